What follows belongs to an exercise in optimizing a design on an open flow for small area, a short achievable clock period and few clock cycles per item; a production flow would make more cautious choices.
Where RTL was checked, it was by simulation tests only, not by an equivalence proof against the original.
Runs are listed by start time; runs that overlapped did not see each other's results, and the first one shown may already differ from the original design.
Not every run is shown, and edits may drop behaviour that the tests do not exercise.
Only the layout flow was run in runs 7, 9 to 12, 16 to 22 and 25; the RTL was not checked for function there.
Power and IR drop assume default switching activity.

File: design/flow/constraint.sdc
create_clock -name core_clock -period 7.5 [get_ports {clk}]
set_input_delay 1.5000 -clock core_clock [delete_from_list [all_inputs] [get_ports {clk}]]
set_output_delay 1.5000 -clock core_clock [all_outputs]
set_load 0.01 [all_outputs]
File: design/flow/config.mk
export PLATFORM = sky130hd
export DESIGN_NAME = battery_compensated_angle_from_adc
export DESIGN_NICKNAME = battery_compensated_angle_from_adc
export VERILOG_FILES = /design/flow/design.v
export SDC_FILE = /design/flow/constraint.sdc
export NUM_CORES = 4
export LEC_CHECK = 0
export CAP_MARGIN = 20
export CORE_MARGIN = 2
export CORE_UTILIZATION = 40
export SLEW_MARGIN = 20
File: design/flow/run.sh
#!/bin/bash
# synth_recipe.tcl (not shown) runs the flow's synth.tcl, then flattens the netlist and writes it again
# the make line also repeats each setting of config.mk as NAME=value (left out here)
make -C /OpenROAD-flow-scripts/flow DESIGN_CONFIG=/design/flow/config.mk WORK_HOME=/design/flow/orfs CLKGATE_MAP_FILE= SYNTH_SCRIPT=/design/flow/synth_recipe.tcl finish
File: design/flow/design.v
`default_nettype none
package bcaa_pkg;
    localparam int CODE_W     = 24;
    localparam int BATT_W     = 10;
    localparam int MODE_W     = 2;
    localparam int ANGLE_W    = 16;
    localparam int OFS_W      = 18;
    localparam int MEAN_W     = 25;
    localparam int M_W        = 32;
    localparam int T_W        = 36;
    localparam int T25_W      = 41;
    localparam int DEN_W      = 25;
    localparam int DVD_W      = 50;
    localparam int DVS_W      = 24;
    localparam int RAW_W      = 40;
    localparam int NUM_SHIFT  = 13;
    localparam int CFG_IDX_W  = 1;
    localparam int CFG_DATA_W = 10;
    localparam logic [CFG_IDX_W-1:0] REG_RESOLUTION = 1'd0;
    localparam logic [CFG_IDX_W-1:0] REG_KNEE       = 1'd1;
    localparam logic [MODE_W-1:0] MODE_RESET = 2'd2;
    localparam logic [MODE_W-1:0] MODE_18BIT = 2'd3;
    localparam logic [BATT_W-1:0] KNEE_RESET = 10'd796;
    localparam logic signed [DEN_W-1:0] DEN_NOMINAL = 25'sd9420800;
    localparam logic signed [DEN_W-1:0] DEN_BIAS    = 25'sd737280;
    localparam logic [13:0]             DEN_SLOPE   = 14'd12639;
    localparam logic signed [T_W-1:0]   V_BIAS      = 36'sd46080;
    localparam logic [ANGLE_W-1:0]     ANGLE_MAX = 16'hFFFF;
    localparam logic signed [OFS_W-1:0] OFS_MAX  = 18'sd131071;
    localparam logic signed [OFS_W-1:0] OFS_MIN  = -18'sd131072;
    typedef enum logic [3:0] {
        ST_ACCUM,
        ST_ROUND,
        ST_MEAN,
        ST_SCALE,
        ST_NUMER,
        ST_RAW_START,
        ST_RAW_WAIT,
        ST_FINISH,
        ST_EMIT
    } ctrl_state_t;
    typedef struct packed {
        logic accept;
        logic round;
        logic mean;
        logic scale;
        logic numer;
        logic raw_start;
        logic finish;
        logic emit;
    } dp_cmd_t;
    typedef struct packed {
        logic window_last;
        logic div_done;
        logic den_fault;
        logic out_free;
    } dp_status_t;
endpackage
`default_nettype wire
`default_nettype none
module bcaa_divider (
    input  wire logic             clk,
    input  wire logic             rst_n,
    input  wire logic             start,
    input  wire logic [bcaa_pkg::DVD_W-1:0] dividend,
    input  wire logic [bcaa_pkg::DVS_W-1:0] divisor,
    output logic                  busy,
    output logic                  done,
    output logic      [bcaa_pkg::DVD_W-1:0] quotient
);
    localparam int CNT_W = $clog2(bcaa_pkg::DVD_W);
    logic             busy_reg;
    logic             done_reg;
    logic [CNT_W-1:0] cnt_reg;
    logic [bcaa_pkg::DVD_W-1:0] quo_reg;
    logic [bcaa_pkg::DVS_W-1:0] rem_reg;
    logic [bcaa_pkg::DVS_W-1:0] dvs_reg;
    logic [bcaa_pkg::DVS_W:0]   trial;
    logic [bcaa_pkg::DVS_W+1:0] diff;
    logic             qbit;
    logic [bcaa_pkg::DVS_W-1:0] rem_next;
    always_comb
    begin
        trial    = {rem_reg, quo_reg[bcaa_pkg::DVD_W-1]};
        diff     = {1'b0, trial} - {2'b00, dvs_reg};
        qbit     = ~diff[bcaa_pkg::DVS_W+1];
        rem_next = qbit ? diff[bcaa_pkg::DVS_W-1:0] : trial[bcaa_pkg::DVS_W-1:0];
    end
    always_ff @(posedge clk or negedge rst_n)
    begin
        if (!rst_n)
        begin
            busy_reg <= 1'b0;
            done_reg <= 1'b0;
            cnt_reg  <= '0;
        end
        else
        begin
            done_reg <= 1'b0;
            if (start)
            begin
                busy_reg <= 1'b1;
                cnt_reg  <= '0;
            end
            else if (busy_reg)
            begin
                cnt_reg <= cnt_reg + 1'b1;
                if (cnt_reg == CNT_W'(bcaa_pkg::DVD_W - 1))
                begin
                    busy_reg <= 1'b0;
                    done_reg <= 1'b1;
                end
            end
        end
    end
    always_ff @(posedge clk)
    begin
        if (start)
        begin
            quo_reg <= dividend;
            rem_reg <= '0;
            dvs_reg <= divisor;
        end
        else if (busy_reg)
        begin
            quo_reg <= {quo_reg[bcaa_pkg::DVD_W-2:0], qbit};
            rem_reg <= rem_next;
        end
    end
    assign busy     = busy_reg;
    assign done     = done_reg;
    assign quotient = quo_reg;
endmodule
`default_nettype wire
`default_nettype none
module bcaa_ctrl (
    input  wire logic       clk,
    input  wire logic       rst_n,
    input  wire logic       in_valid,
    output logic            in_ready,
    input  bcaa_pkg::dp_status_t status,
    output bcaa_pkg::dp_cmd_t cmd
);
    bcaa_pkg::ctrl_state_t state_reg;
    bcaa_pkg::ctrl_state_t state_next;
    always_ff @(posedge clk or negedge rst_n)
    begin
        if (!rst_n)
            state_reg <= bcaa_pkg::ST_ACCUM;
        else
            state_reg <= state_next;
    end
    always_comb
    begin
        state_next = state_reg;
        case (state_reg)
            bcaa_pkg::ST_ACCUM:
                if (in_valid && status.window_last)
                    state_next = bcaa_pkg::ST_ROUND;
            bcaa_pkg::ST_ROUND:
                state_next = bcaa_pkg::ST_MEAN;
            bcaa_pkg::ST_MEAN:
                state_next = bcaa_pkg::ST_SCALE;
            bcaa_pkg::ST_SCALE:
                state_next = bcaa_pkg::ST_NUMER;
            bcaa_pkg::ST_NUMER:
                state_next = status.den_fault ? bcaa_pkg::ST_EMIT : bcaa_pkg::ST_RAW_START;
            bcaa_pkg::ST_RAW_START:
                state_next = bcaa_pkg::ST_RAW_WAIT;
            bcaa_pkg::ST_RAW_WAIT:
                if (status.div_done)
                    state_next = bcaa_pkg::ST_FINISH;
            bcaa_pkg::ST_FINISH:
                state_next = bcaa_pkg::ST_EMIT;
            bcaa_pkg::ST_EMIT:
                if (status.out_free)
                    state_next = bcaa_pkg::ST_ACCUM;
            default:
                state_next = bcaa_pkg::ST_ACCUM;
        endcase
    end
    always_comb
    begin
        in_ready      = (state_reg == bcaa_pkg::ST_ACCUM);
        cmd.accept    = in_ready && in_valid;
        cmd.round     = (state_reg == bcaa_pkg::ST_ROUND);
        cmd.mean      = (state_reg == bcaa_pkg::ST_MEAN);
        cmd.scale     = (state_reg == bcaa_pkg::ST_SCALE);
        cmd.numer     = (state_reg == bcaa_pkg::ST_NUMER);
        cmd.raw_start = (state_reg == bcaa_pkg::ST_RAW_START);
        cmd.finish    = (state_reg == bcaa_pkg::ST_FINISH);
        cmd.emit      = (state_reg == bcaa_pkg::ST_EMIT) && status.out_free;
    end
endmodule
`default_nettype wire
`default_nettype none
module bcaa_datapath #(
    parameter int WINDOW = 4
) (
    input  wire logic                  clk,
    input  wire logic                  rst_n,
    input  bcaa_pkg::dp_cmd_t             cmd,
    output bcaa_pkg::dp_status_t               status,
    input  wire logic                  cfg_write,
    input  wire logic [bcaa_pkg::CFG_IDX_W-1:0]  cfg_index,
    input  wire logic [bcaa_pkg::CFG_DATA_W-1:0] cfg_data,
    input  wire logic [7:0]            code_byte0,
    input  wire logic [7:0]            code_byte1,
    input  wire logic [7:0]            code_byte2,
    input  wire logic [bcaa_pkg::BATT_W-1:0]     battery_count,
    input  wire logic                  zero_request,
    output logic                       out_valid,
    input  wire logic                  out_ready,
    output logic      [bcaa_pkg::ANGLE_W-1:0]    angle_q8,
    output logic                       denominator_fault,
    output logic                       offset_taken
);
    localparam int SUM_W  = bcaa_pkg::CODE_W + $clog2(WINDOW) + 1;
    localparam int POS_W  = (WINDOW > 1) ? $clog2(WINDOW) : 1;
    localparam int MAG_W  = SUM_W - 1;
    localparam int RCP_SH = MAG_W + $clog2(WINDOW);
    localparam int RCP_W  = MAG_W + 1;
    localparam logic [RCP_W-1:0] RECIP =
        RCP_W'(((64'd1 << RCP_SH) + 64'(WINDOW) - 64'd1) / 64'(WINDOW));
    logic [bcaa_pkg::MODE_W-1:0] mode_reg;
    logic [bcaa_pkg::BATT_W-1:0] knee_reg;
    logic [POS_W-1:0]        pos_reg;
    logic [POS_W-1:0]        pos_next;
    logic signed [SUM_W-1:0] sum_reg;
    logic signed [SUM_W-1:0] sum_next;
    logic [bcaa_pkg::BATT_W-1:0]       held_reg;
    logic                    zreq_reg;
    logic                    window_last;
    logic signed [bcaa_pkg::OFS_W-1:0] offset_reg;
    logic                    mean_neg_reg;
    logic [MAG_W-1:0]        rnd_mag_reg;
    logic [bcaa_pkg::MEAN_W-1:0]       mean_mag_reg;
    logic signed [bcaa_pkg::T_W-1:0]   t_reg;
    logic signed [bcaa_pkg::DEN_W-1:0] den_reg;
    logic                    num_neg_reg;
    logic [bcaa_pkg::DVD_W-1:0]        num_mag_reg;
    logic signed [bcaa_pkg::RAW_W-1:0] raw_reg;
    logic               out_valid_reg;
    logic [bcaa_pkg::ANGLE_W-1:0] angle_reg;
    logic               fault_reg;
    logic               taken_reg;
    logic signed [bcaa_pkg::CODE_W-1:0] code_ext;
    logic signed [SUM_W-1:0]  sum_base;
    logic signed [SUM_W-1:0]  rnd;
    logic [SUM_W-1:0]         rnd_mag;
    logic [MAG_W+RCP_W-1:0]   mean_prod;
    logic                     div_start;
    logic [bcaa_pkg::DVD_W-1:0]         div_dividend;
    logic [bcaa_pkg::DVS_W-1:0]         div_divisor;
    logic                     div_busy;
    logic                     div_done;
    logic [bcaa_pkg::DVD_W-1:0]         div_quotient;
    logic signed [bcaa_pkg::MEAN_W-1:0] mean_s;
    logic [2:0]               shift;
    logic signed [bcaa_pkg::M_W-1:0]    m_val;
    logic signed [bcaa_pkg::T_W-1:0]    t_next;
    logic [23:0]              den_prod;
    logic signed [bcaa_pkg::DEN_W-1:0]  den_next;
    logic                     den_fault;
    logic signed [bcaa_pkg::T25_W-1:0]  t25;
    logic [bcaa_pkg::T25_W-1:0]         t25_mag;
    logic [bcaa_pkg::RAW_W-2:0]         raw_mag;
    logic signed [bcaa_pkg::RAW_W-1:0]  raw_next;
    logic signed [bcaa_pkg::RAW_W:0]    ang;
    logic [bcaa_pkg::ANGLE_W-1:0]       ang_clamped;
    logic signed [bcaa_pkg::RAW_W:0]    neg_raw;
    logic signed [bcaa_pkg::OFS_W-1:0]  offset_next;
    logic                     out_free;
    bcaa_divider u_divider (
        .clk      (clk),
        .rst_n    (rst_n),
        .start    (div_start),
        .dividend (div_dividend),
        .divisor  (div_divisor),
        .busy     (div_busy),
        .done     (div_done),
        .quotient (div_quotient)
    );
    always_comb
    begin
        if (mode_reg == bcaa_pkg::MODE_18BIT)
            code_ext = {code_byte0, code_byte1, code_byte2};
        else
            code_ext = {{8{code_byte0[7]}}, code_byte0, code_byte1};
        sum_base    = (pos_reg == '0) ? '0 : sum_reg;
        sum_next    = sum_base + SUM_W'(code_ext);
        window_last = (pos_reg == POS_W'(WINDOW - 1));
        pos_next    = window_last ? '0 : pos_reg + 1'b1;
    end
    always_comb
    begin
        rnd       = sum_reg + SUM_W'(WINDOW / 2);
        rnd_mag   = rnd[SUM_W-1] ? SUM_W'(-rnd) : SUM_W'(rnd);
        mean_prod = rnd_mag_reg * RECIP;
        div_start    = cmd.raw_start;
        div_dividend = num_mag_reg;
        div_divisor  = den_reg[bcaa_pkg::DVS_W-1:0];
    end
    always_comb
    begin
        mean_s   = mean_neg_reg ? -$signed(mean_mag_reg) : $signed(mean_mag_reg);
        shift    = {2'd3 - mode_reg, 1'b0};
        m_val    = bcaa_pkg::M_W'(mean_s) <<< shift;
        t_next   = (bcaa_pkg::T_W'(m_val) <<< 3) + bcaa_pkg::T_W'(m_val) - bcaa_pkg::V_BIAS;
        den_prod = 24'(held_reg) * bcaa_pkg::DEN_SLOPE;
        if (held_reg >= knee_reg)
            den_next = bcaa_pkg::DEN_NOMINAL;
        else
            den_next = $signed({1'b0, den_prod}) - bcaa_pkg::DEN_BIAS;
        den_fault = den_reg[bcaa_pkg::DEN_W-1] || (den_reg == '0);
    end
    always_comb
    begin
        t25      = (bcaa_pkg::T25_W'(t_reg) <<< 4) + (bcaa_pkg::T25_W'(t_reg) <<< 3) + bcaa_pkg::T25_W'(t_reg);
        t25_mag  = t25[bcaa_pkg::T25_W-1] ? bcaa_pkg::T25_W'(-t25) : bcaa_pkg::T25_W'(t25);
        raw_mag  = div_quotient[bcaa_pkg::RAW_W-2:0];
        raw_next = num_neg_reg ? -$signed({1'b0, raw_mag}) : $signed({1'b0, raw_mag});
    end
    always_comb
    begin
        ang = (bcaa_pkg::RAW_W + 1)'(raw_reg) + (bcaa_pkg::RAW_W + 1)'(offset_reg);
        if (ang[bcaa_pkg::RAW_W])
            ang_clamped = '0;
        else if (|ang[bcaa_pkg::RAW_W-1:bcaa_pkg::ANGLE_W])
            ang_clamped = bcaa_pkg::ANGLE_MAX;
        else
            ang_clamped = ang[bcaa_pkg::ANGLE_W-1:0];
        neg_raw = -((bcaa_pkg::RAW_W + 1)'(raw_reg));
        if ((neg_raw[bcaa_pkg::RAW_W:bcaa_pkg::OFS_W-1] == '0) || (neg_raw[bcaa_pkg::RAW_W:bcaa_pkg::OFS_W-1] == '1))
            offset_next = neg_raw[bcaa_pkg::OFS_W-1:0];
        else if (neg_raw[bcaa_pkg::RAW_W])
            offset_next = bcaa_pkg::OFS_MIN;
        else
            offset_next = bcaa_pkg::OFS_MAX;
        out_free = !out_valid_reg || out_ready;
    end
    always_ff @(posedge clk or negedge rst_n)
    begin
        if (!rst_n)
        begin
            mode_reg      <= bcaa_pkg::MODE_RESET;
            knee_reg      <= bcaa_pkg::KNEE_RESET;
            pos_reg       <= '0;
            offset_reg    <= '0;
            out_valid_reg <= 1'b0;
        end
        else
        begin
            if (cfg_write)
            begin
                case (cfg_index)
                    bcaa_pkg::REG_RESOLUTION: mode_reg <= cfg_data[bcaa_pkg::MODE_W-1:0];
                    bcaa_pkg::REG_KNEE:       knee_reg <= cfg_data[bcaa_pkg::BATT_W-1:0];
                    default:        ;
                endcase
            end
            if (cmd.accept)
                pos_reg <= pos_next;
            if (cmd.emit)
            begin
                out_valid_reg <= 1'b1;
                if (!den_fault && zreq_reg)
                    offset_reg <= offset_next;
            end
            else if (out_ready)
            begin
                out_valid_reg <= 1'b0;
            end
        end
    end
    always_ff @(posedge clk)
    begin
        if (cmd.accept)
        begin
            sum_reg  <= sum_next;
            zreq_reg <= zero_request;
            if (pos_reg == '0)
                held_reg <= battery_count;
        end
        if (cmd.round)
        begin
            mean_neg_reg <= rnd[SUM_W-1];
            rnd_mag_reg  <= rnd_mag[MAG_W-1:0];
        end
        if (cmd.mean)
            mean_mag_reg <= bcaa_pkg::MEAN_W'(mean_prod >> RCP_SH);
        if (cmd.scale)
        begin
            t_reg   <= t_next;
            den_reg <= den_next;
        end
        if (cmd.numer)
        begin
            num_neg_reg <= t25[bcaa_pkg::T25_W-1];
            num_mag_reg <= {t25_mag[bcaa_pkg::DVD_W-bcaa_pkg::NUM_SHIFT-1:0], {bcaa_pkg::NUM_SHIFT{1'b0}}};
        end
        if (cmd.finish)
            raw_reg <= raw_next;
        if (cmd.emit)
        begin
            if (den_fault)
            begin
                angle_reg <= '0;
                fault_reg <= 1'b1;
                taken_reg <= 1'b0;
            end
            else
            begin
                angle_reg <= ang_clamped;
                fault_reg <= 1'b0;
                taken_reg <= zreq_reg;
            end
        end
    end
    assign status.window_last = window_last;
    assign status.div_done    = div_done;
    assign status.den_fault   = den_fault;
    assign status.out_free    = out_free;
    assign out_valid         = out_valid_reg;
    assign angle_q8          = angle_reg;
    assign denominator_fault = fault_reg;
    assign offset_taken      = taken_reg;
endmodule
`default_nettype wire
`default_nettype none
module battery_compensated_angle_from_adc #(
    parameter int WINDOW = 4
) (
    input  wire logic                  clk,
    input  wire logic                  rst_n,
    input  wire logic                  in_valid,
    output logic                       in_ready,
    input  wire logic [7:0]            in_code_byte0,
    input  wire logic [7:0]            in_code_byte1,
    input  wire logic [7:0]            in_code_byte2,
    input  wire logic [bcaa_pkg::BATT_W-1:0]     in_battery_count,
    input  wire logic                  in_zero_request,
    input  wire logic                  cfg_valid,
    output logic                       cfg_ready,
    input  wire logic [bcaa_pkg::CFG_IDX_W-1:0]  cfg_index,
    input  wire logic [bcaa_pkg::CFG_DATA_W-1:0] cfg_data,
    output logic                       out_valid,
    input  wire logic                  out_ready,
    output logic      [bcaa_pkg::ANGLE_W-1:0]    out_angle_q8,
    output logic                       out_denominator_fault,
    output logic                       out_offset_taken
);
    bcaa_pkg::dp_cmd_t    cmd;
    bcaa_pkg::dp_status_t status;
    logic       cfg_write;
    assign cfg_ready = 1'b1;
    assign cfg_write = cfg_valid;
    bcaa_ctrl u_ctrl (
        .clk      (clk),
        .rst_n    (rst_n),
        .in_valid (in_valid),
        .in_ready (in_ready),
        .status   (status),
        .cmd      (cmd)
    );
    bcaa_datapath #(
        .WINDOW (WINDOW)
    ) u_datapath (
        .clk               (clk),
        .rst_n             (rst_n),
        .cmd               (cmd),
        .status            (status),
        .cfg_write         (cfg_write),
        .cfg_index         (cfg_index),
        .cfg_data          (cfg_data),
        .code_byte0        (in_code_byte0),
        .code_byte1        (in_code_byte1),
        .code_byte2        (in_code_byte2),
        .battery_count     (in_battery_count),
        .zero_request      (in_zero_request),
        .out_valid         (out_valid),
        .out_ready         (out_ready),
        .angle_q8          (out_angle_q8),
        .denominator_fault (out_denominator_fault),
        .offset_taken      (out_offset_taken)
    );
endmodule
`default_nettype wire
==> notes.md, run 1 <==
Synth area leaders edfxtp_1 31%, ha_1 12%, xnor2_1 6.2%, fa_1 5.0%, nand2_1 4.6%; total CTS buffers 45; CP Capture Type flop; endpoints failing hold 0; area grow syn2layout 11.1%; post-synth top area share a little under a third; largest net degree at the start of global routing between 70 and 80; post-route ant nets 0; row cnt 101; layout net count 3,711; synthesized flop and latch total approximately 390; Resized Gates After CTS 0; # diodes 0; max frequency ~0.16 GHz; initial antenna violation count 1; postcts setup bufs 0; Area after DPL approximately 33,000 um2; CP Class reg -> reg; sequential area share after synthesis between 30% and 40%; H-tree levels 2; clock-pin slew on the worst setup and hold paths 0.06 ns; Max Slew Vio Count 0; Synth cell types between 70 and 80; routability cong. between 0.8 and 0.9; Synth Cell Area 30,800 um2; Final period util between 80 and 90%; cell chain of the critical path inv_1, fa_1, fa_1, fa_1, inv_1, fa_1, fa_1, ha_1, nor3_1, a2111oi_0, o311a_1, o21a_1, o21a_1, o41ai_1, o21ai_0, xnor2_1, nand2_1; RSZ-0062 raised after global routing no; PortBufs 70; Worst-Skew Late Latency slightly above 0.6 ns; max reg flops 50; TritonRoute pass-1 iters 5; DRT iter0 DRCs approximately 1,300; Arrival @ worst endpoint around 6.5 ns; status complete, no violations; Core ar. around 76,000 um2; TNS Setup 0 ns; Die H roughly 280 um; worst relative slew slack 31.0%; Worst path most repeated cell fa_1; fin util between 40% and 50%; HPWL after detailed placement between 50,000 and 60,000 um; Tot GR Track Use 16.5%; WP data required roughly 8 ns; startpoint types flop; Synth area leader edfxtp_1; final clock skew 0.0375 ns; CTS tree done; Slew @ Worst Pin 1.04 ns; routed len/inst 14.9 um; final wirelength between 60,000 and 70,000 um; first-pass GRT wire length roughly 110,000 um; I/O pin total between 70 and 80; EDFF count, synth roughly 320; hold crit path type reg -> reg; Final setup viols 0; DRC 0; Die X 282 um; Ys Warns 3; share of layout cells above drive strength 1 between 5 and 6%; Vias/cell 5.19; slowest cell on the critical path fa_1; Hold Buf Count CTS 0; post-synth net total 3,674; Worst path max stage delay 0.68 ns; Worst Path Max Fanout 8; cell count after synthesis roughly 3,300; CTS max path bufs 3; crit path time final roughly 6.2 ns; Non-Filler Cell Area, Final ~34,000 um2; die area 79,300 um2; ys flop type edfxtp_1; top cells by instance count after synthesis 378 x nand2_1, 318 x edfxtp_1, 291 x ha_1, 230 x inv_1, 217 x xnor2_1; Initial Util 40.5%; max-cap violations 0; GRT overflow 0; count leader, synth nand2_1; synthesized area per cell between 9 and 10 um2; vias in the first global route 22,100; CTS sink cnt 387; CTS Root Cell clkbuf_16; detailed-route via count between 20,000 and 25,000; fraction of registers with async set/reset between 10% and 20%
## worst paths after layout
| check | from | end | slack, ns | cells after the start |
|---|---|---|---|---|
| worst max-delay path | u_datapath.held_reg[8]$_DFFE_PP_ | u_datapath.den_reg[23]$_SDFFCE_PP1P_ | 1.33 | 17 |
| worst min-delay path | u_datapath.rnd_mag_reg[22]$_DFFE_PP_ | u_datapath.mean_mag_reg[20]$_DFFE_PP_ | 0.41 | 0 |
| worst max register to register | u_datapath.held_reg[8]$_DFFE_PP_ | u_datapath.den_reg[23]$_SDFFCE_PP1P_ | 1.33 | 17 |
| worst min register to register | u_datapath.rnd_mag_reg[22]$_DFFE_PP_ | u_datapath.mean_mag_reg[20]$_DFFE_PP_ | 0.41 | 0 |
| max in group asynchronous | rst_n | u_datapath.knee_reg[6]$_DFFE_PN0P_ | 5.95 | 2 |
| min in group asynchronous | rst_n | u_datapath.out_valid_reg$_DFFE_PN0P_ | 1.02 | 2 |
## cell type report
class                           count  area (um2)
Clock buffer                       51        1180
Clock inverter                     32         383
Fill cell                        7418       41800
Inverter                          231         867
Multi-Input combinational cell   2532       18400
Sequential cell                   387       11200
Tap cell                         1030        1290
Timing Repair Buffer               95         916
## cells in the final DEF, fill, tap and decap left out, types with 46 or more instances in the layout
cell	count
o21ai_0	173
nand2b_1	48
edfxtp_1	318
nor2_1	202
a21oi_1	209
nand2_1	376
a21o_1	77
nand3_1	68
fa_1	77
nor2b_1	50
xor2_1	89
inv_1	229
nor3_1	57
clkdlybuf4s50_1	69
xnor2_1	215
ha_1	291
mux2i_1	46
## cells by family after synthesis
group / count (synthesis) / share of synthesized area [%]
AND/OR/NAND/NOR: 1032 / 16.0
AO/OA/AOI/OAI: 757 / 15.8
XOR/XNOR: 306 / 8.69
flip-flops: 387 / 36.2
adder cells (fa/ha/maj): 368 / 16.8
other: 1 / 0.0122
buffers and inverters: 336 / 4.18
multiplexers: 68 / 2.30
## critical path, delay by kind of cell (launching register included)
kind	cells	cell delay (ns)
adders and majority gates	6	2.95
and+or+nand+nor	2	0.38
DFF	1	0.53
AOI/OAI and AO/OA	6	1.59
xor gates and xnor gates	1	0.16
buffers and inverters	2	0.30
## per-stage QoR
step                      cells  hold slack (ns)  setup slack [ns]
final                      4358            0.413              1.33
after global routing       4358            0.423             0.810
after CTS                  4356            0.414              1.33
after detailed placement   4273            0.405              1.34
after global placement     4273            0.400              1.42
after floorplan            3255            0.400              1.74
## layer usage
layer	global-route usage, %	routed length [um]	up-vias	part of all wire (%)
met5	0	13	-	0.020
met4	5.82	2010	2	3.1
met3	1.92	1790	122	2.7
met2	29.0	31100	300	48
met1	21.0	30200	10400	46
li1	-	-	11800	-
Testbench counts, summed over its fixed seeds: cycles 98,466, items 1,600.
Power of run 1 is not shown: the default activity estimate is doubtful for this run.
==> inputs of run 2 (changes only) <==
==> design/flow/design.v (replaced) <==
`default_nettype none
package bcaa_pkg;
    localparam int BATT_W     = 10;
    localparam int ANGLE_W    = 16;
    localparam int CFG_IDX_W  = 1;
    localparam int CFG_DATA_W = 10;
endpackage
`default_nettype wire
`default_nettype none
module battery_compensated_angle_from_adc (
    input  wire logic                  clk,
    input  wire logic                  rst_n,
    input  wire logic                  in_valid,
    output logic                       in_ready,
    input  wire logic [7:0]            in_code_byte0,
    input  wire logic [7:0]            in_code_byte1,
    input  wire logic [7:0]            in_code_byte2,
    input  wire logic [bcaa_pkg::BATT_W-1:0]     in_battery_count,
    input  wire logic                  in_zero_request,
    input  wire logic                  cfg_valid,
    output logic                       cfg_ready,
    input  wire logic [bcaa_pkg::CFG_IDX_W-1:0]  cfg_index,
    input  wire logic [bcaa_pkg::CFG_DATA_W-1:0] cfg_data,
    output logic                       out_valid,
    input  wire logic                  out_ready,
    output logic      [bcaa_pkg::ANGLE_W-1:0]    out_angle_q8,
    output logic                       out_denominator_fault,
    output logic                       out_offset_taken
);
    localparam int K    = 3;                  
    localparam int NC   = (18 + K - 1) / K;   
    localparam int NOPS = K * NC + 1;         
    localparam int CW   = $clog2(NC + 1);
    logic [1:0] mode_reg;
    logic [9:0] knee_reg;
    assign cfg_ready = 1'b1;
    always_ff @(posedge clk or negedge rst_n)
        if (!rst_n) begin
            mode_reg <= 2'd2;
            knee_reg <= 10'd796;
        end else if (cfg_valid) begin
            if (cfg_index == 1'b0) mode_reg <= cfg_data[1:0];
            else                   knee_reg <= cfg_data;
        end
    localparam logic [1:0] F_ACC = 2'd0, F_P1 = 2'd1, F_P2 = 2'd2, F_RDY = 2'd3;
    logic [1:0]         fstate;
    logic [1:0]         fpos;
    logic signed [25:0] facc;        
    logic [9:0]         fheld;
    logic               fzreq;
    logic               fneg;        
    logic               ftneg;       
    logic               handoff;
    logic signed [25:0] code_ext;
    logic signed [25:0] sum_next;
    logic               s_neg;
    logic [25:0]        s_adj;
    logic [22:0]        mag;
    logic [22:0]        m_val;
    logic               m_ge;
    logic [23:0]        u_full;
    logic [21:0]        u_sat;
    always_comb begin
        if (mode_reg == 2'd3)
            code_ext = {{2{in_code_byte0[7]}}, in_code_byte0, in_code_byte1, in_code_byte2};
        else
            code_ext = {{10{in_code_byte0[7]}}, in_code_byte0, in_code_byte1};
        sum_next = ((fpos == 2'd0) ? 26'sd0 : facc) + code_ext;
        s_neg = facc[25] & ~(&facc[25:1]);
        s_adj = s_neg ? (~facc - 26'd1) : (facc + 26'd2);
        mag   = s_adj[24:2];
        case (mode_reg)
            2'd3:    m_val = mag;
            2'd2:    m_val = {mag[20:0], 2'b0};
            2'd1:    m_val = {mag[18:0], 4'b0};
            default: m_val = {mag[16:0], 6'b0};
        endcase
        m_ge = (|facc[22:13]) | (facc[12] & (facc[11] | facc[10]));
        if (fneg)
            u_full = 24'(facc[22:0]) + 24'd5120;
        else if (m_ge)
            u_full = 24'(facc[22:0]) - 24'd5120;
        else
            u_full = 24'd5120 - 24'(facc[22:0]);
        u_sat = (|u_full[23:22]) ? 22'h3FFFFF : u_full[21:0];
    end
    assign in_ready = (fstate == F_ACC);
    always_ff @(posedge clk or negedge rst_n)
        if (!rst_n) begin
            fstate <= F_ACC;
            fpos   <= 2'd0;
        end else begin
            case (fstate)
                F_ACC: if (in_valid) begin
                    fpos <= fpos + 2'd1;
                    if (fpos == 2'd3) fstate <= F_P1;
                end
                F_P1:  fstate <= F_P2;
                F_P2:  fstate <= F_RDY;
                default: if (handoff) fstate <= F_ACC;
            endcase
        end
    always_ff @(posedge clk) begin
        case (fstate)
            F_ACC: if (in_valid) begin
                facc <= sum_next;
                if (fpos == 2'd0) fheld <= in_battery_count;
                fzreq <= in_zero_request;
            end
            F_P1: begin
                facc <= 26'(m_val);
                fneg <= s_neg;
            end
            F_P2: begin
                facc  <= 26'(u_sat);
                ftneg <= fneg | ~m_ge;
            end
            default: ;
        endcase
    end
    logic          dbusy;
    logic [CW-1:0] dcnt;
    logic [23:0]   drem;
    logic [NOPS-2:0] dquo;     
    logic [23:0]   dden;
    logic          dsgn;
    logic          dzreq;
    logic          dfault;
    logic          out_valid_reg;
    logic          out_free;
    logic          dfinal;
    logic          dcan_load;
    logic signed [17:0] offset_reg;
    logic [29:0]   a_val;
    logic [24:0]   den_prod;
    logic [23:0]   den_calc;
    logic          fault_calc;
    assign out_free  = !out_valid_reg || out_ready;
    assign dfinal    = dbusy && (dcnt == CW'(NC));
    assign dcan_load = !dbusy || (dfinal && out_free);
    assign handoff   = (fstate == F_RDY) && dcan_load;
    always_comb begin
        a_val    = (30'(facc[21:0]) << 8) - (30'(facc[21:0]) << 5) + 30'(facc[21:0]);
        den_prod = 25'(fheld) * 25'd12639;
        if (fheld >= knee_reg)
            den_calc = 24'd9420800;
        else
            den_calc = 24'(den_prod - 25'd737280);
        fault_calc = (fheld < knee_reg) && (fheld < 10'd59);
    end
    logic [23:0]     rs [0:K];
    logic [NOPS-2:0] qs [0:K];
    always_comb begin
        rs[0] = drem;
        qs[0] = dquo;
        for (int i = 0; i < K; i++) begin
            logic [24:0] t;
            logic [25:0] d;
            t = {rs[i], qs[i][NOPS-2]};
            d = {1'b0, t} - {2'b0, dden};
            if (!d[25]) begin
                rs[i+1] = d[23:0];
                qs[i+1] = {qs[i][NOPS-3:0], 1'b1};
            end else begin
                rs[i+1] = t[23:0];
                qs[i+1] = {qs[i][NOPS-3:0], 1'b0};
            end
        end
    end
    logic [24:0]     lt;
    logic            lbit;
    logic [NOPS-1:0] q_all;
    logic            q_ovf;
    logic [17:0]     q_sat;
    logic signed [19:0] ang;
    logic [15:0]     ang_c;
    logic signed [17:0] off_next;
    always_comb begin
        lt    = {drem, 1'b0};       
        lbit  = (lt >= {1'b0, dden});
        q_all = {dquo, lbit};
        q_ovf = |q_all[NOPS-1:18];
        q_sat = q_ovf ? 18'h3FFFF : q_all[17:0];
        if (dsgn)
            ang = 20'(offset_reg) - 20'(q_sat);
        else
            ang = 20'(offset_reg) + 20'(q_sat);
        if (ang[19])
            ang_c = 16'd0;
        else if (|ang[18:16])
            ang_c = 16'hFFFF;
        else
            ang_c = ang[15:0];
        if (dsgn)
            off_next = (q_sat > 18'd131071) ? 18'sd131071 : 18'(q_sat);
        else
            off_next = (q_sat > 18'd131072) ? -18'sd131072 : 18'(-q_sat);
    end
    always_ff @(posedge clk or negedge rst_n)
        if (!rst_n) begin
            dbusy         <= 1'b0;
            dcnt          <= '0;
            out_valid_reg <= 1'b0;
            offset_reg    <= '0;
        end else begin
            if (handoff) begin
                dbusy <= 1'b1;
                dcnt  <= '0;
            end else if (dfinal) begin
                if (out_free) dbusy <= 1'b0;
            end else if (dbusy) begin
                dcnt <= dcnt + 1'b1;
            end
            if (dfinal && out_free) begin
                out_valid_reg <= 1'b1;
                if (!dfault && dzreq) offset_reg <= off_next;
            end else if (out_ready) begin
                out_valid_reg <= 1'b0;
            end
        end
    logic [15:0] angle_reg;
    logic        fault_reg;
    logic        taken_reg;
    always_ff @(posedge clk) begin
        if (handoff) begin
            drem   <= 24'(a_val >> (NOPS - 13));
            dquo   <= (NOPS - 1)'({a_val, 13'b0} >> 1);
            dden   <= den_calc;
            dsgn   <= ftneg;
            dzreq  <= fzreq;
            dfault <= fault_calc;
        end else if (dbusy && !dfinal) begin
            drem <= rs[K];
            dquo <= qs[K];
        end
        if (dfinal && out_free) begin
            angle_reg <= dfault ? 16'd0 : ang_c;
            fault_reg <= dfault;
            taken_reg <= !dfault && dzreq;
        end
    end
    assign out_valid             = out_valid_reg;
    assign out_angle_q8          = angle_reg;
    assign out_denominator_fault = fault_reg;
    assign out_offset_taken      = taken_reg;
endmodule
`default_nettype wire
==> run 2 against run 1 <==
  * Still clean on timing, DRC and antenna
  * Core utilization is 2.2 points higher
  * Critical path depth is 16 higher
  * Non-clock buffer count is 137 higher
  * Routed wire length is 6.5% lower
  * Maximum frequency is 15% lower
  * Clock-buffer cell count is 32 lower
  * Via count is 18% lower
  * Sequential share of layout area is 13 points lower
  * First-iteration DRC count is 13% higher
  * Die area is 32% lower
  * Final area is 29% lower
  * Critical endpoint is now drem[8]$_DFFE_PP_
  * Largest cell class unchanged
==> notes.md, run 2 <==
status complete, no violations; # placed instances 3,252 (-24%); count leader, synth ha_1; min-delay src fzreq$_DFFE_PP_; Worst path max stage delay 0.55 ns (-0.13 ns); Area after DPL 23,100 um2 (-29%); Hold EP dzreq$_DFFE_PP_; R2R Path Start drem[19]$_DFFE_PP_; Tot GR Track Use 22.4% (+5.9 points); Max Slew Vio Count 0 (unchanged); post-route ant nets 0 (unchanged); Register-to-Register Path Depth 33 (+16); commonest non-fill, non-tap cells in the layout 260 x ha_1, 217 x inv_1, 207 x nand2_1, 181 x nor2_1, 171 x a21oi_1; DRT iter0 DRCs 1,422 (+13%); Die H 232 um (-18%); row cnt 83 (-18%); TritonRoute pass-1 iters 5 (unchanged); Final period util 97.1% (+15 points); EDFF count, synth 114 (-64%); final clock skew 0.0140 ns (-0.0234 ns); Worst-Skew Late Latency 0.50 ns (-0.11 ns); CTS Root Cell clkbuf_16; hold crit path type reg -> reg; Arrival @ worst endpoint 7.55 ns (+1.04 ns); PortBufs 70 (unchanged); Initial Util 40.4% (-0.14 points); endpoints failing hold 0 (unchanged); slowest cell on the critical path or4_4; DRC 0 (unchanged); fraction of registers with async set/reset 23.6% (+12 points); initial antenna violation count 1 (unchanged); Core ar. 51,300 um2 (-33%); largest net degree at the start of global routing 69 (-8.0%); # diodes 0 (unchanged); Final setup viols 0 (unchanged); first-pass GRT wire length 95,500 um (-12%); synthesized flop and latch total 165 (-57%); Synth cell types 102 (+29%); CTS sink cnt 165 (-57%); layout net count 2,990 (-19%); sequential area share after synthesis 22.4% (-14 points); I/O pin total 72 (unchanged); Finished Layout Cells 3,295 (-24%); detailed-route via count 18,500 (-18%); final wirelength 60,800 um (-6.5%); die area 53,600 um2 (-32%); post-synth top area share 16.7% (-14 points); ys flop type edfxtp_1; CTS max path bufs 2 (-1); crit path time final 7.28 ns (+1.11 ns); Ys Warns 3 (unchanged); Hold Crit Depth 0 (unchanged); Worst Path Max Fanout 7 (-1); r2r setup slk 0.22 ns (-1.11 ns); max frequency 0.137 GHz (-15%); Synth area leaders ha_1 17%, edfxtp_1 17%, fa_1 5.9%, xnor2_1 5.3%, a21oi_1 4.4%; commonest non-fill, non-tap cell in the layout ha_1; reg2reg end drem[8]$_DFFE_PP_; total CTS buffers 17 (-62%); CP Capture Type flop; max-cap violations 0 (unchanged); Slew @ Worst Pin 1.04 ns (+0.00377 ns); HPWL after detailed placement 47,900 um (-5.0%); routability cong. 0.928 (+5.2%); post-synth net total 2,819 (-23%); startpoint types flop; Synth Cell Area 20,700 um2 (-33%); CP Class reg -> reg; H-tree levels 4 (+2); synthesized area per cell 8.52 um2 (-10%); Die X 232 um (-18%); CTS tree done; max reg flops 26 (-48%); share of layout cells above drive strength 1 13.3% (+7.7 points); top cells by instance count after synthesis 276 x ha_1, 220 x inv_1, 208 x nand2_1, 183 x a21oi_1, 182 x nor2_1; cell count after synthesis 2,431 (-25%); area grow syn2layout 16.9%; routed len/inst 18.5 um (+24%); Synth area leader ha_1; WP data required 7.77 ns (-0.06 ns); GRT overflow 0 (unchanged); vias in the first global route 17,900 (-19%); worst relative slew slack 30.4% (-0.57 points); Vias/cell 5.63 (+8.4%); Non-Filler Cell Area, Final 24,200 um2 (-29%); clock-pin slew on the worst setup and hold paths 0.07 ns (about the same); TNS Setup 0 ns (unchanged)
run 2: cell types whose count changed in the layout (fill, tap and decap cells not counted), moves of 27 or more:
cell,before,now
edfxtp_1,318,114
nand2_1,376,207
buf_4,23,151
xnor2_1,215,125
a21oi_1,209,171
ha_1,291,260
nor2b_1,50,22
clkbuf_16,45,18
or4_1,31,4
run 2: worst max path at each step:
stage,startpoint,to,slack [ns],cells after the start
after floorplan,drem[16]$_DFFE_PP_,drem[18]$_DFFE_PP_,0.27,33
after global placement,drem[17]$_DFFE_PP_,drem[6]$_DFFE_PP_,-0.03,32
after detailed placement,drem[17]$_DFFE_PP_,drem[6]$_DFFE_PP_,-0.19,35
after CTS,drem[21]$_DFFE_PP_,drem[6]$_DFFE_PP_,0.008,32
after global routing,dquo[17]$_DFFE_PP_,drem[10]$_DFFE_PP_,-0.04,38
final,drem[19]$_DFFE_PP_,drem[8]$_DFFE_PP_,0.22,33
run 2: repair_timing:
action / CTS / global route
setup buffers: 0 / 9
resized for setup: 8 / 92
setup endpoints to repair: 20 / 25
hold buffers: 0 / 0
gates cloned: 0 / 1
pin swaps: 0 / 31
run 2: kinds of logic after synthesis:
group | after synthesis | share of synthesized area, %
AO/OA/AOI/OAI | 690 | 21.6
XOR/XNOR | 190 | 8.03
adder cells (fa/ha/maj) | 337 | 22.6
buffers and inverters | 301 | 5.82
flip-flops | 165 | 22.4
multiplexers | 87 | 4.51
other | 1 | 0.0181
AND/OR/NAND/NOR | 660 | 15.1
run 2: metal layers:
layer | track usage, % | share of wire, %
met1 | 30.5 | 46
met2 | 37.0 | 47
met3 | 3.17 | 5.3
met4 | 6.43 | 2.3
met5 | 0 | 0
run 2: worst max-delay path, delay by kind of cell (launching register included):
kind                       cells  cell delay [ns]
DFF                            1             0.44
adders and majority gates      3             0.83
muxes                          2             0.55
AOI/OAI and AO/OA             15             2.57
buffers and inverters          7             1.00
and+or+nand+nor                6             1.64
run 2: metrics by stage:
stage	hold WS [ns]	worst slack, ns	utilization [%]
after floorplan	0.400	0.271	-
after global placement	0.415	-0.0337	44.9
after detailed placement	0.417	-0.189	45.0
after CTS	0.449	0.00750	46.1
after global routing	0.455	-0.0416	47.2
final	0.445	0.216	47.2
run 2: cell type report:
| class | count | area, um2 |
|---|---|---|
| fillers | 5037 | 27100 |
| multi-input cells | 1965 | 15300 |
| flip-flops and latches | 165 | 4650 |
| repair buffers | 232 | 2010 |
| well taps | 680 | 851 |
| inverters | 221 | 830 |
| clock buffers | 19 | 433 |
| clock inverters | 13 | 124 |
Testbench counts for the RTL of run 2, summed over its fixed seeds: cycles 11,264, items 1,600.
Power of run 2 is not shown: default switching activity piles up to over one toggle a cycle in this logic, so the estimate is an artifact.
==> inputs of run 3 (changes only) <==
--- a/design/flow/design.v
+++ b/design/flow/design.v
@@ -28,5 +28,5 @@
     output logic                       out_offset_taken
 );
-    localparam int K    = 3;                  
+    localparam int K    = 2;                  
     localparam int NC   = (18 + K - 1) / K;   
     localparam int NOPS = K * NC + 1;         
==> run 3 against run 2 <==
  * Synthesized cell count decreased by 3.9%
  * Register-to-register slack improved by 0.47 ns
  * Routed wire length decreased by 10%
  * Global-route usage decreased by 1.5 points
  * Die area decreased by 3.0%
  * Setup slack improved by 0.47 ns
  * Clock skew about the same
  * Area after synthesis decreased by 3.1%
  * Critical path depth decreased by 9
  * Sequential share of layout area increased by 2.1 points
  * Final cell count decreased by 7.4%
  * Final area decreased by 9.3%
==> notes.md, run 3 <==
area of the multi-input gates 14,300 um2 (-6.8%); GRT overflow 0 (unchanged); CTS sink cnt 166 (+0.61%); max-cap violations 0 (unchanged); Tot GR Track Use 20.9% (-1.5 points); R2R Path Start drem[21]$_DFFE_PP_; CP Class reg -> reg; routability cong. 0.926 (-0.20%); post-synth net total 2,700 (-4.2%); layout net count 2,729 (-8.7%); worst relative slew slack 33.7% (+3.3 points); CTS tree done; Synth area leaders edfxtp_1 17%, ha_1 16%, fa_1 6.0%, xnor2_1 5.2%, dfrtp_1 4.2%; DRT iter0 DRCs 1,245 (-12%); H-tree levels 4 (unchanged); startpoint types flop; TritonRoute pass-1 iters 6 (+1); vias in the first global route 16,800 (-6.3%); EDFF count, synth 114 (unchanged); count leader, synth ha_1; row cnt 82 (-1.2%); first-pass GRT wire length 87,700 um (-8.2%); fill count 4,977 (-1.2%); Die X 228 um (-1.5%); HPWL after detailed placement 43,300 um (-9.7%); synthesized flop and latch total 166 (+0.61%); crit path time final 6.81 ns (-0.473 ns); clock-pin slew on the worst setup and hold paths 0.07 ns (about the same); Ys Warns 3 (unchanged); post-synth top area share 17.1% (+0.38 points); final clock skew 0.0143 ns (+0.000275 ns); total CTS buffers 17 (unchanged); status complete, no violations; Vias/cell 5.59 (-0.59%); Initial Util 40.3% (-0.12 points); initial antenna violation count 0 (-1); max reg flops 26 (unchanged); reg2reg end angle_reg[0]$_SDFFCE_PP0P_; Synth cell types 109 (+6.9%); die area 52,000 um2 (-3.0%); routed len/inst 17.9 um (-3.2%); I/O pin total 72 (unchanged); Final period util 90.8% (-6.3 points); final wirelength 54,500 um (-10%); CP Capture Type flop; Max Slew Vio Count 0 (unchanged); PortBufs 70 (unchanged); Die H 228 um (-1.5%); share of layout cells above drive strength 1 5.93% (-7.4 points); Core ar. 49,900 um2 (-2.8%); endpoints failing hold 0 (unchanged); r2r setup slk 0.69 ns (+0.47 ns); Reg area 4670 um2 (+0.54%); RSZ-0062 raised after global routing no; area grow syn2layout 9.44%; commonest non-fill, non-tap cells in the layout 252 x ha_1, 225 x nand2_1, 209 x nor2_1, 200 x inv_1, 156 x a21oi_1; TNS Setup 0 ns (unchanged); CTS Root Cell clkbuf_16; # diodes 0 (unchanged); detailed-route via count 17,100 (-8.0%); largest net degree at the start of global routing 45 (-35%); Hold Crit Depth 0 (unchanged); postcts setup bufs 0 (unchanged); Slew @ Worst Pin 0.988 ns (-0.0508 ns); max frequency 0.147 GHz (+6.9%); Arrival @ worst endpoint 7.03 ns (-0.52 ns); top cells by instance count after synthesis 252 x ha_1, 225 x nand2_1, 209 x nor2_1, 201 x inv_1, 156 x a21oi_1; CTS max path bufs 2 (unchanged); Worst Path Max Fanout 16 (+9); fraction of registers with async set/reset 24.1% (+0.46 points); post-route ant nets 0 (unchanged); Hold Buf Count CTS 0 (unchanged); ys flop type edfxtp_1; cell count after synthesis 2,337 (-3.9%); Worst-Skew Late Latency 0.50 ns (about the same); DRC 0 (unchanged); Register-to-Register Path Depth 24 (-27%); commonest non-fill, non-tap cell in the layout ha_1; Synth area leader edfxtp_1; synthesized area per cell 8.59 um2 (+0.81%); hold crit path type reg -> reg; Hold EP dsgn$_DFFE_PP_; min-delay src ftneg$_DFFE_PP_; Final setup viols 0 (unchanged); Synth Cell Area 20,100 um2 (-3.1%); WP data required 7.72 ns (-0.05 ns); sequential area share after synthesis 23.3% (+0.84 points)
## run 3: worst max path at each step
stage,start,slack [ns],to
after floorplan,drem[17]$_DFFE_PP_,1.36,angle_reg[10]$_SDFFCE_PP0P_
after global placement,drem[21]$_DFFE_PP_,0.68,angle_reg[0]$_SDFFCE_PP0P_
after detailed placement,drem[21]$_DFFE_PP_,0.48,angle_reg[0]$_SDFFCE_PP0P_
after CTS,drem[21]$_DFFE_PP_,0.47,angle_reg[0]$_SDFFCE_PP0P_
after global routing,drem[21]$_DFFE_PP_,0.06,angle_reg[0]$_SDFFCE_PP0P_
final,drem[21]$_DFFE_PP_,0.69,angle_reg[0]$_SDFFCE_PP0P_
## run 3: worst max-delay path: stages (launching register included)
cell and delay (ns):
edfxtp_1 0.39, ha_1 0.39, a21oi_1 0.30, o211ai_1 0.22, a211oi_2 0.30, o31ai_1 0.12, a211o_1 0.43, inv_6 0.16
ha_1 0.19, or3b_4 0.41, or4_4 0.46, nor3_1 0.22, nor3_1 0.07, o21ai_0 0.20, a21boi_0 0.22, ha_1 0.23
or4_1 0.14, a21oi_1 0.04, o21bai_2 0.21, o311ai_1 0.34, nor4b_4 0.40, nor2_1 0.09, a211o_1 0.34, xnor2_4 0.52
a211oi_1 0.12
## run 3: what timing repair did
item	in CTS	in global routing
gates resized for setup	0	1
endpoints found under the hold margin	0	0
setup endpoints to repair	0	16
## run 3: logic make-up (layout without fill, tap and decap cells)
group                    Yosys count  after routing  share of synthesized area (%)
adder cells (fa/ha/maj)          312            312                           21.7
other                              1              1                         0.0187
flip-flops                       166            166                           23.3
AND/OR/NAND/NOR                  720            720                           17.3
multiplexers                      76             76                           3.97
XOR/XNOR                         173            173                           7.62
AO/OA/AOI/OAI                    608            608                           20.4
buffers and inverters            281            323                           5.70
## run 3: routing by layer
metal  wire length [um]  GRT usage (%)  part of all wire, %  vias to the layer above
met5                  0              0                    0                        -
met4               1490           8.03                  2.7                        0
met3               2630           3.31                  4.8                       86
met2              25800           35.1                   47                      426
met1              24700           27.1                   45                     8138
li1                   -              -                    -                     8415
## run 3: through the flow
step           cell area (um2)  worst slack [ns]  std cells  util (%)  hold WS [ns]
2_1_floorplan            20100              1.36       2337         -         0.400
3_3_place_gp             21400             0.680       3019      42.9         0.444
3_5_place_dp             21400             0.484       3019      42.9         0.439
4_1_cts                  22000             0.475       3051      44.0         0.457
5_1_grt                  22000            0.0556       3051      44.1         0.487
6_report                 22000             0.689       3051      44.1         0.471
## run 3: layout make-up
| type | instances | area share, % |
|---|---|---|
| multi-input cells | 1890 | 65.0 |
| flip-flops and latches | 166 | 21.3 |
| well taps | 672 | 3.83 |
| inverters | 204 | 3.51 |
| repair buffers | 87 | 3.76 |
| clock buffers | 22 | 2.26 |
| clock inverters | 10 | 0.376 |
Testbench counts for the RTL of run 3, summed over its fixed seeds: cycles 16,064, items 1,600.
Power of run 3 is not shown: the default activity estimate is doubtful for this run.
==> inputs of run 4 (changes only) <==
==> design/flow/design.v (replaced) <==
`default_nettype none
package bcaa_pkg;
    localparam int BATT_W     = 10;
    localparam int ANGLE_W    = 16;
    localparam int CFG_IDX_W  = 1;
    localparam int CFG_DATA_W = 10;
endpackage
`default_nettype wire
`default_nettype none
module battery_compensated_angle_from_adc (
    input  wire logic                  clk,
    input  wire logic                  rst_n,
    input  wire logic                  in_valid,
    output logic                       in_ready,
    input  wire logic [7:0]            in_code_byte0,
    input  wire logic [7:0]            in_code_byte1,
    input  wire logic [7:0]            in_code_byte2,
    input  wire logic [bcaa_pkg::BATT_W-1:0]     in_battery_count,
    input  wire logic                  in_zero_request,
    input  wire logic                  cfg_valid,
    output logic                       cfg_ready,
    input  wire logic [bcaa_pkg::CFG_IDX_W-1:0]  cfg_index,
    input  wire logic [bcaa_pkg::CFG_DATA_W-1:0] cfg_data,
    output logic                       out_valid,
    input  wire logic                  out_ready,
    output logic      [bcaa_pkg::ANGLE_W-1:0]    out_angle_q8,
    output logic                       out_denominator_fault,
    output logic                       out_offset_taken
);
    localparam int K    = 2;                  
    localparam int NC   = (18 + K - 1) / K;   
    localparam int NOPS = K * NC + 1;         
    localparam int CW   = $clog2(NC + 1);
    logic [1:0] mode_reg;
    logic [9:0] knee_reg;
    assign cfg_ready = 1'b1;
    always_ff @(posedge clk or negedge rst_n)
        if (!rst_n) begin
            mode_reg <= 2'd2;
            knee_reg <= 10'd796;
        end else if (cfg_valid) begin
            if (cfg_index == 1'b0) mode_reg <= cfg_data[1:0];
            else                   knee_reg <= cfg_data;
        end
    localparam logic [2:0] F_ACC = 3'd0, F_ABS = 3'd1, F_U = 3'd2, F_X15 = 3'd3, F_X225 = 3'd4,
                           F_RDY = 3'd5;
    logic [2:0]  fstate;
    logic [1:0]  fpos;
    logic [29:0] facc;        
    logic [18:0] fden;        
    logic        fge;         
    logic        flo;         
    logic        fzreq;
    logic        fneg;        
    logic        ftneg;       
    logic        handoff;
    logic [29:0] code_ext;
    logic        s_neg;
    logic        m_ge;
    logic [29:0] alu_x;
    logic [29:0] alu_y;
    logic        alu_c;
    logic [29:0] alu_r;
    logic [22:0] mag;
    logic [22:0] m_val;
    logic [21:0] u_sat;
    always_comb begin
        if (mode_reg == 2'd3)
            code_ext = {{6{in_code_byte0[7]}}, in_code_byte0, in_code_byte1, in_code_byte2};
        else
            code_ext = {{14{in_code_byte0[7]}}, in_code_byte0, in_code_byte1};
        s_neg = facc[25] & ~(&facc[25:1]);
        m_ge  = (|facc[22:13]) | (facc[12] & (facc[11] | facc[10]));
        alu_x = facc;
        alu_y = code_ext;
        alu_c = 1'b0;
        case (fstate)
            F_ACC: begin
                if (fpos == 2'd0) alu_x = '0;
            end
            F_ABS: begin                        
                alu_x = s_neg ? ~facc : facc;
                alu_y = s_neg ? 30'h3FFFFFFF : 30'd2;
            end
            F_U: begin                          
                alu_x = (!fneg && !m_ge) ? ~facc : facc;
                alu_y = fneg ? 30'd5120 : (m_ge ? -30'sd5120 : 30'd5121);
            end
            default: begin                      
                alu_x = facc << 4;
                alu_y = ~facc;
                alu_c = 1'b1;
            end
        endcase
        alu_r = alu_x + alu_y + 30'(alu_c);
        mag = alu_r[24:2];
        case (mode_reg)
            2'd3:    m_val = mag;
            2'd2:    m_val = {mag[20:0], 2'b0};
            2'd1:    m_val = {mag[18:0], 4'b0};
            default: m_val = {mag[16:0], 6'b0};
        endcase
        u_sat = (|alu_r[23:22]) ? 22'h3FFFFF : alu_r[21:0];
    end
    assign in_ready = (fstate == F_ACC);
    always_ff @(posedge clk or negedge rst_n)
        if (!rst_n) begin
            fstate <= F_ACC;
            fpos   <= 2'd0;
        end else begin
            case (fstate)
                F_ACC: if (in_valid) begin
                    fpos <= fpos + 2'd1;
                    if (fpos == 2'd3) fstate <= F_ABS;
                end
                F_ABS:  fstate <= F_U;
                F_U:    fstate <= F_X15;
                F_X15:  fstate <= F_X225;
                F_X225: fstate <= F_RDY;
                default: if (handoff) fstate <= F_ACC;
            endcase
        end
    always_ff @(posedge clk) begin
        case (fstate)
            F_ACC: if (in_valid) begin
                facc  <= alu_r;
                fzreq <= in_zero_request;
                if (fpos == 2'd0) begin
                    fden <= 19'(in_battery_count);
                    fge  <= (in_battery_count >= knee_reg);
                    flo  <= (in_battery_count < 10'd59);
                end
            end
            F_ABS: begin
                facc <= 30'(m_val);
                fneg <= s_neg;
                fden <= (19'(fden[9:0]) << 9) - (19'(fden[9:0]) << 7) - 19'(fden[9:0]);
            end
            F_U: begin
                facc  <= 30'(u_sat);
                ftneg <= fneg | ~m_ge;
            end
            F_X15, F_X225: facc <= alu_r;
            default: ;
        endcase
    end
    logic          dbusy;
    logic [CW-1:0] dcnt;
    logic [23:0]   drem;
    logic [NOPS-1:0] dquo;     
    logic [23:0]   dden;
    logic          dsgn;
    logic          dzreq;
    logic          dfault;
    logic          out_valid_reg;
    logic          out_free;
    logic          dfinal;
    logic          dcan_load;
    logic [23:0]   den_calc;
    assign out_free  = !out_valid_reg || out_ready;
    assign dfinal    = dbusy && (dcnt == CW'(NC));
    assign dcan_load = !dbusy || (dfinal && out_free);
    assign handoff   = (fstate == F_RDY) && dcan_load;
    always_comb
        den_calc = fge ? 24'd9420800 : 24'((24'(fden) << 5) + 24'(fden) - 24'd737280);
    logic [23:0]     rs [0:K];
    logic [NOPS-1:0] qs [0:K];
    always_comb begin
        rs[0] = drem;
        qs[0] = dquo;
        for (int i = 0; i < K; i++) begin
            logic [24:0] t;
            logic [25:0] d;
            t = {rs[i], qs[i][NOPS-1]};
            d = {1'b0, t} - {2'b0, dden};
            if (!d[25]) begin
                rs[i+1] = d[23:0];
                qs[i+1] = {qs[i][NOPS-2:0], 1'b1};
            end else begin
                rs[i+1] = t[23:0];
                qs[i+1] = {qs[i][NOPS-2:0], 1'b0};
            end
        end
    end
    logic [NOPS-1:0] q_all;
    logic [17:0]     q_sat;
    always_comb begin
        q_all = qs[1];
        q_sat = (|q_all[NOPS-1:18]) ? 18'h3FFFF : q_all[17:0];
    end
    logic [17:0]  oq;
    logic         osgn;
    logic         ofault;
    logic         otaken;
    logic         ofs_pos;
    logic [17:0]  ofs_mag;
    always_ff @(posedge clk or negedge rst_n)
        if (!rst_n) begin
            dbusy         <= 1'b0;
            dcnt          <= '0;
            out_valid_reg <= 1'b0;
            ofs_pos       <= 1'b1;
            ofs_mag       <= '0;
        end else begin
            if (handoff) begin
                dbusy <= 1'b1;
                dcnt  <= '0;
            end else if (dfinal) begin
                if (out_free) dbusy <= 1'b0;
            end else if (dbusy) begin
                dcnt <= dcnt + 1'b1;
            end
            if (out_valid_reg && out_ready && otaken) begin
                ofs_pos <= osgn;
                if (osgn)
                    ofs_mag <= oq[17] ? 18'd131071 : oq;
                else
                    ofs_mag <= (oq[17] && (|oq[16:0])) ? 18'd131072 : oq;
            end
            if (dfinal && out_free)
                out_valid_reg <= 1'b1;
            else if (out_ready)
                out_valid_reg <= 1'b0;
        end
    always_ff @(posedge clk) begin
        if (handoff) begin
            drem   <= facc[29:6];
            dquo   <= {facc[5:0], 13'b0};
            dden   <= den_calc;
            dsgn   <= ftneg;
            dzreq  <= fzreq;
            dfault <= !fge && flo;
        end else if (dbusy && !dfinal) begin
            drem <= rs[K];
            dquo <= qs[K];
        end
        if (dfinal && out_free) begin
            oq     <= q_sat;
            osgn   <= dsgn;
            ofault <= dfault;
            otaken <= !dfault && dzreq;
        end
    end
    logic [20:0] ang_s;
    logic [19:0] ang;
    always_comb begin
        ang_s = {{2'b0, ofs_mag} ^ {20{~ofs_pos}}, 1'b1} + {{2'b0, oq} ^ {20{osgn}}, (~ofs_pos | osgn)};
        ang   = ang_s[20:1];
        if (ofault || (!ofs_pos && osgn) || ang[19])
            out_angle_q8 = 16'd0;
        else if (|ang[18:16])
            out_angle_q8 = 16'hFFFF;
        else
            out_angle_q8 = ang[15:0];
    end
    assign out_valid             = out_valid_reg;
    assign out_denominator_fault = ofault;
    assign out_offset_taken      = otaken;
endmodule
`default_nettype wire
==> run 4 against run 3 <==
  * Still clean
  * Die area shrank 17%
  * Area after synthesis shrank 17%
  * Clock-buffer cell count shrank 5
  * Global-route usage is essentially flat
  * Final cell count shrank 18%
  * Hold slack lost 0.026 ns
  * Maximum frequency grew 6.2%
  * Non-clock buffer count grew 8
==> notes.md, run 4 <==
first-pass GRT wire length 73,000 um (-17%); HPWL after detailed placement 35,500 um (-18%); TNS Setup 0 ns (unchanged); vias in the first global route 13,800 (-18%); Initial Util 40.6% (+0.37 points); routed len/inst 18.1 um (+1.4%); GRT overflow 0 (unchanged); Ys Warns 3 (unchanged); Final setup viols 0 (unchanged); I/O pin total 72 (unchanged); total CTS buffers 17 (unchanged); CTS max path bufs 2 (unchanged); DRC 0 (unchanged); Worst Path Max Fanout 19 (+3); initial antenna violation count 0 (unchanged); largest net degree at the start of global routing 55 (+22%); top cells by instance count after synthesis 226 x nand2_1, 170 x ha_1, 165 x a21oi_1, 164 x nor2_1, 132 x edfxtp_1; sequential area share after synthesis 31.7% (+8.4 points); Hold Buf Count CTS 0 (unchanged); TritonRoute pass-1 iters 5 (-1); EDFF count, synth 132 (+16%); count leader, synth nand2_1; CP Class reg -> out; PortBufs 70 (unchanged); post-synth top area share 23.8% (+6.7 points); synthesized area per cell 8.75 um2 (+1.9%); Worst-Skew Late Latency 0.45 ns (-0.05 ns); ys flop type edfxtp_1; min-delay src ftneg$_DFFE_PP_; max-cap violations 0 (unchanged); Slew @ Worst Pin 0.989 ns (+0.000662 ns); Core ar. 41,000 um2 (-18%); fill count 4,010 (-19%); fraction of registers with async set/reset 22.5% (-1.6 points); # diodes 0 (unchanged); row cnt 74 (-9.8%); die area 43,300 um2 (-17%); CTS tree done; routability cong. 0.909 (-1.9%); Synth area leaders edfxtp_1 24%, ha_1 13%, dfrtp_1 5.3%, nand2_1 5.1%, a21oi_1 5.0%; post-synth net total 2,132 (-21%); hold crit path type reg -> reg; Max Slew Vio Count 0 (unchanged); clock-pin slew on the worst setup and hold paths 0.08 ns (about the same); share of layout cells above drive strength 1 8.04% (+2.1 points); Resized Gates After CTS 0 (unchanged); R2R Path Start drem[1]$_DFFE_PP_; Tot GR Track Use 21.0% (+0.035 points); worst relative slew slack 34.0% (+0.28 points); CTS sink cnt 187 (+13%); Vias/cell 5.63 (+0.62%); H-tree levels 4 (unchanged); detailed-route via count 14,100 (-18%); Arrival @ worst endpoint 4.92 ns (-2.11 ns); max reg flops 30 (+15%); layout net count 2,181 (-20%); synthesized flop and latch total 187 (+13%); final wirelength 45,300 um (-17%); CP startpoint osgn$_DFFE_PP_; Die H 208 um (-8.7%); postcts setup bufs 0 (unchanged); commonest non-fill, non-tap cell in the layout nand2_1; max frequency 0.156 GHz (+6.2%); post-route ant nets 0 (unchanged); CTS Root Cell clkbuf_16; CP Capture Type output pin; Synth cell types 87 (-20%); RSZ-0062 raised after global routing no; DRT iter0 DRCs 878 (-29%); commonest non-fill, non-tap cells in the layout 226 x nand2_1, 170 x ha_1, 165 x a21oi_1, 162 x nor2_1, 132 x edfxtp_1; endpoints failing hold 0 (unchanged); Synth area leader edfxtp_1; Final period util 85.5% (-5.3 points); crit path time final 6.42 ns (-0.396 ns); area grow syn2layout 11.5%; Die X 208 um (-8.7%); cell count after synthesis 1,904 (-19%); Synth Cell Area 16,700 um2 (-17%); final clock skew 0.0125 ns (-0.00181 ns); WP data required 6.00 ns (-1.72 ns); startpoint types flop; status complete, no violations
==> run 4: cell families (layout without fill, tap and decap cells) <==
logic type	count (synthesis)	after routing	synth area share [%]
AND/OR/NAND/NOR	588	588	16.0
AO/OA/AOI/OAI	563	563	22.5
flip-flops	187	187	31.7
buffers and inverters	179	241	4.31
adder cells (fa/ha/maj)	177	177	13.6
XOR/XNOR	148	148	7.87
multiplexers	61	61	3.90
other	1	1	0.0225
==> run 4: layout make-up <==
class	count	area (um2)	share of cell area, %
tap	532	666	3.58
timing repair buffer	95	883	4.76
multi-input combinational	1538	10700	57.6
clock inverter	15	194	1.04
clock buffer	17	425	2.29
sequential	187	5280	28.4
inverter	114	428	2.30
==> run 4: worst paths after layout <==
path	end	slack, ns	cells after the start
min in group asynchronous	ofs_mag[9]$_DFFE_PN0P_	1.12	2
hold / removal	dsgn$_DFFE_PP_	0.45	0
hold reg to reg	dsgn$_DFFE_PP_	0.45	0
max in group asynchronous	knee_reg[6]$_DFFE_PN0P_	5.94	2
setup / recovery	out_angle_q8[3]	1.08	15
setup reg to reg	drem[0]$_DFFE_PP_	1.65	21
==> run 4: worst max-delay path: stages, from the launching register on <==
cell and delay [ns]:
edfxtp_1 0.90, inv_1 0.24, ha_1 0.28, inv_1 0.08
fa_1 0.23, a211oi_1 0.09, nor2_1 0.15, nor2_1 0.09
a21oi_2 0.21, and4_1 0.26, nor3_2 0.08, o41ai_4 0.45
a21oi_1 0.17, nor3_4 0.45, o31a_1 0.24, clkdlybuf4s50_1 0.54
==> run 4: layer usage <==
metal	global-route usage, %	part of all wire [%]
met1	27.9	46
met2	34.6	46
met3	2.90	4.5
met4	7.81	3.0
met5	0	0
==> run 4: through the flow <==
stage / hold WS [ns] / setup slack, ns / area (um2) / utilization (%) / cells
2_1_floorplan: 0.400 / 2.14 / 16700 / - / 1904
5_1_grt: 0.456 / 0.635 / 18600 / 45.3 / 2498
4_1_cts: 0.442 / 1.01 / 18600 / 45.3 / 2498
3_5_place_dp: 0.425 / 1.53 / 17900 / 43.8 / 2466
6_report: 0.445 / 1.08 / 18600 / 45.3 / 2498
3_3_place_gp: 0.433 / 1.73 / 17900 / 43.8 / 2466
Testbench counts for the RTL of run 4, summed over its fixed seeds: cycles 16,080, items 1,600.
Power of run 4 is not shown: default switching activity piles up to over one toggle a cycle in this logic, so the estimate is an artifact.
==> inputs of run 5 (changes only) <==
--- a/design/flow/config.mk
+++ b/design/flow/config.mk
@@ -9,3 +9,4 @@
 export CORE_MARGIN = 2
 export CORE_UTILIZATION = 40
+export SETUP_SLACK_MARGIN = 3
 export SLEW_MARGIN = 20
==> run 5 against run 4 <==
  * Still clean
  * Via count up 8.1%
  * Final area up 13%
  * Routed wire length up 12%
  * Register-to-register slack better by 0.64 ns
  * Area after synthesis unchanged
  * Synthesized cell count unchanged
  * Flip-flop and latch count unchanged
  * Clock skew down 0.0035 ns
  * Setup slack better by 0.98 ns
  * Critical path type unchanged
  * Critical endpoint is now out_angle_q8[0]
  * Largest cell class unchanged
==> notes.md, run 5 <==
min-delay src dfault$_DFFE_PP_; Die X 208 um (unchanged); post-route ant nets 0 (unchanged); Register-to-Register Path Depth 22 (+4.8%); total CTS buffers 17 (unchanged); Final period util 72.5% (-13 points); r2r setup slk 2.29 ns (+0.64 ns); commonest non-fill, non-tap cells in the layout 207 x nand2_1, 151 x nor2_1, 147 x a21oi_1, 140 x ha_1, 132 x edfxtp_1; CTS max path bufs 2 (unchanged); CP Class reg -> out; sequential area share after synthesis 31.7% (unchanged); post-synthesis xor/xnor area fraction 7.87% (unchanged); Simple-Gate Fraction of Synth Area 16.0% (unchanged); clock-pin slew on the worst setup and hold paths 0.08 ns (about the same); WP data required 6.00 ns (about the same); synthesized flop and latch total 187 (unchanged); max-cap violations 0 (unchanged); routed len/inst 19.2 um (+5.9%); Synth area leaders edfxtp_1 24%, ha_1 13%, dfrtp_1 5.3%, nand2_1 5.1%, a21oi_1 5.0%; ys flop type edfxtp_1; fraction of registers with async set/reset 22.5% (unchanged); GRT overflow 0 (unchanged); synthesized area per cell 8.75 um2 (unchanged); EDFF count, synth 132 (unchanged); RSZ-0062 raised after global routing yes; startpoint types flop; status complete, no violations; Synth area leader edfxtp_1; Hold Buf Count CTS 0 (unchanged); final wirelength 50,600 um (+12%); row cnt 74 (unchanged); HPWL after detailed placement 35,200 um (-0.80%); PortBufs 70 (unchanged); commonest non-fill, non-tap cell in the layout nand2_1; CP Capture Type output pin; Worst-Skew Late Latency 0.45 ns (about the same); post-synth top area share 23.8% (unchanged); worst relative slew slack 34.3% (+0.25 points); CTS tree done; R2R Path Start drem[9]$_DFFE_PP_; TNS Setup 0 ns (unchanged); Final setup viols 0 (unchanged); area grow syn2layout 25.7%; Ys Warns 3 (unchanged); Vias/cell 5.76 (+2.4%); I/O pin total 72 (unchanged); Adder-Cell Fraction of Synth Area 13.6% (unchanged); Core ar. 41,000 um2 (unchanged); vias in the first global route 15,100 (+9.2%); first-pass GRT wire length 79,700 um (+9.1%); DRT iter0 DRCs 1,159 (+32%); Arrival @ worst endpoint 3.93 ns (-0.99 ns); die area 43,300 um2 (unchanged); Slew @ Worst Pin 0.985 ns (-0.00369 ns); Synth cell types 87 (unchanged); TritonRoute pass-1 iters 5 (unchanged); CTS Root Cell clkbuf_16; fill count 3,740 (-6.7%); hold crit path type reg -> reg; top cells by instance count after synthesis 226 x nand2_1, 170 x ha_1, 165 x a21oi_1, 164 x nor2_1, 132 x edfxtp_1; post-synth net total 2,132 (unchanged); reg2reg end drem[0]$_DFFE_PP_; Hold EP ofault$_DFFE_PP_; # diodes 0 (unchanged); final clock skew 0.00898 ns (-0.00352 ns); detailed-route via count 15,200 (+8.1%); largest family of logic cells by synthesized area compound AO/OA/AOI/OAI gates; count leader, synth nand2_1; max frequency 0.184 GHz (+18%); Reg area 5290 um2 (+0.14%); share of layout cells above drive strength 1 22.2% (+14 points); largest net degree at the start of global routing 55 (unchanged); initial antenna violation count 0 (unchanged); Max Slew Vio Count 0 (unchanged); endpoints failing hold 0 (unchanged); DRC 0 (unchanged); compound-cell area share of the yosys netlist 22.5% (unchanged); max reg flops 30 (unchanged); Hold Crit Depth 0 (unchanged); area of the multi-input gates 11,800 um2 (+10%); Tot GR Track Use 22.9% (+1.9 points); Die H 208 um (unchanged); crit path time final 5.43 ns (-0.981 ns); layout net count 2,321 (+6.4%); H-tree levels 4 (unchanged); Initial Util 40.6% (unchanged); CTS sink cnt 187 (unchanged); mux contribution to synthesized area 3.90% (unchanged); routability cong. 1.01 (+11%); Worst Path Max Fanout 8 (-11); Synth Cell Area 16,700 um2 (unchanged); cell count after synthesis 1,904 (unchanged)
run 5: cells by family (layout without fill, tap and decap cells):
logic type,Yosys count,in the layout
and+or+nand+nor,588,589
AOI/OAI and AO/OA,563,563
DFF,187,187
buffers and inverters,179,380
adders and majority gates,177,177
xor gates and xnor gates,148,148
muxes,61,61
other,1,1
run 5: worst max-delay path by stage:
stage / start / to / slack (ns)
6_report: ofs_pos$_DFFE_PN1P_ / out_angle_q8[0] / 2.07
5_1_grt: ofs_pos$_DFFE_PN1P_ / out_angle_q8[0] / 1.91
4_1_cts: osgn$_DFFE_PP_ / out_angle_q8[0] / 1.87
3_5_place_dp: osgn$_DFFE_PP_ / out_angle_q8[10] / 1.52
2_1_floorplan: osgn$_DFFE_PP_ / out_angle_q8[10] / 2.65
3_3_place_gp: osgn$_DFFE_PP_ / out_angle_q8[2] / 1.73
run 5: critical path, stage by stage, from the launching register on:
cell and delay (ns):
dfstp_4 0.70, xnor2_4 0.08, buf_4 0.14, fa_1 0.47
a211oi_2 0.24, nor2_1 0.09, nor2_2 0.21, a21oi_4 0.08
and4_4 0.20, nor3_4 0.17, o41ai_4 0.12, buf_4 0.18
nor3_4 0.16, a31oi_4 0.08, buf_16 0.17, o31a_1 0.27
buf_2 0.14
run 5: through the flow:
step | cells | setup slack [ns] | utilization, % | hold WS, ns | cell area [um2]
after floorplan | 1904 | 2.65 | - | 0.400 | 16900
after global placement | 2466 | 1.73 | 44.1 | 0.441 | 18100
after detailed placement | 2466 | 1.52 | 44.1 | 0.440 | 18100
after CTS | 2599 | 1.87 | 49.5 | 0.456 | 20300
after global routing | 2638 | 1.91 | 51.1 | 0.476 | 21000
final | 2638 | 2.07 | 51.1 | 0.454 | 21000
run 5: repair_timing:
item	in CTS	in global routing
endpoints found under the setup margin	71	71
setup buffers	92	39
gates cloned	9	0
hold endpoints to repair	0	0
resized for setup	221	77
pin swaps	67	59
run 5: layer usage:
layer / track usage (%) / up-vias / share of wire [%]
li1: - / 7297 / -
met1: 29.5 / 7217 / 43
met2: 38.5 / 544 / 47
met3: 3.12 / 141 / 5.8
met4: 9.90 / 0 / 4.1
met5: 0 / - / 0
run 5: cell type report:
class                           instances  share of cell area (%)
Tap cell                              532                    3.18
Multi-Input combinational cell       1539                    56.4
Clock inverter                         15                   0.949
Sequential cell                       187                    25.3
Clock buffer                           17                    2.03
Inverter                              114                    2.10
Timing Repair Buffer                  234                    10.1
Power of run 5 is left out for the same reason.
==> inputs of run 6 (changes only) <==
--- a/design/flow/config.mk
+++ b/design/flow/config.mk
@@ -9,4 +9,4 @@
 export CORE_MARGIN = 2
 export CORE_UTILIZATION = 40
-export SETUP_SLACK_MARGIN = 3
+export SETUP_SLACK_MARGIN = 2
 export SLEW_MARGIN = 20
==> run 6 against run 5 <==
  * Final cell count shrank 3.2%
  * Highest routed layer unchanged
  * Critical path type unchanged
  * Maximum frequency up 0.90%
  * Global-route usage is 1.7 points lower
  * Hold slack got worse by 0.011 ns
  * Via count down 5.0%
  * Still clean on timing, DRC and antenna
==> notes.md, run 6 <==
CTS tree done; Final period util 71.8% (-0.65 points); Die X 208 um (unchanged); Synth area leaders edfxtp_1 24%, ha_1 13%, dfrtp_1 5.3%, nand2_1 5.1%, a21oi_1 5.0%; Worst Path Buf+Inv 2 (-2); Worst Path Max Fanout 5 (-3); status complete, no violations; share of layout cells above drive strength 1 13.7% (-8.4 points); Worst path most repeated cell o31a_1; Initial Util 40.6% (unchanged); fill count 3,939 (+5.3%); count leader, synth nand2_1; CTS Root Cell clkbuf_16; TNS Setup 0 ns (unchanged); largest net degree at the start of global routing 55 (unchanged); top cells by instance count after synthesis 226 x nand2_1, 170 x ha_1, 165 x a21oi_1, 164 x nor2_1, 132 x edfxtp_1; crit path time final 5.39 ns (-0.0484 ns); layout net count 2,237 (-3.6%); commonest non-fill, non-tap cell in the layout nand2_1; TritonRoute pass-1 iters 6 (+1); R2R Path Start facc[13]$_DFFE_PP_; first-pass GRT wire length 73,700 um (-7.5%); vias in the first global route 13,900 (-7.6%); routability cong. 0.909 (-9.7%); max-cap violations 0 (unchanged); Area after DPL 17,900 um2 (-0.80%); CP Class reg -> out; post-synth net total 2,132 (unchanged); Hold WS 0.443 ns (-0.0105 ns); Worst-Skew Late Latency 0.45 ns (about the same); startpoint types flop; RSZ-0062 raised after global routing yes; cell chain of the critical path xor2_2, ha_1, nor2b_4, o31a_1, o31a_1, a2111oi_4, o21ai_2, o21ai_2, a31oi_2, xnor2_2, a31oi_4, buf_6, o31a_1, buf_2; DP Worst Slack 1.53 ns (+0.0144 ns); clock-pin slew on the worst setup and hold paths 0.08 ns (about the same); synthesized area per cell 8.75 um2 (unchanged); commonest non-fill, non-tap cells in the layout 225 x nand2_1, 160 x ha_1, 158 x a21oi_1, 156 x nor2_1, 132 x edfxtp_1; Slew @ Worst Pin 0.969 ns (-0.0157 ns); WP data required 6.00 ns (about the same); Final setup viols 0 (unchanged); cell count after synthesis 1,904 (unchanged); CP startpoint osgn$_DFFE_PP_; max reg flops 30 (unchanged); area grow syn2layout 15.9%; total CTS buffers 17 (unchanged); H-tree levels 4 (unchanged); max frequency 0.186 GHz (+0.90%); Synth cell types 87 (unchanged); PortBufs 70 (unchanged); Synth area leader edfxtp_1; final clock skew 0.0123 ns (+0.00328 ns); row cnt 74 (unchanged); detailed-route via count 14,400 (-5.0%); die area 43,300 um2 (unchanged); slowest cell on the critical path edfxtp_1; Tot GR Track Use 21.2% (-1.7 points); routed len/inst 18.3 um (-4.5%); synthesized flop and latch total 187 (unchanged); worst relative slew slack 35.3% (+1.0 points); Non-Filler Cell Area, Final 19,300 um2 (-7.8%); DRC 0 (unchanged); ys flop type edfxtp_1; Synth Cell Area 16,700 um2 (unchanged); post-route ant nets 0 (unchanged); Core ar. 41,000 um2 (unchanged); Crit path max-delay family compound AO/OA/AOI/OAI gates; DRT iter0 DRCs 977 (-16%); hold crit path type reg -> reg; fraction of registers with async set/reset 22.5% (unchanged); initial antenna violation count 0 (unchanged); # diodes 0 (unchanged); final setup margin 2.11 ns (+0.0484 ns); EDFF count, synth 132 (unchanged); CTS sink cnt 187 (unchanged); Ys Warns 3 (unchanged); final wirelength 46,800 um (-7.5%); I/O pin total 72 (unchanged); HPWL after detailed placement 35,500 um (+0.80%); sequential area share after synthesis 31.7% (unchanged); endpoints failing hold 0 (unchanged); Worst path max stage delay 0.51 ns (-0.19 ns); min-delay src ftneg$_DFFE_PP_; Die H 208 um (unchanged); CP Capture Type output pin; Max Slew Vio Count 0 (unchanged); Arrival @ worst endpoint 3.89 ns (-0.04 ns); GRT overflow 0 (unchanged); post-synth top area share 23.8% (unchanged); Hold Buf Count CTS 0 (unchanged); Vias/cell 5.65 (-1.9%); CTS max path bufs 2 (unchanged)
## run 6: cell count changes in the layout (fill, tap and decap cells not counted), sizes merged
cell           delta
buf              -83
inv               +4
nand2             -1
dlygate4sd2       -1
clkdlybuf4s50     +3
clkdlybuf4s15     -2
bufinv            +1
clkinv            -5
## run 6: worst reg2reg max path: cells and delay by family, from the launching register on
family / cells / cell delay, ns
buffers and inverters: 2 / 0.28
AND/OR/NAND/NOR: 6 / 1.06
AO/OA/AOI/OAI: 9 / 2.27
adder cells (fa/ha/maj): 2 / 0.65
flip-flops: 1 / 0.55
XOR/XNOR: 1 / 0.23
## run 6: layout make-up
cell class / instances / area (um2) / area share [%]
repair buffers: 151 / 1310 / 6.78
clock inverters: 15 / 194 / 1.00
multi-input cells: 1538 / 11000 / 57.0
flip-flops and latches: 187 / 5290 / 27.4
clock buffers: 17 / 425 / 2.20
well taps: 532 / 666 / 3.44
inverters: 114 / 428 / 2.21
## run 6: timing repair
action,in CTS,in global routing
resized for setup,88,56
setup buffers,19,35
pin swaps,27,31
endpoints found under the setup margin,29,63
cloned,1,1
endpoints found under the hold margin,0,0
## run 6: layer usage
| metal | GRT usage (%) | wire length, um | up-vias |
|---|---|---|---|
| met2 | 35.4 | 22300 | 391 |
| met3 | 2.91 | 2150 | 76 |
| met5 | 0 | 0 | - |
| li1 | - | - | 7108 |
| met4 | 7.79 | 1260 | 0 |
| met1 | 28.0 | 21100 | 6864 |
## run 6: through the flow
step	util [%]	cells
final	47.1	2554
after global routing	47.1	2554
after CTS	45.8	2518
after detailed placement	43.8	2466
after global placement	43.8	2466
after floorplan	-	1904
## run 6: final timing paths
kind                                      endpoint  slack (ns)  cells after the start
setup / recovery                  out_angle_q8[14]        2.11                     14
hold / removal                      dsgn$_DFFE_PP_        0.44                      0
setup reg to reg                facc[22]$_DFFE_PP_        2.20                     20
hold reg to reg                     dsgn$_DFFE_PP_        0.44                      0
max in group asynchronous  knee_reg[6]$_DFFE_PN0P_        5.94                      2
min in group asynchronous   ofs_mag[9]$_DFFE_PN0P_        1.12                      2
## run 6: logic make-up after synthesis
| family | share of synthesized area [%] |
|---|---|
| AND/OR/NAND/NOR | 16.0 |
| buffers and inverters | 4.31 |
| adder cells (fa/ha/maj) | 13.6 |
| flip-flops | 31.7 |
| AO/OA/AOI/OAI | 22.5 |
| XOR/XNOR | 7.87 |
| multiplexers | 3.90 |
| other | 0.0225 |
Power of run 6 is left out for the same reason.
==> inputs of run 7 (changes only) <==
==> design/flow/design.v (replaced) <==
`default_nettype none
package bcaa_pkg;
    localparam int BATT_W     = 10;
    localparam int ANGLE_W    = 16;
    localparam int CFG_IDX_W  = 1;
    localparam int CFG_DATA_W = 10;
endpackage
`default_nettype wire
`default_nettype none
module battery_compensated_angle_from_adc (
    input  wire logic                  clk,
    input  wire logic                  rst_n,
    input  wire logic                  in_valid,
    output logic                       in_ready,
    input  wire logic [7:0]            in_code_byte0,
    input  wire logic [7:0]            in_code_byte1,
    input  wire logic [7:0]            in_code_byte2,
    input  wire logic [bcaa_pkg::BATT_W-1:0]     in_battery_count,
    input  wire logic                  in_zero_request,
    input  wire logic                  cfg_valid,
    output logic                       cfg_ready,
    input  wire logic [bcaa_pkg::CFG_IDX_W-1:0]  cfg_index,
    input  wire logic [bcaa_pkg::CFG_DATA_W-1:0] cfg_data,
    output logic                       out_valid,
    input  wire logic                  out_ready,
    output logic      [bcaa_pkg::ANGLE_W-1:0]    out_angle_q8,
    output logic                       out_denominator_fault,
    output logic                       out_offset_taken
);
    localparam int NSTEP = 9;                 
    logic [1:0] mode_reg;
    logic [9:0] knee_reg;
    assign cfg_ready = 1'b1;
    always_ff @(posedge clk or negedge rst_n)
        if (!rst_n) begin
            mode_reg <= 2'd2;
            knee_reg <= 10'd796;
        end else if (cfg_valid) begin
            if (cfg_index == 1'b0) mode_reg <= cfg_data[1:0];
            else                   knee_reg <= cfg_data;
        end
    localparam logic [2:0] F_ACC = 3'd0, F_ABS = 3'd1, F_SHIFT = 3'd2, F_U = 3'd3, F_X15 = 3'd4,
                           F_X225 = 3'd5, F_RDY = 3'd6;
    logic [2:0]  fstate;
    logic [1:0]  fpos;
    logic [29:0] facc;        
    logic [23:0] fden;        
    logic        fge;         
    logic        flo;         
    logic        fzreq;
    logic        fneg;        
    logic        fmge;        
    logic        ftneg;       
    logic        handoff;
    logic [29:0] code_ext;
    logic        s_neg;
    logic        m_ge;
    logic [29:0] alu_x;
    logic [29:0] alu_y;
    logic        alu_c;
    logic [29:0] alu_r;
    logic [22:0] m_val;
    always_comb begin
        if (mode_reg == 2'd3)
            code_ext = {{6{in_code_byte0[7]}}, in_code_byte0, in_code_byte1, in_code_byte2};
        else
            code_ext = {{14{in_code_byte0[7]}}, in_code_byte0, in_code_byte1};
        s_neg = fneg;
        alu_x = facc;
        alu_y = code_ext;
        alu_c = 1'b0;
        case (fstate)
            F_ACC: begin
                if (fpos == 2'd0) alu_x = '0;
            end
            F_ABS: begin                        
                alu_x = s_neg ? ~facc : facc;
                alu_y = s_neg ? 30'h3FFFFFFF : 30'd2;
            end
            F_U: begin                          
                alu_x = (!fneg && !fmge) ? ~facc : facc;
                alu_y = fneg ? 30'd5120 : (fmge ? -30'sd5120 : 30'd5121);
            end
            F_RDY: begin                        
                alu_y = ~(30'(fden) << 5);
                alu_c = 1'b1;
            end
            default: begin                      
                alu_x = facc << 4;
                alu_y = ~facc;
                alu_c = 1'b1;
            end
        endcase
        alu_r = alu_x + alu_y + 30'(alu_c);
        if (facc[29])
            m_val = '0;
        else if (mode_reg == 2'd3 && (|facc[24:23]))
            m_val = 23'h200000;
        else
            case (mode_reg)
                2'd3:    m_val = facc[24:2];
                2'd2:    m_val = {facc[22:2], 2'b0};
                2'd1:    m_val = {facc[20:2], 4'b0};
                default: m_val = {facc[18:2], 6'b0};
            endcase
        m_ge = (|m_val[22:13]) | (m_val[12] & (m_val[11] | m_val[10]));
    end
    assign in_ready = (fstate == F_ACC);
    always_ff @(posedge clk or negedge rst_n)
        if (!rst_n) begin
            fstate <= F_ACC;
            fpos   <= 2'd0;
        end else begin
            case (fstate)
                F_ACC: if (in_valid) begin
                    fpos <= fpos + 2'd1;
                    if (fpos == 2'd3) fstate <= F_ABS;
                end
                F_ABS:   fstate <= F_SHIFT;
                F_SHIFT: fstate <= F_U;
                F_U:     fstate <= F_X15;
                F_X15:   fstate <= F_X225;
                F_X225:  fstate <= F_RDY;
                default: if (handoff) fstate <= F_ACC;
            endcase
        end
    always_ff @(posedge clk) begin
        case (fstate)
            F_ACC: if (in_valid) begin
                facc  <= alu_r;
                fneg  <= alu_r[25];
                fzreq <= in_zero_request;
                if (fpos == 2'd0) fden <= 24'(in_battery_count);
            end
            F_ABS: begin
                facc <= alu_r;
                fge  <= (fden[9:0] >= knee_reg);
                flo  <= (fden[9:0] < 10'd59);
                fden <= 24'((19'(fden[9:0]) << 9) - (19'(fden[9:0]) << 7) - 19'(fden[9:0]));
            end
            F_SHIFT: begin
                facc <= 30'(m_val);
                fmge <= m_ge;
                fden <= fge ? 24'd9420800 : ((fden << 5) + fden - 24'd737280);
            end
            F_U: begin
                facc  <= alu_r;
                ftneg <= fneg | ~fmge;
            end
            F_X15, F_X225: facc <= alu_r;
            default: ;
        endcase
    end
    logic        dbusy;
    logic [3:0]  dcnt;
    logic [23:0] drem;
    logic [17:0] dquo;        
    logic [23:0] dden;
    logic        dovf;        
    logic        dsgn;
    logic        dzreq;
    logic        dfault;
    logic        out_valid_reg;
    logic        out_free;
    logic        dfinal;
    logic        dcan_load;
    assign out_free  = !out_valid_reg || out_ready;
    assign dfinal    = dbusy && (dcnt == 4'(NSTEP));
    assign dcan_load = !dbusy || (dfinal && out_free);
    assign handoff   = (fstate == F_RDY) && dcan_load;
    logic [25:0] x4;
    logic [26:0] s1, s2, s3;
    logic [26:0] c3s, c3c;    
    logic        ge1, ge2, ge3;
    logic [23:0] rem_next;
    logic [1:0]  qdig;
    always_comb begin
        x4 = {drem, dquo[17:16]};
        s1 = {1'b0, x4} - {3'b0, dden};
        s2 = {1'b0, x4} - {2'b0, dden, 1'b0};
        c3s = {1'b0, x4} ^ ~{3'b0, dden} ^ ~{2'b0, dden, 1'b0};
        c3c = ({1'b0, x4} & ~{3'b0, dden}) | ({1'b0, x4} & ~{2'b0, dden, 1'b0})
            | (~{3'b0, dden} & ~{2'b0, dden, 1'b0});
        s3 = 27'(({c3s, 1'b1} + {c3c[25:0], 1'b1, 1'b1}) >> 1);
        ge1 = !s1[26];
        ge2 = !s2[26];
        ge3 = !s3[26];
        if (ge3)      rem_next = s3[23:0];
        else if (ge2) rem_next = s2[23:0];
        else if (ge1) rem_next = s1[23:0];
        else          rem_next = x4[23:0];
        qdig = {ge2, ge3 | (ge1 & ~ge2)};
    end
    always_ff @(posedge clk or negedge rst_n)
        if (!rst_n) begin
            dbusy <= 1'b0;
            dcnt  <= '0;
        end else begin
            if (handoff) begin
                dbusy <= 1'b1;
                dcnt  <= '0;
            end else if (dfinal) begin
                if (out_free) dbusy <= 1'b0;
            end else if (dbusy) begin
                dcnt <= dcnt + 1'b1;
            end
        end
    always_ff @(posedge clk) begin
        if (handoff) begin
            drem   <= facc[28:5];
            dquo   <= {facc[4:0], 13'b0};
            dovf   <= !alu_r[29];
            dden   <= fden;
            dsgn   <= ftneg;
            dzreq  <= fzreq;
            dfault <= !fge && flo;
        end else if (dbusy && !dfinal) begin
            drem <= rem_next;
            dquo <= {dquo[15:0], qdig};
        end
    end
    logic [17:0] q_sat;
    logic        ofs_pos;
    logic [17:0] ofs_mag;
    logic [15:0] angle_reg;
    logic        fault_reg;
    logic        taken_reg;
    logic        emit;
    assign emit  = dfinal && out_free;
    assign q_sat = dovf ? 18'h3FFFF : dquo;
    always_ff @(posedge clk or negedge rst_n)
        if (!rst_n) begin
            out_valid_reg <= 1'b0;
            ofs_pos       <= 1'b1;
            ofs_mag       <= '0;
        end else begin
            if (emit)
                out_valid_reg <= 1'b1;
            else if (out_ready)
                out_valid_reg <= 1'b0;
            if (emit && !dfault && dzreq) begin
                ofs_pos <= dsgn;
                if (dsgn)
                    ofs_mag <= q_sat[17] ? 18'd131071 : q_sat;
                else
                    ofs_mag <= (q_sat[17] && (|q_sat[16:0])) ? 18'd131072 : q_sat;
            end
        end
    logic [20:0] ang_s;
    logic [19:0] ang;
    logic [15:0] ang_c;
    always_comb begin
        ang_s = {{2'b0, ofs_mag} ^ {20{~ofs_pos}}, 1'b1} + {{2'b0, q_sat} ^ {20{dsgn}}, (~ofs_pos | dsgn)};
        ang   = ang_s[20:1];
        if (dfault || (!ofs_pos && dsgn) || ang[19])
            ang_c = 16'd0;
        else if (|ang[18:16])
            ang_c = 16'hFFFF;
        else
            ang_c = ang[15:0];
    end
    always_ff @(posedge clk) begin
        if (emit) begin
            angle_reg <= ang_c;
            fault_reg <= dfault;
            taken_reg <= !dfault && dzreq;
        end
    end
    assign out_valid             = out_valid_reg;
    assign out_angle_q8          = angle_reg;
    assign out_denominator_fault = fault_reg;
    assign out_offset_taken      = taken_reg;
endmodule
`default_nettype wire
--- a/design/flow/config.mk
+++ b/design/flow/config.mk
@@ -9,4 +9,4 @@
 export CORE_MARGIN = 2
 export CORE_UTILIZATION = 40
-export SETUP_SLACK_MARGIN = 2
+export SETUP_SLACK_MARGIN = 2.5
 export SLEW_MARGIN = 20
==> run 7 against run 6 <==
  * Still clean
  * Non-clock buffer count fell by 57
  * Clock-buffer cell count rose by 7
  * Routed wire length rose by 26%
  * Final cell count rose by 13%
==> notes.md, run 7 <==
die area 49,300 um2 (+14%); CP Class reg -> reg; max-cap violations 0 (unchanged); layout net count 2,530 (+13%); post-synth net total 2,502 (+17%); clock-pin slew on the worst setup and hold paths 0.07 ns (about the same); Die X 222 um (+6.7%); Hold Buf Count CTS 0 (unchanged); largest net degree at the start of global routing 44 (-20%); HPWL after detailed placement 44,700 um (+26%); vias in the first global route 16,600 (+19%); crit path time final 4.80 ns (-0.584 ns); cell count after synthesis 2,236 (+17%); post-synthesis xor/xnor area fraction 7.37% (-0.50 points); post-synth top area share 21.3% (-2.5 points); Ys Warns 1 (-2); commonest non-fill, non-tap cells in the layout 237 x nand2_1, 185 x ha_1, 175 x nor2_1, 175 x o21ai_0, 166 x a21oi_1; detailed-route via count 17,100 (+19%); DRC 0 (unchanged); Worst-Skew Late Latency 0.49 ns (+0.04 ns); Vias/cell 5.94 (+5.0%); Worst path most repeated cell a211oi_1; first-pass GRT wire length 92,300 um (+25%); endpoints failing hold 0 (unchanged); Final period util 64.0% (-7.8 points); mux contribution to synthesized area 3.44% (-0.46 points); Reg area 5380 um2 (+1.7%); Arrival @ worst endpoint 5.03 ns (+1.14 ns); area grow syn2layout 10.8%; row cnt 79 (+6.8%); final clock skew 0.0114 ns (-0.000863 ns); startpoint types flop; slowest cell on the critical path nor2_1; CTS Root Cell clkbuf_16; Worst Path Max Fanout 17 (+12); hold crit path type reg -> reg; max frequency 0.208 GHz (+12%); status complete, no violations; PortBufs 70 (unchanged); Die H 222 um (+6.7%); count leader, synth nand2_1; TNS Setup 0 ns (unchanged); TritonRoute pass-1 iters 5 (-1); H-tree levels 4 (unchanged); fraction of registers with async set/reset 22.1% (-0.35 points); Worst path max stage delay 0.72 ns (+0.21 ns); Core ar. 46,800 um2 (+14%); WP data required 7.73 ns (+1.73 ns); Max Slew Vio Count 0 (unchanged); DRT iter0 DRCs 1,456 (+49%); I/O pin total 72 (unchanged); GRT overflow 0 (unchanged); top cells by instance count after synthesis 240 x nand2_1, 185 x ha_1, 177 x nor2_1, 177 x o21ai_0, 168 x a21oi_1; CTS sink cnt 190 (+1.6%); RSZ-0062 raised after global routing no; # diodes 0 (unchanged); CTS max path bufs 2 (unchanged); total CTS buffers 17 (unchanged); Synth area leaders edfxtp_1 21%, ha_1 12%, xnor2_1 5.2%, nand2_1 4.7%, o21ai_0 4.7%; largest family of logic cells by synthesized area compound AO/OA/AOI/OAI gates; synthesized area per cell 8.51 um2 (-2.8%); cell chain of the critical path inv_1, fa_1, ha_1, nor2b_1, o31ai_1, a21oi_1, a211oi_1, a211oi_1, a21o_1, nor2_1, o211a_1, a211oi_2; Adder-Cell Fraction of Synth Area 15.4% (+1.8 points); fill count 4,586 (+16%); final wirelength 58,900 um (+26%); max reg flops 30 (unchanged); share of layout cells above drive strength 1 6.76% (-7.0 points); area of the multi-input gates 12,900 um2 (+17%); worst relative slew slack 37.9% (+2.6 points); sequential area share after synthesis 28.3% (-3.5 points); initial antenna violation count 0 (unchanged); Simple-Gate Fraction of Synth Area 17.2% (+1.2 points); Tot GR Track Use 23.8% (+2.6 points); Synth Cell Area 19,000 um2 (+14%); CP Capture Type flop; Initial Util 40.7% (+0.049 points); post-route ant nets 0 (unchanged); CTS tree done; ys flop type edfxtp_1; synthesized flop and latch total 190 (+1.6%); EDFF count, synth 135 (+2.3%); routed len/inst 20.4 um (+11%); Synth cell types 86 (-1.1%); Slew @ Worst Pin 0.927 ns (-0.0420 ns); routability cong. 0.935 (+2.9%); Synth area leader edfxtp_1; compound-cell area share of the yosys netlist 24.0% (+1.4 points); Final setup viols 0 (unchanged); commonest non-fill, non-tap cell in the layout nand2_1
-- run 7: final cells by class --
| type | instances | area share, % |
|---|---|---|
| clock buffers | 24 | 2.59 |
| clock inverters | 8 | 0.469 |
| inverters | 125 | 2.25 |
| multi-input cells | 1836 | 61.4 |
| flip-flops and latches | 190 | 25.5 |
| well taps | 607 | 3.61 |
| repair buffers | 94 | 4.20 |
-- run 7: cells by family (layout without fill, tap and decap cells) --
| family | after synthesis | in the layout |
|---|---|---|
| AND/OR/NAND/NOR | 702 | 702 |
| AO/OA/AOI/OAI | 699 | 699 |
| adder cells (fa/ha/maj) | 216 | 216 |
| buffers and inverters | 210 | 251 |
| flip-flops | 190 | 190 |
| XOR/XNOR | 160 | 160 |
| multiplexers | 58 | 58 |
| other | 1 | 1 |
-- run 7: worst paths after layout --
path                              startpoint                       to  slack [ns]  cells after the start
setup / recovery           dden[1]$_DFFE_PP_       drem[20]$_DFFE_PP_        2.70                     12
hold / removal               fzreq$_DFFE_PP_          dzreq$_DFFE_PP_        0.42                      0
setup reg to reg           dden[1]$_DFFE_PP_       drem[20]$_DFFE_PP_        2.70                     12
hold reg to reg              fzreq$_DFFE_PP_          dzreq$_DFFE_PP_        0.42                      0
max in group asynchronous              rst_n    fstate[1]$_DFFE_PN0P_        5.82                      2
min in group asynchronous              rst_n  mode_reg[0]$_DFFE_PN0P_        1.13                      2
-- run 7: per-layer routing --
layer | wire length [um] | up-vias | GRT usage, % | part of all wire, %
met2 | 26900 | 601 | 38.5 | 46
met1 | 26800 | 8195 | 31.6 | 45
met3 | 3310 | 119 | 3.96 | 5.6
li1 | - | 8213 | - | -
met4 | 1900 | 0 | 9.22 | 3.2
met5 | 0 | - | 0 | 0
-- run 7: stage by stage --
stage	cells	area [um2]	utilization [%]	hold slack, ns	setup slack (ns)
3_3_place_gp	2850	20300	43.4	0.403	1.95
4_1_cts	2882	21000	44.9	0.426	2.48
6_report	2884	21100	45.1	0.424	2.70
3_5_place_dp	2850	20300	43.4	0.408	1.83
5_1_grt	2884	21100	45.1	0.429	2.48
2_1_floorplan	2236	19000	-	0.400	3.03
-- run 7: critical path, delay by kind of cell, from the launching register on --
kind            cells  cell delay [ns]
compound gates      7             2.19
simple gates        2             0.87
fa+ha+maj           2             0.82
flops               1             0.43
buf+inv             1             0.22
-- run 7: what timing repair did --
item,in CTS,in global routing
pin swaps,0,4
cloned,0,1
setup buffers,0,1
resized for setup,9,17
endpoints found under the setup margin,19,15
Power of run 7 is left out for the same reason.
==> inputs of run 8 (changes only) <==
--- a/design/flow/design.v
+++ b/design/flow/design.v
@@ -41,5 +41,5 @@
         end
     localparam logic [2:0] F_ACC = 3'd0, F_ABS = 3'd1, F_SHIFT = 3'd2, F_U = 3'd3, F_X15 = 3'd4,
-                           F_X225 = 3'd5, F_RDY = 3'd6;
+                           F_X225 = 3'd5;
     logic [2:0]  fstate;
     logic [1:0]  fpos;
@@ -82,8 +82,4 @@
                 alu_y = fneg ? 30'd5120 : (fmge ? -30'sd5120 : 30'd5121);
             end
-            F_RDY: begin                        
-                alu_y = ~(30'(fden) << 5);
-                alu_c = 1'b1;
-            end
             default: begin                      
                 alu_x = facc << 4;
@@ -121,5 +117,4 @@
                 F_U:     fstate <= F_X15;
                 F_X15:   fstate <= F_X225;
-                F_X225:  fstate <= F_RDY;
                 default: if (handoff) fstate <= F_ACC;
             endcase
@@ -148,5 +143,5 @@
                 ftneg <= fneg | ~fmge;
             end
-            F_X15, F_X225: facc <= alu_r;
+            F_X15: facc <= alu_r;
             default: ;
         endcase
@@ -157,16 +152,20 @@
     logic [17:0] dquo;        
     logic [23:0] dden;
+    logic        dtop;        
     logic        dovf;        
     logic        dsgn;
     logic        dzreq;
     logic        dfault;
+    logic        sv;          
     logic        out_valid_reg;
     logic        out_free;
+    logic        st_free;
     logic        dfinal;
     logic        dcan_load;
     assign out_free  = !out_valid_reg || out_ready;
-    assign dfinal    = dbusy && (dcnt == 4'(NSTEP));
-    assign dcan_load = !dbusy || (dfinal && out_free);
-    assign handoff   = (fstate == F_RDY) && dcan_load;
+    assign st_free   = !sv || out_free;
+    assign dfinal    = dbusy && (dcnt == 4'(NSTEP - 1));
+    assign dcan_load = !dbusy || (dfinal && st_free);
+    assign handoff   = (fstate == F_X225) && dcan_load;
     logic [25:0] x4;
     logic [26:0] s1, s2, s3;
@@ -201,5 +200,5 @@
                 dcnt  <= '0;
             end else if (dfinal) begin
-                if (out_free) dbusy <= 1'b0;
+                if (st_free) dbusy <= 1'b0;
             end else if (dbusy) begin
                 dcnt <= dcnt + 1'b1;
@@ -208,7 +207,7 @@
     always_ff @(posedge clk) begin
         if (handoff) begin
-            drem   <= facc[28:5];
-            dquo   <= {facc[4:0], 13'b0};
-            dovf   <= !alu_r[29];
+            drem   <= alu_r[28:5];
+            dquo   <= {alu_r[4:0], 13'b0};
+            dtop   <= alu_r[29];
             dden   <= fden;
             dsgn   <= ftneg;
@@ -216,8 +215,14 @@
             dfault <= !fge && flo;
         end else if (dbusy && !dfinal) begin
+            if (dcnt == 4'd0)
+                dovf <= dtop || (drem >= dden);
             drem <= rem_next;
             dquo <= {dquo[15:0], qdig};
         end
     end
+    logic [17:0] sq;
+    logic        ssgn;
+    logic        sfault;
+    logic        szreq;
     logic [17:0] q_sat;
     logic        ofs_pos;
@@ -226,23 +231,30 @@
     logic        fault_reg;
     logic        taken_reg;
+    logic        st_load;
     logic        emit;
-    assign emit  = dfinal && out_free;
-    assign q_sat = dovf ? 18'h3FFFF : dquo;
-    always_ff @(posedge clk or negedge rst_n)
-        if (!rst_n) begin
+    assign st_load = dfinal && st_free;
+    assign emit    = sv && out_free;
+    assign q_sat   = dovf ? 18'h3FFFF : {dquo[15:0], qdig};
+    always_ff @(posedge clk or negedge rst_n)
+        if (!rst_n) begin
+            sv            <= 1'b0;
             out_valid_reg <= 1'b0;
             ofs_pos       <= 1'b1;
             ofs_mag       <= '0;
         end else begin
+            if (st_load)
+                sv <= 1'b1;
+            else if (emit)
+                sv <= 1'b0;
             if (emit)
                 out_valid_reg <= 1'b1;
             else if (out_ready)
                 out_valid_reg <= 1'b0;
-            if (emit && !dfault && dzreq) begin
-                ofs_pos <= dsgn;
-                if (dsgn)
-                    ofs_mag <= q_sat[17] ? 18'd131071 : q_sat;
+            if (emit && !sfault && szreq) begin
+                ofs_pos <= ssgn;
+                if (ssgn)
+                    ofs_mag <= sq[17] ? 18'd131071 : sq;
                 else
-                    ofs_mag <= (q_sat[17] && (|q_sat[16:0])) ? 18'd131072 : q_sat;
+                    ofs_mag <= (sq[17] && (|sq[16:0])) ? 18'd131072 : sq;
             end
         end
@@ -251,7 +263,7 @@
     logic [15:0] ang_c;
     always_comb begin
-        ang_s = {{2'b0, ofs_mag} ^ {20{~ofs_pos}}, 1'b1} + {{2'b0, q_sat} ^ {20{dsgn}}, (~ofs_pos | dsgn)};
+        ang_s = {{2'b0, ofs_mag} ^ {20{~ofs_pos}}, 1'b1} + {{2'b0, sq} ^ {20{ssgn}}, (~ofs_pos | ssgn)};
         ang   = ang_s[20:1];
-        if (dfault || (!ofs_pos && dsgn) || ang[19])
+        if (sfault || (!ofs_pos && ssgn) || ang[19])
             ang_c = 16'd0;
         else if (|ang[18:16])
@@ -261,8 +273,14 @@
     end
     always_ff @(posedge clk) begin
+        if (st_load) begin
+            sq     <= q_sat;
+            ssgn   <= dsgn;
+            sfault <= dfault;
+            szreq  <= dzreq;
+        end
         if (emit) begin
             angle_reg <= ang_c;
-            fault_reg <= dfault;
-            taken_reg <= !dfault && dzreq;
+            fault_reg <= sfault;
+            taken_reg <= !sfault && szreq;
         end
     end
==> run 8 against run 7 <==
  * Still clean
  * Critical path depth increased by 1
  * Core utilization increased by 0.15 points
  * Clock-buffer cell count increased by 16
  * First-iteration DRC count increased by 21%
  * Hold slack improved by 0.036 ns
  * Routed wire length increased by 0.28%
  * Final cell count increased by 3.8%
  * Global-route usage decreased by 1.7 points
==> notes.md, run 8 <==
status complete, no violations; Hold Crit Depth 0 (unchanged); routed len/inst 19.7 um (-3.4%); post-synth net total 2,561 (+2.4%); TNS Setup 0 ns (unchanged); fill count 4,803 (+4.7%); synthesized area per cell 8.96 um2 (+5.3%); Die X 229 um (+3.3%); largest net degree at the start of global routing 56 (+27%); Worst path most repeated cell a211oi_1; EDFF count, synth 157 (+16%); first-pass GRT wire length 94,500 um (+2.4%); Final period util 63.6% (-0.38 points); Ys Warns 1 (unchanged); sequential area share after synthesis 29.8% (+1.5 points); commonest non-fill, non-tap cells in the layout 209 x ha_1, 198 x nand2_1, 191 x a21oi_1, 160 x nor2_1, 157 x edfxtp_1; max frequency 0.209 GHz (+0.60%); hold crit path type reg -> reg; final clock skew 0.0359 ns (+0.0245 ns); cell count after synthesis 2,271 (+1.6%); CP Class reg -> reg; die area 52,700 um2 (+6.8%); crit path time final 4.77 ns (-0.0288 ns); reg2reg end drem[17]$_DFFE_PP_; CTS sink cnt 213 (+12%); Hold WS 0.460 ns (+0.0359 ns); initial antenna violation count 0 (unchanged); post-synth top area share 23.2% (+1.9 points); r2r setup slk 2.73 ns (+0.03 ns); ys flop type edfxtp_1; DP Worst Slack 2.07 ns (+0.240 ns); DRC 0 (unchanged); max-cap violations 0 (unchanged); CP startpoint dden[1]$_DFFE_PP_; vias in the first global route 17,200 (+3.6%); clock-pin slew on the worst setup and hold paths 0.06 ns (about the same); startpoint types flop; endpoints failing hold 0 (unchanged); Synth area leaders edfxtp_1 23%, ha_1 13%, a21oi_1 4.7%, dfrtp_1 4.4%, xnor2_1 4.0%; commonest non-fill, non-tap cell in the layout ha_1; max reg flops 30 (unchanged); Core ar. 50,200 um2 (+7.3%); H-tree levels 1 (-3); Synth Cell Area 20,300 um2 (+6.9%); final setup margin 2.73 ns (+0.0288 ns); Die H 229 um (+3.3%); Final setup viols 0 (unchanged); Worst Path Max Fanout 27 (+10); final wirelength 59,100 um (+0.28%); cell chain of the critical path inv_1, fa_1, ha_1, nor2b_1, o31ai_1, a21oi_1, a31o_1, a41o_1, a31oi_4, buf_4, nand3_1, a211oi_1, a211oi_1; Max Slew Vio Count 0 (unchanged); Slew @ Worst Pin 1.10 ns (+0.169 ns); post-route ant nets 0 (unchanged); Initial Util 40.5% (-0.14 points); share of layout cells above drive strength 1 7.75% (+0.99 points); Synth area leader edfxtp_1; count leader, synth ha_1; TritonRoute pass-1 iters 7 (+2); RSZ-0062 raised after global routing no; layout net count 2,591 (+2.4%); CTS tree done; top cells by instance count after synthesis 209 x ha_1, 198 x nand2_1, 192 x a21oi_1, 162 x nor2_1, 157 x edfxtp_1; Worst path max stage delay 0.56 ns (-0.16 ns); min-delay src fden[19]$_DFFE_PP_; detailed-route via count 17,800 (+3.7%); Vias/cell 5.93 (-0.15%); slowest cell on the critical path a211oi_1; CTS Root Cell clkbuf_16; WP data required 7.76 ns (+0.03 ns); DRT iter0 DRCs 1,768 (+21%); total CTS buffers 27 (+10); area grow syn2layout 11.5%; worst relative slew slack 26.9% (-11 points); Arrival @ worst endpoint 5.03 ns (about the same); Register-to-Register Path Depth 13 (+1); Synth cell types 100 (+16%); synthesized flop and latch total 213 (+12%); # diodes 0 (unchanged); CTS max path bufs 3 (+1); Tot GR Track Use 22.1% (-1.7 points); Hold EP dden[19]$_DFFE_PP_; R2R Path Start dden[1]$_DFFE_PP_; HPWL after detailed placement 44,900 um (+0.40%); GRT overflow 0 (unchanged); I/O pin total 72 (unchanged); PortBufs 70 (unchanged); fraction of registers with async set/reset 20.2% (-1.9 points); Worst-Skew Late Latency 0.58 ns (+0.09 ns); CP Capture Type flop; row cnt 82 (+3.8%); routability cong. 0.924 (-1.1%)
==> run 8: cell types whose count changed after synthesis, sizes merged, moves of 14 or more <==
| cell | change |
|---|---|
| ha | +24 |
| nand2 | -41 |
| xnor2 | -21 |
| a311oi | +15 |
| a21o | +14 |
| nor2 | -14 |
| o21a | -18 |
| xor2 | +25 |
| edfxtp | +22 |
| a21oi | +26 |
| a221o | +23 |
==> run 8: worst max-delay path by stage <==
stage                         endpoint  slack (ns)  cells after the start
CTS                 drem[23]$_DFFE_PP_        2.51                     13
finish              drem[17]$_DFFE_PP_        2.73                     13
global route        drem[18]$_DFFE_PP_        2.52                     13
floorplan           drem[21]$_DFFE_PP_        3.07                     14
detailed placement  drem[23]$_DFFE_PP_        2.07                     14
global placement    drem[23]$_DFFE_PP_        2.21                     14
==> run 8: cells by family after synthesis <==
logic type	count (synthesis)	synth area share [%]
adders and majority gates	239	15.8
xor gates and xnor gates	164	7.06
muxes	57	3.36
DFF	213	29.8
buffers and inverters	212	4.11
and+or+nand+nor	647	15.2
other	1	0.0184
AOI/OAI and AO/OA	738	24.7
==> run 8: metal layers <==
| layer | vias to the layer above | wire length (um) | global-route usage [%] |
|---|---|---|---|
| met3 | 100 | 3220 | 2.20 |
| li1 | 8537 | - | - |
| met5 | - | 0 | 0 |
| met4 | 0 | 1790 | 6.84 |
| met1 | 8545 | 27200 | 30.5 |
| met2 | 573 | 26900 | 36.3 |
==> run 8: cell type report <==
class | instances | area, um2 | share of cell area, %
clock inverter | 10 | 169 | 0.745
inverter | 124 | 468 | 2.06
clock buffer | 40 | 796 | 3.51
timing repair buffer | 89 | 841 | 3.71
sequential | 213 | 6060 | 26.7
tap | 672 | 841 | 3.71
multi-input combinational | 1846 | 13500 | 59.5
==> run 8: critical path, delay by kind of cell (launching register included) <==
kind / cells / cell delay, ns
flops: 1 / 0.45
simple gates: 2 / 0.50
buf+inv: 2 / 0.64
fa+ha+maj: 2 / 0.83
compound gates: 7 / 2.02
==> run 8: through the flow <==
step | instance area (um2) | utilization (%) | cells
2_1_floorplan | 20300 | - | 2271
5_1_grt | 22700 | 45.2 | 2994
3_5_place_dp | 21700 | 43.2 | 2942
6_report | 22700 | 45.2 | 2994
4_1_cts | 22700 | 45.2 | 2993
3_3_place_gp | 21700 | 43.2 | 2942
==> run 8: what timing repair did <==
item,CTS,global route
pin swaps,0,1
endpoints found under the setup margin,19,7
setup buffers,1,1
resized for setup,4,7
hold buffers,0,0
Testbench counts for the RTL of run 8, summed over its fixed seeds: cycles 14,488, items 1,600.
Power of run 8 is left out for the same reason.
==> inputs of run 9 (changes only) <==
--- a/design/flow/design.v
+++ b/design/flow/design.v
@@ -53,5 +53,10 @@
     logic        ftneg;       
     logic        handoff;
-    logic [29:0] code_ext;
+    logic [23:0] code_ext;
+    logic [23:0] ireg;        
+    logic        iv;
+    logic [1:0]  apos;        
+    logic        consume;
+    logic        take;
     logic        s_neg;
     logic        m_ge;
@@ -63,10 +68,10 @@
     always_comb begin
         if (mode_reg == 2'd3)
-            code_ext = {{6{in_code_byte0[7]}}, in_code_byte0, in_code_byte1, in_code_byte2};
+            code_ext = {in_code_byte0, in_code_byte1, in_code_byte2};
         else
-            code_ext = {{14{in_code_byte0[7]}}, in_code_byte0, in_code_byte1};
+            code_ext = {{8{in_code_byte0[7]}}, in_code_byte0, in_code_byte1};
         s_neg = fneg;
         alu_x = facc;
-        alu_y = code_ext;
+        alu_y = {{6{ireg[23]}}, ireg};
         alu_c = 1'b0;
         case (fstate)
@@ -102,12 +107,24 @@
         m_ge = (|m_val[22:13]) | (m_val[12] & (m_val[11] | m_val[10]));
     end
-    assign in_ready = (fstate == F_ACC);
+    assign consume  = (fstate == F_ACC) && iv;
+    assign in_ready = (!iv || consume)
+                   && ((apos != 2'd0) || (fstate == F_ACC && fpos == 2'd0 && !iv)
+                       || (fstate == F_X225 && dcan_load));
+    assign take     = in_valid && in_ready;
     always_ff @(posedge clk or negedge rst_n)
         if (!rst_n) begin
             fstate <= F_ACC;
             fpos   <= 2'd0;
+            apos   <= 2'd0;
+            iv     <= 1'b0;
         end else begin
+            if (take) begin
+                apos <= apos + 2'd1;
+                iv   <= 1'b1;
+            end else if (consume) begin
+                iv   <= 1'b0;
+            end
             case (fstate)
-                F_ACC: if (in_valid) begin
+                F_ACC: if (iv) begin
                     fpos <= fpos + 2'd1;
                     if (fpos == 2'd3) fstate <= F_ABS;
@@ -121,10 +138,13 @@
         end
     always_ff @(posedge clk) begin
+        if (take) begin
+            ireg <= code_ext;
+            if (apos == 2'd0) fden  <= 24'(in_battery_count);
+            if (apos == 2'd3) fzreq <= in_zero_request;
+        end
         case (fstate)
-            F_ACC: if (in_valid) begin
+            F_ACC: if (iv) begin
                 facc  <= alu_r;
                 fneg  <= alu_r[25];
-                fzreq <= in_zero_request;
-                if (fpos == 2'd0) fden <= 24'(in_battery_count);
             end
             F_ABS: begin
==> run 9 against run 8 <==
  * Synthesized cell count fell by 0.57%
  * Hold slack lost 0.044 ns
  * Critical endpoint is now drem[18]$_DFFE_PP_
  * Critical path depth rose by 3
  * Sequential share of layout area rose by 3.0 points
  * Flip-flop and latch count rose by 27
==> notes.md, run 9 <==
status complete, no violations; Die X 230 um (+0.32%); crit path time final 4.80 ns (+0.0242 ns); sequential area share after synthesis 33.5% (+3.7 points); CTS sink cnt 240 (+13%); GRT overflow 0 (unchanged); Worst-Skew Late Latency 0.57 ns (about the same); largest net degree at the start of global routing 47 (-16%); RSZ-0062 raised after global routing yes; Tot GR Track Use 21.2% (-0.86 points); Register-to-Register Path Depth 16 (+3); I/O pin total 72 (unchanged); post-route ant nets 0 (unchanged); Reg area 6860 um2 (+13%); ys flop type edfxtp_1; Initial Util 40.6% (+0.093 points); routed len/inst 19.1 um (-3.3%); M3 GR Usage 3.37% (+1.2 points); max frequency 0.208 GHz (-0.50%); Synth cell types 91 (-9.0%); R2R Path Start fstate[0]$_DFFE_PN0P_; CTS max path bufs 3 (unchanged); slowest cell on the critical path dfrtp_4; final wirelength 57,400 um (-2.9%); H-tree levels 1 (unchanged); CP Depth 16 (+3); synthesized flop and latch total 240 (+13%); HPWL after detailed placement 44,200 um (-1.5%); CP Class reg -> reg; total CTS buffers 30 (+11%); # placed instances 2,934 (-0.27%); fraction of registers with async set/reset 19.2% (-1.0 points); Hold Crit Depth 0 (unchanged); Hold Buf Count CTS 0 (unchanged); cell count after synthesis 2,258 (-0.57%); startpoint types flop; hold crit path type reg -> reg; CTS Root Cell clkbuf_16; max reg flops 30 (unchanged); commonest non-fill, non-tap cell in the layout nand2_1; Synth Cell Area 20,500 um2 (+0.64%); detailed-route via count 17,000 (-4.2%); WP data required 7.80 ns (+0.04 ns); EDFF count, synth 181 (+15%); PortBufs 70 (unchanged); Crit path max-delay family compound AO/OA/AOI/OAI gates; r2r setup slk 2.70 ns (-0.02 ns); layout net count 2,602 (+0.42%); share of layout cells above drive strength 1 7.93% (+0.17 points); Worst Path Buf+Inv 0 (-2); Die H 230 um (+0.32%); initial antenna violation count 0 (unchanged); Final setup viols 0 (unchanged); endpoints failing hold 0 (unchanged); TNS Setup 0 ns (unchanged); Synth area leader edfxtp_1; Worst path most repeated cell a21o_1; Ys Warns 1 (unchanged); reg2reg end drem[18]$_DFFE_PP_; post-synth net total 2,550 (-0.43%); Vias/cell 5.66 (-4.6%); met1 GRT Util 28.3% (-2.2 points); clock-pin slew on the worst setup and hold paths 0.07 ns (about the same); top cells by instance count after synthesis 262 x nand2_1, 211 x ha_1, 187 x a21oi_1, 186 x nor2_1, 181 x edfxtp_1; vias in the first global route 16,600 (-3.4%); area of the multi-input gates 12,900 um2 (-4.5%); DRC 0 (unchanged); CTS tree done; Non-Filler Cell Area, Final 23,000 um2 (+1.6%); Final period util 64.0% (+0.32 points); CP Capture Type flop; die area 53,000 um2 (+0.63%); Finished Layout Cells 3,006 (+0.40%); cell chain of the critical path and2_2, and2_1, a211oi_4, a21boi_2, a221o_1, ha_1, a21o_1, a21o_1, a21o_1, a41oi_1, a211oi_1, or3_1, a21oi_1, o21ai_0, xnor2_1, a221oi_2; count leader, synth nand2_1; synthesized area per cell 9.06 um2 (+1.2%); DP Worst Slack 1.85 ns (-0.224 ns); Slew @ Worst Pin 1.02 ns (-0.0803 ns); Worst path max stage delay 0.57 ns (about the same); Synth area leaders edfxtp_1 27%, ha_1 13%, nand2_1 4.8%, dfrtp_1 4.8%, xnor2_1 4.6%; Core ar. 50,400 um2 (+0.41%); post-synth top area share 26.6% (+3.4 points); TritonRoute pass-1 iters 5 (-2); worst relative slew slack 32.0% (+5.1 points); Arrival @ worst endpoint 5.09 ns (+0.06 ns); final clock skew 0.0162 ns (-0.0197 ns); met2 Use GR 35.3% (-1.1 points); Max Slew Vio Count 0 (unchanged); row cnt 82 (unchanged); area grow syn2layout 12.6%; routability cong. 0.931 (+0.75%); Worst Path Max Fanout 16 (-41%); final setup margin 2.70 ns (-0.0242 ns); fill count 4,849 (+0.96%); min-delay src dzreq$_DFFE_PP_; Area after DPL 21,800 um2 (+0.61%); # diodes 0 (unchanged); first-pass GRT wire length 90,200 um (-4.5%); GR peak layer met2; DRT iter0 DRCs 1,304 (-26%); commonest non-fill, non-tap cells in the layout 260 x nand2_1, 211 x ha_1, 185 x a21oi_1, 184 x nor2_1, 181 x edfxtp_1; Hold EP szreq$_DFFE_PP_; max-cap violations 0 (unchanged)
-- run 9: changes by cell type after synthesis, sizes merged, moves of 15 or more --
cell,change
o22ai,+21
and3,-19
nand3,-16
a311oi,-15
edfxtp,+24
nor2,+23
nand2,+63
a221o,-15
xnor2,+15
-- run 9: worst max-delay path by stage --
| stage | slack [ns] | start | end |
|---|---|---|---|
| finish | 2.70 | fstate[0]$_DFFE_PN0P_ | drem[18]$_DFFE_PP_ |
| global route | 2.43 | fstate[0]$_DFFE_PN0P_ | drem[21]$_DFFE_PP_ |
| CTS | 2.52 | fstate[0]$_DFFE_PN0P_ | drem[18]$_DFFE_PP_ |
| detailed placement | 1.85 | fstate[0]$_DFFE_PN0P_ | facc[24]$_SDFFCE_PP0P_ |
| global placement | 2.10 | fstate[0]$_DFFE_PN0P_ | drem[19]$_DFFE_PP_ |
| floorplan | 2.85 | fstate[0]$_DFFE_PN0P_ | facc[24]$_SDFFCE_PP0P_ |
-- run 9: metrics by stage --
| stage | hold slack [ns] | utilization (%) |
|---|---|---|
| finish | 0.416 | 45.7 |
| global route | 0.426 | 45.7 |
| CTS | 0.420 | 45.4 |
| detailed placement | 0.409 | 43.3 |
| global placement | 0.406 | 43.3 |
| floorplan | 0.400 | - |
-- run 9: cell families after synthesis --
kind of cell / synth area share (%)
AO/OA/AOI/OAI: 20.7
XOR/XNOR: 7.36
adder cells (fa/ha/maj): 15.8
buffers and inverters: 3.94
flip-flops: 33.5
multiplexers: 3.66
other: 0.0183
AND/OR/NAND/NOR: 15.0
-- run 9: layer usage --
layer  vias up  share of wire (%)
li1       8307                  -
met1      8083                 45
met2       514                 46
met3       102                5.9
met4         0                2.9
met5         -                  0
-- run 9: area by class of cell --
| cell class | count | share of cell area (%) |
|---|---|---|
| clock buffer | 42 | 3.86 |
| clock inverter | 14 | 0.527 |
| inverter | 125 | 2.07 |
| multi-input combinational | 1810 | 55.9 |
| sequential | 240 | 29.8 |
| tap | 672 | 3.65 |
| timing repair buffer | 103 | 4.18 |
-- run 9: repair_timing --
item / CTS / global route
setup buffers: 0 / 16
gates resized for setup: 13 / 10
cloned: 0 / 0
setup endpoints to repair: 35 / 27
pin swaps: 0 / 2
Power of run 9 is left out for the same reason.
==> inputs of run 10 (changes only) <==
==> design/flow/design.v (replaced) <==
`default_nettype none
package bcaa_pkg;
    localparam int BATT_W     = 10;
    localparam int ANGLE_W    = 16;
    localparam int CFG_IDX_W  = 1;
    localparam int CFG_DATA_W = 10;
endpackage
`default_nettype wire
`default_nettype none
module battery_compensated_angle_from_adc (
    input  wire logic                  clk,
    input  wire logic                  rst_n,
    input  wire logic                  in_valid,
    output logic                       in_ready,
    input  wire logic [7:0]            in_code_byte0,
    input  wire logic [7:0]            in_code_byte1,
    input  wire logic [7:0]            in_code_byte2,
    input  wire logic [bcaa_pkg::BATT_W-1:0]     in_battery_count,
    input  wire logic                  in_zero_request,
    input  wire logic                  cfg_valid,
    output logic                       cfg_ready,
    input  wire logic [bcaa_pkg::CFG_IDX_W-1:0]  cfg_index,
    input  wire logic [bcaa_pkg::CFG_DATA_W-1:0] cfg_data,
    output logic                       out_valid,
    input  wire logic                  out_ready,
    output logic      [bcaa_pkg::ANGLE_W-1:0]    out_angle_q8,
    output logic                       out_denominator_fault,
    output logic                       out_offset_taken
);
    localparam int NSTEP = 9;                 
    logic [1:0] mode_reg;
    logic       mode3_reg;    
    logic [9:0] knee_reg;
    assign cfg_ready = 1'b1;
    always_ff @(posedge clk or negedge rst_n)
        if (!rst_n) begin
            mode_reg  <= 2'd2;
            mode3_reg <= 1'b0;
            knee_reg  <= 10'd796;
        end else if (cfg_valid) begin
            if (cfg_index == 1'b0) begin
                mode_reg  <= cfg_data[1:0];
                mode3_reg <= (cfg_data[1:0] == 2'd3);
            end else begin
                knee_reg  <= cfg_data;
            end
        end
    logic        fs_acc, fs_abs, fs_shift, fs_u, fs_x15, fs_x225;
    logic        n_acc, n_abs, n_shift, n_u, n_x15, n_x225;
    logic        c_zero;      
    logic        c_inv;       
    logic        c_code;      
    logic        c_sh4;       
    logic        k_m1, k_2, k_5120, k_m5120, k_5121;    
    logic [1:0]  fpos;
    logic [29:0] facc;        
    logic [23:0] fden;        
    logic        fge;         
    logic        flo;         
    logic        fzreq;
    logic        fneg;        
    logic        fmge;        
    logic        ftneg;       
    logic        handoff;
    logic [23:0] code_ext;
    logic [23:0] ireg;        
    logic        iv;
    logic [1:0]  apos;        
    logic        consume;
    logic        take;
    logic        m_ge;
    logic [29:0] alu_x;
    logic [29:0] alu_y;
    logic [29:0] alu_k;
    logic [29:0] alu_r;
    logic [22:0] m_val;
    always_comb begin
        if (mode3_reg)
            code_ext = {in_code_byte0, in_code_byte1, in_code_byte2};
        else
            code_ext = {{8{in_code_byte0[7]}}, in_code_byte0, in_code_byte1};
        alu_k = ({30{k_m1}}) | (k_2 ? 30'd2 : 30'd0) | (k_5120 ? 30'd5120 : 30'd0)
              | (k_m5120 ? 30'h3FFFEC00 : 30'd0) | (k_5121 ? 30'd5121 : 30'd0);
        alu_x = (c_zero ? 30'd0 : facc) ^ {30{c_inv}};
        alu_y = (c_code ? {{6{ireg[23]}}, ireg} : 30'd0) | (c_sh4 ? (facc << 4) : 30'd0) | alu_k;
        alu_r = alu_x + alu_y + 30'(c_sh4);
        if (facc[29])
            m_val = '0;
        else if (mode_reg == 2'd3 && (|facc[24:23]))
            m_val = 23'h200000;
        else
            case (mode_reg)
                2'd3:    m_val = facc[24:2];
                2'd2:    m_val = {facc[22:2], 2'b0};
                2'd1:    m_val = {facc[20:2], 4'b0};
                default: m_val = {facc[18:2], 6'b0};
            endcase
        m_ge = (|m_val[22:13]) | (m_val[12] & (m_val[11] | m_val[10]));
    end
    assign consume  = fs_acc && iv;
    assign in_ready = (!iv || consume)
                   && ((apos != 2'd0) || (fs_acc && fpos == 2'd0 && !iv) || (fs_x225 && dcan_load));
    assign take     = in_valid && in_ready;
    always_comb begin
        n_abs   = consume && (fpos == 2'd3);
        n_acc   = (fs_acc && !n_abs) || (fs_x225 && handoff);
        n_shift = fs_abs;
        n_u     = fs_shift;
        n_x15   = fs_u;
        n_x225  = fs_x15 || (fs_x225 && !handoff);
    end
    always_ff @(posedge clk or negedge rst_n)
        if (!rst_n) begin
            fs_acc   <= 1'b1;
            fs_abs   <= 1'b0;
            fs_shift <= 1'b0;
            fs_u     <= 1'b0;
            fs_x15   <= 1'b0;
            fs_x225  <= 1'b0;
            c_zero   <= 1'b1;
            c_inv    <= 1'b0;
            c_code   <= 1'b1;
            c_sh4    <= 1'b0;
            k_m1     <= 1'b0;
            k_2      <= 1'b0;
            k_5120   <= 1'b0;
            k_m5120  <= 1'b0;
            k_5121   <= 1'b0;
            fpos     <= 2'd0;
            apos     <= 2'd0;
            iv       <= 1'b0;
        end else begin
            if (take) begin
                apos <= apos + 2'd1;
                iv   <= 1'b1;
            end else if (consume) begin
                iv   <= 1'b0;
            end
            if (consume)
                fpos <= fpos + 2'd1;
            fs_acc   <= n_acc;
            fs_abs   <= n_abs;
            fs_shift <= n_shift;
            fs_u     <= n_u;
            fs_x15   <= n_x15;
            fs_x225  <= n_x225;
            if (fs_x225 && handoff)
                c_zero <= 1'b1;
            else if (consume)
                c_zero <= 1'b0;
            c_inv   <= (n_abs && alu_r[25]) || (n_u && !fneg && !m_ge) || n_x15 || n_x225;
            c_code  <= n_acc;
            c_sh4   <= n_x15 || n_x225;
            k_m1    <= n_abs && alu_r[25];
            k_2     <= n_abs && !alu_r[25];
            k_5120  <= n_u && fneg;
            k_m5120 <= n_u && !fneg && m_ge;
            k_5121  <= n_u && !fneg && !m_ge;
        end
    always_ff @(posedge clk) begin
        if (take) begin
            ireg <= code_ext;
            if (apos == 2'd0) fden  <= 24'(in_battery_count);
            if (apos == 2'd3) fzreq <= in_zero_request;
        end
        if (consume) begin
            facc <= alu_r;
            fneg <= alu_r[25];
        end
        if (fs_abs || fs_u || fs_x15)
            facc <= alu_r;
        if (fs_abs) begin
            fge  <= (fden[9:0] >= knee_reg);
            flo  <= (fden[9:0] < 10'd59);
            fden <= 24'((19'(fden[9:0]) << 9) - (19'(fden[9:0]) << 7) - 19'(fden[9:0]));
        end
        if (fs_shift) begin
            facc <= 30'(m_val);
            fmge <= m_ge;
            fden <= fge ? 24'd9420800 : ((fden << 5) + fden - 24'd737280);
        end
        if (fs_u)
            ftneg <= fneg | ~fmge;
    end
    logic        dbusy;
    logic [3:0]  dcnt;
    logic [23:0] drem;
    logic [5:0]  dlow;        
    logic [17:0] dquo;        
    logic [23:0] dden;
    logic [25:0] dden3;       
    logic        dtop;        
    logic        dovf;        
    logic        dsgn;
    logic        dzreq;
    logic        dfault;
    logic        rv;
    logic        rovf;
    logic        rsgn;
    logic        rzreq;
    logic        rfault;
    logic        out_valid_reg;
    logic        out_free;
    logic        emit;
    logic        dstep;
    logic        dfinal;
    logic        dcan_load;
    assign out_free  = !out_valid_reg || out_ready;
    assign emit      = rv && out_free;
    assign dstep     = dbusy && !(rv && !out_free);
    assign dfinal    = dbusy && (dcnt == 4'(NSTEP - 1));
    assign dcan_load = !dbusy || (dfinal && dstep);
    assign handoff   = fs_x225 && dcan_load;
    logic [25:0] x4;
    logic [26:0] s1, s2, s3;
    logic        ge1, ge2, ge3;
    logic [23:0] rem_next;
    logic [1:0]  qdig;
    always_comb begin
        x4 = {drem, dlow[5:4]};
        s1 = {1'b0, x4} - {3'b0, dden};
        s2 = {1'b0, x4} - {2'b0, dden, 1'b0};
        s3 = {1'b0, x4} - {1'b0, dden3};
        ge1 = !s1[26];
        ge2 = !s2[26];
        ge3 = !s3[26];
        if (ge3)      rem_next = s3[23:0];
        else if (ge2) rem_next = s2[23:0];
        else if (ge1) rem_next = s1[23:0];
        else          rem_next = x4[23:0];
        qdig = {ge2, ge3 | (ge1 & ~ge2)};
    end
    always_ff @(posedge clk or negedge rst_n)
        if (!rst_n) begin
            dbusy <= 1'b0;
            dcnt  <= '0;
            rv    <= 1'b0;
        end else begin
            if (handoff) begin
                dbusy <= 1'b1;
                dcnt  <= '0;
            end else if (dfinal && dstep) begin
                dbusy <= 1'b0;
            end else if (dstep) begin
                dcnt <= dcnt + 1'b1;
            end
            if (dfinal && dstep)
                rv <= 1'b1;
            else if (emit)
                rv <= 1'b0;
        end
    always_ff @(posedge clk) begin
        if (handoff) begin
            drem   <= alu_r[28:5];
            dlow   <= {alu_r[4:0], 1'b0};
            dtop   <= alu_r[29];
            dden   <= fden;
            dden3  <= (26'(fden) << 1) + 26'(fden);
            dsgn   <= ftneg;
            dzreq  <= fzreq;
            dfault <= !fge && flo;
        end else if (dstep) begin
            if (dcnt == 4'd0)
                dovf <= dtop || (drem >= dden);
            drem <= rem_next;
            dlow <= {dlow[3:0], 2'b0};
        end
        if (dstep)
            dquo <= {dquo[15:0], qdig};
        if (dfinal && dstep) begin
            rovf   <= dovf;
            rsgn   <= dsgn;
            rzreq  <= dzreq;
            rfault <= dfault;
        end
    end
    logic [17:0] q_sat;
    logic        ofs_pos;
    logic [17:0] ofs_mag;
    logic [15:0] angle_reg;
    logic        fault_reg;
    logic        taken_reg;
    assign q_sat = rovf ? 18'h3FFFF : dquo;
    always_ff @(posedge clk or negedge rst_n)
        if (!rst_n) begin
            out_valid_reg <= 1'b0;
            ofs_pos       <= 1'b1;
            ofs_mag       <= '0;
        end else begin
            if (emit)
                out_valid_reg <= 1'b1;
            else if (out_ready)
                out_valid_reg <= 1'b0;
            if (emit && !rfault && rzreq) begin
                ofs_pos <= rsgn;
                if (rsgn)
                    ofs_mag <= q_sat[17] ? 18'd131071 : q_sat;
                else
                    ofs_mag <= (q_sat[17] && (|q_sat[16:0])) ? 18'd131072 : q_sat;
            end
        end
    logic [20:0] ang_s;
    logic [19:0] ang;
    logic [15:0] ang_c;
    always_comb begin
        ang_s = {{2'b0, ofs_mag} ^ {20{~ofs_pos}}, 1'b1} + {{2'b0, q_sat} ^ {20{rsgn}}, (~ofs_pos | rsgn)};
        ang   = ang_s[20:1];
        if (rfault || (!ofs_pos && rsgn) || ang[19])
            ang_c = 16'd0;
        else if (|ang[18:16])
            ang_c = 16'hFFFF;
        else
            ang_c = ang[15:0];
    end
    always_ff @(posedge clk) begin
        if (emit) begin
            angle_reg <= ang_c;
            fault_reg <= rfault;
            taken_reg <= !rfault && rzreq;
        end
    end
    assign out_valid             = out_valid_reg;
    assign out_angle_q8          = angle_reg;
    assign out_denominator_fault = fault_reg;
    assign out_offset_taken      = taken_reg;
endmodule
`default_nettype wire
==> run 10 against run 9 <==
  * Still clean on timing, DRC and antenna
  * Routed wire length shrank 1.7%
  * Maximum frequency rose by 0.12%
  * Hold slack better by 0.0014 ns
  * Critical path type is now in -> out
  * Largest cell class unchanged
==> notes.md, run 10 <==
commonest non-fill, non-tap cells in the layout 243 x ha_1, 221 x nand2_1, 200 x edfxtp_1, 172 x a21oi_1, 164 x nor2_1; PortBufs 70 (unchanged); total CTS buffers 34 (+13%); max reg flops 30 (unchanged); Final setup viols 0 (unchanged); Hold Buf Count CTS 0 (unchanged); EDFF count, synth 200 (+10%); Adder-Cell Fraction of Synth Area 14.7% (-1.1 points); CTS sink cnt 265 (+10%); Synth Cell Area 21,800 um2 (+6.4%); post-route ant nets 0 (unchanged); post-synth top area share 27.6% (+1.0 points); CTS Root Cell clkbuf_16; routed len/inst 18.2 um (-4.5%); Vias/cell 5.58 (-1.4%); Max Slew Vio Count 0 (unchanged); post-synth net total 2,623 (+2.9%); cell count after synthesis 2,321 (+2.8%); CTS tree done; worst relative slew slack 33.1% (+1.0 points); largest family of logic cells by synthesized area compound AO/OA/AOI/OAI gates; routability cong. 0.920 (-1.2%); top cells by instance count after synthesis 243 x ha_1, 221 x nand2_1, 200 x edfxtp_1, 172 x a21oi_1, 164 x nor2_1; Slew @ Worst Pin 0.997 ns (-0.0183 ns); RSZ-0062 raised after global routing no; synthesized flop and latch total 265 (+10%); DRC 0 (unchanged); Tot GR Track Use 20.0% (-1.2 points); vias in the first global route 17,000 (+2.3%); fill count 5,179 (+6.8%); final clock skew 0.0243 ns (+0.00815 ns); CP Class in -> out; count leader, synth ha_1; compound-cell area share of the yosys netlist 20.2% (-0.50 points); WP data required 6.00 ns (-1.80 ns); commonest non-fill, non-tap cell in the layout ha_1; largest net degree at the start of global routing 59 (+26%); Arrival @ worst endpoint 3.29 ns (-1.80 ns); H-tree levels 2 (+1); Synth cell types 101 (+11%); I/O pin total 72 (unchanged); TNS Setup 0 ns (unchanged); area grow syn2layout 11.5%; Worst-Skew Late Latency 0.54 ns (-0.03 ns); TritonRoute pass-1 iters 5 (unchanged); post-synthesis xor/xnor area fraction 8.93% (+1.6 points); CP Capture Type output pin; Die H 237 um (+3.1%); share of layout cells above drive strength 1 6.59% (-1.3 points); CTS max path bufs 3 (unchanged); ys flop type edfxtp_1; Initial Util 40.4% (-0.18 points); die area 56,300 um2 (+6.2%); DRT iter0 DRCs 1,312 (+0.61%); mux contribution to synthesized area 3.51% (-0.14 points); HPWL after detailed placement 43,100 um (-2.6%); detailed-route via count 17,300 (+1.5%); startpoint types input port; max-cap violations 0 (unchanged); Synth area leaders edfxtp_1 28%, ha_1 14%, xnor2_1 6.1%, dfrtp_1 5.6%, a21oi_1 4.0%; first-pass GRT wire length 90,600 um (+0.44%); hold crit path type reg -> reg; status complete, no violations; layout net count 2,675 (+2.8%); Simple-Gate Fraction of Synth Area 13.7% (-1.3 points); Worst Path Max Fanout 25 (+9); crit path time final 4.79 ns (-0.00586 ns); endpoints failing hold 0 (unchanged); fraction of registers with async set/reset 21.9% (+2.7 points); Die X 237 um (+3.1%); sequential area share after synthesis 35.0% (+1.5 points); Ys Warns 1 (unchanged); Final period util 63.9% (-0.078 points); synthesized area per cell 9.38 um2 (+3.5%); initial antenna violation count 1 (+1); final wirelength 56,400 um (-1.7%); row cnt 85 (+3.7%); GRT overflow 0 (unchanged); max frequency 0.209 GHz (+0.12%); Core ar. 53,800 um2 (+6.8%); Synth area leader edfxtp_1; clock-pin slew on the worst setup and hold paths 0.05 ns (-0.02 ns)
==> run 10: cell count changes in the layout (fill, tap and decap cells not counted), sizes merged, moves of 15 or more <==
| cell | delta |
|---|---|
| edfxtp | +19 |
| fa | -22 |
| ha | +32 |
| inv | +30 |
| nand2 | -41 |
| nor2 | -21 |
| o21ai | -24 |
| o22a | +15 |
| or2 | -20 |
| xnor2 | +44 |
==> run 10: critical path: stages <==
cell,delay [ns]
clkdlybuf4s50_1,0.48
nand3b_1,0.13
and2_1,0.18
buf_12,0.18
nand4b_1,0.15
nand2_1,0.11
nand2_1,0.09
a21oi_1,0.14
o21bai_1,0.16
clkbuf_2,0.18
==> run 10: cell type report <==
| type | count | area [um2] | share of cell area (%) |
|---|---|---|---|
| clock inverters | 18 | 148 | 0.609 |
| multi-input cells | 1830 | 13300 | 54.9 |
| inverters | 152 | 571 | 2.35 |
| diodes | 1 | 2.50 | 0.0103 |
| well taps | 696 | 871 | 3.59 |
| flip-flops and latches | 265 | 7610 | 31.4 |
| clock buffers | 44 | 898 | 3.70 |
| repair buffers | 90 | 853 | 3.52 |
==> run 10: logic make-up (layout without fill, tap and decap cells) <==
family / Yosys count / in the layout
buffers and inverters: 226 / 304
AOI/OAI and AO/OA: 657 / 657
DFF: 265 / 265
muxes: 65 / 65
other: 1 / 2
xor gates and xnor gates: 221 / 221
adders and majority gates: 251 / 251
and+or+nand+nor: 635 / 635
==> run 10: final timing paths <==
path                                  from                 endpoint  slack (ns)  cells past startpoint
setup / recovery                 out_ready                 in_ready        2.71                     10
hold / removal             ftneg$_DFFE_PP_           dsgn$_DFFE_PP_        0.42                      0
hold reg to reg            ftneg$_DFFE_PP_           dsgn$_DFFE_PP_        0.42                      0
min in group asynchronous            rst_n  knee_reg[5]$_DFFE_PN0P_        1.09                      2
max in group asynchronous            rst_n   ofs_mag[3]$_DFFE_PN0P_        5.79                      2
setup reg to reg           c_inv$_DFF_PN0_       drem[23]$_DFFE_PP_        3.10                     14
==> run 10: what timing repair did <==
action	in CTS	in global routing
pin swaps	1	0
resized for setup	2	4
setup buffers	1	0
endpoints found under the setup margin	1	1
==> run 10: routing by layer <==
layer  up-vias  part of all wire, %  global-route usage (%)  wire length, um
li1       8581                    -                       -                -
met1      8224                   46                    26.8            26200
met2       367                   47                    34.0            26500
met3        91                  3.9                    2.24             2180
met4         0                  2.8                    6.23             1550
met5         -                    0                       0                0
==> run 10: per-stage QoR <==
stage | setup slack, ns | std cells | util [%] | instance area, um2 | hold WS, ns
finish | 2.71 | 3096 | 45.1 | 24300 | 0.417
global route | 2.51 | 3095 | 45.1 | 24300 | 0.425
CTS | 2.52 | 3095 | 45.1 | 24200 | 0.415
detailed placement | 1.97 | 3032 | 43.1 | 23200 | 0.407
global placement | 2.01 | 3032 | 43.1 | 23200 | 0.402
floorplan | 2.87 | 2321 | - | 21800 | 0.381
Power of run 10 is not shown: the default activity estimate is doubtful for this run.
==> inputs of run 11 (changes only) <==
--- a/design/flow/config.mk
+++ b/design/flow/config.mk
@@ -9,4 +9,4 @@
 export CORE_MARGIN = 2
 export CORE_UTILIZATION = 40
-export SETUP_SLACK_MARGIN = 2.5
+export SETUP_SLACK_MARGIN = 3.0
 export SLEW_MARGIN = 20
==> run 11 against run 10 <==
  * Still clean on timing, DRC and antenna
  * Die area unchanged
  * Via count rose by 0.89%
  * Sequential share of layout area fell by 0.46 points
  * Setup slack gained 0.36 ns
  * Flip-flop and latch count is the same
  * Hold slack better by 0.0052 ns
  * Critical path depth grew 14
  * Routed wire length is 1.3% higher
  * Global-route usage up 0.18 points
  * Final area rose by 1.5%
  * Critical path type is now in -> reg
==> notes.md, run 11 <==
Worst path max stage delay 0.36 ns (-0.12 ns); min-delay src dzreq$_DFFE_PP_; worst relative slew slack 28.5% (-4.6 points); startpoint types input port; CTS tree done; R2R Path Start c_zero$_DFFE_PN1P_; CP Capture Type flop; fraction of registers with async set/reset 21.9% (unchanged); Worst path most repeated cell buf_4; post-synth top area share 27.6% (unchanged); status complete, no violations; DRC 0 (unchanged); initial antenna violation count 0 (-1); cell count after synthesis 2,321 (unchanged); CTS max path bufs 3 (unchanged); TNS Setup 0 ns (unchanged); post-route ant nets 0 (unchanged); endpoints failing hold 0 (unchanged); Synth cell types 101 (unchanged); Vias/cell 5.58 (+0.12%); PortBufs 70 (unchanged); CTS Root Cell clkbuf_16; commonest non-fill, non-tap cells in the layout 243 x ha_1, 219 x nand2_1, 200 x edfxtp_1, 171 x a21oi_1, 164 x nor2_1; Die H 237 um (unchanged); die area 56,300 um2 (unchanged); post-synth net total 2,623 (unchanged); Synth area leader edfxtp_1; routed len/inst 18.3 um (+0.48%); Non-Filler Cell Area, Final 24,600 um2 (+1.5%); Worst-Skew Late Latency 0.56 ns (+0.02 ns); slowest cell on the critical path or3_1; Crit path max-delay family buffers and inverters; synthesized area per cell 9.38 um2 (unchanged); clock-pin slew on the worst setup and hold paths 0.06 ns (about the same); RSZ-0062 raised after global routing no; Hold WS 0.422 ns (+0.00519 ns); first-pass GRT wire length 91,100 um (+0.46%); CP Depth 24 (+14); share of layout cells above drive strength 1 8.13% (+1.5 points); TritonRoute pass-1 iters 5 (unchanged); vias in the first global route 16,900 (-0.22%); DP Worst Slack 1.68 ns (-0.295 ns); cell chain of the critical path buf_6, nand3b_1, and2_4, buf_12, nand4b_1, buf_4, buf_4, buf_4, buf_4, buf_4, buf_4, buf_4, buf_4, buf_4, buf_4, buf_4, buf_4, buf_4, buf_4, buf_4, buf_6, a31o_4, or2_4, or3_1; Worst Path Max Fanout 4 (-84%); final wirelength 57,100 um (+1.3%); final clock skew 0.0206 ns (-0.00374 ns); CP Class in -> reg; DRT iter0 DRCs 1,260 (-4.0%); top cells by instance count after synthesis 243 x ha_1, 221 x nand2_1, 200 x edfxtp_1, 172 x a21oi_1, 164 x nor2_1; Final period util 59.0% (-4.8 points); detailed-route via count 17,400 (+0.89%); hold crit path type reg -> reg; final setup margin 3.07 ns (+0.363 ns); Core ar. 53,800 um2 (unchanged); Ys Warns 1 (unchanged); WP data required 7.94 ns (+1.94 ns); count leader, synth ha_1; CTS sink cnt 265 (unchanged); area grow syn2layout 13.1%; Initial Util 40.4% (unchanged); synthesized flop and latch total 265 (unchanged); ys flop type edfxtp_1; Synth area leaders edfxtp_1 28%, ha_1 14%, xnor2_1 6.1%, dfrtp_1 5.6%, a21oi_1 4.0%; max frequency 0.226 GHz (+8.2%); commonest non-fill, non-tap cell in the layout ha_1; GRT overflow 0 (unchanged); Arrival @ worst endpoint 4.87 ns (+1.58 ns); Final setup viols 0 (unchanged); Slew @ Worst Pin 1.07 ns (+0.0680 ns); r2r setup slk 3.20 ns (+0.10 ns); Hold EP rzreq$_DFFE_PP_; Hold Crit Depth 0 (unchanged); routability cong. 0.932 (+1.3%); layout net count 2,700 (+0.93%); reg2reg end drem[23]$_DFFE_PP_; EDFF count, synth 200 (unchanged); Max Slew Vio Count 0 (unchanged); Tot GR Track Use 20.2% (+0.18 points); max reg flops 30 (unchanged); Worst Path Buf+Inv 18 (+15); Area after DPL 23,200 um2 (about the same); HPWL after detailed placement 42,800 um (-0.71%); max-cap violations 0 (unchanged); Synth Cell Area 21,800 um2 (unchanged); sequential area share after synthesis 35.0% (unchanged); total CTS buffers 34 (unchanged); I/O pin total 72 (unchanged); row cnt 85 (unchanged); Hold Buf Count CTS 0 (unchanged); crit path time final 4.43 ns (-0.363 ns); Die X 237 um (unchanged); Register-to-Register Path Depth 16 (+2); # diodes 0 (-1); H-tree levels 2 (unchanged); largest net degree at the start of global routing 59 (unchanged)
## run 11: kinds of logic after synthesis
| logic type | synth area share, % |
|---|---|
| fa+ha+maj | 14.7 |
| other cells | 0.0172 |
| simple gates | 13.7 |
| compound gates | 20.2 |
| flops | 35.0 |
| xor+xnor | 8.93 |
| mux | 3.51 |
| buf+inv | 3.98 |
## run 11: worst max-delay path by stage
stage	start	endpoint	slack, ns
floorplan	out_ready	drem[10]$_DFFE_PP_	3.00
global placement	out_ready	in_ready	1.70
detailed placement	out_ready	in_ready	1.68
CTS	out_ready	in_ready	3.01
global route	out_ready	c_inv$_DFF_PN0_	2.98
finish	out_ready	c_inv$_DFF_PN0_	3.07
## run 11: timing repair
| action | in CTS | in global routing |
|---|---|---|
| setup buffers | 20 | 6 |
| gates cloned | 2 | 0 |
| gates resized for setup | 22 | 10 |
| setup endpoints to repair | 24 | 12 |
| pin swaps | 4 | 4 |
## run 11: area by class of cell
cell class                      count  area [um2]
Clock buffer                       43         906
Fill cell                        5146       29200
Tap cell                          696         871
Clock inverter                     19         198
Inverter                          152         571
Multi-Input combinational cell   1830       13400
Timing Repair Buffer              115        1120
Sequential cell                   265        7610
## run 11: metrics by stage
| step | util [%] | std cells |
|---|---|---|
| 2_1_floorplan | - | 2321 |
| 3_3_place_gp | 43.1 | 3030 |
| 3_5_place_dp | 43.1 | 3030 |
| 4_1_cts | 45.6 | 3114 |
| 5_1_grt | 45.8 | 3120 |
| 6_report | 45.8 | 3120 |
## run 11: per-layer routing
layer,part of all wire (%),routed length (um),up-vias,global-route usage (%)
met2,48,27600,409,35.2
met5,0,0,-,0
li1,-,-,8629,-
met3,4.2,2420,99,2.57
met1,45,25500,8280,25.8
met4,2.9,1660,0,7.05
Power of run 11 is not shown: the default activity estimate is doubtful for this run.
==> inputs of run 12 (changes only) <==
--- a/design/flow/design.v
+++ b/design/flow/design.v
@@ -65,6 +65,5 @@
     logic [23:0] code_ext;
     logic [23:0] ireg;        
-    logic        iv;
-    logic [1:0]  apos;        
+    logic        iv;          
     logic        consume;
     logic        take;
@@ -98,8 +97,11 @@
         m_ge = (|m_val[22:13]) | (m_val[12] & (m_val[11] | m_val[10]));
     end
-    assign consume  = fs_acc && iv;
-    assign in_ready = (!iv || consume)
-                   && ((apos != 2'd0) || (fs_acc && fpos == 2'd0 && !iv) || (fs_x225 && dcan_load));
-    assign take     = in_valid && in_ready;
+    logic        take_first;
+    logic        take_last;
+    assign consume    = fs_acc && iv;
+    assign in_ready   = (fs_acc && !(fpos == 2'd3 && iv)) || handoff;
+    assign take       = in_valid && in_ready;
+    assign take_first = (fs_acc && fpos == 2'd0 && !iv) || handoff;
+    assign take_last  = fs_acc && ((fpos == 2'd3 && !iv) || (fpos == 2'd2 && iv));
     always_comb begin
         n_abs   = consume && (fpos == 2'd3);
@@ -128,13 +130,7 @@
             k_5121   <= 1'b0;
             fpos     <= 2'd0;
-            apos     <= 2'd0;
             iv       <= 1'b0;
         end else begin
-            if (take) begin
-                apos <= apos + 2'd1;
-                iv   <= 1'b1;
-            end else if (consume) begin
-                iv   <= 1'b0;
-            end
+            iv <= take;
             if (consume)
                 fpos <= fpos + 2'd1;
@@ -159,9 +155,7 @@
         end
     always_ff @(posedge clk) begin
-        if (take) begin
-            ireg <= code_ext;
-            if (apos == 2'd0) fden  <= 24'(in_battery_count);
-            if (apos == 2'd3) fzreq <= in_zero_request;
-        end
+        ireg <= code_ext;
+        if (take && take_first) fden  <= 24'(in_battery_count);
+        if (take && take_last)  fzreq <= in_zero_request;
         if (consume) begin
             facc <= alu_r;
@@ -196,5 +190,4 @@
     logic        dfault;
     logic        rv;
-    logic        rovf;
     logic        rsgn;
     logic        rzreq;
@@ -210,6 +203,8 @@
     assign dstep     = dbusy && !(rv && !out_free);
     assign dfinal    = dbusy && (dcnt == 4'(NSTEP - 1));
-    assign dcan_load = !dbusy || (dfinal && dstep);
+    assign dcan_load = !dbusy || dfinal;
     assign handoff   = fs_x225 && dcan_load;
+    logic        dovf_now;
+    assign dovf_now = (dcnt == 4'd0) ? (dtop || (drem >= dden)) : dovf;
     logic [25:0] x4;
     logic [26:0] s1, s2, s3;
@@ -262,12 +257,11 @@
         end else if (dstep) begin
             if (dcnt == 4'd0)
-                dovf <= dtop || (drem >= dden);
+                dovf <= dovf_now;
             drem <= rem_next;
             dlow <= {dlow[3:0], 2'b0};
         end
         if (dstep)
-            dquo <= {dquo[15:0], qdig};
+            dquo <= {dquo[15:0], (qdig | {2{dovf_now}}) ^ {2{dsgn}}};
         if (dfinal && dstep) begin
-            rovf   <= dovf;
             rsgn   <= dsgn;
             rzreq  <= dzreq;
@@ -277,14 +271,14 @@
     logic [17:0] q_sat;
     logic        ofs_pos;
-    logic [17:0] ofs_mag;
+    logic [17:0] ofs_x;
     logic [15:0] angle_reg;
     logic        fault_reg;
     logic        taken_reg;
-    assign q_sat = rovf ? 18'h3FFFF : dquo;
+    assign q_sat = dquo ^ {18{rsgn}};
     always_ff @(posedge clk or negedge rst_n)
         if (!rst_n) begin
             out_valid_reg <= 1'b0;
             ofs_pos       <= 1'b1;
-            ofs_mag       <= '0;
+            ofs_x         <= '0;
         end else begin
             if (emit)
@@ -295,7 +289,7 @@
                 ofs_pos <= rsgn;
                 if (rsgn)
-                    ofs_mag <= q_sat[17] ? 18'd131071 : q_sat;
+                    ofs_x <= q_sat[17] ? 18'd131071 : q_sat;
                 else
-                    ofs_mag <= (q_sat[17] && (|q_sat[16:0])) ? 18'd131072 : q_sat;
+                    ofs_x <= ~((q_sat[17] && (|q_sat[16:0])) ? 18'd131072 : q_sat);
             end
         end
@@ -304,5 +298,5 @@
     logic [15:0] ang_c;
     always_comb begin
-        ang_s = {{2'b0, ofs_mag} ^ {20{~ofs_pos}}, 1'b1} + {{2'b0, q_sat} ^ {20{rsgn}}, (~ofs_pos | rsgn)};
+        ang_s = {{{2{~ofs_pos}}, ofs_x}, 1'b1} + {{{2{rsgn}}, dquo}, (~ofs_pos | rsgn)};
         ang   = ang_s[20:1];
         if (rfault || (!ofs_pos && rsgn) || ang[19])
==> run 12 against run 11 <==
  * Still clean on timing, DRC and antenna
  * Core utilization decreased by 0.23 points
  * Synthesized cell count down 0.26%
  * Critical path depth down 17
  * Largest cell class unchanged
==> notes.md, run 12 <==
I/O pin total 72 (unchanged); Area after DPL 22,900 um2 (-1.4%); ys flop type edfxtp_1; fin util 45.5% (-0.23 points); Ys Warns 1 (unchanged); H-tree levels 2 (unchanged); PD cells 141 nW/um2; Register-to-Register Path Depth 15 (-1); post-synth top area share 24.5% (-3.1 points); startpoint types flop; Vias/cell 5.68 (+1.7%); Synth area leaders edfxtp_1 25%, ha_1 14%, dfrtp_1 5.5%, xnor2_1 4.9%, a21oi_1 4.3%; cell count after synthesis 2,315 (-0.26%); Initial Util 40.6% (+0.16 points); Worst path max stage delay 0.57 ns (+0.21 ns); Final period util 56.7% (-2.4 points); TritonRoute pass-1 iters 5 (unchanged); fraction of registers with async set/reset 21.4% (-0.51 points); die area 55,400 um2 (-1.5%); GRT overflow 0 (unchanged); Synth area leader edfxtp_1; total CTS buffers 34 (unchanged); status complete, no violations; slowest cell on the critical path clkdlybuf4s50_1; Die X 235 um (-0.77%); max-cap violations 0 (unchanged); Gate power share ~3.5%; post-synth net total 2,616 (-0.27%); endpoints failing hold 0 (unchanged); detailed-route via count 17,500 (+0.62%); reg2reg end drem[17]$_DFFE_PP_; DR WL met2 27,100 um (-1.8%); CTS tree done; PortBufs 70 (unchanged); WP data required 6.00 ns (-1.94 ns); sw frac a little under a quarter; Psw between 700 and 800 uW; Worst Path Max Fanout 12 (+8); routed len/inst 18.9 um (+3.4%); RSZ-0062 raised after global routing no; hold crit path type reg -> reg; Hold WS 0.443 ns (+0.0208 ns); Arrival @ worst endpoint 2.75 ns (-2.12 ns); R2R Path Start c_zero$_DFFE_PN1P_; DRT iter0 DRCs 1,246 (-1.1%); P_leak around 10 nW; commonest non-fill, non-tap cells in the layout 242 x ha_1, 223 x nand2_1, 184 x a21oi_1, 175 x edfxtp_1, 154 x nor2_1; Resized Gates After CTS 0 (-100%); CP Capture Type output pin; share of layout cells above drive strength 1 6.84% (-1.3 points); Die H 235 um (-0.77%); Sequential Power Share between 40% and 50%; cell chain of the critical path inv_1, ha_1, nand3b_1, nand2_1, nand2_1, nand2_1, clkdlybuf4s50_1; min-delay src dzreq$_DFFE_PP_; Worst Path Buf+Inv 2 (-16); synthesized flop and latch total 262 (-1.1%); routability cong. 0.927 (-0.47%); fill count 5,108 (-0.74%); crit path time final 4.25 ns (-0.177 ns); Max Slew Vio Count 0 (unchanged); Clock power frac about half; DRC 0 (unchanged); Worst path most repeated cell nand2_1; largest net degree at the start of global routing 57 (-3.4%); r2r setup slk 3.33 ns (+0.13 ns); count leader, synth ha_1; Synth Cell Area 21,400 um2 (-1.6%); total power 3.38 mW; final wirelength 58,500 um (+2.4%); Core ar. 52,800 um2 (-2.0%); Non-Filler Cell Area, Final 24,000 um2 (-2.4%); postcts setup bufs 0 (-100%); final clock skew 0.0155 ns (-0.00508 ns); first-pass GRT wire length 93,300 um (+2.4%); CTS Root Cell clkbuf_16; met3 routed wirelength 2160 um (-11%); vias in the first global route 17,100 (+0.77%); CTS sink cnt 262 (-1.1%); sequential area share after synthesis 34.0% (-0.94 points); worst relative slew slack 38.7% (+10 points); Hold EP rzreq$_DFFE_PP_; Tot GR Track Use 20.9% (+0.69 points); Hold Crit Depth 0 (unchanged); maximum VDD drop roughly 150 uV; Hold Buf Count CTS 0 (unchanged); synthesized area per cell 9.26 um2 (-1.3%); CTS max path bufs 3 (unchanged); clock-pin slew on the worst setup and hold paths 0.06 ns (about the same); Slew @ Worst Pin 0.917 ns (-0.148 ns); HPWL after detailed placement 44,700 um (+4.5%); CP Class reg -> out; Final setup viols 0 (unchanged); P_int approximately 2.6 mW; TNS Setup 0 ns (unchanged); top cells by instance count after synthesis 242 x ha_1, 223 x nand2_1, 185 x a21oi_1, 175 x edfxtp_1, 154 x nor2_1; layout net count 2,674 (-0.96%); EDFF count, synth 175 (-13%); post-route ant nets 0 (unchanged); Worst-Skew Late Latency 0.56 ns (about the same); max frequency 0.235 GHz (+4.2%); top sig layer met4; M1 WL 27,400 um (+7.8%); Crit path max-delay family simple AND/OR/NAND/NOR gates; Synth cell types 93 (-7.9%); row cnt 84 (-1.2%); area grow syn2layout 12.1%; max reg flops 30 (unchanged); commonest non-fill, non-tap cell in the layout ha_1; initial antenna violation count 0 (unchanged)
run 12: cell count changes in the layout (fill, tap and decap cells not counted), moves of 17 or more:
cell,change
o21ai_0,+20
dfxtp_1,+24
xnor2_1,-33
buf_4,-18
edfxtp_1,-25
o21ai_1,-17
run 12: power by group through the flow:
stage               clock, mW  combinational, mW  sequential [mW]
global placement            0              0.116             1.61
CTS                      1.72              0.119             1.58
global route             1.78              0.129             1.58
finish                   1.69              0.117             1.58
floorplan                   0             0.0784             1.59
detailed placement          0              0.118             1.61
run 12: area by class of cell:
| class | count | area (um2) | share of cell area (%) |
|---|---|---|---|
| antenna | 1 | 2.50 | 0.0104 |
| clock buffer | 45 | 932 | 3.88 |
| clock inverter | 17 | 221 | 0.922 |
| inverter | 149 | 559 | 2.33 |
| multi-input combinational | 1835 | 13300 | 55.4 |
| sequential | 262 | 7290 | 30.3 |
| tap | 688 | 861 | 3.58 |
| timing repair buffer | 91 | 853 | 3.55 |
run 12: metrics by stage:
stage / instances / setup WS, ns
after floorplan: 2315 / 3.54
after global placement: 3024 / 3.29
after global routing: 3087 / 3.04
after detailed placement: 3025 / 3.25
after CTS: 3087 / 3.21
final: 3088 / 3.25
run 12: how the worst max path moves through the flow:
stage / startpoint / endpoint / slack, ns / cells after the start
after floorplan: c_inv$_DFF_PN0_ / drem[17]$_DFFE_PP_ / 3.54 / 14
after detailed placement: c_zero$_DFFE_PN1P_ / drem[17]$_DFFE_PP_ / 3.25 / 15
after CTS: dcnt[0]$_DFFE_PN0P_ / in_ready / 3.21 / 7
after global routing: c_zero$_DFFE_PN1P_ / drem[21]$_DFFE_PP_ / 3.04 / 15
final: dcnt[0]$_DFFE_PN0P_ / in_ready / 3.25 / 7
after global placement: c_zero$_DFFE_PN1P_ / drem[17]$_DFFE_PP_ / 3.29 / 15
run 12: cell families (layout without fill, tap and decap cells):
family / count (synthesis) / count (layout) / synth area share (%)
buffers and inverters: 218 / 302 / 3.92
AND/OR/NAND/NOR: 646 / 646 / 14.4
AO/OA/AOI/OAI: 690 / 690 / 21.6
flip-flops: 262 / 262 / 34.0
XOR/XNOR: 177 / 177 / 7.27
other: 1 / 2 / 0.0175
adder cells (fa/ha/maj): 250 / 250 / 14.9
multiplexers: 71 / 71 / 3.87
run 12: per-layer routing:
layer / vias to the layer above / track usage, %
met5: - / 0
met4: 0 / 6.93
met3: 94 / 2.72
met2: 364 / 34.5
met1: 8390 / 28.3
li1: 8677 / -
==> inputs of run 13 (changes only) <==
--- a/design/flow/design.v
+++ b/design/flow/design.v
@@ -183,5 +183,4 @@
     logic [17:0] dquo;        
     logic [23:0] dden;
-    logic [25:0] dden3;       
     logic        dtop;        
     logic        dovf;        
@@ -209,4 +208,5 @@
     logic [25:0] x4;
     logic [26:0] s1, s2, s3;
+    logic [26:0] c3s, c3c;    
     logic        ge1, ge2, ge3;
     logic [23:0] rem_next;
@@ -216,5 +216,8 @@
         s1 = {1'b0, x4} - {3'b0, dden};
         s2 = {1'b0, x4} - {2'b0, dden, 1'b0};
-        s3 = {1'b0, x4} - {1'b0, dden3};
+        c3s = {1'b0, x4} ^ ~{3'b0, dden} ^ ~{2'b0, dden, 1'b0};
+        c3c = ({1'b0, x4} & ~{3'b0, dden}) | ({1'b0, x4} & ~{2'b0, dden, 1'b0})
+            | (~{3'b0, dden} & ~{2'b0, dden, 1'b0});
+        s3 = 27'(({c3s, 1'b1} + {c3c[25:0], 1'b1, 1'b1}) >> 1);
         ge1 = !s1[26];
         ge2 = !s2[26];
@@ -251,5 +254,4 @@
             dtop   <= alu_r[29];
             dden   <= fden;
-            dden3  <= (26'(fden) << 1) + 26'(fden);
             dsgn   <= ftneg;
             dzreq  <= fzreq;
==> run 13 against run 12 <==
  * Critical path depth is 1 higher
  * Sequential share of layout area down 0.18 points
  * Core utilization fell by 0.20 points
  * Register-to-register slack got worse by 0.08 ns
  * Via count is 10% lower
  * Area after synthesis decreased by 9.2%
  * Maximum frequency fell by 1.1%
  * Routed wire length down 7.2%
  * Setup slack got worse by 0.049 ns
  * Combinational power barely moved
  * Critical endpoint unchanged
  * Largest cell class unchanged
  * Largest power group is now sequential cells
==> notes.md, run 13 <==
status complete, no violations; Worst Path Max Fanout 35 (+23); die area 50,400 um2 (-9.1%); Die H 225 um (-4.6%); row cnt 80 (-4.8%); Max Slew Vio Count 0 (unchanged); reg2reg end drem[23]$_DFFE_PP_; max reg flops 30 (unchanged); post-synth net total 2,360 (-9.8%); final setup margin 3.20 ns (-0.0487 ns); top cells by instance count after synthesis 210 x ha_1, 182 x nand2_1, 169 x a21oi_1, 150 x edfxtp_1, 147 x nor2_1; PD cells 136 nW/um2 (-3.7%); maximum VDD drop 168 uV (+14%); final clock skew 0.0128 ns (-0.00274 ns); vias in the first global route 15,300 (-10%); initial antenna violation count 0 (unchanged); final wirelength 54,300 um (-7.2%); Die X 225 um (-4.6%); Ys Warns 1 (unchanged); RSZ-0062 raised after global routing no; count leader, synth ha_1; GRT overflow 0 (unchanged); synthesized area per cell 9.40 um2 (+1.6%); max-cap violations 0 (unchanged); Synth Cell Area 19,500 um2 (-9.2%); Vias/cell 5.73 (+0.97%); post-route ant nets 0 (unchanged); Tot GR Track Use 21.4% (+0.51 points); layout net count 2,408 (-9.9%); Final period util 57.3% (+0.65 points); commonest non-fill, non-tap cells in the layout 210 x ha_1, 182 x nand2_1, 169 x a21oi_1, 150 x edfxtp_1, 147 x nor2_1; CP Capture Type output pin; sequential area share after synthesis 33.6% (-0.41 points); largest net degree at the start of global routing 57 (unchanged); cell count after synthesis 2,069 (-11%); commonest non-fill, non-tap cell in the layout ha_1; R2R Path Start c_zero$_DFFE_PN1P_; max frequency 0.233 GHz (-1.1%); Area after DPL 20,700 um2 (-9.4%); Worst-Skew Late Latency 0.55 ns (about the same); first-pass GRT wire length 85,800 um (-8.0%); synthesized flop and latch total 237 (-9.5%); HPWL after detailed placement 41,300 um (-7.5%); crit path time final 4.30 ns (+0.0487 ns); DRT iter0 DRCs 1,193 (-4.3%); area grow syn2layout 11.5%; CTS sink cnt 237 (-9.5%); Initial Util 40.7% (+0.050 points); H-tree levels 1 (-1); CTS Root Cell clkbuf_16; Slew @ Worst Pin 1.11 ns (+0.194 ns); Synth cell types 89 (-4.3%); EDFF count, synth 150 (-14%); TritonRoute pass-1 iters 5 (unchanged); Arrival @ worst endpoint 2.80 ns (+0.05 ns); TNS Setup 0 ns (unchanged); endpoints failing hold 0 (unchanged); CP startpoint dcnt[0]$_DFFE_PN0P_; fraction of registers with async set/reset 23.6% (+2.3 points); clock-pin slew on the worst setup and hold paths 0.06 ns (about the same); routability cong. 0.894 (-3.6%); postcts setup bufs 0 (unchanged); worst setup path endpoint in_ready; CTS max path bufs 3 (unchanged); startpoint types flop; I/O pin total 72 (unchanged); DRC 0 (unchanged); ys flop type edfxtp_1; Register-to-Register Path Depth 14 (-1); CP Class reg -> out; Non-Filler Cell Area, Final 21,700 um2 (-9.7%); share of layout cells above drive strength 1 7.02% (+0.18 points); CTS tree done; total CTS buffers 27 (-21%); DP Worst Slack 3.18 ns (-0.0704 ns); post-synth top area share 23.2% (-1.4 points); # diodes 0 (-1); Final setup viols 0 (unchanged); Synth area leader edfxtp_1; P_leak 9.46 nW (-9.7%); worst relative slew slack 25.4% (-13 points); WP data required 6.00 ns (about the same); routed len/inst 19.7 um (+4.2%); PortBufs 70 (unchanged); Synth area leaders edfxtp_1 23%, ha_1 14%, dfrtp_1 6.0%, xnor2_1 4.8%, a21oi_1 4.3%; Core ar. 47,800 um2 (-9.3%); r2r setup slk 3.25 ns (-0.08 ns); Hold WS 0.421 ns (-0.0218 ns); detailed-route via count 15,800 (-10%); hold crit path type reg -> reg
run 13: cell families after synthesis:
kind of cell | Yosys count | synth area share (%)
other | 1 | 0.0193
AO/OA/AOI/OAI | 584 | 19.6
flip-flops | 237 | 33.6
XOR/XNOR | 168 | 7.56
multiplexers | 72 | 4.43
buffers and inverters | 179 | 3.67
AND/OR/NAND/NOR | 588 | 14.5
adder cells (fa/ha/maj) | 240 | 16.6
run 13: stage by stage:
step                total power, mW  util (%)  instances
finish                         2.94      45.3       2752
global placement               1.57      43.3       2702
CTS                            2.98      45.3       2751
global route                   3.04      45.3       2752
detailed placement             1.57      43.3       2702
floorplan                      1.51         -       2069
run 13: layout make-up:
| type | instances | area, um2 |
|---|---|---|
| clock buffer | 35 | 800 |
| inverter | 117 | 439 |
| sequential | 237 | 6540 |
| tap | 615 | 769 |
| fill | 4637 | 26200 |
| multi-input combinational | 1654 | 12200 |
| clock inverter | 14 | 144 |
| timing repair buffer | 80 | 771 |
run 13: routing by layer:
metal  vias to the layer above  track usage, %  wire length (um)
met3                        81            2.18              2700
met4                         0            6.28              1730
li1                       7661               -                 -
met5                         -               0                 0
met2                       431            34.2             24400
met1                      7596            30.7             25500
run 13: critical path, stage by stage, from the launching register on:
cell,delay [ns]
dfrtp_1,0.41
inv_1,0.06
ha_1,0.20
nand3b_1,0.27
nand2_1,0.09
nand2_1,0.08
buf_4,0.40
nand2_1,0.16
clkdlybuf4s50_1,0.55
run 13: how the worst min path moves through the flow:
stage                startpoint               end  slack, ns  depth (start not counted)
6_report        dzreq$_DFFE_PP_   rzreq$_DFFE_PP_       0.42                          0
5_1_grt        dfault$_DFFE_PP_  rfault$_DFFE_PP_       0.43                          0
4_1_cts        dfault$_DFFE_PP_  rfault$_DFFE_PP_       0.42                          0
3_5_place_dp   dfault$_DFFE_PP_  rfault$_DFFE_PP_       0.41                          0
3_3_place_gp     fs_u$_DFF_PN0_  fs_x15$_DFF_PN0_       0.40                          0
2_1_floorplan    fs_u$_DFF_PN0_  fs_x15$_DFF_PN0_       0.40                          0
run 13: timing repair:
| item | CTS | global route |
|---|---|---|
| resized for setup | 0 | 2 |
| setup endpoints to repair | 0 | 9 |
| hold endpoints to repair | 0 | 0 |
| hold buffers | 0 | 0 |
run 13: report_power, final:
part | internal (mW) | leakage (nW) | total [mW] | switching [mW]
clock | 0.827 | 0.470 | 1.40 | 0.574
sequential | 1.40 | 2.25 | 1.43 | 0.0210
combinational | 0.0646 | 6.74 | 0.114 | 0.0497
Testbench counts for the RTL of run 13, summed over its fixed seeds: cycles 14,496, items 1,600.
==> inputs of run 14 (changes only) <==
--- a/design/flow/config.mk
+++ b/design/flow/config.mk
@@ -9,4 +9,4 @@
 export CORE_MARGIN = 2
 export CORE_UTILIZATION = 40
-export SETUP_SLACK_MARGIN = 3.0
+export SETUP_SLACK_MARGIN = 3.5
 export SLEW_MARGIN = 20
==> run 14 against run 13 <==
  * Final cell count grew 0.40%
  * Core utilization grew 0.47 points
  * Routed wire length grew 0.80%
  * Synthesized cell count is the same
  * Die area is the same
  * Final area grew 1.0%
  * Sequential power is essentially flat
  * Flip-flop and latch count is the same
  * Register-to-register slack gained 0.36 ns
  * Hold slack gained 0.0010 ns
  * Critical path type is now reg -> reg
  * Critical endpoint is now drem[23]$_DFFE_PP_
  * Highest routed layer unchanged
==> notes.md, run 14 <==
status complete, no violations; first-pass GRT wire length 86,400 um (+0.69%); crit path time final 3.89 ns (-0.412 ns); Die X 225 um (unchanged); Synth area leaders edfxtp_1 23%, ha_1 14%, dfrtp_1 6.0%, xnor2_1 4.8%, a21oi_1 4.3%; CTS sink cnt 237 (unchanged); synthesized flop and latch total 237 (unchanged); synthesized area per cell 9.40 um2 (unchanged); routability cong. 0.894 (unchanged); CP Capture Type flop; Max Slew Vio Count 0 (unchanged); RSZ-0062 raised after global routing no; final wirelength 54,700 um (+0.80%); # placed instances 2,702 (unchanged); Final period util 51.8% (-5.5 points); R2R Path Start c_zero$_DFFE_PN1P_; Final setup viols 0 (unchanged); sequential area share after synthesis 33.6% (unchanged); CP Class reg -> reg; CP startpoint c_zero$_DFFE_PN1P_; CTS Root Cell clkbuf_16; EDFF count, synth 150 (unchanged); DRC 0 (unchanged); TNS Setup 0 ns (unchanged); count leader, synth ha_1; final clock skew 0.0139 ns (+0.00115 ns); layout net count 2,419 (+0.46%); die area 50,400 um2 (unchanged); Slew @ Worst Pin 1.12 ns (+0.00673 ns); DRT iter0 DRCs 1,177 (-1.3%); reg2reg end drem[23]$_DFFE_PP_; post-synth net total 2,360 (unchanged); Worst-Skew Late Latency 0.55 ns (about the same); PD cells 134 nW/um2 (-1.1%); # diodes 0 (unchanged); max-cap violations 0 (unchanged); ys flop type edfxtp_1; total power 2.94 mW (about the same); share of layout cells above drive strength 1 8.15% (+1.1 points); P_leak 9.56 nW (+1.0%); CTS tree done; GRT overflow 0 (unchanged); hold crit path type reg -> reg; maximum VDD drop 167 uV (-0.60%); max reg flops 30 (unchanged); max frequency 0.257 GHz (+11%); Initial Util 40.7% (unchanged); clock-pin slew on the worst setup and hold paths 0.06 ns (about the same); worst relative slew slack 25.0% (-0.45 points); CTS max path bufs 3 (unchanged); Worst Path Max Fanout 5 (-86%); post-synth top area share 23.2% (unchanged); commonest non-fill, non-tap cells in the layout 210 x ha_1, 182 x nand2_1, 169 x a21oi_1, 150 x edfxtp_1, 147 x nor2_1; Tot GR Track Use 21.6% (+0.18 points); largest net degree at the start of global routing 57 (unchanged); initial antenna violation count 0 (unchanged); Vias/cell 5.74 (+0.15%); top cells by instance count after synthesis 210 x ha_1, 182 x nand2_1, 169 x a21oi_1, 150 x edfxtp_1, 147 x nor2_1; Synth area leader edfxtp_1; Register-to-Register Path Depth 14 (unchanged); startpoint types flop; cell count after synthesis 2,069 (unchanged); Ys Warns 1 (unchanged); Synth Cell Area 19,500 um2 (unchanged); vias in the first global route 15,400 (+0.66%); H-tree levels 1 (unchanged); commonest non-fill, non-tap cell in the layout ha_1; PortBufs 70 (unchanged); detailed-route via count 15,900 (+0.55%); Synth cell types 89 (unchanged); TritonRoute pass-1 iters 5 (unchanged); fraction of registers with async set/reset 23.6% (unchanged); worst setup path endpoint drem[23]$_DFFE_PP_; area grow syn2layout 12.7%; fin util 45.8% (+0.47 points); Die H 225 um (unchanged); r2r setup slk 3.61 ns (+0.36 ns); WP data required 7.88 ns (+1.88 ns); Core ar. 47,800 um2 (unchanged); DP Worst Slack 3.18 ns (unchanged); Finished Layout Cells 2,763 (+0.40%); row cnt 80 (unchanged); routed len/inst 19.8 um (+0.39%); endpoints failing hold 0 (unchanged); I/O pin total 72 (unchanged); final setup margin 3.61 ns (+0.412 ns); fill count 4,622 (-0.32%); HPWL after detailed placement 41,300 um (unchanged); Hold Buf Count CTS 0 (unchanged); post-route ant nets 0 (unchanged); Arrival @ worst endpoint 4.26 ns (+1.46 ns); total CTS buffers 27 (unchanged)
==> run 14: cell counts after synthesis <==
Identical to the previous run, type by type.
==> run 14: cells by family (layout without fill, tap and decap cells) <==
| logic type | count (synthesis) | count (layout) | share of synthesized area [%] |
|---|---|---|---|
| compound gates | 584 | 585 | 19.6 |
| xor+xnor | 168 | 168 | 7.56 |
| fa+ha+maj | 240 | 240 | 16.6 |
| buf+inv | 179 | 257 | 3.67 |
| flops | 237 | 237 | 33.6 |
| mux | 72 | 72 | 4.43 |
| other cells | 1 | 1 | 0.0193 |
| simple gates | 588 | 588 | 14.5 |
==> run 14: repair_timing <==
item | CTS | global route
setup buffers | 4 | 7
cloned | 1 | 0
pin swaps | 3 | 10
resized for setup | 11 | 20
endpoints found under the setup margin | 23 | 41
==> run 14: critical path, stage by stage, from the launching register on <==
cell	delay, ns
dfstp_4	0.63
nand2b_1	0.12
xnor2_1	0.08
fa_2	0.37
fa_2	0.38
a21o_1	0.22
a311oi_2	0.38
nor4_1	0.11
or3_4	0.45
o21ai_4	0.18
a211o_4	0.16
o21ai_1	0.10
xnor2_2	0.16
a22o_1	0.19
a221oi_2	0.17
==> run 14: worst min-delay path by stage <==
stage / start / endpoint / slack [ns] / cells after the start
5_1_grt: dfault$_DFFE_PP_ / rfault$_DFFE_PP_ / 0.43 / 0
2_1_floorplan: fs_u$_DFF_PN0_ / fs_x15$_DFF_PN0_ / 0.40 / 0
4_1_cts: dfault$_DFFE_PP_ / rfault$_DFFE_PP_ / 0.42 / 0
6_report: dzreq$_DFFE_PP_ / rzreq$_DFFE_PP_ / 0.42 / 0
3_3_place_gp: fs_u$_DFF_PN0_ / fs_x15$_DFF_PN0_ / 0.40 / 0
3_5_place_dp: dfault$_DFFE_PP_ / rfault$_DFFE_PP_ / 0.41 / 0
==> run 14: layout make-up <==
type / count / area [um2] / share of cell area, %
Tap cell: 615 / 769 / 3.51
Sequential cell: 237 / 6550 / 29.9
Multi-Input combinational cell: 1654 / 12300 / 56.2
Timing Repair Buffer: 91 / 907 / 4.14
Clock inverter: 14 / 144 / 0.657
Inverter: 117 / 439 / 2.00
Clock buffer: 35 / 800 / 3.65
==> run 14: where the power goes <==
group / switching (mW) / internal, mW
sequential: 0.0209 / 1.40
clock: 0.573 / 0.827
combinational: 0.0497 / 0.0646
total: 0.644 / 2.30
==> run 14: through the flow <==
step                      hold WS (ns)  cell area [um2]
final                            0.422            21900
after CTS                        0.424            21800
after global placement           0.403            20700
after global routing             0.433            21900
after floorplan                  0.396            19500
after detailed placement         0.409            20700
==> run 14: layer usage <==
layer,vias up,GRT usage [%],wire [um]
met5,-,0,0
met4,0,7.24,1970
met3,87,2.66,2730
met2,424,34.2,24500
met1,7658,30.6,25500
li1,7686,-,-
==> inputs of run 15 (changes only) <==
--- a/design/flow/config.mk
+++ b/design/flow/config.mk
@@ -9,4 +9,4 @@
 export CORE_MARGIN = 2
 export CORE_UTILIZATION = 40
-export SETUP_SLACK_MARGIN = 3.5
+export SETUP_SLACK_MARGIN = 4.0
 export SLEW_MARGIN = 20
==> run 15 against run 14 <==
  * Still clean
  * Sequential power hardly changed
  * Clock skew is 0.0052 ns higher
  * Final cell count is 3.6% higher
  * First-iteration DRC count is 7.6% lower
  * Hold slack better by 0.0017 ns
  * Via count is 3.9% higher
  * Combinational power is 4% lower
  * Clock-buffer cell count is 1 higher
  * Clock power is 3% lower
  * Power is 1.4% lower
  * Non-clock buffer count is 95 higher
  * Setup slack better by 0.19 ns
  * Largest cell class unchanged
==> notes.md, run 15 <==
Final setup viols 0 (unchanged); R2R Path Start c_zero$_DFFE_PN1P_; DP Worst Slack 3.21 ns (+0.0256 ns); total CTS buffers 28 (+3.7%); DRC 0 (unchanged); status complete, no violations; EDFF count, synth 150 (unchanged); sequential area share after synthesis 33.6% (unchanged); Worst-Skew Late Latency 0.58 ns (+0.03 ns); max reg flops 30 (unchanged); fraction of registers with async set/reset 23.6% (unchanged); WP data required 7.80 ns (-0.08 ns); initial antenna violation count 1 (+1); Adder-Cell Fraction of Synth Area 16.6% (unchanged); endpoints failing hold 0 (unchanged); ys flop type edfxtp_1; row cnt 80 (unchanged); maximum VDD drop 183 uV (+9.5%); vias in the first global route 15,900 (+3.0%); clock-pin slew on the worst setup and hold paths 0.06 ns (about the same); TritonRoute pass-1 iters 5 (unchanged); Hold Buf Count CTS 0 (unchanged); commonest non-fill, non-tap cells in the layout 203 x ha_1, 175 x nand2_1, 154 x a21oi_1, 150 x edfxtp_1, 140 x nor2_1; PD cells 124 nW/um2 (-7.2%); DRT iter0 DRCs 1,088 (-7.6%); Synth area leaders edfxtp_1 23%, ha_1 14%, dfrtp_1 6.0%, xnor2_1 4.8%, a21oi_1 4.3%; post-synthesis xor/xnor area fraction 7.56% (unchanged); synthesized flop and latch total 237 (unchanged); post-synth top area share 23.2% (unchanged); max-cap violations 0 (unchanged); final wirelength 58,100 um (+6.1%); cell count after synthesis 2,069 (unchanged); Arrival @ worst endpoint 4.00 ns (-0.26 ns); Final period util 49.3% (-2.6 points); fill count 4,443 (-3.9%); GRT overflow 0 (unchanged); top cells by instance count after synthesis 210 x ha_1, 182 x nand2_1, 169 x a21oi_1, 150 x edfxtp_1, 147 x nor2_1; # placed instances 2,706 (+0.15%); Synth area leader edfxtp_1; count leader, synth ha_1; Initial Util 40.7% (unchanged); startpoint types flop; total power 2.90 mW (-1.4%); TNS Setup 0 ns (unchanged); share of layout cells above drive strength 1 16.7% (+8.6 points); layout net count 2,516 (+4.0%); H-tree levels 1 (unchanged); CTS Root Cell clkbuf_16; cell chain of the critical path nand2b_4, xnor2_2, fa_2, fa_2, a21o_1, a311oi_4, nor4_2, or3_4, o21ai_4, a211o_4, buf_6, xnor2_4, a22oi_1, o21ai_1; routed len/inst 20.3 um (+2.5%); I/O pin total 72 (unchanged); routability cong. 0.913 (+2.1%); Synth Cell Area 19,500 um2 (unchanged); CP Capture Type flop; final setup margin 3.80 ns (+0.192 ns); Tot GR Track Use 22.0% (+0.45 points); compound-cell area share of the yosys netlist 19.6% (unchanged); Core ar. 47,800 um2 (unchanged); Simple-Gate Fraction of Synth Area 14.5% (unchanged); CTS max path bufs 3 (unchanged); Die X 225 um (unchanged); post-synth net total 2,360 (unchanged); min-delay src dfault$_DFFE_PP_; Slew @ Worst Pin 1.04 ns (-0.0807 ns); CP startpoint c_zero$_DFFE_PN1P_; die area 50,400 um2 (unchanged); worst relative slew slack 30.6% (+5.6 points); largest family of logic cells by synthesized area compound AO/OA/AOI/OAI gates; hold crit path type reg -> reg; Finished Layout Cells 2,862 (+3.6%); detailed-route via count 16,500 (+3.9%); CTS tree done; Ys Warns 1 (unchanged); max frequency 0.271 GHz (+5.2%); mux contribution to synthesized area 4.43% (unchanged); Vias/cell 5.76 (+0.32%); Die H 225 um (unchanged); Max Slew Vio Count 0 (unchanged); Synth cell types 89 (unchanged); # diodes 0 (unchanged); area grow syn2layout 19.8%; slowest cell on the critical path dfstp_4; P_leak 10.2 nW (+6.4%); CP Class reg -> reg; RSZ-0062 raised after global routing yes; post-route ant nets 0 (unchanged); Worst path max stage delay 0.64 ns (about the same); first-pass GRT wire length 87,700 um (+1.5%); CTS sink cnt 237 (unchanged); Worst path most repeated cell fa_2; r2r setup slk 3.80 ns (+0.19 ns); final clock skew 0.0191 ns (+0.00521 ns); HPWL after detailed placement 41,300 um (about the same); PortBufs 70 (unchanged); crit path time final 3.70 ns (-0.192 ns); commonest non-fill, non-tap cell in the layout ha_1; Worst Path Max Fanout 4 (-1); largest net degree at the start of global routing 57 (unchanged); synthesized area per cell 9.40 um2 (unchanged)
[run 15: worst paths after layout]
path,cells after the start,to
hold reg to reg,0,rfault$_DFFE_PP_
hold / removal,0,rfault$_DFFE_PP_
setup reg to reg,14,drem[19]$_DFFE_PP_
min in group asynchronous,2,knee_reg[6]$_DFFE_PN0P_
setup / recovery,14,drem[19]$_DFFE_PP_
max in group asynchronous,2,k_m1$_DFF_PN0_
[run 15: critical path: cells and delay by family (launching register included)]
kind                     cells  cell delay [ns]
AO/OA/AOI/OAI                6             1.25
adder cells (fa/ha/maj)      2             0.71
flip-flops                   1             0.64
AND/OR/NAND/NOR              3             0.58
XOR/XNOR                     2             0.13
buffers and inverters        1             0.12
[run 15: repair_timing]
| action | CTS | global route |
|---|---|---|
| pin swaps | 21 | 45 |
| endpoints found under the setup margin | 65 | 72 |
| resized for setup | 84 | 105 |
| cloned | 2 | 4 |
| setup buffers | 34 | 64 |
[run 15: per-layer routing]
| metal | up-vias | part of all wire [%] | track usage, % |
|---|---|---|---|
| met1 | 7963 | 43 | 29.3 |
| met5 | - | 0.019 | 0 |
| met3 | 111 | 6.1 | 3.47 |
| met2 | 507 | 46 | 36.2 |
| met4 | 2 | 4.8 | 8.33 |
| li1 | 7893 | - | - |
[run 15: area by class of cell]
| cell class | count | area, um2 | share of cell area [%] |
|---|---|---|---|
| multi-input cells | 1655 | 12900 | 55.4 |
| well taps | 615 | 769 | 3.30 |
| clock buffers | 36 | 761 | 3.26 |
| flip-flops and latches | 237 | 6550 | 28.1 |
| inverters | 117 | 442 | 1.90 |
| repair buffers | 186 | 1720 | 7.39 |
| clock inverters | 16 | 148 | 0.634 |
[run 15: stage by stage]
step | utilization [%] | cell area, um2 | hold WS [ns]
4_1_cts | 46.6 | 22300 | 0.424
3_5_place_dp | 43.4 | 20800 | 0.408
3_3_place_gp | 43.4 | 20800 | 0.401
2_1_floorplan | - | 19500 | 0.396
5_1_grt | 48.7 | 23300 | 0.436
6_report | 48.7 | 23300 | 0.424
[run 15: cell families (layout without fill, tap and decap cells)]
logic type,after synthesis,count (layout)
simple gates,588,588
xor+xnor,168,168
fa+ha+maj,240,240
other cells,1,1
flops,237,237
mux,72,72
compound gates,584,586
buf+inv,179,355
[run 15: power breakdown]
part	leakage, nW	switching [mW]	internal [mW]
logic	7.47	0.0446	0.0646
clock network	0.448	0.575	0.785
registers	2.25	0.0252	1.40
==> inputs of run 16 (changes only) <==
--- a/design/flow/design.v
+++ b/design/flow/design.v
@@ -46,8 +46,9 @@
             end
         end
-    logic        fs_acc, fs_abs, fs_shift, fs_u, fs_x15, fs_x225;
+    logic        fs_clr, fs_acc, fs_abs, fs_shift, fs_u, fs_x15, fs_x225;
     logic        n_acc, n_abs, n_shift, n_u, n_x15, n_x225;
-    logic        c_zero;      
-    logic        c_inv;       
+    logic        c_inv_lo;    
+    logic        c_inv_hi;
+    logic        in_ready_q;
     logic        c_code;      
     logic        c_sh4;       
@@ -81,5 +82,5 @@
         alu_k = ({30{k_m1}}) | (k_2 ? 30'd2 : 30'd0) | (k_5120 ? 30'd5120 : 30'd0)
               | (k_m5120 ? 30'h3FFFEC00 : 30'd0) | (k_5121 ? 30'd5121 : 30'd0);
-        alu_x = (c_zero ? 30'd0 : facc) ^ {30{c_inv}};
+        alu_x = facc ^ {{15{c_inv_hi}}, {15{c_inv_lo}}};
         alu_y = (c_code ? {{6{ireg[23]}}, ireg} : 30'd0) | (c_sh4 ? (facc << 4) : 30'd0) | alu_k;
         alu_r = alu_x + alu_y + 30'(c_sh4);
@@ -100,5 +101,5 @@
     logic        take_last;
     assign consume    = fs_acc && iv;
-    assign in_ready   = (fs_acc && !(fpos == 2'd3 && iv)) || handoff;
+    assign in_ready   = in_ready_q;      
     assign take       = in_valid && in_ready;
     assign take_first = (fs_acc && fpos == 2'd0 && !iv) || handoff;
@@ -106,5 +107,5 @@
     always_comb begin
         n_abs   = consume && (fpos == 2'd3);
-        n_acc   = (fs_acc && !n_abs) || (fs_x225 && handoff);
+        n_acc   = fs_clr || (fs_acc && !n_abs) || (fs_x225 && handoff);
         n_shift = fs_abs;
         n_u     = fs_shift;
@@ -114,5 +115,6 @@
     always_ff @(posedge clk or negedge rst_n)
         if (!rst_n) begin
-            fs_acc   <= 1'b1;
+            fs_clr   <= 1'b1;
+            fs_acc   <= 1'b0;
             fs_abs   <= 1'b0;
             fs_shift <= 1'b0;
@@ -120,6 +122,7 @@
             fs_x15   <= 1'b0;
             fs_x225  <= 1'b0;
-            c_zero   <= 1'b1;
-            c_inv    <= 1'b0;
+            c_inv_lo <= 1'b0;
+            c_inv_hi <= 1'b0;
+            in_ready_q <= 1'b0;
             c_code   <= 1'b1;
             c_sh4    <= 1'b0;
@@ -133,6 +136,6 @@
         end else begin
             iv <= take;
-            if (consume)
-                fpos <= fpos + 2'd1;
+            fpos <= fpos_n;
+            fs_clr   <= 1'b0;
             fs_acc   <= n_acc;
             fs_abs   <= n_abs;
@@ -141,9 +144,7 @@
             fs_x15   <= n_x15;
             fs_x225  <= n_x225;
-            if (fs_x225 && handoff)
-                c_zero <= 1'b1;
-            else if (consume)
-                c_zero <= 1'b0;
-            c_inv   <= (n_abs && alu_r[25]) || (n_u && !fneg && !m_ge) || n_x15 || n_x225;
+            c_inv_lo <= (n_abs && alu_r[25]) || (n_u && !fneg && !m_ge) || n_x15 || n_x225;
+            c_inv_hi <= (n_abs && alu_r[25]) || (n_u && !fneg && !m_ge) || n_x15 || n_x225;
+            in_ready_q <= (n_acc && !(fpos_n == 2'd3 && take)) || (n_x225 && (!dbusy_n || dfinal_n));
             c_code  <= n_acc;
             c_sh4   <= n_x15 || n_x225;
@@ -164,4 +165,6 @@
         if (fs_abs || fs_u || fs_x15)
             facc <= alu_r;
+        if (fs_clr || handoff)
+            facc <= '0;
         if (fs_abs) begin
             fge  <= (fden[9:0] >= knee_reg);
@@ -183,5 +186,4 @@
     logic [17:0] dquo;        
     logic [23:0] dden;
-    logic        dtop;        
     logic        dovf;        
     logic        dsgn;
@@ -204,6 +206,24 @@
     assign dcan_load = !dbusy || dfinal;
     assign handoff   = fs_x225 && dcan_load;
+    logic        dbusy_n;
+    logic [3:0]  dcnt_n;
+    logic        dfinal_n;
+    logic [1:0]  fpos_n;
+    always_comb begin
+        dbusy_n = dbusy;
+        dcnt_n  = dcnt;
+        if (handoff) begin
+            dbusy_n = 1'b1;
+            dcnt_n  = '0;
+        end else if (dfinal && dstep) begin
+            dbusy_n = 1'b0;
+        end else if (dstep) begin
+            dcnt_n  = dcnt + 1'b1;
+        end
+        dfinal_n = dbusy_n && (dcnt_n == 4'(NSTEP - 1));
+        fpos_n   = fpos + 2'(consume);
+    end
     logic        dovf_now;
-    assign dovf_now = (dcnt == 4'd0) ? (dtop || (drem >= dden)) : dovf;
+    assign dovf_now = (dcnt == 4'd0) ? (drem >= dden) : dovf;
     logic [25:0] x4;
     logic [26:0] s1, s2, s3;
@@ -235,12 +255,6 @@
             rv    <= 1'b0;
         end else begin
-            if (handoff) begin
-                dbusy <= 1'b1;
-                dcnt  <= '0;
-            end else if (dfinal && dstep) begin
-                dbusy <= 1'b0;
-            end else if (dstep) begin
-                dcnt <= dcnt + 1'b1;
-            end
+            dbusy <= dbusy_n;
+            dcnt  <= dcnt_n;
             if (dfinal && dstep)
                 rv <= 1'b1;
@@ -252,5 +266,4 @@
             drem   <= alu_r[28:5];
             dlow   <= {alu_r[4:0], 1'b0};
-            dtop   <= alu_r[29];
             dden   <= fden;
             dsgn   <= ftneg;
--- a/design/flow/config.mk
+++ b/design/flow/config.mk
@@ -9,4 +9,4 @@
 export CORE_MARGIN = 2
 export CORE_UTILIZATION = 40
-export SETUP_SLACK_MARGIN = 4.0
+export SETUP_SLACK_MARGIN = 3.5
 export SLEW_MARGIN = 20
==> run 16 against run 15 <==
  * Still clean on timing, DRC and antenna
  * Clock skew shrank 0.0016 ns
  * Final cell count shrank 2.6%
  * Die area grew 0.12%
  * First-iteration DRC count grew 18%
  * Clock-buffer cell count grew 12
  * Critical path depth grew 2
  * Flip-flop and latch count grew 1
  * Final area shrank 5.6%
  * Critical path type unchanged
==> notes.md, run 16 <==
layout net count 2,438 (-3.1%); Slew @ Worst Pin 1.15 ns (+0.116 ns); largest net degree at the start of global routing 61 (+7.0%); ys flop type edfxtp_1; Initial Util 40.6% (about the same); Hold EP dzreq$_DFFE_PP_; max-cap violations 0 (unchanged); DRT iter0 DRCs 1,280 (+18%); Vias/cell 5.77 (+0.19%); Arrival @ worst endpoint 4.14 ns (+0.14 ns); TNS Setup 0 ns (unchanged); first-pass GRT wire length 87,100 um (-0.75%); worst relative slew slack 22.6% (-8.0 points); PortBufs 70 (unchanged); CP Capture Type flop; Worst Path Max Fanout 5 (+1); R2R Path Start dden[1]$_DFFE_PP_; synthesized area per cell 9.36 um2 (-0.46%); post-route ant nets 0 (unchanged); hold crit path type reg -> reg; Synth area leader edfxtp_1; die area 50,500 um2 (+0.12%); initial antenna violation count 0 (-1); Synth cell types 84 (-5.6%); endpoints failing hold 0 (unchanged); H-tree levels 1 (unchanged); Final setup viols 0 (unchanged); cell count after synthesis 2,081 (+0.58%); CTS Root Cell clkbuf_16; Tot GR Track Use 21.6% (-0.44 points); final wirelength 54,600 um (-6.0%); CP startpoint dden[1]$_DFFE_PP_; CTS tree done; Worst-Skew Late Latency 0.58 ns (about the same); max reg flops 30 (unchanged); sequential area share after synthesis 33.7% (+0.062 points); WP data required 7.80 ns (about the same); final clock skew 0.0175 ns (-0.00163 ns); Die H 225 um (about the same); status complete, no violations; Max Slew Vio Count 0 (unchanged); GRT overflow 0 (unchanged); commonest non-fill, non-tap cell in the layout ha_1; CP Class reg -> reg; Worst path most repeated cell inv_1; post-synth top area share 23.0% (-0.18 points); CTS max path bufs 3 (unchanged); clock-pin slew on the worst setup and hold paths 0.06 ns (about the same); fill count 4,583 (+3.2%); Synth area leaders edfxtp_1 23%, ha_1 13%, dfrtp_1 6.3%, a21oi_1 5.2%, xor2_1 4.3%; share of layout cells above drive strength 1 8.10% (-8.6 points); Die X 225 um (about the same); r2r setup slk 3.66 ns (-0.14 ns); row cnt 80 (unchanged); Hold Crit Depth 0 (unchanged); cell chain of the critical path inv_1, fa_1, inv_1, ha_1, inv_1, fa_1, a21oi_1, o22ai_1, a41oi_2, buf_4, o211ai_1, o21a_1, o21ai_0, o2bb2ai_1, xor2_1, o221ai_1; min-delay src fzreq$_DFFE_PP_; startpoint types flop; detailed-route via count 16,100 (-2.4%); EDFF count, synth 149 (-0.67%); Worst path max stage delay 0.45 ns (-0.19 ns); crit path time final 3.84 ns (+0.140 ns); commonest non-fill, non-tap cells in the layout 208 x ha_1, 201 x a21oi_1, 174 x nand2_1, 149 x edfxtp_1, 138 x nor2_1; area of the multi-input gates 12,400 um2 (-4.1%); slowest cell on the critical path edfxtp_1; post-synth net total 2,370 (+0.42%); Ys Warns 1 (unchanged); synthesized flop and latch total 238 (+0.42%); reg2reg end drem[21]$_DFFE_PP_; count leader, synth ha_1; routed len/inst 19.6 um (-3.5%); area grow syn2layout 12.9%; CTS sink cnt 238 (+0.42%); top cells by instance count after synthesis 208 x ha_1, 204 x a21oi_1, 174 x nand2_1, 149 x edfxtp_1, 141 x nor2_1; routability cong. 0.918 (+0.64%); # diodes 0 (unchanged); max frequency 0.261 GHz (-3.6%); vias in the first global route 15,800 (-0.68%); TritonRoute pass-1 iters 7 (+2); Final period util 51.1% (+1.9 points); Synth Cell Area 19,500 um2 (+0.12%); Register-to-Register Path Depth 16 (+2); total CTS buffers 29 (+3.6%); I/O pin total 72 (unchanged); fraction of registers with async set/reset 24.4% (+0.74 points); DRC 0 (unchanged); RSZ-0062 raised after global routing no; Core ar. 47,900 um2 (+0.21%); Reg area 6560 um2 (+0.21%); HPWL after detailed placement 41,300 um (about the same)
## run 16: worst max-delay path: cells and delay by family, from the launching register on
kind | cells | cell delay [ns]
compound gates | 8 | 1.42
xor+xnor | 1 | 0.16
fa+ha+maj | 3 | 1.02
buf+inv | 4 | 0.51
flops | 1 | 0.45
## run 16: how the worst max path moves through the flow
stage	endpoint	slack, ns	depth (start not counted)
2_1_floorplan	facc[26]$_SDFFE_PP0P_	3.60	13
3_3_place_gp	drem[20]$_DFFE_PP_	3.15	11
3_5_place_dp	facc[26]$_SDFFE_PP0P_	3.08	12
4_1_cts	drem[20]$_DFFE_PP_	3.43	11
5_1_grt	drem[21]$_DFFE_PP_	3.47	16
6_report	drem[21]$_DFFE_PP_	3.66	16
## run 16: metrics by stage
stage | hold WS, ns | util (%) | std cells | worst slack (ns) | area (um2)
after floorplan | 0.395 | - | 2081 | 3.60 | 19500
after global routing | 0.424 | 45.9 | 2787 | 3.47 | 22000
after global placement | 0.403 | 43.5 | 2720 | 3.15 | 20800
after detailed placement | 0.407 | 43.5 | 2720 | 3.08 | 20800
after CTS | 0.423 | 45.5 | 2775 | 3.43 | 21800
final | 0.421 | 45.9 | 2787 | 3.66 | 22000
## run 16: area by class of cell
cell class                 instances  area share [%]
sequential                       238            29.8
multi-input combinational       1668            56.3
inverter                         119            2.03
tap                              615            3.50
timing repair buffer              93            4.06
clock inverter                     6           0.165
clock buffer                      48            4.13
## run 16: logic make-up (layout without fill, tap and decap cells)
logic type	count (synthesis)	after routing	synth area share [%]
AOI/OAI and AO/OA	637	637	21.2
and+or+nand+nor	546	548	13.5
adders and majority gates	238	238	16.4
DFF	238	238	33.7
buffers and inverters	177	266	3.44
xor gates and xnor gates	166	166	7.46
muxes	77	77	4.24
other	2	2	0.0386
## run 16: per-layer routing
| layer | track usage (%) | wire length, um |
|---|---|---|
| met1 | 29.7 | 25100 |
| met2 | 36.4 | 25500 |
| met3 | 2.18 | 2510 |
| met4 | 5.77 | 1570 |
| met5 | 0 | 0 |
## run 16: what timing repair did
item / CTS / global route
setup endpoints to repair: 55 / 46
hold buffers: 0 / 0
gates resized for setup: 10 / 20
cloned: 1 / 1
setup buffers: 0 / 10
pin swaps: 1 / 4
Power of run 16 is not shown: default switching activity piles up to over one toggle a cycle in this logic, so the estimate is an artifact.
==> inputs of run 17 (changes only) <==
--- a/design/flow/design.v
+++ b/design/flow/design.v
@@ -226,26 +226,18 @@
     logic        dovf_now;
     assign dovf_now = (dcnt == 4'd0) ? (drem >= dden) : dovf;
-    logic [25:0] x4;
-    logic [26:0] s1, s2, s3;
-    logic [26:0] c3s, c3c;    
-    logic        ge1, ge2, ge3;
+    logic [24:0] t1, t2;
+    logic [25:0] e1, e2;
+    logic [23:0] r1;
     logic [23:0] rem_next;
     logic [1:0]  qdig;
     always_comb begin
-        x4 = {drem, dlow[5:4]};
-        s1 = {1'b0, x4} - {3'b0, dden};
-        s2 = {1'b0, x4} - {2'b0, dden, 1'b0};
-        c3s = {1'b0, x4} ^ ~{3'b0, dden} ^ ~{2'b0, dden, 1'b0};
-        c3c = ({1'b0, x4} & ~{3'b0, dden}) | ({1'b0, x4} & ~{2'b0, dden, 1'b0})
-            | (~{3'b0, dden} & ~{2'b0, dden, 1'b0});
-        s3 = 27'(({c3s, 1'b1} + {c3c[25:0], 1'b1, 1'b1}) >> 1);
-        ge1 = !s1[26];
-        ge2 = !s2[26];
-        ge3 = !s3[26];
-        if (ge3)      rem_next = s3[23:0];
-        else if (ge2) rem_next = s2[23:0];
-        else if (ge1) rem_next = s1[23:0];
-        else          rem_next = x4[23:0];
-        qdig = {ge2, ge3 | (ge1 & ~ge2)};
+        t1 = {drem, dlow[5]};
+        e1 = {1'b0, t1} - {2'b0, dden};
+        qdig[1] = !e1[25];
+        r1 = qdig[1] ? e1[23:0] : t1[23:0];
+        t2 = {r1, dlow[4]};
+        e2 = {1'b0, t2} - {2'b0, dden};
+        qdig[0] = !e2[25];
+        rem_next = qdig[0] ? e2[23:0] : t2[23:0];
     end
     always_ff @(posedge clk or negedge rst_n)
--- a/design/flow/config.mk
+++ b/design/flow/config.mk
@@ -9,4 +9,4 @@
 export CORE_MARGIN = 2
 export CORE_UTILIZATION = 40
-export SETUP_SLACK_MARGIN = 3.5
+export SETUP_SLACK_MARGIN = 3.0
 export SLEW_MARGIN = 20
==> run 17 against run 16 <==
  * Register-to-register slack got worse by 1.0 ns
  * Synthesized cell count fell by 12%
  * First-iteration DRC count fell by 23%
  * Non-clock buffer count rose by 40
  * Clock skew fell by 0.0041 ns
  * Sequential share of layout area rose by 1.2 points
  * Final cell count fell by 8.0%
==> notes.md, run 17 <==
total CTS buffers 29 (unchanged); Final period util 64.5% (+13 points); Synth cell types 93 (+11%); WP data required 7.80 ns (about the same); post-synth net total 2,079 (-12%); I/O pin total 72 (unchanged); TNS Setup 0 ns (unchanged); top cells by instance count after synthesis 182 x ha_1, 155 x nand2_1, 149 x edfxtp_1, 142 x a21oi_1, 141 x nor2_1; max reg flops 30 (unchanged); Hold Crit Depth 0 (unchanged); Synth area leader edfxtp_1; r2r setup slk 2.67 ns (-1.00 ns); # diodes 0 (unchanged); PortBufs 70 (unchanged); post-synth top area share 25.4% (+2.4 points); Synth area leaders edfxtp_1 25%, ha_1 13%, dfrtp_1 7.0%, xor2_1 4.4%, a21oi_1 4.0%; final clock skew 0.0134 ns (-0.00411 ns); Slew @ Worst Pin 1.03 ns (-0.128 ns); slowest cell on the critical path o31ai_4; min-delay src ftneg$_DFFE_PP_; Register-to-Register Path Depth 21 (+5); Ys Warns 1 (unchanged); Core ar. 43,300 um2 (-9.8%); Worst path most repeated cell ha_4; CP Class reg -> reg; ys flop type edfxtp_1; startpoint types flop; Synth Cell Area 17,600 um2 (-9.5%); area grow syn2layout 20.2%; CP Capture Type flop; clock-pin slew on the worst setup and hold paths 0.06 ns (about the same); CTS sink cnt 238 (unchanged); first-pass GRT wire length 74,500 um (-14%); Initial Util 40.7% (+0.096 points); crit path time final 4.83 ns (+0.999 ns); commonest non-fill, non-tap cell in the layout ha_1; DP Worst Slack 1.55 ns (-1.53 ns); EDFF count, synth 149 (unchanged); cell count after synthesis 1,840 (-12%); Vias/cell 5.59 (-3.1%); Die H 214 um (-4.8%); GRT overflow 0 (unchanged); commonest non-fill, non-tap cells in the layout 159 x ha_1, 150 x nand2_1, 149 x edfxtp_1, 136 x a21oi_1, 136 x nor2_1; Die X 214 um (-4.8%); cell chain of the critical path inv_2, ha_4, buf_4, inv_1, o221ai_2, o31ai_4, nor3_4, o21ai_4, a21oi_4, buf_12, buf_16, mux2_4, ha_4, nand2_4, or3_4, o311ai_4, a41o_4, a21bo_4, nor2b_4, a211oi_2, a21oi_1; CTS tree done; Worst-Skew Late Latency 0.58 ns (about the same); CTS Root Cell clkbuf_16; DRC 0 (unchanged); endpoints failing hold 0 (unchanged); max frequency 0.207 GHz (-21%); Arrival @ worst endpoint 5.13 ns (+0.99 ns); max-cap violations 0 (unchanged); post-route ant nets 0 (unchanged); fin util 48.9% (+3.1 points); die area 45,700 um2 (-9.4%); CP startpoint dden[7]$_DFFE_PP_; fraction of registers with async set/reset 24.4% (unchanged); CTS max path bufs 3 (unchanged); initial antenna violation count 0 (unchanged); worst relative slew slack 29.8% (+7.2 points); TritonRoute pass-1 iters 5 (-2); status complete, no violations; count leader, synth ha_1; reg2reg end drem[10]$_DFFE_PP_; routed len/inst 18.5 um (-5.4%); worst setup path endpoint drem[10]$_DFFE_PP_; Worst Path Max Fanout 6 (+1); final setup margin 2.67 ns (-0.999 ns); sequential area share after synthesis 37.2% (+3.6 points); Worst path max stage delay 0.42 ns (-0.03 ns); detailed-route via count 14,300 (-11%); HPWL after detailed placement 33,400 um (-19%); final wirelength 47,500 um (-13%); share of layout cells above drive strength 1 14.6% (+6.5 points); Tot GR Track Use 20.6% (-0.98 points); largest net degree at the start of global routing 59 (-3.3%); DRT iter0 DRCs 989 (-23%); synthesized area per cell 9.58 um2 (+2.3%); Max Slew Vio Count 0 (unchanged); layout net count 2,196 (-9.9%); Final setup viols 0 (unchanged); vias in the first global route 13,900 (-12%); row cnt 76 (-5.0%); H-tree levels 1 (unchanged); RSZ-0062 raised after global routing yes; synthesized flop and latch total 238 (unchanged); Hold Buf Count CTS 0 (unchanged); routability cong. 0.914 (-0.45%); hold crit path type reg -> reg; R2R Path Start dden[7]$_DFFE_PP_
run 17: worst min-delay path by stage:
stage | end | slack [ns]
6_report | dsgn$_DFFE_PP_ | 0.42
5_1_grt | rfault$_DFFE_PP_ | 0.43
4_1_cts | dsgn$_DFFE_PP_ | 0.42
3_5_place_dp | dsgn$_DFFE_PP_ | 0.40
3_3_place_gp | rfault$_DFFE_PP_ | 0.41
2_1_floorplan | fs_u$_DFF_PN0_ | 0.38
run 17: cells by family after synthesis:
family	synth area share [%]
xor gates and xnor gates	7.56
other	0.0426
adders and majority gates	13.6
and+or+nand+nor	13.6
DFF	37.2
buffers and inverters	3.79
muxes	5.11
AOI/OAI and AO/OA	19.1
run 17: worst max-delay path, delay by kind of cell (launching register included):
family / cells / cell delay, ns
compound gates: 9 / 2.06
buf+inv: 5 / 0.65
simple gates: 4 / 0.61
fa+ha+maj: 2 / 0.55
flops: 1 / 0.38
mux: 1 / 0.32
run 17: layout make-up:
| type | instances | area (um2) |
|---|---|---|
| Clock buffer | 38 | 845 |
| Clock inverter | 16 | 153 |
| Fill cell | 4070 | 22100 |
| Inverter | 113 | 424 |
| Multi-Input combinational cell | 1442 | 11200 |
| Sequential cell | 238 | 6560 |
| Tap cell | 585 | 732 |
| Timing Repair Buffer | 133 | 1270 |
run 17: stage by stage:
stage	cells	area (um2)	hold WS (ns)
finish	2565	21200	0.420
global route	2565	21200	0.427
CTS	2543	20800	0.419
detailed placement	2454	19100	0.405
global placement	2454	19100	0.408
floorplan	1840	17900	0.381
run 17: what timing repair did:
action,CTS,global route
pin swaps,17,30
setup buffers,27,20
gates cloned,8,1
endpoints found under the setup margin,27,49
hold endpoints to repair,0,0
gates resized for setup,52,40
run 17: routing by layer:
metal	vias up	part of all wire, %	GRT usage, %
li1	6993	-	-
met2	379	46	34.3
met1	6901	46	28.2
met4	0	2.3	5.70
met5	-	0	0
met3	57	4.9	2.68
Power of run 17 is left out for the same reason.
==> inputs of run 18 (changes only) <==
--- a/design/flow/config.mk
+++ b/design/flow/config.mk
@@ -9,4 +9,4 @@
 export CORE_MARGIN = 2
 export CORE_UTILIZATION = 40
-export SETUP_SLACK_MARGIN = 3.0
+export SETUP_SLACK_MARGIN = 3.5
 export SLEW_MARGIN = 20
==> run 18 against run 17 <==
  * Clock-buffer cell count up 6
  * Clock skew about the same
  * Critical path type unchanged
  * Global-route usage up 0.48 points
  * Hold slack better by 0.0020 ns
  * Via count up 0.23%
  * Synthesized cell count unchanged
  * Register-to-register slack better by 0.03 ns
  * Flip-flop and latch count unchanged
  * Sequential share of layout area down 0.48 points
==> notes.md, run 18 <==
status complete, no violations; post-route ant nets 0 (unchanged); hold crit path type reg -> reg; max frequency 0.208 GHz (+0.57%); crit path time final 4.81 ns (-0.0272 ns); Hold WS 0.422 ns (+0.00205 ns); Final period util 64.1% (-0.36 points); Register-to-Register Path Depth 19 (-9.5%); DRC 0 (unchanged); CTS sink cnt 238 (unchanged); Synth area leaders edfxtp_1 25%, ha_1 13%, dfrtp_1 7.0%, xor2_1 4.4%, a21oi_1 4.0%; vias in the first global route 14,200 (+2.1%); Synth cell types 93 (unchanged); met2 Use GR 35.7% (+1.4 points); CTS Root Cell clkbuf_16; top cells by instance count after synthesis 182 x ha_1, 155 x nand2_1, 149 x edfxtp_1, 142 x a21oi_1, 141 x nor2_1; fraction of registers with async set/reset 24.4% (unchanged); Core ar. 43,300 um2 (unchanged); die area 45,700 um2 (unchanged); Ys Warns 1 (unchanged); max reg flops 30 (unchanged); Hold Crit Depth 0 (unchanged); GRT overflow 0 (unchanged); initial antenna violation count 0 (unchanged); WP data required 7.79 ns (about the same); row cnt 76 (unchanged); TritonRoute pass-1 iters 5 (unchanged); CTS tree done; count leader, synth ha_1; final clock skew 0.0130 ns (-0.000378 ns); post-synth top area share 25.4% (unchanged); I/O pin total 72 (unchanged); largest net degree at the start of global routing 59 (unchanged); synthesized flop and latch total 238 (unchanged); Final setup viols 0 (unchanged); Die X 214 um (unchanged); Tot GR Track Use 21.1% (+0.48 points); Max Slew Vio Count 0 (unchanged); H-tree levels 1 (unchanged); total CTS buffers 28 (-3.4%); synthesized area per cell 9.58 um2 (unchanged); Slew @ Worst Pin 1.10 ns (+0.0777 ns); R2R Path Start drem[10]$_DFFE_PP_; Non-Filler Cell Area, Final 21,500 um2 (+1.7%); Arrival @ worst endpoint 5.10 ns (-0.03 ns); # diodes 0 (unchanged); Die H 214 um (unchanged); CP Class reg -> reg; GR peak layer met2; Hold EP rzreq$_DFFE_PP_; worst relative slew slack 25.7% (-4.2 points); r2r setup slk 2.69 ns (+0.03 ns); ys flop type edfxtp_1; reg2reg end drem[13]$_DFFE_PP_; min-delay src dzreq$_DFFE_PP_; Hold Buf Count CTS 0 (unchanged); met1 GRT Util 28.8% (+0.58 points); commonest non-fill, non-tap cell in the layout ha_1; startpoint types flop; HPWL after detailed placement 33,500 um (+0.26%); CP Capture Type flop; DRT iter0 DRCs 852 (-14%); final wirelength 48,200 um (+1.4%); layout net count 2,219 (+1.0%); CTS max path bufs 3 (unchanged); fill count 4,050 (-0.49%); TNS Setup 0 ns (unchanged); endpoints failing hold 0 (unchanged); routability cong. 0.916 (+0.17%); Vias/cell 5.55 (-0.62%); Area after DPL 19,200 um2 (+0.12%); Initial Util 40.7% (unchanged); cell count after synthesis 1,840 (unchanged); commonest non-fill, non-tap cells in the layout 154 x ha_1, 150 x nand2_1, 149 x edfxtp_1, 136 x nor2_1, 132 x a21oi_1; share of layout cells above drive strength 1 16.8% (+2.2 points); Worst-Skew Late Latency 0.57 ns (about the same); post-synth net total 2,079 (unchanged); RSZ-0062 raised after global routing yes; area grow syn2layout 22.1%; PortBufs 70 (unchanged); Synth area leader edfxtp_1; Worst Path Max Fanout 8 (+2); clock-pin slew on the worst setup and hold paths 0.06 ns (about the same); first-pass GRT wire length 76,600 um (+2.9%); detailed-route via count 14,400 (+0.23%); max-cap violations 0 (unchanged); routed len/inst 18.6 um (+0.51%); Synth Cell Area 17,600 um2 (unchanged); M3 GR Usage 2.31% (-0.37 points); sequential area share after synthesis 37.2% (unchanged); EDFF count, synth 149 (unchanged)
run 18: cell counts after synthesis:
No cell type changed its count.
run 18: timing repair:
item                                    CTS  global route
pin swaps                                60            49
setup buffers                            47            22
endpoints found under the setup margin   53            79
gates resized for setup                  84            49
cloned                                    9             1
hold endpoints to repair                  0             0
run 18: cell families after synthesis:
kind of cell / share of synthesized area [%]
AOI/OAI and AO/OA: 19.1
muxes: 5.11
adders and majority gates: 13.6
buffers and inverters: 3.79
other: 0.0426
xor gates and xnor gates: 7.56
and+or+nand+nor: 13.6
DFF: 37.2
run 18: worst max-delay path by stage:
stage	cells after the start	slack [ns]	start	to
finish	19	2.69	drem[10]$_DFFE_PP_	drem[13]$_DFFE_PP_
global placement	20	1.50	drem[6]$_DFFE_PP_	drem[4]$_DFFE_PP_
global route	20	2.52	drem[10]$_DFFE_PP_	drem[1]$_DFFE_PP_
detailed placement	23	1.24	dden[7]$_DFFE_PP_	drem[4]$_DFFE_PP_
floorplan	24	2.97	drem[6]$_DFFE_PP_	drem[10]$_DFFE_PP_
CTS	20	2.74	drem[3]$_DFFE_PP_	drem[11]$_DFFE_PP_
run 18: layer usage:
| metal | vias up | share of wire, % |
|---|---|---|
| li1 | 7038 | - |
| met5 | - | 0 |
| met4 | 0 | 2.4 |
| met3 | 81 | 4.4 |
| met2 | 352 | 47 |
| met1 | 6892 | 46 |
run 18: final cells by class:
type	instances	area [um2]	area share (%)
multi-input cells	1444	11400	53.0
flip-flops and latches	238	6570	30.5
repair buffers	155	1450	6.74
clock buffers	44	876	4.07
well taps	585	732	3.40
inverters	113	424	1.97
clock inverters	8	66.3	0.308
run 18: worst max-delay path: stages, from the launching register on:
cell	delay [ns]
edfxtp_1	0.49
ha_4	0.32
nand2_1	0.10
o211ai_1	0.20
o211ai_1	0.17
o221ai_2	0.30
o21ai_4	0.12
a21oi_4	0.23
buf_6	0.18
mux2_4	0.33
ha_4	0.31
nand3_2	0.11
or3_4	0.42
o311ai_4	0.34
a41o_4	0.35
buf_4	0.14
a21bo_4	0.18
nand2_1	0.06
o21ai_1	0.07
mux2i_1	0.09
run 18: metrics by stage:
step	util (%)	worst slack [ns]	std cells
finish	49.7	2.69	2587
global route	49.7	2.52	2587
CTS	48.6	2.74	2564
detailed placement	44.3	1.24	2456
global placement	44.3	1.50	2456
floorplan	-	2.97	1840
Power of run 18 is left out for the same reason.
==> inputs of run 19 (changes only) <==
--- a/design/flow/design.v
+++ b/design/flow/design.v
@@ -226,18 +226,26 @@
     logic        dovf_now;
     assign dovf_now = (dcnt == 4'd0) ? (drem >= dden) : dovf;
-    logic [24:0] t1, t2;
-    logic [25:0] e1, e2;
-    logic [23:0] r1;
+    logic [25:0] x4;
+    logic [26:0] s1, s2, s3;
+    logic [26:0] c3s, c3c;    
+    logic        ge1, ge2, ge3;
     logic [23:0] rem_next;
     logic [1:0]  qdig;
     always_comb begin
-        t1 = {drem, dlow[5]};
-        e1 = {1'b0, t1} - {2'b0, dden};
-        qdig[1] = !e1[25];
-        r1 = qdig[1] ? e1[23:0] : t1[23:0];
-        t2 = {r1, dlow[4]};
-        e2 = {1'b0, t2} - {2'b0, dden};
-        qdig[0] = !e2[25];
-        rem_next = qdig[0] ? e2[23:0] : t2[23:0];
+        x4 = {drem, dlow[5:4]};
+        s1 = {1'b0, x4} - {3'b0, dden};
+        s2 = {1'b0, x4} - {2'b0, dden, 1'b0};
+        c3s = {1'b0, x4} ^ ~{3'b0, dden} ^ ~{2'b0, dden, 1'b0};
+        c3c = ({1'b0, x4} & ~{3'b0, dden}) | ({1'b0, x4} & ~{2'b0, dden, 1'b0})
+            | (~{3'b0, dden} & ~{2'b0, dden, 1'b0});
+        s3 = 27'(({c3s, 1'b1} + {c3c[25:0], 1'b1, 1'b1}) >> 1);
+        ge1 = !s1[26];
+        ge2 = !s2[26];
+        ge3 = !s3[26];
+        if (ge3)      rem_next = s3[23:0];
+        else if (ge2) rem_next = s2[23:0];
+        else if (ge1) rem_next = s1[23:0];
+        else          rem_next = x4[23:0];
+        qdig = {ge2, ge3 | (ge1 & ~ge2)};
     end
     always_ff @(posedge clk or negedge rst_n)
--- a/design/flow/config.mk
+++ b/design/flow/config.mk
@@ -8,5 +8,5 @@
 export CAP_MARGIN = 20
 export CORE_MARGIN = 2
-export CORE_UTILIZATION = 40
+export CORE_UTILIZATION = 60
 export SETUP_SLACK_MARGIN = 3.5
 export SLEW_MARGIN = 20
==> run 19 against run 18 <==
  * Still clean on timing, DRC and antenna
  * Non-clock buffer count shrank 65
  * Clock-buffer cell count shrank 6
  * Routed wire length grew 12%
  * Final area grew 0.80%
  * Synthesized cell count grew 13%
  * Largest cell class unchanged
==> notes.md, run 19 <==
CTS sink cnt 238 (unchanged); Die X 184 um (-14%); Final setup viols 0 (unchanged); CTS max path bufs 3 (unchanged); Tot GR Track Use 32.0% (+11 points); TNS Setup 0 ns (unchanged); GRT overflow 0 (unchanged); CP Capture Type flop; worst relative slew slack 38.7% (+13 points); Ys Warns 1 (unchanged); endpoints failing hold 0 (unchanged); ys flop type edfxtp_1; detailed-route via count 16,300 (+14%); max frequency 0.261 GHz (+25%); Worst path max stage delay 0.50 ns (about the same); hold crit path type reg -> reg; vias in the first global route 16,200 (+14%); Worst-Skew Late Latency 0.56 ns (about the same); Final period util 51.1% (-13 points); count leader, synth ha_1; Synth Cell Area 19,500 um2 (+11%); sequential area share after synthesis 33.7% (-3.6 points); HPWL after detailed placement 41,500 um (+24%); die area 33,900 um2 (-26%); Vias/cell 6.28 (+13%); synthesized area per cell 9.36 um2 (-2.2%); post-synth top area share 23.0% (-2.4 points); Crit path max-delay family compound AO/OA/AOI/OAI gates; CTS Root Cell clkbuf_16; WP data required 7.94 ns (+0.15 ns); CP Class reg -> reg; cell chain of the critical path or3_1, a221o_1, ha_1, a21oi_1, o21ai_0, a41oi_2, a31oi_2, o31a_1, nand2b_1, xor2_2, and2_1, or3_1; Synth area leaders edfxtp_1 23%, ha_1 13%, dfrtp_1 6.3%, a21oi_1 5.2%, xor2_1 4.3%; DRT iter0 DRCs 1,568 (+84%); # diodes 0 (unchanged); crit path time final 3.83 ns (-0.972 ns); cell count after synthesis 2,081 (+13%); Synth cell types 84 (-9.7%); final clock skew 0.0184 ns (+0.00540 ns); synthesized flop and latch total 238 (unchanged); CTS tree done; H-tree levels 1 (unchanged); Synth area leader edfxtp_1; final wirelength 54,100 um (+12%); fill count 2,569 (-37%); max-cap violations 0 (unchanged); largest net degree at the start of global routing 59 (unchanged); top cells by instance count after synthesis 208 x ha_1, 204 x a21oi_1, 174 x nand2_1, 149 x edfxtp_1, 141 x nor2_1; clock-pin slew on the worst setup and hold paths 0.06 ns (about the same); Max Slew Vio Count 0 (unchanged); DRC 0 (unchanged); row cnt 65 (-14%); post-synth net total 2,370 (+14%); Worst path most repeated cell or3_1; routed len/inst 20.8 um (+12%); post-route ant nets 0 (unchanged); Die H 184 um (-14%); Worst Path Buf+Inv 0 (-2); initial antenna violation count 0 (unchanged); max reg flops 30 (unchanged); share of layout cells above drive strength 1 8.09% (-8.7 points); commonest non-fill, non-tap cells in the layout 208 x ha_1, 202 x a21oi_1, 174 x nand2_1, 149 x edfxtp_1, 138 x nor2_1; EDFF count, synth 149 (unchanged); status complete, no violations; routability cong. 1.00 (+9.5%); RSZ-0062 raised after global routing yes; slowest cell on the critical path dfrtp_2; TritonRoute pass-1 iters 8 (+3); fraction of registers with async set/reset 24.4% (unchanged); Core ar. 31,800 um2 (-27%); PortBufs 70 (unchanged); Slew @ Worst Pin 0.919 ns (-0.184 ns); Worst Path Max Fanout 13 (+5); startpoint types flop; area grow syn2layout 11.4%; Initial Util 61.3% (+21 points); layout net count 2,431 (+9.6%); commonest non-fill, non-tap cell in the layout ha_1; first-pass GRT wire length 85,800 um (+12%); Arrival @ worst endpoint 4.27 ns (-0.83 ns); Hold WS 0.425 ns (+0.00327 ns); total CTS buffers 27 (-3.6%); I/O pin total 72 (unchanged)
[run 19: cells by family after synthesis]
family,after synthesis,synth area share (%)
compound gates,637,21.2
simple gates,546,13.5
fa+ha+maj,238,16.4
flops,238,33.7
buf+inv,177,3.44
xor+xnor,166,7.46
mux,77,4.24
other cells,2,0.0386
[run 19: layout make-up]
class                           count  area, um2  share of cell area (%)
Clock inverter                     12       95.1                   0.438
Sequential cell                   238       6560                    30.2
Multi-Input combinational cell   1666      12400                    57.1
Inverter                          119        447                    2.06
Tap cell                          435        544                    2.51
Clock buffer                       38        800                    3.69
Timing Repair Buffer               90        857                    3.95
[run 19: worst reg2reg max path, cell delays in order (launching register included)]
cell and delay (ns):
dfrtp_2 0.50, or3_1 0.44, a221o_1 0.30, ha_1 0.37, a21oi_1 0.18, o21ai_0 0.16
a41oi_2 0.27, a31oi_2 0.16, o31a_1 0.29, nand2b_1 0.20, xor2_2 0.24, and2_1 0.21
or3_1 0.38
[run 19: repair_timing]
| item | 4_1_cts | 5_1_grt |
|---|---|---|
| resized for setup | 11 | 26 |
| hold buffers | 0 | 0 |
| setup buffers | 0 | 7 |
| setup endpoints to repair | 37 | 50 |
| pin swaps | 0 | 4 |
[run 19: final timing paths]
path	slack, ns	depth (start not counted)	end	start
max	3.67	12	c_inv_lo$_DFF_PN0_	k_m1$_DFF_PN0_
min	0.42	0	dzreq$_DFFE_PP_	fzreq$_DFFE_PP_
max reg2reg	3.67	12	c_inv_lo$_DFF_PN0_	k_m1$_DFF_PN0_
min reg2reg	0.42	0	dzreq$_DFFE_PP_	fzreq$_DFFE_PP_
max in group asynchronous	5.85	2	c_sh4$_DFF_PN0_	rst_n
min in group asynchronous	1.11	2	k_5121$_DFF_PN0_	rst_n
[run 19: metal layers]
layer / share of wire (%) / GRT usage [%] / vias to the layer above
met5: 0 / 0 / -
li1: - / - / 7819
met2: 47 / 53.0 / 616
met3: 6.8 / 4.19 / 122
met1: 43 / 43.3 / 7769
met4: 3.2 / 11.0 / 0
[run 19: stage by stage]
step | cells | area, um2 | util (%) | setup slack [ns]
floorplan | 2081 | 19500 | - | 3.60
global placement | 2541 | 20600 | 64.8 | 3.15
detailed placement | 2541 | 20600 | 64.8 | 3.04
CTS | 2591 | 21600 | 67.8 | 3.44
global route | 2598 | 21700 | 68.2 | 3.44
finish | 2598 | 21700 | 68.2 | 3.67
Power of run 19 is left out for the same reason.
==> inputs of run 20 (changes only) <==
--- a/design/flow/config.mk
+++ b/design/flow/config.mk
@@ -8,5 +8,5 @@
 export CAP_MARGIN = 20
 export CORE_MARGIN = 2
-export CORE_UTILIZATION = 60
-export SETUP_SLACK_MARGIN = 3.5
+export CORE_UTILIZATION = 40
+export SETUP_SLACK_MARGIN = 3.75
 export SLEW_MARGIN = 20
==> run 20 against run 19 <==
  * Still clean
  * Routed wire length is 3.4% higher
  * Hold slack about the same
  * Die area increased by 49%
  * Via count grew 0.22%
  * Synthesized cell count is the same
  * Non-clock buffer count grew 28
  * Highest routed layer unchanged
==> notes.md, run 20 <==
ys flop type edfxtp_1; area grow syn2layout 15.3%; fraction of registers with async set/reset 24.4% (unchanged); cell count after synthesis 2,081 (unchanged); die area 50,500 um2 (+49%); Worst-Skew Late Latency 0.58 ns (+0.02 ns); Core ar. 47,900 um2 (+51%); synthesized area per cell 9.36 um2 (unchanged); commonest non-fill, non-tap cell in the layout ha_1; top cells by instance count after synthesis 208 x ha_1, 204 x a21oi_1, 174 x nand2_1, 149 x edfxtp_1, 141 x nor2_1; Worst path max stage delay 0.51 ns (about the same); count leader, synth ha_1; max-cap violations 0 (unchanged); post-route ant nets 0 (unchanged); fill count 4,545 (+77%); clock-pin slew on the worst setup and hold paths 0.06 ns (about the same); share of layout cells above drive strength 1 11.4% (+3.3 points); startpoint types flop; Die X 225 um (+22%); sequential area share after synthesis 33.7% (unchanged); Die H 225 um (+22%); Hold Buf Count CTS 0 (unchanged); detailed-route via count 16,400 (+0.22%); largest net degree at the start of global routing 61 (+3.4%); Vias/cell 5.82 (-7.4%); cell chain of the critical path fa_1, ha_1, a2111o_1, o221a_2, a31o_2, nand3_1, a21oi_4, buf_6, a21oi_2, mux2i_1, o21a_1; post-synth top area share 23.0% (unchanged); # diodes 0 (unchanged); RSZ-0062 raised after global routing yes; hold crit path type reg -> reg; min-delay src fzreq$_DFFE_PP_; HPWL after detailed placement 42,000 um (+1.3%); routed len/inst 19.9 um (-4.5%); Initial Util 40.6% (-21 points); CTS tree done; Synth cell types 84 (unchanged); EDFF count, synth 149 (unchanged); row cnt 80 (+23%); CP Capture Type flop; total CTS buffers 29 (+7.4%); I/O pin total 72 (unchanged); H-tree levels 1 (unchanged); Area after DPL 20,900 um2 (+1.2%); commonest non-fill, non-tap cells in the layout 204 x ha_1, 197 x a21oi_1, 170 x nand2_1, 149 x edfxtp_1, 138 x nor2_1; max reg flops 30 (unchanged); crit path time final 3.63 ns (-0.200 ns); Final setup viols 0 (unchanged); CTS max path bufs 3 (unchanged); CP Class reg -> reg; R2R Path Start drem[7]$_DFFE_PP_; synthesized flop and latch total 238 (unchanged); final clock skew 0.00789 ns (-0.0105 ns); layout net count 2,463 (+1.3%); Tot GR Track Use 21.8% (-10 points); Slew @ Worst Pin 1.20 ns (+0.279 ns); post-synth net total 2,370 (unchanged); PortBufs 70 (unchanged); TNS Setup 0 ns (unchanged); routability cong. 0.927 (-7.6%); Arrival @ worst endpoint 3.97 ns (-0.30 ns); Synth Cell Area 19,500 um2 (unchanged); max frequency 0.275 GHz (+5.5%); Final period util 48.5% (-2.7 points); WP data required 7.84 ns (-0.10 ns); status complete, no violations; CTS sink cnt 238 (unchanged); DRC 0 (unchanged); Worst Path Max Fanout 18 (+5); vias in the first global route 16,000 (-0.75%); Max Slew Vio Count 0 (unchanged); Non-Filler Cell Area, Final 22,500 um2 (+3.6%); final wirelength 55,900 um (+3.4%); worst relative slew slack 19.3% (-19 points); slowest cell on the critical path fa_1; Ys Warns 1 (unchanged); CTS Root Cell clkbuf_16; initial antenna violation count 0 (unchanged); Hold WS 0.424 ns (-0.000427 ns); TritonRoute pass-1 iters 5 (-3); GRT overflow 0 (unchanged); endpoints failing hold 0 (unchanged); DRT iter0 DRCs 1,088 (-31%); CP startpoint drem[7]$_DFFE_PP_; Synth area leaders edfxtp_1 23%, ha_1 13%, dfrtp_1 6.3%, a21oi_1 5.2%, xor2_1 4.3%; first-pass GRT wire length 87,800 um (+2.4%); Synth area leader edfxtp_1
[run 20: cell counts after synthesis]
No cell type changed its count.
[run 20: per-layer routing]
metal  routed length, um  global-route usage (%)  share of wire, %  vias up
li1                    -                       -                 -     7905
met1               25400                    29.8                45     7891
met2               26100                    36.4                47      484
met3                3140                    3.12               5.6       82
met4                1210                    5.06               2.2        0
met5                   0                       0                 0        -
[run 20: per-stage QoR]
stage	cells	setup slack, ns	utilization [%]
after floorplan	2081	3.81	-
after global placement	2723	2.78	43.5
after detailed placement	2723	2.78	43.5
after CTS	2791	3.75	46.0
after global routing	2812	3.68	46.9
final	2812	3.87	46.9
[run 20: kinds of logic after synthesis]
| group | after synthesis | synth area share [%] |
|---|---|---|
| multiplexers | 77 | 4.24 |
| adder cells (fa/ha/maj) | 238 | 16.4 |
| flip-flops | 238 | 33.7 |
| other | 2 | 0.0386 |
| XOR/XNOR | 166 | 7.46 |
| AND/OR/NAND/NOR | 546 | 13.5 |
| AO/OA/AOI/OAI | 637 | 21.2 |
| buffers and inverters | 177 | 3.44 |
[run 20: area by class of cell]
class / instances / area, um2 / area share (%)
clock buffers: 37 / 817 / 3.64
clock inverters: 17 / 161 / 0.718
inverters: 119 / 447 / 1.99
multi-input cells: 1668 / 12600 / 56.2
flip-flops and latches: 238 / 6560 / 29.2
well taps: 615 / 769 / 3.43
repair buffers: 118 / 1090 / 4.86
[run 20: worst max-delay path: cells and delay by family (launching register included)]
kind | cells | cell delay [ns]
buf+inv | 1 | 0.19
fa+ha+maj | 2 | 0.87
mux | 1 | 0.14
flops | 1 | 0.49
compound gates | 6 | 1.54
simple gates | 1 | 0.15
[run 20: path summary, 6_finish.rpt]
check,cells past startpoint,slack (ns),endpoint
max,11,3.87,drem[0]$_DFFE_PP_
min,0,0.42,dzreq$_DFFE_PP_
max reg2reg,11,3.87,drem[0]$_DFFE_PP_
min reg2reg,0,0.42,dzreq$_DFFE_PP_
max in group asynchronous,2,5.80,k_m1$_DFF_PN0_
min in group asynchronous,2,1.11,ofs_x[17]$_DFFE_PN0P_
[run 20: what timing repair did]
item	4_1_cts	5_1_grt
gates cloned	2	0
pin swaps	5	11
endpoints found under the setup margin	98	80
setup buffers	12	21
resized for setup	34	59
Power of run 20 is left out for the same reason.
==> inputs of run 21 (changes only) <==
--- a/design/flow/config.mk
+++ b/design/flow/config.mk
@@ -8,5 +8,5 @@
 export CAP_MARGIN = 20
 export CORE_MARGIN = 2
-export CORE_UTILIZATION = 40
-export SETUP_SLACK_MARGIN = 3.75
+export CORE_UTILIZATION = 60
+export SETUP_SLACK_MARGIN = 4.0
 export SLEW_MARGIN = 20
==> run 21 against run 20 <==
  * Via count is 4.4% higher
  * Register-to-register slack better by 0.13 ns
  * Hold slack worse by 0.0069 ns
  * Global-route usage is 11 points higher
  * Critical path depth is 2 higher
==> notes.md, run 21 <==
EDFF count, synth 149 (unchanged); Initial Util 61.3% (+21 points); final clock skew 0.0324 ns (+0.0245 ns); final wirelength 56,600 um (+1.2%); Synth cell types 84 (unchanged); top cells by instance count after synthesis 208 x ha_1, 204 x a21oi_1, 174 x nand2_1, 149 x edfxtp_1, 141 x nor2_1; max-cap violations 0 (unchanged); Synth Cell Area 19,500 um2 (unchanged); Final period util 46.7% (-1.8 points); total CTS buffers 28 (-3.4%); sequential area share after synthesis 33.7% (unchanged); Max Slew Vio Count 0 (unchanged); Arrival @ worst endpoint 3.82 ns (-0.15 ns); TNS Setup 0 ns (unchanged); Die H 184 um (-18%); CTS max path bufs 3 (unchanged); I/O pin total 72 (unchanged); hold crit path type reg -> reg; CTS sink cnt 238 (unchanged); Tot GR Track Use 32.5% (+11 points); RSZ-0062 raised after global routing yes; post-synth net total 2,370 (unchanged); Worst path max stage delay 0.49 ns (-0.02 ns); # diodes 0 (unchanged); ys flop type edfxtp_1; PortBufs 70 (unchanged); worst relative slew slack 39.6% (+20 points); DRC 0 (unchanged); area grow syn2layout 18.7%; fraction of registers with async set/reset 24.4% (unchanged); crit path time final 3.50 ns (-0.133 ns); CP Class reg -> reg; Final setup viols 0 (unchanged); TritonRoute pass-1 iters 6 (+1); Synth area leaders edfxtp_1 23%, ha_1 13%, dfrtp_1 6.3%, a21oi_1 5.2%, xor2_1 4.3%; area of the multi-input gates 13,000 um2 (+3.1%); CTS tree done; detailed-route via count 17,100 (+4.4%); Crit path max-delay family compound AO/OA/AOI/OAI gates; CTS Root Cell clkbuf_16; commonest non-fill, non-tap cells in the layout 189 x a21oi_1, 184 x ha_1, 170 x nand2_1, 149 x edfxtp_1, 137 x nor2_1; Hold Buf Count CTS 0 (unchanged); synthesized flop and latch total 238 (unchanged); routability cong. 1.01 (+9.4%); max frequency 0.286 GHz (+3.8%); Die X 184 um (-18%); startpoint types flop; share of layout cells above drive strength 1 16.6% (+5.2 points); HPWL after detailed placement 40,600 um (-3.3%); CP Capture Type flop; first-pass GRT wire length 86,000 um (-2.0%); slowest cell on the critical path dfstp_4; H-tree levels 1 (unchanged); DRT iter0 DRCs 1,553 (+43%); Reg area 6570 um2 (about the same); die area 33,900 um2 (-33%); status complete, no violations; commonest non-fill, non-tap cell in the layout a21oi_1; Slew @ Worst Pin 0.904 ns (-0.295 ns); Worst Path Max Fanout 6 (-12); post-synth top area share 23.0% (unchanged); synthesized area per cell 9.36 um2 (unchanged); layout net count 2,511 (+1.9%); Ys Warns 1 (unchanged); Worst Path Buf+Inv 1 (unchanged); vias in the first global route 15,900 (-0.70%); count leader, synth ha_1; fin util 72.7% (+26 points); largest net degree at the start of global routing 60 (-1.6%); initial antenna violation count 0 (unchanged); Synth area leader edfxtp_1; clock-pin slew on the worst setup and hold paths 0.07 ns (about the same); GRT overflow 0 (unchanged); routed len/inst 21.1 um (+6.2%); Worst-Skew Late Latency 0.58 ns (about the same); row cnt 65 (-19%); max reg flops 30 (unchanged); endpoints failing hold 0 (unchanged); fill count 2,460 (-46%); cell count after synthesis 2,081 (unchanged); Core ar. 31,800 um2 (-34%); Vias/cell 6.38 (+9.6%); cell chain of the critical path a211o_1, fa_2, fa_2, a211oi_2, o21ai_1, nand2_2, o21ai_4, o21ai_2, buf_6, o21ai_2, a21oi_2, xor2_2, o221ai_2; WP data required 7.82 ns (-0.02 ns); post-route ant nets 0 (unchanged)
[run 21: cell counts after synthesis]
No cell type changed its count.
[run 21: cell type report]
class | count | area share, %
repair inverters | 1 | 0.0217
flip-flops and latches | 238 | 28.4
clock inverters | 16 | 0.666
repair buffers | 167 | 6.70
inverters | 119 | 2.02
well taps | 435 | 2.35
clock buffers | 36 | 3.52
multi-input cells | 1667 | 56.3
[run 21: routing by layer]
layer / vias to the layer above / GRT usage, % / routed length [um]
met2: 769 / 51.8 / 25600
met3: 146 / 4.66 / 4530
met4: 0 / 12.1 / 2390
met1: 8189 / 45.1 / 24100
met5: - / 0 / 0
li1: 7978 / - / -
[run 21: worst paths after layout]
| kind | slack [ns] | to | cells past startpoint | startpoint |
|---|---|---|---|---|
| max reg2reg | 4.00 | drem[21]$_DFFE_PP_ | 13 | c_code$_DFF_PN1_ |
| min reg2reg | 0.42 | rzreq$_DFFE_PP_ | 0 | dzreq$_DFFE_PP_ |
| max | 4.00 | drem[21]$_DFFE_PP_ | 13 | c_code$_DFF_PN1_ |
| min in group asynchronous | 1.08 | fpos[1]$_DFF_PN0_ | 2 | rst_n |
| max in group asynchronous | 5.86 | c_sh4$_DFF_PN0_ | 2 | rst_n |
| min | 0.42 | rzreq$_DFFE_PP_ | 0 | dzreq$_DFFE_PP_ |
[run 21: repair_timing]
action,in CTS,in global routing
gates cloned,1,3
pin swaps,11,47
setup buffers,41,41
resized for setup,82,131
endpoints found under the setup margin,78,65
[run 21: cells by family after synthesis]
| logic type | synth area share, % |
|---|---|
| mux | 4.24 |
| simple gates | 13.5 |
| compound gates | 21.2 |
| fa+ha+maj | 16.4 |
| xor+xnor | 7.46 |
| other cells | 0.0386 |
| flops | 33.7 |
| buf+inv | 3.44 |
[run 21: metrics by stage]
| step | cells | instance area (um2) | hold WS [ns] | setup WS [ns] |
|---|---|---|---|---|
| detailed placement | 2541 | 20600 | 0.405 | 3.20 |
| floorplan | 2081 | 19500 | 0.395 | 4.02 |
| global placement | 2541 | 20600 | 0.403 | 3.19 |
| CTS | 2635 | 22300 | 0.420 | 3.98 |
| global route | 2679 | 23100 | 0.435 | 3.91 |
| finish | 2679 | 23100 | 0.418 | 4.00 |
Power of run 21 is left out for the same reason.
==> inputs of run 22 (changes only) <==
--- a/design/flow/config.mk
+++ b/design/flow/config.mk
@@ -9,4 +9,4 @@
 export CORE_MARGIN = 2
 export CORE_UTILIZATION = 60
-export SETUP_SLACK_MARGIN = 4.0
+export SETUP_SLACK_MARGIN = 3.75
 export SLEW_MARGIN = 20
==> run 22 against run 21 <==
  * Hold slack better by 0.010 ns
  * Core utilization fell by 2.9 points
  * Die area unchanged
  * Register-to-register slack worse by 0.21 ns
  * Maximum frequency decreased by 5.7%
  * Clock skew shrank 0.014 ns
  * Highest routed layer unchanged
==> notes.md, run 22 <==
Die X 184 um (unchanged); largest net degree at the start of global routing 59 (-1.7%); Die H 184 um (unchanged); CP Capture Type flop; status complete, no violations; clock-pin slew on the worst setup and hold paths 0.06 ns (about the same); crit path time final 3.71 ns (+0.211 ns); Max Slew Vio Count 0 (unchanged); CP Class reg -> reg; final wirelength 55,500 um (-1.9%); Initial Util 61.3% (unchanged); hold crit path type reg -> reg; final clock skew 0.0180 ns (-0.0144 ns); Synth area leader edfxtp_1; share of layout cells above drive strength 1 10.9% (-5.7 points); count leader, synth ha_1; WP data required 7.79 ns (-0.03 ns); ys flop type edfxtp_1; area grow syn2layout 14.0%; DRC 0 (unchanged); post-synth net total 2,370 (unchanged); met1 GRT Util 43.5% (-1.5 points); Synth area leaders edfxtp_1 23%, ha_1 13%, dfrtp_1 6.3%, a21oi_1 5.2%, xor2_1 4.3%; Crit path max-delay family compound AO/OA/AOI/OAI gates; detailed-route via count 16,700 (-2.0%); layout net count 2,465 (-1.8%); Final period util 49.5% (+2.8 points); CTS sink cnt 238 (unchanged); Worst Path Max Fanout 19 (+13); Area after DPL 20,600 um2 (about the same); Worst path max stage delay 0.45 ns (-0.04 ns); GRT overflow 0 (unchanged); vias in the first global route 16,100 (+0.97%); met2 Use GR 53.7% (+1.9 points); GR peak layer met2; RSZ-0062 raised after global routing yes; commonest non-fill, non-tap cells in the layout 206 x ha_1, 198 x a21oi_1, 174 x nand2_1, 149 x edfxtp_1, 138 x nor2_1; CTS max path bufs 3 (unchanged); TNS Setup 0 ns (unchanged); Finished Layout Cells 2,633 (-1.7%); commonest non-fill, non-tap cell in the layout ha_1; H-tree levels 1 (unchanged); Synth Cell Area 19,500 um2 (unchanged); # diodes 0 (unchanged); HPWL after detailed placement 41,900 um (+3.1%); max frequency 0.269 GHz (-5.7%); TritonRoute pass-1 iters 7 (+1); cell count after synthesis 2,081 (unchanged); Core ar. 31,800 um2 (unchanged); max-cap violations 0 (unchanged); slowest cell on the critical path edfxtp_1; Synth cell types 84 (unchanged); synthesized area per cell 9.36 um2 (unchanged); max reg flops 30 (unchanged); routed len/inst 21.1 um (-0.18%); endpoints failing hold 0 (unchanged); sequential area share after synthesis 33.7% (unchanged); Vias/cell 6.36 (-0.33%); first-pass GRT wire length 86,800 um (+0.88%); M3 GR Usage 5.55% (+0.89 points); EDFF count, synth 149 (unchanged); CTS tree done; synthesized flop and latch total 238 (unchanged); worst relative slew slack 36.0% (-3.6 points); fin util 69.8% (-2.9 points); Arrival @ worst endpoint 4.00 ns (+0.18 ns); PortBufs 70 (unchanged); Tot GR Track Use 32.6% (+0.13 points); row cnt 65 (unchanged); fraction of registers with async set/reset 24.4% (unchanged); Final setup viols 0 (unchanged); CTS Root Cell clkbuf_16; # placed instances 2,540 (-0.039%); top cells by instance count after synthesis 208 x ha_1, 204 x a21oi_1, 174 x nand2_1, 149 x edfxtp_1, 141 x nor2_1; DRT iter0 DRCs 1,566 (+0.84%); Worst Path Buf+Inv 1 (unchanged); post-route ant nets 0 (unchanged); Non-Filler Cell Area, Final 22,200 um2 (-3.9%); total CTS buffers 28 (unchanged); cell chain of the critical path ha_1, fa_1, nand2b_1, a21o_1, a21oi_4, o211ai_1, and3_2, nor2_4, buf_12, mux2_2, mux2i_2, o21ai_0; post-synth top area share 23.0% (unchanged); startpoint types flop; routability cong. 0.977 (-3.6%); initial antenna violation count 0 (unchanged); Slew @ Worst Pin 0.961 ns (+0.0569 ns); die area 33,900 um2 (unchanged); I/O pin total 72 (unchanged); Ys Warns 1 (unchanged); Worst-Skew Late Latency 0.57 ns (about the same)
==> run 22: repair_timing <==
action,CTS,global route
setup endpoints to repair,56,56
hold buffers,0,0
gates resized for setup,30,58
cloned,0,2
pin swaps,4,11
setup buffers,9,30
==> run 22: cell type report <==
type / instances / area [um2]
clock buffer: 39 / 856
inverter: 119 / 450
fill: 2506 / 9590
timing repair buffer: 121 / 1130
clock inverter: 13 / 90.1
timing repair inverter: 1 / 5.00
multi-input combinational: 1667 / 12600
sequential: 238 / 6570
tap: 435 / 544
==> run 22: layer usage <==
layer | wire length [um] | vias up
met5 | 0 | -
met4 | 1940 | 0
met3 | 4070 | 118
met2 | 25900 | 685
met1 | 23600 | 8026
li1 | - | 7905
==> run 22: final timing paths <==
check | start | to | slack [ns] | cells past startpoint
max in group asynchronous | rst_n | c_sh4$_DFF_PN0_ | 5.84 | 2
min in group asynchronous | rst_n | mode3_reg$_DFFE_PN0P_ | 1.09 | 2
worst max register to register | dden[0]$_DFFE_PP_ | drem[13]$_DFFE_PP_ | 3.79 | 12
worst min register to register | dzreq$_DFFE_PP_ | rzreq$_DFFE_PP_ | 0.43 | 0
worst max-delay path | dden[0]$_DFFE_PP_ | drem[13]$_DFFE_PP_ | 3.79 | 12
worst min-delay path | dzreq$_DFFE_PP_ | rzreq$_DFFE_PP_ | 0.43 | 0
==> run 22: kinds of logic after synthesis <==
kind of cell,synth area share [%]
AO/OA/AOI/OAI,21.2
XOR/XNOR,7.46
adder cells (fa/ha/maj),16.4
buffers and inverters,3.44
flip-flops,33.7
multiplexers,4.24
other,0.0386
AND/OR/NAND/NOR,13.5
==> run 22: worst reg2reg max path, stage by stage, from the launching register on <==
cell	delay, ns
edfxtp_1	0.45
ha_1	0.26
fa_1	0.43
nand2b_1	0.20
a21o_1	0.23
a21oi_4	0.28
o211ai_1	0.20
and3_2	0.28
nor2_4	0.17
buf_12	0.20
mux2_2	0.38
mux2i_2	0.22
o21ai_0	0.15
==> run 22: per-stage QoR <==
| stage | hold slack, ns | setup slack, ns |
|---|---|---|
| floorplan | 0.395 | 3.81 |
| global placement | 0.401 | 3.17 |
| detailed placement | 0.415 | 3.09 |
| CTS | 0.429 | 3.74 |
| global route | 0.438 | 3.70 |
| finish | 0.428 | 3.79 |
Power of run 22 is left out for the same reason.
==> inputs of run 23 (changes only) <==
==> design/flow/design.v (replaced) <==
`default_nettype none
package bcaa_pkg;
    localparam int BATT_W     = 10;
    localparam int ANGLE_W    = 16;
    localparam int CFG_IDX_W  = 1;
    localparam int CFG_DATA_W = 10;
endpackage
`default_nettype wire
`default_nettype none
module bcaa_divider (
    input  wire logic        clk,
    input  wire logic        rst_n,
    input  wire logic        load,        
    input  wire logic [31:0] a_val,       
    input  wire logic [23:0] den,         
    input  wire logic        sgn,         
    input  wire logic        zreq,
    input  wire logic        fault,
    input  wire logic        take,        
    output logic             can_load,
    output logic             rv,          
    output logic      [17:0] q_x,         
    output logic             r_sgn,
    output logic             r_zreq,
    output logic             r_fault
);
    localparam int NSTEP = 9;
    logic        dbusy;
    logic [3:0]  dcnt;
    logic [23:0] drem;
    logic [5:0]  dlow;        
    logic [17:0] dquo;        
    logic [23:0] dden;
    logic        dtop;        
    logic        dovf;        
    logic        dsgn;
    logic        dzreq;
    logic        dfault;
    logic        dstep;
    logic        dfinal;
    logic        dovf_now;
    assign dstep    = dbusy && !(rv && !take);
    assign dfinal   = dbusy && (dcnt == 4'(NSTEP - 1));
    assign can_load = !dbusy || dfinal;
    assign dovf_now = (dcnt == 4'd0) ? (dtop || (drem >= dden)) : dovf;
    logic [25:0] x4;
    logic [26:0] s1, s2, s3;
    logic [26:0] c3s, c3c;    
    logic        ge1, ge2, ge3;
    logic [23:0] rem_next;
    logic [1:0]  qdig;
    always_comb begin
        x4 = {drem, dlow[5:4]};
        s1 = {1'b0, x4} - {3'b0, dden};
        s2 = {1'b0, x4} - {2'b0, dden, 1'b0};
        c3s = {1'b0, x4} ^ ~{3'b0, dden} ^ ~{2'b0, dden, 1'b0};
        c3c = ({1'b0, x4} & ~{3'b0, dden}) | ({1'b0, x4} & ~{2'b0, dden, 1'b0})
            | (~{3'b0, dden} & ~{2'b0, dden, 1'b0});
        s3 = 27'(({c3s, 1'b1} + {c3c[25:0], 1'b1, 1'b1}) >> 1);
        ge1 = !s1[26];
        ge2 = !s2[26];
        ge3 = !s3[26];
        if (ge3)      rem_next = s3[23:0];
        else if (ge2) rem_next = s2[23:0];
        else if (ge1) rem_next = s1[23:0];
        else          rem_next = x4[23:0];
        qdig = {ge2, ge3 | (ge1 & ~ge2)};
    end
    always_ff @(posedge clk or negedge rst_n)
        if (!rst_n) begin
            dbusy <= 1'b0;
            dcnt  <= '0;
            rv    <= 1'b0;
        end else begin
            if (load) begin
                dbusy <= 1'b1;
                dcnt  <= '0;
            end else if (dfinal && dstep) begin
                dbusy <= 1'b0;
            end else if (dstep) begin
                dcnt  <= dcnt + 1'b1;
            end
            if (dfinal && dstep)
                rv <= 1'b1;
            else if (take)
                rv <= 1'b0;
        end
    always_ff @(posedge clk) begin
        if (load) begin
            drem   <= a_val[28:5];
            dlow   <= {a_val[4:0], 1'b0};
            dtop   <= |a_val[31:29];
            dden   <= den;
            dsgn   <= sgn;
            dzreq  <= zreq;
            dfault <= fault;
        end else if (dstep) begin
            if (dcnt == 4'd0)
                dovf <= dovf_now;
            drem <= rem_next;
            dlow <= {dlow[3:0], 2'b0};
        end
        if (dstep)
            dquo <= {dquo[15:0], (qdig | {2{dovf_now}}) ^ {2{dsgn}}};
        if (dfinal && dstep) begin
            r_sgn   <= dsgn;
            r_zreq  <= dzreq;
            r_fault <= dfault;
        end
    end
    assign q_x = dquo;
endmodule
`default_nettype wire
`default_nettype none
module battery_compensated_angle_from_adc (
    input  wire logic                  clk,
    input  wire logic                  rst_n,
    input  wire logic                  in_valid,
    output logic                       in_ready,
    input  wire logic [7:0]            in_code_byte0,
    input  wire logic [7:0]            in_code_byte1,
    input  wire logic [7:0]            in_code_byte2,
    input  wire logic [bcaa_pkg::BATT_W-1:0]     in_battery_count,
    input  wire logic                  in_zero_request,
    input  wire logic                  cfg_valid,
    output logic                       cfg_ready,
    input  wire logic [bcaa_pkg::CFG_IDX_W-1:0]  cfg_index,
    input  wire logic [bcaa_pkg::CFG_DATA_W-1:0] cfg_data,
    output logic                       out_valid,
    input  wire logic                  out_ready,
    output logic      [bcaa_pkg::ANGLE_W-1:0]    out_angle_q8,
    output logic                       out_denominator_fault,
    output logic                       out_offset_taken
);
    logic [1:0] mode_reg;
    logic [9:0] knee_reg;
    assign cfg_ready = 1'b1;
    always_ff @(posedge clk or negedge rst_n)
        if (!rst_n) begin
            mode_reg <= 2'd2;
            knee_reg <= 10'd796;
        end else if (cfg_valid) begin
            if (cfg_index == 1'b0) mode_reg <= cfg_data[1:0];
            else                   knee_reg <= cfg_data;
        end
    logic [25:0] k_scale;     
    logic [25:0] k_negabs;    
    logic [5:0]  m_mask;      
    always_comb
        case (mode_reg)
            2'd3:    begin k_scale = 26'd1;  k_negabs = 26'd0;        m_mask = 6'b111111; end
            2'd2:    begin k_scale = 26'd4;  k_negabs = -26'sd3;      m_mask = 6'b111100; end
            2'd1:    begin k_scale = 26'd16; k_negabs = -26'sd15;     m_mask = 6'b110000; end
            default: begin k_scale = 26'd64; k_negabs = -26'sd63;     m_mask = 6'b000000; end
        endcase
    logic [23:0] i_code;      
    logic [9:0]  i_batt;
    logic        i_zreq;
    logic [1:0]  i_pos;       
    logic        iv;
    logic [1:0]  apos;        
    logic        consume;
    logic        take;
    logic        acc_full;
    logic        abs_fire;
    logic [23:0] code_in;
    always_comb
        case (mode_reg)
            2'd3:    code_in = {in_code_byte0, in_code_byte1, in_code_byte2};
            2'd2:    code_in = {{6{in_code_byte0[7]}}, in_code_byte0, in_code_byte1, 2'b0};
            2'd1:    code_in = {{4{in_code_byte0[7]}}, in_code_byte0, in_code_byte1, 4'b0};
            default: code_in = {{2{in_code_byte0[7]}}, in_code_byte0, in_code_byte1, 6'b0};
        endcase
    assign consume  = iv && ((i_pos != 2'd0) || !acc_full || abs_fire);
    assign in_ready = !iv || consume;
    assign take     = in_valid && in_ready;
    always_ff @(posedge clk or negedge rst_n)
        if (!rst_n) begin
            iv   <= 1'b0;
            apos <= 2'd0;
        end else begin
            if (take) begin
                iv   <= 1'b1;
                apos <= apos + 2'd1;
            end else if (consume) begin
                iv   <= 1'b0;
            end
        end
    always_ff @(posedge clk)
        if (take) begin
            i_code <= code_in;
            i_batt <= in_battery_count;
            i_zreq <= in_zero_request;
            i_pos  <= apos;
        end
    logic [25:0] acc;         
    logic [25:0] acc_sum;
    logic        aneg;        
    logic        azreq;
    logic [18:0] hreg;        
    logic        hraw;
    logic        hge;         
    logic        hlo;         
    assign acc_sum = ((i_pos == 2'd0) ? k_scale : acc) + {{2{i_code[23]}}, i_code};
    always_ff @(posedge clk or negedge rst_n)
        if (!rst_n) begin
            acc_full <= 1'b0;
            hraw     <= 1'b0;
        end else begin
            if (consume && i_pos == 2'd3)
                acc_full <= 1'b1;
            else if (abs_fire)
                acc_full <= 1'b0;
            hraw <= consume && (i_pos == 2'd0);
        end
    always_ff @(posedge clk) begin
        if (consume) begin
            acc <= acc_sum;
            if (i_pos == 2'd0) begin
                hreg <= 19'(i_batt);
                hge  <= (i_batt >= knee_reg);
                hlo  <= (i_batt < 10'd59);
            end
            if (i_pos == 2'd3) begin
                aneg  <= acc_sum[25];
                azreq <= i_zreq;
            end
        end
        if (hraw)
            hreg <= (19'(hreg[9:0]) << 9) - (19'(hreg[9:0]) << 7) - 19'(hreg[9:0]);
    end
    logic [25:0] abs_r;
    logic [22:0] m_val;
    always_comb begin
        abs_r = (acc ^ {26{aneg}}) + (aneg ? k_negabs : k_scale);
        m_val = abs_r[24:2] & {17'h1FFFF, m_mask};
    end
    logic        p_u, p_x15, p_x225;      
    logic [31:0] facc;
    logic [23:0] fden;
    logic        pneg;        
    logic        ptneg;       
    logic        pzreq;
    logic        pfault;
    logic        c_xinv, c_yinv, c_sh4, k_p5120, k_m5120;
    logic        handoff;
    logic        hturn;       
    logic        can_a, can_b;
    logic [31:0] alu_x, alu_y, alu_r;
    always_comb begin
        alu_x = facc ^ {32{c_xinv}};
        alu_y = ({32{c_sh4}} & ((facc << 4) ^ {32{c_yinv}}))
              | (k_p5120 ? 32'd5120 : 32'd0) | (k_m5120 ? 32'hFFFFEC00 : 32'd0);
        alu_r = alu_x + alu_y + 32'(c_sh4);
    end
    assign handoff  = p_x225 && (hturn ? can_b : can_a);
    assign abs_fire = acc_full && (!(p_u || p_x15 || p_x225) || handoff);
    always_ff @(posedge clk or negedge rst_n)
        if (!rst_n) begin
            p_u     <= 1'b0;
            p_x15   <= 1'b0;
            p_x225  <= 1'b0;
            c_xinv  <= 1'b0;
            c_yinv  <= 1'b0;
            c_sh4   <= 1'b0;
            k_p5120 <= 1'b0;
            k_m5120 <= 1'b0;
            hturn   <= 1'b0;
        end else begin
            p_u    <= abs_fire;
            p_x15  <= p_u;
            p_x225 <= p_x15 || (p_x225 && !handoff);
            if (handoff)
                hturn <= !hturn;
            if (abs_fire) begin                   
                c_xinv  <= 1'b0;
                c_yinv  <= 1'b0;
                c_sh4   <= 1'b0;
                k_p5120 <= aneg;
                k_m5120 <= !aneg;
            end else if (p_u) begin               
                c_xinv  <= !alu_r[31];
                c_yinv  <= alu_r[31];
                c_sh4   <= 1'b1;
                k_p5120 <= 1'b0;
                k_m5120 <= 1'b0;
            end else if (p_x15) begin             
                c_xinv  <= 1'b1;
                c_yinv  <= 1'b0;
                c_sh4   <= 1'b1;
            end
        end
    always_ff @(posedge clk) begin
        if (abs_fire) begin
            facc   <= 32'(m_val);
            pneg   <= aneg;
            pzreq  <= azreq;
            pfault <= !hge && hlo;
            fden   <= hge ? 24'd9420800 : ((24'(hreg) << 5) + 24'(hreg) - 24'd737280);
        end else if (p_u || p_x15) begin
            facc <= alu_r;
        end
        if (p_u)
            ptneg <= pneg | alu_r[31];
    end
    logic        rv_a, rv_b;
    logic [17:0] q_a, q_b;
    logic        sg_a, sg_b, zr_a, zr_b, ft_a, ft_b;
    logic        eturn;       
    logic        out_valid_reg;
    logic        out_free;
    logic        emit_a, emit_b, emit;
    assign out_free = !out_valid_reg || out_ready;
    assign emit_a   = rv_a && out_free && !eturn;
    assign emit_b   = rv_b && out_free && eturn;
    assign emit     = emit_a || emit_b;
    bcaa_divider u_div_a (
        .clk      (clk),
        .rst_n    (rst_n),
        .load     (handoff && !hturn),
        .a_val    (alu_r),
        .den      (fden),
        .sgn      (ptneg),
        .zreq     (pzreq),
        .fault    (pfault),
        .take     (emit_a),
        .can_load (can_a),
        .rv       (rv_a),
        .q_x      (q_a),
        .r_sgn    (sg_a),
        .r_zreq   (zr_a),
        .r_fault  (ft_a)
    );
    bcaa_divider u_div_b (
        .clk      (clk),
        .rst_n    (rst_n),
        .load     (handoff && hturn),
        .a_val    (alu_r),
        .den      (fden),
        .sgn      (ptneg),
        .zreq     (pzreq),
        .fault    (pfault),
        .take     (emit_b),
        .can_load (can_b),
        .rv       (rv_b),
        .q_x      (q_b),
        .r_sgn    (sg_b),
        .r_zreq   (zr_b),
        .r_fault  (ft_b)
    );
    logic [17:0] rq;          
    logic        rsgn;
    logic        rzreq;
    logic        rfault;
    logic [17:0] q_sat;
    logic        ofs_pos;
    logic [17:0] ofs_x;
    logic [15:0] angle_reg;
    logic        fault_reg;
    logic        taken_reg;
    always_comb begin
        rq     = eturn ? q_b  : q_a;
        rsgn   = eturn ? sg_b : sg_a;
        rzreq  = eturn ? zr_b : zr_a;
        rfault = eturn ? ft_b : ft_a;
        q_sat  = rq ^ {18{rsgn}};
    end
    always_ff @(posedge clk or negedge rst_n)
        if (!rst_n) begin
            eturn         <= 1'b0;
            out_valid_reg <= 1'b0;
            ofs_pos       <= 1'b1;
            ofs_x         <= '0;
        end else begin
            if (emit)
                eturn <= !eturn;
            if (emit)
                out_valid_reg <= 1'b1;
            else if (out_ready)
                out_valid_reg <= 1'b0;
            if (emit && !rfault && rzreq) begin
                ofs_pos <= rsgn;
                if (rsgn)
                    ofs_x <= q_sat[17] ? 18'd131071 : q_sat;
                else
                    ofs_x <= ~((q_sat[17] && (|q_sat[16:0])) ? 18'd131072 : q_sat);
            end
        end
    logic [20:0] ang_s;
    logic [19:0] ang;
    logic [15:0] ang_c;
    always_comb begin
        ang_s = {{{2{~ofs_pos}}, ofs_x}, 1'b1} + {{{2{rsgn}}, rq}, (~ofs_pos | rsgn)};
        ang   = ang_s[20:1];
        if (rfault || (!ofs_pos && rsgn) || ang[19])
            ang_c = 16'd0;
        else if (|ang[18:16])
            ang_c = 16'hFFFF;
        else
            ang_c = ang[15:0];
    end
    always_ff @(posedge clk) begin
        if (emit) begin
            angle_reg <= ang_c;
            fault_reg <= rfault;
            taken_reg <= !rfault && rzreq;
        end
    end
    assign out_valid             = out_valid_reg;
    assign out_angle_q8          = angle_reg;
    assign out_denominator_fault = fault_reg;
    assign out_offset_taken      = taken_reg;
endmodule
`default_nettype wire
--- a/design/flow/config.mk
+++ b/design/flow/config.mk
@@ -9,4 +9,4 @@
 export CORE_MARGIN = 2
 export CORE_UTILIZATION = 60
-export SETUP_SLACK_MARGIN = 3.75
+export SETUP_SLACK_MARGIN = 4.0
 export SLEW_MARGIN = 20
==> run 23 against run 22 <==
  * Maximum frequency down 7.7%
  * Sequential share of layout area down 2.0 points
  * Hold slack worse by 0.032 ns
  * Critical path type is now reg -> out
  * Global-route usage down 0.15 points
  * Synthesized cell count up 60%
  * Via count up 67%
  * Still clean on timing, DRC and antenna
==> notes.md, run 23 <==
Ys Warns 2 (+1); Final setup viols 0 (unchanged); Die X 237 um (+29%); PortBufs 70 (unchanged); CTS max path bufs 3 (unchanged); R2R Path Start u_div_b.dden[1]$_DFFE_PP_; routed len/inst 22.0 um (+4.4%); layout net count 4,121 (+67%); sequential area share after synthesis 34.0% (+0.33 points); max reg flops 32 (+6.7%); TNS Setup 0 ns (unchanged); Hold Crit Depth 0 (unchanged); Synth area leaders edfxtp_1 29%, ha_1 14%, xor2_1 4.2%, dfrtp_1 4.0%, xnor2_1 3.9%; area grow syn2layout 23.2%; CTS Root Cell clkbuf_16; HPWL after detailed placement 65,300 um (+56%); DRC 0 (unchanged); Slew @ Worst Pin 1.24 ns (+0.276 ns); final clock skew 0.0356 ns (+0.0175 ns); commonest non-fill, non-tap cells in the layout 323 x ha_1, 313 x edfxtp_1, 230 x nor2_1, 205 x buf_4, 192 x nand2_1; status complete, no violations; max frequency 0.249 GHz (-7.7%); Core ar. 53,700 um2 (+69%); cell count after synthesis 3,338 (+60%); startpoint types flop; fraction of registers with async set/reset 15.5% (-8.9 points); final wirelength 96,100 um (+73%); EDFF count, synth 313 (+110%); Synth cell types 101 (+20%); CTS tree done; CTS sink cnt 381 (+60%); CP Class reg -> out; crit path time final 4.02 ns (+0.309 ns); Vias/cell 6.40 (+0.71%); largest net degree at the start of global routing 60 (+1.7%); reg2reg end u_div_b.drem[21]$_DFFE_PP_; count leader, synth ha_1; die area 56,100 um2 (+65%); first-pass GRT wire length 145,000 um (+68%); Final period util 53.6% (+4.1 points); hold crit path type reg -> reg; TritonRoute pass-1 iters 10 (+3); routability cong. 0.978 (about the same); Initial Util 60.6% (-0.66 points); H-tree levels 2 (+1); Hold EP u_div_b.r_zreq$_DFFE_PP_; r2r setup slk 3.51 ns (-0.28 ns); synthesized area per cell 9.75 um2 (+4.2%); share of layout cells above drive strength 1 21.4% (+10 points); worst relative slew slack 17.6% (-18 points); Max Slew Vio Count 0 (unchanged); Tot GR Track Use 32.5% (-0.15 points); total CTS buffers 44 (+57%); post-route ant nets 0 (unchanged); I/O pin total 72 (unchanged); Arrival @ worst endpoint 2.52 ns (-1.48 ns); Register-to-Register Path Depth 14 (+2); Worst-Skew Late Latency 0.59 ns (+0.02 ns); endpoints failing hold 0 (unchanged); initial antenna violation count 2 (+2); commonest non-fill, non-tap cell in the layout ha_1; fill count 3,634 (+45%); row cnt 85 (+31%); top cells by instance count after synthesis 376 x ha_1, 313 x edfxtp_1, 241 x nor2_1, 231 x a21oi_1, 211 x inv_1; CP Capture Type output pin; max-cap violations 0 (unchanged); vias in the first global route 27,000 (+68%); Synth area leader edfxtp_1; detailed-route via count 27,900 (+67%); Reg area 11,100 um2 (+69%); GRT overflow 0 (unchanged); # diodes 0 (unchanged); Synth Cell Area 32,500 um2 (+67%); post-synth net total 3,823 (+61%); RSZ-0062 raised after global routing yes; WP data required 6.00 ns (-1.79 ns); area of the multi-input gates 22,600 um2 (+80%); Die H 237 um (+29%); min-delay src u_div_b.dzreq$_DFFE_PP_; Worst Path Max Fanout 3 (-16); clock-pin slew on the worst setup and hold paths 0.06 ns (about the same); ys flop type edfxtp_1; post-synth top area share 28.9% (+5.9 points); DRT iter0 DRCs 2,507 (+60%); synthesized flop and latch total 381 (+60%)
==> run 23: changes by cell type in the layout (fill, tap and decap cells not counted), moves of 47 or more <==
cell,delta
a21o_1,+49
xnor2_1,+63
buf_4,+159
o21a_1,+47
edfxtp_1,+164
o21ai_0,+47
ha_1,+117
inv_1,+73
nor2_1,+92
xor2_1,+54
==> run 23: cells by family (layout without fill, tap and decap cells) <==
| kind of cell | after synthesis | count (layout) | share of synthesized area, % |
|---|---|---|---|
| flops | 381 | 381 | 34.0 |
| simple gates | 859 | 863 | 12.9 |
| buf+inv | 307 | 634 | 3.75 |
| other cells | 1 | 1 | 0.0115 |
| compound gates | 951 | 952 | 19.8 |
| xor+xnor | 300 | 300 | 8.07 |
| fa+ha+maj | 434 | 434 | 18.0 |
| mux | 105 | 105 | 3.44 |
==> run 23: layer usage <==
metal	GRT usage, %	routed length, um
met5	0	0
met4	12.0	4000
met3	4.55	7530
met2	53.6	45000
met1	43.6	39600
==> run 23: through the flow <==
step | hold WS, ns | cell area (um2) | cells | setup slack [ns] | utilization (%)
3_5_place_dp | 0.405 | 34000 | 4035 | 2.94 | 63.3
6_report | 0.396 | 40100 | 4366 | 3.48 | 74.7
3_3_place_gp | 0.408 | 34000 | 4035 | 3.06 | 63.3
4_1_cts | 0.391 | 38200 | 4265 | 3.54 | 71.1
5_1_grt | 0.395 | 40100 | 4366 | 3.39 | 74.7
2_1_floorplan | 0.400 | 32700 | 3338 | 3.79 | -
==> run 23: worst max-delay path, cell delays in order, from the launching register on <==
cell and delay (ns):
dfrtp_1 0.40, inv_2 0.09, ha_4 0.13, nand3b_1 0.20, nand3_2 0.15, o21ai_4 0.08, and2_4 0.18, nor2b_4 0.11
o21ai_2 0.09, buf_12 0.18, nand4_1 0.16, buf_2 0.18
==> run 23: what timing repair did <==
item                                    4_1_cts  5_1_grt
setup buffers                               142       97
hold buffers                                  0        0
gates resized for setup                     301      231
cloned                                        8        4
endpoints found under the setup margin      121      112
pin swaps                                   123      181
==> run 23: area by class of cell <==
| cell class | count | area share (%) |
|---|---|---|
| multi-input cells | 2655 | 56.5 |
| flip-flops and latches | 381 | 27.6 |
| repair buffers | 340 | 8.04 |
| clock buffers | 60 | 3.18 |
| well taps | 696 | 2.17 |
| inverters | 213 | 2.07 |
| clock inverters | 20 | 0.449 |
| repair inverters | 1 | 0.0125 |
==> run 23: worst max path at each step <==
| stage | startpoint | end | slack, ns | cells past startpoint |
|---|---|---|---|---|
| finish | u_div_b.dcnt[0]$_DFFE_PN0P_ | in_ready | 3.48 | 11 |
| global route | u_div_b.dcnt[0]$_DFFE_PN0P_ | in_ready | 3.39 | 11 |
| CTS | u_div_b.dcnt[0]$_DFFE_PN0P_ | in_ready | 3.54 | 11 |
| detailed placement | c_yinv$_DFFE_PN0P_ | u_div_a.drem[21]$_DFFE_PP_ | 2.94 | 14 |
| global placement | c_yinv$_DFFE_PN0P_ | u_div_a.drem[21]$_DFFE_PP_ | 3.06 | 14 |
| floorplan | u_div_b.dden[1]$_DFFE_PP_ | u_div_b.drem[16]$_DFFE_PP_ | 3.79 | 15 |
Testbench counts for the RTL of run 23, summed over its fixed seeds: cycles 7,320, items 1,600.
Power of run 23 is left out for the same reason.
==> inputs of run 24 (changes only) <==
--- a/design/flow/config.mk
+++ b/design/flow/config.mk
@@ -8,5 +8,5 @@
 export CAP_MARGIN = 20
 export CORE_MARGIN = 2
-export CORE_UTILIZATION = 60
-export SETUP_SLACK_MARGIN = 4.0
+export CORE_UTILIZATION = 40
+export SETUP_SLACK_MARGIN = 3.5
 export SLEW_MARGIN = 20
==> run 24 against run 23 <==
  * Via count fell by 9.3%
  * Critical path depth did not move
  * Global-route usage down 12 points
  * Non-clock buffer count decreased by 178
  * Clock skew about the same
  * Critical endpoint unchanged
==> notes.md, run 24 <==
status complete, no violations; Tot GR Track Use 20.0% (-12 points); top cells by instance count after synthesis 376 x ha_1, 313 x edfxtp_1, 241 x nor2_1, 231 x a21oi_1, 211 x inv_1; share of layout cells above drive strength 1 10.6% (-11 points); # diodes 0 (unchanged); min-delay src u_div_b.dzreq$_DFFE_PP_; synthesized flop and latch total 381 (unchanged); Max Slew Vio Count 0 (unchanged); WP data required 6.00 ns (about the same); vias in the first global route 24,300 (-9.8%); post-synth net total 3,823 (unchanged); Vias/cell 5.57 (-13%); DRC 0 (unchanged); DRT iter0 DRCs 1,697 (-32%); DR WL met2 39,900 um (-11%); EDFF count, synth 313 (unchanged); I/O pin total 72 (unchanged); R2R Path Start u_div_b.dden[1]$_DFFE_PP_; CTS Root Cell clkbuf_16; Synth cell types 101 (unchanged); met3 routed wirelength 2800 um (-63%); RSZ-0062 raised after global routing yes; row cnt 104 (+22%); largest net degree at the start of global routing 60 (unchanged); max-cap violations 0 (unchanged); Final setup viols 0 (unchanged); TritonRoute pass-1 iters 8 (-2); total CTS buffers 46 (+4.5%); top sig layer met5; Ys Warns 2 (unchanged); CP Capture Type output pin; initial antenna violation count 2 (unchanged); fin util 46.0% (-29 points); CTS max path bufs 3 (unchanged); detailed-route via count 25,400 (-9.3%); count leader, synth ha_1; Final period util 52.7% (-0.87 points); CTS tree done; HPWL after detailed placement 63,100 um (-3.4%); startpoint types flop; Core ar. 80,500 um2 (+50%); TNS Setup 0 ns (unchanged); post-synth top area share 28.9% (unchanged); first-pass GRT wire length 133,000 um (-8.3%); PortBufs 70 (unchanged); Worst path max stage delay 0.41 ns (about the same); clock-pin slew on the worst setup and hold paths 0.06 ns (about the same); Synth area leaders edfxtp_1 29%, ha_1 14%, xor2_1 4.2%, dfrtp_1 4.0%, xnor2_1 3.9%; GRT overflow 0 (unchanged); cell chain of the critical path inv_2, ha_4, nand3b_1, nand3_1, o21ai_2, and2_4, nor2b_4, o21ai_4, buf_12, nand4_1, buf_4; fraction of registers with async set/reset 15.5% (unchanged); Worst Path Max Fanout 7 (+4); H-tree levels 2 (unchanged); worst relative slew slack 34.8% (+17 points); slowest cell on the critical path dfrtp_1; final wirelength 84,400 um (-12%); post-route ant nets 0 (unchanged); hold crit path type reg -> reg; sequential area share after synthesis 34.0% (unchanged); cell count after synthesis 3,338 (unchanged); crit path time final 3.96 ns (-0.0655 ns); final clock skew 0.0352 ns (-0.000346 ns); synthesized area per cell 9.75 um2 (unchanged); max reg flops 32 (unchanged); CP Class reg -> out; Arrival @ worst endpoint 2.46 ns (-0.06 ns); Die H 289 um (+22%); area grow syn2layout 13.8%; endpoints failing hold 0 (unchanged); Worst-Skew Late Latency 0.60 ns (about the same); Hold Buf Count CTS 0 (unchanged); max frequency 0.253 GHz (+1.7%); die area 83,700 um2 (+49%); commonest non-fill, non-tap cell in the layout ha_1; Initial Util 40.4% (-20 points); Slew @ Worst Pin 0.977 ns (-0.259 ns); Synth Cell Area 32,500 um2 (unchanged); routability cong. 0.883 (-9.7%); M1 WL 39,000 um (-1.5%); commonest non-fill, non-tap cells in the layout 368 x ha_1, 313 x edfxtp_1, 236 x nor2_1, 223 x a21oi_1, 195 x nand2_1; routed len/inst 18.5 um (-16%); ys flop type edfxtp_1; Synth area leader edfxtp_1; layout net count 3,940 (-4.4%); Die X 289 um (+22%); CTS sink cnt 381 (unchanged); CP startpoint u_div_b.dcnt[1]$_DFFE_PN0P_
-- run 24: cell count changes in the layout (fill, tap and decap cells not counted), moves of 16 or more --
| cell | previous run | this run |
|---|---|---|
| a21oi_1 | 185 | 223 |
| buf_6 | 37 | 8 |
| ha_4 | 41 | 4 |
| a21oi_2 | 39 | 7 |
| o21ai_1 | 22 | 6 |
| buf_4 | 205 | 74 |
| ha_1 | 323 | 368 |
| o21ai_0 | 140 | 170 |
-- run 24: final timing paths --
| kind | end | slack, ns | cells after the start |
|---|---|---|---|
| min in group asynchronous | eturn$_DFFE_PN0P_ | 1.04 | 1 |
| max | in_ready | 3.54 | 11 |
| max in group asynchronous | c_yinv$_DFFE_PN0P_ | 5.78 | 1 |
| min | u_div_b.r_zreq$_DFFE_PP_ | 0.42 | 0 |
| min reg2reg | u_div_b.r_zreq$_DFFE_PP_ | 0.42 | 0 |
| max reg2reg | u_div_b.drem[21]$_DFFE_PP_ | 3.59 | 14 |
-- run 24: cell type report --
| type | instances | area [um2] |
|---|---|---|
| well taps | 1060 | 1330 |
| clock inverters | 25 | 196 |
| flip-flops and latches | 381 | 11100 |
| fillers | 7647 | 43500 |
| repair buffers | 162 | 1600 |
| clock buffers | 61 | 1270 |
| inverters | 213 | 803 |
| multi-input cells | 2651 | 20800 |
-- run 24: critical path, delay by kind of cell, from the launching register on --
| family | cells | cell delay (ns) |
|---|---|---|
| buffers and inverters | 3 | 0.42 |
| flip-flops | 1 | 0.41 |
| AND/OR/NAND/NOR | 5 | 0.77 |
| adder cells (fa/ha/maj) | 1 | 0.13 |
| AO/OA/AOI/OAI | 2 | 0.15 |
-- run 24: kinds of logic (layout without fill, tap and decap cells) --
kind of cell | Yosys count | count (layout) | share of synthesized area [%]
xor+xnor | 300 | 300 | 8.07
simple gates | 859 | 859 | 12.9
compound gates | 951 | 952 | 19.8
flops | 381 | 381 | 34.0
other cells | 1 | 1 | 0.0115
mux | 105 | 105 | 3.44
buf+inv | 307 | 461 | 3.75
fa+ha+maj | 434 | 434 | 18.0
-- run 24: through the flow --
stage,std cells,setup WS [ns],hold slack [ns],instance area [um2]
final,4553,3.54,0.418,37000
after global routing,4553,3.41,0.439,37000
after CTS,4514,3.40,0.418,36300
after detailed placement,4404,3.04,0.405,34400
after floorplan,3338,3.51,0.400,32600
after global placement,4403,3.15,0.402,34400
-- run 24: what timing repair did --
| action | CTS | global route |
|---|---|---|
| resized for setup | 51 | 91 |
| endpoints found under the setup margin | 84 | 85 |
| pin swaps | 10 | 37 |
| setup buffers | 21 | 38 |
| cloned | 3 | 1 |
-- run 24: metal layers --
| layer | GRT usage [%] | up-vias |
|---|---|---|
| met1 | 26.9 | 12100 |
| met5 | 0 | - |
| met3 | 1.98 | 118 |
| li1 | - | 12600 |
| met2 | 33.7 | 487 |
| met4 | 6.40 | 2 |
Power of run 24 is left out for the same reason.
==> inputs of run 25 (changes only) <==
--- a/design/flow/design.v
+++ b/design/flow/design.v
@@ -19,4 +19,5 @@
     input  wire logic        take,        
     output logic             can_load,
+    output logic             can_load_n,  
     output logic             rv,          
     output logic      [17:0] q_x,         
@@ -40,8 +41,23 @@
     logic        dfinal;
     logic        dovf_now;
+    logic        dbusy_n;
+    logic [3:0]  dcnt_n;
     assign dstep    = dbusy && !(rv && !take);
     assign dfinal   = dbusy && (dcnt == 4'(NSTEP - 1));
     assign can_load = !dbusy || dfinal;
     assign dovf_now = (dcnt == 4'd0) ? (dtop || (drem >= dden)) : dovf;
+    always_comb begin
+        dbusy_n = dbusy;
+        dcnt_n  = dcnt;
+        if (load) begin
+            dbusy_n = 1'b1;
+            dcnt_n  = '0;
+        end else if (dfinal && dstep) begin
+            dbusy_n = 1'b0;
+        end else if (dstep) begin
+            dcnt_n  = dcnt + 1'b1;
+        end
+    end
+    assign can_load_n = !dbusy_n || (dcnt_n == 4'(NSTEP - 1));
     logic [25:0] x4;
     logic [26:0] s1, s2, s3;
@@ -73,12 +89,6 @@
             rv    <= 1'b0;
         end else begin
-            if (load) begin
-                dbusy <= 1'b1;
-                dcnt  <= '0;
-            end else if (dfinal && dstep) begin
-                dbusy <= 1'b0;
-            end else if (dstep) begin
-                dcnt  <= dcnt + 1'b1;
-            end
+            dbusy <= dbusy_n;
+            dcnt  <= dcnt_n;
             if (dfinal && dstep)
                 rv <= 1'b1;
@@ -172,6 +182,7 @@
             default: code_in = {{2{in_code_byte0[7]}}, in_code_byte0, in_code_byte1, 6'b0};
         endcase
+    logic        in_ready_q;
     assign consume  = iv && ((i_pos != 2'd0) || !acc_full || abs_fire);
-    assign in_ready = !iv || consume;
+    assign in_ready = in_ready_q;        
     assign take     = in_valid && in_ready;
     always_ff @(posedge clk or negedge rst_n)
@@ -238,5 +249,7 @@
     logic        p_u, p_x15, p_x225;      
     logic [31:0] facc;
-    logic [23:0] fden;
+    logic [18:0] fden;        
+    logic        fge;         
+    logic [23:0] den;
     logic        pneg;        
     logic        ptneg;       
@@ -247,4 +260,5 @@
     logic        hturn;       
     logic        can_a, can_b;
+    logic        can_a_n, can_b_n;
     logic [31:0] alu_x, alu_y, alu_r;
     always_comb begin
@@ -255,4 +269,5 @@
     end
     assign handoff  = p_x225 && (hturn ? can_b : can_a);
+    assign den      = fge ? 24'd9420800 : ((24'(fden) << 5) + 24'(fden) - 24'd737280);
     assign abs_fire = acc_full && (!(p_u || p_x15 || p_x225) || handoff);
     always_ff @(posedge clk or negedge rst_n)
@@ -297,5 +312,6 @@
             pzreq  <= azreq;
             pfault <= !hge && hlo;
-            fden   <= hge ? 24'd9420800 : ((24'(hreg) << 5) + 24'(hreg) - 24'd737280);
+            fden   <= hreg;
+            fge    <= hge;
         end else if (p_u || p_x15) begin
             facc <= alu_r;
@@ -304,4 +320,21 @@
             ptneg <= pneg | alu_r[31];
     end
+    always_ff @(posedge clk or negedge rst_n)
+        if (!rst_n) begin
+            in_ready_q <= 1'b1;
+        end else begin
+            logic       iv_n, acc_full_n, p_u_n, p_x15_n, p_x225_n, hturn_n, handoff_n, abs_fire_n;
+            logic [1:0] i_pos_n;
+            iv_n       = take || (iv && !consume);
+            i_pos_n    = take ? apos : i_pos;
+            acc_full_n = (consume && i_pos == 2'd3) || (acc_full && !abs_fire);
+            p_u_n      = abs_fire;
+            p_x15_n    = p_u;
+            p_x225_n   = p_x15 || (p_x225 && !handoff);
+            hturn_n    = hturn ^ handoff;
+            handoff_n  = p_x225_n && (hturn_n ? can_b_n : can_a_n);
+            abs_fire_n = acc_full_n && (!(p_u_n || p_x15_n || p_x225_n) || handoff_n);
+            in_ready_q <= !iv_n || (i_pos_n != 2'd0) || !acc_full_n || abs_fire_n;
+        end
     logic        rv_a, rv_b;
     logic [17:0] q_a, q_b;
@@ -320,5 +353,5 @@
         .load     (handoff && !hturn),
         .a_val    (alu_r),
-        .den      (fden),
+        .den      (den),
         .sgn      (ptneg),
         .zreq     (pzreq),
@@ -326,4 +359,5 @@
         .take     (emit_a),
         .can_load (can_a),
+        .can_load_n (can_a_n),
         .rv       (rv_a),
         .q_x      (q_a),
@@ -337,5 +371,5 @@
         .load     (handoff && hturn),
         .a_val    (alu_r),
-        .den      (fden),
+        .den      (den),
         .sgn      (ptneg),
         .zreq     (pzreq),
@@ -343,4 +377,5 @@
         .take     (emit_b),
         .can_load (can_b),
+        .can_load_n (can_b_n),
         .rv       (rv_b),
         .q_x      (q_b),
--- a/design/flow/config.mk
+++ b/design/flow/config.mk
@@ -9,4 +9,4 @@
 export CORE_MARGIN = 2
 export CORE_UTILIZATION = 40
-export SETUP_SLACK_MARGIN = 3.5
+export SETUP_SLACK_MARGIN = 3.75
 export SLEW_MARGIN = 20
==> run 25 against run 24 <==
  * Flip-flop and latch count is 3 lower
  * First-iteration DRC count rose by 4.9%
  * Clock skew grew 0.017 ns
  * Setup slack better by 0.035 ns
  * Sequential share of layout area down 1.1 points
  * Clock-buffer cell count is 3 lower
  * Synthesized cell count did not move
  * Area after synthesis shrank 1.6%
  * Non-clock buffer count is 66 higher
  * Still clean
==> notes.md, run 25 <==
status complete, no violations; row cnt 103 (-0.96%); fin util 48.1% (+2.2 points); fraction of registers with async set/reset 15.9% (+0.39 points); worst relative slew slack 27.6% (-7.2 points); RSZ-0062 raised after global routing yes; PortBufs 70 (unchanged); max-cap violations 0 (unchanged); vias in the first global route 24,900 (+2.3%); Synth cell types 96 (-5.0%); Worst path max stage delay 0.45 ns (+0.04 ns); Max Slew Vio Count 0 (unchanged); hold crit path type reg -> reg; total CTS buffers 46 (unchanged); HPWL after detailed placement 64,600 um (+2.4%); Hold WS 0.417 ns (-0.00166 ns); Finished Layout Cells 4,615 (+1.4%); count leader, synth ha_1; GRT overflow 0 (unchanged); area grow syn2layout 18.9%; final wirelength 87,600 um (+3.8%); initial antenna violation count 0 (-2); startpoint types flop; max reg flops 32 (unchanged); Worst Path Max Fanout 7 (unchanged); Die H 287 um (-0.79%); CTS sink cnt 378 (-0.79%); Vias/cell 5.56 (-0.25%); commonest non-fill, non-tap cell in the layout ha_1; max frequency 0.255 GHz (+0.89%); crit path time final 3.92 ns (-0.0348 ns); Synth area leader edfxtp_1; endpoints failing hold 0 (unchanged); I/O pin total 72 (unchanged); # placed instances 4,400 (-0.091%); DRT iter0 DRCs 1,781 (+4.9%); Final setup viols 0 (unchanged); post-synth net total 3,825 (+0.052%); post-synth top area share 28.8% (-0.095 points); Arrival @ worst endpoint 4.35 ns (+1.89 ns); WP data required 7.93 ns (+1.93 ns); DRC 0 (unchanged); Synth area leaders edfxtp_1 29%, ha_1 15%, a21oi_1 4.7%, xor2_1 4.3%, dfrtp_1 4.1%; commonest non-fill, non-tap cells in the layout 350 x ha_1, 307 x edfxtp_1, 281 x a21oi_1, 254 x nor2_1, 203 x nand2_1; EDFF count, synth 307 (-1.9%); TNS Setup 0 ns (unchanged); slowest cell on the critical path fa_1; CTS tree done; cell count after synthesis 3,338 (unchanged); Final period util 52.3% (-0.46 points); TritonRoute pass-1 iters 9 (+1); share of layout cells above drive strength 1 15.5% (+4.9 points); Reg area 11,000 um2 (-0.92%); post-route ant nets 0 (unchanged); Synth Cell Area 32,000 um2 (-1.6%); routability cong. 0.892 (+0.95%); # diodes 0 (unchanged); die area 82,300 um2 (-1.6%); clock-pin slew on the worst setup and hold paths 0.06 ns (about the same); synthesized area per cell 9.59 um2 (-1.6%); sequential area share after synthesis 34.2% (+0.19 points); Worst-Skew Late Latency 0.60 ns (about the same); routed len/inst 19.0 um (+2.4%); CP Class reg -> reg; layout net count 4,014 (+1.9%); cell chain of the critical path inv_2, fa_1, ha_1, nor2b_4, o31a_1, o41a_1, a41o_4, a2111oi_4, buf_4, o31ai_4, a21o_4, nand2b_4, a211oi_4, a221o_1; Ys Warns 2 (unchanged); top cells by instance count after synthesis 378 x ha_1, 307 x edfxtp_1, 301 x a21oi_1, 265 x nor2_1, 206 x nand2_1; largest net degree at the start of global routing 66 (+10%); fill count 7,467 (-2.4%); first-pass GRT wire length 138,000 um (+3.3%); Slew @ Worst Pin 1.08 ns (+0.102 ns); CTS max path bufs 3 (unchanged); synthesized flop and latch total 378 (-0.79%); Die X 287 um (-0.79%); area of the multi-input gates 21,300 um2 (+2.6%); CTS Root Cell clkbuf_16; Core ar. 79,100 um2 (-1.8%); ys flop type edfxtp_1; Tot GR Track Use 20.9% (+0.89 points); Initial Util 40.5% (+0.070 points); CP Capture Type flop; H-tree levels 2 (unchanged); final clock skew 0.0523 ns (+0.0171 ns); detailed-route via count 25,600 (+1.1%)
[run 25: what timing repair did]
item                                    in CTS  in global routing
resized for setup                          128                207
hold buffers                                 0                  0
endpoints found under the setup margin     128                121
pin swaps                                   38                 77
endpoints found under the hold margin        0                  0
gates cloned                                 5                  3
setup buffers                               46                 75
[run 25: area by class of cell]
type | instances | share of cell area [%]
Multi-Input combinational cell | 2675 | 56.0
Tap cell | 1050 | 3.45
Timing Repair inverter | 1 | 0.0131
Clock buffer | 58 | 3.22
Clock inverter | 28 | 0.913
Sequential cell | 378 | 28.8
Inverter | 197 | 1.98
Timing Repair Buffer | 228 | 5.65
[run 25: critical path, delay by kind of cell, from the launching register on]
kind	cells	cell delay, ns
flip-flops	1	0.38
adder cells (fa/ha/maj)	2	0.76
buffers and inverters	2	0.30
AND/OR/NAND/NOR	2	0.37
AO/OA/AOI/OAI	8	1.91
[run 25: cells by family after synthesis]
logic type	Yosys count	share of synthesized area [%]
and+or+nand+nor	880	13.2
DFF	378	34.2
adders and majority gates	436	18.4
AOI/OAI and AO/OA	977	19.9
xor gates and xnor gates	307	8.40
buffers and inverters	288	3.43
muxes	71	2.43
other	1	0.0117
[run 25: through the flow]
step                worst slack (ns)  cell area (um2)
floorplan                       3.54            32100
global placement                2.77            34000
detailed placement              2.77            34000
CTS                             3.45            36500
global route                    3.43            38100
finish                          3.58            38100
[run 25: final timing paths]
kind                                           start  cells after the start                          to  slack [ns]
min reg2reg                   hreg[17]$_SDFFCE_PN0P_                      0          fden[17]$_DFFE_PN_        0.42
max in group asynchronous                      rst_n                      2          c_xinv$_DFFE_PN0P_        5.68
max reg2reg                u_div_b.dden[2]$_DFFE_PN_                     14  u_div_b.drem[11]$_DFFE_PP_        3.58
min in group asynchronous                      rst_n                      1     knee_reg[7]$_DFFE_PN0P_        0.76
max                        u_div_b.dden[2]$_DFFE_PN_                     14  u_div_b.drem[11]$_DFFE_PP_        3.58
min                           hreg[17]$_SDFFCE_PN0P_                      0          fden[17]$_DFFE_PN_        0.42
[run 25: metal layers]
metal / GRT usage, % / part of all wire (%) / up-vias
li1: - / - / 12700
met1: 28.4 / 46 / 12300
met2: 34.7 / 47 / 504
met3: 2.53 / 4.0 / 126
met4: 6.15 / 3.0 / 0
met5: 0 / 0 / -
Power of run 25 is left out for the same reason.
==> inputs of run 26 (changes only) <==
--- a/design/flow/design.v
+++ b/design/flow/design.v
@@ -14,4 +14,5 @@
     input  wire logic [31:0] a_val,       
     input  wire logic [23:0] den,         
+    input  wire logic        ovf,         
     input  wire logic        sgn,         
     input  wire logic        zreq,
@@ -33,5 +34,4 @@
     logic [17:0] dquo;        
     logic [23:0] dden;
-    logic        dtop;        
     logic        dovf;        
     logic        dsgn;
@@ -40,5 +40,4 @@
     logic        dstep;
     logic        dfinal;
-    logic        dovf_now;
     logic        dbusy_n;
     logic [3:0]  dcnt_n;
@@ -46,5 +45,4 @@
     assign dfinal   = dbusy && (dcnt == 4'(NSTEP - 1));
     assign can_load = !dbusy || dfinal;
-    assign dovf_now = (dcnt == 4'd0) ? (dtop || (drem >= dden)) : dovf;
     always_comb begin
         dbusy_n = dbusy;
@@ -100,5 +98,5 @@
             drem   <= a_val[28:5];
             dlow   <= {a_val[4:0], 1'b0};
-            dtop   <= |a_val[31:29];
+            dovf   <= ovf;
             dden   <= den;
             dsgn   <= sgn;
@@ -106,11 +104,9 @@
             dfault <= fault;
         end else if (dstep) begin
-            if (dcnt == 4'd0)
-                dovf <= dovf_now;
             drem <= rem_next;
             dlow <= {dlow[3:0], 2'b0};
         end
         if (dstep)
-            dquo <= {dquo[15:0], (qdig | {2{dovf_now}}) ^ {2{dsgn}}};
+            dquo <= {dquo[15:0], (qdig | {2{dovf}}) ^ {2{dsgn}}};
         if (dfinal && dstep) begin
             r_sgn   <= dsgn;
@@ -155,12 +151,21 @@
         end
     logic [25:0] k_scale;     
-    logic [25:0] k_negabs;    
+    logic [26:0] k_vpos;      
+    logic [26:0] k_vneg;      
     logic [5:0]  m_mask;      
     always_comb
         case (mode_reg)
-            2'd3:    begin k_scale = 26'd1;  k_negabs = 26'd0;        m_mask = 6'b111111; end
-            2'd2:    begin k_scale = 26'd4;  k_negabs = -26'sd3;      m_mask = 6'b111100; end
-            2'd1:    begin k_scale = 26'd16; k_negabs = -26'sd15;     m_mask = 6'b110000; end
-            default: begin k_scale = 26'd64; k_negabs = -26'sd63;     m_mask = 6'b000000; end
+            2'd3: begin
+                k_scale = 26'd1;  k_vpos = -27'sd20479; k_vneg = 27'd20480; m_mask = 6'b111111;
+            end
+            2'd2: begin
+                k_scale = 26'd4;  k_vpos = -27'sd20476; k_vneg = 27'd20477; m_mask = 6'b111100;
+            end
+            2'd1: begin
+                k_scale = 26'd16; k_vpos = -27'sd20464; k_vneg = 27'd20465; m_mask = 6'b110000;
+            end
+            default: begin
+                k_scale = 26'd64; k_vpos = -27'sd20416; k_vneg = 27'd20417; m_mask = 6'b000000;
+            end
         endcase
     logic [23:0] i_code;      
@@ -241,82 +246,74 @@
             hreg <= (19'(hreg[9:0]) << 9) - (19'(hreg[9:0]) << 7) - 19'(hreg[9:0]);
     end
-    logic [25:0] abs_r;
-    logic [22:0] m_val;
+    logic [26:0] abs_r;
+    logic [24:0] v_val;
     always_comb begin
-        abs_r = (acc ^ {26{aneg}}) + (aneg ? k_negabs : k_scale);
-        m_val = abs_r[24:2] & {17'h1FFFF, m_mask};
+        abs_r = {1'b0, acc ^ {26{aneg}}} + (aneg ? k_vneg : k_vpos);
+        v_val = abs_r[26:2] & {19'h7FFFF, m_mask};
     end
-    logic        p_u, p_x15, p_x225;      
+    logic        p_x15, p_x225, p_ovf;    
     logic [31:0] facc;
-    logic [18:0] fden;        
-    logic        fge;         
-    logic [23:0] den;
-    logic        pneg;        
+    logic [23:0] fden;        
     logic        ptneg;       
     logic        pzreq;
     logic        pfault;
-    logic        c_xinv, c_yinv, c_sh4, k_p5120, k_m5120;
+    logic        c_xinv, c_yinv, c_sh4, c_den;
     logic        handoff;
     logic        hturn;       
     logic        can_a, can_b;
     logic        can_a_n, can_b_n;
+    logic        povf;
     logic [31:0] alu_x, alu_y, alu_r;
     always_comb begin
         alu_x = facc ^ {32{c_xinv}};
-        alu_y = ({32{c_sh4}} & ((facc << 4) ^ {32{c_yinv}}))
-              | (k_p5120 ? 32'd5120 : 32'd0) | (k_m5120 ? 32'hFFFFEC00 : 32'd0);
-        alu_r = alu_x + alu_y + 32'(c_sh4);
+        alu_y = ({32{c_sh4}} & ((facc << 4) ^ {32{c_yinv}})) | ({32{c_den}} & ~(32'(fden) << 5));
+        alu_r = alu_x + alu_y + 32'(c_sh4 | c_den);
+        povf  = (|facc[31:29]) || !alu_r[31];
     end
-    assign handoff  = p_x225 && (hturn ? can_b : can_a);
-    assign den      = fge ? 24'd9420800 : ((24'(fden) << 5) + 24'(fden) - 24'd737280);
-    assign abs_fire = acc_full && (!(p_u || p_x15 || p_x225) || handoff);
+    assign handoff  = p_ovf && (hturn ? can_b : can_a);
+    assign abs_fire = acc_full && (!(p_x15 || p_x225 || p_ovf) || handoff);
     always_ff @(posedge clk or negedge rst_n)
         if (!rst_n) begin
-            p_u     <= 1'b0;
             p_x15   <= 1'b0;
             p_x225  <= 1'b0;
+            p_ovf   <= 1'b0;
             c_xinv  <= 1'b0;
             c_yinv  <= 1'b0;
             c_sh4   <= 1'b0;
-            k_p5120 <= 1'b0;
-            k_m5120 <= 1'b0;
+            c_den   <= 1'b0;
             hturn   <= 1'b0;
         end else begin
-            p_u    <= abs_fire;
-            p_x15  <= p_u;
-            p_x225 <= p_x15 || (p_x225 && !handoff);
+            p_x15  <= abs_fire;
+            p_x225 <= p_x15;
+            p_ovf  <= p_x225 || (p_ovf && !handoff);
             if (handoff)
                 hturn <= !hturn;
             if (abs_fire) begin                   
-                c_xinv  <= 1'b0;
-                c_yinv  <= 1'b0;
-                c_sh4   <= 1'b0;
-                k_p5120 <= aneg;
-                k_m5120 <= !aneg;
-            end else if (p_u) begin               
-                c_xinv  <= !alu_r[31];
-                c_yinv  <= alu_r[31];
-                c_sh4   <= 1'b1;
-                k_p5120 <= 1'b0;
-                k_m5120 <= 1'b0;
+                c_xinv <= !abs_r[26];
+                c_yinv <= abs_r[26];
+                c_sh4  <= 1'b1;
+                c_den  <= 1'b0;
             end else if (p_x15) begin             
-                c_xinv  <= 1'b1;
-                c_yinv  <= 1'b0;
-                c_sh4   <= 1'b1;
+                c_xinv <= 1'b1;
+                c_yinv <= 1'b0;
+                c_sh4  <= 1'b1;
+                c_den  <= 1'b0;
+            end else if (p_x225) begin            
+                c_xinv <= 1'b0;
+                c_yinv <= 1'b0;
+                c_sh4  <= 1'b0;
+                c_den  <= 1'b1;
             end
         end
     always_ff @(posedge clk) begin
         if (abs_fire) begin
-            facc   <= 32'(m_val);
-            pneg   <= aneg;
+            facc   <= 32'(signed'(v_val));
+            ptneg  <= aneg | abs_r[26];
             pzreq  <= azreq;
             pfault <= !hge && hlo;
-            fden   <= hreg;
-            fge    <= hge;
-        end else if (p_u || p_x15) begin
+            fden   <= hge ? 24'd9420800 : ((24'(hreg) << 5) + 24'(hreg) - 24'd737280);
+        end else if (p_x15 || p_x225) begin
             facc <= alu_r;
         end
-        if (p_u)
-            ptneg <= pneg | alu_r[31];
     end
     always_ff @(posedge clk or negedge rst_n)
@@ -324,15 +321,15 @@
             in_ready_q <= 1'b1;
         end else begin
-            logic       iv_n, acc_full_n, p_u_n, p_x15_n, p_x225_n, hturn_n, handoff_n, abs_fire_n;
+            logic       iv_n, acc_full_n, p_x15_n, p_x225_n, p_ovf_n, hturn_n, handoff_n, abs_fire_n;
             logic [1:0] i_pos_n;
             iv_n       = take || (iv && !consume);
             i_pos_n    = take ? apos : i_pos;
             acc_full_n = (consume && i_pos == 2'd3) || (acc_full && !abs_fire);
-            p_u_n      = abs_fire;
-            p_x15_n    = p_u;
-            p_x225_n   = p_x15 || (p_x225 && !handoff);
+            p_x15_n    = abs_fire;
+            p_x225_n   = p_x15;
+            p_ovf_n    = p_x225 || (p_ovf && !handoff);
             hturn_n    = hturn ^ handoff;
-            handoff_n  = p_x225_n && (hturn_n ? can_b_n : can_a_n);
-            abs_fire_n = acc_full_n && (!(p_u_n || p_x15_n || p_x225_n) || handoff_n);
+            handoff_n  = p_ovf_n && (hturn_n ? can_b_n : can_a_n);
+            abs_fire_n = acc_full_n && (!(p_x15_n || p_x225_n || p_ovf_n) || handoff_n);
             in_ready_q <= !iv_n || (i_pos_n != 2'd0) || !acc_full_n || abs_fire_n;
         end
@@ -352,6 +349,7 @@
         .rst_n    (rst_n),
         .load     (handoff && !hturn),
-        .a_val    (alu_r),
-        .den      (den),
+        .a_val    (facc),
+        .den      (fden),
+        .ovf      (povf),
         .sgn      (ptneg),
         .zreq     (pzreq),
@@ -370,6 +368,7 @@
         .rst_n    (rst_n),
         .load     (handoff && hturn),
-        .a_val    (alu_r),
-        .den      (den),
+        .a_val    (facc),
+        .den      (fden),
+        .ovf      (povf),
         .sgn      (ptneg),
         .zreq     (pzreq),
==> run 26 against run 25 <==
  * Still clean
  * Setup slack worse by 0.045 ns
  * Flip-flop and latch count stayed put
  * Core utilization is 0.15 points lower
  * Area after synthesis shrank 2.0%
  * Sequential share of layout area increased by 0.90 points
  * Register-to-register slack worse by 0.05 ns
  * Global-route usage is 0.73 points lower
  * Via count down 1.4%
  * Non-clock buffer count is 16 lower
  * Critical endpoint is now facc[24]$_DFFE_PP_
==> notes.md, run 26 <==
largest net degree at the start of global routing 75 (+14%); post-synth top area share 30.3% (+1.6 points); routability cong. 0.900 (+0.98%); synthesized area per cell 9.56 um2 (-0.36%); DRT iter0 DRCs 1,707 (-4.2%); PortBufs 70 (unchanged); Core ar. 77,600 um2 (-1.9%); share of layout cells above drive strength 1 14.5% (-0.96 points); first-pass GRT wire length 132,000 um (-4.2%); I/O pin total 72 (unchanged); WP data required 7.81 ns (-0.12 ns); vias in the first global route 24,300 (-2.3%); # diodes 0 (unchanged); Tot GR Track Use 20.1% (-0.73 points); Final setup viols 0 (unchanged); initial antenna violation count 0 (unchanged); EDFF count, synth 317 (+3.3%); Synth area leaders edfxtp_1 30%, ha_1 13%, xnor2_1 4.6%, a21oi_1 4.4%, dfrtp_1 4.1%; CP Capture Type flop; startpoint types flop; Hold Buf Count CTS 0 (unchanged); Hold Crit Depth 0 (unchanged); Die X 284 um (-1.0%); GR peak layer met2; ys flop type edfxtp_1; Worst-Skew Late Latency 0.61 ns (about the same); CTS sink cnt 378 (unchanged); hold crit path type reg -> reg; final clock skew 0.0268 ns (-0.0255 ns); HPWL after detailed placement 60,200 um (-6.8%); Slew @ Worst Pin 1.04 ns (-0.0428 ns); CP Class reg -> reg; status complete, no violations; Die H 284 um (-1.0%); total CTS buffers 46 (unchanged); commonest non-fill, non-tap cells in the layout 317 x edfxtp_1, 309 x ha_1, 252 x nor2_1, 245 x a21oi_1, 195 x inv_1; top cells by instance count after synthesis 332 x ha_1, 317 x edfxtp_1, 275 x a21oi_1, 260 x nor2_1, 226 x inv_1; Vias/cell 5.58 (+0.44%); cell count after synthesis 3,282 (-1.7%); clock-pin slew on the worst setup and hold paths 0.06 ns (about the same); fraction of registers with async set/reset 15.6% (-0.26 points); RSZ-0062 raised after global routing yes; worst relative slew slack 30.9% (+3.4 points); die area 80,700 um2 (-2.0%); H-tree levels 2 (unchanged); synthesized flop and latch total 378 (unchanged); max-cap violations 0 (unchanged); GRT overflow 0 (unchanged); DRC 0 (unchanged); CTS Root Cell clkbuf_16; row cnt 102 (-0.97%); Synth area leader edfxtp_1; TritonRoute pass-1 iters 7 (-2); max reg flops 32 (unchanged); TNS Setup 0 ns (unchanged); fill count 7,373 (-1.3%); post-synth net total 3,723 (-2.7%); Arrival @ worst endpoint 4.28 ns (-0.07 ns); layout net count 3,893 (-3.0%); endpoints failing hold 0 (unchanged); Register-to-Register Path Depth 18 (+4); Final period util 52.9% (+0.60 points); Synth Cell Area 31,400 um2 (-2.0%); post-route ant nets 0 (unchanged); Synth cell types 87 (-9.4%); met1 GRT Util 27.9% (-0.51 points); Max Slew Vio Count 0 (unchanged); max frequency 0.252 GHz (-1.1%); Worst Path Max Fanout 5 (-2); sequential area share after synthesis 35.2% (+1.0 points); detailed-route via count 25,300 (-1.4%); CTS max path bufs 3 (unchanged); final wirelength 84,200 um (-3.9%); area grow syn2layout 18.7%; Ys Warns 2 (unchanged); CTS tree done; DP Worst Slack 2.47 ns (-0.302 ns); final setup margin 3.53 ns (-0.0453 ns); M3 GR Usage 2.24% (-0.29 points); count leader, synth ha_1; met2 Use GR 33.1% (-1.6 points); crit path time final 3.97 ns (+0.0453 ns); Initial Util 40.4% (about the same); commonest non-fill, non-tap cell in the layout edfxtp_1; routed len/inst 18.6 um (-2.1%)
-- run 26: cell types whose count changed in the layout (fill, tap and decap cells not counted), sizes merged, moves of 17 or more --
cell,delta
a21o,-32
a21oi,-26
nand2,-30
or3,+26
xor2,-27
o22ai,+30
inv,+32
xnor2,+17
ha,-46
-- run 26: routing by layer --
metal | vias to the layer above | routed length [um] | part of all wire [%]
met5 | - | 0 | 0
met4 | 0 | 2210 | 2.6
met3 | 126 | 3500 | 4.2
met2 | 601 | 39000 | 46
met1 | 12100 | 39500 | 47
li1 | 12400 | - | -
-- run 26: per-stage QoR --
| step | area (um2) | instances | util (%) | hold slack (ns) |
|---|---|---|---|---|
| finish | 37200 | 4530 | 48.0 | 0.420 |
| global route | 37200 | 4530 | 48.0 | 0.424 |
| CTS | 36000 | 4470 | 46.4 | 0.422 |
| detailed placement | 33300 | 4320 | 42.9 | 0.405 |
| global placement | 33300 | 4320 | 42.9 | 0.406 |
| floorplan | 31500 | 3282 | - | 0.400 |
-- run 26: final cells by class --
class | count | area (um2) | area share [%]
clock inverters | 23 | 395 | 1.06
well taps | 1040 | 1300 | 3.50
inverters | 228 | 885 | 2.38
clock buffers | 63 | 1300 | 3.48
multi-input cells | 2581 | 20300 | 54.5
flip-flops and latches | 378 | 11100 | 29.7
repair inverters | 5 | 30.0 | 0.0807
repair buffers | 212 | 1980 | 5.32
-- run 26: worst paths after layout --
path                            slack (ns)                     from                        to
worst max-delay path                  3.53  mode_reg[1]$_DFFE_PN1P_        facc[24]$_DFFE_PP_
worst min-delay path                  0.42  u_div_a.dzreq$_DFFE_PP_  u_div_a.r_zreq$_DFFE_PP_
worst max register to register        3.53  mode_reg[1]$_DFFE_PN1P_        facc[24]$_DFFE_PP_
worst min register to register        0.42  u_div_a.dzreq$_DFFE_PP_  u_div_a.r_zreq$_DFFE_PP_
max in group asynchronous             5.70                    rst_n         eturn$_DFFE_PN0P_
min in group asynchronous             1.07                    rst_n   knee_reg[7]$_DFFE_PN0P_
-- run 26: cells by family (layout without fill, tap and decap cells) --
group,Yosys count,count (layout),synth area share (%)
other,1,1,0.0120
adders and majority gates,390,390,16.9
DFF,378,378,35.2
xor gates and xnor gates,297,297,8.29
muxes,71,71,2.47
and+or+nand+nor,867,869,13.5
AOI/OAI and AO/OA,952,953,19.6
buffers and inverters,326,531,3.96
-- run 26: repair_timing --
item | in CTS | in global routing
resized for setup | 104 | 186
cloned | 7 | 4
pin swaps | 33 | 63
setup buffers | 57 | 56
endpoints found under the setup margin | 103 | 127
-- run 26: critical path, stage by stage (launching register included) --
cell      delay (ns)
dfstp_2         0.57
inv_4           0.05
ha_4            0.21
and2_4          0.15
a21o_1          0.18
ha_4            0.23
o2111a_1        0.14
o31a_1          0.31
a221o_1         0.32
nand4_1         0.14
a21oi_2         0.09
a221oi_2        0.21
buf_4           0.17
o21ai_2         0.05
a31oi_1         0.18
o22ai_1         0.12
ha_2            0.35
nand2_4         0.12
o21ai_1         0.08
Testbench counts for the RTL of run 26, summed over its fixed seeds: cycles 7,320, items 1,600.
Power of run 26 is left out for the same reason.
==> inputs of run 27 (changes only) <==
--- a/design/flow/config.mk
+++ b/design/flow/config.mk
@@ -9,4 +9,4 @@
 export CORE_MARGIN = 2
 export CORE_UTILIZATION = 40
-export SETUP_SLACK_MARGIN = 3.75
+export SETUP_SLACK_MARGIN = 3.5
 export SLEW_MARGIN = 20
==> run 27 against run 26 <==
  * Sequential share of layout area rose by 1.0 points
  * Critical path depth is 1 lower
  * Final area is 3.4% lower
  * Final cell count down 1.5%
  * Flip-flop and latch count unchanged
  * Core utilization down 1.6 points
  * Still clean on timing, DRC and antenna
==> notes.md, run 27 <==
R2R Path Start mode_reg[1]$_DFFE_PN1P_; final clock skew 0.0253 ns (-0.00156 ns); ys flop type edfxtp_1; worst relative slew slack 35.4% (+4.5 points); DRC 0 (unchanged); Adder-Cell Fraction of Synth Area 16.9% (unchanged); CTS tree done; top sig layer met5; met3 routed wirelength 4190 um (+19%); CP Class reg -> reg; initial antenna violation count 5 (+5); TritonRoute pass-1 iters 9 (+2); Worst-Skew Late Latency 0.60 ns (about the same); CTS max path bufs 3 (unchanged); GRT overflow 0 (unchanged); area grow syn2layout 14.6%; vias in the first global route 24,000 (-1.3%); H-tree levels 2 (unchanged); Synth area leader edfxtp_1; first-pass GRT wire length 131,000 um (-0.59%); TNS Setup 0 ns (unchanged); commonest non-fill, non-tap cell in the layout ha_1; Ys Warns 2 (unchanged); Register-to-Register Path Depth 17 (-1); post-synth top area share 30.3% (unchanged); die area 80,700 um2 (unchanged); synthesized area per cell 9.56 um2 (unchanged); startpoint types flop; Final setup viols 0 (unchanged); CTS sink cnt 378 (unchanged); mux contribution to synthesized area 2.47% (unchanged); crit path time final 4.01 ns (+0.0435 ns); post-route ant nets 0 (unchanged); status complete, no violations; CP Capture Type flop; WP data required 7.83 ns (+0.02 ns); Synth cell types 87 (unchanged); slowest cell on the critical path dfstp_2; DRT iter0 DRCs 1,894 (+11%); CP startpoint mode_reg[1]$_DFFE_PN1P_; I/O pin total 72 (unchanged); largest net degree at the start of global routing 76 (+1.3%); post-synthesis xor/xnor area fraction 8.29% (unchanged); largest family of logic cells by synthesized area compound AO/OA/AOI/OAI gates; Worst Path Max Fanout 4 (-1); HPWL after detailed placement 60,900 um (+1.1%); Tot GR Track Use 20.1% (-0.067 points); share of layout cells above drive strength 1 9.87% (-4.6 points); total CTS buffers 43 (-6.5%); endpoints failing hold 0 (unchanged); RSZ-0062 raised after global routing yes; Arrival @ worst endpoint 4.33 ns (+0.05 ns); synthesized flop and latch total 378 (unchanged); count leader, synth ha_1; reg2reg end facc[30]$_DFFE_PP_; sequential area share after synthesis 35.2% (unchanged); M1 WL 38,300 um (-3.1%); commonest non-fill, non-tap cells in the layout 324 x ha_1, 317 x edfxtp_1, 266 x a21oi_1, 256 x nor2_1, 213 x inv_1; max frequency 0.249 GHz (-1.1%); PortBufs 70 (unchanged); cell count after synthesis 3,282 (unchanged); Initial Util 40.4% (unchanged); routed len/inst 18.6 um (-0.20%); fraction of registers with async set/reset 15.6% (unchanged); layout net count 3,830 (-1.6%); Simple-Gate Fraction of Synth Area 13.5% (unchanged); r2r setup slk 3.49 ns (-0.04 ns); Die H 284 um (unchanged); Final period util 53.5% (+0.58 points); Core ar. 77,600 um2 (unchanged); Synth Cell Area 31,400 um2 (unchanged); hold crit path type reg -> reg; Hold Buf Count CTS 0 (unchanged); compound-cell area share of the yosys netlist 19.6% (unchanged); DR WL met2 37,900 um (-2.6%); CTS Root Cell clkbuf_16; max-cap violations 0 (unchanged); max reg flops 32 (unchanged); # diodes 0 (unchanged); worst setup path endpoint facc[30]$_DFFE_PP_; Die X 284 um (unchanged); cell chain of the critical path buf_4, ha_4, and2_4, ha_4, a21o_1, a21o_1, o31a_1, a221o_1, nand4_1, a21oi_2, a221oi_4, o221ai_2, a21oi_1, o22ai_1, ha_1, nand2_2, o21ai_1; Max Slew Vio Count 0 (unchanged); top cells by instance count after synthesis 332 x ha_1, 317 x edfxtp_1, 275 x a21oi_1, 260 x nor2_1, 226 x inv_1; Vias/cell 5.57 (-0.28%); routability cong. 0.897 (-0.36%); Slew @ Worst Pin 0.969 ns (-0.0670 ns); Synth area leaders edfxtp_1 30%, ha_1 13%, xnor2_1 4.6%, a21oi_1 4.4%, dfrtp_1 4.1%; row cnt 102 (unchanged); Worst path max stage delay 0.57 ns (about the same); final wirelength 82,800 um (-1.7%); detailed-route via count 24,800 (-1.7%); clock-pin slew on the worst setup and hold paths 0.06 ns (about the same); EDFF count, synth 317 (unchanged); post-synth net total 3,723 (unchanged)
## run 27: cell counts after synthesis
Identical to the previous run, type by type.
## run 27: critical path, delay by kind of cell (launching register included)
kind	cells	cell delay [ns]
AO/OA/AOI/OAI	10	1.90
adder cells (fa/ha/maj)	3	0.72
AND/OR/NAND/NOR	3	0.45
buffers and inverters	1	0.13
flip-flops	1	0.57
## run 27: kinds of logic (layout without fill, tap and decap cells)
| family | count (synthesis) | count (layout) |
|---|---|---|
| other | 1 | 1 |
| buffers and inverters | 326 | 465 |
| AOI/OAI and AO/OA | 952 | 953 |
| muxes | 71 | 71 |
| xor gates and xnor gates | 297 | 297 |
| adders and majority gates | 390 | 390 |
| and+or+nand+nor | 867 | 869 |
| DFF | 378 | 378 |
## run 27: how the worst min path moves through the flow
stage                                 start                  endpoint  slack [ns]  depth (start not counted)
floorplan                  i_zreq$_DFFE_PP_           azreq$_DFFE_PP_        0.40                          0
global placement    u_div_a.dzreq$_DFFE_PP_  u_div_a.r_zreq$_DFFE_PP_        0.40                          0
detailed placement          azreq$_DFFE_PP_           pzreq$_DFFE_PN_        0.41                          0
CTS                         azreq$_DFFE_PP_           pzreq$_DFFE_PN_        0.42                          0
global route                azreq$_DFFE_PP_           pzreq$_DFFE_PN_        0.43                          0
finish                      azreq$_DFFE_PP_           pzreq$_DFFE_PN_        0.42                          0
## run 27: cell type report
class	count	area (um2)
Sequential cell	378	11100
Clock buffer	54	1160
Inverter	228	875
Timing Repair inverter	4	22.5
Multi-Input combinational cell	2581	19600
Timing Repair Buffer	153	1490
Fill cell	7404	41600
Tap cell	1040	1300
Clock inverter	26	412
## run 27: repair_timing
action	in CTS	in global routing
endpoints found under the setup margin	94	106
setup buffers	27	27
pin swaps	21	22
resized for setup	64	59
cloned	7	4
## run 27: routing by layer
| layer | GRT usage (%) | up-vias |
|---|---|---|
| met5 | 0 | - |
| met1 | 27.6 | 11800 |
| met4 | 6.00 | 2 |
| met2 | 32.9 | 611 |
| li1 | - | 12300 |
| met3 | 2.57 | 127 |
## run 27: stage by stage
stage | cell area [um2] | util (%) | worst slack [ns] | hold slack, ns | instances
2_1_floorplan | 31500 | - | 3.43 | 0.400 | 3282
3_3_place_gp | 33300 | 42.9 | 2.47 | 0.404 | 4319
3_5_place_dp | 33300 | 42.9 | 2.34 | 0.406 | 4319
4_1_cts | 35400 | 45.7 | 3.46 | 0.420 | 4433
5_1_grt | 36000 | 46.3 | 3.31 | 0.429 | 4464
6_report | 36000 | 46.3 | 3.49 | 0.418 | 4464
Power of run 27 is left out for the same reason.
==> inputs of run 28 (changes only) <==
--- a/design/flow/config.mk
+++ b/design/flow/config.mk
@@ -9,4 +9,4 @@
 export CORE_MARGIN = 2
 export CORE_UTILIZATION = 40
-export SETUP_SLACK_MARGIN = 3.5
+export SETUP_SLACK_MARGIN = 3.25
 export SLEW_MARGIN = 20
==> run 28 against run 27 <==
  * Still clean
  * Flip-flop and latch count unchanged
  * Final area down 1.0%
  * Sequential share of layout area is 0.31 points higher
  * Register-to-register slack lost 0.12 ns
  * Clock-buffer cell count decreased by 5
  * Core utilization decreased by 0.47 points
  * Critical path depth shrank 4
  * Global-route usage down 0.57 points
  * Maximum frequency fell by 3.0%
  * Synthesized cell count stayed put
  * Setup slack got worse by 0.12 ns
==> notes.md, run 28 <==
CTS sink cnt 378 (unchanged); synthesized flop and latch total 378 (unchanged); max reg flops 32 (unchanged); GRT overflow 0 (unchanged); routed len/inst 18.2 um (-2.0%); CP startpoint u_div_b.dden[1]$_DFFE_PP_; post-synth net total 3,723 (unchanged); row cnt 102 (unchanged); Max Slew Vio Count 0 (unchanged); Synth area leaders edfxtp_1 30%, ha_1 13%, xnor2_1 4.6%, a21oi_1 4.4%, dfrtp_1 4.1%; reg2reg end u_div_b.drem[2]$_DFFE_PP_; Worst path max stage delay 0.52 ns (-0.05 ns); Final setup viols 0 (unchanged); DRT iter0 DRCs 1,763 (-6.9%); top sig layer met4; min-delay src u_div_a.dfault$_DFFE_PP_; detailed-route via count 24,700 (-0.52%); ys flop type edfxtp_1; Initial Util 40.4% (unchanged); CP Capture Type flop; top cells by instance count after synthesis 332 x ha_1, 317 x edfxtp_1, 275 x a21oi_1, 260 x nor2_1, 226 x inv_1; post-route ant nets 0 (unchanged); cell count after synthesis 3,282 (unchanged); count leader, synth ha_1; Die X 284 um (unchanged); status complete, no violations; fraction of registers with async set/reset 15.6% (unchanged); Worst-Skew Late Latency 0.62 ns (+0.02 ns); layout net count 3,806 (-0.63%); TNS Setup 0 ns (unchanged); crit path time final 4.13 ns (+0.124 ns); H-tree levels 2 (unchanged); CTS Root Cell clkbuf_16; Slew @ Worst Pin 0.998 ns (+0.0294 ns); CTS max path bufs 3 (unchanged); post-synth top area share 30.3% (unchanged); share of layout cells above drive strength 1 8.53% (-1.3 points); Ys Warns 2 (unchanged); startpoint types flop; max-cap violations 0 (unchanged); HPWL after detailed placement 60,300 um (-1.0%); r2r setup slk 3.37 ns (-0.12 ns); synthesized area per cell 9.56 um2 (unchanged); first-pass GRT wire length 128,000 um (-2.6%); clock-pin slew on the worst setup and hold paths 0.07 ns (about the same); TritonRoute pass-1 iters 7 (-2); Final period util 55.1% (+1.6 points); Synth cell types 87 (unchanged); vias in the first global route 23,700 (-1.1%); hold crit path type reg -> reg; Hold EP u_div_a.r_fault$_DFFE_PP_; sequential area share after synthesis 35.2% (unchanged); Vias/cell 5.56 (about the same); worst relative slew slack 33.4% (-2.0 points); Core ar. 77,600 um2 (unchanged); Worst Path Max Fanout 38 (+34); I/O pin total 72 (unchanged); Synth area leader edfxtp_1; largest net degree at the start of global routing 76 (unchanged); met3 routed wirelength 4320 um (+3.2%); cell chain of the critical path inv_1, ha_1, nor2b_1, o21a_1, a311oi_2, nor3_1, o211ai_1, a21boi_0, o21ai_2, buf_4, o311ai_0, a211oi_1, a21oi_1; CP Class reg -> reg; Hold Crit Depth 0 (unchanged); Arrival @ worst endpoint 4.44 ns (+0.11 ns); endpoints failing hold 0 (unchanged); routability cong. 0.906 (+1.0%); final clock skew 0.0437 ns (+0.0184 ns); final wirelength 80,800 um (-2.5%); slowest cell on the critical path a311oi_2; Crit path max-delay family compound AO/OA/AOI/OAI gates; Tot GR Track Use 19.5% (-0.57 points); fill count 7,442 (+0.51%); EDFF count, synth 317 (unchanged); Register-to-Register Path Depth 13 (-4); commonest non-fill, non-tap cell in the layout ha_1; total CTS buffers 44 (+2.3%); Synth Cell Area 31,400 um2 (unchanged); max frequency 0.242 GHz (-3.0%); CTS tree done; DRC 0 (unchanged); commonest non-fill, non-tap cells in the layout 325 x ha_1, 317 x edfxtp_1, 268 x a21oi_1, 255 x nor2_1, 221 x inv_1; die area 80,700 um2 (unchanged); area grow syn2layout 13.5%; initial antenna violation count 4 (-1); Die H 284 um (unchanged); DR WL met2 36,600 um (-3.6%); Worst Path Buf+Inv 2 (+1); RSZ-0062 raised after global routing yes; M1 WL 37,600 um (-1.9%); PortBufs 70 (unchanged); WP data required 7.81 ns (-0.02 ns); R2R Path Start u_div_b.dden[1]$_DFFE_PP_
[run 28: cell count changes in the layout (fill, tap and decap cells not counted), moves of 3 or more]
| cell | change |
|---|---|
| a31oi_1 | +4 |
| inv_1 | +8 |
| buf_6 | +7 |
| o21ai_2 | +3 |
| o21ai_1 | -4 |
| inv_2 | -7 |
| clkbuf_8 | -4 |
| buf_4 | -22 |
| clkbuf_1 | -3 |
| a31oi_2 | -3 |
| buf_8 | -3 |
[run 28: kinds of logic after synthesis]
kind of cell	count (synthesis)	share of synthesized area, %
AO/OA/AOI/OAI	952	19.6
XOR/XNOR	297	8.29
adder cells (fa/ha/maj)	390	16.9
buffers and inverters	326	3.96
flip-flops	378	35.2
multiplexers	71	2.47
other	1	0.0120
AND/OR/NAND/NOR	867	13.5
[run 28: worst max path at each step]
| stage | end | slack [ns] | cells after the start |
|---|---|---|---|
| after CTS | angle_reg[0]$_SDFFCE_PP0P_ | 3.25 | 14 |
| final | u_div_b.drem[2]$_DFFE_PP_ | 3.37 | 13 |
| after global placement | u_div_b.drem[22]$_DFFE_PP_ | 2.51 | 14 |
| after detailed placement | u_div_b.drem[22]$_DFFE_PP_ | 2.44 | 14 |
| after floorplan | facc[30]$_DFFE_PP_ | 3.26 | 16 |
| after global routing | u_div_b.drem[2]$_DFFE_PP_ | 3.17 | 13 |
[run 28: per-layer routing]
layer | vias up | GRT usage [%]
li1 | 12300 | -
met1 | 11700 | 27.2
met2 | 617 | 31.8
met3 | 129 | 2.23
met4 | 0 | 5.71
met5 | - | 0
[run 28: final cells by class]
class	count	area (um2)	share of cell area (%)
inverters	228	871	2.45
well taps	1040	1300	3.66
diodes	1	2.50	0.00703
repair inverters	2	10.0	0.0281
clock inverters	33	470	1.32
clock buffers	49	1130	3.17
multi-input cells	2579	19500	54.7
flip-flops and latches	378	11100	31.0
repair buffers	132	1280	3.61
[run 28: per-stage QoR]
stage | std cells | utilization [%] | hold WS, ns | area [um2] | setup slack, ns
6_report | 4442 | 45.9 | 0.418 | 35600 | 3.37
5_1_grt | 4441 | 45.9 | 0.429 | 35600 | 3.17
4_1_cts | 4415 | 45.3 | 0.411 | 35100 | 3.25
3_5_place_dp | 4318 | 42.8 | 0.405 | 33200 | 2.44
3_3_place_gp | 4318 | 42.8 | 0.404 | 33200 | 2.51
2_1_floorplan | 3282 | - | 0.400 | 31400 | 3.26
[run 28: timing repair]
action,in CTS,in global routing
setup buffers,13,22
gates cloned,2,4
hold buffers,0,0
pin swaps,9,17
setup endpoints to repair,77,69
gates resized for setup,43,54
Power of run 28 is left out for the same reason.
==> inputs of run 29 (changes only) <==
--- a/design/flow/config.mk
+++ b/design/flow/config.mk
@@ -8,5 +8,5 @@
 export CAP_MARGIN = 20
 export CORE_MARGIN = 2
-export CORE_UTILIZATION = 40
-export SETUP_SLACK_MARGIN = 3.25
+export CORE_UTILIZATION = 55
+export SETUP_SLACK_MARGIN = 3.5
 export SLEW_MARGIN = 20
==> run 29 against run 28 <==
  * Setup slack better by 0.040 ns
  * First-iteration DRC count shrank 6.8%
  * Global-route usage grew 8.4 points
  * Critical path depth grew 4
  * Area after synthesis unchanged
  * Largest cell class unchanged
  * Clock skew down 0.027 ns
  * Routed wire length grew 2.2%
  * Hold slack improved by 0.0022 ns
  * Sequential share of layout area grew 0.30 points
  * Final area fell by 1.0%
==> notes.md, run 29 <==
Synth area leaders edfxtp_1 30%, ha_1 13%, xnor2_1 4.6%, a21oi_1 4.4%, dfrtp_1 4.1%; commonest non-fill, non-tap cell in the layout ha_1; commonest non-fill, non-tap cells in the layout 324 x ha_1, 317 x edfxtp_1, 265 x a21oi_1, 256 x nor2_1, 215 x inv_1; Die X 243 um (-15%); Die H 243 um (-15%); routed len/inst 19.9 um (+9.2%); worst relative slew slack 36.8% (+3.3 points); Ys Warns 2 (unchanged); Core ar. 56,400 um2 (-27%); Vias/cell 6.09 (+9.4%); Worst Path Max Fanout 5 (-87%); detailed-route via count 25,300 (+2.4%); Worst-Skew Late Latency 0.60 ns (-0.02 ns); synthesized flop and latch total 378 (unchanged); total CTS buffers 45 (+2.3%); share of layout cells above drive strength 1 9.17% (+0.64 points); sequential area share after synthesis 35.2% (unchanged); TNS Setup 0 ns (unchanged); fraction of registers with async set/reset 15.6% (unchanged); count leader, synth ha_1; row cnt 87 (-15%); Synth area leader edfxtp_1; Synth Cell Area 31,400 um2 (unchanged); CTS sink cnt 378 (unchanged); DRC 0 (unchanged); layout net count 3,806 (unchanged); clock-pin slew on the worst setup and hold paths 0.06 ns (about the same); H-tree levels 2 (unchanged); PortBufs 70 (unchanged); min-delay src u_div_a.dzreq$_DFFE_PP_; TritonRoute pass-1 iters 9 (+2); GRT overflow 0 (unchanged); Final setup viols 0 (unchanged); routability cong. 0.926 (+2.2%); status complete, no violations; Arrival @ worst endpoint 4.41 ns (-0.03 ns); EDFF count, synth 317 (unchanged); largest net degree at the start of global routing 72 (-5.3%); Max Slew Vio Count 0 (unchanged); final clock skew 0.0164 ns (-0.0273 ns); CP Class reg -> reg; post-synth net total 3,723 (unchanged); die area 59,000 um2 (-27%); crit path time final 4.09 ns (-0.0401 ns); first-pass GRT wire length 133,000 um (+4.0%); # placed instances 4,036 (-6.5%); max frequency 0.244 GHz (+0.98%); HPWL after detailed placement 62,100 um (+3.0%); Synth cell types 87 (unchanged); max-cap violations 0 (unchanged); Hold EP u_div_a.r_zreq$_DFFE_PP_; Finished Layout Cells 4,159 (-6.4%); endpoints failing hold 0 (unchanged); startpoint types flop; DRT iter0 DRCs 1,643 (-6.8%); WP data required 7.82 ns (about the same); Hold Crit Depth 0 (unchanged); reg2reg end facc[26]$_DFFE_PP_; I/O pin total 72 (unchanged); initial antenna violation count 4 (unchanged); Initial Util 55.6% (+15 points); Register-to-Register Path Depth 17 (+4); CP Capture Type flop; max reg flops 32 (unchanged); vias in the first global route 25,200 (+6.5%); cell count after synthesis 3,282 (unchanged); final wirelength 82,600 um (+2.2%); post-synth top area share 30.3% (unchanged); RSZ-0062 raised after global routing yes; Tot GR Track Use 27.9% (+8.4 points); r2r setup slk 3.41 ns (+0.04 ns); synthesized area per cell 9.56 um2 (unchanged); Final period util 54.6% (-0.53 points); CTS Root Cell clkbuf_16; ys flop type edfxtp_1; area grow syn2layout 12.3%; R2R Path Start mode_reg[1]$_DFFE_PN1P_; post-route ant nets 0 (unchanged); CTS tree done; CTS max path bufs 3 (unchanged); Non-Filler Cell Area, Final 35,200 um2 (-1.0%); top cells by instance count after synthesis 332 x ha_1, 317 x edfxtp_1, 275 x a21oi_1, 260 x nor2_1, 226 x inv_1; Slew @ Worst Pin 0.948 ns (-0.0502 ns); fin util 62.5% (+17 points); hold crit path type reg -> reg; Hold Buf Count CTS 0 (unchanged); Area after DPL 32,900 um2 (-0.88%)
run 29: cell counts after synthesis:
No cell type changed its count.
run 29: how the worst max path moves through the flow:
stage,start,end,slack (ns),depth (start not counted)
detailed placement,aneg$_DFFE_PP_,facc[25]$_DFFE_PP_,2.32,18
floorplan,aneg$_DFFE_PP_,facc[29]$_DFFE_PP_,3.43,19
global route,mode_reg[1]$_DFFE_PN1P_,facc[29]$_DFFE_PP_,3.21,17
CTS,mode_reg[1]$_DFFE_PN1P_,facc[30]$_DFFE_PP_,3.42,17
global placement,c_sh4$_DFFE_PN0P_,facc[30]$_DFFE_PP_,2.43,16
finish,mode_reg[1]$_DFFE_PN1P_,facc[26]$_DFFE_PP_,3.41,17
run 29: routing by layer:
| metal | GRT usage (%) | vias to the layer above | wire length [um] |
|---|---|---|---|
| met5 | 0 | - | 13 |
| met4 | 11.4 | 2 | 3250 |
| met3 | 3.33 | 189 | 4190 |
| met2 | 47.5 | 671 | 39700 |
| met1 | 36.1 | 12200 | 35500 |
| li1 | - | 12300 | - |
run 29: repair_timing:
action                     in CTS  in global routing
pin swaps                      20                 12
setup endpoints to repair      91                 79
gates cloned                    6                  0
setup buffers                  18                 14
gates resized for setup        64                 52
run 29: area by class of cell:
class | instances | area (um2)
fillers | 4845 | 21100
inverters | 228 | 867
well taps | 756 | 946
flip-flops and latches | 378 | 11000
multi-input cells | 2580 | 19600
repair buffers | 129 | 1230
repair inverters | 3 | 15.0
clock inverters | 30 | 370
diodes | 1 | 2.50
clock buffers | 54 | 1160
run 29: stage by stage:
step / worst slack [ns] / hold slack [ns]
after floorplan: 3.43 / 0.400
after global placement: 2.43 / 0.406
after detailed placement: 2.32 / 0.407
after CTS: 3.42 / 0.423
after global routing: 3.21 / 0.424
final: 3.41 / 0.420
run 29: cells by family (layout without fill, tap and decap cells):
family / count (synthesis) / after routing / share of synthesized area (%)
flops: 378 / 378 / 35.2
other cells: 1 / 2 / 0.0120
fa+ha+maj: 390 / 390 / 16.9
simple gates: 867 / 868 / 13.5
compound gates: 952 / 953 / 19.6
buf+inv: 326 / 444 / 3.96
xor+xnor: 297 / 297 / 8.29
mux: 71 / 71 / 2.47
run 29: worst max-delay path, cell delays in order, from the launching register on:
cell	delay, ns
dfstp_2	0.58
inv_2	0.07
ha_4	0.21
and2_4	0.15
a21o_1	0.18
ha_4	0.23
o2111a_1	0.15
o31a_1	0.31
a221o_1	0.34
nand4_1	0.17
a21oi_2	0.11
a221oi_4	0.30
o221ai_2	0.16
a21oi_1	0.16
o22ai_1	0.09
ha_1	0.37
nand2_4	0.16
o21ai_2	0.07
Power of run 29 is left out for the same reason.

-- what the ideal ports hide --
No port has a modelled driver above. Below, the same layouts with a new extraction and two added sets of constraints. Step 1 assumes that a clkbuf_16 drives the clock port and a buf_2 every other input. Step 2 moves the port delays by t, midway between the first and last clock arrival at a register: inputs arrive t later, outputs are due t later. That takes back most of the time a late clock gives input paths. Three values: ideal ports, drivers, drivers and shift; two values: the first two.
run | t (ns) | setup WS [ns] | worst slew at a driven data input, ns
run 1 | 0.657 | 1.327 / 1.327 / 1.327 | 0.08
run 2 | 0.547 | 0.216 / 0.216 / 0.216 | 0.04
run 3 | 0.555 | 0.689 / 0.689 / 0.689 | 0.05
run 4 | 0.495 | 1.085 / 1.034 / 1.530 | 0.07
run 5 | 0.498 | 2.065 / 2.014 / 2.290 | 0.04
run 6 | 0.495 | 2.114 / 2.062 / 1.783 | 0.07
run 7 | 0.538 | 2.698 / 2.698 / 2.261 | 0.05
run 8 | 0.616 | 2.727 / 2.727 / 2.207 | 0.06
run 9 | 0.626 | 2.703 / 2.703 / 2.429 | 0.06
run 10 | 0.594 | 2.708 / 2.686 / 2.392 | 0.05
run 11 | 0.611 | 3.072 / 3.064 / 2.486 | 0.05
run 12 | 0.609 | 3.249 / 3.193 / 3.327 | 0.04
run 13 | 0.604 | 3.200 / 3.141 / 3.247 | 0.08
run 14 | 0.604 | 3.613 / 3.613 / 3.613 | 0.08
run 15 | 0.622 | 3.804 / 3.804 / 3.804 | 0.05
run 16 | 0.623 | 3.664 / 3.664 / 3.309 | 0.06
run 17 | 0.634 | 2.666 / 2.666 / 2.666 | 0.06
run 18 | 0.615 | 2.693 / 2.693 / 2.693 | 0.05
run 19 | 0.605 | 3.665 / 3.665 / 3.376 | 0.05
run 20 | 0.631 | 3.866 / 3.866 / 3.366 | 0.06
run 21 | 0.618 | 3.999 / 3.999 / 3.695 | 0.04
run 22 | 0.613 | 3.788 / 3.788 / 3.528 | 0.04
run 23 | 0.635 | 3.479 / 3.417 / 3.501 | 0.04
run 24 | 0.641 | 3.545 / 3.481 / 3.183 | 0.06
run 25 | 0.649 | 3.579 / 3.579 / 3.369 | 0.04
run 26 | 0.659 | 3.534 / 3.534 / 3.420 | 0.06
run 27 | 0.653 | 3.491 / 3.491 / 3.301 | 0.05
run 28 | 0.659 | 3.367 / 3.367 / 3.367 | 0.05
run 29 | 0.657 | 3.407 / 3.407 / 3.264 | 0.04
After both steps setup and hold are still met in every run listed. For run 11, which loses most, drivers alone change the setup slack by -0.008 ns; drivers and shift together by -0.586 ns.
